Background: an optimization exercise with open tools, aiming at small area, a short achievable clock period and few clock cycles per item. Do not read the settings as production practice. Only simulation tests tie the RTL to the original design; equivalence was not proved. The runs stand in the order in which they began. Some may have run side by side, so a run need not build on the results above it, and the first need not be the original design. Not every run is shown, and edits may drop behaviour that the tests do not exercise.

--- flow/run.sh ---
#!/bin/bash
# synth_recipe.tcl (not shown) runs the flow's synth.tcl, then flattens the netlist and writes it again
# the make line also repeats each setting of config.mk as NAME=value (left out here)
make -C /OpenROAD-flow-scripts/flow DESIGN_CONFIG=/design/flow/config.mk WORK_HOME=/design/flow/orfs CLKGATE_MAP_FILE= SYNTH_SCRIPT=/design/flow/synth_recipe.tcl finish
--- flow/config.mk ---
export PLATFORM = sky130hd
export DESIGN_NAME = ppg_beat_trough_detector
export DESIGN_NICKNAME = ppg_beat_trough_detector
export VERILOG_FILES = /design/flow/design.v
export SDC_FILE = /design/flow/constraint.sdc
export NUM_CORES = 4
export LEC_CHECK = 0
export CAP_MARGIN = 20
export CORE_MARGIN = 2
export CORE_UTILIZATION = 40
export SLEW_MARGIN = 20
--- flow/constraint.sdc ---
create_clock -name core_clock -period 21.0 [get_ports {clk_i}]
set_input_delay 4.2000 -clock core_clock [delete_from_list [all_inputs] [get_ports {clk_i}]]
set_output_delay 4.2000 -clock core_clock [all_outputs]
set_load 0.01 [all_outputs]
--- flow/design.v ---
package pbtd_pkg;
  localparam int unsigned SAMPLE_BITS = 18;
  localparam int unsigned FRAC_BITS   = 16;
  localparam int unsigned ALPHA_BITS  = 16;
  localparam int unsigned WL_BITS     = 10;
  localparam int unsigned THR_BITS    = 19;
  localparam int unsigned REF_BITS    = 8;
  localparam int unsigned AC_BITS     = 19;
  localparam int unsigned DC_BITS     = SAMPLE_BITS + FRAC_BITS;
  localparam int unsigned ACF_BITS    = DC_BITS + 2;
  localparam int unsigned ACI_BITS    = ACF_BITS - FRAC_BITS;
  localparam int unsigned PROD_BITS   = DC_BITS + ALPHA_BITS;
  localparam int unsigned IN_TDATA_W  = 24;
  localparam int unsigned OUT_TDATA_W = 24;
  localparam int unsigned CFG_IDX_W   = 3;
  localparam int unsigned CFG_DATA_W  = 19;
  localparam logic [ALPHA_BITS-1:0]      ALPHA_FAST_RST = ALPHA_BITS'(3277);
  localparam logic [ALPHA_BITS-1:0]      ALPHA_SLOW_RST = ALPHA_BITS'(66);
  localparam logic [WL_BITS-1:0]         WARMUP_LEN_RST = WL_BITS'(200);
  localparam logic signed [THR_BITS-1:0] TROUGH_THR_RST = THR_BITS'(-500);
  localparam logic [REF_BITS-1:0]        REFRACT_RST    = REF_BITS'(40);
  localparam logic signed [ACI_BITS-1:0] AC_MAX = ACI_BITS'((2 ** (AC_BITS - 1)) - 1);
  localparam logic signed [ACI_BITS-1:0] AC_MIN = -AC_MAX;
  typedef enum logic [CFG_IDX_W-1:0] {
    CFG_ALPHA_FAST  = 3'd0,
    CFG_ALPHA_SLOW  = 3'd1,
    CFG_WARMUP_LEN  = 3'd2,
    CFG_TROUGH_THR  = 3'd3,
    CFG_REFRACT_LEN = 3'd4
  } cfg_idx_e;
  typedef struct packed {
    logic [ALPHA_BITS-1:0]      alpha_fast;
    logic [ALPHA_BITS-1:0]      alpha_slow;
    logic [WL_BITS-1:0]         warmup_len;
    logic signed [THR_BITS-1:0] trough_threshold;
    logic [REF_BITS-1:0]        refractory_len;
  } cfg_t;
  typedef struct packed {
    logic signed [ACF_BITS-1:0] ac;
    logic                       warm;
  } dc_res_t;
endpackage
module pbtd_cfg_regs (
  input  logic                           clk_i,
  input  logic                           rst_ni,
  input  logic                           cfg_valid_i,
  output logic                           cfg_ready_o,
  input  logic [pbtd_pkg::CFG_IDX_W-1:0]  cfg_index_i,
  input  logic [pbtd_pkg::CFG_DATA_W-1:0] cfg_data_i,
  output pbtd_pkg::cfg_t                 cfg_o
);
  pbtd_pkg::cfg_t cfg_q, cfg_d;
  assign cfg_ready_o = 1'b1;
  always_comb begin
    cfg_d = cfg_q;
    if (cfg_valid_i) begin
      case (cfg_index_i)
        pbtd_pkg::CFG_ALPHA_FAST:  cfg_d.alpha_fast       = cfg_data_i[pbtd_pkg::ALPHA_BITS-1:0];
        pbtd_pkg::CFG_ALPHA_SLOW:  cfg_d.alpha_slow       = cfg_data_i[pbtd_pkg::ALPHA_BITS-1:0];
        pbtd_pkg::CFG_WARMUP_LEN:  cfg_d.warmup_len       = cfg_data_i[pbtd_pkg::WL_BITS-1:0];
        pbtd_pkg::CFG_TROUGH_THR:  cfg_d.trough_threshold = $signed(cfg_data_i[pbtd_pkg::THR_BITS-1:0]);
        pbtd_pkg::CFG_REFRACT_LEN: cfg_d.refractory_len   = cfg_data_i[pbtd_pkg::REF_BITS-1:0];
        default: ;  
      endcase
    end
  end
  always_ff @(posedge clk_i or negedge rst_ni) begin
    if (!rst_ni) begin
      cfg_q.alpha_fast       <= pbtd_pkg::ALPHA_FAST_RST;
      cfg_q.alpha_slow       <= pbtd_pkg::ALPHA_SLOW_RST;
      cfg_q.warmup_len       <= pbtd_pkg::WARMUP_LEN_RST;
      cfg_q.trough_threshold <= pbtd_pkg::TROUGH_THR_RST;
      cfg_q.refractory_len   <= pbtd_pkg::REFRACT_RST;
    end else begin
      cfg_q <= cfg_d;
    end
  end
  assign cfg_o = cfg_q;
endmodule
module pbtd_dc_track (
  input  logic                             clk_i,
  input  logic                             rst_ni,
  input  logic                             adv_i,
  input  logic [pbtd_pkg::SAMPLE_BITS-1:0] sample_i,
  input  pbtd_pkg::cfg_t                   cfg_i,
  output pbtd_pkg::dc_res_t                res_o
);
  logic [pbtd_pkg::DC_BITS-1:0]   dc_q, dc_d;
  logic [pbtd_pkg::WL_BITS-1:0]   cnt_q, cnt_d;
  logic [pbtd_pkg::WL_BITS-1:0]   len;
  logic [pbtd_pkg::WL_BITS:0]     cnt_inc;
  logic                 first;
  logic                 warm;
  logic [pbtd_pkg::DC_BITS-1:0]   x;
  logic                 above;
  logic [pbtd_pkg::DC_BITS-1:0]   mag;
  logic [pbtd_pkg::ALPHA_BITS-1:0] alpha;
  logic [pbtd_pkg::PROD_BITS-1:0] prod;
  logic [pbtd_pkg::PROD_BITS:0]   prod_rnd;
  assign len     = (cfg_i.warmup_len == '0) ? pbtd_pkg::WL_BITS'(1) : cfg_i.warmup_len;
  assign first   = (cnt_q == '0);
  assign cnt_inc = {1'b0, cnt_q} + (pbtd_pkg::WL_BITS+1)'(1);
  assign cnt_d   = (cnt_inc > {1'b0, len}) ? len : cnt_inc[pbtd_pkg::WL_BITS-1:0];
  assign warm    = (cnt_d >= len);
  assign x        = {sample_i, {pbtd_pkg::FRAC_BITS{1'b0}}};
  assign above    = (x >= dc_q);
  assign mag      = above ? (x - dc_q) : (dc_q - x);
  assign alpha    = warm ? cfg_i.alpha_slow : cfg_i.alpha_fast;
  assign prod     = pbtd_pkg::PROD_BITS'(mag) * pbtd_pkg::PROD_BITS'(alpha);
  assign prod_rnd = {1'b0, prod} + (pbtd_pkg::PROD_BITS+1)'((2 ** pbtd_pkg::ALPHA_BITS) - 1);
  always_comb begin
    if (first) begin
      dc_d = x;
    end else if (above) begin
      dc_d = dc_q + prod[pbtd_pkg::PROD_BITS-1:pbtd_pkg::ALPHA_BITS];
    end else begin
      dc_d = dc_q - prod_rnd[pbtd_pkg::PROD_BITS-1:pbtd_pkg::ALPHA_BITS];
    end
  end
  always_ff @(posedge clk_i or negedge rst_ni) begin
    if (!rst_ni) begin
      dc_q  <= '0;
      cnt_q <= '0;
    end else if (adv_i) begin
      dc_q  <= dc_d;
      cnt_q <= cnt_d;
    end
  end
  assign res_o.ac   = $signed({2'b00, x}) - $signed({2'b00, dc_d});
  assign res_o.warm = warm;
endmodule
module pbtd_beat_detect (
  input  logic                                clk_i,
  input  logic                                rst_ni,
  input  logic                                adv_i,
  input  pbtd_pkg::dc_res_t                   res_i,
  input  pbtd_pkg::cfg_t                      cfg_i,
  output logic                                beat_o,
  output logic signed [pbtd_pkg::AC_BITS-1:0] ac_level_o
);
  logic signed [pbtd_pkg::ACF_BITS-1:0] prev_ac_q;
  logic [pbtd_pkg::REF_BITS-1:0]        refr_q, refr_d;
  logic signed [pbtd_pkg::ACF_BITS-1:0] thr;
  logic signed [pbtd_pkg::ACI_BITS-1:0] ac_int;
  logic                       hit;
  assign thr = $signed({{(pbtd_pkg::ACF_BITS-pbtd_pkg::THR_BITS-pbtd_pkg::FRAC_BITS){cfg_i.trough_threshold[pbtd_pkg::THR_BITS-1]}},
                        cfg_i.trough_threshold, {pbtd_pkg::FRAC_BITS{1'b0}}});
  assign hit = (prev_ac_q < thr) && (res_i.ac > prev_ac_q);
  always_comb begin
    refr_d = refr_q;
    beat_o = 1'b0;
    if (res_i.warm) begin
      if (refr_q != '0) begin
        refr_d = refr_q - pbtd_pkg::REF_BITS'(1);
      end else if (hit) begin
        beat_o = 1'b1;
        refr_d = cfg_i.refractory_len;
      end
    end
  end
  always_ff @(posedge clk_i or negedge rst_ni) begin
    if (!rst_ni) begin
      prev_ac_q <= '0;
      refr_q    <= '0;
    end else if (adv_i) begin
      prev_ac_q <= res_i.ac;
      refr_q    <= refr_d;
    end
  end
  assign ac_int = res_i.ac[pbtd_pkg::ACF_BITS-1:pbtd_pkg::FRAC_BITS];
  always_comb begin
    if (ac_int > pbtd_pkg::AC_MAX) begin
      ac_level_o = pbtd_pkg::AC_MAX[pbtd_pkg::AC_BITS-1:0];
    end else if (ac_int < pbtd_pkg::AC_MIN) begin
      ac_level_o = pbtd_pkg::AC_MIN[pbtd_pkg::AC_BITS-1:0];
    end else begin
      ac_level_o = ac_int[pbtd_pkg::AC_BITS-1:0];
    end
  end
endmodule
module ppg_beat_trough_detector (
  input  logic                                clk_i,
  input  logic                                rst_ni,
  input  logic                                s_axis_tvalid,
  output logic                                s_axis_tready,
  input  logic [pbtd_pkg::IN_TDATA_W-1:0]     s_axis_tdata,
  output logic                                m_axis_tvalid,
  input  logic                                m_axis_tready,
  output logic [pbtd_pkg::OUT_TDATA_W-1:0]    m_axis_tdata,
  input  logic                                cfg_valid_i,
  output logic                                cfg_ready_o,
  input  logic [pbtd_pkg::CFG_IDX_W-1:0]      cfg_index_i,
  input  logic [pbtd_pkg::CFG_DATA_W-1:0]     cfg_data_i
);
  pbtd_pkg::cfg_t                     cfg;
  pbtd_pkg::dc_res_t                  dc_res;
  logic                     in_vld_q;
  logic [pbtd_pkg::SAMPLE_BITS-1:0]   sample_q;
  logic                     out_vld_q;
  logic                     beat;
  logic signed [pbtd_pkg::AC_BITS-1:0] ac_level;
  logic                     beat_q;
  logic [pbtd_pkg::AC_BITS-1:0]       ac_level_q;
  logic                     warm_q;
  logic                     adv;
  logic                     in_take;
  assign adv           = in_vld_q && (!out_vld_q || m_axis_tready);
  assign s_axis_tready = !in_vld_q || adv;
  assign in_take       = s_axis_tvalid && s_axis_tready;
  always_ff @(posedge clk_i or negedge rst_ni) begin
    if (!rst_ni) begin
      in_vld_q  <= 1'b0;
      out_vld_q <= 1'b0;
    end else begin
      if (s_axis_tready) begin
        in_vld_q <= s_axis_tvalid;
      end
      if (adv) begin
        out_vld_q <= 1'b1;
      end else if (m_axis_tready) begin
        out_vld_q <= 1'b0;
      end
    end
  end
  always_ff @(posedge clk_i) begin
    if (in_take) begin
      sample_q <= s_axis_tdata[pbtd_pkg::SAMPLE_BITS-1:0];
    end
    if (adv) begin
      beat_q     <= beat;
      ac_level_q <= ac_level;
      warm_q     <= dc_res.warm;
    end
  end
  pbtd_cfg_regs u_cfg (
    .clk_i       (clk_i),
    .rst_ni      (rst_ni),
    .cfg_valid_i (cfg_valid_i),
    .cfg_ready_o (cfg_ready_o),
    .cfg_index_i (cfg_index_i),
    .cfg_data_i  (cfg_data_i),
    .cfg_o       (cfg)
  );
  pbtd_dc_track u_dc (
    .clk_i    (clk_i),
    .rst_ni   (rst_ni),
    .adv_i    (adv),
    .sample_i (sample_q),
    .cfg_i    (cfg),
    .res_o    (dc_res)
  );
  pbtd_beat_detect u_beat (
    .clk_i      (clk_i),
    .rst_ni     (rst_ni),
    .adv_i      (adv),
    .res_i      (dc_res),
    .cfg_i      (cfg),
    .beat_o     (beat),
    .ac_level_o (ac_level)
  );
  assign m_axis_tvalid = out_vld_q;
  assign m_axis_tdata  = {(pbtd_pkg::OUT_TDATA_W-pbtd_pkg::AC_BITS-2)'(0), warm_q, ac_level_q, beat_q};
endmodule
==> flow_metrics.env, run 1 <==
export IMPL_status="complete, no violations"
export IMPL_seq_area_frac_synth=0.151
export IMPL_relative_slew_slack=0.241
export IMPL_grt_pass1_vias=28300
export IMPL_grt_busiest_layer="met2"
export IMPL_drive_above_1_share=0.0905
export IMPL_number_of_ports_placed_on_the_die_boundary=78
export IMPL_layout_area_overhead_vs_synth_pct=9.96
export IMPL_worst_slew_pin_transition_ps=1130
export IMPL_worst_endpoint_arrival_ps=20490
export IMPL_grt_start_max_net_pins=98
export IMPL_die_width_um=295
export IMPL_grtUsageMet1=0.327
export IMPL_period_needed_ps=20140
export IMPL_clock_latency_ps=470
export IMPL_synth_enable_flop_cells=39
export IMPL_report_final_setup_viol=0
export IMPL_tritoncts_buffer_count=17
export IMPL_grt_pass1_wl_mm=158
export IMPL_timing_critical_path_slowest_stage_cell="fa_1"
export IMPL_row_count=106
export IMPL_cp_data_required_time_ps=21350
export IMPL_initial_utilization=0.405
export IMPL_synth_yosys_warnings=4
export IMPL_layout_cell_area_non_filler_um2=37300
export IMPL_multi_input_comb_area_um2=25900
export IMPL_hold_violations=0
export IMPL_placed_cells_incl_taps=5159
export IMPL_syn_instance_count=3975
export IMPL_max_freq_mhz=49.6
export IMPL_timing_reg2reg_worst_path_depth=87
export IMPL_finalWeightedCongestion=0.925
export IMPL_met2_usage=0.370
export IMPL_min_path_cells=1
export IMPL_number_of_storage_elements_in_the_synthesis_netlist=196
export IMPL_io_buffer_count=67
export IMPL_skew_ps=13.5
export IMPL_dpl_hpwl_mm=78.5
export IMPL_clk_transition_reported_paths_ps=80
export IMPL_layout_filler_cells=8453
export IMPL_crit_path_end_kind="register"
export IMPL_number_of_antenna_diodes=0
export IMPL_routed_wirelength_mm=97.3
export IMPL_grt_overflow_total=0
export IMPL_max_cap_violations=0
export IMPL_cts_sink_count=196
export IMPL_ys_flop_type="dfrtp_1"
export IMPL_grt_total_usage=0.231
export IMPL_dieArea_um2=87200
export IMPL_cts_max_level=4
export IMPL_drt_first_iter_violations=1678
export IMPL_drc=0
export IMPL_critical_path_peak_fanout=11
export IMPL_first_pass_iters=5
export IMPL_synth_lib_cells_used_distinct=104
export IMPL_crit_path_frequent_cell="o21a_1"
export IMPL_placed_cell_area_um2=36500
export IMPL_critical_path_startpoint_type="register"
export IMPL_via_per_inst=5.35
export IMPL_nets=4842
export IMPL_postRouteAntennaNets=0
export IMPL_synthesis_area_per_instance_um2=8.54
export IMPL_globalRouteMet3Util=0.0329
export IMPL_cts_tree="built"
export IMPL_fin_util=0.445
export IMPL_floorplan_die_height_um=295
export IMPL_cpPeakStageDelay_ps=590
export IMPL_clock_tree_buffer_depth=2
export IMPL_initial_antenna_violation_count=1
export IMPL_fin_cells=5201
export IMPL_ff_latch_area_um2=5130
export IMPL_synthesis_area_um2=33900
export IMPL_final_min_period_over_clock_period=0.959
export IMPL_routed_wire_length_per_instance_um=18.7
export IMPL_via_count=27800
export IMPL_slew_violations=0
export IMPL_hold_class="register to register"
export IMPL_fp_coreArea_um2=83800
export IMPL_async_reset_ff_frac=0.801
export IMPL_cts_root_buffer_cell="clkbuf_16"
export IMPL_critPathKind="register to register"
## per-stage QoR
stage,worst slack [ps],setup TNS [ps],hold slack (ps)
after floorplan,1350,0,457
after CTS,65.4,0,512
after global routing,-42.1,-56.1,537
after detailed placement,-25.4,-41.2,495
after global placement,146,0,487
final,858,0,505
## final timing paths
path / from / to / slack [ps]
setup reg to reg: u_dc.cnt_q[0] / u_beat.refr_q[0] / 860
max in group asynchronous: rst_ni / u_dc.cnt_q[0] / 15750
hold reg to reg: u_cfg.cfg_q[61] / u_cfg.cfg_q[61] / 500
min in group asynchronous: rst_ni / u_beat.prev_ac_q[24] / 3860
setup / recovery: u_dc.cnt_q[0] / u_beat.refr_q[0] / 860
hold / removal: u_cfg.cfg_q[61] / u_cfg.cfg_q[61] / 500
## worst max-delay path: cells and delay by family, from the launching register on
family	cells	cell delay, ps
adders and majority gates	14	5730
buffers and inverters	11	1290
and+or+nand+nor	23	4480
muxes	2	590
xor gates and xnor gates	3	560
DFF	1	430
AOI/OAI and AO/OA	34	6900
## layout by cell type (no fill, tap or decap), types with 22 or more instances in the layout
master / count
inv_1: 654
nand2_1: 584
fa_1: 448
ha_1: 288
nor2_1: 253
o21ai_0: 162
buf_4: 141
a21oi_1: 134
dfrtp_1: 130
xnor2_1: 111
a21o_1: 100
mux2_2: 95
and2_1: 87
clkdlybuf4s50_1: 66
xor2_1: 62
nor3_1: 58
nand3_1: 55
nand4_1: 41
edfxtp_1: 39
and3_1: 31
a31oi_1: 28
mux2i_1: 28
o21a_1: 27
dfstp_2: 26
nor2b_1: 23
nand2b_1: 23
or3_1: 22
## state kept, by name, indices dropped and copies added, names as in the netlist
name	cells
u_beat.prev_ac_q	34
u_cfg.cfg_q	69
sample_q	18
u_dc.cnt_q	10
warm_q	1
u_dc.dc_q	34
out_vld_q	1
ac_level_q	19
in_vld_q	1
beat_q	1
u_beat.refr_q	8
## synth_stat cells, types with 6 or more instances
cell type / number / share of area
mux2_2: 94 / 0.031
a21o_1: 100 / 0.022
inv_1: 655 / 0.072
xnor2_1: 114 / 0.029
or4_1: 13 / 0.0029
buf_1: 8 / 0.00088
edfxtp_1: 39 / 0.035
buf_2: 12 / 0.0018
nand2_1: 586 / 0.065
clkbuf_1: 130 / 0.014
nand3_1: 55 / 0.0081
nor2b_1: 23 / 0.0042
buf_4: 7 / 0.0015
xor2_1: 62 / 0.016
a21oi_1: 138 / 0.020
nand2b_1: 23 / 0.0042
nor4_1: 18 / 0.0033
or3_1: 23 / 0.0042
o21bai_1: 11 / 0.0024
and3_1: 31 / 0.0057
a2111oi_0: 6 / 0.0015
dfrtp_1: 131 / 0.097
a41oi_1: 7 / 0.0018
o21ai_0: 163 / 0.024
nor3b_1: 8 / 0.0018
o31ai_1: 11 / 0.0024
a311o_1: 6 / 0.0018
a211o_1: 7 / 0.0018
and2_1: 87 / 0.016
dfstp_2: 26 / 0.020
nor2_1: 254 / 0.028
fa_1: 448 / 0.26
o21ai_1: 11 / 0.0016
a31oi_1: 30 / 0.0055
nand4_1: 41 / 0.0076
nor3_1: 62 / 0.0091
mux2i_1: 29 / 0.0086
o211ai_1: 14 / 0.0031
nand3b_1: 6 / 0.0013
a211oi_1: 17 / 0.0038
a221oi_1: 10 / 0.0026
a21boi_0: 8 / 0.0018
ha_1: 289 / 0.11
and4_1: 10 / 0.0026
o21a_1: 28 / 0.0062
## cell type report
class	count	area share
timing repair buffer	215	0.0492
sequential	196	0.138
clock buffer	17	0.0114
multi-input combinational	2968	0.693
tap	1134	0.0380
clock inverter	15	0.00499
inverter	656	0.0660
## kinds of logic after synthesis
group | count (synthesis) | synth area share
AND/OR/NAND/NOR | 1273 | 0.173
buffers and inverters | 813 | 0.0911
adder cells (fa/ha/maj) | 737 | 0.371
AO/OA/AOI/OAI | 650 | 0.127
flip-flops | 196 | 0.151
XOR/XNOR | 176 | 0.0454
multiplexers | 128 | 0.0415
other | 2 | 0.000221
## metal layers
layer  vias to the layer above  share of wire
met4                         0          0.027
met3                       132          0.057
met5                         -              0
met2                       783           0.46
li1                      13100              -
met1                     13800           0.46
## what timing repair did
| action | CTS | global route |
|---|---|---|
| endpoints found under the setup margin | 2 | 9 |
| setup buffers | 4 | 6 |
| hold buffers | 0 | 0 |
| resized for setup | 0 | 26 |
| pin swaps | 1 | 4 |
| endpoints found under the hold margin | 0 | 0 |
Testbench counts, summed over its fixed seeds: cycles 16,064, items 16,000.
Power of run 1 is not shown: default switching activity piles up to over one toggle a cycle in this logic, so the estimate is an artifact.
==> run 2: changes to the inputs <==
==> flow/design.v (replaced) <==
package pbtd_pkg;
  localparam int unsigned SAMPLE_BITS = 18;
  localparam int unsigned FRAC_BITS   = 16;
  localparam int unsigned ALPHA_BITS  = 16;
  localparam int unsigned WL_BITS     = 10;
  localparam int unsigned THR_BITS    = 19;
  localparam int unsigned REF_BITS    = 8;
  localparam int unsigned AC_BITS     = 19;
  localparam int unsigned DC_BITS     = SAMPLE_BITS + FRAC_BITS;
  localparam int unsigned ACF_BITS    = DC_BITS + 2;
  localparam int unsigned ACI_BITS    = ACF_BITS - FRAC_BITS;
  localparam int unsigned PROD_BITS   = DC_BITS + ALPHA_BITS;
  localparam int unsigned IN_TDATA_W  = 24;
  localparam int unsigned OUT_TDATA_W = 24;
  localparam int unsigned CFG_IDX_W   = 3;
  localparam int unsigned CFG_DATA_W  = 19;
  localparam logic [ALPHA_BITS-1:0]      ALPHA_FAST_RST = ALPHA_BITS'(3277);
  localparam logic [ALPHA_BITS-1:0]      ALPHA_SLOW_RST = ALPHA_BITS'(66);
  localparam logic [WL_BITS-1:0]         WARMUP_LEN_RST = WL_BITS'(200);
  localparam logic signed [THR_BITS-1:0] TROUGH_THR_RST = THR_BITS'(-500);
  localparam logic [REF_BITS-1:0]        REFRACT_RST    = REF_BITS'(40);
  localparam logic signed [ACI_BITS-1:0] AC_MAX = ACI_BITS'((2 ** (AC_BITS - 1)) - 1);
  localparam logic signed [ACI_BITS-1:0] AC_MIN = -AC_MAX;
  typedef enum logic [CFG_IDX_W-1:0] {
    CFG_ALPHA_FAST  = 3'd0,
    CFG_ALPHA_SLOW  = 3'd1,
    CFG_WARMUP_LEN  = 3'd2,
    CFG_TROUGH_THR  = 3'd3,
    CFG_REFRACT_LEN = 3'd4
  } cfg_idx_e;
  typedef struct packed {
    logic [ALPHA_BITS-1:0]      alpha_fast;
    logic [ALPHA_BITS-1:0]      alpha_slow;
    logic [WL_BITS-1:0]         warmup_len;
    logic signed [THR_BITS-1:0] trough_threshold;
    logic [REF_BITS-1:0]        refractory_len;
  } cfg_t;
  typedef struct packed {
    logic signed [ACF_BITS-1:0] ac;
    logic                       warm;
  } dc_res_t;
endpackage
module pbtd_cfg_regs (
  input  logic                           clk_i,
  input  logic                           rst_ni,
  input  logic                           cfg_valid_i,
  output logic                           cfg_ready_o,
  input  logic [pbtd_pkg::CFG_IDX_W-1:0]  cfg_index_i,
  input  logic [pbtd_pkg::CFG_DATA_W-1:0] cfg_data_i,
  output pbtd_pkg::cfg_t                 cfg_o
);
  pbtd_pkg::cfg_t cfg_q, cfg_d;
  assign cfg_ready_o = 1'b1;
  always_comb begin
    cfg_d = cfg_q;
    if (cfg_valid_i) begin
      case (cfg_index_i)
        pbtd_pkg::CFG_ALPHA_FAST:  cfg_d.alpha_fast       = cfg_data_i[pbtd_pkg::ALPHA_BITS-1:0];
        pbtd_pkg::CFG_ALPHA_SLOW:  cfg_d.alpha_slow       = cfg_data_i[pbtd_pkg::ALPHA_BITS-1:0];
        pbtd_pkg::CFG_WARMUP_LEN:  cfg_d.warmup_len       = cfg_data_i[pbtd_pkg::WL_BITS-1:0];
        pbtd_pkg::CFG_TROUGH_THR:  cfg_d.trough_threshold = $signed(cfg_data_i[pbtd_pkg::THR_BITS-1:0]);
        pbtd_pkg::CFG_REFRACT_LEN: cfg_d.refractory_len   = cfg_data_i[pbtd_pkg::REF_BITS-1:0];
        default: ;  
      endcase
    end
  end
  always_ff @(posedge clk_i or negedge rst_ni) begin
    if (!rst_ni) begin
      cfg_q.alpha_fast       <= pbtd_pkg::ALPHA_FAST_RST;
      cfg_q.alpha_slow       <= pbtd_pkg::ALPHA_SLOW_RST;
      cfg_q.warmup_len       <= pbtd_pkg::WARMUP_LEN_RST;
      cfg_q.trough_threshold <= pbtd_pkg::TROUGH_THR_RST;
      cfg_q.refractory_len   <= pbtd_pkg::REFRACT_RST;
    end else begin
      cfg_q <= cfg_d;
    end
  end
  assign cfg_o = cfg_q;
endmodule
module pbtd_dc_track (
  input  logic [34:0] d_i,
  input  logic [7:0]  one_i,
  input  logic [7:0]  two_i,
  input  logic [7:0]  neg,
  input  logic        s8_i,
  input  logic [18:0] delta_i,
  output logic [50:0] a_o,
  output logic [50:0] b_o
);
  logic [35:0] pp0, pp1, pp2, pp3, pp4, pp5, pp6, pp7;
  logic [34:0] pp8;
  logic [35:0] dx;
  assign dx = {d_i[34], d_i};
  assign pp0[35:0] = (({36{one_i[0]}} & dx) | ({36{two_i[0]}} & {dx[34:0], 1'b0})) ^ {36{neg[0]}};
  assign pp1[35:0] = (({36{one_i[1]}} & dx) | ({36{two_i[1]}} & {dx[34:0], 1'b0})) ^ {36{neg[1]}};
  assign pp2[35:0] = (({36{one_i[2]}} & dx) | ({36{two_i[2]}} & {dx[34:0], 1'b0})) ^ {36{neg[2]}};
  assign pp3[35:0] = (({36{one_i[3]}} & dx) | ({36{two_i[3]}} & {dx[34:0], 1'b0})) ^ {36{neg[3]}};
  assign pp4[35:0] = (({36{one_i[4]}} & dx) | ({36{two_i[4]}} & {dx[34:0], 1'b0})) ^ {36{neg[4]}};
  assign pp5[35:0] = (({36{one_i[5]}} & dx) | ({36{two_i[5]}} & {dx[34:0], 1'b0})) ^ {36{neg[5]}};
  assign pp6[35:0] = (({36{one_i[6]}} & dx) | ({36{two_i[6]}} & {dx[34:0], 1'b0})) ^ {36{neg[6]}};
  assign pp7[35:0] = (({36{one_i[7]}} & dx) | ({36{two_i[7]}} & {dx[34:0], 1'b0})) ^ {36{neg[7]}};
  assign pp8 = {35{s8_i}} & d_i;
  logic h0, hc0, h1, hc1, h2, hc2, h3, hc3, h4, hc4, h5, hc5, h6, hc6, h7, hc7, h8, hc8, h9, hc9, h10, hc10, h11, hc11, h12, hc12, h13, hc13, h14, hc14, h15, hc15, h16, hc16, h17, hc17, s0, c0, s1, c1, s2, c2, s3, c3, h18, hc18, s4, c4, h19, hc19, s5, c5, h20, hc20, h21, hc21, h22, hc22, s6, c6, h23, hc23, s7, c7, h24, hc24, s8, c8, s9, c9, h25, hc25, s10, c10, s11, c11, h26, hc26, s12, c12, s13, c13, s14, c14, s15, c15, s16, c16, s17, c17, s18, c18, s19, c19, s20, c20, s21, c21, s22, c22, s23, c23, s24, c24, s25, c25, s26, c26, s27, c27, s28, c28, s29, c29, s30, c30, s31, c31, s32, c32, s33, c33, s34, c34, s35, c35, s36, c36, s37, c37, s38, c38, s39, c39, s40, c40, s41, c41, s42, c42, s43, c43, s44, c44, s45, c45, s46, c46, s47, c47, s48, c48, s49, c49, s50, c50, s51, c51, s52, c52, s53, c53, s54, c54, s55, c55, s56, c56, s57, c57, s58, c58, s59, c59, s60, c60, s61, c61, s62, c62, s63, c63, s64, c64, s65, c65, s66, c66, s67, c67, s68, c68, s69, c69, s70, c70, s71, c71, s72, c72, s73, c73, s74, c74, s75, c75, s76, c76, s77, c77, s78, c78, s79, c79, s80, c80, s81, c81, s82, c82, s83, c83, s84, c84, s85, c85, s86, c86, s87, c87, s88, c88, s89, c89, s90, c90, s91, c91, h27, hc27, s92, c92, s93, c93, s94, c94, h28, hc28, s95, c95, h29, hc29, h30, hc30, h31, hc31, s96, c96, h32, hc32, s97, c97, h33, hc33, s98, c98, s99, c99, s100, c100, s101, c101, s102, c102, s103, c103, s104, c104, s105, c105, s106, c106, s107, c107, s108, c108, s109, c109, s110, c110, s111, c111, s112, c112, s113, c113, s114, c114, s115, c115, s116, c116, s117, c117, s118, c118, s119, c119, s120, c120, s121, c121, s122, c122, s123, c123, s124, c124, s125, c125, s126, c126, s127, c127, s128, c128, s129, c129, s130, c130, s131, c131, s132, c132, s133, c133, s134, c134, s135, c135, s136, c136, s137, c137, s138, c138, s139, c139, s140, c140, s141, c141, s142, c142, s143, c143, s144, c144, s145, c145, s146, c146, s147, c147, s148, c148, s149, c149, s150, c150, s151, c151, s152, c152, s153, c153, s154, c154, s155, c155, s156, c156, s157, c157, s158, c158, s159, c159, s160, c160, s161, c161, s162, c162, s163, c163, s164, c164, s165, c165, s166, c166, s167, c167, s168, c168, s169, c169, s170, c170, s171, c171, s172, c172, s173, c173, s174, c174, h34, hc34, s175, c175, h35, hc35, h36, hc36, h37, hc37, s176, c176, s177, c177, s178, c178, s179, c179, s180, c180, s181, c181, s182, c182, s183, c183, s184, c184, s185, c185, s186, c186, s187, c187, s188, c188, s189, c189, s190, c190, s191, c191, s192, c192, s193, c193, s194, c194, s195, c195, s196, c196, s197, c197, s198, c198, s199, c199, s200, c200, s201, c201, s202, c202, s203, c203, s204, c204, s205, c205, s206, c206, s207, c207, s208, c208, s209, c209, s210, c210, s211, c211, s212, c212, s213, c213, s214, c214, s215, c215, s216, c216, s217, c217, s218, c218, s219, c219, s220, c220, s221, c221, h38, hc38, h39, hc39, h40, hc40, s222, c222, s223, c223, s224, c224, s225, c225, s226, c226, s227, c227, s228, c228, s229, c229, s230, c230, s231, c231, s232, c232, s233, c233, s234, c234, s235, c235, s236, c236, s237, c237, s238, c238, s239, c239, s240, c240, s241, c241, s242, c242, s243, c243, s244, c244, s245, c245, s246, c246, s247, c247, s248, c248, s249, c249, s250, c250, s251, c251, s252, c252, s253, c253, s254, c254, s255, c255, s256, c256, s257, c257, s258, c258, s259, c259, s260, c260, s261, c261, s262, c262, s263, c263, s264, c264, s265, c265, s266, c266, s267, c267, s268, c268, s269, c269, s270, c270;
  assign h0 = 1'b1 ^ neg[7];
  assign hc0 = 1'b1 & neg[7];
  assign h1 = 1'b1 ^ pp0[15];
  assign hc1 = 1'b1 & pp0[15];
  assign h2 = pp8[0] ^ pp0[16];
  assign hc2 = pp8[0] & pp0[16];
  assign h3 = pp8[1] ^ pp0[17];
  assign hc3 = pp8[1] & pp0[17];
  assign h4 = pp8[2] ^ pp0[18];
  assign hc4 = pp8[2] & pp0[18];
  assign h5 = pp8[3] ^ pp0[19];
  assign hc5 = pp8[3] & pp0[19];
  assign h6 = pp8[4] ^ pp0[20];
  assign hc6 = pp8[4] & pp0[20];
  assign h7 = pp8[5] ^ pp0[21];
  assign hc7 = pp8[5] & pp0[21];
  assign h8 = pp8[6] ^ pp0[22];
  assign hc8 = pp8[6] & pp0[22];
  assign h9 = pp8[7] ^ pp0[23];
  assign hc9 = pp8[7] & pp0[23];
  assign h10 = pp8[8] ^ pp0[24];
  assign hc10 = pp8[8] & pp0[24];
  assign h11 = pp8[9] ^ pp0[25];
  assign hc11 = pp8[9] & pp0[25];
  assign h12 = pp8[10] ^ pp0[26];
  assign hc12 = pp8[10] & pp0[26];
  assign h13 = pp8[11] ^ pp0[27];
  assign hc13 = pp8[11] & pp0[27];
  assign h14 = pp8[12] ^ pp0[28];
  assign hc14 = pp8[12] & pp0[28];
  assign h15 = pp8[13] ^ pp0[29];
  assign hc15 = pp8[13] & pp0[29];
  assign h16 = pp8[14] ^ pp0[30];
  assign hc16 = pp8[14] & pp0[30];
  assign h17 = pp8[15] ^ pp0[31];
  assign hc17 = pp8[15] & pp0[31];
  assign s0 = pp8[16] ^ pp0[32] ^ pp1[30];
  assign c0 = (pp8[16] & pp0[32]) | (pp8[16] & pp1[30]) | (pp0[32] & pp1[30]);
  assign s1 = pp8[17] ^ pp0[33] ^ pp1[31];
  assign c1 = (pp8[17] & pp0[33]) | (pp8[17] & pp1[31]) | (pp0[33] & pp1[31]);
  assign s2 = pp8[18] ^ pp0[34] ^ pp1[32];
  assign c2 = (pp8[18] & pp0[34]) | (pp8[18] & pp1[32]) | (pp0[34] & pp1[32]);
  assign s3 = 1'b1 ^ pp8[19] ^ pp1[33];
  assign c3 = (1'b1 & pp8[19]) | (1'b1 & pp1[33]) | (pp8[19] & pp1[33]);
  assign h18 = pp2[31] ^ pp3[29];
  assign hc18 = pp2[31] & pp3[29];
  assign s4 = 1'b1 ^ pp8[20] ^ pp1[34];
  assign c4 = (1'b1 & pp8[20]) | (1'b1 & pp1[34]) | (pp8[20] & pp1[34]);
  assign h19 = pp2[32] ^ pp3[30];
  assign hc19 = pp2[32] & pp3[30];
  assign s5 = pp8[21] ^ pp2[33] ^ pp3[31];
  assign c5 = (pp8[21] & pp2[33]) | (pp8[21] & pp3[31]) | (pp2[33] & pp3[31]);
  assign h20 = 1'b1 ^ pp8[22];
  assign hc20 = 1'b1 & pp8[22];
  assign h21 = 1'b1 ^ neg[4];
  assign hc21 = 1'b1 & neg[4];
  assign h22 = 1'b1 ^ pp0[9];
  assign hc22 = 1'b1 & pp0[9];
  assign s6 = 1'b1 ^ neg[5] ^ pp0[10];
  assign c6 = (1'b1 & neg[5]) | (1'b1 & pp0[10]) | (neg[5] & pp0[10]);
  assign h23 = pp1[8] ^ pp2[6];
  assign hc23 = pp1[8] & pp2[6];
  assign s7 = 1'b1 ^ pp0[11] ^ pp1[9];
  assign c7 = (1'b1 & pp0[11]) | (1'b1 & pp1[9]) | (pp0[11] & pp1[9]);
  assign h24 = pp2[7] ^ pp3[5];
  assign hc24 = pp2[7] & pp3[5];
  assign s8 = 1'b1 ^ neg[6] ^ pp0[12];
  assign c8 = (1'b1 & neg[6]) | (1'b1 & pp0[12]) | (neg[6] & pp0[12]);
  assign s9 = pp1[10] ^ pp2[8] ^ pp3[6];
  assign c9 = (pp1[10] & pp2[8]) | (pp1[10] & pp3[6]) | (pp2[8] & pp3[6]);
  assign h25 = pp4[4] ^ pp5[2];
  assign hc25 = pp4[4] & pp5[2];
  assign s10 = 1'b1 ^ pp0[13] ^ pp1[11];
  assign c10 = (1'b1 & pp0[13]) | (1'b1 & pp1[11]) | (pp0[13] & pp1[11]);
  assign s11 = pp2[9] ^ pp3[7] ^ pp4[5];
  assign c11 = (pp2[9] & pp3[7]) | (pp2[9] & pp4[5]) | (pp3[7] & pp4[5]);
  assign h26 = pp5[3] ^ pp6[1];
  assign hc26 = pp5[3] & pp6[1];
  assign s12 = h0 ^ pp0[14] ^ pp1[12];
  assign c12 = (h0 & pp0[14]) | (h0 & pp1[12]) | (pp0[14] & pp1[12]);
  assign s13 = pp2[10] ^ pp3[8] ^ pp4[6];
  assign c13 = (pp2[10] & pp3[8]) | (pp2[10] & pp4[6]) | (pp3[8] & pp4[6]);
  assign s14 = pp5[4] ^ pp6[2] ^ pp7[0];
  assign c14 = (pp5[4] & pp6[2]) | (pp5[4] & pp7[0]) | (pp6[2] & pp7[0]);
  assign s15 = hc0 ^ pp1[13] ^ pp2[11];
  assign c15 = (hc0 & pp1[13]) | (hc0 & pp2[11]) | (pp1[13] & pp2[11]);
  assign s16 = pp3[9] ^ pp4[7] ^ pp5[5];
  assign c16 = (pp3[9] & pp4[7]) | (pp3[9] & pp5[5]) | (pp4[7] & pp5[5]);
  assign s17 = pp6[3] ^ pp7[1] ^ h1;
  assign c17 = (pp6[3] & pp7[1]) | (pp6[3] & h1) | (pp7[1] & h1);
  assign s18 = pp1[14] ^ pp2[12] ^ pp3[10];
  assign c18 = (pp1[14] & pp2[12]) | (pp1[14] & pp3[10]) | (pp2[12] & pp3[10]);
  assign s19 = pp4[8] ^ pp5[6] ^ pp6[4];
  assign c19 = (pp4[8] & pp5[6]) | (pp4[8] & pp6[4]) | (pp5[6] & pp6[4]);
  assign s20 = pp7[2] ^ hc1 ^ h2;
  assign c20 = (pp7[2] & hc1) | (pp7[2] & h2) | (hc1 & h2);
  assign s21 = pp1[15] ^ pp2[13] ^ pp3[11];
  assign c21 = (pp1[15] & pp2[13]) | (pp1[15] & pp3[11]) | (pp2[13] & pp3[11]);
  assign s22 = pp4[9] ^ pp5[7] ^ pp6[5];
  assign c22 = (pp4[9] & pp5[7]) | (pp4[9] & pp6[5]) | (pp5[7] & pp6[5]);
  assign s23 = pp7[3] ^ hc2 ^ h3;
  assign c23 = (pp7[3] & hc2) | (pp7[3] & h3) | (hc2 & h3);
  assign s24 = pp1[16] ^ pp2[14] ^ pp3[12];
  assign c24 = (pp1[16] & pp2[14]) | (pp1[16] & pp3[12]) | (pp2[14] & pp3[12]);
  assign s25 = pp4[10] ^ pp5[8] ^ pp6[6];
  assign c25 = (pp4[10] & pp5[8]) | (pp4[10] & pp6[6]) | (pp5[8] & pp6[6]);
  assign s26 = pp7[4] ^ hc3 ^ h4;
  assign c26 = (pp7[4] & hc3) | (pp7[4] & h4) | (hc3 & h4);
  assign s27 = pp1[17] ^ pp2[15] ^ pp3[13];
  assign c27 = (pp1[17] & pp2[15]) | (pp1[17] & pp3[13]) | (pp2[15] & pp3[13]);
  assign s28 = pp4[11] ^ pp5[9] ^ pp6[7];
  assign c28 = (pp4[11] & pp5[9]) | (pp4[11] & pp6[7]) | (pp5[9] & pp6[7]);
  assign s29 = pp7[5] ^ hc4 ^ h5;
  assign c29 = (pp7[5] & hc4) | (pp7[5] & h5) | (hc4 & h5);
  assign s30 = pp1[18] ^ pp2[16] ^ pp3[14];
  assign c30 = (pp1[18] & pp2[16]) | (pp1[18] & pp3[14]) | (pp2[16] & pp3[14]);
  assign s31 = pp4[12] ^ pp5[10] ^ pp6[8];
  assign c31 = (pp4[12] & pp5[10]) | (pp4[12] & pp6[8]) | (pp5[10] & pp6[8]);
  assign s32 = pp7[6] ^ hc5 ^ h6;
  assign c32 = (pp7[6] & hc5) | (pp7[6] & h6) | (hc5 & h6);
  assign s33 = pp1[19] ^ pp2[17] ^ pp3[15];
  assign c33 = (pp1[19] & pp2[17]) | (pp1[19] & pp3[15]) | (pp2[17] & pp3[15]);
  assign s34 = pp4[13] ^ pp5[11] ^ pp6[9];
  assign c34 = (pp4[13] & pp5[11]) | (pp4[13] & pp6[9]) | (pp5[11] & pp6[9]);
  assign s35 = pp7[7] ^ hc6 ^ h7;
  assign c35 = (pp7[7] & hc6) | (pp7[7] & h7) | (hc6 & h7);
  assign s36 = pp1[20] ^ pp2[18] ^ pp3[16];
  assign c36 = (pp1[20] & pp2[18]) | (pp1[20] & pp3[16]) | (pp2[18] & pp3[16]);
  assign s37 = pp4[14] ^ pp5[12] ^ pp6[10];
  assign c37 = (pp4[14] & pp5[12]) | (pp4[14] & pp6[10]) | (pp5[12] & pp6[10]);
  assign s38 = pp7[8] ^ hc7 ^ h8;
  assign c38 = (pp7[8] & hc7) | (pp7[8] & h8) | (hc7 & h8);
  assign s39 = pp1[21] ^ pp2[19] ^ pp3[17];
  assign c39 = (pp1[21] & pp2[19]) | (pp1[21] & pp3[17]) | (pp2[19] & pp3[17]);
  assign s40 = pp4[15] ^ pp5[13] ^ pp6[11];
  assign c40 = (pp4[15] & pp5[13]) | (pp4[15] & pp6[11]) | (pp5[13] & pp6[11]);
  assign s41 = pp7[9] ^ hc8 ^ h9;
  assign c41 = (pp7[9] & hc8) | (pp7[9] & h9) | (hc8 & h9);
  assign s42 = pp1[22] ^ pp2[20] ^ pp3[18];
  assign c42 = (pp1[22] & pp2[20]) | (pp1[22] & pp3[18]) | (pp2[20] & pp3[18]);
  assign s43 = pp4[16] ^ pp5[14] ^ pp6[12];
  assign c43 = (pp4[16] & pp5[14]) | (pp4[16] & pp6[12]) | (pp5[14] & pp6[12]);
  assign s44 = pp7[10] ^ hc9 ^ h10;
  assign c44 = (pp7[10] & hc9) | (pp7[10] & h10) | (hc9 & h10);
  assign s45 = pp1[23] ^ pp2[21] ^ pp3[19];
  assign c45 = (pp1[23] & pp2[21]) | (pp1[23] & pp3[19]) | (pp2[21] & pp3[19]);
  assign s46 = pp4[17] ^ pp5[15] ^ pp6[13];
  assign c46 = (pp4[17] & pp5[15]) | (pp4[17] & pp6[13]) | (pp5[15] & pp6[13]);
  assign s47 = pp7[11] ^ hc10 ^ h11;
  assign c47 = (pp7[11] & hc10) | (pp7[11] & h11) | (hc10 & h11);
  assign s48 = pp1[24] ^ pp2[22] ^ pp3[20];
  assign c48 = (pp1[24] & pp2[22]) | (pp1[24] & pp3[20]) | (pp2[22] & pp3[20]);
  assign s49 = pp4[18] ^ pp5[16] ^ pp6[14];
  assign c49 = (pp4[18] & pp5[16]) | (pp4[18] & pp6[14]) | (pp5[16] & pp6[14]);
  assign s50 = pp7[12] ^ hc11 ^ h12;
  assign c50 = (pp7[12] & hc11) | (pp7[12] & h12) | (hc11 & h12);
  assign s51 = pp1[25] ^ pp2[23] ^ pp3[21];
  assign c51 = (pp1[25] & pp2[23]) | (pp1[25] & pp3[21]) | (pp2[23] & pp3[21]);
  assign s52 = pp4[19] ^ pp5[17] ^ pp6[15];
  assign c52 = (pp4[19] & pp5[17]) | (pp4[19] & pp6[15]) | (pp5[17] & pp6[15]);
  assign s53 = pp7[13] ^ hc12 ^ h13;
  assign c53 = (pp7[13] & hc12) | (pp7[13] & h13) | (hc12 & h13);
  assign s54 = pp1[26] ^ pp2[24] ^ pp3[22];
  assign c54 = (pp1[26] & pp2[24]) | (pp1[26] & pp3[22]) | (pp2[24] & pp3[22]);
  assign s55 = pp4[20] ^ pp5[18] ^ pp6[16];
  assign c55 = (pp4[20] & pp5[18]) | (pp4[20] & pp6[16]) | (pp5[18] & pp6[16]);
  assign s56 = pp7[14] ^ hc13 ^ h14;
  assign c56 = (pp7[14] & hc13) | (pp7[14] & h14) | (hc13 & h14);
  assign s57 = pp1[27] ^ pp2[25] ^ pp3[23];
  assign c57 = (pp1[27] & pp2[25]) | (pp1[27] & pp3[23]) | (pp2[25] & pp3[23]);
  assign s58 = pp4[21] ^ pp5[19] ^ pp6[17];
  assign c58 = (pp4[21] & pp5[19]) | (pp4[21] & pp6[17]) | (pp5[19] & pp6[17]);
  assign s59 = pp7[15] ^ hc14 ^ h15;
  assign c59 = (pp7[15] & hc14) | (pp7[15] & h15) | (hc14 & h15);
  assign s60 = pp1[28] ^ pp2[26] ^ pp3[24];
  assign c60 = (pp1[28] & pp2[26]) | (pp1[28] & pp3[24]) | (pp2[26] & pp3[24]);
  assign s61 = pp4[22] ^ pp5[20] ^ pp6[18];
  assign c61 = (pp4[22] & pp5[20]) | (pp4[22] & pp6[18]) | (pp5[20] & pp6[18]);
  assign s62 = pp7[16] ^ hc15 ^ h16;
  assign c62 = (pp7[16] & hc15) | (pp7[16] & h16) | (hc15 & h16);
  assign s63 = pp1[29] ^ pp2[27] ^ pp3[25];
  assign c63 = (pp1[29] & pp2[27]) | (pp1[29] & pp3[25]) | (pp2[27] & pp3[25]);
  assign s64 = pp4[23] ^ pp5[21] ^ pp6[19];
  assign c64 = (pp4[23] & pp5[21]) | (pp4[23] & pp6[19]) | (pp5[21] & pp6[19]);
  assign s65 = pp7[17] ^ hc16 ^ h17;
  assign c65 = (pp7[17] & hc16) | (pp7[17] & h17) | (hc16 & h17);
  assign s66 = pp2[28] ^ pp3[26] ^ pp4[24];
  assign c66 = (pp2[28] & pp3[26]) | (pp2[28] & pp4[24]) | (pp3[26] & pp4[24]);
  assign s67 = pp5[22] ^ pp6[20] ^ pp7[18];
  assign c67 = (pp5[22] & pp6[20]) | (pp5[22] & pp7[18]) | (pp6[20] & pp7[18]);
  assign s68 = hc17 ^ delta_i[0] ^ s0;
  assign c68 = (hc17 & delta_i[0]) | (hc17 & s0) | (delta_i[0] & s0);
  assign s69 = pp2[29] ^ pp3[27] ^ pp4[25];
  assign c69 = (pp2[29] & pp3[27]) | (pp2[29] & pp4[25]) | (pp3[27] & pp4[25]);
  assign s70 = pp5[23] ^ pp6[21] ^ pp7[19];
  assign c70 = (pp5[23] & pp6[21]) | (pp5[23] & pp7[19]) | (pp6[21] & pp7[19]);
  assign s71 = delta_i[1] ^ c0 ^ s1;
  assign c71 = (delta_i[1] & c0) | (delta_i[1] & s1) | (c0 & s1);
  assign s72 = pp2[30] ^ pp3[28] ^ pp4[26];
  assign c72 = (pp2[30] & pp3[28]) | (pp2[30] & pp4[26]) | (pp3[28] & pp4[26]);
  assign s73 = pp5[24] ^ pp6[22] ^ pp7[20];
  assign c73 = (pp5[24] & pp6[22]) | (pp5[24] & pp7[20]) | (pp6[22] & pp7[20]);
  assign s74 = delta_i[2] ^ c1 ^ s2;
  assign c74 = (delta_i[2] & c1) | (delta_i[2] & s2) | (c1 & s2);
  assign s75 = pp4[27] ^ pp5[25] ^ pp6[23];
  assign c75 = (pp4[27] & pp5[25]) | (pp4[27] & pp6[23]) | (pp5[25] & pp6[23]);
  assign s76 = pp7[21] ^ (~pp0[35]) ^ h18;
  assign c76 = (pp7[21] & (~pp0[35])) | (pp7[21] & h18) | ((~pp0[35]) & h18);
  assign s77 = delta_i[3] ^ c2 ^ s3;
  assign c77 = (delta_i[3] & c2) | (delta_i[3] & s3) | (c2 & s3);
  assign s78 = pp4[28] ^ pp5[26] ^ pp6[24];
  assign c78 = (pp4[28] & pp5[26]) | (pp4[28] & pp6[24]) | (pp5[26] & pp6[24]);
  assign s79 = pp7[22] ^ hc18 ^ h19;
  assign c79 = (pp7[22] & hc18) | (pp7[22] & h19) | (hc18 & h19);
  assign s80 = delta_i[4] ^ c3 ^ s4;
  assign c80 = (delta_i[4] & c3) | (delta_i[4] & s4) | (c3 & s4);
  assign s81 = pp4[29] ^ pp5[27] ^ pp6[25];
  assign c81 = (pp4[29] & pp5[27]) | (pp4[29] & pp6[25]) | (pp5[27] & pp6[25]);
  assign s82 = pp7[23] ^ (~pp1[35]) ^ hc19;
  assign c82 = (pp7[23] & (~pp1[35])) | (pp7[23] & hc19) | ((~pp1[35]) & hc19);
  assign s83 = delta_i[5] ^ c4 ^ s5;
  assign c83 = (delta_i[5] & c4) | (delta_i[5] & s5) | (c4 & s5);
  assign s84 = pp2[34] ^ pp3[32] ^ pp4[30];
  assign c84 = (pp2[34] & pp3[32]) | (pp2[34] & pp4[30]) | (pp3[32] & pp4[30]);
  assign s85 = pp5[28] ^ pp6[26] ^ pp7[24];
  assign c85 = (pp5[28] & pp6[26]) | (pp5[28] & pp7[24]) | (pp6[26] & pp7[24]);
  assign s86 = h20 ^ delta_i[6] ^ c5;
  assign c86 = (h20 & delta_i[6]) | (h20 & c5) | (delta_i[6] & c5);
  assign s87 = pp8[23] ^ pp3[33] ^ pp4[31];
  assign c87 = (pp8[23] & pp3[33]) | (pp8[23] & pp4[31]) | (pp3[33] & pp4[31]);
  assign s88 = pp5[29] ^ pp6[27] ^ pp7[25];
  assign c88 = (pp5[29] & pp6[27]) | (pp5[29] & pp7[25]) | (pp6[27] & pp7[25]);
  assign s89 = (~pp2[35]) ^ hc20 ^ delta_i[7];
  assign c89 = ((~pp2[35]) & hc20) | ((~pp2[35]) & delta_i[7]) | (hc20 & delta_i[7]);
  assign s90 = 1'b1 ^ pp8[24] ^ pp3[34];
  assign c90 = (1'b1 & pp8[24]) | (1'b1 & pp3[34]) | (pp8[24] & pp3[34]);
  assign s91 = pp4[32] ^ pp5[30] ^ pp6[28];
  assign c91 = (pp4[32] & pp5[30]) | (pp4[32] & pp6[28]) | (pp5[30] & pp6[28]);
  assign h27 = pp7[26] ^ delta_i[8];
  assign hc27 = pp7[26] & delta_i[8];
  assign s92 = pp8[25] ^ pp4[33] ^ pp5[31];
  assign c92 = (pp8[25] & pp4[33]) | (pp8[25] & pp5[31]) | (pp4[33] & pp5[31]);
  assign s93 = pp6[29] ^ pp7[27] ^ (~pp3[35]);
  assign c93 = (pp6[29] & pp7[27]) | (pp6[29] & (~pp3[35])) | (pp7[27] & (~pp3[35]));
  assign s94 = 1'b1 ^ pp8[26] ^ pp4[34];
  assign c94 = (1'b1 & pp8[26]) | (1'b1 & pp4[34]) | (pp8[26] & pp4[34]);
  assign h28 = pp5[32] ^ pp6[30];
  assign hc28 = pp5[32] & pp6[30];
  assign s95 = pp8[27] ^ pp5[33] ^ pp6[31];
  assign c95 = (pp8[27] & pp5[33]) | (pp8[27] & pp6[31]) | (pp5[33] & pp6[31]);
  assign h29 = 1'b1 ^ pp8[28];
  assign hc29 = 1'b1 & pp8[28];
  assign h30 = 1'b1 ^ neg[2];
  assign hc30 = 1'b1 & neg[2];
  assign h31 = 1'b1 ^ pp0[5];
  assign hc31 = 1'b1 & pp0[5];
  assign s96 = 1'b1 ^ neg[3] ^ pp0[6];
  assign c96 = (1'b1 & neg[3]) | (1'b1 & pp0[6]) | (neg[3] & pp0[6]);
  assign h32 = pp1[4] ^ pp2[2];
  assign hc32 = pp1[4] & pp2[2];
  assign s97 = 1'b1 ^ pp0[7] ^ pp1[5];
  assign c97 = (1'b1 & pp0[7]) | (1'b1 & pp1[5]) | (pp0[7] & pp1[5]);
  assign h33 = pp2[3] ^ pp3[1];
  assign hc33 = pp2[3] & pp3[1];
  assign s98 = h21 ^ pp0[8] ^ pp1[6];
  assign c98 = (h21 & pp0[8]) | (h21 & pp1[6]) | (pp0[8] & pp1[6]);
  assign s99 = pp2[4] ^ pp3[2] ^ pp4[0];
  assign c99 = (pp2[4] & pp3[2]) | (pp2[4] & pp4[0]) | (pp3[2] & pp4[0]);
  assign s100 = hc21 ^ pp1[7] ^ pp2[5];
  assign c100 = (hc21 & pp1[7]) | (hc21 & pp2[5]) | (pp1[7] & pp2[5]);
  assign s101 = pp3[3] ^ pp4[1] ^ h22;
  assign c101 = (pp3[3] & pp4[1]) | (pp3[3] & h22) | (pp4[1] & h22);
  assign s102 = pp3[4] ^ pp4[2] ^ pp5[0];
  assign c102 = (pp3[4] & pp4[2]) | (pp3[4] & pp5[0]) | (pp4[2] & pp5[0]);
  assign s103 = hc22 ^ h23 ^ s6;
  assign c103 = (hc22 & h23) | (hc22 & s6) | (h23 & s6);
  assign s104 = pp4[3] ^ pp5[1] ^ hc23;
  assign c104 = (pp4[3] & pp5[1]) | (pp4[3] & hc23) | (pp5[1] & hc23);
  assign s105 = h24 ^ c6 ^ s7;
  assign c105 = (h24 & c6) | (h24 & s7) | (c6 & s7);
  assign s106 = pp6[0] ^ hc24 ^ h25;
  assign c106 = (pp6[0] & hc24) | (pp6[0] & h25) | (hc24 & h25);
  assign s107 = c7 ^ s8 ^ s9;
  assign c107 = (c7 & s8) | (c7 & s9) | (s8 & s9);
  assign s108 = hc25 ^ h26 ^ c8;
  assign c108 = (hc25 & h26) | (hc25 & c8) | (h26 & c8);
  assign s109 = c9 ^ s10 ^ s11;
  assign c109 = (c9 & s10) | (c9 & s11) | (s10 & s11);
  assign s110 = hc26 ^ c10 ^ c11;
  assign c110 = (hc26 & c10) | (hc26 & c11) | (c10 & c11);
  assign s111 = s12 ^ s13 ^ s14;
  assign c111 = (s12 & s13) | (s12 & s14) | (s13 & s14);
  assign s112 = c12 ^ c13 ^ c14;
  assign c112 = (c12 & c13) | (c12 & c14) | (c13 & c14);
  assign s113 = s15 ^ s16 ^ s17;
  assign c113 = (s15 & s16) | (s15 & s17) | (s16 & s17);
  assign s114 = c15 ^ c16 ^ s18;
  assign c114 = (c15 & c16) | (c15 & s18) | (c16 & s18);
  assign s115 = s19 ^ c17 ^ s20;
  assign c115 = (s19 & c17) | (s19 & s20) | (c17 & s20);
  assign s116 = c18 ^ c19 ^ s21;
  assign c116 = (c18 & c19) | (c18 & s21) | (c19 & s21);
  assign s117 = s22 ^ c20 ^ s23;
  assign c117 = (s22 & c20) | (s22 & s23) | (c20 & s23);
  assign s118 = c21 ^ c22 ^ s24;
  assign c118 = (c21 & c22) | (c21 & s24) | (c22 & s24);
  assign s119 = s25 ^ c23 ^ s26;
  assign c119 = (s25 & c23) | (s25 & s26) | (c23 & s26);
  assign s120 = c24 ^ c25 ^ s27;
  assign c120 = (c24 & c25) | (c24 & s27) | (c25 & s27);
  assign s121 = s28 ^ c26 ^ s29;
  assign c121 = (s28 & c26) | (s28 & s29) | (c26 & s29);
  assign s122 = c27 ^ c28 ^ s30;
  assign c122 = (c27 & c28) | (c27 & s30) | (c28 & s30);
  assign s123 = s31 ^ c29 ^ s32;
  assign c123 = (s31 & c29) | (s31 & s32) | (c29 & s32);
  assign s124 = c30 ^ c31 ^ s33;
  assign c124 = (c30 & c31) | (c30 & s33) | (c31 & s33);
  assign s125 = s34 ^ c32 ^ s35;
  assign c125 = (s34 & c32) | (s34 & s35) | (c32 & s35);
  assign s126 = c33 ^ c34 ^ s36;
  assign c126 = (c33 & c34) | (c33 & s36) | (c34 & s36);
  assign s127 = s37 ^ c35 ^ s38;
  assign c127 = (s37 & c35) | (s37 & s38) | (c35 & s38);
  assign s128 = c36 ^ c37 ^ s39;
  assign c128 = (c36 & c37) | (c36 & s39) | (c37 & s39);
  assign s129 = s40 ^ c38 ^ s41;
  assign c129 = (s40 & c38) | (s40 & s41) | (c38 & s41);
  assign s130 = c39 ^ c40 ^ s42;
  assign c130 = (c39 & c40) | (c39 & s42) | (c40 & s42);
  assign s131 = s43 ^ c41 ^ s44;
  assign c131 = (s43 & c41) | (s43 & s44) | (c41 & s44);
  assign s132 = c42 ^ c43 ^ s45;
  assign c132 = (c42 & c43) | (c42 & s45) | (c43 & s45);
  assign s133 = s46 ^ c44 ^ s47;
  assign c133 = (s46 & c44) | (s46 & s47) | (c44 & s47);
  assign s134 = c45 ^ c46 ^ s48;
  assign c134 = (c45 & c46) | (c45 & s48) | (c46 & s48);
  assign s135 = s49 ^ c47 ^ s50;
  assign c135 = (s49 & c47) | (s49 & s50) | (c47 & s50);
  assign s136 = c48 ^ c49 ^ s51;
  assign c136 = (c48 & c49) | (c48 & s51) | (c49 & s51);
  assign s137 = s52 ^ c50 ^ s53;
  assign c137 = (s52 & c50) | (s52 & s53) | (c50 & s53);
  assign s138 = c51 ^ c52 ^ s54;
  assign c138 = (c51 & c52) | (c51 & s54) | (c52 & s54);
  assign s139 = s55 ^ c53 ^ s56;
  assign c139 = (s55 & c53) | (s55 & s56) | (c53 & s56);
  assign s140 = c54 ^ c55 ^ s57;
  assign c140 = (c54 & c55) | (c54 & s57) | (c55 & s57);
  assign s141 = s58 ^ c56 ^ s59;
  assign c141 = (s58 & c56) | (s58 & s59) | (c56 & s59);
  assign s142 = c57 ^ c58 ^ s60;
  assign c142 = (c57 & c58) | (c57 & s60) | (c58 & s60);
  assign s143 = s61 ^ c59 ^ s62;
  assign c143 = (s61 & c59) | (s61 & s62) | (c59 & s62);
  assign s144 = c60 ^ c61 ^ s63;
  assign c144 = (c60 & c61) | (c60 & s63) | (c61 & s63);
  assign s145 = s64 ^ c62 ^ s65;
  assign c145 = (s64 & c62) | (s64 & s65) | (c62 & s65);
  assign s146 = c63 ^ c64 ^ s66;
  assign c146 = (c63 & c64) | (c63 & s66) | (c64 & s66);
  assign s147 = s67 ^ c65 ^ s68;
  assign c147 = (s67 & c65) | (s67 & s68) | (c65 & s68);
  assign s148 = c66 ^ c67 ^ s69;
  assign c148 = (c66 & c67) | (c66 & s69) | (c67 & s69);
  assign s149 = s70 ^ c68 ^ s71;
  assign c149 = (s70 & c68) | (s70 & s71) | (c68 & s71);
  assign s150 = c69 ^ c70 ^ s72;
  assign c150 = (c69 & c70) | (c69 & s72) | (c70 & s72);
  assign s151 = s73 ^ c71 ^ s74;
  assign c151 = (s73 & c71) | (s73 & s74) | (c71 & s74);
  assign s152 = c72 ^ c73 ^ s75;
  assign c152 = (c72 & c73) | (c72 & s75) | (c73 & s75);
  assign s153 = s76 ^ c74 ^ s77;
  assign c153 = (s76 & c74) | (s76 & s77) | (c74 & s77);
  assign s154 = c75 ^ s78 ^ c76;
  assign c154 = (c75 & s78) | (c75 & c76) | (s78 & c76);
  assign s155 = s79 ^ c77 ^ s80;
  assign c155 = (s79 & c77) | (s79 & s80) | (c77 & s80);
  assign s156 = c78 ^ s81 ^ c79;
  assign c156 = (c78 & s81) | (c78 & c79) | (s81 & c79);
  assign s157 = s82 ^ c80 ^ s83;
  assign c157 = (s82 & c80) | (s82 & s83) | (c80 & s83);
  assign s158 = c81 ^ s84 ^ s85;
  assign c158 = (c81 & s84) | (c81 & s85) | (s84 & s85);
  assign s159 = c82 ^ c83 ^ s86;
  assign c159 = (c82 & c83) | (c82 & s86) | (c83 & s86);
  assign s160 = c84 ^ c85 ^ s87;
  assign c160 = (c84 & c85) | (c84 & s87) | (c85 & s87);
  assign s161 = s88 ^ c86 ^ s89;
  assign c161 = (s88 & c86) | (s88 & s89) | (c86 & s89);
  assign s162 = c87 ^ c88 ^ s90;
  assign c162 = (c87 & c88) | (c87 & s90) | (c88 & s90);
  assign s163 = s91 ^ h27 ^ c89;
  assign c163 = (s91 & h27) | (s91 & c89) | (h27 & c89);
  assign s164 = delta_i[9] ^ c90 ^ c91;
  assign c164 = (delta_i[9] & c90) | (delta_i[9] & c91) | (c90 & c91);
  assign s165 = s92 ^ s93 ^ hc27;
  assign c165 = (s92 & s93) | (s92 & hc27) | (s93 & hc27);
  assign s166 = pp7[28] ^ h28 ^ delta_i[10];
  assign c166 = (pp7[28] & h28) | (pp7[28] & delta_i[10]) | (h28 & delta_i[10]);
  assign s167 = c92 ^ c93 ^ s94;
  assign c167 = (c92 & c93) | (c92 & s94) | (c93 & s94);
  assign s168 = pp7[29] ^ (~pp4[35]) ^ hc28;
  assign c168 = (pp7[29] & (~pp4[35])) | (pp7[29] & hc28) | ((~pp4[35]) & hc28);
  assign s169 = delta_i[11] ^ c94 ^ s95;
  assign c169 = (delta_i[11] & c94) | (delta_i[11] & s95) | (c94 & s95);
  assign s170 = pp5[34] ^ pp6[32] ^ pp7[30];
  assign c170 = (pp5[34] & pp6[32]) | (pp5[34] & pp7[30]) | (pp6[32] & pp7[30]);
  assign s171 = h29 ^ delta_i[12] ^ c95;
  assign c171 = (h29 & delta_i[12]) | (h29 & c95) | (delta_i[12] & c95);
  assign s172 = pp8[29] ^ pp6[33] ^ pp7[31];
  assign c172 = (pp8[29] & pp6[33]) | (pp8[29] & pp7[31]) | (pp6[33] & pp7[31]);
  assign s173 = (~pp5[35]) ^ hc29 ^ delta_i[13];
  assign c173 = ((~pp5[35]) & hc29) | ((~pp5[35]) & delta_i[13]) | (hc29 & delta_i[13]);
  assign s174 = 1'b1 ^ pp8[30] ^ pp6[34];
  assign c174 = (1'b1 & pp8[30]) | (1'b1 & pp6[34]) | (pp8[30] & pp6[34]);
  assign h34 = pp7[32] ^ delta_i[14];
  assign hc34 = pp7[32] & delta_i[14];
  assign s175 = pp8[31] ^ pp7[33] ^ (~pp6[35]);
  assign c175 = (pp8[31] & pp7[33]) | (pp8[31] & (~pp6[35])) | (pp7[33] & (~pp6[35]));
  assign h35 = 1'b1 ^ pp8[32];
  assign hc35 = 1'b1 & pp8[32];
  assign h36 = 1'b1 ^ neg[1];
  assign hc36 = 1'b1 & neg[1];
  assign h37 = 1'b1 ^ pp0[3];
  assign hc37 = 1'b1 & pp0[3];
  assign s176 = h30 ^ pp0[4] ^ pp1[2];
  assign c176 = (h30 & pp0[4]) | (h30 & pp1[2]) | (pp0[4] & pp1[2]);
  assign s177 = hc30 ^ pp1[3] ^ pp2[1];
  assign c177 = (hc30 & pp1[3]) | (hc30 & pp2[1]) | (pp1[3] & pp2[1]);
  assign s178 = pp3[0] ^ hc31 ^ h32;
  assign c178 = (pp3[0] & hc31) | (pp3[0] & h32) | (hc31 & h32);
  assign s179 = hc32 ^ h33 ^ c96;
  assign c179 = (hc32 & h33) | (hc32 & c96) | (h33 & c96);
  assign s180 = hc33 ^ c97 ^ s98;
  assign c180 = (hc33 & c97) | (hc33 & s98) | (c97 & s98);
  assign s181 = c98 ^ c99 ^ s100;
  assign c181 = (c98 & c99) | (c98 & s100) | (c99 & s100);
  assign s182 = c100 ^ s102 ^ c101;
  assign c182 = (c100 & s102) | (c100 & c101) | (s102 & c101);
  assign s183 = c102 ^ s104 ^ c103;
  assign c183 = (c102 & s104) | (c102 & c103) | (s104 & c103);
  assign s184 = c104 ^ s106 ^ c105;
  assign c184 = (c104 & s106) | (c104 & c105) | (s106 & c105);
  assign s185 = c106 ^ c107 ^ s108;
  assign c185 = (c106 & c107) | (c106 & s108) | (c107 & s108);
  assign s186 = c108 ^ c109 ^ s110;
  assign c186 = (c108 & c109) | (c108 & s110) | (c109 & s110);
  assign s187 = c110 ^ c111 ^ s112;
  assign c187 = (c110 & c111) | (c110 & s112) | (c111 & s112);
  assign s188 = c112 ^ s114 ^ c113;
  assign c188 = (c112 & s114) | (c112 & c113) | (s114 & c113);
  assign s189 = c114 ^ s116 ^ c115;
  assign c189 = (c114 & s116) | (c114 & c115) | (s116 & c115);
  assign s190 = c116 ^ s118 ^ c117;
  assign c190 = (c116 & s118) | (c116 & c117) | (s118 & c117);
  assign s191 = c118 ^ s120 ^ c119;
  assign c191 = (c118 & s120) | (c118 & c119) | (s120 & c119);
  assign s192 = c120 ^ s122 ^ c121;
  assign c192 = (c120 & s122) | (c120 & c121) | (s122 & c121);
  assign s193 = c122 ^ s124 ^ c123;
  assign c193 = (c122 & s124) | (c122 & c123) | (s124 & c123);
  assign s194 = c124 ^ s126 ^ c125;
  assign c194 = (c124 & s126) | (c124 & c125) | (s126 & c125);
  assign s195 = c126 ^ s128 ^ c127;
  assign c195 = (c126 & s128) | (c126 & c127) | (s128 & c127);
  assign s196 = c128 ^ s130 ^ c129;
  assign c196 = (c128 & s130) | (c128 & c129) | (s130 & c129);
  assign s197 = c130 ^ s132 ^ c131;
  assign c197 = (c130 & s132) | (c130 & c131) | (s132 & c131);
  assign s198 = c132 ^ s134 ^ c133;
  assign c198 = (c132 & s134) | (c132 & c133) | (s134 & c133);
  assign s199 = c134 ^ s136 ^ c135;
  assign c199 = (c134 & s136) | (c134 & c135) | (s136 & c135);
  assign s200 = c136 ^ s138 ^ c137;
  assign c200 = (c136 & s138) | (c136 & c137) | (s138 & c137);
  assign s201 = c138 ^ s140 ^ c139;
  assign c201 = (c138 & s140) | (c138 & c139) | (s140 & c139);
  assign s202 = c140 ^ s142 ^ c141;
  assign c202 = (c140 & s142) | (c140 & c141) | (s142 & c141);
  assign s203 = c142 ^ s144 ^ c143;
  assign c203 = (c142 & s144) | (c142 & c143) | (s144 & c143);
  assign s204 = c144 ^ s146 ^ c145;
  assign c204 = (c144 & s146) | (c144 & c145) | (s146 & c145);
  assign s205 = c146 ^ s148 ^ c147;
  assign c205 = (c146 & s148) | (c146 & c147) | (s148 & c147);
  assign s206 = c148 ^ s150 ^ c149;
  assign c206 = (c148 & s150) | (c148 & c149) | (s150 & c149);
  assign s207 = c150 ^ s152 ^ c151;
  assign c207 = (c150 & s152) | (c150 & c151) | (s152 & c151);
  assign s208 = c152 ^ s154 ^ c153;
  assign c208 = (c152 & s154) | (c152 & c153) | (s154 & c153);
  assign s209 = c154 ^ s156 ^ c155;
  assign c209 = (c154 & s156) | (c154 & c155) | (s156 & c155);
  assign s210 = s158 ^ c156 ^ c157;
  assign c210 = (s158 & c156) | (s158 & c157) | (c156 & c157);
  assign s211 = c158 ^ s160 ^ c159;
  assign c211 = (c158 & s160) | (c158 & c159) | (s160 & c159);
  assign s212 = c160 ^ s162 ^ s163;
  assign c212 = (c160 & s162) | (c160 & s163) | (s162 & s163);
  assign s213 = c162 ^ s164 ^ s165;
  assign c213 = (c162 & s164) | (c162 & s165) | (s164 & s165);
  assign s214 = c164 ^ s166 ^ s167;
  assign c214 = (c164 & s166) | (c164 & s167) | (s166 & s167);
  assign s215 = c166 ^ s168 ^ c167;
  assign c215 = (c166 & s168) | (c166 & c167) | (s168 & c167);
  assign s216 = s170 ^ c168 ^ c169;
  assign c216 = (s170 & c168) | (s170 & c169) | (c168 & c169);
  assign s217 = c170 ^ s172 ^ c171;
  assign c217 = (c170 & s172) | (c170 & c171) | (s172 & c171);
  assign s218 = c172 ^ s174 ^ h34;
  assign c218 = (c172 & s174) | (c172 & h34) | (s174 & h34);
  assign s219 = delta_i[15] ^ c174 ^ s175;
  assign c219 = (delta_i[15] & c174) | (delta_i[15] & s175) | (c174 & s175);
  assign s220 = pp7[34] ^ h35 ^ delta_i[16];
  assign c220 = (pp7[34] & h35) | (pp7[34] & delta_i[16]) | (h35 & delta_i[16]);
  assign s221 = pp8[33] ^ (~pp7[35]) ^ hc35;
  assign c221 = (pp8[33] & (~pp7[35])) | (pp8[33] & hc35) | ((~pp7[35]) & hc35);
  assign h38 = 1'b1 ^ pp8[34];
  assign hc38 = 1'b1 & pp8[34];
  assign h39 = 1'b1 ^ neg[0];
  assign hc39 = 1'b1 & neg[0];
  assign h40 = 1'b1 ^ pp0[1];
  assign hc40 = 1'b1 & pp0[1];
  assign s222 = h36 ^ pp0[2] ^ pp1[0];
  assign c222 = (h36 & pp0[2]) | (h36 & pp1[0]) | (pp0[2] & pp1[0]);
  assign s223 = hc36 ^ pp1[1] ^ h37;
  assign c223 = (hc36 & pp1[1]) | (hc36 & h37) | (pp1[1] & h37);
  assign s224 = pp2[0] ^ hc37 ^ s176;
  assign c224 = (pp2[0] & hc37) | (pp2[0] & s176) | (hc37 & s176);
  assign s225 = h31 ^ c176 ^ s177;
  assign c225 = (h31 & c176) | (h31 & s177) | (c176 & s177);
  assign s226 = c177 ^ s96 ^ s178;
  assign c226 = (c177 & s96) | (c177 & s178) | (s96 & s178);
  assign s227 = s97 ^ c178 ^ s179;
  assign c227 = (s97 & c178) | (s97 & s179) | (c178 & s179);
  assign s228 = s99 ^ c179 ^ s180;
  assign c228 = (s99 & c179) | (s99 & s180) | (c179 & s180);
  assign s229 = s101 ^ c180 ^ s181;
  assign c229 = (s101 & c180) | (s101 & s181) | (c180 & s181);
  assign s230 = c181 ^ s103 ^ s182;
  assign c230 = (c181 & s103) | (c181 & s182) | (s103 & s182);
  assign s231 = s105 ^ c182 ^ s183;
  assign c231 = (s105 & c182) | (s105 & s183) | (c182 & s183);
  assign s232 = s107 ^ c183 ^ s184;
  assign c232 = (s107 & c183) | (s107 & s184) | (c183 & s184);
  assign s233 = s109 ^ c184 ^ s185;
  assign c233 = (s109 & c184) | (s109 & s185) | (c184 & s185);
  assign s234 = s111 ^ c185 ^ s186;
  assign c234 = (s111 & c185) | (s111 & s186) | (c185 & s186);
  assign s235 = s113 ^ c186 ^ s187;
  assign c235 = (s113 & c186) | (s113 & s187) | (c186 & s187);
  assign s236 = s115 ^ c187 ^ s188;
  assign c236 = (s115 & c187) | (s115 & s188) | (c187 & s188);
  assign s237 = s117 ^ c188 ^ s189;
  assign c237 = (s117 & c188) | (s117 & s189) | (c188 & s189);
  assign s238 = s119 ^ c189 ^ s190;
  assign c238 = (s119 & c189) | (s119 & s190) | (c189 & s190);
  assign s239 = s121 ^ c190 ^ s191;
  assign c239 = (s121 & c190) | (s121 & s191) | (c190 & s191);
  assign s240 = s123 ^ c191 ^ s192;
  assign c240 = (s123 & c191) | (s123 & s192) | (c191 & s192);
  assign s241 = s125 ^ c192 ^ s193;
  assign c241 = (s125 & c192) | (s125 & s193) | (c192 & s193);
  assign s242 = s127 ^ c193 ^ s194;
  assign c242 = (s127 & c193) | (s127 & s194) | (c193 & s194);
  assign s243 = s129 ^ c194 ^ s195;
  assign c243 = (s129 & c194) | (s129 & s195) | (c194 & s195);
  assign s244 = s131 ^ c195 ^ s196;
  assign c244 = (s131 & c195) | (s131 & s196) | (c195 & s196);
  assign s245 = s133 ^ c196 ^ s197;
  assign c245 = (s133 & c196) | (s133 & s197) | (c196 & s197);
  assign s246 = s135 ^ c197 ^ s198;
  assign c246 = (s135 & c197) | (s135 & s198) | (c197 & s198);
  assign s247 = s137 ^ c198 ^ s199;
  assign c247 = (s137 & c198) | (s137 & s199) | (c198 & s199);
  assign s248 = s139 ^ c199 ^ s200;
  assign c248 = (s139 & c199) | (s139 & s200) | (c199 & s200);
  assign s249 = s141 ^ c200 ^ s201;
  assign c249 = (s141 & c200) | (s141 & s201) | (c200 & s201);
  assign s250 = s143 ^ c201 ^ s202;
  assign c250 = (s143 & c201) | (s143 & s202) | (c201 & s202);
  assign s251 = s145 ^ c202 ^ s203;
  assign c251 = (s145 & c202) | (s145 & s203) | (c202 & s203);
  assign s252 = s147 ^ c203 ^ s204;
  assign c252 = (s147 & c203) | (s147 & s204) | (c203 & s204);
  assign s253 = s149 ^ c204 ^ s205;
  assign c253 = (s149 & c204) | (s149 & s205) | (c204 & s205);
  assign s254 = s151 ^ c205 ^ s206;
  assign c254 = (s151 & c205) | (s151 & s206) | (c205 & s206);
  assign s255 = s153 ^ c206 ^ s207;
  assign c255 = (s153 & c206) | (s153 & s207) | (c206 & s207);
  assign s256 = s155 ^ c207 ^ s208;
  assign c256 = (s155 & c207) | (s155 & s208) | (c207 & s208);
  assign s257 = s157 ^ c208 ^ s209;
  assign c257 = (s157 & c208) | (s157 & s209) | (c208 & s209);
  assign s258 = s159 ^ c209 ^ s210;
  assign c258 = (s159 & c209) | (s159 & s210) | (c209 & s210);
  assign s259 = s161 ^ c210 ^ s211;
  assign c259 = (s161 & c210) | (s161 & s211) | (c210 & s211);
  assign s260 = c161 ^ s212 ^ c211;
  assign c260 = (c161 & s212) | (c161 & c211) | (s212 & c211);
  assign s261 = c163 ^ s213 ^ c212;
  assign c261 = (c163 & s213) | (c163 & c212) | (s213 & c212);
  assign s262 = c165 ^ s214 ^ c213;
  assign c262 = (c165 & s214) | (c165 & c213) | (s214 & c213);
  assign s263 = s169 ^ c214 ^ s215;
  assign c263 = (s169 & c214) | (s169 & s215) | (c214 & s215);
  assign s264 = s171 ^ c215 ^ s216;
  assign c264 = (s171 & c215) | (s171 & s216) | (c215 & s216);
  assign s265 = s173 ^ c216 ^ s217;
  assign c265 = (s173 & c216) | (s173 & s217) | (c216 & s217);
  assign s266 = c173 ^ s218 ^ c217;
  assign c266 = (c173 & s218) | (c173 & c217) | (s218 & c217);
  assign s267 = hc34 ^ s219 ^ c218;
  assign c267 = (hc34 & s219) | (hc34 & c218) | (s219 & c218);
  assign s268 = c175 ^ s220 ^ c219;
  assign c268 = (c175 & s220) | (c175 & c219) | (s220 & c219);
  assign s269 = delta_i[17] ^ s221 ^ c220;
  assign c269 = (delta_i[17] & s221) | (delta_i[17] & c220) | (s221 & c220);
  assign s270 = h38 ^ delta_i[18] ^ c221;
  assign c270 = (h38 & delta_i[18]) | (h38 & c221) | (delta_i[18] & c221);
  assign a_o[0] = h39;
  assign b_o[0] = pp0[0];
  assign a_o[1] = hc39;
  assign b_o[1] = h40;
  assign a_o[2] = hc40;
  assign b_o[2] = s222;
  assign a_o[3] = c222;
  assign b_o[3] = s223;
  assign a_o[4] = c223;
  assign b_o[4] = s224;
  assign a_o[5] = c224;
  assign b_o[5] = s225;
  assign a_o[6] = c225;
  assign b_o[6] = s226;
  assign a_o[7] = c226;
  assign b_o[7] = s227;
  assign a_o[8] = c227;
  assign b_o[8] = s228;
  assign a_o[9] = c228;
  assign b_o[9] = s229;
  assign a_o[10] = c229;
  assign b_o[10] = s230;
  assign a_o[11] = c230;
  assign b_o[11] = s231;
  assign a_o[12] = c231;
  assign b_o[12] = s232;
  assign a_o[13] = c232;
  assign b_o[13] = s233;
  assign a_o[14] = c233;
  assign b_o[14] = s234;
  assign a_o[15] = c234;
  assign b_o[15] = s235;
  assign a_o[16] = c235;
  assign b_o[16] = s236;
  assign a_o[17] = c236;
  assign b_o[17] = s237;
  assign a_o[18] = c237;
  assign b_o[18] = s238;
  assign a_o[19] = c238;
  assign b_o[19] = s239;
  assign a_o[20] = c239;
  assign b_o[20] = s240;
  assign a_o[21] = c240;
  assign b_o[21] = s241;
  assign a_o[22] = c241;
  assign b_o[22] = s242;
  assign a_o[23] = c242;
  assign b_o[23] = s243;
  assign a_o[24] = c243;
  assign b_o[24] = s244;
  assign a_o[25] = c244;
  assign b_o[25] = s245;
  assign a_o[26] = c245;
  assign b_o[26] = s246;
  assign a_o[27] = c246;
  assign b_o[27] = s247;
  assign a_o[28] = c247;
  assign b_o[28] = s248;
  assign a_o[29] = c248;
  assign b_o[29] = s249;
  assign a_o[30] = c249;
  assign b_o[30] = s250;
  assign a_o[31] = c250;
  assign b_o[31] = s251;
  assign a_o[32] = c251;
  assign b_o[32] = s252;
  assign a_o[33] = c252;
  assign b_o[33] = s253;
  assign a_o[34] = c253;
  assign b_o[34] = s254;
  assign a_o[35] = c254;
  assign b_o[35] = s255;
  assign a_o[36] = c255;
  assign b_o[36] = s256;
  assign a_o[37] = c256;
  assign b_o[37] = s257;
  assign a_o[38] = c257;
  assign b_o[38] = s258;
  assign a_o[39] = c258;
  assign b_o[39] = s259;
  assign a_o[40] = c259;
  assign b_o[40] = s260;
  assign a_o[41] = c260;
  assign b_o[41] = s261;
  assign a_o[42] = c261;
  assign b_o[42] = s262;
  assign a_o[43] = c262;
  assign b_o[43] = s263;
  assign a_o[44] = c263;
  assign b_o[44] = s264;
  assign a_o[45] = c264;
  assign b_o[45] = s265;
  assign a_o[46] = c265;
  assign b_o[46] = s266;
  assign a_o[47] = c266;
  assign b_o[47] = s267;
  assign a_o[48] = c267;
  assign b_o[48] = s268;
  assign a_o[49] = c268;
  assign b_o[49] = s269;
  assign a_o[50] = c269;
  assign b_o[50] = s270;
endmodule
module pbtd_beat_detect (
  input  logic                          clk_i,
  input  logic                          rst_ni,
  input  logic                          push_i,
  input  logic                          warm_i,
  input  logic [34:0]                   d_i,
  input  logic [18:0]                   delta_i,
  input  logic signed [18:0]            thr_i,
  input  logic [7:0]                    refr_len_i,
  output logic                          beat_o,
  output logic [18:0]                   level_o
);
  logic signed [34:0] prev_q, ac;
  logic [7:0]         refr_q, refr_d;
  logic [18:0]        ac_hi;
  logic               hit;
  assign ac_hi = d_i[34:16] - delta_i;
  assign ac    = $signed({ac_hi, d_i[15:0]});
  assign hit   = ($signed(prev_q[34:16]) < thr_i) && (ac > prev_q);
  always_comb begin
    refr_d = refr_q;
    beat_o = 1'b0;
    if (warm_i) begin
      if (refr_q != 8'd0) begin
        refr_d = refr_q - 8'd1;
      end else if (hit) begin
        beat_o = 1'b1;
        refr_d = refr_len_i;
      end
    end
  end
  always_ff @(posedge clk_i or negedge rst_ni) begin
    if (!rst_ni) begin
      prev_q <= '0;
      refr_q <= '0;
    end else if (push_i) begin
      prev_q <= ac;
      refr_q <= refr_d;
    end
  end
  assign level_o = (ac_hi == 19'h40000) ? 19'h40001 : ac_hi;
endmodule
module ppg_beat_trough_detector (
  input  logic                                clk_i,
  input  logic                                rst_ni,
  input  logic                                s_axis_tvalid,
  output logic                                s_axis_tready,
  input  logic [pbtd_pkg::IN_TDATA_W-1:0]     s_axis_tdata,
  output logic                                m_axis_tvalid,
  input  logic                                m_axis_tready,
  output logic [pbtd_pkg::OUT_TDATA_W-1:0]    m_axis_tdata,
  input  logic                                cfg_valid_i,
  output logic                                cfg_ready_o,
  input  logic [pbtd_pkg::CFG_IDX_W-1:0]      cfg_index_i,
  input  logic [pbtd_pkg::CFG_DATA_W-1:0]     cfg_data_i
);
  pbtd_pkg::cfg_t cfg;
  logic        in_vld_q;
  logic [17:0] s_in_q;
  logic        go;         
  logic        consume;
  assign s_axis_tready = !in_vld_q || go;
  assign consume       = in_vld_q && go;
  always_ff @(posedge clk_i or negedge rst_ni) begin
    if (!rst_ni) begin
      in_vld_q <= 1'b0;
    end else if (s_axis_tready) begin
      in_vld_q <= s_axis_tvalid;
    end
  end
  always_ff @(posedge clk_i) begin
    if (s_axis_tready) begin
      s_in_q <= s_axis_tdata[17:0];
    end
  end
  logic [9:0]  cnt_q, cnt_n, len;
  logic [10:0] cnt_inc;
  logic        first_n, warm_n;
  logic [15:0] alpha;
  logic [16:0] b_n;
  assign len     = (cfg.warmup_len == '0) ? 10'd1 : cfg.warmup_len;
  assign first_n = (cnt_q == '0);
  assign cnt_inc = {1'b0, cnt_q} + 11'd1;
  assign cnt_n   = (cnt_inc > {1'b0, len}) ? len : cnt_inc[9:0];
  assign warm_n  = (cnt_n >= len);
  assign alpha   = warm_n ? cfg.alpha_slow : cfg.alpha_fast;
  assign b_n     = first_n ? 17'd0 : (17'h10000 - {1'b0, alpha});
  logic [7:0] one_n, two_n, neg_n;
  logic [17:0] bx;
  assign bx = {b_n, 1'b0};
  always_comb begin
    for (int i = 0; i < 8; i++) begin
      one_n[i] = bx[2*i+1] ^ bx[2*i];
      two_n[i] = (bx[2*i+2] & ~bx[2*i+1] & ~bx[2*i]) | (~bx[2*i+2] & bx[2*i+1] & bx[2*i]);
      neg_n[i] = bx[2*i+2];
    end
  end
  logic        pend_q, warm_l_q;
  logic [7:0]  one_q, two_q, neg_q;
  logic        s8_q;
  logic [17:0] s_k_q;
  logic [34:0] d_q, d_n;
  logic [18:0] delta;
  logic [7:0]  one_e, two_e, neg_e;
  logic        s8_e;
  logic [50:0] tree_a, tree_b, tsum;
  assign delta = consume ? ({1'b0, s_in_q} - {1'b0, s_k_q}) : 19'd0;
  assign one_e = go ? one_q : 8'd0;
  assign two_e = go ? two_q : 8'd0;
  assign neg_e = go ? neg_q : 8'd0;
  assign s8_e  = go ? s8_q  : 1'b1;
  pbtd_dc_track u_tree (
    .d_i     (d_q),
    .one_i   (one_e),
    .two_i   (two_e),
    .neg     (neg_e),
    .s8_i    (s8_e),
    .delta_i (delta),
    .a_o     (tree_a),
    .b_o     (tree_b)
  );
  assign tsum = tree_a + tree_b;
  assign d_n  = tsum[50:16];
  always_ff @(posedge clk_i) begin
    d_q <= d_n;
    if (consume) begin
      s_k_q <= s_in_q;
    end
  end
  always_ff @(posedge clk_i or negedge rst_ni) begin
    if (!rst_ni) begin
      pend_q   <= 1'b0;
      warm_l_q <= 1'b0;
      cnt_q    <= '0;
      one_q    <= '0;
      two_q    <= '0;
      neg_q    <= '0;
      s8_q     <= 1'b1;
    end else if (consume) begin
      pend_q   <= 1'b1;
      warm_l_q <= warm_n;
      cnt_q    <= cnt_n;
      one_q    <= one_n;
      two_q    <= two_n;
      neg_q    <= neg_n;
      s8_q     <= b_n[16] | b_n[15];
    end else if (go) begin
      pend_q   <= 1'b0;
      one_q    <= '0;
      two_q    <= '0;
      neg_q    <= '0;
      s8_q     <= 1'b1;
    end
  end
  logic        res_vld_q, warm_r_q;
  logic [18:0] delta_r_q;
  logic        push, beat;
  logic [18:0] level;
  assign push = res_vld_q && go;
  always_ff @(posedge clk_i or negedge rst_ni) begin
    if (!rst_ni) begin
      res_vld_q <= 1'b0;
    end else if (go) begin
      res_vld_q <= pend_q;
    end
  end
  always_ff @(posedge clk_i) begin
    if (go) begin
      delta_r_q <= delta;
      warm_r_q  <= warm_l_q;
    end
  end
  pbtd_beat_detect u_beat (
    .clk_i      (clk_i),
    .rst_ni     (rst_ni),
    .push_i     (push),
    .warm_i     (warm_r_q),
    .d_i        (d_q),
    .delta_i    (delta_r_q),
    .thr_i      (cfg.trough_threshold),
    .refr_len_i (cfg.refractory_len),
    .beat_o     (beat),
    .level_o    (level)
  );
  logic        out_vld_q, skid_vld_q;
  logic [20:0] out_q, skid_q, res;
  assign res = {warm_r_q, level, beat};
  assign go  = !skid_vld_q;
  always_ff @(posedge clk_i or negedge rst_ni) begin
    if (!rst_ni) begin
      out_vld_q  <= 1'b0;
      skid_vld_q <= 1'b0;
    end else begin
      if (!out_vld_q || m_axis_tready) begin
        out_vld_q  <= skid_vld_q || push;
        skid_vld_q <= 1'b0;
      end else if (push) begin
        skid_vld_q <= 1'b1;
      end
    end
  end
  always_ff @(posedge clk_i) begin
    if (!out_vld_q || m_axis_tready) begin
      out_q <= skid_vld_q ? skid_q : res;
    end
    if (push) begin
      skid_q <= res;
    end
  end
  assign m_axis_tvalid = out_vld_q;
  assign m_axis_tdata  = {3'b000, out_q};
  pbtd_cfg_regs u_cfg (
    .clk_i       (clk_i),
    .rst_ni      (rst_ni),
    .cfg_valid_i (cfg_valid_i),
    .cfg_ready_o (cfg_ready_o),
    .cfg_index_i (cfg_index_i),
    .cfg_data_i  (cfg_data_i),
    .cfg_o       (cfg)
  );
endmodule
==> flow_metrics.env, run 2 <==
export IMPL_via_count=22500
export IMPL_cts_sink_count=286
export IMPL_synth_top_cells_by_area="fa_1 18%, dfrtp_1 11%, edfxtp_1 10%, ha_1 8.5%, xnor2_1 7.6%"
export IMPL_period_needed_ps=7840
export IMPL_critPathKind="register to register"
export IMPL_grt_pass1_wl_mm=131
export IMPL_synthSimpleGateAreaFrac=0.0858
export IMPL_ys_flop_type="dfrtp_1"
export IMPL_post_cts_hold_buffer_count=0
export IMPL_initial_utilization=0.404
export IMPL_tritoncts_buffer_count=38
export IMPL_drt_first_iter_violations=1733
export IMPL_synthDominantCellAreaShare=0.175
export IMPL_row_count=99
export IMPL_hold_class="register to register"
export IMPL_grt_start_max_net_pins=81
export IMPL_worst_slew_pin_transition_ps=1140
export IMPL_critical_path_peak_fanout=58
export IMPL_cts_repair_resize_count=0
export IMPL_yosys_mux_area_fraction=0.0372
export IMPL_skew_ps=28.0
export IMPL_placed_cells_incl_taps=3988
export IMPL_layout_area_overhead_vs_synth_pct=9.89
export IMPL_synth_lib_cells_used_distinct=83
export IMPL_slew_violations=0
export IMPL_cts_tree="built"
export IMPL_synth_yosys_warnings=3
export IMPL_rsz_0062_raised_after_global_routing="no"
export IMPL_routed_wirelength_mm=82.2
export IMPL_ys_top_cells_by_count="430 x inv_1, 270 x a22oi_1, 258 x fa_1, 257 x xnor2_1, 201 x ha_1"
export IMPL_mostFrequentLayoutCell="inv_1"
export IMPL_netlist_top_cell_by_area="fa_1"
export IMPL_worst_endpoint_arrival_ps=8300
export IMPL_critical_path_startpoint_type="register"
export IMPL_final_min_period_over_clock_period=0.373
export IMPL_finalSetupTns_ps=0
export IMPL_grt_overflow_total=0
export IMPL_synth_enable_flop_cells=98
export IMPL_clock_tree_buffer_depth=3
export IMPL_synth_xor_area_share=0.116
export IMPL_floorplan_die_height_um=275
export IMPL_via_per_inst=5.54
export IMPL_largest_register="u_cfg.cfg_q"
export IMPL_cts_max_level=2
export IMPL_finalWeightedCongestion=0.858
export IMPL_dpl_hpwl_mm=56.1
export IMPL_report_final_setup_viol=0
export IMPL_drive_above_1_share=0.0965
export IMPL_async_reset_ff_frac=0.535
export IMPL_crit_path_end_kind="register"
export IMPL_combinational_family_with_the_most_area_after_synthesis="adder cells"
export IMPL_largestRegisters="u_cfg.cfg_q x69, d_q x35, u_beat.prev_q x35"
export IMPL_dieArea_um2=75900
export IMPL_postCtsSetupRepairBufs=0
export IMPL_relative_slew_slack=0.242
export IMPL_clock_latency_ps=590
export IMPL_postRouteAntennaNets=0
export IMPL_ff_latch_area_um2=7510
export IMPL_die_width_um=275
export IMPL_synthesis_area_per_instance_um2=9.49
export IMPL_post_synth_fa_ha_maj_area_fraction=0.261
export IMPL_status="complete, no violations"
export IMPL_syn_instance_count=3106
export IMPL_largest_register_ff_count=69
export IMPL_nets=3579
export IMPL_synthesis_area_um2=29500
export IMPL_number_of_storage_elements_in_the_synthesis_netlist=286
export IMPL_max_cap_violations=0
export IMPL_hold_violations=0
export IMPL_cts_root_buffer_cell="clkbuf_16"
export IMPL_io_buffer_count=67
export IMPL_fin_cells=4058
export IMPL_grt_pass1_vias=22600
export IMPL_multi_input_comb_area_um2=19600
export IMPL_synth_compound_gate_area_share=0.161
export IMPL_post_synth_top_count_cell="inv_1"
export IMPL_final_cell_mix="430 x inv_1, 270 x a22oi_1, 258 x fa_1"
export IMPL_max_freq_mhz=128
export IMPL_fp_coreArea_um2=73000
export IMPL_grt_total_usage=0.221
export IMPL_initial_antenna_violation_count=1
export IMPL_number_of_ports_placed_on_the_die_boundary=78
export IMPL_number_of_antenna_diodes=0
export IMPL_drc=0
export IMPL_routed_wire_length_per_instance_um=20.2
export IMPL_first_pass_iters=5
export IMPL_seq_area_frac_synth=0.255
export IMPL_layout_filler_cells=7045
export IMPL_cp_data_required_time_ps=21460
export IMPL_clk_transition_reported_paths_ps=60
==> run 2: final cells by class <==
cell class / instances / area share
Inverter: 437 / 0.0506
Timing Repair Buffer: 136 / 0.0367
Sequential cell: 286 / 0.232
Clock buffer: 41 / 0.0300
Tap cell: 959 / 0.0370
Clock inverter: 29 / 0.00985
Multi-Input combinational cell: 2170 / 0.604
==> run 2: worst max-delay path, stage by stage (launching register included) <==
cell and delay, ps:
dfrtp_2 590, buf_4 620, nor2b_1 110, buf_4 270, inv_2 780, xnor2_1 220, fa_1 450, inv_1 80
fa_1 410, inv_1 80, fa_1 440, fa_1 550, inv_1 40, ha_1 370, a21oi_1 230, o21ai_0 220
a21oi_1 170, nand2_1 90, a211o_1 290, a41oi_4 390, o21ai_0 290, o21ai_0 550, o221ai_1 240, xnor2_1 150
==> run 2: worst paths after layout <==
| path | start | end | slack [ps] | cells after the start |
|---|---|---|---|---|
| setup / recovery | skid_vld_q | d_q[32] | 13160 | 23 |
| max in group asynchronous | rst_ni | skid_vld_q | 15770 | 2 |
| hold / removal | s_in_q[0] | s_k_q[0] | 450 | 0 |
| hold reg to reg | s_in_q[0] | s_k_q[0] | 450 | 0 |
| min in group asynchronous | rst_ni | cnt_q[0] | 3670 | 1 |
| setup reg to reg | skid_vld_q | d_q[32] | 13160 | 23 |
==> run 2: layer usage <==
layer / track usage / share of wire
met1: 0.304 / 0.44
met3: 0.0365 / 0.072
met4: 0.0649 / 0.027
met2: 0.358 / 0.46
met5: 0 / 0
==> run 2: kinds of logic after synthesis <==
family	Yosys count
compound gates	696
xor+xnor	392
fa+ha+maj	459
buf+inv	652
flops	286
mux	99
other cells	2
simple gates	520
==> run 2: stage by stage <==
| stage | worst slack [ps] | util | hold WS (ps) | instance area, um^2 |
|---|---|---|---|---|
| floorplan | 14260 | - | 425 | 29500 |
| global placement | 13220 | 0.426 | 436 | 31100 |
| detailed placement | 13200 | 0.426 | 436 | 31100 |
| CTS | 13160 | 0.444 | 448 | 32400 |
| global route | 12710 | 0.444 | 474 | 32400 |
| finish | 13160 | 0.444 | 445 | 32400 |
Testbench counts for the RTL of run 2, summed over its fixed seeds: cycles 16,128, items 16,000.
Power of run 2 is left out for the same reason.
==> run 3: changes to the inputs <==
==> flow/design.v (replaced) <==
package pbtd_pkg;
  localparam int unsigned SAMPLE_BITS = 18;
  localparam int unsigned FRAC_BITS   = 16;
  localparam int unsigned ALPHA_BITS  = 16;
  localparam int unsigned WL_BITS     = 10;
  localparam int unsigned THR_BITS    = 19;
  localparam int unsigned REF_BITS    = 8;
  localparam int unsigned AC_BITS     = 19;
  localparam int unsigned DC_BITS     = SAMPLE_BITS + FRAC_BITS;
  localparam int unsigned ACF_BITS    = DC_BITS + 2;
  localparam int unsigned ACI_BITS    = ACF_BITS - FRAC_BITS;
  localparam int unsigned PROD_BITS   = DC_BITS + ALPHA_BITS;
  localparam int unsigned IN_TDATA_W  = 24;
  localparam int unsigned OUT_TDATA_W = 24;
  localparam int unsigned CFG_IDX_W   = 3;
  localparam int unsigned CFG_DATA_W  = 19;
  localparam logic [ALPHA_BITS-1:0]      ALPHA_FAST_RST = ALPHA_BITS'(3277);
  localparam logic [ALPHA_BITS-1:0]      ALPHA_SLOW_RST = ALPHA_BITS'(66);
  localparam logic [WL_BITS-1:0]         WARMUP_LEN_RST = WL_BITS'(200);
  localparam logic signed [THR_BITS-1:0] TROUGH_THR_RST = THR_BITS'(-500);
  localparam logic [REF_BITS-1:0]        REFRACT_RST    = REF_BITS'(40);
  localparam logic signed [ACI_BITS-1:0] AC_MAX = ACI_BITS'((2 ** (AC_BITS - 1)) - 1);
  localparam logic signed [ACI_BITS-1:0] AC_MIN = -AC_MAX;
  typedef enum logic [CFG_IDX_W-1:0] {
    CFG_ALPHA_FAST  = 3'd0,
    CFG_ALPHA_SLOW  = 3'd1,
    CFG_WARMUP_LEN  = 3'd2,
    CFG_TROUGH_THR  = 3'd3,
    CFG_REFRACT_LEN = 3'd4
  } cfg_idx_e;
  typedef struct packed {
    logic [ALPHA_BITS-1:0]      alpha_fast;
    logic [ALPHA_BITS-1:0]      alpha_slow;
    logic [WL_BITS-1:0]         warmup_len;
    logic signed [THR_BITS-1:0] trough_threshold;
    logic [REF_BITS-1:0]        refractory_len;
  } cfg_t;
  typedef struct packed {
    logic signed [ACF_BITS-1:0] ac;
    logic                       warm;
  } dc_res_t;
endpackage
module pbtd_cfg_regs (
  input  logic                           clk_i,
  input  logic                           rst_ni,
  input  logic                           cfg_valid_i,
  output logic                           cfg_ready_o,
  input  logic [pbtd_pkg::CFG_IDX_W-1:0]  cfg_index_i,
  input  logic [pbtd_pkg::CFG_DATA_W-1:0] cfg_data_i,
  output pbtd_pkg::cfg_t                 cfg_o
);
  pbtd_pkg::cfg_t cfg_q, cfg_d;
  assign cfg_ready_o = 1'b1;
  always_comb begin
    cfg_d = cfg_q;
    if (cfg_valid_i) begin
      case (cfg_index_i)
        pbtd_pkg::CFG_ALPHA_FAST:  cfg_d.alpha_fast       = cfg_data_i[pbtd_pkg::ALPHA_BITS-1:0];
        pbtd_pkg::CFG_ALPHA_SLOW:  cfg_d.alpha_slow       = cfg_data_i[pbtd_pkg::ALPHA_BITS-1:0];
        pbtd_pkg::CFG_WARMUP_LEN:  cfg_d.warmup_len       = cfg_data_i[pbtd_pkg::WL_BITS-1:0];
        pbtd_pkg::CFG_TROUGH_THR:  cfg_d.trough_threshold = $signed(cfg_data_i[pbtd_pkg::THR_BITS-1:0]);
        pbtd_pkg::CFG_REFRACT_LEN: cfg_d.refractory_len   = cfg_data_i[pbtd_pkg::REF_BITS-1:0];
        default: ;  
      endcase
    end
  end
  always_ff @(posedge clk_i or negedge rst_ni) begin
    if (!rst_ni) begin
      cfg_q.alpha_fast       <= pbtd_pkg::ALPHA_FAST_RST;
      cfg_q.alpha_slow       <= pbtd_pkg::ALPHA_SLOW_RST;
      cfg_q.warmup_len       <= pbtd_pkg::WARMUP_LEN_RST;
      cfg_q.trough_threshold <= pbtd_pkg::TROUGH_THR_RST;
      cfg_q.refractory_len   <= pbtd_pkg::REFRACT_RST;
    end else begin
      cfg_q <= cfg_d;
    end
  end
  assign cfg_o = cfg_q;
endmodule
module pbtd_dc_track (
  input  logic [34:0] d_i,
  input  logic [7:0]  one_i,
  input  logic [7:0]  two_i,
  input  logic [7:0]  neg,
  input  logic        s8_i,
  input  logic [18:0] delta_i,
  output logic [50:0] a_o,
  output logic [50:0] b_o
);
  logic [35:0] pp0, pp1, pp2, pp3, pp4, pp5, pp6, pp7;
  logic [34:0] pp8;
  logic [35:0] dx;
  assign dx = {d_i[34], d_i};
  assign pp0[35:0] = (({36{one_i[0]}} & dx) | ({36{two_i[0]}} & {dx[34:0], 1'b0})) ^ {36{neg[0]}};
  assign pp1[35:0] = (({36{one_i[1]}} & dx) | ({36{two_i[1]}} & {dx[34:0], 1'b0})) ^ {36{neg[1]}};
  assign pp2[35:0] = (({36{one_i[2]}} & dx) | ({36{two_i[2]}} & {dx[34:0], 1'b0})) ^ {36{neg[2]}};
  assign pp3[35:0] = (({36{one_i[3]}} & dx) | ({36{two_i[3]}} & {dx[34:0], 1'b0})) ^ {36{neg[3]}};
  assign pp4[35:0] = (({36{one_i[4]}} & dx) | ({36{two_i[4]}} & {dx[34:0], 1'b0})) ^ {36{neg[4]}};
  assign pp5[35:0] = (({36{one_i[5]}} & dx) | ({36{two_i[5]}} & {dx[34:0], 1'b0})) ^ {36{neg[5]}};
  assign pp6[35:0] = (({36{one_i[6]}} & dx) | ({36{two_i[6]}} & {dx[34:0], 1'b0})) ^ {36{neg[6]}};
  assign pp7[35:0] = (({36{one_i[7]}} & dx) | ({36{two_i[7]}} & {dx[34:0], 1'b0})) ^ {36{neg[7]}};
  assign pp8 = {35{s8_i}} & d_i;
  logic h0, hc0, h1, hc1, h2, hc2, h3, hc3, h4, hc4, h5, hc5, h6, hc6, h7, hc7, h8, hc8, h9, hc9, h10, hc10, h11, hc11, h12, hc12, h13, hc13, h14, hc14, h15, hc15, h16, hc16, h17, hc17, s0, c0, s1, c1, s2, c2, s3, c3, h18, hc18, s4, c4, h19, hc19, s5, c5, h20, hc20, h21, hc21, h22, hc22, s6, c6, h23, hc23, s7, c7, h24, hc24, s8, c8, s9, c9, h25, hc25, s10, c10, s11, c11, h26, hc26, s12, c12, s13, c13, s14, c14, s15, c15, s16, c16, s17, c17, s18, c18, s19, c19, s20, c20, s21, c21, s22, c22, s23, c23, s24, c24, s25, c25, s26, c26, s27, c27, s28, c28, s29, c29, s30, c30, s31, c31, s32, c32, s33, c33, s34, c34, s35, c35, s36, c36, s37, c37, s38, c38, s39, c39, s40, c40, s41, c41, s42, c42, s43, c43, s44, c44, s45, c45, s46, c46, s47, c47, s48, c48, s49, c49, s50, c50, s51, c51, s52, c52, s53, c53, s54, c54, s55, c55, s56, c56, s57, c57, s58, c58, s59, c59, s60, c60, s61, c61, s62, c62, s63, c63, s64, c64, s65, c65, s66, c66, s67, c67, s68, c68, s69, c69, s70, c70, s71, c71, s72, c72, s73, c73, s74, c74, s75, c75, s76, c76, s77, c77, s78, c78, s79, c79, s80, c80, s81, c81, s82, c82, s83, c83, s84, c84, s85, c85, s86, c86, s87, c87, s88, c88, s89, c89, s90, c90, s91, c91, h27, hc27, s92, c92, s93, c93, s94, c94, h28, hc28, s95, c95, h29, hc29, h30, hc30, h31, hc31, s96, c96, h32, hc32, s97, c97, h33, hc33, s98, c98, s99, c99, s100, c100, s101, c101, s102, c102, s103, c103, s104, c104, s105, c105, s106, c106, s107, c107, s108, c108, s109, c109, s110, c110, s111, c111, s112, c112, s113, c113, s114, c114, s115, c115, s116, c116, s117, c117, s118, c118, s119, c119, s120, c120, s121, c121, s122, c122, s123, c123, s124, c124, s125, c125, s126, c126, s127, c127, s128, c128, s129, c129, s130, c130, s131, c131, s132, c132, s133, c133, s134, c134, s135, c135, s136, c136, s137, c137, s138, c138, s139, c139, s140, c140, s141, c141, s142, c142, s143, c143, s144, c144, s145, c145, s146, c146, s147, c147, s148, c148, s149, c149, s150, c150, s151, c151, s152, c152, s153, c153, s154, c154, s155, c155, s156, c156, s157, c157, s158, c158, s159, c159, s160, c160, s161, c161, s162, c162, s163, c163, s164, c164, s165, c165, s166, c166, s167, c167, s168, c168, s169, c169, s170, c170, s171, c171, s172, c172, s173, c173, s174, c174, h34, hc34, s175, c175, h35, hc35, h36, hc36, h37, hc37, s176, c176, s177, c177, s178, c178, s179, c179, s180, c180, s181, c181, s182, c182, s183, c183, s184, c184, s185, c185, s186, c186, s187, c187, s188, c188, s189, c189, s190, c190, s191, c191, s192, c192, s193, c193, s194, c194, s195, c195, s196, c196, s197, c197, s198, c198, s199, c199, s200, c200, s201, c201, s202, c202, s203, c203, s204, c204, s205, c205, s206, c206, s207, c207, s208, c208, s209, c209, s210, c210, s211, c211, s212, c212, s213, c213, s214, c214, s215, c215, s216, c216, s217, c217, s218, c218, s219, c219, s220, c220, s221, c221, h38, hc38, h39, hc39, h40, hc40, s222, c222, s223, c223, s224, c224, s225, c225, s226, c226, s227, c227, s228, c228, s229, c229, s230, c230, s231, c231, s232, c232, s233, c233, s234, c234, s235, c235, s236, c236, s237, c237, s238, c238, s239, c239, s240, c240, s241, c241, s242, c242, s243, c243, s244, c244, s245, c245, s246, c246, s247, c247, s248, c248, s249, c249, s250, c250, s251, c251, s252, c252, s253, c253, s254, c254, s255, c255, s256, c256, s257, c257, s258, c258, s259, c259, s260, c260, s261, c261, s262, c262, s263, c263, s264, c264, s265, c265, s266, c266, s267, c267, s268, c268, s269, c269, s270, c270;
  assign h0 = ~neg[7];
  assign hc0 = neg[7];
  assign h1 = ~pp0[15];
  assign hc1 = pp0[15];
  pbtd_ha u_ha2 (.a_i(pp8[0]), .b_i(pp0[16]), .s_o(h2), .c_o(hc2));
  pbtd_ha u_ha3 (.a_i(pp8[1]), .b_i(pp0[17]), .s_o(h3), .c_o(hc3));
  pbtd_ha u_ha4 (.a_i(pp8[2]), .b_i(pp0[18]), .s_o(h4), .c_o(hc4));
  pbtd_ha u_ha5 (.a_i(pp8[3]), .b_i(pp0[19]), .s_o(h5), .c_o(hc5));
  pbtd_ha u_ha6 (.a_i(pp8[4]), .b_i(pp0[20]), .s_o(h6), .c_o(hc6));
  pbtd_ha u_ha7 (.a_i(pp8[5]), .b_i(pp0[21]), .s_o(h7), .c_o(hc7));
  pbtd_ha u_ha8 (.a_i(pp8[6]), .b_i(pp0[22]), .s_o(h8), .c_o(hc8));
  pbtd_ha u_ha9 (.a_i(pp8[7]), .b_i(pp0[23]), .s_o(h9), .c_o(hc9));
  pbtd_ha u_ha10 (.a_i(pp8[8]), .b_i(pp0[24]), .s_o(h10), .c_o(hc10));
  pbtd_ha u_ha11 (.a_i(pp8[9]), .b_i(pp0[25]), .s_o(h11), .c_o(hc11));
  pbtd_ha u_ha12 (.a_i(pp8[10]), .b_i(pp0[26]), .s_o(h12), .c_o(hc12));
  pbtd_ha u_ha13 (.a_i(pp8[11]), .b_i(pp0[27]), .s_o(h13), .c_o(hc13));
  pbtd_ha u_ha14 (.a_i(pp8[12]), .b_i(pp0[28]), .s_o(h14), .c_o(hc14));
  pbtd_ha u_ha15 (.a_i(pp8[13]), .b_i(pp0[29]), .s_o(h15), .c_o(hc15));
  pbtd_ha u_ha16 (.a_i(pp8[14]), .b_i(pp0[30]), .s_o(h16), .c_o(hc16));
  pbtd_ha u_ha17 (.a_i(pp8[15]), .b_i(pp0[31]), .s_o(h17), .c_o(hc17));
  pbtd_fa u_fa0 (.a_i(pp8[16]), .b_i(pp0[32]), .c_i(pp1[30]), .s_o(s0), .c_o(c0));
  pbtd_fa u_fa1 (.a_i(pp8[17]), .b_i(pp0[33]), .c_i(pp1[31]), .s_o(s1), .c_o(c1));
  pbtd_fa u_fa2 (.a_i(pp8[18]), .b_i(pp0[34]), .c_i(pp1[32]), .s_o(s2), .c_o(c2));
  assign s3 = ~(pp8[19] ^ pp1[33]);
  assign c3 = pp8[19] | pp1[33];
  pbtd_ha u_ha18 (.a_i(pp2[31]), .b_i(pp3[29]), .s_o(h18), .c_o(hc18));
  assign s4 = ~(pp8[20] ^ pp1[34]);
  assign c4 = pp8[20] | pp1[34];
  pbtd_ha u_ha19 (.a_i(pp2[32]), .b_i(pp3[30]), .s_o(h19), .c_o(hc19));
  pbtd_fa u_fa5 (.a_i(pp8[21]), .b_i(pp2[33]), .c_i(pp3[31]), .s_o(s5), .c_o(c5));
  assign h20 = ~pp8[22];
  assign hc20 = pp8[22];
  assign h21 = ~neg[4];
  assign hc21 = neg[4];
  assign h22 = ~pp0[9];
  assign hc22 = pp0[9];
  assign s6 = ~(neg[5] ^ pp0[10]);
  assign c6 = neg[5] | pp0[10];
  pbtd_ha u_ha23 (.a_i(pp1[8]), .b_i(pp2[6]), .s_o(h23), .c_o(hc23));
  assign s7 = ~(pp0[11] ^ pp1[9]);
  assign c7 = pp0[11] | pp1[9];
  pbtd_ha u_ha24 (.a_i(pp2[7]), .b_i(pp3[5]), .s_o(h24), .c_o(hc24));
  assign s8 = ~(neg[6] ^ pp0[12]);
  assign c8 = neg[6] | pp0[12];
  pbtd_fa u_fa9 (.a_i(pp1[10]), .b_i(pp2[8]), .c_i(pp3[6]), .s_o(s9), .c_o(c9));
  pbtd_ha u_ha25 (.a_i(pp4[4]), .b_i(pp5[2]), .s_o(h25), .c_o(hc25));
  assign s10 = ~(pp0[13] ^ pp1[11]);
  assign c10 = pp0[13] | pp1[11];
  pbtd_fa u_fa11 (.a_i(pp2[9]), .b_i(pp3[7]), .c_i(pp4[5]), .s_o(s11), .c_o(c11));
  pbtd_ha u_ha26 (.a_i(pp5[3]), .b_i(pp6[1]), .s_o(h26), .c_o(hc26));
  pbtd_fa u_fa12 (.a_i(h0), .b_i(pp0[14]), .c_i(pp1[12]), .s_o(s12), .c_o(c12));
  pbtd_fa u_fa13 (.a_i(pp2[10]), .b_i(pp3[8]), .c_i(pp4[6]), .s_o(s13), .c_o(c13));
  pbtd_fa u_fa14 (.a_i(pp5[4]), .b_i(pp6[2]), .c_i(pp7[0]), .s_o(s14), .c_o(c14));
  pbtd_fa u_fa15 (.a_i(hc0), .b_i(pp1[13]), .c_i(pp2[11]), .s_o(s15), .c_o(c15));
  pbtd_fa u_fa16 (.a_i(pp3[9]), .b_i(pp4[7]), .c_i(pp5[5]), .s_o(s16), .c_o(c16));
  pbtd_fa u_fa17 (.a_i(pp6[3]), .b_i(pp7[1]), .c_i(h1), .s_o(s17), .c_o(c17));
  pbtd_fa u_fa18 (.a_i(pp1[14]), .b_i(pp2[12]), .c_i(pp3[10]), .s_o(s18), .c_o(c18));
  pbtd_fa u_fa19 (.a_i(pp4[8]), .b_i(pp5[6]), .c_i(pp6[4]), .s_o(s19), .c_o(c19));
  pbtd_fa u_fa20 (.a_i(pp7[2]), .b_i(hc1), .c_i(h2), .s_o(s20), .c_o(c20));
  pbtd_fa u_fa21 (.a_i(pp1[15]), .b_i(pp2[13]), .c_i(pp3[11]), .s_o(s21), .c_o(c21));
  pbtd_fa u_fa22 (.a_i(pp4[9]), .b_i(pp5[7]), .c_i(pp6[5]), .s_o(s22), .c_o(c22));
  pbtd_fa u_fa23 (.a_i(pp7[3]), .b_i(hc2), .c_i(h3), .s_o(s23), .c_o(c23));
  pbtd_fa u_fa24 (.a_i(pp1[16]), .b_i(pp2[14]), .c_i(pp3[12]), .s_o(s24), .c_o(c24));
  pbtd_fa u_fa25 (.a_i(pp4[10]), .b_i(pp5[8]), .c_i(pp6[6]), .s_o(s25), .c_o(c25));
  pbtd_fa u_fa26 (.a_i(pp7[4]), .b_i(hc3), .c_i(h4), .s_o(s26), .c_o(c26));
  pbtd_fa u_fa27 (.a_i(pp1[17]), .b_i(pp2[15]), .c_i(pp3[13]), .s_o(s27), .c_o(c27));
  pbtd_fa u_fa28 (.a_i(pp4[11]), .b_i(pp5[9]), .c_i(pp6[7]), .s_o(s28), .c_o(c28));
  pbtd_fa u_fa29 (.a_i(pp7[5]), .b_i(hc4), .c_i(h5), .s_o(s29), .c_o(c29));
  pbtd_fa u_fa30 (.a_i(pp1[18]), .b_i(pp2[16]), .c_i(pp3[14]), .s_o(s30), .c_o(c30));
  pbtd_fa u_fa31 (.a_i(pp4[12]), .b_i(pp5[10]), .c_i(pp6[8]), .s_o(s31), .c_o(c31));
  pbtd_fa u_fa32 (.a_i(pp7[6]), .b_i(hc5), .c_i(h6), .s_o(s32), .c_o(c32));
  pbtd_fa u_fa33 (.a_i(pp1[19]), .b_i(pp2[17]), .c_i(pp3[15]), .s_o(s33), .c_o(c33));
  pbtd_fa u_fa34 (.a_i(pp4[13]), .b_i(pp5[11]), .c_i(pp6[9]), .s_o(s34), .c_o(c34));
  pbtd_fa u_fa35 (.a_i(pp7[7]), .b_i(hc6), .c_i(h7), .s_o(s35), .c_o(c35));
  pbtd_fa u_fa36 (.a_i(pp1[20]), .b_i(pp2[18]), .c_i(pp3[16]), .s_o(s36), .c_o(c36));
  pbtd_fa u_fa37 (.a_i(pp4[14]), .b_i(pp5[12]), .c_i(pp6[10]), .s_o(s37), .c_o(c37));
  pbtd_fa u_fa38 (.a_i(pp7[8]), .b_i(hc7), .c_i(h8), .s_o(s38), .c_o(c38));
  pbtd_fa u_fa39 (.a_i(pp1[21]), .b_i(pp2[19]), .c_i(pp3[17]), .s_o(s39), .c_o(c39));
  pbtd_fa u_fa40 (.a_i(pp4[15]), .b_i(pp5[13]), .c_i(pp6[11]), .s_o(s40), .c_o(c40));
  pbtd_fa u_fa41 (.a_i(pp7[9]), .b_i(hc8), .c_i(h9), .s_o(s41), .c_o(c41));
  pbtd_fa u_fa42 (.a_i(pp1[22]), .b_i(pp2[20]), .c_i(pp3[18]), .s_o(s42), .c_o(c42));
  pbtd_fa u_fa43 (.a_i(pp4[16]), .b_i(pp5[14]), .c_i(pp6[12]), .s_o(s43), .c_o(c43));
  pbtd_fa u_fa44 (.a_i(pp7[10]), .b_i(hc9), .c_i(h10), .s_o(s44), .c_o(c44));
  pbtd_fa u_fa45 (.a_i(pp1[23]), .b_i(pp2[21]), .c_i(pp3[19]), .s_o(s45), .c_o(c45));
  pbtd_fa u_fa46 (.a_i(pp4[17]), .b_i(pp5[15]), .c_i(pp6[13]), .s_o(s46), .c_o(c46));
  pbtd_fa u_fa47 (.a_i(pp7[11]), .b_i(hc10), .c_i(h11), .s_o(s47), .c_o(c47));
  pbtd_fa u_fa48 (.a_i(pp1[24]), .b_i(pp2[22]), .c_i(pp3[20]), .s_o(s48), .c_o(c48));
  pbtd_fa u_fa49 (.a_i(pp4[18]), .b_i(pp5[16]), .c_i(pp6[14]), .s_o(s49), .c_o(c49));
  pbtd_fa u_fa50 (.a_i(pp7[12]), .b_i(hc11), .c_i(h12), .s_o(s50), .c_o(c50));
  pbtd_fa u_fa51 (.a_i(pp1[25]), .b_i(pp2[23]), .c_i(pp3[21]), .s_o(s51), .c_o(c51));
  pbtd_fa u_fa52 (.a_i(pp4[19]), .b_i(pp5[17]), .c_i(pp6[15]), .s_o(s52), .c_o(c52));
  pbtd_fa u_fa53 (.a_i(pp7[13]), .b_i(hc12), .c_i(h13), .s_o(s53), .c_o(c53));
  pbtd_fa u_fa54 (.a_i(pp1[26]), .b_i(pp2[24]), .c_i(pp3[22]), .s_o(s54), .c_o(c54));
  pbtd_fa u_fa55 (.a_i(pp4[20]), .b_i(pp5[18]), .c_i(pp6[16]), .s_o(s55), .c_o(c55));
  pbtd_fa u_fa56 (.a_i(pp7[14]), .b_i(hc13), .c_i(h14), .s_o(s56), .c_o(c56));
  pbtd_fa u_fa57 (.a_i(pp1[27]), .b_i(pp2[25]), .c_i(pp3[23]), .s_o(s57), .c_o(c57));
  pbtd_fa u_fa58 (.a_i(pp4[21]), .b_i(pp5[19]), .c_i(pp6[17]), .s_o(s58), .c_o(c58));
  pbtd_fa u_fa59 (.a_i(pp7[15]), .b_i(hc14), .c_i(h15), .s_o(s59), .c_o(c59));
  pbtd_fa u_fa60 (.a_i(pp1[28]), .b_i(pp2[26]), .c_i(pp3[24]), .s_o(s60), .c_o(c60));
  pbtd_fa u_fa61 (.a_i(pp4[22]), .b_i(pp5[20]), .c_i(pp6[18]), .s_o(s61), .c_o(c61));
  pbtd_fa u_fa62 (.a_i(pp7[16]), .b_i(hc15), .c_i(h16), .s_o(s62), .c_o(c62));
  pbtd_fa u_fa63 (.a_i(pp1[29]), .b_i(pp2[27]), .c_i(pp3[25]), .s_o(s63), .c_o(c63));
  pbtd_fa u_fa64 (.a_i(pp4[23]), .b_i(pp5[21]), .c_i(pp6[19]), .s_o(s64), .c_o(c64));
  pbtd_fa u_fa65 (.a_i(pp7[17]), .b_i(hc16), .c_i(h17), .s_o(s65), .c_o(c65));
  pbtd_fa u_fa66 (.a_i(pp2[28]), .b_i(pp3[26]), .c_i(pp4[24]), .s_o(s66), .c_o(c66));
  pbtd_fa u_fa67 (.a_i(pp5[22]), .b_i(pp6[20]), .c_i(pp7[18]), .s_o(s67), .c_o(c67));
  pbtd_fa u_fa68 (.a_i(hc17), .b_i(delta_i[0]), .c_i(s0), .s_o(s68), .c_o(c68));
  pbtd_fa u_fa69 (.a_i(pp2[29]), .b_i(pp3[27]), .c_i(pp4[25]), .s_o(s69), .c_o(c69));
  pbtd_fa u_fa70 (.a_i(pp5[23]), .b_i(pp6[21]), .c_i(pp7[19]), .s_o(s70), .c_o(c70));
  pbtd_fa u_fa71 (.a_i(delta_i[1]), .b_i(c0), .c_i(s1), .s_o(s71), .c_o(c71));
  pbtd_fa u_fa72 (.a_i(pp2[30]), .b_i(pp3[28]), .c_i(pp4[26]), .s_o(s72), .c_o(c72));
  pbtd_fa u_fa73 (.a_i(pp5[24]), .b_i(pp6[22]), .c_i(pp7[20]), .s_o(s73), .c_o(c73));
  pbtd_fa u_fa74 (.a_i(delta_i[2]), .b_i(c1), .c_i(s2), .s_o(s74), .c_o(c74));
  pbtd_fa u_fa75 (.a_i(pp4[27]), .b_i(pp5[25]), .c_i(pp6[23]), .s_o(s75), .c_o(c75));
  pbtd_fa u_fa76 (.a_i(pp7[21]), .b_i((~pp0[35])), .c_i(h18), .s_o(s76), .c_o(c76));
  pbtd_fa u_fa77 (.a_i(delta_i[3]), .b_i(c2), .c_i(s3), .s_o(s77), .c_o(c77));
  pbtd_fa u_fa78 (.a_i(pp4[28]), .b_i(pp5[26]), .c_i(pp6[24]), .s_o(s78), .c_o(c78));
  pbtd_fa u_fa79 (.a_i(pp7[22]), .b_i(hc18), .c_i(h19), .s_o(s79), .c_o(c79));
  pbtd_fa u_fa80 (.a_i(delta_i[4]), .b_i(c3), .c_i(s4), .s_o(s80), .c_o(c80));
  pbtd_fa u_fa81 (.a_i(pp4[29]), .b_i(pp5[27]), .c_i(pp6[25]), .s_o(s81), .c_o(c81));
  pbtd_fa u_fa82 (.a_i(pp7[23]), .b_i((~pp1[35])), .c_i(hc19), .s_o(s82), .c_o(c82));
  pbtd_fa u_fa83 (.a_i(delta_i[5]), .b_i(c4), .c_i(s5), .s_o(s83), .c_o(c83));
  pbtd_fa u_fa84 (.a_i(pp2[34]), .b_i(pp3[32]), .c_i(pp4[30]), .s_o(s84), .c_o(c84));
  pbtd_fa u_fa85 (.a_i(pp5[28]), .b_i(pp6[26]), .c_i(pp7[24]), .s_o(s85), .c_o(c85));
  pbtd_fa u_fa86 (.a_i(h20), .b_i(delta_i[6]), .c_i(c5), .s_o(s86), .c_o(c86));
  pbtd_fa u_fa87 (.a_i(pp8[23]), .b_i(pp3[33]), .c_i(pp4[31]), .s_o(s87), .c_o(c87));
  pbtd_fa u_fa88 (.a_i(pp5[29]), .b_i(pp6[27]), .c_i(pp7[25]), .s_o(s88), .c_o(c88));
  pbtd_fa u_fa89 (.a_i((~pp2[35])), .b_i(hc20), .c_i(delta_i[7]), .s_o(s89), .c_o(c89));
  assign s90 = ~(pp8[24] ^ pp3[34]);
  assign c90 = pp8[24] | pp3[34];
  pbtd_fa u_fa91 (.a_i(pp4[32]), .b_i(pp5[30]), .c_i(pp6[28]), .s_o(s91), .c_o(c91));
  pbtd_ha u_ha27 (.a_i(pp7[26]), .b_i(delta_i[8]), .s_o(h27), .c_o(hc27));
  pbtd_fa u_fa92 (.a_i(pp8[25]), .b_i(pp4[33]), .c_i(pp5[31]), .s_o(s92), .c_o(c92));
  pbtd_fa u_fa93 (.a_i(pp6[29]), .b_i(pp7[27]), .c_i((~pp3[35])), .s_o(s93), .c_o(c93));
  assign s94 = ~(pp8[26] ^ pp4[34]);
  assign c94 = pp8[26] | pp4[34];
  pbtd_ha u_ha28 (.a_i(pp5[32]), .b_i(pp6[30]), .s_o(h28), .c_o(hc28));
  pbtd_fa u_fa95 (.a_i(pp8[27]), .b_i(pp5[33]), .c_i(pp6[31]), .s_o(s95), .c_o(c95));
  assign h29 = ~pp8[28];
  assign hc29 = pp8[28];
  assign h30 = ~neg[2];
  assign hc30 = neg[2];
  assign h31 = ~pp0[5];
  assign hc31 = pp0[5];
  assign s96 = ~(neg[3] ^ pp0[6]);
  assign c96 = neg[3] | pp0[6];
  pbtd_ha u_ha32 (.a_i(pp1[4]), .b_i(pp2[2]), .s_o(h32), .c_o(hc32));
  assign s97 = ~(pp0[7] ^ pp1[5]);
  assign c97 = pp0[7] | pp1[5];
  pbtd_ha u_ha33 (.a_i(pp2[3]), .b_i(pp3[1]), .s_o(h33), .c_o(hc33));
  pbtd_fa u_fa98 (.a_i(h21), .b_i(pp0[8]), .c_i(pp1[6]), .s_o(s98), .c_o(c98));
  pbtd_fa u_fa99 (.a_i(pp2[4]), .b_i(pp3[2]), .c_i(pp4[0]), .s_o(s99), .c_o(c99));
  pbtd_fa u_fa100 (.a_i(hc21), .b_i(pp1[7]), .c_i(pp2[5]), .s_o(s100), .c_o(c100));
  pbtd_fa u_fa101 (.a_i(pp3[3]), .b_i(pp4[1]), .c_i(h22), .s_o(s101), .c_o(c101));
  pbtd_fa u_fa102 (.a_i(pp3[4]), .b_i(pp4[2]), .c_i(pp5[0]), .s_o(s102), .c_o(c102));
  pbtd_fa u_fa103 (.a_i(hc22), .b_i(h23), .c_i(s6), .s_o(s103), .c_o(c103));
  pbtd_fa u_fa104 (.a_i(pp4[3]), .b_i(pp5[1]), .c_i(hc23), .s_o(s104), .c_o(c104));
  pbtd_fa u_fa105 (.a_i(h24), .b_i(c6), .c_i(s7), .s_o(s105), .c_o(c105));
  pbtd_fa u_fa106 (.a_i(pp6[0]), .b_i(hc24), .c_i(h25), .s_o(s106), .c_o(c106));
  pbtd_fa u_fa107 (.a_i(c7), .b_i(s8), .c_i(s9), .s_o(s107), .c_o(c107));
  pbtd_fa u_fa108 (.a_i(hc25), .b_i(h26), .c_i(c8), .s_o(s108), .c_o(c108));
  pbtd_fa u_fa109 (.a_i(c9), .b_i(s10), .c_i(s11), .s_o(s109), .c_o(c109));
  pbtd_fa u_fa110 (.a_i(hc26), .b_i(c10), .c_i(c11), .s_o(s110), .c_o(c110));
  pbtd_fa u_fa111 (.a_i(s12), .b_i(s13), .c_i(s14), .s_o(s111), .c_o(c111));
  pbtd_fa u_fa112 (.a_i(c12), .b_i(c13), .c_i(c14), .s_o(s112), .c_o(c112));
  pbtd_fa u_fa113 (.a_i(s15), .b_i(s16), .c_i(s17), .s_o(s113), .c_o(c113));
  pbtd_fa u_fa114 (.a_i(c15), .b_i(c16), .c_i(s18), .s_o(s114), .c_o(c114));
  pbtd_fa u_fa115 (.a_i(s19), .b_i(c17), .c_i(s20), .s_o(s115), .c_o(c115));
  pbtd_fa u_fa116 (.a_i(c18), .b_i(c19), .c_i(s21), .s_o(s116), .c_o(c116));
  pbtd_fa u_fa117 (.a_i(s22), .b_i(c20), .c_i(s23), .s_o(s117), .c_o(c117));
  pbtd_fa u_fa118 (.a_i(c21), .b_i(c22), .c_i(s24), .s_o(s118), .c_o(c118));
  pbtd_fa u_fa119 (.a_i(s25), .b_i(c23), .c_i(s26), .s_o(s119), .c_o(c119));
  pbtd_fa u_fa120 (.a_i(c24), .b_i(c25), .c_i(s27), .s_o(s120), .c_o(c120));
  pbtd_fa u_fa121 (.a_i(s28), .b_i(c26), .c_i(s29), .s_o(s121), .c_o(c121));
  pbtd_fa u_fa122 (.a_i(c27), .b_i(c28), .c_i(s30), .s_o(s122), .c_o(c122));
  pbtd_fa u_fa123 (.a_i(s31), .b_i(c29), .c_i(s32), .s_o(s123), .c_o(c123));
  pbtd_fa u_fa124 (.a_i(c30), .b_i(c31), .c_i(s33), .s_o(s124), .c_o(c124));
  pbtd_fa u_fa125 (.a_i(s34), .b_i(c32), .c_i(s35), .s_o(s125), .c_o(c125));
  pbtd_fa u_fa126 (.a_i(c33), .b_i(c34), .c_i(s36), .s_o(s126), .c_o(c126));
  pbtd_fa u_fa127 (.a_i(s37), .b_i(c35), .c_i(s38), .s_o(s127), .c_o(c127));
  pbtd_fa u_fa128 (.a_i(c36), .b_i(c37), .c_i(s39), .s_o(s128), .c_o(c128));
  pbtd_fa u_fa129 (.a_i(s40), .b_i(c38), .c_i(s41), .s_o(s129), .c_o(c129));
  pbtd_fa u_fa130 (.a_i(c39), .b_i(c40), .c_i(s42), .s_o(s130), .c_o(c130));
  pbtd_fa u_fa131 (.a_i(s43), .b_i(c41), .c_i(s44), .s_o(s131), .c_o(c131));
  pbtd_fa u_fa132 (.a_i(c42), .b_i(c43), .c_i(s45), .s_o(s132), .c_o(c132));
  pbtd_fa u_fa133 (.a_i(s46), .b_i(c44), .c_i(s47), .s_o(s133), .c_o(c133));
  pbtd_fa u_fa134 (.a_i(c45), .b_i(c46), .c_i(s48), .s_o(s134), .c_o(c134));
  pbtd_fa u_fa135 (.a_i(s49), .b_i(c47), .c_i(s50), .s_o(s135), .c_o(c135));
  pbtd_fa u_fa136 (.a_i(c48), .b_i(c49), .c_i(s51), .s_o(s136), .c_o(c136));
  pbtd_fa u_fa137 (.a_i(s52), .b_i(c50), .c_i(s53), .s_o(s137), .c_o(c137));
  pbtd_fa u_fa138 (.a_i(c51), .b_i(c52), .c_i(s54), .s_o(s138), .c_o(c138));
  pbtd_fa u_fa139 (.a_i(s55), .b_i(c53), .c_i(s56), .s_o(s139), .c_o(c139));
  pbtd_fa u_fa140 (.a_i(c54), .b_i(c55), .c_i(s57), .s_o(s140), .c_o(c140));
  pbtd_fa u_fa141 (.a_i(s58), .b_i(c56), .c_i(s59), .s_o(s141), .c_o(c141));
  pbtd_fa u_fa142 (.a_i(c57), .b_i(c58), .c_i(s60), .s_o(s142), .c_o(c142));
  pbtd_fa u_fa143 (.a_i(s61), .b_i(c59), .c_i(s62), .s_o(s143), .c_o(c143));
  pbtd_fa u_fa144 (.a_i(c60), .b_i(c61), .c_i(s63), .s_o(s144), .c_o(c144));
  pbtd_fa u_fa145 (.a_i(s64), .b_i(c62), .c_i(s65), .s_o(s145), .c_o(c145));
  pbtd_fa u_fa146 (.a_i(c63), .b_i(c64), .c_i(s66), .s_o(s146), .c_o(c146));
  pbtd_fa u_fa147 (.a_i(s67), .b_i(c65), .c_i(s68), .s_o(s147), .c_o(c147));
  pbtd_fa u_fa148 (.a_i(c66), .b_i(c67), .c_i(s69), .s_o(s148), .c_o(c148));
  pbtd_fa u_fa149 (.a_i(s70), .b_i(c68), .c_i(s71), .s_o(s149), .c_o(c149));
  pbtd_fa u_fa150 (.a_i(c69), .b_i(c70), .c_i(s72), .s_o(s150), .c_o(c150));
  pbtd_fa u_fa151 (.a_i(s73), .b_i(c71), .c_i(s74), .s_o(s151), .c_o(c151));
  pbtd_fa u_fa152 (.a_i(c72), .b_i(c73), .c_i(s75), .s_o(s152), .c_o(c152));
  pbtd_fa u_fa153 (.a_i(s76), .b_i(c74), .c_i(s77), .s_o(s153), .c_o(c153));
  pbtd_fa u_fa154 (.a_i(c75), .b_i(s78), .c_i(c76), .s_o(s154), .c_o(c154));
  pbtd_fa u_fa155 (.a_i(s79), .b_i(c77), .c_i(s80), .s_o(s155), .c_o(c155));
  pbtd_fa u_fa156 (.a_i(c78), .b_i(s81), .c_i(c79), .s_o(s156), .c_o(c156));
  pbtd_fa u_fa157 (.a_i(s82), .b_i(c80), .c_i(s83), .s_o(s157), .c_o(c157));
  pbtd_fa u_fa158 (.a_i(c81), .b_i(s84), .c_i(s85), .s_o(s158), .c_o(c158));
  pbtd_fa u_fa159 (.a_i(c82), .b_i(c83), .c_i(s86), .s_o(s159), .c_o(c159));
  pbtd_fa u_fa160 (.a_i(c84), .b_i(c85), .c_i(s87), .s_o(s160), .c_o(c160));
  pbtd_fa u_fa161 (.a_i(s88), .b_i(c86), .c_i(s89), .s_o(s161), .c_o(c161));
  pbtd_fa u_fa162 (.a_i(c87), .b_i(c88), .c_i(s90), .s_o(s162), .c_o(c162));
  pbtd_fa u_fa163 (.a_i(s91), .b_i(h27), .c_i(c89), .s_o(s163), .c_o(c163));
  pbtd_fa u_fa164 (.a_i(delta_i[9]), .b_i(c90), .c_i(c91), .s_o(s164), .c_o(c164));
  pbtd_fa u_fa165 (.a_i(s92), .b_i(s93), .c_i(hc27), .s_o(s165), .c_o(c165));
  pbtd_fa u_fa166 (.a_i(pp7[28]), .b_i(h28), .c_i(delta_i[10]), .s_o(s166), .c_o(c166));
  pbtd_fa u_fa167 (.a_i(c92), .b_i(c93), .c_i(s94), .s_o(s167), .c_o(c167));
  pbtd_fa u_fa168 (.a_i(pp7[29]), .b_i((~pp4[35])), .c_i(hc28), .s_o(s168), .c_o(c168));
  pbtd_fa u_fa169 (.a_i(delta_i[11]), .b_i(c94), .c_i(s95), .s_o(s169), .c_o(c169));
  pbtd_fa u_fa170 (.a_i(pp5[34]), .b_i(pp6[32]), .c_i(pp7[30]), .s_o(s170), .c_o(c170));
  pbtd_fa u_fa171 (.a_i(h29), .b_i(delta_i[12]), .c_i(c95), .s_o(s171), .c_o(c171));
  pbtd_fa u_fa172 (.a_i(pp8[29]), .b_i(pp6[33]), .c_i(pp7[31]), .s_o(s172), .c_o(c172));
  pbtd_fa u_fa173 (.a_i((~pp5[35])), .b_i(hc29), .c_i(delta_i[13]), .s_o(s173), .c_o(c173));
  assign s174 = ~(pp8[30] ^ pp6[34]);
  assign c174 = pp8[30] | pp6[34];
  pbtd_ha u_ha34 (.a_i(pp7[32]), .b_i(delta_i[14]), .s_o(h34), .c_o(hc34));
  pbtd_fa u_fa175 (.a_i(pp8[31]), .b_i(pp7[33]), .c_i((~pp6[35])), .s_o(s175), .c_o(c175));
  assign h35 = ~pp8[32];
  assign hc35 = pp8[32];
  assign h36 = ~neg[1];
  assign hc36 = neg[1];
  assign h37 = ~pp0[3];
  assign hc37 = pp0[3];
  pbtd_fa u_fa176 (.a_i(h30), .b_i(pp0[4]), .c_i(pp1[2]), .s_o(s176), .c_o(c176));
  pbtd_fa u_fa177 (.a_i(hc30), .b_i(pp1[3]), .c_i(pp2[1]), .s_o(s177), .c_o(c177));
  pbtd_fa u_fa178 (.a_i(pp3[0]), .b_i(hc31), .c_i(h32), .s_o(s178), .c_o(c178));
  pbtd_fa u_fa179 (.a_i(hc32), .b_i(h33), .c_i(c96), .s_o(s179), .c_o(c179));
  pbtd_fa u_fa180 (.a_i(hc33), .b_i(c97), .c_i(s98), .s_o(s180), .c_o(c180));
  pbtd_fa u_fa181 (.a_i(c98), .b_i(c99), .c_i(s100), .s_o(s181), .c_o(c181));
  pbtd_fa u_fa182 (.a_i(c100), .b_i(s102), .c_i(c101), .s_o(s182), .c_o(c182));
  pbtd_fa u_fa183 (.a_i(c102), .b_i(s104), .c_i(c103), .s_o(s183), .c_o(c183));
  pbtd_fa u_fa184 (.a_i(c104), .b_i(s106), .c_i(c105), .s_o(s184), .c_o(c184));
  pbtd_fa u_fa185 (.a_i(c106), .b_i(c107), .c_i(s108), .s_o(s185), .c_o(c185));
  pbtd_fa u_fa186 (.a_i(c108), .b_i(c109), .c_i(s110), .s_o(s186), .c_o(c186));
  pbtd_fa u_fa187 (.a_i(c110), .b_i(c111), .c_i(s112), .s_o(s187), .c_o(c187));
  pbtd_fa u_fa188 (.a_i(c112), .b_i(s114), .c_i(c113), .s_o(s188), .c_o(c188));
  pbtd_fa u_fa189 (.a_i(c114), .b_i(s116), .c_i(c115), .s_o(s189), .c_o(c189));
  pbtd_fa u_fa190 (.a_i(c116), .b_i(s118), .c_i(c117), .s_o(s190), .c_o(c190));
  pbtd_fa u_fa191 (.a_i(c118), .b_i(s120), .c_i(c119), .s_o(s191), .c_o(c191));
  pbtd_fa u_fa192 (.a_i(c120), .b_i(s122), .c_i(c121), .s_o(s192), .c_o(c192));
  pbtd_fa u_fa193 (.a_i(c122), .b_i(s124), .c_i(c123), .s_o(s193), .c_o(c193));
  pbtd_fa u_fa194 (.a_i(c124), .b_i(s126), .c_i(c125), .s_o(s194), .c_o(c194));
  pbtd_fa u_fa195 (.a_i(c126), .b_i(s128), .c_i(c127), .s_o(s195), .c_o(c195));
  pbtd_fa u_fa196 (.a_i(c128), .b_i(s130), .c_i(c129), .s_o(s196), .c_o(c196));
  pbtd_fa u_fa197 (.a_i(c130), .b_i(s132), .c_i(c131), .s_o(s197), .c_o(c197));
  pbtd_fa u_fa198 (.a_i(c132), .b_i(s134), .c_i(c133), .s_o(s198), .c_o(c198));
  pbtd_fa u_fa199 (.a_i(c134), .b_i(s136), .c_i(c135), .s_o(s199), .c_o(c199));
  pbtd_fa u_fa200 (.a_i(c136), .b_i(s138), .c_i(c137), .s_o(s200), .c_o(c200));
  pbtd_fa u_fa201 (.a_i(c138), .b_i(s140), .c_i(c139), .s_o(s201), .c_o(c201));
  pbtd_fa u_fa202 (.a_i(c140), .b_i(s142), .c_i(c141), .s_o(s202), .c_o(c202));
  pbtd_fa u_fa203 (.a_i(c142), .b_i(s144), .c_i(c143), .s_o(s203), .c_o(c203));
  pbtd_fa u_fa204 (.a_i(c144), .b_i(s146), .c_i(c145), .s_o(s204), .c_o(c204));
  pbtd_fa u_fa205 (.a_i(c146), .b_i(s148), .c_i(c147), .s_o(s205), .c_o(c205));
  pbtd_fa u_fa206 (.a_i(c148), .b_i(s150), .c_i(c149), .s_o(s206), .c_o(c206));
  pbtd_fa u_fa207 (.a_i(c150), .b_i(s152), .c_i(c151), .s_o(s207), .c_o(c207));
  pbtd_fa u_fa208 (.a_i(c152), .b_i(s154), .c_i(c153), .s_o(s208), .c_o(c208));
  pbtd_fa u_fa209 (.a_i(c154), .b_i(s156), .c_i(c155), .s_o(s209), .c_o(c209));
  pbtd_fa u_fa210 (.a_i(s158), .b_i(c156), .c_i(c157), .s_o(s210), .c_o(c210));
  pbtd_fa u_fa211 (.a_i(c158), .b_i(s160), .c_i(c159), .s_o(s211), .c_o(c211));
  pbtd_fa u_fa212 (.a_i(c160), .b_i(s162), .c_i(s163), .s_o(s212), .c_o(c212));
  pbtd_fa u_fa213 (.a_i(c162), .b_i(s164), .c_i(s165), .s_o(s213), .c_o(c213));
  pbtd_fa u_fa214 (.a_i(c164), .b_i(s166), .c_i(s167), .s_o(s214), .c_o(c214));
  pbtd_fa u_fa215 (.a_i(c166), .b_i(s168), .c_i(c167), .s_o(s215), .c_o(c215));
  pbtd_fa u_fa216 (.a_i(s170), .b_i(c168), .c_i(c169), .s_o(s216), .c_o(c216));
  pbtd_fa u_fa217 (.a_i(c170), .b_i(s172), .c_i(c171), .s_o(s217), .c_o(c217));
  pbtd_fa u_fa218 (.a_i(c172), .b_i(s174), .c_i(h34), .s_o(s218), .c_o(c218));
  pbtd_fa u_fa219 (.a_i(delta_i[15]), .b_i(c174), .c_i(s175), .s_o(s219), .c_o(c219));
  pbtd_fa u_fa220 (.a_i(pp7[34]), .b_i(h35), .c_i(delta_i[16]), .s_o(s220), .c_o(c220));
  pbtd_fa u_fa221 (.a_i(pp8[33]), .b_i((~pp7[35])), .c_i(hc35), .s_o(s221), .c_o(c221));
  assign h38 = ~pp8[34];
  assign hc38 = pp8[34];
  assign h39 = ~neg[0];
  assign hc39 = neg[0];
  assign h40 = ~pp0[1];
  assign hc40 = pp0[1];
  pbtd_fa u_fa222 (.a_i(h36), .b_i(pp0[2]), .c_i(pp1[0]), .s_o(s222), .c_o(c222));
  pbtd_fa u_fa223 (.a_i(hc36), .b_i(pp1[1]), .c_i(h37), .s_o(s223), .c_o(c223));
  pbtd_fa u_fa224 (.a_i(pp2[0]), .b_i(hc37), .c_i(s176), .s_o(s224), .c_o(c224));
  pbtd_fa u_fa225 (.a_i(h31), .b_i(c176), .c_i(s177), .s_o(s225), .c_o(c225));
  pbtd_fa u_fa226 (.a_i(c177), .b_i(s96), .c_i(s178), .s_o(s226), .c_o(c226));
  pbtd_fa u_fa227 (.a_i(s97), .b_i(c178), .c_i(s179), .s_o(s227), .c_o(c227));
  pbtd_fa u_fa228 (.a_i(s99), .b_i(c179), .c_i(s180), .s_o(s228), .c_o(c228));
  pbtd_fa u_fa229 (.a_i(s101), .b_i(c180), .c_i(s181), .s_o(s229), .c_o(c229));
  pbtd_fa u_fa230 (.a_i(c181), .b_i(s103), .c_i(s182), .s_o(s230), .c_o(c230));
  pbtd_fa u_fa231 (.a_i(s105), .b_i(c182), .c_i(s183), .s_o(s231), .c_o(c231));
  pbtd_fa u_fa232 (.a_i(s107), .b_i(c183), .c_i(s184), .s_o(s232), .c_o(c232));
  pbtd_fa u_fa233 (.a_i(s109), .b_i(c184), .c_i(s185), .s_o(s233), .c_o(c233));
  pbtd_fa u_fa234 (.a_i(s111), .b_i(c185), .c_i(s186), .s_o(s234), .c_o(c234));
  pbtd_fa u_fa235 (.a_i(s113), .b_i(c186), .c_i(s187), .s_o(s235), .c_o(c235));
  pbtd_fa u_fa236 (.a_i(s115), .b_i(c187), .c_i(s188), .s_o(s236), .c_o(c236));
  pbtd_fa u_fa237 (.a_i(s117), .b_i(c188), .c_i(s189), .s_o(s237), .c_o(c237));
  pbtd_fa u_fa238 (.a_i(s119), .b_i(c189), .c_i(s190), .s_o(s238), .c_o(c238));
  pbtd_fa u_fa239 (.a_i(s121), .b_i(c190), .c_i(s191), .s_o(s239), .c_o(c239));
  pbtd_fa u_fa240 (.a_i(s123), .b_i(c191), .c_i(s192), .s_o(s240), .c_o(c240));
  pbtd_fa u_fa241 (.a_i(s125), .b_i(c192), .c_i(s193), .s_o(s241), .c_o(c241));
  pbtd_fa u_fa242 (.a_i(s127), .b_i(c193), .c_i(s194), .s_o(s242), .c_o(c242));
  pbtd_fa u_fa243 (.a_i(s129), .b_i(c194), .c_i(s195), .s_o(s243), .c_o(c243));
  pbtd_fa u_fa244 (.a_i(s131), .b_i(c195), .c_i(s196), .s_o(s244), .c_o(c244));
  pbtd_fa u_fa245 (.a_i(s133), .b_i(c196), .c_i(s197), .s_o(s245), .c_o(c245));
  pbtd_fa u_fa246 (.a_i(s135), .b_i(c197), .c_i(s198), .s_o(s246), .c_o(c246));
  pbtd_fa u_fa247 (.a_i(s137), .b_i(c198), .c_i(s199), .s_o(s247), .c_o(c247));
  pbtd_fa u_fa248 (.a_i(s139), .b_i(c199), .c_i(s200), .s_o(s248), .c_o(c248));
  pbtd_fa u_fa249 (.a_i(s141), .b_i(c200), .c_i(s201), .s_o(s249), .c_o(c249));
  pbtd_fa u_fa250 (.a_i(s143), .b_i(c201), .c_i(s202), .s_o(s250), .c_o(c250));
  pbtd_fa u_fa251 (.a_i(s145), .b_i(c202), .c_i(s203), .s_o(s251), .c_o(c251));
  pbtd_fa u_fa252 (.a_i(s147), .b_i(c203), .c_i(s204), .s_o(s252), .c_o(c252));
  pbtd_fa u_fa253 (.a_i(s149), .b_i(c204), .c_i(s205), .s_o(s253), .c_o(c253));
  pbtd_fa u_fa254 (.a_i(s151), .b_i(c205), .c_i(s206), .s_o(s254), .c_o(c254));
  pbtd_fa u_fa255 (.a_i(s153), .b_i(c206), .c_i(s207), .s_o(s255), .c_o(c255));
  pbtd_fa u_fa256 (.a_i(s155), .b_i(c207), .c_i(s208), .s_o(s256), .c_o(c256));
  pbtd_fa u_fa257 (.a_i(s157), .b_i(c208), .c_i(s209), .s_o(s257), .c_o(c257));
  pbtd_fa u_fa258 (.a_i(s159), .b_i(c209), .c_i(s210), .s_o(s258), .c_o(c258));
  pbtd_fa u_fa259 (.a_i(s161), .b_i(c210), .c_i(s211), .s_o(s259), .c_o(c259));
  pbtd_fa u_fa260 (.a_i(c161), .b_i(s212), .c_i(c211), .s_o(s260), .c_o(c260));
  pbtd_fa u_fa261 (.a_i(c163), .b_i(s213), .c_i(c212), .s_o(s261), .c_o(c261));
  pbtd_fa u_fa262 (.a_i(c165), .b_i(s214), .c_i(c213), .s_o(s262), .c_o(c262));
  pbtd_fa u_fa263 (.a_i(s169), .b_i(c214), .c_i(s215), .s_o(s263), .c_o(c263));
  pbtd_fa u_fa264 (.a_i(s171), .b_i(c215), .c_i(s216), .s_o(s264), .c_o(c264));
  pbtd_fa u_fa265 (.a_i(s173), .b_i(c216), .c_i(s217), .s_o(s265), .c_o(c265));
  pbtd_fa u_fa266 (.a_i(c173), .b_i(s218), .c_i(c217), .s_o(s266), .c_o(c266));
  pbtd_fa u_fa267 (.a_i(hc34), .b_i(s219), .c_i(c218), .s_o(s267), .c_o(c267));
  pbtd_fa u_fa268 (.a_i(c175), .b_i(s220), .c_i(c219), .s_o(s268), .c_o(c268));
  pbtd_fa u_fa269 (.a_i(delta_i[17]), .b_i(s221), .c_i(c220), .s_o(s269), .c_o(c269));
  pbtd_fa u_fa270 (.a_i(h38), .b_i(delta_i[18]), .c_i(c221), .s_o(s270), .c_o(c270));
  assign a_o[0] = h39;
  assign b_o[0] = pp0[0];
  assign a_o[1] = hc39;
  assign b_o[1] = h40;
  assign a_o[2] = hc40;
  assign b_o[2] = s222;
  assign a_o[3] = c222;
  assign b_o[3] = s223;
  assign a_o[4] = c223;
  assign b_o[4] = s224;
  assign a_o[5] = c224;
  assign b_o[5] = s225;
  assign a_o[6] = c225;
  assign b_o[6] = s226;
  assign a_o[7] = c226;
  assign b_o[7] = s227;
  assign a_o[8] = c227;
  assign b_o[8] = s228;
  assign a_o[9] = c228;
  assign b_o[9] = s229;
  assign a_o[10] = c229;
  assign b_o[10] = s230;
  assign a_o[11] = c230;
  assign b_o[11] = s231;
  assign a_o[12] = c231;
  assign b_o[12] = s232;
  assign a_o[13] = c232;
  assign b_o[13] = s233;
  assign a_o[14] = c233;
  assign b_o[14] = s234;
  assign a_o[15] = c234;
  assign b_o[15] = s235;
  assign a_o[16] = c235;
  assign b_o[16] = s236;
  assign a_o[17] = c236;
  assign b_o[17] = s237;
  assign a_o[18] = c237;
  assign b_o[18] = s238;
  assign a_o[19] = c238;
  assign b_o[19] = s239;
  assign a_o[20] = c239;
  assign b_o[20] = s240;
  assign a_o[21] = c240;
  assign b_o[21] = s241;
  assign a_o[22] = c241;
  assign b_o[22] = s242;
  assign a_o[23] = c242;
  assign b_o[23] = s243;
  assign a_o[24] = c243;
  assign b_o[24] = s244;
  assign a_o[25] = c244;
  assign b_o[25] = s245;
  assign a_o[26] = c245;
  assign b_o[26] = s246;
  assign a_o[27] = c246;
  assign b_o[27] = s247;
  assign a_o[28] = c247;
  assign b_o[28] = s248;
  assign a_o[29] = c248;
  assign b_o[29] = s249;
  assign a_o[30] = c249;
  assign b_o[30] = s250;
  assign a_o[31] = c250;
  assign b_o[31] = s251;
  assign a_o[32] = c251;
  assign b_o[32] = s252;
  assign a_o[33] = c252;
  assign b_o[33] = s253;
  assign a_o[34] = c253;
  assign b_o[34] = s254;
  assign a_o[35] = c254;
  assign b_o[35] = s255;
  assign a_o[36] = c255;
  assign b_o[36] = s256;
  assign a_o[37] = c256;
  assign b_o[37] = s257;
  assign a_o[38] = c257;
  assign b_o[38] = s258;
  assign a_o[39] = c258;
  assign b_o[39] = s259;
  assign a_o[40] = c259;
  assign b_o[40] = s260;
  assign a_o[41] = c260;
  assign b_o[41] = s261;
  assign a_o[42] = c261;
  assign b_o[42] = s262;
  assign a_o[43] = c262;
  assign b_o[43] = s263;
  assign a_o[44] = c263;
  assign b_o[44] = s264;
  assign a_o[45] = c264;
  assign b_o[45] = s265;
  assign a_o[46] = c265;
  assign b_o[46] = s266;
  assign a_o[47] = c266;
  assign b_o[47] = s267;
  assign a_o[48] = c267;
  assign b_o[48] = s268;
  assign a_o[49] = c268;
  assign b_o[49] = s269;
  assign a_o[50] = c269;
  assign b_o[50] = s270;
endmodule
module pbtd_fa (
  input  logic a_i,
  input  logic b_i,
  input  logic c_i,
  output logic s_o,
  output logic c_o
);
  assign s_o = a_i ^ b_i ^ c_i;
  assign c_o = (a_i & b_i) | (a_i & c_i) | (b_i & c_i);
endmodule
module pbtd_ha (
  input  logic a_i,
  input  logic b_i,
  output logic s_o,
  output logic c_o
);
  assign s_o = a_i ^ b_i;
  assign c_o = a_i & b_i;
endmodule
module pbtd_beat_detect (
  input  logic                          clk_i,
  input  logic                          rst_ni,
  input  logic                          push_i,
  input  logic                          warm_i,
  input  logic [34:0]                   d_i,
  input  logic [18:0]                   delta_i,
  input  logic signed [18:0]            thr_i,
  input  logic [7:0]                    refr_len_i,
  output logic                          beat_o,
  output logic [18:0]                   level_o
);
  logic signed [34:0] prev_q, ac;
  logic [7:0]         refr_q, refr_d;
  logic [18:0]        ac_hi;
  logic               hit, pv_q;
  assign ac_hi = d_i[34:16] - delta_i;
  assign ac    = $signed({ac_hi, d_i[15:0]});
  assign hit   = pv_q && ($signed(prev_q[34:16]) < thr_i) && (ac > prev_q);
  always_comb begin
    refr_d = refr_q;
    beat_o = 1'b0;
    if (warm_i) begin
      if (refr_q != 8'd0) begin
        refr_d = refr_q - 8'd1;
      end else if (hit) begin
        beat_o = 1'b1;
        refr_d = refr_len_i;
      end
    end
  end
  always_ff @(posedge clk_i or negedge rst_ni) begin
    if (!rst_ni) begin
      pv_q   <= 1'b0;
      refr_q <= '0;
    end else if (push_i) begin
      pv_q   <= 1'b1;
      refr_q <= refr_d;
    end
  end
  always_ff @(posedge clk_i) begin
    if (push_i) begin
      prev_q <= ac;
    end
  end
  assign level_o = (ac_hi == 19'h40000) ? 19'h40001 : ac_hi;
endmodule
module ppg_beat_trough_detector (
  input  logic                                clk_i,
  input  logic                                rst_ni,
  input  logic                                s_axis_tvalid,
  output logic                                s_axis_tready,
  input  logic [pbtd_pkg::IN_TDATA_W-1:0]     s_axis_tdata,
  output logic                                m_axis_tvalid,
  input  logic                                m_axis_tready,
  output logic [pbtd_pkg::OUT_TDATA_W-1:0]    m_axis_tdata,
  input  logic                                cfg_valid_i,
  output logic                                cfg_ready_o,
  input  logic [pbtd_pkg::CFG_IDX_W-1:0]      cfg_index_i,
  input  logic [pbtd_pkg::CFG_DATA_W-1:0]     cfg_data_i
);
  pbtd_pkg::cfg_t cfg;
  logic        in_vld_q;
  logic [17:0] s_in_q;
  logic        go;         
  logic        consume;
  assign s_axis_tready = !in_vld_q || go;
  assign consume       = in_vld_q && go;
  always_ff @(posedge clk_i or negedge rst_ni) begin
    if (!rst_ni) begin
      in_vld_q <= 1'b0;
    end else if (s_axis_tready) begin
      in_vld_q <= s_axis_tvalid;
    end
  end
  always_ff @(posedge clk_i) begin
    if (s_axis_tready) begin
      s_in_q <= s_axis_tdata[17:0];
    end
  end
  logic [9:0]  cnt_q, cnt_n, len;
  logic [10:0] cnt_inc;
  logic        first_n, warm_n;
  assign len     = (cfg.warmup_len == '0) ? 10'd1 : cfg.warmup_len;
  assign first_n = (cnt_q == '0);
  assign cnt_inc = {1'b0, cnt_q} + 11'd1;
  assign cnt_n   = (cnt_inc > {1'b0, len}) ? len : cnt_inc[9:0];
  assign warm_n  = (cnt_inc >= {1'b0, len});
  logic        pend_q, first_l_q, warm_l_q;
  logic [7:0]  one_q, two_q, neg_q;
  logic        s8_q;
  logic [17:0] s_k_q;
  logic [34:0] d_q, d_n;
  logic [18:0] delta;
  logic [50:0] tree_a, tree_b, tsum;
  assign delta = consume ? ({1'b0, s_in_q} - {1'b0, s_k_q}) : 19'd0;
  pbtd_dc_track u_tree (
    .d_i     (d_q),
    .one_i   (one_q),
    .two_i   (two_q),
    .neg     (neg_q),
    .s8_i    (s8_q),
    .delta_i (delta),
    .a_o     (tree_a),
    .b_o     (tree_b)
  );
  assign tsum = tree_a + tree_b;
  assign d_n  = tsum[50:16];
  always_ff @(posedge clk_i) begin
    d_q <= d_n;
    if (consume) begin
      s_k_q     <= s_in_q;
      first_l_q <= first_n;
      warm_l_q  <= warm_n;
    end
  end
  always_ff @(posedge clk_i or negedge rst_ni) begin
    if (!rst_ni) begin
      pend_q <= 1'b0;
      cnt_q  <= '0;
    end else if (consume) begin
      pend_q <= 1'b1;
      cnt_q  <= cnt_n;
    end else if (go) begin
      pend_q <= 1'b0;
    end
  end
  logic        pend_nx, first_nx, warm_nx, busy_nx;
  logic [7:0]  one_f, two_f, neg_f, one_s, two_s, neg_s;
  logic [7:0]  one_e, two_e, neg_e;
  logic        s8_e;
  function automatic logic [23:0] booth_neg(input logic [15:0] a);
    logic [16:0] ax;
    logic [7:0]  one, two, neg;
    ax = {a, 1'b0};
    for (int i = 0; i < 8; i++) begin
      one[i] = ax[2*i+1] ^ ax[2*i];
      two[i] = (ax[2*i+2] & ~ax[2*i+1] & ~ax[2*i]) | (~ax[2*i+2] & ax[2*i+1] & ax[2*i]);
      neg[i] = ~ax[2*i+2];
    end
    booth_neg = {one, two, neg};
  endfunction
  logic [23:0] enc_f, enc_s;
  assign enc_f = booth_neg(cfg.alpha_fast);
  assign enc_s = booth_neg(cfg.alpha_slow);
  assign one_f = enc_f[23:16];
  assign two_f = enc_f[15:8];
  assign neg_f = enc_f[7:0];
  assign one_s = enc_s[23:16];
  assign two_s = enc_s[15:8];
  assign neg_s = enc_s[7:0];
  assign pend_nx  = consume || (pend_q && !go);
  assign first_nx = consume ? first_n : first_l_q;
  assign warm_nx  = consume ? warm_n  : warm_l_q;
  assign one_e    = first_nx ? 8'd0 : (warm_nx ? one_s : one_f);
  assign two_e    = first_nx ? 8'd0 : (warm_nx ? two_s : two_f);
  assign neg_e    = first_nx ? 8'd0 : (warm_nx ? neg_s : neg_f);
  assign s8_e     = !first_nx && !(warm_nx ? cfg.alpha_slow[15] : cfg.alpha_fast[15]);
  always_ff @(posedge clk_i) begin
    if (pend_nx && (!busy_nx || m_axis_tready)) begin
      one_q <= one_e;
      two_q <= two_e;
      neg_q <= neg_e;
      s8_q  <= s8_e;
    end else begin
      one_q <= '0;
      two_q <= '0;
      neg_q <= '0;
      s8_q  <= 1'b1;
    end
  end
  logic        res_vld_q, warm_r_q;
  logic [18:0] delta_r_q;
  logic        push, beat;
  logic [18:0] level;
  assign push = res_vld_q && go;
  always_ff @(posedge clk_i or negedge rst_ni) begin
    if (!rst_ni) begin
      res_vld_q <= 1'b0;
    end else if (go) begin
      res_vld_q <= pend_q;
    end
  end
  always_ff @(posedge clk_i) begin
    if (go) begin
      delta_r_q <= delta;
      warm_r_q  <= warm_l_q;
    end
  end
  pbtd_beat_detect u_beat (
    .clk_i      (clk_i),
    .rst_ni     (rst_ni),
    .push_i     (push),
    .warm_i     (warm_r_q),
    .d_i        (d_q),
    .delta_i    (delta_r_q),
    .thr_i      (cfg.trough_threshold),
    .refr_len_i (cfg.refractory_len),
    .beat_o     (beat),
    .level_o    (level)
  );
  logic        out_vld_q, skid_vld_q;
  logic [20:0] out_q, skid_q, res;
  assign res = {warm_r_q, level, beat};
  assign go  = !skid_vld_q;
  assign busy_nx = skid_vld_q || (out_vld_q && push);
  always_ff @(posedge clk_i or negedge rst_ni) begin
    if (!rst_ni) begin
      out_vld_q  <= 1'b0;
      skid_vld_q <= 1'b0;
    end else begin
      if (!out_vld_q || m_axis_tready) begin
        out_vld_q  <= skid_vld_q || push;
        skid_vld_q <= 1'b0;
      end else if (push) begin
        skid_vld_q <= 1'b1;
      end
    end
  end
  always_ff @(posedge clk_i) begin
    if (!out_vld_q || m_axis_tready) begin
      out_q <= skid_vld_q ? skid_q : res;
    end
    if (push) begin
      skid_q <= res;
    end
  end
  assign m_axis_tvalid = out_vld_q;
  assign m_axis_tdata  = {3'b000, out_q};
  pbtd_cfg_regs u_cfg (
    .clk_i       (clk_i),
    .rst_ni      (rst_ni),
    .cfg_valid_i (cfg_valid_i),
    .cfg_ready_o (cfg_ready_o),
    .cfg_index_i (cfg_index_i),
    .cfg_data_i  (cfg_data_i),
    .cfg_o       (cfg)
  );
endmodule
==> flow_metrics.env, run 3 <==
export IMPL_synthDominantCellAreaShare=0.180
export IMPL_period_needed_ps=7590
export IMPL_seq_area_frac_synth=0.265
export IMPL_min_delay_worst_endpoint="s_k_q[0]"
export IMPL_largestRegisters="u_cfg.cfg_q x69, d_q x35, u_beat.prev_q x35"
export IMPL_status="complete, no violations"
export IMPL_grt_pass1_vias=21800
export IMPL_r2r_startpoint="neg_q[6]"
export IMPL_row_count=98
export IMPL_finalWeightedCongestion=0.818
export IMPL_cts_root_buffer_cell="clkbuf_16"
export IMPL_grt_start_max_net_pins=73
export IMPL_synth_yosys_warnings=3
export IMPL_cpPeakStageDelay_ps=640
export IMPL_floorplan_die_height_um=272
export IMPL_crit_path_end_kind="register"
export IMPL_via_count=21500
export IMPL_synth_enable_flop_cells=133
export IMPL_placed_cell_area_um2=30300
export IMPL_synthesis_area_um2=28700
export IMPL_critical_path_peak_fanout=27
export IMPL_initial_utilization=0.403
export IMPL_postRouteAntennaNets=0
export IMPL_routed_wire_length_per_instance_um=20.4
export IMPL_cts_repair_resize_count=0
export IMPL_via_per_inst=5.46
export IMPL_report_final_setup_viol=0
export IMPL_layout_filler_cells=6797
export IMPL_synthesis_area_per_instance_um2=9.56
export IMPL_netlist_top_cell_by_area="fa_1"
export IMPL_worst_endpoint_arrival_ps=8020
export IMPL_slew_violations=0
export IMPL_fp_coreArea_um2=71200
export IMPL_globalRouteMet3Util=0.0316
export IMPL_cts_tree="built"
export IMPL_setup_reg_to_reg_worst_slack_ps=13410
export IMPL_largest_register="u_cfg.cfg_q"
export IMPL_cts_sink_count=288
export IMPL_synth_lib_cells_used_distinct=74
export IMPL_critPathKind="register to register"
export IMPL_setup_slack_ps=13410
export IMPL_worstPathCellList="buf_4, inv_1, xnor2_1, fa_1, fa_1, fa_1, fa_1, inv_1, ha_1, a21oi_1, o21ai_0, o21ai_0, a21oi_1, a21oi_1, nor3_1, nor2_1, or3_1, a32o_1, xnor3_1"
export IMPL_dieArea_um2=73900
export IMPL_grt_total_usage=0.219
export IMPL_initial_antenna_violation_count=0
export IMPL_timing_reg2reg_worst_path_depth=19
export IMPL_clk_transition_reported_paths_ps=60
export IMPL_critical_path_startpoint_type="register"
export IMPL_cp_data_required_time_ps=21440
export IMPL_fin_util=0.443
export IMPL_min_path_cells=0
export IMPL_hold_violations=0
export IMPL_async_reset_ff_frac=0.323
export IMPL_relative_slew_slack=0.314
export IMPL_tritoncts_buffer_count=37
export IMPL_rsz_0062_raised_after_global_routing="no"
export IMPL_dpl_hpwl_mm=54.2
export IMPL_ys_flop_type="edfxtp_1"
export IMPL_number_of_antenna_diodes=0
export IMPL_max_freq_mhz=132
export IMPL_number_of_ports_placed_on_the_die_boundary=78
export IMPL_final_min_period_over_clock_period=0.361
export IMPL_clock_latency_ps=580
export IMPL_ys_top_cells_by_count="453 x inv_1, 289 x xnor2_1, 275 x a22oi_1, 258 x fa_1, 190 x ha_1"
export IMPL_post_cts_hold_buffer_count=0
export IMPL_timing_hold_worst_start="s_in_q[0]"
export IMPL_skew_ps=25.6
export IMPL_routed_wirelength_mm=80.1
export IMPL_grt_busiest_layer="met2"
export IMPL_timing_rr_end="d_q[34]"
export IMPL_finalSetupTns_ps=0
export IMPL_cts_max_level=2
export IMPL_syn_instance_count=3002
export IMPL_crit_path_frequent_cell="fa_1"
export IMPL_largest_register_ff_count=69
export IMPL_layout_cell_area_non_filler_um2=31500
export IMPL_drc=0
export IMPL_final_cell_mix="452 x inv_1, 289 x xnor2_1, 275 x a22oi_1"
export IMPL_grt_pass1_wl_mm=127
export IMPL_mostFrequentLayoutCell="inv_1"
export IMPL_die_width_um=272
export IMPL_layout_area_overhead_vs_synth_pct=9.91
export IMPL_max_cap_violations=0
export IMPL_first_pass_iters=6
export IMPL_drt_first_iter_violations=1835
export IMPL_met2_usage=0.356
export IMPL_postCtsSetupRepairBufs=0
export IMPL_io_buffer_count=67
export IMPL_grt_overflow_total=0
export IMPL_grtUsageMet1=0.307
export IMPL_hold_class="register to register"
export IMPL_detailedPlace_worstSlack_ps=13490
export IMPL_post_synth_top_count_cell="inv_1"
export IMPL_worst_slew_pin_transition_ps=1030
export IMPL_drive_above_1_share=0.0874
export IMPL_synth_top_cells_by_area="fa_1 18%, edfxtp_1 14%, xnor2_1 8.8%, ha_1 8.3%, a22oi_1 7.2%"
export IMPL_nets=3457
export IMPL_timing_critical_path_slowest_stage_cell="inv_1"
export IMPL_number_of_storage_elements_in_the_synthesis_netlist=288
export IMPL_clock_tree_buffer_depth=3
-- run 3: final cells by class --
cell class / instances / area, um^2 / area share
repair buffers: 133 / 1160 / 0.0368
well taps: 950 / 1190 / 0.0377
clock buffers: 48 / 1040 / 0.0330
flip-flops and latches: 288 / 7610 / 0.241
inverters: 456 / 1710 / 0.0543
clock inverters: 20 / 241 / 0.00766
multi-input cells: 2042 / 18600 / 0.589
-- run 3: worst max-delay path: cells and delay by family, from the launching register on --
| kind | cells | cell delay, ps |
|---|---|---|
| AO/OA/AOI/OAI | 6 | 1820 |
| XOR/XNOR | 2 | 700 |
| adder cells (fa/ha/maj) | 5 | 2310 |
| buffers and inverters | 3 | 1220 |
| flip-flops | 1 | 310 |
| AND/OR/NAND/NOR | 3 | 1070 |
-- run 3: routing by layer --
metal	share of wire	wire (um)
met5	0	0
met4	0.023	1830
met3	0.066	5280
met2	0.46	37100
met1	0.45	35900
-- run 3: how the worst max path moves through the flow --
stage               startpoint  cells after the start  endpoint  slack, ps
detailed placement    neg_q[6]                     19   d_q[34]      13490
global route          neg_q[6]                     19   d_q[34]      13090
floorplan             neg_q[0]                     23   d_q[34]      14780
finish                neg_q[6]                     19   d_q[34]      13410
CTS                   neg_q[6]                     19   d_q[34]      13460
global placement      neg_q[6]                     19   d_q[34]      13510
-- run 3: per-stage QoR --
stage,instances,hold slack [ps]
3_3_place_gp,3868,439
3_5_place_dp,3869,440
2_1_floorplan,3004,406
5_1_grt,3937,473
4_1_cts,3937,451
6_report,3937,452
-- run 3: logic make-up (layout without fill, tap and decap cells) --
| family | count (synthesis) | count (layout) | share of synthesized area |
|---|---|---|---|
| flops | 288 | 288 | 0.265 |
| mux | 80 | 80 | 0.0313 |
| simple gates | 474 | 474 | 0.0795 |
| buf+inv | 674 | 657 | 0.0887 |
| xor+xnor | 383 | 383 | 0.117 |
| compound gates | 653 | 653 | 0.155 |
| other cells | 2 | 4 | 0.000262 |
| fa+ha+maj | 448 | 448 | 0.263 |
Testbench counts for the RTL of run 3, summed over its fixed seeds: cycles 16,128, items 16,000.
Power of run 3 is left out for the same reason.
==> run 4: changes to the inputs <==
--- a/flow/design.v
+++ b/flow/design.v
@@ -92,12 +92,294 @@
   logic [35:0] dx;
   assign dx = {d_i[34], d_i};
-  assign pp0[35:0] = (({36{one_i[0]}} & dx) | ({36{two_i[0]}} & {dx[34:0], 1'b0})) ^ {36{neg[0]}};
-  assign pp1[35:0] = (({36{one_i[1]}} & dx) | ({36{two_i[1]}} & {dx[34:0], 1'b0})) ^ {36{neg[1]}};
-  assign pp2[35:0] = (({36{one_i[2]}} & dx) | ({36{two_i[2]}} & {dx[34:0], 1'b0})) ^ {36{neg[2]}};
-  assign pp3[35:0] = (({36{one_i[3]}} & dx) | ({36{two_i[3]}} & {dx[34:0], 1'b0})) ^ {36{neg[3]}};
-  assign pp4[35:0] = (({36{one_i[4]}} & dx) | ({36{two_i[4]}} & {dx[34:0], 1'b0})) ^ {36{neg[4]}};
-  assign pp5[35:0] = (({36{one_i[5]}} & dx) | ({36{two_i[5]}} & {dx[34:0], 1'b0})) ^ {36{neg[5]}};
-  assign pp6[35:0] = (({36{one_i[6]}} & dx) | ({36{two_i[6]}} & {dx[34:0], 1'b0})) ^ {36{neg[6]}};
-  assign pp7[35:0] = (({36{one_i[7]}} & dx) | ({36{two_i[7]}} & {dx[34:0], 1'b0})) ^ {36{neg[7]}};
+  logic [7:0] negn;
+  assign negn = ~neg;
+  assign pp0[0] = (one_i[0] & dx[0]) ^ neg[0];
+  pbtd_bpp u_pp0_1 (.d1_i(dx[1]), .d2_i(dx[0]), .one_i(one_i[0]), .two_i(two_i[0]), .neg_i(neg[0]), .pp_o(pp0[1]));
+  pbtd_bpp u_pp0_2 (.d1_i(dx[2]), .d2_i(dx[1]), .one_i(one_i[0]), .two_i(two_i[0]), .neg_i(neg[0]), .pp_o(pp0[2]));
+  pbtd_bpp u_pp0_3 (.d1_i(dx[3]), .d2_i(dx[2]), .one_i(one_i[0]), .two_i(two_i[0]), .neg_i(neg[0]), .pp_o(pp0[3]));
+  pbtd_bpp u_pp0_4 (.d1_i(dx[4]), .d2_i(dx[3]), .one_i(one_i[0]), .two_i(two_i[0]), .neg_i(neg[0]), .pp_o(pp0[4]));
+  pbtd_bpp u_pp0_5 (.d1_i(dx[5]), .d2_i(dx[4]), .one_i(one_i[0]), .two_i(two_i[0]), .neg_i(neg[0]), .pp_o(pp0[5]));
+  pbtd_bpp u_pp0_6 (.d1_i(dx[6]), .d2_i(dx[5]), .one_i(one_i[0]), .two_i(two_i[0]), .neg_i(neg[0]), .pp_o(pp0[6]));
+  pbtd_bpp u_pp0_7 (.d1_i(dx[7]), .d2_i(dx[6]), .one_i(one_i[0]), .two_i(two_i[0]), .neg_i(neg[0]), .pp_o(pp0[7]));
+  pbtd_bpp u_pp0_8 (.d1_i(dx[8]), .d2_i(dx[7]), .one_i(one_i[0]), .two_i(two_i[0]), .neg_i(neg[0]), .pp_o(pp0[8]));
+  pbtd_bpp u_pp0_9 (.d1_i(dx[9]), .d2_i(dx[8]), .one_i(one_i[0]), .two_i(two_i[0]), .neg_i(neg[0]), .pp_o(pp0[9]));
+  pbtd_bpp u_pp0_10 (.d1_i(dx[10]), .d2_i(dx[9]), .one_i(one_i[0]), .two_i(two_i[0]), .neg_i(neg[0]), .pp_o(pp0[10]));
+  pbtd_bpp u_pp0_11 (.d1_i(dx[11]), .d2_i(dx[10]), .one_i(one_i[0]), .two_i(two_i[0]), .neg_i(neg[0]), .pp_o(pp0[11]));
+  pbtd_bpp u_pp0_12 (.d1_i(dx[12]), .d2_i(dx[11]), .one_i(one_i[0]), .two_i(two_i[0]), .neg_i(neg[0]), .pp_o(pp0[12]));
+  pbtd_bpp u_pp0_13 (.d1_i(dx[13]), .d2_i(dx[12]), .one_i(one_i[0]), .two_i(two_i[0]), .neg_i(neg[0]), .pp_o(pp0[13]));
+  pbtd_bpp u_pp0_14 (.d1_i(dx[14]), .d2_i(dx[13]), .one_i(one_i[0]), .two_i(two_i[0]), .neg_i(neg[0]), .pp_o(pp0[14]));
+  pbtd_bpp u_pp0_15 (.d1_i(dx[15]), .d2_i(dx[14]), .one_i(one_i[0]), .two_i(two_i[0]), .neg_i(neg[0]), .pp_o(pp0[15]));
+  pbtd_bpp u_pp0_16 (.d1_i(dx[16]), .d2_i(dx[15]), .one_i(one_i[0]), .two_i(two_i[0]), .neg_i(neg[0]), .pp_o(pp0[16]));
+  pbtd_bpp u_pp0_17 (.d1_i(dx[17]), .d2_i(dx[16]), .one_i(one_i[0]), .two_i(two_i[0]), .neg_i(neg[0]), .pp_o(pp0[17]));
+  pbtd_bpp u_pp0_18 (.d1_i(dx[18]), .d2_i(dx[17]), .one_i(one_i[0]), .two_i(two_i[0]), .neg_i(neg[0]), .pp_o(pp0[18]));
+  pbtd_bpp u_pp0_19 (.d1_i(dx[19]), .d2_i(dx[18]), .one_i(one_i[0]), .two_i(two_i[0]), .neg_i(neg[0]), .pp_o(pp0[19]));
+  pbtd_bpp u_pp0_20 (.d1_i(dx[20]), .d2_i(dx[19]), .one_i(one_i[0]), .two_i(two_i[0]), .neg_i(neg[0]), .pp_o(pp0[20]));
+  pbtd_bpp u_pp0_21 (.d1_i(dx[21]), .d2_i(dx[20]), .one_i(one_i[0]), .two_i(two_i[0]), .neg_i(neg[0]), .pp_o(pp0[21]));
+  pbtd_bpp u_pp0_22 (.d1_i(dx[22]), .d2_i(dx[21]), .one_i(one_i[0]), .two_i(two_i[0]), .neg_i(neg[0]), .pp_o(pp0[22]));
+  pbtd_bpp u_pp0_23 (.d1_i(dx[23]), .d2_i(dx[22]), .one_i(one_i[0]), .two_i(two_i[0]), .neg_i(neg[0]), .pp_o(pp0[23]));
+  pbtd_bpp u_pp0_24 (.d1_i(dx[24]), .d2_i(dx[23]), .one_i(one_i[0]), .two_i(two_i[0]), .neg_i(neg[0]), .pp_o(pp0[24]));
+  pbtd_bpp u_pp0_25 (.d1_i(dx[25]), .d2_i(dx[24]), .one_i(one_i[0]), .two_i(two_i[0]), .neg_i(neg[0]), .pp_o(pp0[25]));
+  pbtd_bpp u_pp0_26 (.d1_i(dx[26]), .d2_i(dx[25]), .one_i(one_i[0]), .two_i(two_i[0]), .neg_i(neg[0]), .pp_o(pp0[26]));
+  pbtd_bpp u_pp0_27 (.d1_i(dx[27]), .d2_i(dx[26]), .one_i(one_i[0]), .two_i(two_i[0]), .neg_i(neg[0]), .pp_o(pp0[27]));
+  pbtd_bpp u_pp0_28 (.d1_i(dx[28]), .d2_i(dx[27]), .one_i(one_i[0]), .two_i(two_i[0]), .neg_i(neg[0]), .pp_o(pp0[28]));
+  pbtd_bpp u_pp0_29 (.d1_i(dx[29]), .d2_i(dx[28]), .one_i(one_i[0]), .two_i(two_i[0]), .neg_i(neg[0]), .pp_o(pp0[29]));
+  pbtd_bpp u_pp0_30 (.d1_i(dx[30]), .d2_i(dx[29]), .one_i(one_i[0]), .two_i(two_i[0]), .neg_i(neg[0]), .pp_o(pp0[30]));
+  pbtd_bpp u_pp0_31 (.d1_i(dx[31]), .d2_i(dx[30]), .one_i(one_i[0]), .two_i(two_i[0]), .neg_i(neg[0]), .pp_o(pp0[31]));
+  pbtd_bpp u_pp0_32 (.d1_i(dx[32]), .d2_i(dx[31]), .one_i(one_i[0]), .two_i(two_i[0]), .neg_i(neg[0]), .pp_o(pp0[32]));
+  pbtd_bpp u_pp0_33 (.d1_i(dx[33]), .d2_i(dx[32]), .one_i(one_i[0]), .two_i(two_i[0]), .neg_i(neg[0]), .pp_o(pp0[33]));
+  pbtd_bpp u_pp0_34 (.d1_i(dx[34]), .d2_i(dx[33]), .one_i(one_i[0]), .two_i(two_i[0]), .neg_i(neg[0]), .pp_o(pp0[34]));
+  pbtd_bpp u_pp0_35 (.d1_i(dx[35]), .d2_i(dx[34]), .one_i(one_i[0]), .two_i(two_i[0]), .neg_i(negn[0]), .pp_o(pp0[35]));
+  assign pp1[0] = (one_i[1] & dx[0]) ^ neg[1];
+  pbtd_bpp u_pp1_1 (.d1_i(dx[1]), .d2_i(dx[0]), .one_i(one_i[1]), .two_i(two_i[1]), .neg_i(neg[1]), .pp_o(pp1[1]));
+  pbtd_bpp u_pp1_2 (.d1_i(dx[2]), .d2_i(dx[1]), .one_i(one_i[1]), .two_i(two_i[1]), .neg_i(neg[1]), .pp_o(pp1[2]));
+  pbtd_bpp u_pp1_3 (.d1_i(dx[3]), .d2_i(dx[2]), .one_i(one_i[1]), .two_i(two_i[1]), .neg_i(neg[1]), .pp_o(pp1[3]));
+  pbtd_bpp u_pp1_4 (.d1_i(dx[4]), .d2_i(dx[3]), .one_i(one_i[1]), .two_i(two_i[1]), .neg_i(neg[1]), .pp_o(pp1[4]));
+  pbtd_bpp u_pp1_5 (.d1_i(dx[5]), .d2_i(dx[4]), .one_i(one_i[1]), .two_i(two_i[1]), .neg_i(neg[1]), .pp_o(pp1[5]));
+  pbtd_bpp u_pp1_6 (.d1_i(dx[6]), .d2_i(dx[5]), .one_i(one_i[1]), .two_i(two_i[1]), .neg_i(neg[1]), .pp_o(pp1[6]));
+  pbtd_bpp u_pp1_7 (.d1_i(dx[7]), .d2_i(dx[6]), .one_i(one_i[1]), .two_i(two_i[1]), .neg_i(neg[1]), .pp_o(pp1[7]));
+  pbtd_bpp u_pp1_8 (.d1_i(dx[8]), .d2_i(dx[7]), .one_i(one_i[1]), .two_i(two_i[1]), .neg_i(neg[1]), .pp_o(pp1[8]));
+  pbtd_bpp u_pp1_9 (.d1_i(dx[9]), .d2_i(dx[8]), .one_i(one_i[1]), .two_i(two_i[1]), .neg_i(neg[1]), .pp_o(pp1[9]));
+  pbtd_bpp u_pp1_10 (.d1_i(dx[10]), .d2_i(dx[9]), .one_i(one_i[1]), .two_i(two_i[1]), .neg_i(neg[1]), .pp_o(pp1[10]));
+  pbtd_bpp u_pp1_11 (.d1_i(dx[11]), .d2_i(dx[10]), .one_i(one_i[1]), .two_i(two_i[1]), .neg_i(neg[1]), .pp_o(pp1[11]));
+  pbtd_bpp u_pp1_12 (.d1_i(dx[12]), .d2_i(dx[11]), .one_i(one_i[1]), .two_i(two_i[1]), .neg_i(neg[1]), .pp_o(pp1[12]));
+  pbtd_bpp u_pp1_13 (.d1_i(dx[13]), .d2_i(dx[12]), .one_i(one_i[1]), .two_i(two_i[1]), .neg_i(neg[1]), .pp_o(pp1[13]));
+  pbtd_bpp u_pp1_14 (.d1_i(dx[14]), .d2_i(dx[13]), .one_i(one_i[1]), .two_i(two_i[1]), .neg_i(neg[1]), .pp_o(pp1[14]));
+  pbtd_bpp u_pp1_15 (.d1_i(dx[15]), .d2_i(dx[14]), .one_i(one_i[1]), .two_i(two_i[1]), .neg_i(neg[1]), .pp_o(pp1[15]));
+  pbtd_bpp u_pp1_16 (.d1_i(dx[16]), .d2_i(dx[15]), .one_i(one_i[1]), .two_i(two_i[1]), .neg_i(neg[1]), .pp_o(pp1[16]));
+  pbtd_bpp u_pp1_17 (.d1_i(dx[17]), .d2_i(dx[16]), .one_i(one_i[1]), .two_i(two_i[1]), .neg_i(neg[1]), .pp_o(pp1[17]));
+  pbtd_bpp u_pp1_18 (.d1_i(dx[18]), .d2_i(dx[17]), .one_i(one_i[1]), .two_i(two_i[1]), .neg_i(neg[1]), .pp_o(pp1[18]));
+  pbtd_bpp u_pp1_19 (.d1_i(dx[19]), .d2_i(dx[18]), .one_i(one_i[1]), .two_i(two_i[1]), .neg_i(neg[1]), .pp_o(pp1[19]));
+  pbtd_bpp u_pp1_20 (.d1_i(dx[20]), .d2_i(dx[19]), .one_i(one_i[1]), .two_i(two_i[1]), .neg_i(neg[1]), .pp_o(pp1[20]));
+  pbtd_bpp u_pp1_21 (.d1_i(dx[21]), .d2_i(dx[20]), .one_i(one_i[1]), .two_i(two_i[1]), .neg_i(neg[1]), .pp_o(pp1[21]));
+  pbtd_bpp u_pp1_22 (.d1_i(dx[22]), .d2_i(dx[21]), .one_i(one_i[1]), .two_i(two_i[1]), .neg_i(neg[1]), .pp_o(pp1[22]));
+  pbtd_bpp u_pp1_23 (.d1_i(dx[23]), .d2_i(dx[22]), .one_i(one_i[1]), .two_i(two_i[1]), .neg_i(neg[1]), .pp_o(pp1[23]));
+  pbtd_bpp u_pp1_24 (.d1_i(dx[24]), .d2_i(dx[23]), .one_i(one_i[1]), .two_i(two_i[1]), .neg_i(neg[1]), .pp_o(pp1[24]));
+  pbtd_bpp u_pp1_25 (.d1_i(dx[25]), .d2_i(dx[24]), .one_i(one_i[1]), .two_i(two_i[1]), .neg_i(neg[1]), .pp_o(pp1[25]));
+  pbtd_bpp u_pp1_26 (.d1_i(dx[26]), .d2_i(dx[25]), .one_i(one_i[1]), .two_i(two_i[1]), .neg_i(neg[1]), .pp_o(pp1[26]));
+  pbtd_bpp u_pp1_27 (.d1_i(dx[27]), .d2_i(dx[26]), .one_i(one_i[1]), .two_i(two_i[1]), .neg_i(neg[1]), .pp_o(pp1[27]));
+  pbtd_bpp u_pp1_28 (.d1_i(dx[28]), .d2_i(dx[27]), .one_i(one_i[1]), .two_i(two_i[1]), .neg_i(neg[1]), .pp_o(pp1[28]));
+  pbtd_bpp u_pp1_29 (.d1_i(dx[29]), .d2_i(dx[28]), .one_i(one_i[1]), .two_i(two_i[1]), .neg_i(neg[1]), .pp_o(pp1[29]));
+  pbtd_bpp u_pp1_30 (.d1_i(dx[30]), .d2_i(dx[29]), .one_i(one_i[1]), .two_i(two_i[1]), .neg_i(neg[1]), .pp_o(pp1[30]));
+  pbtd_bpp u_pp1_31 (.d1_i(dx[31]), .d2_i(dx[30]), .one_i(one_i[1]), .two_i(two_i[1]), .neg_i(neg[1]), .pp_o(pp1[31]));
+  pbtd_bpp u_pp1_32 (.d1_i(dx[32]), .d2_i(dx[31]), .one_i(one_i[1]), .two_i(two_i[1]), .neg_i(neg[1]), .pp_o(pp1[32]));
+  pbtd_bpp u_pp1_33 (.d1_i(dx[33]), .d2_i(dx[32]), .one_i(one_i[1]), .two_i(two_i[1]), .neg_i(neg[1]), .pp_o(pp1[33]));
+  pbtd_bpp u_pp1_34 (.d1_i(dx[34]), .d2_i(dx[33]), .one_i(one_i[1]), .two_i(two_i[1]), .neg_i(neg[1]), .pp_o(pp1[34]));
+  pbtd_bpp u_pp1_35 (.d1_i(dx[35]), .d2_i(dx[34]), .one_i(one_i[1]), .two_i(two_i[1]), .neg_i(negn[1]), .pp_o(pp1[35]));
+  assign pp2[0] = (one_i[2] & dx[0]) ^ neg[2];
+  pbtd_bpp u_pp2_1 (.d1_i(dx[1]), .d2_i(dx[0]), .one_i(one_i[2]), .two_i(two_i[2]), .neg_i(neg[2]), .pp_o(pp2[1]));
+  pbtd_bpp u_pp2_2 (.d1_i(dx[2]), .d2_i(dx[1]), .one_i(one_i[2]), .two_i(two_i[2]), .neg_i(neg[2]), .pp_o(pp2[2]));
+  pbtd_bpp u_pp2_3 (.d1_i(dx[3]), .d2_i(dx[2]), .one_i(one_i[2]), .two_i(two_i[2]), .neg_i(neg[2]), .pp_o(pp2[3]));
+  pbtd_bpp u_pp2_4 (.d1_i(dx[4]), .d2_i(dx[3]), .one_i(one_i[2]), .two_i(two_i[2]), .neg_i(neg[2]), .pp_o(pp2[4]));
+  pbtd_bpp u_pp2_5 (.d1_i(dx[5]), .d2_i(dx[4]), .one_i(one_i[2]), .two_i(two_i[2]), .neg_i(neg[2]), .pp_o(pp2[5]));
+  pbtd_bpp u_pp2_6 (.d1_i(dx[6]), .d2_i(dx[5]), .one_i(one_i[2]), .two_i(two_i[2]), .neg_i(neg[2]), .pp_o(pp2[6]));
+  pbtd_bpp u_pp2_7 (.d1_i(dx[7]), .d2_i(dx[6]), .one_i(one_i[2]), .two_i(two_i[2]), .neg_i(neg[2]), .pp_o(pp2[7]));
+  pbtd_bpp u_pp2_8 (.d1_i(dx[8]), .d2_i(dx[7]), .one_i(one_i[2]), .two_i(two_i[2]), .neg_i(neg[2]), .pp_o(pp2[8]));
+  pbtd_bpp u_pp2_9 (.d1_i(dx[9]), .d2_i(dx[8]), .one_i(one_i[2]), .two_i(two_i[2]), .neg_i(neg[2]), .pp_o(pp2[9]));
+  pbtd_bpp u_pp2_10 (.d1_i(dx[10]), .d2_i(dx[9]), .one_i(one_i[2]), .two_i(two_i[2]), .neg_i(neg[2]), .pp_o(pp2[10]));
+  pbtd_bpp u_pp2_11 (.d1_i(dx[11]), .d2_i(dx[10]), .one_i(one_i[2]), .two_i(two_i[2]), .neg_i(neg[2]), .pp_o(pp2[11]));
+  pbtd_bpp u_pp2_12 (.d1_i(dx[12]), .d2_i(dx[11]), .one_i(one_i[2]), .two_i(two_i[2]), .neg_i(neg[2]), .pp_o(pp2[12]));
+  pbtd_bpp u_pp2_13 (.d1_i(dx[13]), .d2_i(dx[12]), .one_i(one_i[2]), .two_i(two_i[2]), .neg_i(neg[2]), .pp_o(pp2[13]));
+  pbtd_bpp u_pp2_14 (.d1_i(dx[14]), .d2_i(dx[13]), .one_i(one_i[2]), .two_i(two_i[2]), .neg_i(neg[2]), .pp_o(pp2[14]));
+  pbtd_bpp u_pp2_15 (.d1_i(dx[15]), .d2_i(dx[14]), .one_i(one_i[2]), .two_i(two_i[2]), .neg_i(neg[2]), .pp_o(pp2[15]));
+  pbtd_bpp u_pp2_16 (.d1_i(dx[16]), .d2_i(dx[15]), .one_i(one_i[2]), .two_i(two_i[2]), .neg_i(neg[2]), .pp_o(pp2[16]));
+  pbtd_bpp u_pp2_17 (.d1_i(dx[17]), .d2_i(dx[16]), .one_i(one_i[2]), .two_i(two_i[2]), .neg_i(neg[2]), .pp_o(pp2[17]));
+  pbtd_bpp u_pp2_18 (.d1_i(dx[18]), .d2_i(dx[17]), .one_i(one_i[2]), .two_i(two_i[2]), .neg_i(neg[2]), .pp_o(pp2[18]));
+  pbtd_bpp u_pp2_19 (.d1_i(dx[19]), .d2_i(dx[18]), .one_i(one_i[2]), .two_i(two_i[2]), .neg_i(neg[2]), .pp_o(pp2[19]));
+  pbtd_bpp u_pp2_20 (.d1_i(dx[20]), .d2_i(dx[19]), .one_i(one_i[2]), .two_i(two_i[2]), .neg_i(neg[2]), .pp_o(pp2[20]));
+  pbtd_bpp u_pp2_21 (.d1_i(dx[21]), .d2_i(dx[20]), .one_i(one_i[2]), .two_i(two_i[2]), .neg_i(neg[2]), .pp_o(pp2[21]));
+  pbtd_bpp u_pp2_22 (.d1_i(dx[22]), .d2_i(dx[21]), .one_i(one_i[2]), .two_i(two_i[2]), .neg_i(neg[2]), .pp_o(pp2[22]));
+  pbtd_bpp u_pp2_23 (.d1_i(dx[23]), .d2_i(dx[22]), .one_i(one_i[2]), .two_i(two_i[2]), .neg_i(neg[2]), .pp_o(pp2[23]));
+  pbtd_bpp u_pp2_24 (.d1_i(dx[24]), .d2_i(dx[23]), .one_i(one_i[2]), .two_i(two_i[2]), .neg_i(neg[2]), .pp_o(pp2[24]));
+  pbtd_bpp u_pp2_25 (.d1_i(dx[25]), .d2_i(dx[24]), .one_i(one_i[2]), .two_i(two_i[2]), .neg_i(neg[2]), .pp_o(pp2[25]));
+  pbtd_bpp u_pp2_26 (.d1_i(dx[26]), .d2_i(dx[25]), .one_i(one_i[2]), .two_i(two_i[2]), .neg_i(neg[2]), .pp_o(pp2[26]));
+  pbtd_bpp u_pp2_27 (.d1_i(dx[27]), .d2_i(dx[26]), .one_i(one_i[2]), .two_i(two_i[2]), .neg_i(neg[2]), .pp_o(pp2[27]));
+  pbtd_bpp u_pp2_28 (.d1_i(dx[28]), .d2_i(dx[27]), .one_i(one_i[2]), .two_i(two_i[2]), .neg_i(neg[2]), .pp_o(pp2[28]));
+  pbtd_bpp u_pp2_29 (.d1_i(dx[29]), .d2_i(dx[28]), .one_i(one_i[2]), .two_i(two_i[2]), .neg_i(neg[2]), .pp_o(pp2[29]));
+  pbtd_bpp u_pp2_30 (.d1_i(dx[30]), .d2_i(dx[29]), .one_i(one_i[2]), .two_i(two_i[2]), .neg_i(neg[2]), .pp_o(pp2[30]));
+  pbtd_bpp u_pp2_31 (.d1_i(dx[31]), .d2_i(dx[30]), .one_i(one_i[2]), .two_i(two_i[2]), .neg_i(neg[2]), .pp_o(pp2[31]));
+  pbtd_bpp u_pp2_32 (.d1_i(dx[32]), .d2_i(dx[31]), .one_i(one_i[2]), .two_i(two_i[2]), .neg_i(neg[2]), .pp_o(pp2[32]));
+  pbtd_bpp u_pp2_33 (.d1_i(dx[33]), .d2_i(dx[32]), .one_i(one_i[2]), .two_i(two_i[2]), .neg_i(neg[2]), .pp_o(pp2[33]));
+  pbtd_bpp u_pp2_34 (.d1_i(dx[34]), .d2_i(dx[33]), .one_i(one_i[2]), .two_i(two_i[2]), .neg_i(neg[2]), .pp_o(pp2[34]));
+  pbtd_bpp u_pp2_35 (.d1_i(dx[35]), .d2_i(dx[34]), .one_i(one_i[2]), .two_i(two_i[2]), .neg_i(negn[2]), .pp_o(pp2[35]));
+  assign pp3[0] = (one_i[3] & dx[0]) ^ neg[3];
+  pbtd_bpp u_pp3_1 (.d1_i(dx[1]), .d2_i(dx[0]), .one_i(one_i[3]), .two_i(two_i[3]), .neg_i(neg[3]), .pp_o(pp3[1]));
+  pbtd_bpp u_pp3_2 (.d1_i(dx[2]), .d2_i(dx[1]), .one_i(one_i[3]), .two_i(two_i[3]), .neg_i(neg[3]), .pp_o(pp3[2]));
+  pbtd_bpp u_pp3_3 (.d1_i(dx[3]), .d2_i(dx[2]), .one_i(one_i[3]), .two_i(two_i[3]), .neg_i(neg[3]), .pp_o(pp3[3]));
+  pbtd_bpp u_pp3_4 (.d1_i(dx[4]), .d2_i(dx[3]), .one_i(one_i[3]), .two_i(two_i[3]), .neg_i(neg[3]), .pp_o(pp3[4]));
+  pbtd_bpp u_pp3_5 (.d1_i(dx[5]), .d2_i(dx[4]), .one_i(one_i[3]), .two_i(two_i[3]), .neg_i(neg[3]), .pp_o(pp3[5]));
+  pbtd_bpp u_pp3_6 (.d1_i(dx[6]), .d2_i(dx[5]), .one_i(one_i[3]), .two_i(two_i[3]), .neg_i(neg[3]), .pp_o(pp3[6]));
+  pbtd_bpp u_pp3_7 (.d1_i(dx[7]), .d2_i(dx[6]), .one_i(one_i[3]), .two_i(two_i[3]), .neg_i(neg[3]), .pp_o(pp3[7]));
+  pbtd_bpp u_pp3_8 (.d1_i(dx[8]), .d2_i(dx[7]), .one_i(one_i[3]), .two_i(two_i[3]), .neg_i(neg[3]), .pp_o(pp3[8]));
+  pbtd_bpp u_pp3_9 (.d1_i(dx[9]), .d2_i(dx[8]), .one_i(one_i[3]), .two_i(two_i[3]), .neg_i(neg[3]), .pp_o(pp3[9]));
+  pbtd_bpp u_pp3_10 (.d1_i(dx[10]), .d2_i(dx[9]), .one_i(one_i[3]), .two_i(two_i[3]), .neg_i(neg[3]), .pp_o(pp3[10]));
+  pbtd_bpp u_pp3_11 (.d1_i(dx[11]), .d2_i(dx[10]), .one_i(one_i[3]), .two_i(two_i[3]), .neg_i(neg[3]), .pp_o(pp3[11]));
+  pbtd_bpp u_pp3_12 (.d1_i(dx[12]), .d2_i(dx[11]), .one_i(one_i[3]), .two_i(two_i[3]), .neg_i(neg[3]), .pp_o(pp3[12]));
+  pbtd_bpp u_pp3_13 (.d1_i(dx[13]), .d2_i(dx[12]), .one_i(one_i[3]), .two_i(two_i[3]), .neg_i(neg[3]), .pp_o(pp3[13]));
+  pbtd_bpp u_pp3_14 (.d1_i(dx[14]), .d2_i(dx[13]), .one_i(one_i[3]), .two_i(two_i[3]), .neg_i(neg[3]), .pp_o(pp3[14]));
+  pbtd_bpp u_pp3_15 (.d1_i(dx[15]), .d2_i(dx[14]), .one_i(one_i[3]), .two_i(two_i[3]), .neg_i(neg[3]), .pp_o(pp3[15]));
+  pbtd_bpp u_pp3_16 (.d1_i(dx[16]), .d2_i(dx[15]), .one_i(one_i[3]), .two_i(two_i[3]), .neg_i(neg[3]), .pp_o(pp3[16]));
+  pbtd_bpp u_pp3_17 (.d1_i(dx[17]), .d2_i(dx[16]), .one_i(one_i[3]), .two_i(two_i[3]), .neg_i(neg[3]), .pp_o(pp3[17]));
+  pbtd_bpp u_pp3_18 (.d1_i(dx[18]), .d2_i(dx[17]), .one_i(one_i[3]), .two_i(two_i[3]), .neg_i(neg[3]), .pp_o(pp3[18]));
+  pbtd_bpp u_pp3_19 (.d1_i(dx[19]), .d2_i(dx[18]), .one_i(one_i[3]), .two_i(two_i[3]), .neg_i(neg[3]), .pp_o(pp3[19]));
+  pbtd_bpp u_pp3_20 (.d1_i(dx[20]), .d2_i(dx[19]), .one_i(one_i[3]), .two_i(two_i[3]), .neg_i(neg[3]), .pp_o(pp3[20]));
+  pbtd_bpp u_pp3_21 (.d1_i(dx[21]), .d2_i(dx[20]), .one_i(one_i[3]), .two_i(two_i[3]), .neg_i(neg[3]), .pp_o(pp3[21]));
+  pbtd_bpp u_pp3_22 (.d1_i(dx[22]), .d2_i(dx[21]), .one_i(one_i[3]), .two_i(two_i[3]), .neg_i(neg[3]), .pp_o(pp3[22]));
+  pbtd_bpp u_pp3_23 (.d1_i(dx[23]), .d2_i(dx[22]), .one_i(one_i[3]), .two_i(two_i[3]), .neg_i(neg[3]), .pp_o(pp3[23]));
+  pbtd_bpp u_pp3_24 (.d1_i(dx[24]), .d2_i(dx[23]), .one_i(one_i[3]), .two_i(two_i[3]), .neg_i(neg[3]), .pp_o(pp3[24]));
+  pbtd_bpp u_pp3_25 (.d1_i(dx[25]), .d2_i(dx[24]), .one_i(one_i[3]), .two_i(two_i[3]), .neg_i(neg[3]), .pp_o(pp3[25]));
+  pbtd_bpp u_pp3_26 (.d1_i(dx[26]), .d2_i(dx[25]), .one_i(one_i[3]), .two_i(two_i[3]), .neg_i(neg[3]), .pp_o(pp3[26]));
+  pbtd_bpp u_pp3_27 (.d1_i(dx[27]), .d2_i(dx[26]), .one_i(one_i[3]), .two_i(two_i[3]), .neg_i(neg[3]), .pp_o(pp3[27]));
+  pbtd_bpp u_pp3_28 (.d1_i(dx[28]), .d2_i(dx[27]), .one_i(one_i[3]), .two_i(two_i[3]), .neg_i(neg[3]), .pp_o(pp3[28]));
+  pbtd_bpp u_pp3_29 (.d1_i(dx[29]), .d2_i(dx[28]), .one_i(one_i[3]), .two_i(two_i[3]), .neg_i(neg[3]), .pp_o(pp3[29]));
+  pbtd_bpp u_pp3_30 (.d1_i(dx[30]), .d2_i(dx[29]), .one_i(one_i[3]), .two_i(two_i[3]), .neg_i(neg[3]), .pp_o(pp3[30]));
+  pbtd_bpp u_pp3_31 (.d1_i(dx[31]), .d2_i(dx[30]), .one_i(one_i[3]), .two_i(two_i[3]), .neg_i(neg[3]), .pp_o(pp3[31]));
+  pbtd_bpp u_pp3_32 (.d1_i(dx[32]), .d2_i(dx[31]), .one_i(one_i[3]), .two_i(two_i[3]), .neg_i(neg[3]), .pp_o(pp3[32]));
+  pbtd_bpp u_pp3_33 (.d1_i(dx[33]), .d2_i(dx[32]), .one_i(one_i[3]), .two_i(two_i[3]), .neg_i(neg[3]), .pp_o(pp3[33]));
+  pbtd_bpp u_pp3_34 (.d1_i(dx[34]), .d2_i(dx[33]), .one_i(one_i[3]), .two_i(two_i[3]), .neg_i(neg[3]), .pp_o(pp3[34]));
+  pbtd_bpp u_pp3_35 (.d1_i(dx[35]), .d2_i(dx[34]), .one_i(one_i[3]), .two_i(two_i[3]), .neg_i(negn[3]), .pp_o(pp3[35]));
+  assign pp4[0] = (one_i[4] & dx[0]) ^ neg[4];
+  pbtd_bpp u_pp4_1 (.d1_i(dx[1]), .d2_i(dx[0]), .one_i(one_i[4]), .two_i(two_i[4]), .neg_i(neg[4]), .pp_o(pp4[1]));
+  pbtd_bpp u_pp4_2 (.d1_i(dx[2]), .d2_i(dx[1]), .one_i(one_i[4]), .two_i(two_i[4]), .neg_i(neg[4]), .pp_o(pp4[2]));
+  pbtd_bpp u_pp4_3 (.d1_i(dx[3]), .d2_i(dx[2]), .one_i(one_i[4]), .two_i(two_i[4]), .neg_i(neg[4]), .pp_o(pp4[3]));
+  pbtd_bpp u_pp4_4 (.d1_i(dx[4]), .d2_i(dx[3]), .one_i(one_i[4]), .two_i(two_i[4]), .neg_i(neg[4]), .pp_o(pp4[4]));
+  pbtd_bpp u_pp4_5 (.d1_i(dx[5]), .d2_i(dx[4]), .one_i(one_i[4]), .two_i(two_i[4]), .neg_i(neg[4]), .pp_o(pp4[5]));
+  pbtd_bpp u_pp4_6 (.d1_i(dx[6]), .d2_i(dx[5]), .one_i(one_i[4]), .two_i(two_i[4]), .neg_i(neg[4]), .pp_o(pp4[6]));
+  pbtd_bpp u_pp4_7 (.d1_i(dx[7]), .d2_i(dx[6]), .one_i(one_i[4]), .two_i(two_i[4]), .neg_i(neg[4]), .pp_o(pp4[7]));
+  pbtd_bpp u_pp4_8 (.d1_i(dx[8]), .d2_i(dx[7]), .one_i(one_i[4]), .two_i(two_i[4]), .neg_i(neg[4]), .pp_o(pp4[8]));
+  pbtd_bpp u_pp4_9 (.d1_i(dx[9]), .d2_i(dx[8]), .one_i(one_i[4]), .two_i(two_i[4]), .neg_i(neg[4]), .pp_o(pp4[9]));
+  pbtd_bpp u_pp4_10 (.d1_i(dx[10]), .d2_i(dx[9]), .one_i(one_i[4]), .two_i(two_i[4]), .neg_i(neg[4]), .pp_o(pp4[10]));
+  pbtd_bpp u_pp4_11 (.d1_i(dx[11]), .d2_i(dx[10]), .one_i(one_i[4]), .two_i(two_i[4]), .neg_i(neg[4]), .pp_o(pp4[11]));
+  pbtd_bpp u_pp4_12 (.d1_i(dx[12]), .d2_i(dx[11]), .one_i(one_i[4]), .two_i(two_i[4]), .neg_i(neg[4]), .pp_o(pp4[12]));
+  pbtd_bpp u_pp4_13 (.d1_i(dx[13]), .d2_i(dx[12]), .one_i(one_i[4]), .two_i(two_i[4]), .neg_i(neg[4]), .pp_o(pp4[13]));
+  pbtd_bpp u_pp4_14 (.d1_i(dx[14]), .d2_i(dx[13]), .one_i(one_i[4]), .two_i(two_i[4]), .neg_i(neg[4]), .pp_o(pp4[14]));
+  pbtd_bpp u_pp4_15 (.d1_i(dx[15]), .d2_i(dx[14]), .one_i(one_i[4]), .two_i(two_i[4]), .neg_i(neg[4]), .pp_o(pp4[15]));
+  pbtd_bpp u_pp4_16 (.d1_i(dx[16]), .d2_i(dx[15]), .one_i(one_i[4]), .two_i(two_i[4]), .neg_i(neg[4]), .pp_o(pp4[16]));
+  pbtd_bpp u_pp4_17 (.d1_i(dx[17]), .d2_i(dx[16]), .one_i(one_i[4]), .two_i(two_i[4]), .neg_i(neg[4]), .pp_o(pp4[17]));
+  pbtd_bpp u_pp4_18 (.d1_i(dx[18]), .d2_i(dx[17]), .one_i(one_i[4]), .two_i(two_i[4]), .neg_i(neg[4]), .pp_o(pp4[18]));
+  pbtd_bpp u_pp4_19 (.d1_i(dx[19]), .d2_i(dx[18]), .one_i(one_i[4]), .two_i(two_i[4]), .neg_i(neg[4]), .pp_o(pp4[19]));
+  pbtd_bpp u_pp4_20 (.d1_i(dx[20]), .d2_i(dx[19]), .one_i(one_i[4]), .two_i(two_i[4]), .neg_i(neg[4]), .pp_o(pp4[20]));
+  pbtd_bpp u_pp4_21 (.d1_i(dx[21]), .d2_i(dx[20]), .one_i(one_i[4]), .two_i(two_i[4]), .neg_i(neg[4]), .pp_o(pp4[21]));
+  pbtd_bpp u_pp4_22 (.d1_i(dx[22]), .d2_i(dx[21]), .one_i(one_i[4]), .two_i(two_i[4]), .neg_i(neg[4]), .pp_o(pp4[22]));
+  pbtd_bpp u_pp4_23 (.d1_i(dx[23]), .d2_i(dx[22]), .one_i(one_i[4]), .two_i(two_i[4]), .neg_i(neg[4]), .pp_o(pp4[23]));
+  pbtd_bpp u_pp4_24 (.d1_i(dx[24]), .d2_i(dx[23]), .one_i(one_i[4]), .two_i(two_i[4]), .neg_i(neg[4]), .pp_o(pp4[24]));
+  pbtd_bpp u_pp4_25 (.d1_i(dx[25]), .d2_i(dx[24]), .one_i(one_i[4]), .two_i(two_i[4]), .neg_i(neg[4]), .pp_o(pp4[25]));
+  pbtd_bpp u_pp4_26 (.d1_i(dx[26]), .d2_i(dx[25]), .one_i(one_i[4]), .two_i(two_i[4]), .neg_i(neg[4]), .pp_o(pp4[26]));
+  pbtd_bpp u_pp4_27 (.d1_i(dx[27]), .d2_i(dx[26]), .one_i(one_i[4]), .two_i(two_i[4]), .neg_i(neg[4]), .pp_o(pp4[27]));
+  pbtd_bpp u_pp4_28 (.d1_i(dx[28]), .d2_i(dx[27]), .one_i(one_i[4]), .two_i(two_i[4]), .neg_i(neg[4]), .pp_o(pp4[28]));
+  pbtd_bpp u_pp4_29 (.d1_i(dx[29]), .d2_i(dx[28]), .one_i(one_i[4]), .two_i(two_i[4]), .neg_i(neg[4]), .pp_o(pp4[29]));
+  pbtd_bpp u_pp4_30 (.d1_i(dx[30]), .d2_i(dx[29]), .one_i(one_i[4]), .two_i(two_i[4]), .neg_i(neg[4]), .pp_o(pp4[30]));
+  pbtd_bpp u_pp4_31 (.d1_i(dx[31]), .d2_i(dx[30]), .one_i(one_i[4]), .two_i(two_i[4]), .neg_i(neg[4]), .pp_o(pp4[31]));
+  pbtd_bpp u_pp4_32 (.d1_i(dx[32]), .d2_i(dx[31]), .one_i(one_i[4]), .two_i(two_i[4]), .neg_i(neg[4]), .pp_o(pp4[32]));
+  pbtd_bpp u_pp4_33 (.d1_i(dx[33]), .d2_i(dx[32]), .one_i(one_i[4]), .two_i(two_i[4]), .neg_i(neg[4]), .pp_o(pp4[33]));
+  pbtd_bpp u_pp4_34 (.d1_i(dx[34]), .d2_i(dx[33]), .one_i(one_i[4]), .two_i(two_i[4]), .neg_i(neg[4]), .pp_o(pp4[34]));
+  pbtd_bpp u_pp4_35 (.d1_i(dx[35]), .d2_i(dx[34]), .one_i(one_i[4]), .two_i(two_i[4]), .neg_i(negn[4]), .pp_o(pp4[35]));
+  assign pp5[0] = (one_i[5] & dx[0]) ^ neg[5];
+  pbtd_bpp u_pp5_1 (.d1_i(dx[1]), .d2_i(dx[0]), .one_i(one_i[5]), .two_i(two_i[5]), .neg_i(neg[5]), .pp_o(pp5[1]));
+  pbtd_bpp u_pp5_2 (.d1_i(dx[2]), .d2_i(dx[1]), .one_i(one_i[5]), .two_i(two_i[5]), .neg_i(neg[5]), .pp_o(pp5[2]));
+  pbtd_bpp u_pp5_3 (.d1_i(dx[3]), .d2_i(dx[2]), .one_i(one_i[5]), .two_i(two_i[5]), .neg_i(neg[5]), .pp_o(pp5[3]));
+  pbtd_bpp u_pp5_4 (.d1_i(dx[4]), .d2_i(dx[3]), .one_i(one_i[5]), .two_i(two_i[5]), .neg_i(neg[5]), .pp_o(pp5[4]));
+  pbtd_bpp u_pp5_5 (.d1_i(dx[5]), .d2_i(dx[4]), .one_i(one_i[5]), .two_i(two_i[5]), .neg_i(neg[5]), .pp_o(pp5[5]));
+  pbtd_bpp u_pp5_6 (.d1_i(dx[6]), .d2_i(dx[5]), .one_i(one_i[5]), .two_i(two_i[5]), .neg_i(neg[5]), .pp_o(pp5[6]));
+  pbtd_bpp u_pp5_7 (.d1_i(dx[7]), .d2_i(dx[6]), .one_i(one_i[5]), .two_i(two_i[5]), .neg_i(neg[5]), .pp_o(pp5[7]));
+  pbtd_bpp u_pp5_8 (.d1_i(dx[8]), .d2_i(dx[7]), .one_i(one_i[5]), .two_i(two_i[5]), .neg_i(neg[5]), .pp_o(pp5[8]));
+  pbtd_bpp u_pp5_9 (.d1_i(dx[9]), .d2_i(dx[8]), .one_i(one_i[5]), .two_i(two_i[5]), .neg_i(neg[5]), .pp_o(pp5[9]));
+  pbtd_bpp u_pp5_10 (.d1_i(dx[10]), .d2_i(dx[9]), .one_i(one_i[5]), .two_i(two_i[5]), .neg_i(neg[5]), .pp_o(pp5[10]));
+  pbtd_bpp u_pp5_11 (.d1_i(dx[11]), .d2_i(dx[10]), .one_i(one_i[5]), .two_i(two_i[5]), .neg_i(neg[5]), .pp_o(pp5[11]));
+  pbtd_bpp u_pp5_12 (.d1_i(dx[12]), .d2_i(dx[11]), .one_i(one_i[5]), .two_i(two_i[5]), .neg_i(neg[5]), .pp_o(pp5[12]));
+  pbtd_bpp u_pp5_13 (.d1_i(dx[13]), .d2_i(dx[12]), .one_i(one_i[5]), .two_i(two_i[5]), .neg_i(neg[5]), .pp_o(pp5[13]));
+  pbtd_bpp u_pp5_14 (.d1_i(dx[14]), .d2_i(dx[13]), .one_i(one_i[5]), .two_i(two_i[5]), .neg_i(neg[5]), .pp_o(pp5[14]));
+  pbtd_bpp u_pp5_15 (.d1_i(dx[15]), .d2_i(dx[14]), .one_i(one_i[5]), .two_i(two_i[5]), .neg_i(neg[5]), .pp_o(pp5[15]));
+  pbtd_bpp u_pp5_16 (.d1_i(dx[16]), .d2_i(dx[15]), .one_i(one_i[5]), .two_i(two_i[5]), .neg_i(neg[5]), .pp_o(pp5[16]));
+  pbtd_bpp u_pp5_17 (.d1_i(dx[17]), .d2_i(dx[16]), .one_i(one_i[5]), .two_i(two_i[5]), .neg_i(neg[5]), .pp_o(pp5[17]));
+  pbtd_bpp u_pp5_18 (.d1_i(dx[18]), .d2_i(dx[17]), .one_i(one_i[5]), .two_i(two_i[5]), .neg_i(neg[5]), .pp_o(pp5[18]));
+  pbtd_bpp u_pp5_19 (.d1_i(dx[19]), .d2_i(dx[18]), .one_i(one_i[5]), .two_i(two_i[5]), .neg_i(neg[5]), .pp_o(pp5[19]));
+  pbtd_bpp u_pp5_20 (.d1_i(dx[20]), .d2_i(dx[19]), .one_i(one_i[5]), .two_i(two_i[5]), .neg_i(neg[5]), .pp_o(pp5[20]));
+  pbtd_bpp u_pp5_21 (.d1_i(dx[21]), .d2_i(dx[20]), .one_i(one_i[5]), .two_i(two_i[5]), .neg_i(neg[5]), .pp_o(pp5[21]));
+  pbtd_bpp u_pp5_22 (.d1_i(dx[22]), .d2_i(dx[21]), .one_i(one_i[5]), .two_i(two_i[5]), .neg_i(neg[5]), .pp_o(pp5[22]));
+  pbtd_bpp u_pp5_23 (.d1_i(dx[23]), .d2_i(dx[22]), .one_i(one_i[5]), .two_i(two_i[5]), .neg_i(neg[5]), .pp_o(pp5[23]));
+  pbtd_bpp u_pp5_24 (.d1_i(dx[24]), .d2_i(dx[23]), .one_i(one_i[5]), .two_i(two_i[5]), .neg_i(neg[5]), .pp_o(pp5[24]));
+  pbtd_bpp u_pp5_25 (.d1_i(dx[25]), .d2_i(dx[24]), .one_i(one_i[5]), .two_i(two_i[5]), .neg_i(neg[5]), .pp_o(pp5[25]));
+  pbtd_bpp u_pp5_26 (.d1_i(dx[26]), .d2_i(dx[25]), .one_i(one_i[5]), .two_i(two_i[5]), .neg_i(neg[5]), .pp_o(pp5[26]));
+  pbtd_bpp u_pp5_27 (.d1_i(dx[27]), .d2_i(dx[26]), .one_i(one_i[5]), .two_i(two_i[5]), .neg_i(neg[5]), .pp_o(pp5[27]));
+  pbtd_bpp u_pp5_28 (.d1_i(dx[28]), .d2_i(dx[27]), .one_i(one_i[5]), .two_i(two_i[5]), .neg_i(neg[5]), .pp_o(pp5[28]));
+  pbtd_bpp u_pp5_29 (.d1_i(dx[29]), .d2_i(dx[28]), .one_i(one_i[5]), .two_i(two_i[5]), .neg_i(neg[5]), .pp_o(pp5[29]));
+  pbtd_bpp u_pp5_30 (.d1_i(dx[30]), .d2_i(dx[29]), .one_i(one_i[5]), .two_i(two_i[5]), .neg_i(neg[5]), .pp_o(pp5[30]));
+  pbtd_bpp u_pp5_31 (.d1_i(dx[31]), .d2_i(dx[30]), .one_i(one_i[5]), .two_i(two_i[5]), .neg_i(neg[5]), .pp_o(pp5[31]));
+  pbtd_bpp u_pp5_32 (.d1_i(dx[32]), .d2_i(dx[31]), .one_i(one_i[5]), .two_i(two_i[5]), .neg_i(neg[5]), .pp_o(pp5[32]));
+  pbtd_bpp u_pp5_33 (.d1_i(dx[33]), .d2_i(dx[32]), .one_i(one_i[5]), .two_i(two_i[5]), .neg_i(neg[5]), .pp_o(pp5[33]));
+  pbtd_bpp u_pp5_34 (.d1_i(dx[34]), .d2_i(dx[33]), .one_i(one_i[5]), .two_i(two_i[5]), .neg_i(neg[5]), .pp_o(pp5[34]));
+  pbtd_bpp u_pp5_35 (.d1_i(dx[35]), .d2_i(dx[34]), .one_i(one_i[5]), .two_i(two_i[5]), .neg_i(negn[5]), .pp_o(pp5[35]));
+  assign pp6[0] = (one_i[6] & dx[0]) ^ neg[6];
+  pbtd_bpp u_pp6_1 (.d1_i(dx[1]), .d2_i(dx[0]), .one_i(one_i[6]), .two_i(two_i[6]), .neg_i(neg[6]), .pp_o(pp6[1]));
+  pbtd_bpp u_pp6_2 (.d1_i(dx[2]), .d2_i(dx[1]), .one_i(one_i[6]), .two_i(two_i[6]), .neg_i(neg[6]), .pp_o(pp6[2]));
+  pbtd_bpp u_pp6_3 (.d1_i(dx[3]), .d2_i(dx[2]), .one_i(one_i[6]), .two_i(two_i[6]), .neg_i(neg[6]), .pp_o(pp6[3]));
+  pbtd_bpp u_pp6_4 (.d1_i(dx[4]), .d2_i(dx[3]), .one_i(one_i[6]), .two_i(two_i[6]), .neg_i(neg[6]), .pp_o(pp6[4]));
+  pbtd_bpp u_pp6_5 (.d1_i(dx[5]), .d2_i(dx[4]), .one_i(one_i[6]), .two_i(two_i[6]), .neg_i(neg[6]), .pp_o(pp6[5]));
+  pbtd_bpp u_pp6_6 (.d1_i(dx[6]), .d2_i(dx[5]), .one_i(one_i[6]), .two_i(two_i[6]), .neg_i(neg[6]), .pp_o(pp6[6]));
+  pbtd_bpp u_pp6_7 (.d1_i(dx[7]), .d2_i(dx[6]), .one_i(one_i[6]), .two_i(two_i[6]), .neg_i(neg[6]), .pp_o(pp6[7]));
+  pbtd_bpp u_pp6_8 (.d1_i(dx[8]), .d2_i(dx[7]), .one_i(one_i[6]), .two_i(two_i[6]), .neg_i(neg[6]), .pp_o(pp6[8]));
+  pbtd_bpp u_pp6_9 (.d1_i(dx[9]), .d2_i(dx[8]), .one_i(one_i[6]), .two_i(two_i[6]), .neg_i(neg[6]), .pp_o(pp6[9]));
+  pbtd_bpp u_pp6_10 (.d1_i(dx[10]), .d2_i(dx[9]), .one_i(one_i[6]), .two_i(two_i[6]), .neg_i(neg[6]), .pp_o(pp6[10]));
+  pbtd_bpp u_pp6_11 (.d1_i(dx[11]), .d2_i(dx[10]), .one_i(one_i[6]), .two_i(two_i[6]), .neg_i(neg[6]), .pp_o(pp6[11]));
+  pbtd_bpp u_pp6_12 (.d1_i(dx[12]), .d2_i(dx[11]), .one_i(one_i[6]), .two_i(two_i[6]), .neg_i(neg[6]), .pp_o(pp6[12]));
+  pbtd_bpp u_pp6_13 (.d1_i(dx[13]), .d2_i(dx[12]), .one_i(one_i[6]), .two_i(two_i[6]), .neg_i(neg[6]), .pp_o(pp6[13]));
+  pbtd_bpp u_pp6_14 (.d1_i(dx[14]), .d2_i(dx[13]), .one_i(one_i[6]), .two_i(two_i[6]), .neg_i(neg[6]), .pp_o(pp6[14]));
+  pbtd_bpp u_pp6_15 (.d1_i(dx[15]), .d2_i(dx[14]), .one_i(one_i[6]), .two_i(two_i[6]), .neg_i(neg[6]), .pp_o(pp6[15]));
+  pbtd_bpp u_pp6_16 (.d1_i(dx[16]), .d2_i(dx[15]), .one_i(one_i[6]), .two_i(two_i[6]), .neg_i(neg[6]), .pp_o(pp6[16]));
+  pbtd_bpp u_pp6_17 (.d1_i(dx[17]), .d2_i(dx[16]), .one_i(one_i[6]), .two_i(two_i[6]), .neg_i(neg[6]), .pp_o(pp6[17]));
+  pbtd_bpp u_pp6_18 (.d1_i(dx[18]), .d2_i(dx[17]), .one_i(one_i[6]), .two_i(two_i[6]), .neg_i(neg[6]), .pp_o(pp6[18]));
+  pbtd_bpp u_pp6_19 (.d1_i(dx[19]), .d2_i(dx[18]), .one_i(one_i[6]), .two_i(two_i[6]), .neg_i(neg[6]), .pp_o(pp6[19]));
+  pbtd_bpp u_pp6_20 (.d1_i(dx[20]), .d2_i(dx[19]), .one_i(one_i[6]), .two_i(two_i[6]), .neg_i(neg[6]), .pp_o(pp6[20]));
+  pbtd_bpp u_pp6_21 (.d1_i(dx[21]), .d2_i(dx[20]), .one_i(one_i[6]), .two_i(two_i[6]), .neg_i(neg[6]), .pp_o(pp6[21]));
+  pbtd_bpp u_pp6_22 (.d1_i(dx[22]), .d2_i(dx[21]), .one_i(one_i[6]), .two_i(two_i[6]), .neg_i(neg[6]), .pp_o(pp6[22]));
+  pbtd_bpp u_pp6_23 (.d1_i(dx[23]), .d2_i(dx[22]), .one_i(one_i[6]), .two_i(two_i[6]), .neg_i(neg[6]), .pp_o(pp6[23]));
+  pbtd_bpp u_pp6_24 (.d1_i(dx[24]), .d2_i(dx[23]), .one_i(one_i[6]), .two_i(two_i[6]), .neg_i(neg[6]), .pp_o(pp6[24]));
+  pbtd_bpp u_pp6_25 (.d1_i(dx[25]), .d2_i(dx[24]), .one_i(one_i[6]), .two_i(two_i[6]), .neg_i(neg[6]), .pp_o(pp6[25]));
+  pbtd_bpp u_pp6_26 (.d1_i(dx[26]), .d2_i(dx[25]), .one_i(one_i[6]), .two_i(two_i[6]), .neg_i(neg[6]), .pp_o(pp6[26]));
+  pbtd_bpp u_pp6_27 (.d1_i(dx[27]), .d2_i(dx[26]), .one_i(one_i[6]), .two_i(two_i[6]), .neg_i(neg[6]), .pp_o(pp6[27]));
+  pbtd_bpp u_pp6_28 (.d1_i(dx[28]), .d2_i(dx[27]), .one_i(one_i[6]), .two_i(two_i[6]), .neg_i(neg[6]), .pp_o(pp6[28]));
+  pbtd_bpp u_pp6_29 (.d1_i(dx[29]), .d2_i(dx[28]), .one_i(one_i[6]), .two_i(two_i[6]), .neg_i(neg[6]), .pp_o(pp6[29]));
+  pbtd_bpp u_pp6_30 (.d1_i(dx[30]), .d2_i(dx[29]), .one_i(one_i[6]), .two_i(two_i[6]), .neg_i(neg[6]), .pp_o(pp6[30]));
+  pbtd_bpp u_pp6_31 (.d1_i(dx[31]), .d2_i(dx[30]), .one_i(one_i[6]), .two_i(two_i[6]), .neg_i(neg[6]), .pp_o(pp6[31]));
+  pbtd_bpp u_pp6_32 (.d1_i(dx[32]), .d2_i(dx[31]), .one_i(one_i[6]), .two_i(two_i[6]), .neg_i(neg[6]), .pp_o(pp6[32]));
+  pbtd_bpp u_pp6_33 (.d1_i(dx[33]), .d2_i(dx[32]), .one_i(one_i[6]), .two_i(two_i[6]), .neg_i(neg[6]), .pp_o(pp6[33]));
+  pbtd_bpp u_pp6_34 (.d1_i(dx[34]), .d2_i(dx[33]), .one_i(one_i[6]), .two_i(two_i[6]), .neg_i(neg[6]), .pp_o(pp6[34]));
+  pbtd_bpp u_pp6_35 (.d1_i(dx[35]), .d2_i(dx[34]), .one_i(one_i[6]), .two_i(two_i[6]), .neg_i(negn[6]), .pp_o(pp6[35]));
+  assign pp7[0] = (one_i[7] & dx[0]) ^ neg[7];
+  pbtd_bpp u_pp7_1 (.d1_i(dx[1]), .d2_i(dx[0]), .one_i(one_i[7]), .two_i(two_i[7]), .neg_i(neg[7]), .pp_o(pp7[1]));
+  pbtd_bpp u_pp7_2 (.d1_i(dx[2]), .d2_i(dx[1]), .one_i(one_i[7]), .two_i(two_i[7]), .neg_i(neg[7]), .pp_o(pp7[2]));
+  pbtd_bpp u_pp7_3 (.d1_i(dx[3]), .d2_i(dx[2]), .one_i(one_i[7]), .two_i(two_i[7]), .neg_i(neg[7]), .pp_o(pp7[3]));
+  pbtd_bpp u_pp7_4 (.d1_i(dx[4]), .d2_i(dx[3]), .one_i(one_i[7]), .two_i(two_i[7]), .neg_i(neg[7]), .pp_o(pp7[4]));
+  pbtd_bpp u_pp7_5 (.d1_i(dx[5]), .d2_i(dx[4]), .one_i(one_i[7]), .two_i(two_i[7]), .neg_i(neg[7]), .pp_o(pp7[5]));
+  pbtd_bpp u_pp7_6 (.d1_i(dx[6]), .d2_i(dx[5]), .one_i(one_i[7]), .two_i(two_i[7]), .neg_i(neg[7]), .pp_o(pp7[6]));
+  pbtd_bpp u_pp7_7 (.d1_i(dx[7]), .d2_i(dx[6]), .one_i(one_i[7]), .two_i(two_i[7]), .neg_i(neg[7]), .pp_o(pp7[7]));
+  pbtd_bpp u_pp7_8 (.d1_i(dx[8]), .d2_i(dx[7]), .one_i(one_i[7]), .two_i(two_i[7]), .neg_i(neg[7]), .pp_o(pp7[8]));
+  pbtd_bpp u_pp7_9 (.d1_i(dx[9]), .d2_i(dx[8]), .one_i(one_i[7]), .two_i(two_i[7]), .neg_i(neg[7]), .pp_o(pp7[9]));
+  pbtd_bpp u_pp7_10 (.d1_i(dx[10]), .d2_i(dx[9]), .one_i(one_i[7]), .two_i(two_i[7]), .neg_i(neg[7]), .pp_o(pp7[10]));
+  pbtd_bpp u_pp7_11 (.d1_i(dx[11]), .d2_i(dx[10]), .one_i(one_i[7]), .two_i(two_i[7]), .neg_i(neg[7]), .pp_o(pp7[11]));
+  pbtd_bpp u_pp7_12 (.d1_i(dx[12]), .d2_i(dx[11]), .one_i(one_i[7]), .two_i(two_i[7]), .neg_i(neg[7]), .pp_o(pp7[12]));
+  pbtd_bpp u_pp7_13 (.d1_i(dx[13]), .d2_i(dx[12]), .one_i(one_i[7]), .two_i(two_i[7]), .neg_i(neg[7]), .pp_o(pp7[13]));
+  pbtd_bpp u_pp7_14 (.d1_i(dx[14]), .d2_i(dx[13]), .one_i(one_i[7]), .two_i(two_i[7]), .neg_i(neg[7]), .pp_o(pp7[14]));
+  pbtd_bpp u_pp7_15 (.d1_i(dx[15]), .d2_i(dx[14]), .one_i(one_i[7]), .two_i(two_i[7]), .neg_i(neg[7]), .pp_o(pp7[15]));
+  pbtd_bpp u_pp7_16 (.d1_i(dx[16]), .d2_i(dx[15]), .one_i(one_i[7]), .two_i(two_i[7]), .neg_i(neg[7]), .pp_o(pp7[16]));
+  pbtd_bpp u_pp7_17 (.d1_i(dx[17]), .d2_i(dx[16]), .one_i(one_i[7]), .two_i(two_i[7]), .neg_i(neg[7]), .pp_o(pp7[17]));
+  pbtd_bpp u_pp7_18 (.d1_i(dx[18]), .d2_i(dx[17]), .one_i(one_i[7]), .two_i(two_i[7]), .neg_i(neg[7]), .pp_o(pp7[18]));
+  pbtd_bpp u_pp7_19 (.d1_i(dx[19]), .d2_i(dx[18]), .one_i(one_i[7]), .two_i(two_i[7]), .neg_i(neg[7]), .pp_o(pp7[19]));
+  pbtd_bpp u_pp7_20 (.d1_i(dx[20]), .d2_i(dx[19]), .one_i(one_i[7]), .two_i(two_i[7]), .neg_i(neg[7]), .pp_o(pp7[20]));
+  pbtd_bpp u_pp7_21 (.d1_i(dx[21]), .d2_i(dx[20]), .one_i(one_i[7]), .two_i(two_i[7]), .neg_i(neg[7]), .pp_o(pp7[21]));
+  pbtd_bpp u_pp7_22 (.d1_i(dx[22]), .d2_i(dx[21]), .one_i(one_i[7]), .two_i(two_i[7]), .neg_i(neg[7]), .pp_o(pp7[22]));
+  pbtd_bpp u_pp7_23 (.d1_i(dx[23]), .d2_i(dx[22]), .one_i(one_i[7]), .two_i(two_i[7]), .neg_i(neg[7]), .pp_o(pp7[23]));
+  pbtd_bpp u_pp7_24 (.d1_i(dx[24]), .d2_i(dx[23]), .one_i(one_i[7]), .two_i(two_i[7]), .neg_i(neg[7]), .pp_o(pp7[24]));
+  pbtd_bpp u_pp7_25 (.d1_i(dx[25]), .d2_i(dx[24]), .one_i(one_i[7]), .two_i(two_i[7]), .neg_i(neg[7]), .pp_o(pp7[25]));
+  pbtd_bpp u_pp7_26 (.d1_i(dx[26]), .d2_i(dx[25]), .one_i(one_i[7]), .two_i(two_i[7]), .neg_i(neg[7]), .pp_o(pp7[26]));
+  pbtd_bpp u_pp7_27 (.d1_i(dx[27]), .d2_i(dx[26]), .one_i(one_i[7]), .two_i(two_i[7]), .neg_i(neg[7]), .pp_o(pp7[27]));
+  pbtd_bpp u_pp7_28 (.d1_i(dx[28]), .d2_i(dx[27]), .one_i(one_i[7]), .two_i(two_i[7]), .neg_i(neg[7]), .pp_o(pp7[28]));
+  pbtd_bpp u_pp7_29 (.d1_i(dx[29]), .d2_i(dx[28]), .one_i(one_i[7]), .two_i(two_i[7]), .neg_i(neg[7]), .pp_o(pp7[29]));
+  pbtd_bpp u_pp7_30 (.d1_i(dx[30]), .d2_i(dx[29]), .one_i(one_i[7]), .two_i(two_i[7]), .neg_i(neg[7]), .pp_o(pp7[30]));
+  pbtd_bpp u_pp7_31 (.d1_i(dx[31]), .d2_i(dx[30]), .one_i(one_i[7]), .two_i(two_i[7]), .neg_i(neg[7]), .pp_o(pp7[31]));
+  pbtd_bpp u_pp7_32 (.d1_i(dx[32]), .d2_i(dx[31]), .one_i(one_i[7]), .two_i(two_i[7]), .neg_i(neg[7]), .pp_o(pp7[32]));
+  pbtd_bpp u_pp7_33 (.d1_i(dx[33]), .d2_i(dx[32]), .one_i(one_i[7]), .two_i(two_i[7]), .neg_i(neg[7]), .pp_o(pp7[33]));
+  pbtd_bpp u_pp7_34 (.d1_i(dx[34]), .d2_i(dx[33]), .one_i(one_i[7]), .two_i(two_i[7]), .neg_i(neg[7]), .pp_o(pp7[34]));
+  pbtd_bpp u_pp7_35 (.d1_i(dx[35]), .d2_i(dx[34]), .one_i(one_i[7]), .two_i(two_i[7]), .neg_i(negn[7]), .pp_o(pp7[35]));
   assign pp8 = {35{s8_i}} & d_i;
   logic h0, hc0, h1, hc1, h2, hc2, h3, hc3, h4, hc4, h5, hc5, h6, hc6, h7, hc7, h8, hc8, h9, hc9, h10, hc10, h11, hc11, h12, hc12, h13, hc13, h14, hc14, h15, hc15, h16, hc16, h17, hc17, s0, c0, s1, c1, s2, c2, s3, c3, h18, hc18, s4, c4, h19, hc19, s5, c5, h20, hc20, h21, hc21, h22, hc22, s6, c6, h23, hc23, s7, c7, h24, hc24, s8, c8, s9, c9, h25, hc25, s10, c10, s11, c11, h26, hc26, s12, c12, s13, c13, s14, c14, s15, c15, s16, c16, s17, c17, s18, c18, s19, c19, s20, c20, s21, c21, s22, c22, s23, c23, s24, c24, s25, c25, s26, c26, s27, c27, s28, c28, s29, c29, s30, c30, s31, c31, s32, c32, s33, c33, s34, c34, s35, c35, s36, c36, s37, c37, s38, c38, s39, c39, s40, c40, s41, c41, s42, c42, s43, c43, s44, c44, s45, c45, s46, c46, s47, c47, s48, c48, s49, c49, s50, c50, s51, c51, s52, c52, s53, c53, s54, c54, s55, c55, s56, c56, s57, c57, s58, c58, s59, c59, s60, c60, s61, c61, s62, c62, s63, c63, s64, c64, s65, c65, s66, c66, s67, c67, s68, c68, s69, c69, s70, c70, s71, c71, s72, c72, s73, c73, s74, c74, s75, c75, s76, c76, s77, c77, s78, c78, s79, c79, s80, c80, s81, c81, s82, c82, s83, c83, s84, c84, s85, c85, s86, c86, s87, c87, s88, c88, s89, c89, s90, c90, s91, c91, h27, hc27, s92, c92, s93, c93, s94, c94, h28, hc28, s95, c95, h29, hc29, h30, hc30, h31, hc31, s96, c96, h32, hc32, s97, c97, h33, hc33, s98, c98, s99, c99, s100, c100, s101, c101, s102, c102, s103, c103, s104, c104, s105, c105, s106, c106, s107, c107, s108, c108, s109, c109, s110, c110, s111, c111, s112, c112, s113, c113, s114, c114, s115, c115, s116, c116, s117, c117, s118, c118, s119, c119, s120, c120, s121, c121, s122, c122, s123, c123, s124, c124, s125, c125, s126, c126, s127, c127, s128, c128, s129, c129, s130, c130, s131, c131, s132, c132, s133, c133, s134, c134, s135, c135, s136, c136, s137, c137, s138, c138, s139, c139, s140, c140, s141, c141, s142, c142, s143, c143, s144, c144, s145, c145, s146, c146, s147, c147, s148, c148, s149, c149, s150, c150, s151, c151, s152, c152, s153, c153, s154, c154, s155, c155, s156, c156, s157, c157, s158, c158, s159, c159, s160, c160, s161, c161, s162, c162, s163, c163, s164, c164, s165, c165, s166, c166, s167, c167, s168, c168, s169, c169, s170, c170, s171, c171, s172, c172, s173, c173, s174, c174, h34, hc34, s175, c175, h35, hc35, h36, hc36, h37, hc37, s176, c176, s177, c177, s178, c178, s179, c179, s180, c180, s181, c181, s182, c182, s183, c183, s184, c184, s185, c185, s186, c186, s187, c187, s188, c188, s189, c189, s190, c190, s191, c191, s192, c192, s193, c193, s194, c194, s195, c195, s196, c196, s197, c197, s198, c198, s199, c199, s200, c200, s201, c201, s202, c202, s203, c203, s204, c204, s205, c205, s206, c206, s207, c207, s208, c208, s209, c209, s210, c210, s211, c211, s212, c212, s213, c213, s214, c214, s215, c215, s216, c216, s217, c217, s218, c218, s219, c219, s220, c220, s221, c221, h38, hc38, h39, hc39, h40, hc40, s222, c222, s223, c223, s224, c224, s225, c225, s226, c226, s227, c227, s228, c228, s229, c229, s230, c230, s231, c231, s232, c232, s233, c233, s234, c234, s235, c235, s236, c236, s237, c237, s238, c238, s239, c239, s240, c240, s241, c241, s242, c242, s243, c243, s244, c244, s245, c245, s246, c246, s247, c247, s248, c248, s249, c249, s250, c250, s251, c251, s252, c252, s253, c253, s254, c254, s255, c255, s256, c256, s257, c257, s258, c258, s259, c259, s260, c260, s261, c261, s262, c262, s263, c263, s264, c264, s265, c265, s266, c266, s267, c267, s268, c268, s269, c269, s270, c270;
@@ -216,5 +498,5 @@
   pbtd_fa u_fa74 (.a_i(delta_i[2]), .b_i(c1), .c_i(s2), .s_o(s74), .c_o(c74));
   pbtd_fa u_fa75 (.a_i(pp4[27]), .b_i(pp5[25]), .c_i(pp6[23]), .s_o(s75), .c_o(c75));
-  pbtd_fa u_fa76 (.a_i(pp7[21]), .b_i((~pp0[35])), .c_i(h18), .s_o(s76), .c_o(c76));
+  pbtd_fa u_fa76 (.a_i(pp7[21]), .b_i(pp0[35]), .c_i(h18), .s_o(s76), .c_o(c76));
   pbtd_fa u_fa77 (.a_i(delta_i[3]), .b_i(c2), .c_i(s3), .s_o(s77), .c_o(c77));
   pbtd_fa u_fa78 (.a_i(pp4[28]), .b_i(pp5[26]), .c_i(pp6[24]), .s_o(s78), .c_o(c78));
@@ -222,5 +504,5 @@
   pbtd_fa u_fa80 (.a_i(delta_i[4]), .b_i(c3), .c_i(s4), .s_o(s80), .c_o(c80));
   pbtd_fa u_fa81 (.a_i(pp4[29]), .b_i(pp5[27]), .c_i(pp6[25]), .s_o(s81), .c_o(c81));
-  pbtd_fa u_fa82 (.a_i(pp7[23]), .b_i((~pp1[35])), .c_i(hc19), .s_o(s82), .c_o(c82));
+  pbtd_fa u_fa82 (.a_i(pp7[23]), .b_i(pp1[35]), .c_i(hc19), .s_o(s82), .c_o(c82));
   pbtd_fa u_fa83 (.a_i(delta_i[5]), .b_i(c4), .c_i(s5), .s_o(s83), .c_o(c83));
   pbtd_fa u_fa84 (.a_i(pp2[34]), .b_i(pp3[32]), .c_i(pp4[30]), .s_o(s84), .c_o(c84));
@@ -229,5 +511,5 @@
   pbtd_fa u_fa87 (.a_i(pp8[23]), .b_i(pp3[33]), .c_i(pp4[31]), .s_o(s87), .c_o(c87));
   pbtd_fa u_fa88 (.a_i(pp5[29]), .b_i(pp6[27]), .c_i(pp7[25]), .s_o(s88), .c_o(c88));
-  pbtd_fa u_fa89 (.a_i((~pp2[35])), .b_i(hc20), .c_i(delta_i[7]), .s_o(s89), .c_o(c89));
+  pbtd_fa u_fa89 (.a_i(pp2[35]), .b_i(hc20), .c_i(delta_i[7]), .s_o(s89), .c_o(c89));
   assign s90 = ~(pp8[24] ^ pp3[34]);
   assign c90 = pp8[24] | pp3[34];
@@ -235,5 +517,5 @@
   pbtd_ha u_ha27 (.a_i(pp7[26]), .b_i(delta_i[8]), .s_o(h27), .c_o(hc27));
   pbtd_fa u_fa92 (.a_i(pp8[25]), .b_i(pp4[33]), .c_i(pp5[31]), .s_o(s92), .c_o(c92));
-  pbtd_fa u_fa93 (.a_i(pp6[29]), .b_i(pp7[27]), .c_i((~pp3[35])), .s_o(s93), .c_o(c93));
+  pbtd_fa u_fa93 (.a_i(pp6[29]), .b_i(pp7[27]), .c_i(pp3[35]), .s_o(s93), .c_o(c93));
   assign s94 = ~(pp8[26] ^ pp4[34]);
   assign c94 = pp8[26] | pp4[34];
@@ -322,14 +604,14 @@
   pbtd_fa u_fa166 (.a_i(pp7[28]), .b_i(h28), .c_i(delta_i[10]), .s_o(s166), .c_o(c166));
   pbtd_fa u_fa167 (.a_i(c92), .b_i(c93), .c_i(s94), .s_o(s167), .c_o(c167));
-  pbtd_fa u_fa168 (.a_i(pp7[29]), .b_i((~pp4[35])), .c_i(hc28), .s_o(s168), .c_o(c168));
+  pbtd_fa u_fa168 (.a_i(pp7[29]), .b_i(pp4[35]), .c_i(hc28), .s_o(s168), .c_o(c168));
   pbtd_fa u_fa169 (.a_i(delta_i[11]), .b_i(c94), .c_i(s95), .s_o(s169), .c_o(c169));
   pbtd_fa u_fa170 (.a_i(pp5[34]), .b_i(pp6[32]), .c_i(pp7[30]), .s_o(s170), .c_o(c170));
   pbtd_fa u_fa171 (.a_i(h29), .b_i(delta_i[12]), .c_i(c95), .s_o(s171), .c_o(c171));
   pbtd_fa u_fa172 (.a_i(pp8[29]), .b_i(pp6[33]), .c_i(pp7[31]), .s_o(s172), .c_o(c172));
-  pbtd_fa u_fa173 (.a_i((~pp5[35])), .b_i(hc29), .c_i(delta_i[13]), .s_o(s173), .c_o(c173));
+  pbtd_fa u_fa173 (.a_i(pp5[35]), .b_i(hc29), .c_i(delta_i[13]), .s_o(s173), .c_o(c173));
   assign s174 = ~(pp8[30] ^ pp6[34]);
   assign c174 = pp8[30] | pp6[34];
   pbtd_ha u_ha34 (.a_i(pp7[32]), .b_i(delta_i[14]), .s_o(h34), .c_o(hc34));
-  pbtd_fa u_fa175 (.a_i(pp8[31]), .b_i(pp7[33]), .c_i((~pp6[35])), .s_o(s175), .c_o(c175));
+  pbtd_fa u_fa175 (.a_i(pp8[31]), .b_i(pp7[33]), .c_i(pp6[35]), .s_o(s175), .c_o(c175));
   assign h35 = ~pp8[32];
   assign hc35 = pp8[32];
@@ -383,5 +665,5 @@
   pbtd_fa u_fa219 (.a_i(delta_i[15]), .b_i(c174), .c_i(s175), .s_o(s219), .c_o(c219));
   pbtd_fa u_fa220 (.a_i(pp7[34]), .b_i(h35), .c_i(delta_i[16]), .s_o(s220), .c_o(c220));
-  pbtd_fa u_fa221 (.a_i(pp8[33]), .b_i((~pp7[35])), .c_i(hc35), .s_o(s221), .c_o(c221));
+  pbtd_fa u_fa221 (.a_i(pp8[33]), .b_i(pp7[35]), .c_i(hc35), .s_o(s221), .c_o(c221));
   assign h38 = ~pp8[34];
   assign hc38 = pp8[34];
@@ -552,4 +834,14 @@
   assign c_o = (a_i & b_i) | (a_i & c_i) | (b_i & c_i);
 endmodule
+module pbtd_bpp (
+  input  logic d1_i,
+  input  logic d2_i,
+  input  logic one_i,
+  input  logic two_i,
+  input  logic neg_i,
+  output logic pp_o
+);
+  assign pp_o = ((one_i & d1_i) | (two_i & d2_i)) ^ neg_i;
+endmodule
 module pbtd_ha (
   input  logic a_i,
==> flow/flow/run.sh (new file) <==
#!/bin/bash
set -euo pipefail
bash standard.sh synth > synth.log 2>&1
bash standard.sh SETUP_SLACK_MARGIN=15 MATCH_CELL_FOOTPRINT=0 finish > layout.log 2>&1
==> flow/standard.sh (new file) <==
#!/bin/bash
# synth_recipe.tcl (not shown) runs the flow's synth.tcl, then flattens the netlist and writes it again
# the make line also repeats each setting of config.mk as NAME=value (left out here)
make -C /OpenROAD-flow-scripts/flow DESIGN_CONFIG=/design/flow/config.mk WORK_HOME=/design/flow/orfs CLKGATE_MAP_FILE= SYNTH_SCRIPT=/design/flow/synth_recipe.tcl "${@:-finish}"
--- a/flow/config.mk
+++ b/flow/config.mk
@@ -10,2 +10,4 @@
 export CORE_UTILIZATION = 40
 export SLEW_MARGIN = 20
+export SYNTH_HIERARCHICAL = 1
+export SYNTH_MINIMUM_KEEP_SIZE = 0
removed: flow/run.sh
==> flow_metrics.env, run 4 <==
export IMPL_number_of_ports_placed_on_the_die_boundary=78
export IMPL_final_min_period_over_clock_period=0.281
export IMPL_tritoncts_buffer_count=39
export IMPL_initial_utilization=0.405
export IMPL_cts_root_buffer_cell="clkbuf_16"
export IMPL_max_cap_violations=0
export IMPL_mostFrequentLayoutCell="xnor2_1"
export IMPL_synthDominantCellAreaShare=0.180
export IMPL_critical_path_startpoint_type="register"
export IMPL_number_of_storage_elements_in_the_synthesis_netlist=288
export IMPL_ys_flop_type="edfxtp_1"
export IMPL_post_synth_top_count_cell="xnor2_1"
export IMPL_whs_ps=445
export IMPL_largestRegisters="u_cfg.cfg_q x69, d_q x35, u_beat.prev_q x35"
export IMPL_worst_endpoint_arrival_ps=1700
export IMPL_timing_reg2reg_worst_path_depth=25
export IMPL_period_needed_ps=5900
export IMPL_crit_path_end_kind="output pin"
export IMPL_first_pass_iters=5
export IMPL_slew_violations=0
export IMPL_synthesis_area_um2=29100
export IMPL_clock_latency_ps=600
export IMPL_floorplan_die_height_um=274
export IMPL_detailedPlace_worstSlack_ps=13530
export IMPL_number_of_antenna_diodes=0
export IMPL_dpl_hpwl_mm=54.4
export IMPL_grt_total_usage=0.218
export IMPL_cts_sink_count=288
export IMPL_routed_wirelength_mm=80.5
export IMPL_worst_slew_pin_transition_ps=918
export IMPL_grt_start_max_net_pins=63
export IMPL_via_count=20400
export IMPL_initial_antenna_violation_count=0
export IMPL_synth_enable_flop_cells=133
export IMPL_die_width_um=274
export IMPL_drive_above_1_share=0.242
export IMPL_fp_coreArea_um2=71700
export IMPL_row_count=98
export IMPL_grt_pass1_wl_mm=126
export IMPL_clk_transition_reported_paths_ps=60
export IMPL_report_final_setup_viol=0
export IMPL_relative_slew_slack=0.388
export IMPL_synth_top_cells_by_area="fa_1 18%, edfxtp_1 14%, a22oi_2 12%, xnor2_1 10%, ha_1 8.2%"
export IMPL_synthesis_area_per_instance_um2=11.4
export IMPL_seq_area_frac_synth=0.261
export IMPL_dieArea_um2=74900
export IMPL_grt_pass1_vias=21400
export IMPL_status="complete, no violations"
export IMPL_synth_lib_cells_used_distinct=89
export IMPL_layout_area_overhead_vs_synth_pct=10.7
export IMPL_finalWeightedCongestion=0.846
export IMPL_routed_wire_length_per_instance_um=22.6
export IMPL_io_buffer_count=67
export IMPL_postRouteAntennaNets=0
export IMPL_clock_tree_buffer_depth=3
export IMPL_cts_max_level=2
export IMPL_max_freq_mhz=169
export IMPL_rsz_0062_raised_after_global_routing="yes"
export IMPL_hold_class="register to register"
export IMPL_setup_slack_ps=15100
export IMPL_syn_instance_count=2549
export IMPL_critPathKind="register to output pin"
export IMPL_skew_ps=22.6
export IMPL_largest_register="u_cfg.cfg_q"
export IMPL_synth_yosys_warnings=9
export IMPL_via_per_inst=5.72
export IMPL_cts_tree="built"
export IMPL_cp_data_required_time_ps=16800
export IMPL_nets=3088
export IMPL_min_path_cells=0
export IMPL_final_cell_mix="346 x xnor2_1, 280 x a22oi_2, 259 x fa_1"
export IMPL_drc=0
export IMPL_drt_first_iter_violations=1337
export IMPL_finalSetupTns_ps=0
export IMPL_grt_overflow_total=0
export IMPL_critical_path_peak_fanout=26
export IMPL_hold_violations=0
export IMPL_netlist_top_cell_by_area="fa_1"
export IMPL_ys_top_cells_by_count="347 x xnor2_1, 280 x a22oi_2, 262 x fa_1, 190 x ha_1, 181 x inv_1"
export IMPL_largest_register_ff_count=69
export IMPL_async_reset_ff_frac=0.323
==> run 4: changes by cell type in the layout (fill, tap and decap cells not counted), moves of 16 or more <==
cell / delta
buf_4: -17
buf_6: +21
xnor2_1: +57
o21ai_0: -42
inv_1: -272
a22oi_2: +280
a21oi_1: -20
mux2_2: +21
dfxtp_1: -16
xor2_1: -59
nand2_1: -67
a22oi_1: -274
==> run 4: worst max-delay path, cell delays in order, from the launching register on <==
cell and delay, ps:
dfrtp_2 400, buf_12 230, nand2_1 130, buf_12 180, dlymetal6s2s_1 170
==> run 4: area by class of cell <==
class	count	area [um^2]
repair buffers	142	1380
flip-flops and latches	288	7640
clock buffers	49	1040
fillers	6594	39500
inverters	183	691
multi-input cells	1930	20000
repair inverters	1	5.00
clock inverters	23	278
well taps	950	1190
==> run 4: per-module statistics from Yosys, one instance, submodules excluded, excerpt <==
| module | flops+latches | times used | area, um^2 |
|---|---|---|---|
| pbtd_beat_detect | 44 | 1 | 4240 |
| pbtd_dc_track | 0 | 1 | 1420 |
| pbtd_ha | 0 | 27 | 12.5 |
| pbtd_fa | 0 | 260 | 20.0 |
| pbtd_bpp | 0 | 280 | 21.3 |
| pbtd_cfg_regs | 69 | 1 | 2670 |
==> run 4: cells by family after synthesis <==
| family | count (synthesis) | synth area share |
|---|---|---|
| mux | 104 | 0.0400 |
| simple gates | 386 | 0.0677 |
| flops | 288 | 0.261 |
| buf+inv | 333 | 0.0594 |
| other cells | 2 | 0.000258 |
| xor+xnor | 381 | 0.115 |
| fa+ha+maj | 452 | 0.262 |
| compound gates | 603 | 0.194 |
==> run 4: what timing repair did <==
action	CTS	global route
endpoints found under the hold margin	0	0
setup buffers	4	3
resized for setup	46	34
cloned	1	0
hold buffers	0	0
pin swaps	1	7
endpoints found under the setup margin	21	17
==> run 4: path summary, 6_finish.rpt <==
path,endpoint,from,slack [ps]
worst max-delay path,s_axis_tready,skid_vld_q,15100
worst min-delay path,warm_r_q,warm_l_q,450
worst max register to register,d_q[33],s_in_q[0],15160
worst min register to register,warm_r_q,warm_l_q,450
max in group asynchronous,skid_vld_q,rst_ni,16280
min in group asynchronous,cnt_q[2],rst_ni,3540
==> run 4: per-stage QoR <==
stage               utilization  instance area, um^2  instances
floorplan                     -                29100       2551
global placement          0.424                30400       3482
detailed placement        0.425                30500       3484
CTS                       0.446                32000       3561
global route              0.449                32200       3566
finish                    0.449                32200       3566
==> run 4: layer usage <==
metal | wire length (um) | global-route usage | vias to the layer above
li1 | - | - | 9102
met1 | 34300 | 0.286 | 10500
met2 | 39000 | 0.367 | 664
met3 | 5070 | 0.0349 | 124
met4 | 2110 | 0.0676 | 0
met5 | 0 | 0 | -
Testbench counts for the RTL of run 4, summed over its fixed seeds: cycles 16,128, items 16,000.
Power of run 4 is left out for the same reason.
--- run 5: outline of the changes from run 4 ---
flow/design.v: 1093 -> 1624 lines; modules unchanged: 4
  pbtd_dc_track: edited, 746 -> 1047 lines, shown in part
  pbtd_ao22: new, 9 lines
  pbtd_xor: new, 7 lines
  pbtd_cpa: new, 194 lines
  pbtd_gp: new, 11 lines
  pbtd_gc: new, 8 lines
  ppg_beat_trough_detector: edited, 192 -> 203 lines
  removed: pbtd_bpp
==> module pbtd_dc_track, changes in run 5, first 27 of 1722 lines <==
@@ -5,5 +5,6 @@
   input  logic [7:0]  neg,
   input  logic        s8_i,
-  input  logic [18:0] delta_i,
+  input  logic [17:0] xa_i,
+  input  logic [17:0] xb_i,
   output logic [50:0] a_o,
   output logic [50:0] b_o
@@ -14,295 +15,578 @@
   assign dx = {d_i[34], d_i};
   logic [7:0] negn;
+  logic [17:0] xbn;
+  assign xbn = ~xb_i;
+  logic [35:1] sel0, sel1, sel2, sel3, sel4, sel5, sel6, sel7;
   assign negn = ~neg;
   assign pp0[0] = (one_i[0] & dx[0]) ^ neg[0];
-  pbtd_bpp u_pp0_1 (.d1_i(dx[1]), .d2_i(dx[0]), .one_i(one_i[0]), .two_i(two_i[0]), .neg_i(neg[0]), .pp_o(pp0[1]));
-  pbtd_bpp u_pp0_2 (.d1_i(dx[2]), .d2_i(dx[1]), .one_i(one_i[0]), .two_i(two_i[0]), .neg_i(neg[0]), .pp_o(pp0[2]));
-  pbtd_bpp u_pp0_3 (.d1_i(dx[3]), .d2_i(dx[2]), .one_i(one_i[0]), .two_i(two_i[0]), .neg_i(neg[0]), .pp_o(pp0[3]));
-  pbtd_bpp u_pp0_4 (.d1_i(dx[4]), .d2_i(dx[3]), .one_i(one_i[0]), .two_i(two_i[0]), .neg_i(neg[0]), .pp_o(pp0[4]));
-  pbtd_bpp u_pp0_5 (.d1_i(dx[5]), .d2_i(dx[4]), .one_i(one_i[0]), .two_i(two_i[0]), .neg_i(neg[0]), .pp_o(pp0[5]));
-  pbtd_bpp u_pp0_6 (.d1_i(dx[6]), .d2_i(dx[5]), .one_i(one_i[0]), .two_i(two_i[0]), .neg_i(neg[0]), .pp_o(pp0[6]));
-  pbtd_bpp u_pp0_7 (.d1_i(dx[7]), .d2_i(dx[6]), .one_i(one_i[0]), .two_i(two_i[0]), .neg_i(neg[0]), .pp_o(pp0[7]));
-  pbtd_bpp u_pp0_8 (.d1_i(dx[8]), .d2_i(dx[7]), .one_i(one_i[0]), .two_i(two_i[0]), .neg_i(neg[0]), .pp_o(pp0[8]));
-  pbtd_bpp u_pp0_9 (.d1_i(dx[9]), .d2_i(dx[8]), .one_i(one_i[0]), .two_i(two_i[0]), .neg_i(neg[0]), .pp_o(pp0[9]));
-  pbtd_bpp u_pp0_10 (.d1_i(dx[10]), .d2_i(dx[9]), .one_i(one_i[0]), .two_i(two_i[0]), .neg_i(neg[0]), .pp_o(pp0[10]));
-  pbtd_bpp u_pp0_11 (.d1_i(dx[11]), .d2_i(dx[10]), .one_i(one_i[0]), .two_i(two_i[0]), .neg_i(neg[0]), .pp_o(pp0[11]));
==> module pbtd_ao22 as of run 5 <==
module pbtd_ao22 (
  input  logic a1_i,
  input  logic a2_i,
  input  logic b1_i,
  input  logic b2_i,
  output logic y_o
);
  assign y_o = (a1_i & a2_i) | (b1_i & b2_i);
endmodule
==> module pbtd_xor as of run 5 <==
module pbtd_xor (
  input  logic a_i,
  input  logic b_i,
  output logic y_o
);
  assign y_o = a_i ^ b_i;
endmodule
==> module pbtd_cpa as of run 5 <==
module pbtd_cpa (
  input  logic [50:0] a_i,
  input  logic [50:0] b_i,
  output logic [34:0] s_o
);
  logic gx0, gx1, px1, gx2, px2, gx3, px3, gx4, px4, gx5, px5, gx6, px6, gx7, px7, gx8, gx9, px9, gx10, px10, gx11, px11, gx12, gx13, px13, gx14, gx15, gx16, px16, gx17, px17, gx18, px18, gx19, px19, gx20, px20, gx21, px21, gx22, px22, gx23, px23, gx24, px24, gx25, px25, gx26, px26, gx27, px27, gx28, px28, gx29, px29, gx30, px30, gx31, px31, gx32, gx33, gx34, px34, gx35, px35, gx36, px36, gx37, px37, gx38, px38, gx39, px39, gx40, px40, gx41, px41, gx42, px42, gx43, px43, gx44, px44, gx45, px45, gx46, px46, gx47, px47, gx48, px48, gx49, gx50, gx51, gx52, gx53, px53, gx54, px54, gx55, px55, gx56, px56, gx57, px57, gx58, px58, gx59, px59, gx60, px60, gx61, px61, gx62, px62, gx63, px63, gx64, px64, gx65, gx66, gx67, gx68, gx69, gx70, gx71, gx72, gx73, px73, gx74, px74, gx75, px75, gx76, px76, gx77, px77, gx78, px78, gx79, px79, gx80, px80, gx81, gx82, gx83, gx84, gx85, gx86, gx87, gx88, gx89, gx90, gx91, gx92, gx93, gx94, gx95, gx96, gx97, gx98, gx99;
  logic [50:0] p, g;
  pbtd_ha u_pg0 (.a_i(a_i[0]), .b_i(b_i[0]), .s_o(p[0]), .c_o(g[0]));
  pbtd_ha u_pg1 (.a_i(a_i[1]), .b_i(b_i[1]), .s_o(p[1]), .c_o(g[1]));
  pbtd_ha u_pg2 (.a_i(a_i[2]), .b_i(b_i[2]), .s_o(p[2]), .c_o(g[2]));
  pbtd_ha u_pg3 (.a_i(a_i[3]), .b_i(b_i[3]), .s_o(p[3]), .c_o(g[3]));
  pbtd_ha u_pg4 (.a_i(a_i[4]), .b_i(b_i[4]), .s_o(p[4]), .c_o(g[4]));
  pbtd_ha u_pg5 (.a_i(a_i[5]), .b_i(b_i[5]), .s_o(p[5]), .c_o(g[5]));
  pbtd_ha u_pg6 (.a_i(a_i[6]), .b_i(b_i[6]), .s_o(p[6]), .c_o(g[6]));
  pbtd_ha u_pg7 (.a_i(a_i[7]), .b_i(b_i[7]), .s_o(p[7]), .c_o(g[7]));
  pbtd_ha u_pg8 (.a_i(a_i[8]), .b_i(b_i[8]), .s_o(p[8]), .c_o(g[8]));
  pbtd_ha u_pg9 (.a_i(a_i[9]), .b_i(b_i[9]), .s_o(p[9]), .c_o(g[9]));
  pbtd_ha u_pg10 (.a_i(a_i[10]), .b_i(b_i[10]), .s_o(p[10]), .c_o(g[10]));
  pbtd_ha u_pg11 (.a_i(a_i[11]), .b_i(b_i[11]), .s_o(p[11]), .c_o(g[11]));
  pbtd_ha u_pg12 (.a_i(a_i[12]), .b_i(b_i[12]), .s_o(p[12]), .c_o(g[12]));
  pbtd_ha u_pg13 (.a_i(a_i[13]), .b_i(b_i[13]), .s_o(p[13]), .c_o(g[13]));
  pbtd_ha u_pg14 (.a_i(a_i[14]), .b_i(b_i[14]), .s_o(p[14]), .c_o(g[14]));
  pbtd_ha u_pg15 (.a_i(a_i[15]), .b_i(b_i[15]), .s_o(p[15]), .c_o(g[15]));
  pbtd_ha u_pg16 (.a_i(a_i[16]), .b_i(b_i[16]), .s_o(p[16]), .c_o(g[16]));
  pbtd_ha u_pg17 (.a_i(a_i[17]), .b_i(b_i[17]), .s_o(p[17]), .c_o(g[17]));
  pbtd_ha u_pg18 (.a_i(a_i[18]), .b_i(b_i[18]), .s_o(p[18]), .c_o(g[18]));
  pbtd_ha u_pg19 (.a_i(a_i[19]), .b_i(b_i[19]), .s_o(p[19]), .c_o(g[19]));
  pbtd_ha u_pg20 (.a_i(a_i[20]), .b_i(b_i[20]), .s_o(p[20]), .c_o(g[20]));
  pbtd_ha u_pg21 (.a_i(a_i[21]), .b_i(b_i[21]), .s_o(p[21]), .c_o(g[21]));
  pbtd_ha u_pg22 (.a_i(a_i[22]), .b_i(b_i[22]), .s_o(p[22]), .c_o(g[22]));
  pbtd_ha u_pg23 (.a_i(a_i[23]), .b_i(b_i[23]), .s_o(p[23]), .c_o(g[23]));
  pbtd_ha u_pg24 (.a_i(a_i[24]), .b_i(b_i[24]), .s_o(p[24]), .c_o(g[24]));
  pbtd_ha u_pg25 (.a_i(a_i[25]), .b_i(b_i[25]), .s_o(p[25]), .c_o(g[25]));
  pbtd_ha u_pg26 (.a_i(a_i[26]), .b_i(b_i[26]), .s_o(p[26]), .c_o(g[26]));
  pbtd_ha u_pg27 (.a_i(a_i[27]), .b_i(b_i[27]), .s_o(p[27]), .c_o(g[27]));
  pbtd_ha u_pg28 (.a_i(a_i[28]), .b_i(b_i[28]), .s_o(p[28]), .c_o(g[28]));
  pbtd_ha u_pg29 (.a_i(a_i[29]), .b_i(b_i[29]), .s_o(p[29]), .c_o(g[29]));
  pbtd_ha u_pg30 (.a_i(a_i[30]), .b_i(b_i[30]), .s_o(p[30]), .c_o(g[30]));
  pbtd_ha u_pg31 (.a_i(a_i[31]), .b_i(b_i[31]), .s_o(p[31]), .c_o(g[31]));
  pbtd_ha u_pg32 (.a_i(a_i[32]), .b_i(b_i[32]), .s_o(p[32]), .c_o(g[32]));
  pbtd_ha u_pg33 (.a_i(a_i[33]), .b_i(b_i[33]), .s_o(p[33]), .c_o(g[33]));
  pbtd_ha u_pg34 (.a_i(a_i[34]), .b_i(b_i[34]), .s_o(p[34]), .c_o(g[34]));
  pbtd_ha u_pg35 (.a_i(a_i[35]), .b_i(b_i[35]), .s_o(p[35]), .c_o(g[35]));
  pbtd_ha u_pg36 (.a_i(a_i[36]), .b_i(b_i[36]), .s_o(p[36]), .c_o(g[36]));
  pbtd_ha u_pg37 (.a_i(a_i[37]), .b_i(b_i[37]), .s_o(p[37]), .c_o(g[37]));
  pbtd_ha u_pg38 (.a_i(a_i[38]), .b_i(b_i[38]), .s_o(p[38]), .c_o(g[38]));
  pbtd_ha u_pg39 (.a_i(a_i[39]), .b_i(b_i[39]), .s_o(p[39]), .c_o(g[39]));
  pbtd_ha u_pg40 (.a_i(a_i[40]), .b_i(b_i[40]), .s_o(p[40]), .c_o(g[40]));
  pbtd_ha u_pg41 (.a_i(a_i[41]), .b_i(b_i[41]), .s_o(p[41]), .c_o(g[41]));
  pbtd_ha u_pg42 (.a_i(a_i[42]), .b_i(b_i[42]), .s_o(p[42]), .c_o(g[42]));
  pbtd_ha u_pg43 (.a_i(a_i[43]), .b_i(b_i[43]), .s_o(p[43]), .c_o(g[43]));
  pbtd_ha u_pg44 (.a_i(a_i[44]), .b_i(b_i[44]), .s_o(p[44]), .c_o(g[44]));
  pbtd_ha u_pg45 (.a_i(a_i[45]), .b_i(b_i[45]), .s_o(p[45]), .c_o(g[45]));
  pbtd_ha u_pg46 (.a_i(a_i[46]), .b_i(b_i[46]), .s_o(p[46]), .c_o(g[46]));
  pbtd_ha u_pg47 (.a_i(a_i[47]), .b_i(b_i[47]), .s_o(p[47]), .c_o(g[47]));
  pbtd_ha u_pg48 (.a_i(a_i[48]), .b_i(b_i[48]), .s_o(p[48]), .c_o(g[48]));
  pbtd_ha u_pg49 (.a_i(a_i[49]), .b_i(b_i[49]), .s_o(p[49]), .c_o(g[49]));
  pbtd_ha u_pg50 (.a_i(a_i[50]), .b_i(b_i[50]), .s_o(p[50]), .c_o(g[50]));
  pbtd_gc u_gc0 (.gh_i(g[1]), .ph_i(p[1]), .gl_i(g[0]), .g_o(gx0));
  pbtd_gp u_gp1 (.gh_i(g[3]), .ph_i(p[3]), .gl_i(g[2]), .pl_i(p[2]), .g_o(gx1), .p_o(px1));
  pbtd_gp u_gp2 (.gh_i(g[5]), .ph_i(p[5]), .gl_i(g[4]), .pl_i(p[4]), .g_o(gx2), .p_o(px2));
  pbtd_gp u_gp3 (.gh_i(g[7]), .ph_i(p[7]), .gl_i(g[6]), .pl_i(p[6]), .g_o(gx3), .p_o(px3));
  pbtd_gp u_gp4 (.gh_i(g[9]), .ph_i(p[9]), .gl_i(g[8]), .pl_i(p[8]), .g_o(gx4), .p_o(px4));
  pbtd_gp u_gp5 (.gh_i(g[11]), .ph_i(p[11]), .gl_i(g[10]), .pl_i(p[10]), .g_o(gx5), .p_o(px5));
  pbtd_gp u_gp6 (.gh_i(g[13]), .ph_i(p[13]), .gl_i(g[12]), .pl_i(p[12]), .g_o(gx6), .p_o(px6));
  pbtd_gp u_gp7 (.gh_i(g[15]), .ph_i(p[15]), .gl_i(g[14]), .pl_i(p[14]), .g_o(gx7), .p_o(px7));
  pbtd_gc u_gc8 (.gh_i(gx1), .ph_i(px1), .gl_i(gx0), .g_o(gx8));
  pbtd_gp u_gp9 (.gh_i(gx3), .ph_i(px3), .gl_i(gx2), .pl_i(px2), .g_o(gx9), .p_o(px9));
  pbtd_gp u_gp10 (.gh_i(gx5), .ph_i(px5), .gl_i(gx4), .pl_i(px4), .g_o(gx10), .p_o(px10));
  pbtd_gp u_gp11 (.gh_i(gx7), .ph_i(px7), .gl_i(gx6), .pl_i(px6), .g_o(gx11), .p_o(px11));
  pbtd_gc u_gc12 (.gh_i(gx9), .ph_i(px9), .gl_i(gx8), .g_o(gx12));
  pbtd_gp u_gp13 (.gh_i(gx11), .ph_i(px11), .gl_i(gx10), .pl_i(px10), .g_o(gx13), .p_o(px13));
  pbtd_gc u_gc14 (.gh_i(gx13), .ph_i(px13), .gl_i(gx12), .g_o(gx14));
  pbtd_gc u_gc15 (.gh_i(g[16]), .ph_i(p[16]), .gl_i(gx14), .g_o(gx15));
  pbtd_gp u_gp16 (.gh_i(g[18]), .ph_i(p[18]), .gl_i(g[17]), .pl_i(p[17]), .g_o(gx16), .p_o(px16));
  pbtd_gp u_gp17 (.gh_i(g[20]), .ph_i(p[20]), .gl_i(g[19]), .pl_i(p[19]), .g_o(gx17), .p_o(px17));
  pbtd_gp u_gp18 (.gh_i(g[22]), .ph_i(p[22]), .gl_i(g[21]), .pl_i(p[21]), .g_o(gx18), .p_o(px18));
  pbtd_gp u_gp19 (.gh_i(g[24]), .ph_i(p[24]), .gl_i(g[23]), .pl_i(p[23]), .g_o(gx19), .p_o(px19));
  pbtd_gp u_gp20 (.gh_i(g[26]), .ph_i(p[26]), .gl_i(g[25]), .pl_i(p[25]), .g_o(gx20), .p_o(px20));
  pbtd_gp u_gp21 (.gh_i(g[28]), .ph_i(p[28]), .gl_i(g[27]), .pl_i(p[27]), .g_o(gx21), .p_o(px21));
  pbtd_gp u_gp22 (.gh_i(g[30]), .ph_i(p[30]), .gl_i(g[29]), .pl_i(p[29]), .g_o(gx22), .p_o(px22));
  pbtd_gp u_gp23 (.gh_i(g[32]), .ph_i(p[32]), .gl_i(g[31]), .pl_i(p[31]), .g_o(gx23), .p_o(px23));
  pbtd_gp u_gp24 (.gh_i(g[34]), .ph_i(p[34]), .gl_i(g[33]), .pl_i(p[33]), .g_o(gx24), .p_o(px24));
  pbtd_gp u_gp25 (.gh_i(g[36]), .ph_i(p[36]), .gl_i(g[35]), .pl_i(p[35]), .g_o(gx25), .p_o(px25));
  pbtd_gp u_gp26 (.gh_i(g[38]), .ph_i(p[38]), .gl_i(g[37]), .pl_i(p[37]), .g_o(gx26), .p_o(px26));
  pbtd_gp u_gp27 (.gh_i(g[40]), .ph_i(p[40]), .gl_i(g[39]), .pl_i(p[39]), .g_o(gx27), .p_o(px27));
  pbtd_gp u_gp28 (.gh_i(g[42]), .ph_i(p[42]), .gl_i(g[41]), .pl_i(p[41]), .g_o(gx28), .p_o(px28));
  pbtd_gp u_gp29 (.gh_i(g[44]), .ph_i(p[44]), .gl_i(g[43]), .pl_i(p[43]), .g_o(gx29), .p_o(px29));
  pbtd_gp u_gp30 (.gh_i(g[46]), .ph_i(p[46]), .gl_i(g[45]), .pl_i(p[45]), .g_o(gx30), .p_o(px30));
  pbtd_gp u_gp31 (.gh_i(g[48]), .ph_i(p[48]), .gl_i(g[47]), .pl_i(p[47]), .g_o(gx31), .p_o(px31));
  pbtd_gc u_gc32 (.gh_i(g[17]), .ph_i(p[17]), .gl_i(gx15), .g_o(gx32));
  pbtd_gc u_gc33 (.gh_i(gx16), .ph_i(px16), .gl_i(gx15), .g_o(gx33));
  pbtd_gp u_gp34 (.gh_i(g[21]), .ph_i(p[21]), .gl_i(gx17), .pl_i(px17), .g_o(gx34), .p_o(px34));
  pbtd_gp u_gp35 (.gh_i(gx18), .ph_i(px18), .gl_i(gx17), .pl_i(px17), .g_o(gx35), .p_o(px35));
  pbtd_gp u_gp36 (.gh_i(g[25]), .ph_i(p[25]), .gl_i(gx19), .pl_i(px19), .g_o(gx36), .p_o(px36));
  pbtd_gp u_gp37 (.gh_i(gx20), .ph_i(px20), .gl_i(gx19), .pl_i(px19), .g_o(gx37), .p_o(px37));
  pbtd_gp u_gp38 (.gh_i(g[29]), .ph_i(p[29]), .gl_i(gx21), .pl_i(px21), .g_o(gx38), .p_o(px38));
  pbtd_gp u_gp39 (.gh_i(gx22), .ph_i(px22), .gl_i(gx21), .pl_i(px21), .g_o(gx39), .p_o(px39));
  pbtd_gp u_gp40 (.gh_i(g[33]), .ph_i(p[33]), .gl_i(gx23), .pl_i(px23), .g_o(gx40), .p_o(px40));
  pbtd_gp u_gp41 (.gh_i(gx24), .ph_i(px24), .gl_i(gx23), .pl_i(px23), .g_o(gx41), .p_o(px41));
  pbtd_gp u_gp42 (.gh_i(g[37]), .ph_i(p[37]), .gl_i(gx25), .pl_i(px25), .g_o(gx42), .p_o(px42));
  pbtd_gp u_gp43 (.gh_i(gx26), .ph_i(px26), .gl_i(gx25), .pl_i(px25), .g_o(gx43), .p_o(px43));
  pbtd_gp u_gp44 (.gh_i(g[41]), .ph_i(p[41]), .gl_i(gx27), .pl_i(px27), .g_o(gx44), .p_o(px44));
  pbtd_gp u_gp45 (.gh_i(gx28), .ph_i(px28), .gl_i(gx27), .pl_i(px27), .g_o(gx45), .p_o(px45));
  pbtd_gp u_gp46 (.gh_i(g[45]), .ph_i(p[45]), .gl_i(gx29), .pl_i(px29), .g_o(gx46), .p_o(px46));
  pbtd_gp u_gp47 (.gh_i(gx30), .ph_i(px30), .gl_i(gx29), .pl_i(px29), .g_o(gx47), .p_o(px47));
  pbtd_gp u_gp48 (.gh_i(g[49]), .ph_i(p[49]), .gl_i(gx31), .pl_i(px31), .g_o(gx48), .p_o(px48));
  pbtd_gc u_gc49 (.gh_i(g[19]), .ph_i(p[19]), .gl_i(gx33), .g_o(gx49));
  pbtd_gc u_gc50 (.gh_i(gx17), .ph_i(px17), .gl_i(gx33), .g_o(gx50));
  pbtd_gc u_gc51 (.gh_i(gx34), .ph_i(px34), .gl_i(gx33), .g_o(gx51));
  pbtd_gc u_gc52 (.gh_i(gx35), .ph_i(px35), .gl_i(gx33), .g_o(gx52));
  pbtd_gp u_gp53 (.gh_i(g[27]), .ph_i(p[27]), .gl_i(gx37), .pl_i(px37), .g_o(gx53), .p_o(px53));
  pbtd_gp u_gp54 (.gh_i(gx21), .ph_i(px21), .gl_i(gx37), .pl_i(px37), .g_o(gx54), .p_o(px54));
  pbtd_gp u_gp55 (.gh_i(gx38), .ph_i(px38), .gl_i(gx37), .pl_i(px37), .g_o(gx55), .p_o(px55));
  pbtd_gp u_gp56 (.gh_i(gx39), .ph_i(px39), .gl_i(gx37), .pl_i(px37), .g_o(gx56), .p_o(px56));
  pbtd_gp u_gp57 (.gh_i(g[35]), .ph_i(p[35]), .gl_i(gx41), .pl_i(px41), .g_o(gx57), .p_o(px57));
  pbtd_gp u_gp58 (.gh_i(gx25), .ph_i(px25), .gl_i(gx41), .pl_i(px41), .g_o(gx58), .p_o(px58));
  pbtd_gp u_gp59 (.gh_i(gx42), .ph_i(px42), .gl_i(gx41), .pl_i(px41), .g_o(gx59), .p_o(px59));
  pbtd_gp u_gp60 (.gh_i(gx43), .ph_i(px43), .gl_i(gx41), .pl_i(px41), .g_o(gx60), .p_o(px60));
  pbtd_gp u_gp61 (.gh_i(g[43]), .ph_i(p[43]), .gl_i(gx45), .pl_i(px45), .g_o(gx61), .p_o(px61));
  pbtd_gp u_gp62 (.gh_i(gx29), .ph_i(px29), .gl_i(gx45), .pl_i(px45), .g_o(gx62), .p_o(px62));
  pbtd_gp u_gp63 (.gh_i(gx46), .ph_i(px46), .gl_i(gx45), .pl_i(px45), .g_o(gx63), .p_o(px63));
  pbtd_gp u_gp64 (.gh_i(gx47), .ph_i(px47), .gl_i(gx45), .pl_i(px45), .g_o(gx64), .p_o(px64));
  pbtd_gc u_gc65 (.gh_i(g[23]), .ph_i(p[23]), .gl_i(gx52), .g_o(gx65));
  pbtd_gc u_gc66 (.gh_i(gx19), .ph_i(px19), .gl_i(gx52), .g_o(gx66));
  pbtd_gc u_gc67 (.gh_i(gx36), .ph_i(px36), .gl_i(gx52), .g_o(gx67));
  pbtd_gc u_gc68 (.gh_i(gx37), .ph_i(px37), .gl_i(gx52), .g_o(gx68));
  pbtd_gc u_gc69 (.gh_i(gx53), .ph_i(px53), .gl_i(gx52), .g_o(gx69));
  pbtd_gc u_gc70 (.gh_i(gx54), .ph_i(px54), .gl_i(gx52), .g_o(gx70));
  pbtd_gc u_gc71 (.gh_i(gx55), .ph_i(px55), .gl_i(gx52), .g_o(gx71));
  pbtd_gc u_gc72 (.gh_i(gx56), .ph_i(px56), .gl_i(gx52), .g_o(gx72));
  pbtd_gp u_gp73 (.gh_i(g[39]), .ph_i(p[39]), .gl_i(gx60), .pl_i(px60), .g_o(gx73), .p_o(px73));
  pbtd_gp u_gp74 (.gh_i(gx27), .ph_i(px27), .gl_i(gx60), .pl_i(px60), .g_o(gx74), .p_o(px74));
  pbtd_gp u_gp75 (.gh_i(gx44), .ph_i(px44), .gl_i(gx60), .pl_i(px60), .g_o(gx75), .p_o(px75));
  pbtd_gp u_gp76 (.gh_i(gx45), .ph_i(px45), .gl_i(gx60), .pl_i(px60), .g_o(gx76), .p_o(px76));
  pbtd_gp u_gp77 (.gh_i(gx61), .ph_i(px61), .gl_i(gx60), .pl_i(px60), .g_o(gx77), .p_o(px77));
  pbtd_gp u_gp78 (.gh_i(gx62), .ph_i(px62), .gl_i(gx60), .pl_i(px60), .g_o(gx78), .p_o(px78));
  pbtd_gp u_gp79 (.gh_i(gx63), .ph_i(px63), .gl_i(gx60), .pl_i(px60), .g_o(gx79), .p_o(px79));
  pbtd_gp u_gp80 (.gh_i(gx64), .ph_i(px64), .gl_i(gx60), .pl_i(px60), .g_o(gx80), .p_o(px80));
  pbtd_gc u_gc81 (.gh_i(g[31]), .ph_i(p[31]), .gl_i(gx72), .g_o(gx81));
  pbtd_gc u_gc82 (.gh_i(gx23), .ph_i(px23), .gl_i(gx72), .g_o(gx82));
  pbtd_gc u_gc83 (.gh_i(gx40), .ph_i(px40), .gl_i(gx72), .g_o(gx83));
  pbtd_gc u_gc84 (.gh_i(gx41), .ph_i(px41), .gl_i(gx72), .g_o(gx84));
  pbtd_gc u_gc85 (.gh_i(gx57), .ph_i(px57), .gl_i(gx72), .g_o(gx85));
  pbtd_gc u_gc86 (.gh_i(gx58), .ph_i(px58), .gl_i(gx72), .g_o(gx86));
  pbtd_gc u_gc87 (.gh_i(gx59), .ph_i(px59), .gl_i(gx72), .g_o(gx87));
  pbtd_gc u_gc88 (.gh_i(gx60), .ph_i(px60), .gl_i(gx72), .g_o(gx88));
  pbtd_gc u_gc89 (.gh_i(gx73), .ph_i(px73), .gl_i(gx72), .g_o(gx89));
  pbtd_gc u_gc90 (.gh_i(gx74), .ph_i(px74), .gl_i(gx72), .g_o(gx90));
  pbtd_gc u_gc91 (.gh_i(gx75), .ph_i(px75), .gl_i(gx72), .g_o(gx91));
  pbtd_gc u_gc92 (.gh_i(gx76), .ph_i(px76), .gl_i(gx72), .g_o(gx92));
  pbtd_gc u_gc93 (.gh_i(gx77), .ph_i(px77), .gl_i(gx72), .g_o(gx93));
  pbtd_gc u_gc94 (.gh_i(gx78), .ph_i(px78), .gl_i(gx72), .g_o(gx94));
  pbtd_gc u_gc95 (.gh_i(gx79), .ph_i(px79), .gl_i(gx72), .g_o(gx95));
  pbtd_gc u_gc96 (.gh_i(gx80), .ph_i(px80), .gl_i(gx72), .g_o(gx96));
  pbtd_gc u_gc97 (.gh_i(g[47]), .ph_i(p[47]), .gl_i(gx96), .g_o(gx97));
  pbtd_gc u_gc98 (.gh_i(gx31), .ph_i(px31), .gl_i(gx96), .g_o(gx98));
  pbtd_gc u_gc99 (.gh_i(gx48), .ph_i(px48), .gl_i(gx96), .g_o(gx99));
  pbtd_xor u_s0 (.a_i(p[16]), .b_i(gx14), .y_o(s_o[0]));
  pbtd_xor u_s1 (.a_i(p[17]), .b_i(gx15), .y_o(s_o[1]));
  pbtd_xor u_s2 (.a_i(p[18]), .b_i(gx32), .y_o(s_o[2]));
  pbtd_xor u_s3 (.a_i(p[19]), .b_i(gx33), .y_o(s_o[3]));
  pbtd_xor u_s4 (.a_i(p[20]), .b_i(gx49), .y_o(s_o[4]));
  pbtd_xor u_s5 (.a_i(p[21]), .b_i(gx50), .y_o(s_o[5]));
  pbtd_xor u_s6 (.a_i(p[22]), .b_i(gx51), .y_o(s_o[6]));
  pbtd_xor u_s7 (.a_i(p[23]), .b_i(gx52), .y_o(s_o[7]));
  pbtd_xor u_s8 (.a_i(p[24]), .b_i(gx65), .y_o(s_o[8]));
  pbtd_xor u_s9 (.a_i(p[25]), .b_i(gx66), .y_o(s_o[9]));
  pbtd_xor u_s10 (.a_i(p[26]), .b_i(gx67), .y_o(s_o[10]));
  pbtd_xor u_s11 (.a_i(p[27]), .b_i(gx68), .y_o(s_o[11]));
  pbtd_xor u_s12 (.a_i(p[28]), .b_i(gx69), .y_o(s_o[12]));
  pbtd_xor u_s13 (.a_i(p[29]), .b_i(gx70), .y_o(s_o[13]));
  pbtd_xor u_s14 (.a_i(p[30]), .b_i(gx71), .y_o(s_o[14]));
  pbtd_xor u_s15 (.a_i(p[31]), .b_i(gx72), .y_o(s_o[15]));
  pbtd_xor u_s16 (.a_i(p[32]), .b_i(gx81), .y_o(s_o[16]));
  pbtd_xor u_s17 (.a_i(p[33]), .b_i(gx82), .y_o(s_o[17]));
  pbtd_xor u_s18 (.a_i(p[34]), .b_i(gx83), .y_o(s_o[18]));
  pbtd_xor u_s19 (.a_i(p[35]), .b_i(gx84), .y_o(s_o[19]));
  pbtd_xor u_s20 (.a_i(p[36]), .b_i(gx85), .y_o(s_o[20]));
  pbtd_xor u_s21 (.a_i(p[37]), .b_i(gx86), .y_o(s_o[21]));
  pbtd_xor u_s22 (.a_i(p[38]), .b_i(gx87), .y_o(s_o[22]));
  pbtd_xor u_s23 (.a_i(p[39]), .b_i(gx88), .y_o(s_o[23]));
  pbtd_xor u_s24 (.a_i(p[40]), .b_i(gx89), .y_o(s_o[24]));
  pbtd_xor u_s25 (.a_i(p[41]), .b_i(gx90), .y_o(s_o[25]));
  pbtd_xor u_s26 (.a_i(p[42]), .b_i(gx91), .y_o(s_o[26]));
  pbtd_xor u_s27 (.a_i(p[43]), .b_i(gx92), .y_o(s_o[27]));
  pbtd_xor u_s28 (.a_i(p[44]), .b_i(gx93), .y_o(s_o[28]));
  pbtd_xor u_s29 (.a_i(p[45]), .b_i(gx94), .y_o(s_o[29]));
  pbtd_xor u_s30 (.a_i(p[46]), .b_i(gx95), .y_o(s_o[30]));
  pbtd_xor u_s31 (.a_i(p[47]), .b_i(gx96), .y_o(s_o[31]));
  pbtd_xor u_s32 (.a_i(p[48]), .b_i(gx97), .y_o(s_o[32]));
  pbtd_xor u_s33 (.a_i(p[49]), .b_i(gx98), .y_o(s_o[33]));
  pbtd_xor u_s34 (.a_i(p[50]), .b_i(gx99), .y_o(s_o[34]));
endmodule
==> module pbtd_gp as of run 5 <==
module pbtd_gp (
  input  logic gh_i,
  input  logic ph_i,
  input  logic gl_i,
  input  logic pl_i,
  output logic g_o,
  output logic p_o
);
  assign g_o = gh_i | (ph_i & gl_i);
  assign p_o = ph_i & pl_i;
endmodule
==> module pbtd_gc as of run 5 <==
module pbtd_gc (
  input  logic gh_i,
  input  logic ph_i,
  input  logic gl_i,
  output logic g_o
);
  assign g_o = gh_i | (ph_i & gl_i);
endmodule
==> module ppg_beat_trough_detector, changes in run 5 <==
@@ -15,18 +15,25 @@
   pbtd_pkg::cfg_t cfg;
   logic        in_vld_q;
+  logic        busy_nx;    
   logic [17:0] s_in_q;
   logic        go;         
   logic        consume;
-  assign s_axis_tready = !in_vld_q || go;
+  logic        in_rdy;     
+  logic        s_rdy_q;    
+  assign in_rdy        = !in_vld_q || go;
   assign consume       = in_vld_q && go;
+  assign s_axis_tready = s_rdy_q;
   always_ff @(posedge clk_i or negedge rst_ni) begin
     if (!rst_ni) begin
       in_vld_q <= 1'b0;
-    end else if (s_axis_tready) begin
+    end else if (in_rdy) begin
       in_vld_q <= s_axis_tvalid;
     end
   end
   always_ff @(posedge clk_i) begin
-    if (s_axis_tready) begin
+    s_rdy_q <= (in_rdy ? !s_axis_tvalid : !in_vld_q) || !busy_nx || m_axis_tready;
+  end
+  always_ff @(posedge clk_i) begin
+    if (in_rdy) begin
       s_in_q <= s_axis_tdata[17:0];
     end
@@ -46,5 +53,5 @@
   logic [34:0] d_q, d_n;
   logic [18:0] delta;
-  logic [50:0] tree_a, tree_b, tsum;
+  logic [50:0] tree_a, tree_b;
   assign delta = consume ? ({1'b0, s_in_q} - {1'b0, s_k_q}) : 19'd0;
   pbtd_dc_track u_tree (
@@ -54,10 +61,14 @@
     .neg     (neg_q),
     .s8_i    (s8_q),
-    .delta_i (delta),
+    .xa_i    (consume ? s_in_q : 18'd0),
+    .xb_i    (consume ? s_k_q  : 18'd0),
     .a_o     (tree_a),
     .b_o     (tree_b)
   );
-  assign tsum = tree_a + tree_b;
-  assign d_n  = tsum[50:16];
+  pbtd_cpa u_cpa (
+    .a_i (tree_a),
+    .b_i (tree_b),
+    .s_o (d_n)
+  );
   always_ff @(posedge clk_i) begin
     d_q <= d_n;
@@ -79,5 +90,5 @@
     end
   end
-  logic        pend_nx, first_nx, warm_nx, busy_nx;
+  logic        pend_nx, first_nx, warm_nx;
   logic [7:0]  one_f, two_f, neg_f, one_s, two_s, neg_s;
   logic [7:0]  one_e, two_e, neg_e;
==> flow/flow/run.sh (replaced) <==
#!/bin/bash
set -euo pipefail
bash standard.sh synth > synth.log 2>&1
bash standard.sh SETUP_SLACK_MARGIN=15.5 MATCH_CELL_FOOTPRINT=0 \
  "BUFFER_PORTS_ARGS=-buffer_cell sky130_fd_sc_hd__buf_2" finish > layout.log 2>&1
--- a/flow/config.mk
+++ b/flow/config.mk
@@ -9,4 +9,6 @@
 export CORE_MARGIN = 2
 export CORE_UTILIZATION = 40
+export CTS_CLUSTER_DIAMETER = 80
+export CTS_CLUSTER_SIZE = 25
 export SLEW_MARGIN = 20
 export SYNTH_HIERARCHICAL = 1
==> flow_metrics.env, run 5 <==
export IMPL_status="complete, no violations"
export IMPL_synth_lib_cells_used_distinct=91
export IMPL_drive_above_1_share=0.163
export IMPL_final_min_period_over_clock_period=0.260
export IMPL_postRouteAntennaNets=0
export IMPL_synthSimpleGateAreaFrac=0.0817
export IMPL_ys_top_cells_by_count="336 x xor2_1, 280 x a22o_1, 278 x fa_1, 199 x inv_1, 195 x ha_1"
export IMPL_routed_wire_length_per_instance_um=23.6
export IMPL_die_width_um=274
export IMPL_placed_cells_incl_taps=3590
export IMPL_max_cap_violations=0
export IMPL_grt_overflow_total=0
export IMPL_largest_register_ff_count=69
export IMPL_fin_cells=3698
export IMPL_period_needed_ps=5460
export IMPL_r2r_startpoint="one_q[4]"
export IMPL_finalWeightedCongestion=0.889
export IMPL_syn_instance_count=2667
export IMPL_synth_enable_flop_cells=133
export IMPL_clock_tree_buffer_depth=3
export IMPL_crit_path_end_kind="register"
export IMPL_async_reset_ff_frac=0.322
export IMPL_grt_total_usage=0.230
export IMPL_worst_endpoint_arrival_ps=5970
export IMPL_io_buffer_count=67
export IMPL_grt_start_max_net_pins=67
export IMPL_cts_max_level=1
export IMPL_critPathKind="register to register"
export IMPL_cp_data_required_time_ps=21510
export IMPL_nets=3245
export IMPL_max_freq_mhz=183
export IMPL_first_pass_iters=5
export IMPL_drt_first_iter_violations=1781
export IMPL_cts_sink_count=289
export IMPL_crit_end="d_q[33]"
export IMPL_fin_util=0.444
export IMPL_rsz_0062_raised_after_global_routing="yes"
export IMPL_yosys_mux_area_fraction=0.0391
export IMPL_hold_violations=0
export IMPL_largest_register="u_cfg.cfg_q"
export IMPL_whs_ps=475
export IMPL_drc=0
export IMPL_synthDominantCellAreaShare=0.191
export IMPL_synth_yosys_warnings=9
export IMPL_grt_pass1_vias=22500
export IMPL_fp_coreArea_um2=72600
export IMPL_relative_slew_slack=0.261
export IMPL_cts_tree="built"
export IMPL_report_final_setup_viol=0
export IMPL_clk_transition_reported_paths_ps=90
export IMPL_synth_xor_area_share=0.113
export IMPL_critical_path_startpoint_type="register"
export IMPL_dpl_hpwl_mm=55.6
export IMPL_cts_root_buffer_cell="clkbuf_16"
export IMPL_number_of_antenna_diodes=0
export IMPL_row_count=99
export IMPL_largestRegisters="u_cfg.cfg_q x69, d_q x35, u_beat.prev_q x35"
export IMPL_timing_reg2reg_worst_path_depth=17
export IMPL_initial_utilization=0.402
export IMPL_timing_rr_end="d_q[33]"
export IMPL_number_of_storage_elements_in_the_synthesis_netlist=289
export IMPL_initial_antenna_violation_count=1
export IMPL_number_of_ports_placed_on_the_die_boundary=78
export IMPL_synthesis_area_um2=29200
export IMPL_hold_class="register to register"
export IMPL_post_synth_top_count_cell="xor2_1"
export IMPL_grt_pass1_wl_mm=133
export IMPL_multi_input_comb_area_um2=19900
export IMPL_synth_compound_gate_area_share=0.168
export IMPL_setup_reg_to_reg_worst_slack_ps=15540
export IMPL_via_per_inst=5.78
export IMPL_slew_violations=0
export IMPL_skew_ps=62.3
export IMPL_routed_wirelength_mm=87.3
export IMPL_worst_slew_pin_transition_ps=1100
export IMPL_critical_path_peak_fanout=9
export IMPL_mostFrequentLayoutCell="xor2_1"
export IMPL_synth_top_cells_by_area="fa_1 19%, edfxtp_1 14%, xor2_1 10%, a22o_1 8.4%, ha_1 8.4%"
export IMPL_floorplan_die_height_um=274
export IMPL_synthesis_area_per_instance_um2=10.9
export IMPL_dieArea_um2=75100
export IMPL_ff_latch_area_um2=7730
export IMPL_layout_filler_cells=6810
export IMPL_tritoncts_buffer_count=24
export IMPL_via_count=21400
export IMPL_layout_area_overhead_vs_synth_pct=10.4
export IMPL_ys_flop_type="edfxtp_1"
export IMPL_combinational_family_with_the_most_area_after_synthesis="adder cells"
export IMPL_crit_start="one_q[4]"
export IMPL_final_cell_mix="328 x xor2_1, 280 x a22o_1, 268 x fa_1"
export IMPL_seq_area_frac_synth=0.261
export IMPL_post_synth_fa_ha_maj_area_fraction=0.274
export IMPL_netlist_top_cell_by_area="fa_1"
export IMPL_finalSetupTns_ps=0
export IMPL_clock_latency_ps=630
[run 5: cell count changes after synthesis, sizes merged, moves of 75 or more]
cell / change
a22o: +280
a21o: +83
xnor2: -307
a22oi: -279
and2: +75
xor2: +302
[run 5: per-layer routing]
metal | track usage | wire [um] | share of wire | vias up
met4 | 0.0874 | 3450 | 0.040 | 0
met3 | 0.0289 | 5570 | 0.064 | 182
met2 | 0.388 | 42200 | 0.48 | 832
li1 | - | - | - | 9470
met1 | 0.301 | 36100 | 0.41 | 10900
met5 | 0 | 0 | 0 | -
[run 5: critical path, cell delays in order, from the launching register on]
cell     delay (ps)
dfxtp_4         430
buf_12          150
buf_4           270
a22o_1          200
xor2_1          180
fa_1            460
fa_1            490
fa_1            400
fa_1            520
fa_1            420
ha_1            320
and2_1          190
a21o_1          230
a21o_1          350
a21o_1          240
a21o_4          200
a21o_1          160
xor2_1          150
[run 5: per-module statistics from Yosys (local to each module, per instance), excerpt]
module	cells	copies in the design
ppg_beat_trough_detector	688	1
pbtd_beat_detect	470	1
pbtd_cfg_regs	152	1
pbtd_dc_track	245	1
pbtd_fa	1	276
pbtd_gp	2	62
pbtd_ha	1	79
pbtd_ao22	1	280
pbtd_xor	1	315
pbtd_gc	1	38
[run 5: worst min path at each step]
| stage | from | to | depth (start not counted) |
|---|---|---|---|
| 2_1_floorplan | first_l_q | first_l_q | 2 |
| 6_report | first_l_q | first_l_q | 2 |
| 3_3_place_gp | warm_l_q | warm_r_q | 0 |
| 3_5_place_dp | first_l_q | first_l_q | 2 |
| 4_1_cts | first_l_q | first_l_q | 2 |
| 5_1_grt | first_l_q | first_l_q | 2 |
[run 5: logic make-up (layout without fill, tap and decap cells)]
| kind of cell | Yosys count | after routing |
|---|---|---|
| flip-flops | 289 | 289 |
| buffers and inverters | 356 | 426 |
| AND/OR/NAND/NOR | 436 | 436 |
| XOR/XNOR | 376 | 376 |
| AO/OA/AOI/OAI | 633 | 633 |
| other | 2 | 4 |
| multiplexers | 102 | 102 |
| adder cells (fa/ha/maj) | 473 | 473 |
[run 5: final cells by class]
class                      count  share of cell area
clock buffer                  27              0.0193
clock inverter                17             0.00905
timing repair buffer         182              0.0523
multi-input combinational   2024               0.619
inverter                     200              0.0234
sequential                   289               0.240
tap                          959              0.0373
[run 5: timing repair]
| item | 4_1_cts | 5_1_grt |
|---|---|---|
| gates resized for setup | 121 | 13 |
| cloned | 8 | 2 |
| hold buffers | 0 | 0 |
| setup endpoints to repair | 38 | 15 |
| setup buffers | 36 | 15 |
| pin swaps | 13 | 13 |
[run 5: stage by stage]
step / worst slack [ps] / cell area, um^2
floorplan: 15520 / 29200
global placement: 14790 / 30100
detailed placement: 14740 / 30100
CTS: 15510 / 31900
global route: 15380 / 32200
finish: 15540 / 32200
Testbench counts for the RTL of run 5, summed over its fixed seeds: cycles 16,128, items 16,000.
Power of run 5 is left out for the same reason.
==> run 6: changes to the inputs <==
--- a/flow/design.v
+++ b/flow/design.v
@@ -1573,16 +1573,38 @@
     end
   end
-  pbtd_beat_detect u_beat (
-    .clk_i      (clk_i),
-    .rst_ni     (rst_ni),
-    .push_i     (push),
-    .warm_i     (warm_r_q),
-    .d_i        (d_q),
-    .delta_i    (delta_r_q),
-    .thr_i      (cfg.trough_threshold),
-    .refr_len_i (cfg.refractory_len),
-    .beat_o     (beat),
-    .level_o    (level)
-  );
+  logic signed [34:0] prev_q, ac;
+  logic [7:0]         refr_q, refr_d;
+  logic [18:0]        ac_hi;
+  logic               hit, pv_q;
+  assign ac_hi = d_q[34:16] - delta_r_q;
+  assign ac    = $signed({ac_hi, d_q[15:0]});
+  assign hit   = pv_q && ($signed(prev_q[34:16]) < $signed(cfg.trough_threshold)) && (ac > prev_q);
+  always_comb begin
+    refr_d = refr_q;
+    beat   = 1'b0;
+    if (warm_r_q) begin
+      if (refr_q != 8'd0) begin
+        refr_d = refr_q - 8'd1;
+      end else if (hit) begin
+        beat   = 1'b1;
+        refr_d = cfg.refractory_len;
+      end
+    end
+  end
+  always_ff @(posedge clk_i or negedge rst_ni) begin
+    if (!rst_ni) begin
+      pv_q   <= 1'b0;
+      refr_q <= '0;
+    end else if (push) begin
+      pv_q   <= 1'b1;
+      refr_q <= refr_d;
+    end
+  end
+  always_ff @(posedge clk_i) begin
+    if (push) begin
+      prev_q <= ac;
+    end
+  end
+  assign level = (ac_hi == 19'h40000) ? 19'h40001 : ac_hi;
   logic        out_vld_q, skid_vld_q;
   logic [20:0] out_q, skid_q, res;
==> flow_metrics.env, run 6 <==
export IMPL_post_cts_hold_buffer_count=0
export IMPL_post_synth_top_count_cell="xor2_1"
export IMPL_io_buffer_count=67
export IMPL_cts_tree="built"
export IMPL_worst_endpoint_arrival_ps=5940
export IMPL_synth_lib_cells_used_distinct=82
export IMPL_row_count=98
export IMPL_slew_violations=0
export IMPL_synthesis_area_um2=28700
export IMPL_dieArea_um2=74000
export IMPL_max_cap_violations=0
export IMPL_crit_path_end_kind="register"
export IMPL_largestRegisters="u_cfg.cfg_q x69, d_q x35, prev_q x35"
export IMPL_rsz_0062_raised_after_global_routing="yes"
export IMPL_worst_slew_pin_transition_ps=990
export IMPL_cts_max_level=1
export IMPL_largest_register_ff_count=69
export IMPL_async_reset_ff_frac=0.322
export IMPL_syn_instance_count=2623
export IMPL_critical_path_peak_fanout=18
export IMPL_floorplan_die_height_um=272
export IMPL_initial_utilization=0.403
export IMPL_synthDominantCellAreaShare=0.194
export IMPL_mostFrequentLayoutCell="xor2_1"
export IMPL_critical_path_startpoint_type="register"
export IMPL_fin_util=0.453
export IMPL_drive_above_1_share=0.171
export IMPL_final_cell_mix="330 x xor2_1, 280 x a22o_1, 266 x fa_1"
export IMPL_number_of_antenna_diodes=0
export IMPL_nets=3240
export IMPL_hold_class="register to register"
export IMPL_grt_total_usage=0.231
export IMPL_drc=0
export IMPL_max_freq_mhz=184
export IMPL_postRouteAntennaNets=0
export IMPL_whs_ps=470
export IMPL_finalWeightedCongestion=0.869
export IMPL_skew_ps=35.7
export IMPL_routed_wire_length_per_instance_um=23.6
export IMPL_grt_overflow_total=0
export IMPL_critPathKind="register to register"
export IMPL_largest_register="u_cfg.cfg_q"
export IMPL_grt_pass1_wl_mm=132
export IMPL_ys_top_cells_by_count="338 x xor2_1, 281 x a22o_1, 278 x fa_1, 206 x inv_1, 195 x ha_1"
export IMPL_grt_pass1_vias=22400
export IMPL_routed_wirelength_mm=86.8
export IMPL_clock_tree_buffer_depth=3
export IMPL_synth_top_cells_by_area="fa_1 19%, edfxtp_1 14%, xor2_1 10%, a22o_1 8.6%, ha_1 8.5%"
export IMPL_layout_area_overhead_vs_synth_pct=12.4
export IMPL_final_min_period_over_clock_period=0.259
export IMPL_synthesis_area_per_instance_um2=10.9
export IMPL_tritoncts_buffer_count=25
export IMPL_die_width_um=272
export IMPL_netlist_top_cell_by_area="fa_1"
export IMPL_status="complete, no violations"
export IMPL_synth_enable_flop_cells=133
export IMPL_cts_root_buffer_cell="clkbuf_16"
export IMPL_via_count=21200
export IMPL_clock_latency_ps=620
export IMPL_cts_sink_count=289
export IMPL_report_final_setup_viol=0
export IMPL_dpl_hpwl_mm=54.0
export IMPL_placed_cell_area_um2=29700
export IMPL_drt_first_iter_violations=1776
export IMPL_first_pass_iters=5
export IMPL_fp_coreArea_um2=71200
export IMPL_grt_start_max_net_pins=72
export IMPL_period_needed_ps=5440
export IMPL_synth_yosys_warnings=8
export IMPL_relative_slew_slack=0.340
export IMPL_finalSetupTns_ps=0
export IMPL_ys_flop_type="edfxtp_1"
export IMPL_hold_violations=0
export IMPL_number_of_storage_elements_in_the_synthesis_netlist=289
export IMPL_layout_cell_area_non_filler_um2=32300
export IMPL_seq_area_frac_synth=0.265
export IMPL_number_of_ports_placed_on_the_die_boundary=78
export IMPL_cp_data_required_time_ps=21500
export IMPL_clk_transition_reported_paths_ps=90
export IMPL_initial_antenna_violation_count=0
export IMPL_via_per_inst=5.75
[run 6: cells by family after synthesis]
kind of cell    share of synthesized area
simple gates                       0.0789
flops                               0.265
mux                                0.0356
other cells                      0.000262
fa+ha+maj                           0.279
compound gates                      0.163
buf+inv                            0.0615
xor+xnor                            0.117
[run 6: worst paths after layout]
kind                            startpoint  cells after the start  slack [ps]   endpoint
worst min register to register   first_l_q                      2         470  first_l_q
min in group asynchronous           rst_ni                      1        3460   in_vld_q
worst max register to register     d_q[16]                     20       15560  refr_q[0]
worst min-delay path             first_l_q                      2         470  first_l_q
worst max-delay path               d_q[16]                     20       15560  refr_q[0]
max in group asynchronous           rst_ni                      2       16340  refr_q[7]
[run 6: timing repair]
item,in CTS,in global routing
gates resized for setup,116,36
gates cloned,10,1
setup endpoints to repair,37,28
setup buffers,60,17
pin swaps,13,18
[run 6: layer usage]
metal  wire length [um]  vias up  GRT usage  share of wire
li1                   -     9317          -              -
met1              35100    10800      0.295           0.40
met2              40800      891      0.383           0.47
met3               6950      230     0.0443          0.080
met4               4000        0      0.100          0.046
met5                  0        -          0              0
[run 6: modules after synthesis, one instance, submodules excluded, excerpt]
module | area, um^2 | times used | flip-flops and latches
ppg_beat_trough_detector | 11700 | 1 | 220
pbtd_cfg_regs | 2670 | 1 | 69
pbtd_dc_track | 1530 | 1 | 0
pbtd_fa | 20.0 | 276 | 0
pbtd_gp | 13.8 | 62 | 0
pbtd_ha | 12.5 | 79 | 0
pbtd_ao22 | 8.76 | 280 | 0
pbtd_xor | 8.76 | 315 | 0
pbtd_gc | 7.51 | 38 | 0
[run 6: cell type report]
class / instances / area (um^2)
Multi-Input combinational cell: 1983 / 19600
Tap cell: 950 / 1190
Clock inverter: 19 / 324
Clock buffer: 27 / 633
Fill cell: 6523 / 39000
Timing Repair Buffer: 209 / 2040
Sequential cell: 289 / 7740
Inverter: 208 / 785
[run 6: stage by stage]
step / instances / setup WS, ps
after floorplan: 2625 / 15520
after global placement: 3548 / 14860
after detailed placement: 3549 / 14750
after CTS: 3665 / 15490
after global routing: 3685 / 15420
final: 3685 / 15560
[run 6: worst max-delay path: stages, from the launching register on]
cell	delay [ps]
dfxtp_1	310
buf_6	170
inv_1	80
ha_1	150
inv_1	50
fa_2	360
a21o_2	250
a22o_1	220
o311ai_2	320
a21oi_2	130
a31oi_1	230
xor2_1	530
inv_1	150
ha_1	300
and3_1	170
nand4_1	130
or3_4	450
a311o_1	390
a31o_4	280
or2_4	300
a311o_1	360
Testbench counts for the RTL of run 6, summed over its fixed seeds: cycles 16,128, items 16,000.
Power of run 6 is left out for the same reason.
==> run 7: changes to the inputs <==
==> flow/run.sh (new file) <==
#!/bin/bash
# synth_recipe.tcl (not shown) runs the flow's synth.tcl, then flattens the netlist and writes it again
# the make line also repeats each setting of config.mk as NAME=value (left out here)
make -C /OpenROAD-flow-scripts/flow DESIGN_CONFIG=/design/flow/config.mk WORK_HOME=/design/flow/orfs CLKGATE_MAP_FILE= SYNTH_SCRIPT=/design/flow/synth_recipe.tcl finish
removed: flow/flow/run.sh
removed: flow/standard.sh
==> flow_metrics.env, run 7 <==
export IMPL_status="complete, no violations"
export IMPL_post_cts_hold_buffer_count=0
export IMPL_drt_first_iter_violations=1334
export IMPL_relative_slew_slack=0.284
export IMPL_final_cell_mix="338 x xor2_1, 281 x a22o_1, 278 x fa_1"
export IMPL_critical_path_peak_fanout=27
export IMPL_routed_wire_length_per_instance_um=21.9
export IMPL_crit_path_end_kind="register"
export IMPL_synth_lib_cells_used_distinct=82
export IMPL_synth_xor_area_share=0.117
export IMPL_grt_overflow_total=0
export IMPL_grt_start_max_net_pins=66
export IMPL_postRouteAntennaNets=0
export IMPL_synthSimpleGateAreaFrac=0.0789
export IMPL_min_delay_worst_endpoint="warm_r_q"
export IMPL_netlist_top_cell_by_area="fa_1"
export IMPL_ys_top_cells_by_count="338 x xor2_1, 281 x a22o_1, 278 x fa_1, 206 x inv_1, 195 x ha_1"
export IMPL_postCtsSetupRepairBufs=0
export IMPL_hold_violations=0
export IMPL_combinational_family_with_the_most_area_after_synthesis="adder cells"
export IMPL_grt_total_usage=0.213
export IMPL_fp_coreArea_um2=71200
export IMPL_initial_utilization=0.403
export IMPL_via_count=20400
export IMPL_row_count=98
export IMPL_largest_register="u_cfg.cfg_q"
export IMPL_timing_rr_end="d_q[32]"
export IMPL_floorplan_die_height_um=272
export IMPL_initial_antenna_violation_count=0
export IMPL_routed_wirelength_mm=78.9
export IMPL_cts_repair_resize_count=0
export IMPL_synthDominantCellAreaShare=0.194
export IMPL_clock_latency_ps=630
export IMPL_finalSetupTns_ps=0
export IMPL_dpl_hpwl_mm=54.0
export IMPL_report_final_setup_viol=0
export IMPL_first_pass_iters=5
export IMPL_mostFrequentLayoutCell="xor2_1"
export IMPL_grt_pass1_vias=21900
export IMPL_post_synth_top_count_cell="xor2_1"
export IMPL_fin_util=0.436
export IMPL_async_reset_ff_frac=0.322
export IMPL_nets=3156
export IMPL_synth_top_cells_by_area="fa_1 19%, edfxtp_1 14%, xor2_1 10%, a22o_1 8.6%, ha_1 8.5%"
export IMPL_yosys_mux_area_fraction=0.0356
export IMPL_finalWeightedCongestion=0.840
export IMPL_syn_instance_count=2623
export IMPL_cts_sink_count=289
export IMPL_critical_path_startpoint_type="register"
export IMPL_clk_transition_reported_paths_ps=100
export IMPL_drc=0
export IMPL_largest_register_ff_count=69
export IMPL_skew_ps=57.2
export IMPL_timing_reg2reg_worst_path_depth=18
export IMPL_max_cap_violations=0
export IMPL_grt_pass1_wl_mm=124
export IMPL_via_per_inst=5.65
export IMPL_cts_max_level=1
export IMPL_cts_tree="built"
export IMPL_clock_tree_buffer_depth=3
export IMPL_min_path_cells=0
export IMPL_tritoncts_buffer_count=24
export IMPL_drive_above_1_share=0.0928
export IMPL_io_buffer_count=67
export IMPL_largestRegisters="u_cfg.cfg_q x69, d_q x35, prev_q x35"
export IMPL_crit_path_frequent_cell="a21o_1"
export IMPL_r2r_startpoint="neg_q[6]"
export IMPL_period_needed_ps=6570
export IMPL_seq_area_frac_synth=0.265
export IMPL_synth_compound_gate_area_share=0.163
export IMPL_hold_class="register to register"
export IMPL_timing_critical_path_slowest_stage_cell="a21o_1"
export IMPL_synth_enable_flop_cells=133
export IMPL_max_freq_mhz=152
export IMPL_synthesis_area_per_instance_um2=10.9
export IMPL_layout_filler_cells=6603
export IMPL_cp_data_required_time_ps=21550
export IMPL_worst_slew_pin_transition_ps=1070
export IMPL_layout_area_overhead_vs_synth_pct=8.03
export IMPL_ys_flop_type="edfxtp_1"
export IMPL_worstPathCellList="buf_4, xor2_1, fa_1, fa_1, fa_1, fa_1, ha_1, and2_1, and2_1, and2_1, a21o_1, a21o_1, a21o_1, a21o_1, a21o_1, a21o_1, a21o_1, xor2_1"
export IMPL_timing_hold_worst_start="warm_l_q"
export IMPL_rsz_0062_raised_after_global_routing="no"
export IMPL_final_min_period_over_clock_period=0.313
export IMPL_synth_yosys_warnings=8
export IMPL_dieArea_um2=74000
export IMPL_cpPeakStageDelay_ps=750
export IMPL_cts_root_buffer_cell="clkbuf_16"
export IMPL_critPathKind="register to register"
export IMPL_post_synth_fa_ha_maj_area_fraction=0.279
export IMPL_number_of_storage_elements_in_the_synthesis_netlist=289
export IMPL_die_width_um=272
export IMPL_setup_reg_to_reg_worst_slack_ps=14430
export IMPL_crit_start="neg_q[6]"
export IMPL_synthesis_area_um2=28700
export IMPL_slew_violations=0
export IMPL_worst_endpoint_arrival_ps=7120
export IMPL_number_of_ports_placed_on_the_die_boundary=78
[run 7: cell counts after synthesis]
Identical to the previous run, type by type.
[run 7: Yosys stat by module (local to each module, per instance), a selection]
module	cell area [um^2]	copies in the design	cells
ppg_beat_trough_detector	11700	1	1114
pbtd_cfg_regs	2670	1	152
pbtd_dc_track	1530	1	245
pbtd_fa	20.0	276	1
pbtd_gp	13.8	62	2
pbtd_ao22	8.76	280	1
pbtd_xor	8.76	315	1
pbtd_gc	7.51	38	1
[run 7: cells by family (layout without fill, tap and decap cells)]
family          after synthesis  in the layout
compound gates              594            594
fa+ha+maj                   473            473
simple gates                435            435
xor+xnor                    385            385
buf+inv                     353            378
flops                       289            289
mux                          92             92
other cells                   2              5
[run 7: area by class of cell]
type	count	area, um^2	share of cell area
antenna	1	2.50	0.0000807
clock buffer	27	612	0.0197
clock inverter	17	324	0.0104
inverter	208	781	0.0252
multi-input combinational	1983	19400	0.624
sequential	289	7620	0.246
tap	950	1190	0.0383
timing repair buffer	126	1120	0.0363
[run 7: routing by layer]
| metal | vias up | global-route usage | wire (um) |
|---|---|---|---|
| met1 | 10400 | 0.268 | 32800 |
| met5 | - | 0 | 0 |
| met4 | 0 | 0.0756 | 2900 |
| met2 | 702 | 0.368 | 38500 |
| li1 | 9133 | - | - |
| met3 | 167 | 0.0357 | 4710 |
[run 7: worst max-delay path by stage]
stage,endpoint,slack (ps),depth (start not counted)
floorplan,d_q[32],14800,18
global placement,u_cfg.cfg_q[13],14560,3
detailed placement,u_cfg.cfg_q[12],14500,3
CTS,d_q[32],14440,18
global route,d_q[32],14200,18
finish,d_q[32],14430,18
[run 7: through the flow]
stage | instances | hold WS, ps | area [um^2] | worst slack (ps)
floorplan | 2625 | 409 | 28700 | 14800
global placement | 3553 | 429 | 30100 | 14560
detailed placement | 3554 | 420 | 30100 | 14500
CTS | 3598 | 455 | 31000 | 14440
global route | 3600 | 467 | 31000 | 14200
finish | 3601 | 455 | 31000 | 14430
[run 7: worst max-delay path, delay by kind of cell (launching register included)]
kind            cells  cell delay [ps]
compound gates      7             2200
fa+ha+maj           5             2150
flops               1              620
buf+inv             1              600
xor+xnor            2              430
simple gates        3              410
Power of run 7 is left out for the same reason.

afterwards: timing with drivers on the ports:
In the flow no input, the clock included, has a driving cell. The finished layouts below were timed again as built, in two steps. Step 1 sets driving cells, clkbuf_16 on the clock port and buf_2 on the other inputs (assumed; they add their load-dependent delay and slew). Step 2 also shifts input and output timing later by t, the mid clock arrival at the registers, as if the neighbouring blocks saw the same clock. a / b / c = ideal / step 1 / step 2; a / b = the first two.
run | shift t [ns] | setup slack, ns | clock arrival spread, ns
run 1 | 0.516 | 0.858 / 0.858 / 0.858 | 0.013 / 0.013
run 2 | 0.631 | 13.159 / 13.159 / 13.159 | 0.029 / 0.029
run 3 | 0.621 | 13.414 / 13.414 / 13.414 | 0.028 / 0.028
run 4 | 0.645 | 15.096 / 15.034 / 14.810 | 0.023 / 0.023
run 5 | 0.657 | 15.540 / 15.485 / 15.032 | 0.063 / 0.062
run 6 | 0.665 | 15.557 / 15.553 / 15.184 | 0.035 / 0.035
run 7 | 0.663 | 14.427 / 14.427 / 14.427 | 0.058 / 0.058
After both steps setup and hold are still met in every run listed. The setup slack of run 5, which loses most, moves by -0.055 ns with the drivers and by -0.508 ns with both steps.
